This is an optimization exercise on Yosys and OpenROAD, whose aim is small area and a short achievable clock period, not a production implementation.
At most, simulation tests tie the RTL to the original design; equivalence was not proved.
Order is by start time. A run may have started before the one above it ended, and the first run may already hold edits.
Not every run is shown, and edits may drop behaviour that the tests do not exercise.
For runs 2 to 15, 17, 19, 23, 25, 26, 28 and 39, only the layout was checked, not whether the RTL still works.
The flow treats the clock pin as an ideal source, which a real chip does not have.
Power figures rest on the tool's default switching activity, not on a simulated workload.

### flow/design.v
package exec_pkg;
    typedef logic [32-1:0] word_t;     
    typedef logic [5-1:0] shamt_t;   
    typedef enum logic [4:0] {
        ALU_PA   = 5'd0,     
        ALU_PB   = 5'd1,     
        ALU_ADD  = 5'd2,
        ALU_SUB  = 5'd3,
        ALU_SUBU = 5'd4,
        ALU_OR   = 5'd5,
        ALU_AND  = 5'd6,
        ALU_XOR  = 5'd7,
        ALU_NOR  = 5'd8,
        ALU_SLT  = 5'd9,     
        ALU_SLTU = 5'd10,    
        ALU_SLL  = 5'd11,
        ALU_SRL  = 5'd12,
        ALU_SRA  = 5'd13,
        ALU_NOP  = 5'd14
    } alu_op_t;
    typedef enum logic [1:0] {
        A_RS   = 2'd0,       
        A_LINK = 2'd1,       
        A_EXT  = 2'd2,       
        A_SPC  = 2'd3        
    } src_a_t;
    typedef enum logic [1:0] {
        B_RT  = 2'd0,        
        B_EXT = 2'd1         
    } src_b_t;
    typedef enum logic [1:0] {
        FWD_NONE = 2'd0,     
        FWD_ALU  = 2'd1,     
        FWD_MEM  = 2'd2      
    } fwd_t;
endpackage
module alu_logic (
    input  exec_pkg::word_t    a_i,
    input  exec_pkg::word_t    b_i,
    input  exec_pkg::alu_op_t  op_i,
    output exec_pkg::word_t    y_o
);
    localparam int W = 32;
    exec_pkg::word_t      diff;
    logic [W:0] slt_diff;
    assign diff = a_i + ~b_i + 1'b1;
    assign slt_diff = {a_i[W-1], a_i} + {~b_i[W-1], ~b_i} + 1'b1;
    always_comb
    begin
        case (op_i)
            exec_pkg::ALU_PA:
                y_o = a_i;
            exec_pkg::ALU_PB:
                y_o = b_i;
            exec_pkg::ALU_ADD:
                y_o = a_i + b_i;
            exec_pkg::ALU_SUB,
            exec_pkg::ALU_SUBU:
                y_o = diff;      
            exec_pkg::ALU_OR:
                y_o = a_i | b_i;
            exec_pkg::ALU_AND:
                y_o = a_i & b_i;
            exec_pkg::ALU_XOR:
                y_o = a_i ^ b_i;
            exec_pkg::ALU_NOR:
                y_o = ~(a_i | b_i);
            exec_pkg::ALU_SLT:
                y_o = exec_pkg::word_t'(slt_diff[W]);
            exec_pkg::ALU_SLTU:
                y_o = exec_pkg::word_t'(a_i < b_i);
            default:
                y_o = '0;        
        endcase
    end
endmodule
module barrel_shifter (
    input  exec_pkg::word_t    value_i,
    input  exec_pkg::shamt_t   amount_i,
    input  exec_pkg::alu_op_t  op_i,
    output exec_pkg::word_t    y_o
);
    localparam int W      = 32;
    localparam int LEVELS = 5;
    logic  is_shift;
    logic  is_left;
    logic  fill;
    exec_pkg::word_t level [0:LEVELS];
    function automatic exec_pkg::word_t bit_rev(exec_pkg::word_t x);
        exec_pkg::word_t r;
        for (int i = 0; i < W; i++)
            r[i] = x[W-1-i];
        bit_rev = r;
    endfunction
    assign is_shift = (op_i == exec_pkg::ALU_SLL) || (op_i == exec_pkg::ALU_SRL) || (op_i == exec_pkg::ALU_SRA);
    assign is_left  = (op_i == exec_pkg::ALU_SLL);
    assign fill     = (op_i == exec_pkg::ALU_SRA) && value_i[W-1];   
    assign level[0] = is_left ? bit_rev(value_i) : value_i;
    for (genvar i = 0; i < LEVELS; i++)
    begin : g_level
        localparam int STEP = 1 << i;
        assign level[i+1] = amount_i[i] ? {{STEP{fill}}, level[i][W-1:STEP]}
                                        : level[i];
    end
    always_comb
    begin
        if (!is_shift)
            y_o = '0;
        else if (is_left)
            y_o = bit_rev(level[LEVELS]);    
        else
            y_o = level[LEVELS];
    end
endmodule
module operand_select (
    input  logic               clk,
    input  logic               rst,
    input  logic               valid_i,
    input  exec_pkg::alu_op_t  alu_op_i,
    input  exec_pkg::src_a_t   src_a_i,
    input  exec_pkg::src_b_t   src_b_i,
    input  exec_pkg::fwd_t     fwd_a_i,
    input  exec_pkg::fwd_t     fwd_b_i,
    input  exec_pkg::fwd_t     fwd_st_i,
    input  logic               spc_clr_i,
    input  exec_pkg::word_t    rs_i,
    input  exec_pkg::word_t    rt_i,
    input  exec_pkg::word_t    ext_i,
    input  exec_pkg::word_t    pc_i,
    input  exec_pkg::word_t    fw_alu_i,
    input  exec_pkg::word_t    fw_mem_i,
    output logic               valid_o,
    output exec_pkg::alu_op_t  alu_op_o,
    output exec_pkg::word_t    a_o,
    output exec_pkg::word_t    b_o,
    output exec_pkg::word_t    store_o,
    output exec_pkg::word_t    spc_o
);
    exec_pkg::word_t rs_fwd;
    exec_pkg::word_t rt_fwd;
    exec_pkg::word_t st_fwd;
    exec_pkg::word_t link_addr;
    exec_pkg::word_t a_sel;
    exec_pkg::word_t b_sel;
    function automatic exec_pkg::word_t fwd_pick(exec_pkg::fwd_t sel, exec_pkg::word_t reg_val,
                                       exec_pkg::word_t alu_val, exec_pkg::word_t mem_val);
        exec_pkg::word_t pick;
        case (sel)
            exec_pkg::FWD_ALU: pick = alu_val;
            exec_pkg::FWD_MEM: pick = mem_val;
            default: pick = reg_val;     
        endcase
        fwd_pick = pick;
    endfunction
    assign rs_fwd = fwd_pick(fwd_a_i, rs_i, fw_alu_i, fw_mem_i);
    assign rt_fwd = fwd_pick(fwd_b_i, rt_i, fw_alu_i, fw_mem_i);
    assign st_fwd = fwd_pick(fwd_st_i, rt_i, fw_alu_i, fw_mem_i);
    assign link_addr = pc_i + exec_pkg::word_t'(4);    
    always_comb
    begin
        case (src_a_i)
            exec_pkg::A_LINK:  a_sel = link_addr;
            exec_pkg::A_EXT:   a_sel = ext_i;
            exec_pkg::A_SPC:   a_sel = spc_o;      
            default: a_sel = rs_fwd;
        endcase
    end
    assign b_sel = (src_b_i == exec_pkg::B_EXT) ? ext_i : rt_fwd;
    always_ff @(posedge clk)
    begin
        if (!rst)
            spc_o <= '0;
        else if (spc_clr_i)
            spc_o <= '0;
        else if (valid_i)
            spc_o <= pc_i;
    end
    always_ff @(posedge clk)
    begin
        if (!rst)
        begin
            valid_o  <= 1'b0;
            alu_op_o <= exec_pkg::ALU_NOP;
        end
        else
        begin
            valid_o <= valid_i;
            if (valid_i)
                alu_op_o <= alu_op_i;
        end
    end
    always_ff @(posedge clk)
    begin
        if (valid_i)
        begin
            a_o     <= a_sel;
            b_o     <= b_sel;
            store_o <= st_fwd;
        end
    end
endmodule
module result_stage (
    input  logic               clk,
    input  logic               rst,
    input  logic               valid_i,
    input  exec_pkg::alu_op_t  op_i,
    input  exec_pkg::word_t    a_i,
    input  exec_pkg::word_t    b_i,
    input  exec_pkg::word_t    store_i,
    output logic               valid_o,
    output exec_pkg::word_t    result_o,
    output exec_pkg::word_t    store_data_o
);
    exec_pkg::word_t alu_y;
    exec_pkg::word_t shift_y;
    alu_logic i_alu (
        .a_i  (a_i),
        .b_i  (b_i),
        .op_i (op_i),
        .y_o  (alu_y)
    );
    barrel_shifter i_shifter (
        .value_i  (b_i),
        .amount_i (a_i[5-1:0]),
        .op_i     (op_i),
        .y_o      (shift_y)
    );
    always_ff @(posedge clk)
    begin
        if (!rst)
        begin
            valid_o      <= 1'b0;
            result_o     <= '0;
            store_data_o <= '0;
        end
        else
        begin
            valid_o <= valid_i;
            if (valid_i)
            begin
                result_o     <= alu_y | shift_y;     
                store_data_o <= store_i;
            end
        end
    end
endmodule
module exec_stage (
    input  logic               clk,
    input  logic               rst,
    input  logic               valid_i,
    input  exec_pkg::alu_op_t  alu_op_i,
    input  exec_pkg::src_a_t   src_a_i,
    input  exec_pkg::src_b_t   src_b_i,
    input  exec_pkg::fwd_t     fwd_a_i,
    input  exec_pkg::fwd_t     fwd_b_i,
    input  exec_pkg::fwd_t     fwd_st_i,
    input  logic               spc_clr_i,
    input  exec_pkg::word_t    rs_i,
    input  exec_pkg::word_t    rt_i,
    input  exec_pkg::word_t    ext_i,
    input  exec_pkg::word_t    pc_i,
    input  exec_pkg::word_t    fw_alu_i,
    input  exec_pkg::word_t    fw_mem_i,
    output logic               valid_o,
    output exec_pkg::word_t    result_o,
    output exec_pkg::word_t    store_data_o,
    output exec_pkg::word_t    spc_o
);
    logic    op_valid;
    exec_pkg::alu_op_t op_alu;
    exec_pkg::word_t   op_a;
    exec_pkg::word_t   op_b;
    exec_pkg::word_t   op_store;
    operand_select i_operand_select (
        .clk       (clk),
        .rst       (rst),
        .valid_i   (valid_i),
        .alu_op_i  (alu_op_i),
        .src_a_i   (src_a_i),
        .src_b_i   (src_b_i),
        .fwd_a_i   (fwd_a_i),
        .fwd_b_i   (fwd_b_i),
        .fwd_st_i  (fwd_st_i),
        .spc_clr_i (spc_clr_i),
        .rs_i      (rs_i),
        .rt_i      (rt_i),
        .ext_i     (ext_i),
        .pc_i      (pc_i),
        .fw_alu_i  (fw_alu_i),
        .fw_mem_i  (fw_mem_i),
        .valid_o   (op_valid),
        .alu_op_o  (op_alu),
        .a_o       (op_a),
        .b_o       (op_b),
        .store_o   (op_store),
        .spc_o     (spc_o)
    );
    result_stage i_result_stage (
        .clk          (clk),
        .rst          (rst),
        .valid_i      (op_valid),
        .op_i         (op_alu),
        .a_i          (op_a),
        .b_i          (op_b),
        .store_i      (op_store),
        .valid_o      (valid_o),
        .result_o     (result_o),
        .store_data_o (store_data_o)
    );
endmodule
### flow/run.sh
#!/bin/bash
# synth_recipe.tcl (not shown) runs the flow's synth.tcl, then flattens the netlist and writes it again
# the make line also repeats each setting of config.mk as NAME=value (left out here)
make -C /OpenROAD-flow-scripts/flow DESIGN_CONFIG=/design/flow/config.mk WORK_HOME=/design/flow/orfs CLKGATE_MAP_FILE= SYNTH_SCRIPT=/design/flow/synth_recipe.tcl finish
### flow/config.mk
export PLATFORM = sky130hd
export DESIGN_NAME = exec_stage
export DESIGN_NICKNAME = exec_stage
export VERILOG_FILES = /design/flow/design.v
export SDC_FILE = /design/flow/constraint.sdc
export NUM_CORES = 4
export LEC_CHECK = 0
export CAP_MARGIN = 20
export CORE_MARGIN = 2
export CORE_UTILIZATION = 25
export SLEW_MARGIN = 20
### flow/constraint.sdc
create_clock -name core_clock -period 4.5 [get_ports {clk}]
set_input_delay 0.9000 -clock core_clock [delete_from_list [all_inputs] [get_ports {clk}]]
set_output_delay 0.9000 -clock core_clock [all_outputs]
set_load 0.01 [all_outputs]
==> key figures, run 1 <==
Clocking
  – Num CTS Buffers: 17
  – Worst-path clk slew: 0.08 ns
  – TritonCTS clock tree: done
  – Clk root buf: clkbuf_16
  – Postcts setup bufs: 0
  – CTS Buffer Depth: 2
  – Latest clock arrival within the worst-skew pair: 0.51 ns
  – H-tree Lvls: 4
  – Gates resized, CTS repair: 0
  – Hold-fix buffers at CTS: 0
  – Clock sink count: 199

Power and ir drop
  – Power per cell area: 285 nW/um2
  – Total power: 6.56 mW
  – Leakage: 8.64 nW
  – Worst VDD drop: 0.259 mV

Logic synthesis
  – Largest area contributor in the netlist: edfxtp_1
  – Async set-reset flop share out of synthesis: 0
  – Post-Synthesis Cells: 2,193
  – Syn_area_per_cell: 8.32 um2
  – Ys Warns: 5
  – Number of synthesized flops with an enable pin: 96
  – Largest cells by area after synthesis: edfxtp_1, dfxtp_1, ha_1
  – Sequential cell area fraction in the yosys report: 0.271
  – Synth cell types: 76
  – Main flop type after synthesis: dfxtp_1
  – Net count after synthesis: 2,526
  – Syn Std Cell Area: 18,200 um2
  – Seq cells post-synth: 199
  – Post-synth top area share: 0.158

Floorplanning
  – Boundary Pins: 308
  – Initial Utilization: 0.251
  – Die Wd: 274 um
  – Die footprint: 75,200 um2
  – Placeable Area: 72,600 um2
  – Row count: 99
  – Die Ht: 274 um

Worst hold path
  – Worst hold endpoint: i_result_stage.result_o[3]
  – Worst hold path class: flip-flop to flip-flop
  – Hold path depth: 2
  – Hold path start: i_result_stage.result_o[3]

Worst setup path
  – Crit path kind: flip-flop to flip-flop
  – WP data arrival: 4.14 ns
  – CP dominant cell by count: nor2_1
  – Worst r2r path cells: 11
  – CP max stage delay: 0.59 ns
  – Crit. End Element: flip-flop
  – WP buf/inv: 1
  – Slowest cell on crit path: edfxtp_1
  – Worst R2R Start: i_operand_select.b_o[11]
  – Delay-heaviest family, CP: compound AO/OA/AOI/OAI gates
  – CP Max Fanout: 8
  – Required time at the worst-slack endpoint: 4.88 ns
  – R2R setup slack: 0.74 ns
  – Critical path cell sequence: inv_1, ha_1, nor2_1, nand2_1, nor4_1, a2111oi_0, nor2_1, a21oi_1, a221o_1, a221oi_1, nor2_1
  – Crit start category: flip-flop
  – RR Endpoint: i_result_stage.result_o[23]

GRT
  – Global Route Usage Sum: 0.215
  – Total grt overflow: 0
  – Vias in the first global route: 18,000
  – Largest net degree at the start of global routing: 94
  – First-pass GRT wire length: 121,000 um
  – Initial antenna violation count: 1

STA
  – Slew headroom: 0.190
  – WHS: 0.509 ns
  – Final Hold Fails: 0
  – Worst-Margin Slew: 1.21 ns
  – Final worst slack: 0.740 ns
  – RSZ-0062 raised after global routing: no
  – Period minus WS final: 3.76 ns
  – Crit share post-route: 0.836
  – Setup TNS: 0 ns
  – Endpoints failing setup: 0
  – Max Freq: 0.266 GHz
  – Slew Limit Fails: 0
  – Clock Skew: 0.0155 ns

Placement
  – Place WS: 0.540 ns
  – DP HPWL: 63,800 um
  – Number of port buffers: 307
  – Dpl cells: 3,355
  – RD Place Congestion: 1.04

Final layout
  – Final Non-Filler Cells: 3,387
  – P&R area growth vs syn: 26.1%
  – Nets: 2,748
  – Ant. Diodes: 0
  – Most frequent cells in the layout: clkdlybuf4s50_1, nand2_1, o21ai_0
  – Layout fillers: 7,724
  – Commonest non-fill, non-tap cell in the layout: clkdlybuf4s50_1
  – Share of post-route cells with drive strength above 1: 0.0869

Drt
  – Post-route DRC violation count: 0
  – Post-route ant nets: 0
  – 1st-iter DRT viols: 2,326
  – Drt pass-1 iters: 8
  – DR vias/cell: 5.57
  – Total Wirelength: 82,700 um
  – Average wire per standard cell: 24.4 um
  – Via count: 18,900

Status
  – Status: finished clean

Job
  – Max_cap viols: 0
==> worst max path at each step <==
stage / startpoint / end / slack, ns / cells past startpoint
3_5_place_dp: pc_i[2] / i_operand_select.a_o[30] / 0.54 / 10
2_1_floorplan: i_operand_select.a_o[1] / i_result_stage.result_o[27] / 0.84 / 14
3_3_place_gp: pc_i[2] / i_operand_select.a_o[26] / 0.57 / 10
6_report: i_operand_select.b_o[11] / i_result_stage.result_o[23] / 0.74 / 11
5_1_grt: i_operand_select.b_o[9] / i_result_stage.result_o[27] / 0.42 / 11
4_1_cts: i_operand_select.alu_op_o[0] / i_result_stage.result_o[9] / 0.82 / 9
==> sequential cells by signal (all words and copies together) (netlist names) <==
| signal | flops |
|---|---|
| i_operand_select.a_o | 32 |
| i_operand_select.b_o | 32 |
| i_operand_select.spc_o | 32 |
| i_operand_select.store_o | 32 |
| i_result_stage.result_o | 32 |
| i_result_stage.store_data_o | 32 |
| i_operand_select.alu_op_o | 5 |
| i_operand_select.valid_o | 1 |
| i_result_stage.valid_o | 1 |
==> through the flow <==
| step | utilization | cell area, um2 |
|---|---|---|
| CTS | 0.317 | 23000 |
| global placement | 0.309 | 22400 |
| detailed placement | 0.309 | 22400 |
| floorplan | - | 18200 |
| global route | 0.317 | 23000 |
| finish | 0.317 | 23000 |
==> power by group <==
part / switching (mW) / internal [mW] / leakage, nW / total, mW
Sequential: 0.192 / 2.07 / 1.79 / 2.26
Clock: 0.856 / 0.807 / 0.294 / 1.66
Combinational: 1.58 / 1.05 / 6.56 / 2.63
==> tightest hold or removal path, delay by kind of cell (launching register included) <==
| family | cells | cell delay (ns) |
|---|---|---|
| flops | 1 | 0.33 |
| simple gates | 1 | 0.07 |
| compound gates | 1 | 0.07 |
==> layer usage <==
layer	share of wire	global-route usage	up-vias
met5	0	0	-
met2	0.44	0.327	1024
met3	0.10	0.0596	162
met1	0.43	0.290	9042
met4	0.035	0.0791	0
li1	-	-	8636
==> area by class of cell <==
class	instances	area, um2	area share
repair buffers	374	3590	0.156
flip-flops and latches	199	4950	0.215
clock inverters	13	153	0.00663
well taps	959	1200	0.0522
multi-input cells	1718	12300	0.534
inverters	105	394	0.0171
clock buffers	19	443	0.0193
==> synthesized netlist by cell type (63+ instances only) <==
master and count:
mux4_2 63, mux2i_1 119, nor2_1 191, inv_1 101
nand2_1 225, o21ai_0 197, clkbuf_1 138, a21oi_1 155
dfxtp_1 103, ha_1 120, a22oi_1 123, edfxtp_1 96
==> cell families (layout without fill, tap and decap cells) <==
kind of cell,count (synthesis),in the layout,share of synthesized area
AO/OA/AOI/OAI,728,728,0.259
AND/OR/NAND/NOR,638,638,0.159
buffers and inverters,276,511,0.0583
flip-flops,199,199,0.271
multiplexers,193,193,0.150
adder cells (fa/ha/maj),122,122,0.0845
XOR/XNOR,37,37,0.0178
==> inputs of run 2 (changes only) <==
--- a/flow/design.v
+++ b/flow/design.v
@@ -34,81 +34,59 @@
         FWD_MEM  = 2'd2      
     } fwd_t;
+    typedef logic [11-1:0] ctrl_t;
 endpackage
 module alu_logic (
     input  exec_pkg::word_t    a_i,
     input  exec_pkg::word_t    b_i,
-    input  exec_pkg::alu_op_t  op_i,
+    input  exec_pkg::ctrl_t    ctrl_i,
     output exec_pkg::word_t    y_o
 );
     localparam int W = 32;
-    exec_pkg::word_t      diff;
-    logic [W:0] slt_diff;
-    assign diff = a_i + ~b_i + 1'b1;
-    assign slt_diff = {a_i[W-1], a_i} + {~b_i[W-1], ~b_i} + 1'b1;
-    always_comb
-    begin
-        case (op_i)
-            exec_pkg::ALU_PA:
-                y_o = a_i;
-            exec_pkg::ALU_PB:
-                y_o = b_i;
-            exec_pkg::ALU_ADD:
-                y_o = a_i + b_i;
-            exec_pkg::ALU_SUB,
-            exec_pkg::ALU_SUBU:
-                y_o = diff;      
-            exec_pkg::ALU_OR:
-                y_o = a_i | b_i;
-            exec_pkg::ALU_AND:
-                y_o = a_i & b_i;
-            exec_pkg::ALU_XOR:
-                y_o = a_i ^ b_i;
-            exec_pkg::ALU_NOR:
-                y_o = ~(a_i | b_i);
-            exec_pkg::ALU_SLT:
-                y_o = exec_pkg::word_t'(slt_diff[W]);
-            exec_pkg::ALU_SLTU:
-                y_o = exec_pkg::word_t'(a_i < b_i);
-            default:
-                y_o = '0;        
-        endcase
-    end
+    logic [W:0]      sum;
+    exec_pkg::word_t logic_y;
+    logic            lt_u;
+    logic            lt_s;
+    logic            lt;
+    logic [3:0]      lut;
+    assign sum = {1'b0, a_i} + {1'b0, b_i} + {{W{1'b0}}, ctrl_i[5]};
+    assign lt_u = ~sum[W];
+    assign lt_s = (a_i[W-1] == b_i[W-1]) ? a_i[W-1] : sum[W-1];
+    assign lt   = ctrl_i[7] ? lt_s : lt_u;
+    assign lut = ctrl_i[3:0];
+    for (genvar i = 0; i < W; i++)
+    begin : g_logic
+        assign logic_y[i] = lut[{a_i[i], b_i[i]}];
+    end
+    assign y_o = logic_y
+               | (sum[W-1:0] & {W{ctrl_i[4]}})
+               | {{(W-1){1'b0}}, lt & ctrl_i[6]};
 endmodule
 module barrel_shifter (
     input  exec_pkg::word_t    value_i,
     input  exec_pkg::shamt_t   amount_i,
-    input  exec_pkg::alu_op_t  op_i,
+    input  exec_pkg::ctrl_t    ctrl_i,
     output exec_pkg::word_t    y_o
 );
     localparam int W      = 32;
     localparam int LEVELS = 5;
-    logic  is_shift;
-    logic  is_left;
-    logic  fill;
-    exec_pkg::word_t level [0:LEVELS];
-    function automatic exec_pkg::word_t bit_rev(exec_pkg::word_t x);
-        exec_pkg::word_t r;
-        for (int i = 0; i < W; i++)
-            r[i] = x[W-1-i];
-        bit_rev = r;
-    endfunction
-    assign is_shift = (op_i == exec_pkg::ALU_SLL) || (op_i == exec_pkg::ALU_SRL) || (op_i == exec_pkg::ALU_SRA);
-    assign is_left  = (op_i == exec_pkg::ALU_SLL);
-    assign fill     = (op_i == exec_pkg::ALU_SRA) && value_i[W-1];   
-    assign level[0] = is_left ? bit_rev(value_i) : value_i;
+    exec_pkg::shamt_t rot;
+    logic             fill;
+    logic             rot_zero;
+    exec_pkg::word_t  level [0:LEVELS];
+    exec_pkg::word_t  keep;
+    assign rot      = ctrl_i[9] ? exec_pkg::shamt_t'(-amount_i) : amount_i;
+    assign rot_zero = (amount_i == '0);
+    assign fill     = ctrl_i[10] & value_i[W-1];    
+    assign level[0] = value_i;
     for (genvar i = 0; i < LEVELS; i++)
     begin : g_level
         localparam int STEP = 1 << i;
-        assign level[i+1] = amount_i[i] ? {{STEP{fill}}, level[i][W-1:STEP]}
-                                        : level[i];
-    end
-    always_comb
-    begin
-        if (!is_shift)
-            y_o = '0;
-        else if (is_left)
-            y_o = bit_rev(level[LEVELS]);    
-        else
-            y_o = level[LEVELS];
+        assign level[i+1] = rot[i] ? {level[i][STEP-1:0], level[i][W-1:STEP]}
+                                   : level[i];
+    end
+    for (genvar i = 0; i < W; i++)
+    begin : g_mask
+        assign keep[i] = rot_zero | ((32'(rot) + i >= W) == ctrl_i[9]);
+        assign y_o[i]  = ctrl_i[8] & (keep[i] ? level[LEVELS][i] : fill);
     end
 endmodule
@@ -131,5 +109,5 @@
     input  exec_pkg::word_t    fw_mem_i,
     output logic               valid_o,
-    output exec_pkg::alu_op_t  alu_op_o,
+    output exec_pkg::ctrl_t    ctrl_o,
     output exec_pkg::word_t    a_o,
     output exec_pkg::word_t    b_o,
@@ -143,13 +121,8 @@
     exec_pkg::word_t a_sel;
     exec_pkg::word_t b_sel;
+    exec_pkg::ctrl_t ctrl;
     function automatic exec_pkg::word_t fwd_pick(exec_pkg::fwd_t sel, exec_pkg::word_t reg_val,
                                        exec_pkg::word_t alu_val, exec_pkg::word_t mem_val);
-        exec_pkg::word_t pick;
-        case (sel)
-            exec_pkg::FWD_ALU: pick = alu_val;
-            exec_pkg::FWD_MEM: pick = mem_val;
-            default: pick = reg_val;     
-        endcase
-        fwd_pick = pick;
+        fwd_pick = sel[1] ? mem_val : (sel[0] ? alu_val : reg_val);
     endfunction
     assign rs_fwd = fwd_pick(fwd_a_i, rs_i, fw_alu_i, fw_mem_i);
@@ -166,5 +139,26 @@
         endcase
     end
-    assign b_sel = (src_b_i == exec_pkg::B_EXT) ? ext_i : rt_fwd;
+    assign b_sel = src_b_i[0] ? ext_i : rt_fwd;
+    always_comb
+    begin
+        ctrl = '0;
+        case (alu_op_i)
+            exec_pkg::ALU_PA:   ctrl[3:0] = 4'b1100;
+            exec_pkg::ALU_PB:   ctrl[3:0] = 4'b1010;
+            exec_pkg::ALU_ADD:  ctrl[4] = 1'b1;
+            exec_pkg::ALU_SUB,
+            exec_pkg::ALU_SUBU: begin ctrl[4] = 1'b1; ctrl[5] = 1'b1; end
+            exec_pkg::ALU_OR:   ctrl[3:0] = 4'b1110;
+            exec_pkg::ALU_AND:  ctrl[3:0] = 4'b1000;
+            exec_pkg::ALU_XOR:  ctrl[3:0] = 4'b0110;
+            exec_pkg::ALU_NOR:  ctrl[3:0] = 4'b0001;
+            exec_pkg::ALU_SLT:  begin ctrl[6] = 1'b1; ctrl[7] = 1'b1; ctrl[5] = 1'b1; end
+            exec_pkg::ALU_SLTU: begin ctrl[6] = 1'b1; ctrl[5] = 1'b1; end
+            exec_pkg::ALU_SLL:  begin ctrl[8] = 1'b1; ctrl[9] = 1'b1; end
+            exec_pkg::ALU_SRL:  ctrl[8] = 1'b1;
+            exec_pkg::ALU_SRA:  begin ctrl[8] = 1'b1; ctrl[10] = 1'b1; end
+            default: ;           
+        endcase
+    end
     always_ff @(posedge clk)
     begin
@@ -179,23 +173,14 @@
     begin
         if (!rst)
-        begin
-            valid_o  <= 1'b0;
-            alu_op_o <= exec_pkg::ALU_NOP;
-        end
+            valid_o <= 1'b0;
         else
-        begin
             valid_o <= valid_i;
-            if (valid_i)
-                alu_op_o <= alu_op_i;
-        end
-    end
-    always_ff @(posedge clk)
-    begin
-        if (valid_i)
-        begin
-            a_o     <= a_sel;
-            b_o     <= b_sel;
-            store_o <= st_fwd;
-        end
+    end
+    always_ff @(posedge clk)
+    begin
+        ctrl_o  <= ctrl;
+        a_o     <= a_sel;
+        b_o     <= b_sel ^ {32{ctrl[5]}};
+        store_o <= st_fwd;
     end
 endmodule
@@ -204,5 +189,5 @@
     input  logic               rst,
     input  logic               valid_i,
-    input  exec_pkg::alu_op_t  op_i,
+    input  exec_pkg::ctrl_t    ctrl_i,
     input  exec_pkg::word_t    a_i,
     input  exec_pkg::word_t    b_i,
@@ -215,13 +200,13 @@
     exec_pkg::word_t shift_y;
     alu_logic i_alu (
-        .a_i  (a_i),
-        .b_i  (b_i),
-        .op_i (op_i),
-        .y_o  (alu_y)
+        .a_i    (a_i),
+        .b_i    (b_i),
+        .ctrl_i (ctrl_i),
+        .y_o    (alu_y)
     );
     barrel_shifter i_shifter (
         .value_i  (b_i),
         .amount_i (a_i[5-1:0]),
-        .op_i     (op_i),
+        .ctrl_i   (ctrl_i),
         .y_o      (shift_y)
     );
@@ -229,18 +214,12 @@
     begin
         if (!rst)
-        begin
-            valid_o      <= 1'b0;
-            result_o     <= '0;
-            store_data_o <= '0;
-        end
+            valid_o <= 1'b0;
         else
-        begin
             valid_o <= valid_i;
-            if (valid_i)
-            begin
-                result_o     <= alu_y | shift_y;     
-                store_data_o <= store_i;
-            end
-        end
+    end
+    always_ff @(posedge clk)
+    begin
+        result_o     <= alu_y | shift_y;     
+        store_data_o <= store_i;
     end
 endmodule
@@ -268,5 +247,5 @@
 );
     logic    op_valid;
-    exec_pkg::alu_op_t op_alu;
+    exec_pkg::ctrl_t   op_ctrl;
     exec_pkg::word_t   op_a;
     exec_pkg::word_t   op_b;
@@ -290,5 +269,5 @@
         .fw_mem_i  (fw_mem_i),
         .valid_o   (op_valid),
-        .alu_op_o  (op_alu),
+        .ctrl_o    (op_ctrl),
         .a_o       (op_a),
         .b_o       (op_b),
@@ -300,5 +279,5 @@
         .rst          (rst),
         .valid_i      (op_valid),
-        .op_i         (op_alu),
+        .ctrl_i       (op_ctrl),
         .a_i          (op_a),
         .b_i          (op_b),
==> key figures, run 2 <==
Power and ir drop
  – Power per cell area: 373 nW/um2 (+31%)
  – Worst VDD drop: 0.290 mV (+12%)
  – Total power: 7.19 mW (+9.7%)
  – Leakage: 7.80 nW (-9.6%)

Drt
  – 1st-iter DRT viols: 1,084 (-53%)
  – Drt pass-1 iters: 5 (-3)
  – Total Wirelength: 60,000 um (-28%)
  – DR vias/cell: 5.16 (-7.3%)
  – Post-route DRC violation count: 0 (unchanged)
  – Post-route ant nets: 0 (unchanged)
  – Via count: 13,600 (-28%)
  – Average wire per standard cell: 22.7 um (-6.9%)

STA
  – Slew headroom: 0.255 (+0.0652)
  – Slew Limit Fails: 0 (unchanged)
  – Final Hold Fails: 0 (unchanged)
  – Clock Skew: 0.0421 ns (+0.0266 ns)
  – Endpoints failing setup: 0 (unchanged)
  – Worst-Margin Slew: 1.12 ns (-0.0912 ns)
  – Crit share post-route: 0.862 (+0.0260)
  – Period minus WS final: 3.88 ns (+0.117 ns)
  – Setup TNS: 0 ns (unchanged)
  – Max Freq: 0.258 GHz (-3.0%)
  – RSZ-0062 raised after global routing: no

Clocking
  – Num CTS Buffers: 28 (+11)
  – Hold-fix buffers at CTS: 0 (unchanged)
  – Clock sink count: 205 (+3.0%)
  – Worst-path clk slew: 0.06 ns (-0.02 ns)
  – Latest clock arrival within the worst-skew pair: 0.60 ns (+0.09 ns)
  – Postcts setup bufs: 0 (unchanged)
  – H-tree Lvls: 1 (-3)
  – Gates resized, CTS repair: 0 (unchanged)
  – Clk root buf: clkbuf_16
  – TritonCTS clock tree: done
  – CTS Buffer Depth: 3 (+1)

Floorplanning
  – Die footprint: 60,100 um2 (-20%)
  – Die Wd: 245 um (-11%)
  – Row count: 88 (-11%)
  – Initial Utilization: 0.252 (+0.00110)
  – Die Ht: 245 um (-11%)
  – Boundary Pins: 308 (unchanged)
  – Placeable Area: 57,600 um2 (-21%)

Logic synthesis
  – Syn_area_per_cell: 9.09 um2 (+9.2%)
  – Seq cells post-synth: 205 (+3.0%)
  – Most numerous cell in the Yosys netlist: mux2i_1
  – Post-synth top cells: mux2i_1, dfxtp_1, nand2_1
  – Largest area contributor in the netlist: dfxtp_1
  – Number of synthesized flops with an enable pin: 0 (-100%)
  – Ys Warns: 4 (-1)
  – Synth cell types: 69 (-9.2%)
  – Net count after synthesis: 1,850 (-27%)
  – Main flop type after synthesis: dfxtp_1
  – Post-synth top area share: 0.282 (+0.124)
  – Async set-reset flop share out of synthesis: 0 (unchanged)
  – Largest cells by area after synthesis: dfxtp_1, mux4_2, mux2i_1
  – Post-Synthesis Cells: 1,600 (-27%)
  – Syn Std Cell Area: 14,500 um2 (-20%)
  – Sequential cell area fraction in the yosys report: 0.282 (+0.0113)

GRT
  – Initial antenna violation count: 5 (+4)
  – Total grt overflow: 0 (unchanged)
  – Largest net degree at the start of global routing: 65 (-31%)
  – Vias in the first global route: 13,700 (-24%)
  – Global Route Usage Sum: 0.195 (-0.0201)
  – First-pass GRT wire length: 89,500 um (-26%)

Placement
  – RD Place Congestion: 0.929 (-11%)
  – DP HPWL: 47,200 um (-26%)
  – Number of port buffers: 306 (-0.33%)

Worst hold path
  – Worst hold path class: flip-flop to flip-flop

Final layout
  – Most frequent cells in the layout: clkdlybuf4s50_1, mux2i_1, dfxtp_1
  – Share of post-route cells with drive strength above 1: 0.114 (+0.0275)
  – Nets: 2,100 (-24%)
  – Commonest non-fill, non-tap cell in the layout: clkdlybuf4s50_1
  – P&R area growth vs syn: 32.8%

Worst setup path
  – WP data arrival: 4.33 ns (+0.19 ns)
  – Crit start category: flip-flop
  – Crit path kind: flip-flop to flip-flop
  – Crit. End Element: flip-flop
  – CP Max Fanout: 6 (-2)
  – Required time at the worst-slack endpoint: 4.95 ns (+0.07 ns)

Status
  – Status: finished clean

Job
  – Max_cap viols: 0 (unchanged)
## run 2: cell count changes in the layout (fill, tap and decap cells not counted), sizes merged, moves of 57 or more
cell	previous run	this run
nor2	192	132
mux2i	119	208
ha	120	37
dfxtp	103	205
inv	111	25
o21ai	200	143
a22oi	123	15
edfxtp	96	0
## run 2: final cells by class
class	instances	area, um2
sequential	205	4110
multi-input combinational	1250	9870
fill	5925	38300
tap	765	957
clock inverter	14	183
clock buffer	37	805
timing repair buffer	342	3290
inverter	23	86.3
antenna	1	2.50
## run 2: cell families (layout without fill, tap and decap cells)
kind of cell,after synthesis,in the layout,synth area share
simple gates,429,429,0.128
mux,312,312,0.299
xor+xnor,91,91,0.0564
fa+ha+maj,39,39,0.0346
other cells,0,1,0
compound gates,379,379,0.160
flops,205,205,0.282
buf+inv,145,416,0.0398
## run 2: where the power goes
group          leakage, nW  total, mW  switching, mW  internal [mW]
clock network        0.484       2.38          0.943           1.43
logic                 5.61       2.61           1.42           1.18
registers             1.71       2.21          0.202           2.01
## run 2: final timing paths
check / from / end / slack, ns / cells past startpoint
worst max-delay path: i_operand_select.b_o[0] / i_result_stage.result_o[28] / 0.62 / 12
worst max register to register: i_operand_select.b_o[0] / i_result_stage.result_o[28] / 0.62 / 12
worst min register to register: i_operand_select.store_o[27] / i_result_stage.store_data_o[27] / 0.32 / 0
worst min-delay path: i_operand_select.store_o[27] / i_result_stage.store_data_o[27] / 0.32 / 0
## run 2: metrics by stage
stage	cells	worst slack, ns	hold WS, ns	util	instance area, um2
4_1_cts	2636	0.739	0.325	0.335	19300
3_3_place_gp	2585	0.701	0.310	0.318	18300
5_1_grt	2636	0.532	0.334	0.335	19300
2_1_floorplan	1600	1.38	0.310	-	14500
6_report	2637	0.623	0.325	0.335	19300
3_5_place_dp	2585	0.649	0.312	0.318	18300
## run 2: routing by layer
metal | GRT usage | vias up | wire length [um]
met5 | 0 | - | 38
met4 | 0.0473 | 6 | 1390
met3 | 0.0535 | 73 | 5260
met2 | 0.312 | 561 | 27300
met1 | 0.259 | 6587 | 26000
li1 | - | 6384 | -
## run 2: critical path, cell delays in order, from the launching register on
cell	delay, ns
dfxtp_1	0.59
fa_1	0.32
inv_1	0.07
fa_1	0.38
nand2b_1	0.20
a21oi_1	0.28
o31ai_1	0.16
buf_4	0.17
a211oi_1	0.55
nor3b_1	0.24
o31ai_1	0.33
xor2_1	0.11
a221o_1	0.35
==> inputs of run 3 (changes only) <==
--- a/flow/design.v
+++ b/flow/design.v
@@ -42,5 +42,6 @@
     output exec_pkg::word_t    y_o
 );
-    localparam int W = 32;
+    localparam int W     = 32;
+    localparam int LOG_W = $clog2(W);
     logic [W:0]      sum;
     exec_pkg::word_t logic_y;
@@ -49,5 +50,32 @@
     logic            lt;
     logic [3:0]      lut;
-    assign sum = {1'b0, a_i} + {1'b0, b_i} + {{W{1'b0}}, ctrl_i[5]};
+    logic [W-1:0] p;
+    logic [W-1:0] g;
+    logic [W-1:0] gp [0:LOG_W];      
+    logic [W-1:0] pp [0:LOG_W];      
+    assign p = a_i ^ b_i;
+    assign g = {a_i[W-1:1] & b_i[W-1:1],
+                (a_i[0] & b_i[0]) | (p[0] & ctrl_i[5])};
+    assign gp[0] = g;
+    assign pp[0] = p;
+    for (genvar l = 0; l < LOG_W; l++)
+    begin : g_pfx
+        for (genvar i = 0; i < W; i++)
+        begin : g_bit
+            if ((i >> l) & 1)
+            begin : g_op
+                localparam int J = ((i >> l) << l) - 1;
+                assign gp[l+1][i] = gp[l][i] | (pp[l][i] & gp[l][J]);
+                assign pp[l+1][i] = pp[l][i] & pp[l][J];
+            end
+            else
+            begin : g_pass
+                assign gp[l+1][i] = gp[l][i];
+                assign pp[l+1][i] = pp[l][i];
+            end
+        end
+    end
+    assign sum[0]   = p[0] ^ ctrl_i[5];
+    assign sum[W:1] = {gp[LOG_W][W-1], p[W-1:1] ^ gp[LOG_W][W-2:0]};
     assign lt_u = ~sum[W];
     assign lt_s = (a_i[W-1] == b_i[W-1]) ? a_i[W-1] : sum[W-1];
@@ -75,5 +103,5 @@
     exec_pkg::word_t  level [0:LEVELS];
     exec_pkg::word_t  keep;
-    assign rot      = ctrl_i[9] ? exec_pkg::shamt_t'(-amount_i) : amount_i;
+    assign rot      = amount_i;
     assign rot_zero = (amount_i == '0);
     assign fill     = ctrl_i[10] & value_i[W-1];    
@@ -115,6 +143,4 @@
     output exec_pkg::word_t    spc_o
 );
-    exec_pkg::word_t rs_fwd;
-    exec_pkg::word_t rt_fwd;
     exec_pkg::word_t st_fwd;
     exec_pkg::word_t link_addr;
@@ -122,22 +148,40 @@
     exec_pkg::word_t b_sel;
     exec_pkg::ctrl_t ctrl;
-    function automatic exec_pkg::word_t fwd_pick(exec_pkg::fwd_t sel, exec_pkg::word_t reg_val,
-                                       exec_pkg::word_t alu_val, exec_pkg::word_t mem_val);
-        fwd_pick = sel[1] ? mem_val : (sel[0] ? alu_val : reg_val);
-    endfunction
-    assign rs_fwd = fwd_pick(fwd_a_i, rs_i, fw_alu_i, fw_mem_i);
-    assign rt_fwd = fwd_pick(fwd_b_i, rt_i, fw_alu_i, fw_mem_i);
-    assign st_fwd = fwd_pick(fwd_st_i, rt_i, fw_alu_i, fw_mem_i);
-    assign link_addr = pc_i + exec_pkg::word_t'(4);    
-    always_comb
-    begin
-        case (src_a_i)
-            exec_pkg::A_LINK:  a_sel = link_addr;
-            exec_pkg::A_EXT:   a_sel = ext_i;
-            exec_pkg::A_SPC:   a_sel = spc_o;      
-            default: a_sel = rs_fwd;
-        endcase
-    end
-    assign b_sel = src_b_i[0] ? ext_i : rt_fwd;
+    logic a_rs, a_fa, a_fm, a_link, a_ext, a_spc;
+    logic b_rt, b_fa, b_fm, b_ext;
+    logic s_rt, s_fa, s_fm;
+    assign a_rs   = (src_a_i == exec_pkg::A_RS) & (fwd_a_i == exec_pkg::FWD_NONE);
+    assign a_fa   = (src_a_i == exec_pkg::A_RS) & (fwd_a_i == exec_pkg::FWD_ALU);
+    assign a_fm   = (src_a_i == exec_pkg::A_RS) & fwd_a_i[1];
+    assign a_link = (src_a_i == exec_pkg::A_LINK);
+    assign a_ext  = (src_a_i == exec_pkg::A_EXT);
+    assign a_spc  = (src_a_i == exec_pkg::A_SPC);
+    assign b_rt   = ~src_b_i[0] & (fwd_b_i == exec_pkg::FWD_NONE);
+    assign b_fa   = ~src_b_i[0] & (fwd_b_i == exec_pkg::FWD_ALU);
+    assign b_fm   = ~src_b_i[0] & fwd_b_i[1];
+    assign b_ext  = src_b_i[0];
+    assign s_rt   = (fwd_st_i == exec_pkg::FWD_NONE);
+    assign s_fa   = (fwd_st_i == exec_pkg::FWD_ALU);
+    assign s_fm   = fwd_st_i[1];
+    exec_pkg::word_t carry;      
+    assign carry[2:0] = 3'b100;
+    for (genvar i = 3; i < 32; i++)
+    begin : g_inc
+        assign carry[i] = &pc_i[i-1:2];
+    end
+    assign link_addr = pc_i ^ carry;     
+    assign a_sel = ({32{a_rs}}   & rs_i)
+                 | ({32{a_fa}}   & fw_alu_i)
+                 | ({32{a_fm}}   & fw_mem_i)
+                 | ({32{a_link}} & link_addr)
+                 | ({32{a_ext}}  & ext_i)
+                 | ({32{a_spc}}  & spc_o);     
+    assign b_sel = ({32{b_rt}}  & rt_i)
+                 | ({32{b_fa}}  & fw_alu_i)
+                 | ({32{b_fm}}  & fw_mem_i)
+                 | ({32{b_ext}} & ext_i);
+    assign st_fwd = ({32{s_rt}} & rt_i)
+                  | ({32{s_fa}} & fw_alu_i)
+                  | ({32{s_fm}} & fw_mem_i);
     always_comb
     begin
@@ -180,5 +224,7 @@
     begin
         ctrl_o  <= ctrl;
-        a_o     <= a_sel;
+        a_o     <= {a_sel[32-1:5],
+                    ctrl[9] ? exec_pkg::shamt_t'(-a_sel[5-1:0])
+                                          : a_sel[5-1:0]};
         b_o     <= b_sel ^ {32{ctrl[5]}};
         store_o <= st_fwd;
--- a/flow/config.mk
+++ b/flow/config.mk
@@ -8,4 +8,4 @@
 export CAP_MARGIN = 20
 export CORE_MARGIN = 2
-export CORE_UTILIZATION = 25
+export CORE_UTILIZATION = 50
 export SLEW_MARGIN = 20
==> key figures, run 3 <==
GRT
  – Global Route Usage Sum: 0.368 (+0.173)
  – Total grt overflow: 0 (unchanged)
  – Largest net degree at the start of global routing: 71 (+9.2%)
  – Vias in the first global route: 14,400 (+5.6%)
  – Initial antenna violation count: 3 (-2)
  – First-pass GRT wire length: 86,700 um (-3.1%)

Final layout
  – Share of post-route cells with drive strength above 1: 0.0997 (-0.0147)
  – P&R area growth vs syn: 28.3%
  – Most frequent cells in the layout: clkdlybuf4s50_1, nand2_1, nor2_1
  – Final Non-Filler Cells: 2,392 (-9.3%)
  – Nets: 2,248 (+7.0%)
  – Commonest non-fill, non-tap cell in the layout: clkdlybuf4s50_1

Drt
  – Drt pass-1 iters: 6 (+1)
  – Post-route ant nets: 0 (unchanged)
  – 1st-iter DRT viols: 1,770 (+63%)
  – Total Wirelength: 57,200 um (-4.7%)
  – Average wire per standard cell: 23.9 um (+5.1%)
  – Post-route DRC violation count: 0 (unchanged)
  – DR vias/cell: 6.31 (+22%)
  – Via count: 15,100 (+11%)

Logic synthesis
  – Largest cells by area after synthesis: dfxtp_1, mux4_2, mux2i_1
  – Largest area contributor in the netlist: dfxtp_1
  – Syn Std Cell Area: 14,500 um2 (-0.39%)
  – Synth cell types: 71 (+2.9%)
  – Proportion of synthesized area in mux cells: 0.199 (-0.0995)
  – Async set-reset flop share out of synthesis: 0 (unchanged)
  – Ys Warns: 7 (+3)
  – Syn_area_per_cell: 8.18 um2 (-10%)
  – XOR/XNOR Fraction of Synth Area: 0.0466 (-0.00980)
  – Main flop type after synthesis: dfxtp_1
  – Area share of fa/ha/maj cells after synthesis: 0.0420 (+0.00739)
  – Seq cells post-synth: 205 (unchanged)
  – Number of synthesized flops with an enable pin: 0 (unchanged)
  – Post-Synthesis Cells: 1,770 (+11%)
  – Most numerous cell in the Yosys netlist: nand2_1
  – Sequential cell area fraction in the yosys report: 0.283 (+0.00110)
  – Post-synth top cells: nand2_1, dfxtp_1, nor2_1
  – Simple-gate share of the synthesized area: 0.168 (+0.0390)
  – Post-synth top area share: 0.283 (+0.00110)
  – Largest family of logic cells by synthesized area: compound AO/OA/AOI/OAI gates
  – Post-synthesis compound-gate area fraction: 0.210 (+0.0499)
  – Net count after synthesis: 2,026 (+9.5%)

Placement
  – Dpl cells: 2,350 (-9.1%)
  – Number of port buffers: 306 (unchanged)
  – RD Place Congestion: 0.968 (+4.3%)
  – Place WS: 0.502 ns (-0.147 ns)
  – DP HPWL: 42,900 um (-9.1%)

Power and ir drop
  – Power per cell area: 367 nW/um2 (-1.6%)
  – Leakage: 7.23 nW (-7.4%)
  – Worst VDD drop: 0.310 mV (+7.0%)

Worst setup path
  – WP buf/inv: 1 (-1)
  – Required time at the worst-slack endpoint: 4.91 ns (-0.04 ns)
  – Critical path cell sequence: fa_1, inv_1, fa_1, nand2b_1, a211oi_1, o21ai_1, a21oi_1, o21ai_0, a21oi_1, o21ai_0, a31o_2
  – CP Max Fanout: 6 (unchanged)
  – R2R setup slack: 0.77 ns (+0.14 ns)
  – Crit. End Element: flip-flop
  – Crit start category: flip-flop
  – CP max stage delay: 0.47 ns (-0.12 ns)
  – Crit path kind: flip-flop to flip-flop
  – Slowest cell on crit path: dfxtp_1
  – WP data arrival: 4.14 ns (-0.19 ns)
  – Delay-heaviest family, CP: compound AO/OA/AOI/OAI gates

STA
  – Slew headroom: 0.273 (+0.0176)
  – Slew Limit Fails: 0 (unchanged)
  – Setup TNS: 0 ns (unchanged)
  – Clock Skew: 0.0206 ns (-0.0215 ns)
  – Max Freq: 0.268 GHz (+3.9%)
  – Crit share post-route: 0.830 (-0.0320)
  – Period minus WS final: 3.73 ns (-0.144 ns)
  – Endpoints failing setup: 0 (unchanged)
  – RSZ-0062 raised after global routing: no
  – Final worst slack: 0.767 ns (+0.144 ns)
  – Final Hold Fails: 0 (unchanged)
  – Worst-Margin Slew: 1.09 ns (-0.0264 ns)
  – WHS: 0.324 ns (-0.000342 ns)

Status
  – Status: finished clean

Worst hold path
  – Worst hold path class: flip-flop to flip-flop

Floorplanning
  – Initial Utilization: 0.506 (+0.253)
  – Boundary Pins: 308 (unchanged)
  – Placeable Area: 28,600 um2 (-50%)
  – Die Ht: 174 um (-29%)
  – Row count: 62 (-30%)
  – Die Wd: 174 um (-29%)
  – Die footprint: 30,300 um2 (-50%)

Clocking
  – Latest clock arrival within the worst-skew pair: 0.53 ns (-0.07 ns)
  – Gates resized, CTS repair: 0 (unchanged)
  – CTS Buffer Depth: 3 (unchanged)
  – Num CTS Buffers: 24 (-14%)
  – Clock sink count: 205 (unchanged)
  – Worst-path clk slew: 0.06 ns (about the same)
  – Postcts setup bufs: 0 (unchanged)
  – H-tree Lvls: 1 (unchanged)
  – Hold-fix buffers at CTS: 0 (unchanged)
  – Clk root buf: clkbuf_16
  – TritonCTS clock tree: done

Job
  – Max_cap viols: 0 (unchanged)
## run 3: cell count changes after synthesis, moves of 38 or more
cell,change
a21oi_1,+57
a221oi_1,+54
mux2i_1,-106
nand2_1,+70
nor2_1,+69
xor2_1,-38
## run 3: cell families after synthesis
family	Yosys count
muxes	197
buffers and inverters	184
adders and majority gates	45
DFF	205
xor gates and xnor gates	77
and+or+nand+nor	571
AOI/OAI and AO/OA	491
## run 3: stage by stage
stage | power, mW | cell area [um2] | utilization
finish | 6.81 | 18600 | 0.649
global placement | 4.60 | 17700 | 0.618
detailed placement | 4.64 | 17700 | 0.618
global route | 7.10 | 18600 | 0.649
floorplan | 3.70 | 14500 | -
CTS | 6.79 | 18600 | 0.649
## run 3: power breakdown
| part | total, mW | internal, mW | switching, mW |
|---|---|---|---|
| clock network | 2.15 | 1.36 | 0.793 |
| registers | 2.19 | 2.01 | 0.185 |
| logic | 2.47 | 1.12 | 1.35 |
| total | 6.81 | 4.48 | 2.33 |
## run 3: area by class of cell
type,instances,area [um2]
diodes,1,2.50
clock buffers,29,681
clock inverters,12,196
fillers,2441,10000
inverters,36,135
multi-input cells,1381,9650
flip-flops and latches,205,4110
well taps,384,480
repair buffers,344,3320
## run 3: final timing paths
| check | startpoint | cells after the start | to |
|---|---|---|---|
| worst max-delay path | i_operand_select.b_o[0] | 11 | i_result_stage.result_o[0] |
| worst max register to register | i_operand_select.b_o[0] | 11 | i_result_stage.result_o[0] |
| worst min-delay path | i_operand_select.store_o[26] | 0 | i_result_stage.store_data_o[26] |
| worst min register to register | i_operand_select.store_o[26] | 0 | i_result_stage.store_data_o[26] |
## run 3: routing by layer
layer / wire length [um] / GRT usage
met3: 5720 / 0.0779
met5: 13 / 0
met1: 22100 / 0.463
met4: 3050 / 0.168
met2: 26300 / 0.604
==> inputs of run 4 (changes only) <==
==> flow/flow/run.sh (new file) <==
#!/bin/bash
cp standard.sh standard_copy.sh.txt
cp synth_recipe.tcl synth_recipe_copy.tcl.txt
export BUFFER_PORTS_ARGS="-buffer_cell sky130_fd_sc_hd__buf_1"
bash standard.sh > standard.log 2>&1
==> flow/standard.sh (new file) <==
#!/bin/bash
# synth_recipe.tcl (not shown) runs the flow's synth.tcl, then flattens the netlist and writes it again
# the make line also repeats each setting of config.mk as NAME=value (left out here)
make -C /OpenROAD-flow-scripts/flow DESIGN_CONFIG=/design/flow/config.mk WORK_HOME=/design/flow/orfs CLKGATE_MAP_FILE= SYNTH_SCRIPT=/design/flow/synth_recipe.tcl "${@:-finish}"
removed: flow/run.sh
==> key figures, run 4 <==
Status
  – Status: finished clean

Worst setup path
  – Crit path kind: flip-flop to flip-flop
  – Critical path cell sequence: fa_1, inv_1, fa_1, nand2b_1, a211oi_1, o21ai_1, a21oi_1, o21ai_0, a21oi_1, o21ai_0, a31o_2
  – WP data arrival: 4.07 ns (-0.07 ns)
  – Slowest cell on crit path: dfxtp_1
  – CP max stage delay: 0.49 ns (+0.02 ns)
  – Delay-heaviest family, CP: compound AO/OA/AOI/OAI gates
  – WP buf/inv: 1 (unchanged)
  – Required time at the worst-slack endpoint: 4.91 ns (about the same)
  – CP Max Fanout: 6 (unchanged)
  – Crit. End Element: flip-flop
  – Crit start category: flip-flop

Logic synthesis
  – Post-synth top area share: 0.283 (unchanged)
  – Post-synth top cells: nand2_1, dfxtp_1, nor2_1
  – Sequential cell area fraction in the yosys report: 0.283 (unchanged)
  – Most numerous cell in the Yosys netlist: nand2_1
  – Net count after synthesis: 2,026 (unchanged)
  – Post-Synthesis Cells: 1,770 (unchanged)
  – Main flop type after synthesis: dfxtp_1
  – Async set-reset flop share out of synthesis: 0 (unchanged)
  – Largest area contributor in the netlist: dfxtp_1
  – Ys Warns: 7 (unchanged)
  – Number of synthesized flops with an enable pin: 0 (unchanged)
  – Synth cell types: 71 (unchanged)
  – Largest cells by area after synthesis: dfxtp_1, mux4_2, mux2i_1
  – Syn Std Cell Area: 14,500 um2 (unchanged)
  – Seq cells post-synth: 205 (unchanged)
  – Syn_area_per_cell: 8.18 um2 (unchanged)

STA
  – Period minus WS final: 3.66 ns (-0.0730 ns)
  – Slew headroom: 0.363 (+0.0906)
  – Clock Skew: 0.0109 ns (-0.00970 ns)
  – Setup TNS: 0 ns (unchanged)
  – Final worst slack: 0.840 ns (+0.0730 ns)
  – Max Freq: 0.273 GHz (+2.0%)
  – Endpoints failing setup: 0 (unchanged)
  – Worst-Margin Slew: 0.955 ns (-0.136 ns)
  – Crit share post-route: 0.813 (-0.0162)
  – RSZ-0062 raised after global routing: no
  – Slew Limit Fails: 0 (unchanged)
  – Final Hold Fails: 0 (unchanged)

Final layout
  – Commonest non-fill, non-tap cell in the layout: buf_1
  – Ant. Diodes: 0 (-1)
  – Layout fillers: 2,678 (+9.7%)
  – Nets: 2,250 (+0.089%)
  – Share of post-route cells with drive strength above 1: 0.0991 (-0.000597)
  – P&R area growth vs syn: 14.6%
  – Most frequent cells in the layout: buf_1, nand2_1, nor2_1

GRT
  – Vias in the first global route: 13,800 (-4.2%)
  – Largest net degree at the start of global routing: 71 (unchanged)
  – Global Route Usage Sum: 0.351 (-0.0164)
  – Total grt overflow: 0 (unchanged)
  – First-pass GRT wire length: 83,000 um (-4.3%)
  – Initial antenna violation count: 2 (-1)

Drt
  – Average wire per standard cell: 22.9 um (-4.2%)
  – Drt pass-1 iters: 7 (+1)
  – Total Wirelength: 54,800 um (-4.1%)
  – Post-route DRC violation count: 0 (unchanged)
  – Post-route ant nets: 0 (unchanged)
  – Via count: 14,800 (-1.7%)
  – 1st-iter DRT viols: 1,504 (-15%)
  – DR vias/cell: 6.20 (-1.7%)

Power and ir drop
  – Power per cell area: 377 nW/um2 (+2.7%)
  – Leakage: 6.39 nW (-12%)
  – Total power: 6.25 mW (-8.3%)
  – Worst VDD drop: 0.386 mV (+25%)

Clocking
  – CTS Buffer Depth: 3 (unchanged)
  – Clock sink count: 205 (unchanged)
  – H-tree Lvls: 1 (unchanged)
  – Postcts setup bufs: 0 (unchanged)
  – Clk root buf: clkbuf_16
  – TritonCTS clock tree: done
  – Worst-path clk slew: 0.06 ns (about the same)
  – Num CTS Buffers: 23 (-4.2%)
  – Gates resized, CTS repair: 0 (unchanged)
  – Hold-fix buffers at CTS: 0 (unchanged)
  – Latest clock arrival within the worst-skew pair: 0.52 ns (about the same)

Floorplanning
  – Die footprint: 30,300 um2 (unchanged)
  – Die Wd: 174 um (unchanged)
  – Initial Utilization: 0.506 (unchanged)
  – Boundary Pins: 308 (unchanged)
  – Die Ht: 174 um (unchanged)
  – Placeable Area: 28,600 um2 (unchanged)
  – Row count: 62 (unchanged)

Worst hold path
  – Worst hold path class: flip-flop to flip-flop

Job
  – Max_cap viols: 0 (unchanged)

Placement
  – Number of port buffers: 306 (unchanged)
  – RD Place Congestion: 0.966 (-0.27%)
  – Place WS: 0.942 ns (+0.440 ns)
  – DP HPWL: 41,400 um (-3.6%)
-- run 4: path summary, 6_finish.rpt --
| path | from | endpoint | slack [ns] | cells after the start |
|---|---|---|---|---|
| worst max-delay path | i_operand_select.b_o[0] | i_result_stage.result_o[0] | 0.84 | 11 |
| worst min-delay path | i_operand_select.store_o[11] | i_result_stage.store_data_o[11] | 0.33 | 0 |
| worst max register to register | i_operand_select.b_o[0] | i_result_stage.result_o[0] | 0.84 | 11 |
| worst min register to register | i_operand_select.store_o[11] | i_result_stage.store_data_o[11] | 0.33 | 0 |
-- run 4: final cells by class --
cell class,instances,area (um2),share of cell area
Sequential cell,205,4110,0.248
Tap cell,384,480,0.0290
Clock buffer,30,632,0.0381
Multi-Input combinational cell,1381,9650,0.582
Timing Repair Buffer,347,1490,0.0898
Inverter,36,135,0.00814
Clock inverter,10,90.1,0.00543
-- run 4: layer usage --
layer  share of wire  up-vias  GRT usage  wire (um)
li1                -     6877          -          -
met2            0.46      785      0.575      25400
met5         0.00024        -          0         13
met1            0.40     7040      0.466      22100
met4           0.036        2      0.114       1990
met3           0.097      122     0.0700       5300
-- run 4: logic make-up after synthesis --
logic type | synth area share
simple gates | 0.168
compound gates | 0.210
flops | 0.283
mux | 0.199
buf+inv | 0.0518
xor+xnor | 0.0466
fa+ha+maj | 0.0420
-- run 4: report_power, final --
part	switching [mW]	leakage [nW]	internal, mW
Sequential	0.185	1.71	2.01
Clock	0.775	0.349	1.05
Combinational	1.33	4.33	0.900
Total	2.29	6.39	3.96
-- run 4: per-stage QoR --
stage | cell area (um2) | utilization | cells | hold WS [ns]
2_1_floorplan | 14500 | - | 1770 | 0.310
3_3_place_gp | 15900 | 0.554 | 2352 | 0.310
3_5_place_dp | 15900 | 0.554 | 2352 | 0.312
4_1_cts | 16600 | 0.579 | 2392 | 0.326
5_1_grt | 16600 | 0.580 | 2393 | 0.332
6_report | 16600 | 0.580 | 2393 | 0.325
==> inputs of run 5 (changes only) <==
--- a/flow/config.mk
+++ b/flow/config.mk
@@ -9,3 +9,4 @@
 export CORE_MARGIN = 2
 export CORE_UTILIZATION = 50
+export SETUP_SLACK_MARGIN = 1.5
 export SLEW_MARGIN = 20
==> key figures, run 5 <==
Clocking
  – Clock sink count: 205 (unchanged)
  – Worst-path clk slew: 0.06 ns (about the same)
  – Clk root buf: clkbuf_16
  – Num CTS Buffers: 23 (unchanged)
  – H-tree Lvls: 1 (unchanged)
  – Latest clock arrival within the worst-skew pair: 0.52 ns (about the same)
  – TritonCTS clock tree: done
  – CTS Buffer Depth: 3 (unchanged)

STA
  – RSZ-0062 raised after global routing: yes
  – Period minus WS final: 2.88 ns (-0.775 ns)
  – Clock Skew: 0.0100 ns (-0.000851 ns)
  – Slew headroom: 0.370 (+0.00690)
  – Slew Limit Fails: 0 (unchanged)
  – Final Hold Fails: 0 (unchanged)
  – Endpoints failing setup: 0 (unchanged)
  – Worst-Margin Slew: 0.945 ns (-0.0104 ns)
  – Setup TNS: 0 ns (unchanged)
  – Max Freq: 0.347 GHz (+27%)
  – Crit share post-route: 0.641 (-0.172)

Logic synthesis
  – Largest area contributor in the netlist: dfxtp_1
  – Number of synthesized flops with an enable pin: 0 (unchanged)
  – Largest cells by area after synthesis: dfxtp_1, mux4_2, mux2i_1
  – XOR/XNOR Fraction of Synth Area: 0.0466 (unchanged)
  – Post-synth top cells: nand2_1, dfxtp_1, nor2_1
  – Net count after synthesis: 2,026 (unchanged)
  – Post-synth top area share: 0.283 (unchanged)
  – Post-synthesis compound-gate area fraction: 0.210 (unchanged)
  – Ys Warns: 7 (unchanged)
  – Simple-gate share of the synthesized area: 0.168 (unchanged)
  – Syn_area_per_cell: 8.18 um2 (unchanged)
  – Area share of fa/ha/maj cells after synthesis: 0.0420 (unchanged)
  – Syn Std Cell Area: 14,500 um2 (unchanged)
  – Main flop type after synthesis: dfxtp_1
  – Post-Synthesis Cells: 1,770 (unchanged)
  – Sequential cell area fraction in the yosys report: 0.283 (unchanged)
  – Largest family of logic cells by synthesized area: compound AO/OA/AOI/OAI gates
  – Async set-reset flop share out of synthesis: 0 (unchanged)
  – Most numerous cell in the Yosys netlist: nand2_1
  – Synth cell types: 71 (unchanged)
  – Proportion of synthesized area in mux cells: 0.199 (unchanged)
  – Seq cells post-synth: 205 (unchanged)

Power and ir drop
  – Net Sw Frac: 0.367 (+0.000599)
  – Worst VDD drop: 0.385 mV (-0.36%)
  – Switching pwr: 2.31 mW (+1.0%)
  – Share of power burned in registers: 0.348 (-0.003)
  – Pint: 3.99 mW (+0.75%)
  – Clock share of power: 0.289 (-0.003)
  – Leakage: 6.45 nW (+0.90%)
  – Comb power frac: 0.363 (+0.006)
  – Power per cell area: 376 nW/um2 (-0.17%)

Drt
  – Total Wirelength: 55,000 um (+0.34%)
  – Drt pass-1 iters: 6 (-1)
  – DR vias/cell: 6.21 (+0.24%)
  – 1st-iter DRT viols: 1,364 (-9.3%)
  – Average wire per standard cell: 22.9 um (about the same)
  – Via count: 14,900 (+0.57%)
  – Post-route ant nets: 0 (unchanged)
  – Post-route DRC violation count: 0 (unchanged)

Worst setup path
  – CP Max Fanout: 55 (+49)
  – Crit start category: flip-flop
  – Worst r2r path cells: 8 (-3)
  – Crit. End Element: flip-flop
  – WP data arrival: 3.29 ns (-0.78 ns)
  – Crit path kind: flip-flop to flip-flop
  – Worst R2R Start: i_operand_select.a_o[0]
  – Required time at the worst-slack endpoint: 4.91 ns (about the same)
  – CP startpoint: i_operand_select.a_o[0]

Floorplanning
  – Placeable Area: 28,600 um2 (unchanged)
  – Die footprint: 30,300 um2 (unchanged)
  – Initial Utilization: 0.506 (unchanged)
  – Die Wd: 174 um (unchanged)
  – Row count: 62 (unchanged)
  – Boundary Pins: 308 (unchanged)
  – Die Ht: 174 um (unchanged)

Placement
  – DP HPWL: 41,400 um (unchanged)
  – RD Place Congestion: 0.966 (unchanged)
  – Dpl cells: 2,352 (unchanged)
  – Number of port buffers: 306 (unchanged)

Final layout
  – Ant. Diodes: 0 (unchanged)
  – Commonest non-fill, non-tap cell in the layout: buf_1
  – Nets: 2,258 (+0.36%)
  – P&R area growth vs syn: 15.7%
  – Most frequent cells in the layout: buf_1, nand2_1, nor2_1
  – Final Non-Filler Cells: 2,401 (+0.33%)
  – Share of post-route cells with drive strength above 1: 0.112 (+0.0125)

GRT
  – First-pass GRT wire length: 83,100 um (+0.17%)
  – Global Route Usage Sum: 0.352 (+0.000562)
  – Total grt overflow: 0 (unchanged)
  – Initial antenna violation count: 2 (unchanged)
  – Largest net degree at the start of global routing: 71 (unchanged)
  – Vias in the first global route: 13,900 (+0.45%)

Worst hold path
  – Worst hold path class: flip-flop to flip-flop
  – Hold path start: i_operand_select.store_o[11]
  – Hold path depth: 0 (unchanged)

Job
  – Max_cap viols: 0 (unchanged)

Status
  – Status: finished clean
## run 5: cell count changes in the layout (fill, tap and decap cells not counted), moves of 2 or more
cell / delta
o21ai_0: -3
dfxtp_1: -2
a21oi_2: +6
buf_4: +6
nor4_1: -2
a21oi_1: -7
o21ai_1: +2
nor4_2: +2
a211oi_1: -2
## run 5: kinds of logic (layout without fill, tap and decap cells)
| kind of cell | after synthesis | in the layout |
|---|---|---|
| AOI/OAI and AO/OA | 491 | 491 |
| xor gates and xnor gates | 77 | 77 |
| adders and majority gates | 45 | 45 |
| and+or+nand+nor | 571 | 571 |
| DFF | 205 | 205 |
| muxes | 197 | 197 |
| buffers and inverters | 184 | 431 |
## run 5: per-stage QoR
stage | hold WS (ns) | total power [mW] | setup WS (ns) | area [um2] | utilization
final | 0.325 | 6.30 | 1.62 | 16800 | 0.586
after global routing | 0.332 | 6.62 | 1.47 | 16800 | 0.586
after CTS | 0.326 | 6.25 | 1.43 | 16600 | 0.581
after detailed placement | 0.312 | 4.41 | 0.942 | 15900 | 0.554
after global placement | 0.310 | 4.38 | 0.930 | 15900 | 0.554
after floorplan | 0.310 | 3.70 | 1.54 | 14500 | -
## run 5: layer usage
metal	share of wire	track usage
met5	0.00024	0
met2	0.46	0.578
met4	0.038	0.115
met3	0.097	0.0706
met1	0.40	0.464
## run 5: power by group through the flow
stage / Clock [mW] / Combinational, mW / Sequential (mW)
2_1_floorplan: 0 / 1.51 / 2.19
3_3_place_gp: 0 / 2.15 / 2.23
3_5_place_dp: 0 / 2.18 / 2.23
4_1_cts: 1.85 / 2.20 / 2.19
5_1_grt: 1.92 / 2.48 / 2.22
6_report: 1.82 / 2.28 / 2.20
## run 5: area by class of cell
type                            count  area (um2)
Inverter                           36         135
Multi-Input combinational cell   1381        9740
Clock buffer                       30         632
Tap cell                          384         480
Timing Repair Buffer              355        1570
Fill cell                        2652       11900
Sequential cell                   205        4120
Clock inverter                     10        90.1
## run 5: worst paths after layout
check | end | slack, ns
hold reg to reg | i_result_stage.store_data_o[11] | 0.33
setup reg to reg | i_result_stage.result_o[0] | 1.62
hold / removal | i_result_stage.store_data_o[11] | 0.33
setup / recovery | i_result_stage.result_o[0] | 1.62
## run 5: critical path, stage by stage (launching register included)
cell,delay (ns)
dfxtp_2,0.36
buf_12,0.29
mux2_2,0.40
mux2i_1,0.34
o21ai_0,0.17
o21ai_0,0.37
nand2_1,0.24
a221o_1,0.34
a31o_2,0.21
## run 5: repair_timing
| action | 4_1_cts | 5_1_grt |
|---|---|---|
| setup buffers | 2 | 6 |
| pin swaps | 2 | 6 |
| resized for setup | 9 | 20 |
| hold buffers | 0 | 0 |
| endpoints found under the setup margin | 19 | 25 |
==> inputs of run 6 (changes only) <==
--- a/flow/config.mk
+++ b/flow/config.mk
@@ -6,7 +6,8 @@
 export NUM_CORES = 4
 export LEC_CHECK = 0
+export ABC_CLOCK_PERIOD_IN_PS = 2300
 export CAP_MARGIN = 20
 export CORE_MARGIN = 2
 export CORE_UTILIZATION = 50
-export SETUP_SLACK_MARGIN = 1.5
+export SETUP_SLACK_MARGIN = 2.2
 export SLEW_MARGIN = 20
==> key figures, run 6 <==
Worst hold path
  – Worst hold endpoint: i_result_stage.store_data_o[3]
  – Hold path depth: 0 (unchanged)
  – Hold path start: i_operand_select.store_o[3]
  – Worst hold path class: flip-flop to flip-flop

Logic synthesis
  – Largest cells by area after synthesis: dfxtp_1, mux4_2, mux2i_1
  – Syn Std Cell Area: 14,500 um2 (unchanged)
  – Net count after synthesis: 2,026 (unchanged)
  – Syn_area_per_cell: 8.18 um2 (unchanged)
  – Ys Warns: 7 (unchanged)
  – Post-synth top cells: nand2_1, dfxtp_1, nor2_1
  – Number of synthesized flops with an enable pin: 0 (unchanged)
  – Most numerous cell in the Yosys netlist: nand2_1
  – Synth cell types: 71 (unchanged)
  – Sequential cell area fraction in the yosys report: 0.283 (unchanged)
  – Post-Synthesis Cells: 1,770 (unchanged)
  – Seq cells post-synth: 205 (unchanged)
  – Post-synth top area share: 0.283 (unchanged)
  – Largest area contributor in the netlist: dfxtp_1
  – Async set-reset flop share out of synthesis: 0 (unchanged)
  – Main flop type after synthesis: dfxtp_1

Drt
  – DR vias/cell: 6.21 (about the same)
  – Via count: 15,200 (+1.7%)
  – Drt pass-1 iters: 6 (unchanged)
  – 1st-iter DRT viols: 1,604 (+18%)
  – Total Wirelength: 56,300 um (+2.4%)
  – Average wire per standard cell: 23.1 um (+0.71%)
  – Post-route DRC violation count: 0 (unchanged)
  – Post-route ant nets: 0 (unchanged)

Worst setup path
  – Crit. End Element: flip-flop
  – Slowest cell on crit path: dfxtp_4
  – R2R setup slack: 1.75 ns (+0.13 ns)
  – CP dominant cell by count: fa_2
  – Critical path cell sequence: fa_2, inv_2, fa_2, nand2b_4, a211oi_4, o21ai_4, a21oi_4, buf_4, o21ai_2, nand2b_1, xor2_1, a221o_1
  – Crit start category: flip-flop
  – Worst r2r path cells: 12 (+4)
  – Delay-heaviest family, CP: compound AO/OA/AOI/OAI gates
  – Worst R2R Start: i_operand_select.a_o[0]
  – Crit path kind: flip-flop to flip-flop
  – RR Endpoint: i_result_stage.result_o[21]
  – WP buf/inv: 2 (+1)
  – CP Max Fanout: 4 (-93%)
  – Required time at the worst-slack endpoint: 4.90 ns (about the same)
  – WP data arrival: 3.15 ns (-0.14 ns)
  – CP max stage delay: 0.38 ns (-0.02 ns)

GRT
  – Vias in the first global route: 14,300 (+3.2%)
  – Total grt overflow: 0 (unchanged)
  – Global Route Usage Sum: 0.360 (+0.00859)
  – Initial antenna violation count: 2 (unchanged)
  – Largest net degree at the start of global routing: 71 (unchanged)
  – First-pass GRT wire length: 85,400 um (+2.7%)

Clocking
  – TritonCTS clock tree: done
  – Worst-path clk slew: 0.06 ns (about the same)
  – Num CTS Buffers: 23 (unchanged)
  – Clock sink count: 205 (unchanged)
  – H-tree Lvls: 1 (unchanged)
  – Latest clock arrival within the worst-skew pair: 0.52 ns (about the same)
  – CTS Buffer Depth: 3 (unchanged)
  – Hold-fix buffers at CTS: 0 (unchanged)
  – Clk root buf: clkbuf_16

Power and ir drop
  – Worst VDD drop: 0.286 mV (-26%)
  – Total power: 6.81 mW (+8.0%)
  – Power per cell area: 378 nW/um2 (+0.54%)
  – Leakage: 6.92 nW (+7.3%)

Floorplanning
  – Initial Utilization: 0.506 (unchanged)
  – Placeable Area: 28,600 um2 (unchanged)
  – Boundary Pins: 308 (unchanged)
  – Die Wd: 174 um (unchanged)
  – Die footprint: 30,300 um2 (unchanged)
  – Die Ht: 174 um (unchanged)
  – Row count: 62 (unchanged)

Placement
  – DP HPWL: 40,800 um (-1.4%)
  – Number of port buffers: 306 (unchanged)
  – Dpl cells: 2,346 (-0.26%)
  – Place WS: 0.972 ns (+0.0297 ns)
  – RD Place Congestion: 0.973 (+0.77%)

STA
  – Final worst slack: 1.75 ns (+0.134 ns)
  – Slew headroom: 0.287 (-0.0833)
  – Setup TNS: 0 ns (unchanged)
  – RSZ-0062 raised after global routing: yes
  – Period minus WS final: 2.75 ns (-0.134 ns)
  – Crit share post-route: 0.611 (-0.0299)
  – Endpoints failing setup: 0 (unchanged)
  – Worst-Margin Slew: 1.07 ns (+0.125 ns)
  – Max Freq: 0.364 GHz (+4.9%)
  – Clock Skew: 0.0149 ns (+0.00491 ns)
  – Slew Limit Fails: 0 (unchanged)
  – Final Hold Fails: 0 (unchanged)

Final layout
  – Commonest non-fill, non-tap cell in the layout: buf_1
  – Final Non-Filler Cells: 2,442 (+1.7%)
  – Nets: 2,298 (+1.8%)
  – Most frequent cells in the layout: buf_1, nand2_1, nor2_1
  – P&R area growth vs syn: 24.3%
  – Layout fillers: 2,578 (-2.8%)
  – Share of post-route cells with drive strength above 1: 0.183 (+0.0718)

Job
  – Max_cap viols: 0 (unchanged)

Status
  – Status: finished clean
## run 6: cell counts after synthesis
No cell type changed its count.
## run 6: what timing repair did
item | CTS | global route
resized for setup | 91 | 118
setup buffers | 33 | 14
pin swaps | 31 | 43
setup endpoints to repair | 68 | 69
endpoints found under the hold margin | 0 | 0
cloned | 6 | 2
## run 6: final cells by class
cell class	count	area [um2]	share of cell area
multi-input cells	1382	10300	0.572
flip-flops and latches	205	4140	0.230
repair buffers	394	2150	0.119
clock buffers	32	649	0.0361
well taps	384	480	0.0267
inverters	36	146	0.00813
clock inverters	7	144	0.00799
diodes	2	5.00	0.000278
## run 6: through the flow
| stage | util | area, um2 | hold slack [ns] |
|---|---|---|---|
| after floorplan | - | 14700 | 0.310 |
| after global placement | 0.556 | 15900 | 0.311 |
| after detailed placement | 0.556 | 15900 | 0.312 |
| after CTS | 0.610 | 17500 | 0.322 |
| after global routing | 0.629 | 18000 | 0.328 |
| final | 0.629 | 18000 | 0.324 |
## run 6: worst reg2reg max path: stages, from the launching register on
cell and delay, ns:
dfxtp_4 0.38, fa_2 0.22, inv_2 0.04, fa_2 0.35
nand2b_4 0.18, a211oi_4 0.36, o21ai_4 0.12, a21oi_4 0.27
buf_4 0.17, o21ai_2 0.06, nand2b_1 0.09, xor2_1 0.06
a221o_1 0.34
## run 6: cells by family after synthesis
group           count (synthesis)  synth area share
compound gates                491             0.210
fa+ha+maj                      45            0.0420
flops                         205             0.283
mux                           197             0.199
simple gates                  571             0.168
buf+inv                       184            0.0518
xor+xnor                       77            0.0466
## run 6: power breakdown
group	switching [mW]	leakage (nW)	total (mW)	internal, mW
logic	1.47	4.83	2.60	1.13
registers	0.205	1.71	2.22	2.01
clock network	0.760	0.379	1.99	1.23
total	2.44	6.92	6.81	4.37
## run 6: worst max-delay path by stage
stage	startpoint	end	slack (ns)	cells past startpoint
5_1_grt	i_operand_select.a_o[0]	i_result_stage.result_o[26]	1.69	11
3_3_place_gp	pc_i[2]	i_operand_select.a_o[31]	1.01	10
2_1_floorplan	i_operand_select.a_o[1]	i_result_stage.result_o[8]	1.85	14
4_1_cts	i_operand_select.a_o[0]	i_result_stage.result_o[26]	1.81	11
3_5_place_dp	pc_i[2]	i_operand_select.a_o[31]	0.97	10
6_report	i_operand_select.a_o[0]	i_result_stage.result_o[21]	1.75	12
## run 6: per-layer routing
layer	vias up	wire length (um)	track usage
li1	6981	-	-
met1	7229	22700	0.484
met2	831	26200	0.586
met3	129	5320	0.0643
met4	0	2070	0.122
met5	-	0	0
==> inputs of run 7 (changes only) <==
==> flow/flow/run.sh (replaced) <==
#!/bin/bash
# The standard layout with two changes:
#  - Yosys's ABC step maps for area with the script in flow/area.abc
#    (registers, their names and cell types are untouched)
#  - every port gets the smallest buffer, sky130_fd_sc_hd__buf_1
# Each tool's output goes to a log file in this folder.
set -euo pipefail
HERE=$(pwd)

# synthesis script: the standard flow's, with the ABC script swapped
sed -e 's#^source \$::env(SCRIPTS_DIR)/synth_preamble.tcl$#&\nset abc_args [lreplace $abc_args 1 1 $::env(MY_ABC_SCRIPT)]#' \
    "$FLOW_HOME/scripts/synth.tcl" > my_synth_body.tcl
grep -q MY_ABC_SCRIPT my_synth_body.tcl
sed -e "s#^source \$::env(SCRIPTS_DIR)/synth.tcl\$#source $HERE/my_synth_body.tcl#" \
    synth_recipe.tcl > my_synth_recipe.tcl
grep -q my_synth_body my_synth_recipe.tcl

sed -e "s#SYNTH_SCRIPT=[^ ]*#SYNTH_SCRIPT=$HERE/my_synth_recipe.tcl#" standard.sh > my_standard.sh
grep -q my_synth_recipe my_standard.sh

export MY_ABC_SCRIPT="$HERE/flow/area.abc"
export BUFFER_PORTS_ARGS="-buffer_cell sky130_fd_sc_hd__buf_1"
bash my_standard.sh > flow.log 2>&1
==> flow/flow/area.abc (new file) <==
strash
dch
amap
topo
stime -c
--- a/flow/config.mk
+++ b/flow/config.mk
@@ -6,8 +6,7 @@
 export NUM_CORES = 4
 export LEC_CHECK = 0
-export ABC_CLOCK_PERIOD_IN_PS = 2300
 export CAP_MARGIN = 20
 export CORE_MARGIN = 2
 export CORE_UTILIZATION = 50
-export SETUP_SLACK_MARGIN = 2.2
+export SETUP_SLACK_MARGIN = 1.5
 export SLEW_MARGIN = 20
==> key figures, run 7 <==
Status
  – Status: finished clean

Logic synthesis
  – Number of synthesized flops with an enable pin: 0 (unchanged)
  – Post-synth top cells: dfxtp_1, clkinv_1, nor2_1
  – Syn Std Cell Area: 11,900 um2 (-18%)
  – Ys Warns: 7 (unchanged)
  – Seq cells post-synth: 205 (unchanged)
  – Largest cells by area after synthesis: dfxtp_1, o22ai_1, clkinv_1
  – Async set-reset flop share out of synthesis: 0 (unchanged)
  – Most numerous cell in the Yosys netlist: dfxtp_1
  – Post-Synthesis Cells: 1,490 (-16%)
  – Post-synth top area share: 0.345 (+0.0613)
  – Largest area contributor in the netlist: dfxtp_1
  – Syn_area_per_cell: 7.99 um2 (-2.3%)
  – Synth cell types: 47 (-34%)
  – Main flop type after synthesis: dfxtp_1
  – Sequential cell area fraction in the yosys report: 0.345 (+0.0613)
  – Net count after synthesis: 1,746 (-14%)

Clocking
  – Num CTS Buffers: 23 (unchanged)
  – Clock sink count: 205 (unchanged)
  – H-tree Lvls: 1 (unchanged)
  – Latest clock arrival within the worst-skew pair: 0.54 ns (+0.02 ns)
  – Worst-path clk slew: 0.06 ns (about the same)
  – TritonCTS clock tree: done
  – CTS Buffer Depth: 3 (unchanged)
  – Hold-fix buffers at CTS: 0 (unchanged)
  – Clk root buf: clkbuf_16

STA
  – Clock Skew: 0.0139 ns (-0.00104 ns)
  – Max Freq: 0.283 GHz (-22%)
  – Final Hold Fails: 0 (unchanged)
  – Slew headroom: 0.278 (-0.00894)
  – Worst-Margin Slew: 1.08 ns (+0.0108 ns)
  – Final worst slack: 0.960 ns (-0.790 ns)
  – Period minus WS final: 3.54 ns (+0.790 ns)
  – RSZ-0062 raised after global routing: yes
  – Endpoints failing setup: 0 (unchanged)
  – Slew Limit Fails: 0 (unchanged)
  – Setup TNS: 0 ns (unchanged)
  – Crit share post-route: 0.787 (+0.175)

Worst hold path
  – Worst hold path class: flip-flop to flip-flop
  – Worst hold endpoint: i_result_stage.store_data_o[31]
  – Hold path depth: 0 (unchanged)
  – Hold path start: i_operand_select.store_o[31]

GRT
  – Global Route Usage Sum: 0.397 (+0.0369)
  – Vias in the first global route: 13,200 (-8.0%)
  – Largest net degree at the start of global routing: 46 (-35%)
  – Total grt overflow: 0 (unchanged)
  – Initial antenna violation count: 2 (unchanged)
  – First-pass GRT wire length: 76,400 um (-10%)

Drt
  – Wl on met1: 19,900 um (-12%)
  – Total Wirelength: 51,200 um (-9.1%)
  – Drt pass-1 iters: 6 (unchanged)
  – Post-route ant nets: 0 (unchanged)
  – Average wire per standard cell: 23.1 um (about the same)
  – Met2 routed WL: 22,800 um (-13%)
  – DR vias/cell: 6.61 (+6.4%)
  – 1st-iter DRT viols: 2,184 (+36%)
  – Via count: 14,700 (-3.4%)
  – Post-route DRC violation count: 0 (unchanged)
  – Top Metal Used: met4
  – Wire length on met3: 5680 um (+6.7%)

Final layout
  – Fin util: 0.650 (+0.0208)
  – Share of post-route cells with drive strength above 1: 0.102 (-0.0812)
  – Layout fillers: 2,131 (-17%)
  – Final Non-Filler Cells: 2,218 (-9.2%)
  – Nets: 2,137 (-7.0%)
  – Commonest non-fill, non-tap cell in the layout: buf_1
  – Most frequent cells in the layout: buf_1, dfxtp_1, clkinv_1
  – P&R area growth vs syn: 27.7%
  – Sequential Area: 4120 um2 (-0.33%)
  – Multi-input gate area: 7490 um2 (-27%)

Power and ir drop
  – Power per cell area: 407 nW/um2 (+7.7%)
  – Worst VDD drop: 0.336 mV (+17%)
  – Leakage: 5.36 nW (-23%)

Worst setup path
  – Worst R2R Start: i_operand_select.b_o[0]
  – R2R setup slack: 0.96 ns (-0.79 ns)
  – Critical path cell sequence: fa_2, clkinv_2, fa_2, nor2_4, a221oi_4, nor3_2, a2111oi_2, buf_4, nor3_4, nor4_2, buf_4, or4_4, nand2_4, clkinv_4, nor3_4, a211oi_2, a211oi_1, or4_1
  – Slowest cell on crit path: or4_1
  – WP buf/inv: 4 (+2)
  – CP Max Fanout: 5 (+1)
  – Crit start category: flip-flop
  – Worst r2r path cells: 18 (+6)
  – RR Endpoint: i_result_stage.result_o[29]
  – CP max stage delay: 0.46 ns (+0.08 ns)
  – Crit. End Element: flip-flop
  – Required time at the worst-slack endpoint: 4.92 ns (+0.02 ns)
  – Delay-heaviest family, CP: simple AND/OR/NAND/NOR gates
  – WP data arrival: 3.96 ns (+0.81 ns)
  – Crit path kind: flip-flop to flip-flop

Floorplanning
  – Initial Utilization: 0.509 (+0.00281)
  – Die footprint: 25,100 um2 (-17%)
  – Boundary Pins: 308 (unchanged)
  – Row count: 56 (-9.7%)
  – Die Wd: 158 um (-9.1%)
  – Placeable Area: 23,400 um2 (-18%)
  – Die Ht: 158 um (-9.1%)

Placement
  – RD Place Congestion: 1.00 (+3.1%)
  – Place WS: 0.519 ns (-0.453 ns)
  – Dpl cells: 2,158 (-8.0%)
  – Number of port buffers: 306 (unchanged)
  – DP HPWL: 37,500 um (-8.1%)

Job
  – Max_cap viols: 0 (unchanged)
-- run 7: cell types whose count changed in the layout (fill, tap and decap cells not counted), moves of 45 or more --
cell      delta
xnor2_1     -57
o22a_1      +54
a21oi_1     -61
a222oi_1    +45
clkinv_1   +194
nand2_1    -153
mux2i_1     -92
o21ai_0     -45
mux4_2      -69
o22ai_1    +124
-- run 7: cell families after synthesis --
kind of cell               Yosys count  share of synthesized area
and+or+nand+nor                    364                      0.130
adders and majority gates           45                     0.0511
buffers and inverters              203                     0.0640
xor gates and xnor gates             3                    0.00221
DFF                                205                      0.345
AOI/OAI and AO/OA                  670                      0.408
-- run 7: worst max path at each step --
stage / startpoint / end / slack (ns) / depth (start not counted)
after floorplan: i_operand_select.a_o[0] / i_result_stage.result_o[29] / 1.05 / 16
after global placement: i_operand_select.b_o[0] / i_result_stage.result_o[29] / 0.69 / 19
after detailed placement: i_operand_select.b_o[0] / i_result_stage.result_o[28] / 0.52 / 20
after CTS: i_operand_select.b_o[0] / i_result_stage.result_o[30] / 0.98 / 19
after global routing: i_operand_select.b_o[0] / i_result_stage.result_o[27] / 0.75 / 20
final: i_operand_select.b_o[0] / i_result_stage.result_o[29] / 0.96 / 18
-- run 7: area by class of cell --
type,count,share of cell area
diodes,1,0.000165
clock buffers,28,0.0391
clock inverters,14,0.0111
inverters,203,0.0520
multi-input cells,1082,0.493
flip-flops and latches,205,0.271
well taps,319,0.0262
repair buffers,366,0.108
-- run 7: metrics by stage --
step                total power [mW]  hold slack [ns]  cell area, um2
floorplan                       3.38            0.310           12000
global route                    6.46            0.331           15200
global placement                4.04            0.310           13900
detailed placement              4.07            0.313           13900
finish                          6.19            0.323           15200
CTS                             6.08            0.325           15000
-- run 7: report_power, final --
| group | internal (mW) | switching (mW) | total (mW) |
|---|---|---|---|
| Clock | 1.13 | 0.808 | 1.93 |
| Combinational | 0.778 | 1.31 | 2.09 |
| Sequential | 2.03 | 0.142 | 2.17 |
-- run 7: timing repair --
action	4_1_cts	5_1_grt
setup endpoints to repair	30	38
cloned	0	0
resized for setup	53	48
setup buffers	10	7
pin swaps	11	22
-- run 7: worst reg2reg max path, stage by stage, from the launching register on --
cell and delay [ns]:
dfxtp_4 0.35, fa_2 0.38, clkinv_2 0.06, fa_2 0.23
nor2_4 0.05, a221oi_4 0.28, nor3_2 0.07, a2111oi_2 0.28
buf_4 0.21, nor3_4 0.04, nor4_2 0.17, buf_4 0.20
or4_4 0.16, nand2_4 0.06, clkinv_4 0.12, nor3_4 0.05
a211oi_2 0.18, a211oi_1 0.10, or4_1 0.46
-- run 7: layer usage --
metal | vias up | track usage
met4 | 0 | 0.178
met1 | 6828 | 0.538
met5 | - | 0
met2 | 977 | 0.624
li1 | 6681 | -
met3 | 171 | 0.0670
==> inputs of run 8 (changes only) <==
--- a/flow/config.mk
+++ b/flow/config.mk
@@ -9,4 +9,3 @@
 export CORE_MARGIN = 2
 export CORE_UTILIZATION = 50
-export SETUP_SLACK_MARGIN = 1.5
 export SLEW_MARGIN = 20
==> key figures, run 8 <==
Logic synthesis
  – Sequential cell area fraction in the yosys report: 0.345 (unchanged)
  – Async set-reset flop share out of synthesis: 0 (unchanged)
  – Area share of fa/ha/maj cells after synthesis: 0.0511 (unchanged)
  – Post-synth top cells: dfxtp_1, clkinv_1, nor2_1
  – Simple-gate share of the synthesized area: 0.130 (unchanged)
  – Syn Std Cell Area: 11,900 um2 (unchanged)
  – Largest family of logic cells by synthesized area: compound AO/OA/AOI/OAI gates
  – Ys Warns: 7 (unchanged)
  – Most numerous cell in the Yosys netlist: dfxtp_1
  – Largest area contributor in the netlist: dfxtp_1
  – Net count after synthesis: 1,746 (unchanged)
  – Seq cells post-synth: 205 (unchanged)
  – Post-synth top area share: 0.345 (unchanged)
  – Synth cell types: 47 (unchanged)
  – Main flop type after synthesis: dfxtp_1
  – Proportion of synthesized area in mux cells: 0 (unchanged)
  – XOR/XNOR Fraction of Synth Area: 0.00221 (unchanged)
  – Post-synthesis compound-gate area fraction: 0.408 (unchanged)
  – Largest cells by area after synthesis: dfxtp_1, o22ai_1, clkinv_1
  – Number of synthesized flops with an enable pin: 0 (unchanged)
  – Post-Synthesis Cells: 1,490 (unchanged)
  – Syn_area_per_cell: 7.99 um2 (unchanged)

Final layout
  – P&R area growth vs syn: 23.4%
  – Nets: 2,123 (-0.66%)
  – Most frequent cells in the layout: buf_1, dfxtp_1, clkinv_1
  – Commonest non-fill, non-tap cell in the layout: buf_1
  – Layout fillers: 2,174 (+2.0%)
  – Fin util: 0.628 (-0.0222)
  – Share of post-route cells with drive strength above 1: 0.0488 (-0.0534)

Worst setup path
  – Crit path kind: flip-flop to flip-flop
  – WP data arrival: 4.54 ns (+0.58 ns)
  – Critical path cell sequence: fa_1, clkinv_1, fa_1, nor2_1, a221oi_1, nor3_1, a2111oi_1, buf_4, nor3_1, nor4_1, buf_4, or4_1, nand2_1, clkinv_1, buf_4, nor2_1, nor4_1, nor4_1, a221oi_1, o21ai_0
  – Required time at the worst-slack endpoint: 4.90 ns (-0.02 ns)
  – Slowest cell on crit path: fa_1
  – Crit start category: flip-flop
  – CP max stage delay: 0.44 ns (-0.02 ns)
  – Crit. End Element: flip-flop
  – R2R setup slack: 0.36 ns (-0.60 ns)
  – CP Max Fanout: 4 (-1)

STA
  – Endpoints failing setup: 0 (unchanged)
  – Period minus WS final: 4.14 ns (+0.601 ns)
  – Worst-Margin Slew: 0.924 ns (-0.156 ns)
  – Crit share post-route: 0.920 (+0.134)
  – Slew headroom: 0.380 (+0.102)
  – Final worst slack: 0.359 ns (-0.601 ns)
  – Clock Skew: 0.0147 ns (+0.000793 ns)
  – Slew Limit Fails: 0 (unchanged)
  – Max Freq: 0.242 GHz (-15%)
  – RSZ-0062 raised after global routing: no
  – WHS: 0.323 ns (+0.000339 ns)
  – Setup TNS: 0 ns (unchanged)
  – Final Hold Fails: 0 (unchanged)

Clocking
  – Latest clock arrival within the worst-skew pair: 0.54 ns (about the same)
  – Clk root buf: clkbuf_16
  – Num CTS Buffers: 24 (+4.3%)
  – Clock sink count: 205 (unchanged)
  – TritonCTS clock tree: done
  – CTS Buffer Depth: 3 (unchanged)
  – H-tree Lvls: 1 (unchanged)
  – Postcts setup bufs: 0 (-10)
  – Worst-path clk slew: 0.07 ns (about the same)

Job
  – Max_cap viols: 0 (unchanged)

Placement
  – DP HPWL: 37,700 um (+0.50%)
  – Number of port buffers: 306 (unchanged)
  – Place WS: 0.387 ns (-0.132 ns)
  – RD Place Congestion: 0.990 (-1.3%)

GRT
  – Initial antenna violation count: 3 (+1)
  – Busiest grt layer: met2
  – Vias in the first global route: 13,000 (-1.3%)
  – Met2 GRT Util: 0.611 (-0.0124)
  – Total grt overflow: 0 (unchanged)
  – M3 GR Usage: 0.0860 (+0.0191)
  – Global Route Usage Sum: 0.391 (-0.00657)
  – Largest net degree at the start of global routing: 46 (unchanged)
  – First-pass GRT wire length: 74,900 um (-2.0%)
  – Met1 usage: 0.514 (-0.0237)

Drt
  – DR vias/cell: 6.54 (-0.98%)
  – Post-route DRC violation count: 0 (unchanged)
  – Total Wirelength: 50,700 um (-0.97%)
  – Average wire per standard cell: 23.0 um (-0.43%)
  – Via count: 14,400 (-1.5%)
  – Drt pass-1 iters: 8 (+2)
  – 1st-iter DRT viols: 1,958 (-10%)
  – Post-route ant nets: 0 (unchanged)

Floorplanning
  – Row count: 56 (unchanged)
  – Die Wd: 158 um (unchanged)
  – Die footprint: 25,100 um2 (unchanged)
  – Initial Utilization: 0.509 (unchanged)
  – Placeable Area: 23,400 um2 (unchanged)
  – Die Ht: 158 um (unchanged)
  – Boundary Pins: 308 (unchanged)

Status
  – Status: finished clean

Worst hold path
  – Worst hold path class: flip-flop to flip-flop

Power and ir drop
  – Total power: 6.20 mW (+0.19%)
  – Power per cell area: 422 nW/um2 (+3.7%)
  – Leakage: 5.17 nW (-3.5%)
  – Worst VDD drop: 0.336 mV (about the same)
==> run 8: area by class of cell <==
cell class	instances	area [um2]	share of cell area
clock buffer	35	702	0.0478
timing repair buffer	351	1490	0.101
multi-input combinational	1082	7070	0.481
inverter	203	763	0.0520
antenna	3	7.51	0.000511
tap	319	399	0.0272
clock inverter	8	155	0.0106
sequential	205	4100	0.279
==> run 8: cell families (layout without fill, tap and decap cells) <==
kind of cell | Yosys count | after routing
simple gates | 364 | 364
compound gates | 670 | 670
fa+ha+maj | 45 | 45
xor+xnor | 3 | 3
flops | 205 | 205
buf+inv | 203 | 597
other cells | 0 | 3
==> run 8: path summary, 6_finish.rpt <==
check | startpoint | end | cells after the start
setup reg to reg | i_operand_select.b_o[0] | i_result_stage.result_o[26] | 20
hold / removal | i_operand_select.store_o[8] | i_result_stage.store_data_o[8] | 0
hold reg to reg | i_operand_select.store_o[8] | i_result_stage.store_data_o[8] | 0
setup / recovery | i_operand_select.b_o[0] | i_result_stage.result_o[26] | 20
==> run 8: worst max-delay path: cells and delay by family (launching register included) <==
kind,cells,cell delay (ns)
compound gates,4,1.13
fa+ha+maj,2,0.65
buf+inv,5,0.82
flops,1,0.35
simple gates,9,1.06
==> run 8: routing by layer <==
layer,up-vias,share of wire
li1,6659,-
met1,6673,0.39
met2,949,0.44
met3,154,0.11
met4,0,0.058
met5,-,0
==> run 8: timing repair <==
item                                    CTS  global route
hold buffers                              0             0
endpoints found under the setup margin    0             1
resized for setup                         0             1
==> run 8: through the flow <==
stage	cells	area, um2
after global placement	2160	13800
final	2206	14700
after floorplan	1490	11900
after CTS	2203	14700
after detailed placement	2160	13800
after global routing	2204	14700
==> run 8: report_power, final <==
part | total (mW) | leakage [nW] | switching [mW] | internal [mW]
Sequential | 2.17 | 1.71 | 0.140 | 2.03
Clock | 2.12 | 0.421 | 0.809 | 1.31
Combinational | 1.92 | 3.03 | 1.23 | 0.691
==> inputs of run 9 (changes only) <==
--- a/flow/design.v
+++ b/flow/design.v
@@ -40,22 +40,29 @@
     input  exec_pkg::word_t    b_i,
     input  exec_pkg::ctrl_t    ctrl_i,
+    input  exec_pkg::word_t    shift_i,     
     output exec_pkg::word_t    y_o
 );
     localparam int W     = 32;
     localparam int LOG_W = $clog2(W);
-    logic [W:0]      sum;
-    exec_pkg::word_t logic_y;
-    logic            lt_u;
-    logic            lt_s;
-    logic            lt;
-    logic [3:0]      lut;
     logic [W-1:0] p;
     logic [W-1:0] g;
     logic [W-1:0] gp [0:LOG_W];      
     logic [W-1:0] pp [0:LOG_W];      
+    logic [W-1:0] c;                 
+    logic [3:0]   lut;
+    logic         arith;
+    logic         cin;
+    exec_pkg::word_t other;          
+    exec_pkg::word_t y_c0;           
+    exec_pkg::word_t y_c1;           
+    logic         diff_sign;
+    logic         lt_c0;             
+    logic         lt_c1;             
+    assign lut   = ctrl_i[3:0];
+    assign arith = ctrl_i[4];
+    assign cin   = ctrl_i[5];
     assign p = a_i ^ b_i;
-    assign g = {a_i[W-1:1] & b_i[W-1:1],
-                (a_i[0] & b_i[0]) | (p[0] & ctrl_i[5])};
-    assign gp[0] = g;
+    assign g = a_i & b_i;
+    assign gp[0] = {g[W-1:1], g[0] | (p[0] & cin)};
     assign pp[0] = p;
     for (genvar l = 0; l < LOG_W; l++)
@@ -76,45 +83,62 @@
         end
     end
-    assign sum[0]   = p[0] ^ ctrl_i[5];
-    assign sum[W:1] = {gp[LOG_W][W-1], p[W-1:1] ^ gp[LOG_W][W-2:0]};
-    assign lt_u = ~sum[W];
-    assign lt_s = (a_i[W-1] == b_i[W-1]) ? a_i[W-1] : sum[W-1];
-    assign lt   = ctrl_i[7] ? lt_s : lt_u;
-    assign lut = ctrl_i[3:0];
+    assign c = {gp[LOG_W][W-2:0], cin};
     for (genvar i = 0; i < W; i++)
     begin : g_logic
-        assign logic_y[i] = lut[{a_i[i], b_i[i]}];
+        assign other[i] = lut[{a_i[i], b_i[i]}];
+    end
+    assign diff_sign = (a_i[W-1] == b_i[W-1]);
+    assign lt_c0 = ctrl_i[7] ? (diff_sign ? a_i[W-1] :  p[W-1]) : ~g[W-1];
+    assign lt_c1 = ctrl_i[7] ? (diff_sign ? a_i[W-1] : ~p[W-1]) : ~(g[W-1] | p[W-1]);
+    assign y_c0 = other | ({W{arith}} &  p);
+    assign y_c1 = other | ({W{arith}} & ~p);
+    assign y_o[0] = (c[0] ? y_c1[0] : y_c0[0])
+                  | (ctrl_i[6] & (c[W-1] ? lt_c1 : lt_c0))
+                  | shift_i[0];
+    for (genvar i = 1; i < W; i++)
+    begin : g_pick
+        assign y_o[i] = (c[i] ? y_c1[i] : y_c0[i]) | shift_i[i];
     end
-    assign y_o = logic_y
-               | (sum[W-1:0] & {W{ctrl_i[4]}})
-               | {{(W-1){1'b0}}, lt & ctrl_i[6]};
 endmodule
 module barrel_shifter (
     input  exec_pkg::word_t    value_i,
-    input  exec_pkg::shamt_t   amount_i,
+    input  logic [3:0]         rot_lo_i,
+    input  logic [3:0]         rot_hi_i,
+    input  logic               rot_16_i,
     input  exec_pkg::ctrl_t    ctrl_i,
     output exec_pkg::word_t    y_o
 );
-    localparam int W      = 32;
-    localparam int LEVELS = 5;
+    localparam int W = 32;
     exec_pkg::shamt_t rot;
-    logic             fill;
     logic             rot_zero;
-    exec_pkg::word_t  level [0:LEVELS];
-    exec_pkg::word_t  keep;
-    assign rot      = amount_i;
-    assign rot_zero = (amount_i == '0);
+    logic             fill;
+    exec_pkg::word_t  rot_a;         
+    exec_pkg::word_t  rot_b;         
+    exec_pkg::word_t  rot_c;         
+    exec_pkg::word_t  keep;          
+    exec_pkg::word_t  fill_bit;      
+    assign rot = {rot_16_i,
+                  rot_hi_i[2] | rot_hi_i[3], rot_hi_i[1] | rot_hi_i[3],
+                  rot_lo_i[2] | rot_lo_i[3], rot_lo_i[1] | rot_lo_i[3]};
+    assign rot_zero = rot_lo_i[0] & rot_hi_i[0] & ~rot_16_i;
     assign fill     = ctrl_i[10] & value_i[W-1];    
-    assign level[0] = value_i;
-    for (genvar i = 0; i < LEVELS; i++)
-    begin : g_level
-        localparam int STEP = 1 << i;
-        assign level[i+1] = rot[i] ? {level[i][STEP-1:0], level[i][W-1:STEP]}
-                                   : level[i];
+    for (genvar i = 0; i < W; i++)
+    begin : g_rot
+        assign rot_a[i] = (rot_lo_i[0] & value_i[i])
+                        | (rot_lo_i[1] & value_i[(i + 1) % W])
+                        | (rot_lo_i[2] & value_i[(i + 2) % W])
+                        | (rot_lo_i[3] & value_i[(i + 3) % W]);
+        assign rot_b[i] = (rot_hi_i[0] & rot_a[i])
+                        | (rot_hi_i[1] & rot_a[(i + 4) % W])
+                        | (rot_hi_i[2] & rot_a[(i + 8) % W])
+                        | (rot_hi_i[3] & rot_a[(i + 12) % W]);
+        assign rot_c[i] = rot_16_i ? rot_b[(i + 16) % W] : rot_b[i];
     end
     for (genvar i = 0; i < W; i++)
     begin : g_mask
-        assign keep[i] = rot_zero | ((32'(rot) + i >= W) == ctrl_i[9]);
-        assign y_o[i]  = ctrl_i[8] & (keep[i] ? level[LEVELS][i] : fill);
+        assign keep[i]     = ctrl_i[8]
+                           & (rot_zero | ((32'(rot) + i >= W) == ctrl_i[9]));
+        assign fill_bit[i] = ctrl_i[8] & ~keep[i] & fill;
+        assign y_o[i]      = (keep[i] & rot_c[i]) | fill_bit[i];
     end
 endmodule
@@ -141,5 +165,8 @@
     output exec_pkg::word_t    b_o,
     output exec_pkg::word_t    store_o,
-    output exec_pkg::word_t    spc_o
+    output exec_pkg::word_t    spc_o,
+    output logic [3:0]         rot_lo_o,    
+    output logic [3:0]         rot_hi_o,    
+    output logic               rot_16_o     
 );
     exec_pkg::word_t st_fwd;
@@ -184,4 +211,7 @@
                   | ({32{s_fa}} & fw_alu_i)
                   | ({32{s_fm}} & fw_mem_i);
+    exec_pkg::shamt_t rot;
+    assign rot = ctrl[9] ? exec_pkg::shamt_t'(-a_sel[5-1:0])
+                                       : a_sel[5-1:0];
     always_comb
     begin
@@ -224,7 +254,8 @@
     begin
         ctrl_o  <= ctrl;
-        a_o     <= {a_sel[32-1:5],
-                    ctrl[9] ? exec_pkg::shamt_t'(-a_sel[5-1:0])
-                                          : a_sel[5-1:0]};
+        a_o     <= a_sel;
+        rot_lo_o <= 4'b0001 << rot[1:0];
+        rot_hi_o <= 4'b0001 << rot[3:2];
+        rot_16_o <= rot[4];
         b_o     <= b_sel ^ {32{ctrl[5]}};
         store_o <= st_fwd;
@@ -239,4 +270,7 @@
     input  exec_pkg::word_t    b_i,
     input  exec_pkg::word_t    store_i,
+    input  logic [3:0]         rot_lo_i,
+    input  logic [3:0]         rot_hi_i,
+    input  logic               rot_16_i,
     output logic               valid_o,
     output exec_pkg::word_t    result_o,
@@ -245,16 +279,19 @@
     exec_pkg::word_t alu_y;
     exec_pkg::word_t shift_y;
-    alu_logic i_alu (
-        .a_i    (a_i),
-        .b_i    (b_i),
-        .ctrl_i (ctrl_i),
-        .y_o    (alu_y)
-    );
     barrel_shifter i_shifter (
         .value_i  (b_i),
-        .amount_i (a_i[5-1:0]),
+        .rot_lo_i (rot_lo_i),
+        .rot_hi_i (rot_hi_i),
+        .rot_16_i (rot_16_i),
         .ctrl_i   (ctrl_i),
         .y_o      (shift_y)
     );
+    alu_logic i_alu (
+        .a_i     (a_i),
+        .b_i     (b_i),
+        .ctrl_i  (ctrl_i),
+        .shift_i (shift_y),
+        .y_o     (alu_y)
+    );
     always_ff @(posedge clk)
     begin
@@ -266,5 +303,5 @@
     always_ff @(posedge clk)
     begin
-        result_o     <= alu_y | shift_y;     
+        result_o     <= alu_y;
         store_data_o <= store_i;
     end
@@ -297,4 +334,7 @@
     exec_pkg::word_t   op_b;
     exec_pkg::word_t   op_store;
+    logic [3:0]        op_rot_lo;
+    logic [3:0]        op_rot_hi;
+    logic              op_rot_16;
     operand_select i_operand_select (
         .clk       (clk),
@@ -319,5 +359,8 @@
         .b_o       (op_b),
         .store_o   (op_store),
-        .spc_o     (spc_o)
+        .spc_o     (spc_o),
+        .rot_lo_o  (op_rot_lo),
+        .rot_hi_o  (op_rot_hi),
+        .rot_16_o  (op_rot_16)
     );
     result_stage i_result_stage (
@@ -329,4 +372,7 @@
         .b_i          (op_b),
         .store_i      (op_store),
+        .rot_lo_i     (op_rot_lo),
+        .rot_hi_i     (op_rot_hi),
+        .rot_16_i     (op_rot_16),
         .valid_o      (valid_o),
         .result_o     (result_o),
--- a/flow/flow/run.sh
+++ b/flow/flow/run.sh
@@ -3,4 +3,5 @@
 #  - Yosys's ABC step maps for area with the script in flow/area.abc
 #    (registers, their names and cell types are untouched)
+#  - no full/half adder cell extraction (ADDER_MAP_FILE empty)
 #  - every port gets the smallest buffer, sky130_fd_sc_hd__buf_1
 # Each tool's output goes to a log file in this folder.
@@ -21,3 +22,4 @@
 export MY_ABC_SCRIPT="$HERE/flow/area.abc"
 export BUFFER_PORTS_ARGS="-buffer_cell sky130_fd_sc_hd__buf_1"
+export ADDER_MAP_FILE=""
 bash my_standard.sh > flow.log 2>&1
==> flow/flow/area.abc (replaced) <==
&get -n
&st
&dch
&nf
&put
topo
stime -c
--- a/flow/config.mk
+++ b/flow/config.mk
@@ -9,3 +9,7 @@
 export CORE_MARGIN = 2
 export CORE_UTILIZATION = 50
+export CTS_BUF_LIST = sky130_fd_sc_hd__clkbuf_8
+export CTS_CLUSTER_DIAMETER = 60
+export CTS_CLUSTER_SIZE = 20
+export SETUP_SLACK_MARGIN = 1.9
 export SLEW_MARGIN = 20
==> key figures, run 9 <==
Status
  – Status: finished clean

Worst hold path
  – Worst hold path class: flip-flop to flip-flop

Clocking
  – Clk root buf: clkbuf_8
  – Worst-path clk slew: 0.09 ns (+0.02 ns)
  – TritonCTS clock tree: done
  – Num CTS Buffers: 24 (unchanged)
  – H-tree Lvls: 1 (unchanged)
  – Latest clock arrival within the worst-skew pair: 0.59 ns (+0.05 ns)
  – CTS Buffer Depth: 3 (unchanged)
  – Clock sink count: 214 (+4.4%)

Worst setup path
  – WP data arrival: 3.28 ns (-1.26 ns)
  – Crit start category: flip-flop
  – CP Max Fanout: 7 (+3)
  – Critical path cell sequence: maj3_2, a21oi_4, o311ai_4, a221o_2, a311o_2, a21o_4, xor2_1, a211o_1
  – CP max stage delay: 0.52 ns (+0.08 ns)
  – Required time at the worst-slack endpoint: 4.97 ns (+0.07 ns)
  – Crit. End Element: flip-flop
  – Slowest cell on crit path: a311o_2
  – Crit path kind: flip-flop to flip-flop

Logic synthesis
  – Simple-gate share of the synthesized area: 0.193 (+0.0631)
  – Ys Warns: 5 (-2)
  – Syn_area_per_cell: 8.46 um2 (+5.8%)
  – Main flop type after synthesis: dfxtp_1
  – Largest area contributor in the netlist: dfxtp_1
  – Largest family of logic cells by synthesized area: compound AO/OA/AOI/OAI gates
  – Post-synth top cells: nand2_1, dfxtp_1, a222oi_1
  – Async set-reset flop share out of synthesis: 0 (unchanged)
  – Area share of fa/ha/maj cells after synthesis: 0.00322 (-0.0479)
  – Net count after synthesis: 1,681 (-3.7%)
  – Post-Synthesis Cells: 1,470 (-1.3%)
  – Seq cells post-synth: 214 (+4.4%)
  – Number of synthesized flops with an enable pin: 0 (unchanged)
  – Post-synthesis compound-gate area fraction: 0.291 (-0.117)
  – XOR/XNOR Fraction of Synth Area: 0.0761 (+0.0739)
  – Most numerous cell in the Yosys netlist: nand2_1
  – Syn Std Cell Area: 12,400 um2 (+4.4%)
  – Synth cell types: 55 (+17%)
  – Post-synth top area share: 0.345 (about the same)
  – Largest cells by area after synthesis: dfxtp_1, nand2_1, a222oi_1
  – Sequential cell area fraction in the yosys report: 0.345 (about the same)
  – Proportion of synthesized area in mux cells: 0.0872 (+0.0872)

Final layout
  – Nets: 2,085 (-1.8%)
  – Most frequent cells in the layout: nand2_1, buf_1, dfxtp_1
  – Commonest non-fill, non-tap cell in the layout: nand2_1
  – Final Non-Filler Cells: 2,217 (+0.50%)
  – Share of post-route cells with drive strength above 1: 0.123 (+0.0743)
  – P&R area growth vs syn: 25.0%

Drt
  – Post-route DRC violation count: 0 (unchanged)
  – Post-route ant nets: 0 (unchanged)
  – DR vias/cell: 6.42 (-1.9%)
  – 1st-iter DRT viols: 2,156 (+10%)
  – Total Wirelength: 48,700 um (-3.9%)
  – Drt pass-1 iters: 12 (+4)
  – Via count: 14,200 (-1.4%)
  – Average wire per standard cell: 22.0 um (-4.4%)

Power and ir drop
  – Total power: 5.77 mW (-6.9%)
  – Power per cell area: 372 nW/um2 (-12%)
  – Worst VDD drop: 0.296 mV (-12%)
  – Leakage: 6.18 nW (+20%)

GRT
  – Total grt overflow: 0 (unchanged)
  – Vias in the first global route: 12,900 (-0.96%)
  – Largest net degree at the start of global routing: 43 (-6.5%)
  – Initial antenna violation count: 1 (-2)
  – First-pass GRT wire length: 73,400 um (-1.9%)
  – Global Route Usage Sum: 0.356 (-0.0350)

Floorplanning
  – Placeable Area: 24,400 um2 (+4.2%)
  – Die Ht: 162 um (+2.1%)
  – Initial Utilization: 0.510 (+0.000878)
  – Row count: 57 (+1.8%)
  – Die Wd: 162 um (+2.1%)
  – Die footprint: 26,100 um2 (+4.3%)
  – Boundary Pins: 308 (unchanged)

Job
  – Max_cap viols: 0 (unchanged)

STA
  – Period minus WS final: 2.80 ns (-1.34 ns)
  – Final worst slack: 1.70 ns (+1.34 ns)
  – Endpoints failing setup: 0 (unchanged)
  – Setup TNS: 0 ns (unchanged)
  – Slew Limit Fails: 0 (unchanged)
  – RSZ-0062 raised after global routing: yes
  – Final Hold Fails: 0 (unchanged)
  – Slew headroom: 0.352 (-0.0287)
  – Worst-Margin Slew: 0.973 ns (+0.0488 ns)
  – Crit share post-route: 0.623 (-0.297)
  – Max Freq: 0.357 GHz (+48%)
  – Clock Skew: 0.0161 ns (+0.00139 ns)

Placement
  – DP HPWL: 35,000 um (-7.1%)
  – RD Place Congestion: 0.996 (+0.59%)
  – Place WS: 0.880 ns (+0.493 ns)
  – Dpl cells: 2,138 (-1.0%)
  – Number of port buffers: 306 (unchanged)
[run 9: changes by cell type after synthesis, sizes merged, moves of 44 or more]
cell / previous run / this run
a222oi: 45 / 117
clkinv: 203 / 16
nand2: 87 / 352
nor2: 193 / 95
o22a: 54 / 0
o22ai: 131 / 1
xnor2: 2 / 46
xor2: 1 / 62
[run 9: worst paths after layout]
check,from,to,slack (ns),cells past startpoint
setup / recovery,i_operand_select.b_o[0],i_result_stage.result_o[24],1.70,8
hold / removal,i_operand_select.store_o[16],i_result_stage.store_data_o[16],0.33,0
hold reg to reg,i_operand_select.store_o[16],i_result_stage.store_data_o[16],0.33,0
setup reg to reg,i_operand_select.b_o[0],i_result_stage.result_o[24],1.70,8
[run 9: cell families after synthesis]
group	count (synthesis)
DFF	214
adders and majority gates	4
muxes	68
AOI/OAI and AO/OA	494
and+or+nand+nor	566
buffers and inverters	16
xor gates and xnor gates	108
[run 9: power by group]
group	internal (mW)	total, mW	leakage [nW]	switching [mW]
Sequential	2.10	2.35	1.79	0.242
Combinational	0.834	2.05	4.14	1.22
Clock	0.548	1.37	0.252	0.827
Total	3.49	5.77	6.18	2.29
[run 9: per-stage QoR]
| step | cell area, um2 | hold WS, ns | utilization |
|---|---|---|---|
| 3_3_place_gp | 14400 | 0.310 | 0.592 |
| 5_1_grt | 15500 | 0.336 | 0.637 |
| 4_1_cts | 15200 | 0.329 | 0.625 |
| 2_1_floorplan | 12600 | 0.310 | - |
| 3_5_place_dp | 14400 | 0.312 | 0.592 |
| 6_report | 15500 | 0.332 | 0.637 |
[run 9: final cells by class]
cell class                 count  area (um2)
multi-input combinational   1242        8550
fill                        2257        8850
clock inverter                20         156
sequential                   214        4320
clock buffer                  24         330
inverter                      16        61.3
antenna                        1        2.50
tap                          324         405
timing repair buffer         376        1720
[run 9: routing by layer]
layer,vias up,routed length (um),global-route usage
met3,113,5290,0.0718
li1,6550,-,-
met1,6703,19300,0.478
met4,0,1870,0.132
met5,-,0,0
met2,872,22200,0.569
[run 9: what timing repair did]
item | in CTS | in global routing
pin swaps | 17 | 19
setup buffers | 17 | 15
endpoints found under the setup margin | 36 | 44
resized for setup | 44 | 63
hold buffers | 0 | 0
cloned | 2 | 0
[run 9: critical path, delay by kind of cell (launching register included)]
family                     cells  cell delay [ns]
DFF                            1             0.35
adders and majority gates      1             0.34
xor gates and xnor gates       1             0.16
AOI/OAI and AO/OA              6             1.84
==> inputs of run 10 (changes only) <==
--- a/flow/flow/run.sh
+++ b/flow/flow/run.sh
@@ -20,5 +20,5 @@
 grep -q my_synth_recipe my_standard.sh
 
-export MY_ABC_SCRIPT="$HERE/flow/area.abc"
+export MY_ABC_SCRIPT="$FLOW_HOME/scripts/abc_speed.script"
 export BUFFER_PORTS_ARGS="-buffer_cell sky130_fd_sc_hd__buf_1"
 export ADDER_MAP_FILE=""
removed: flow/flow/area.abc
==> key figures, run 10 <==
Power and ir drop
  – Net Sw Frac: 0.402 (+0.00591)
  – Leakage: 6.26 nW (+1.3%)
  – Comb power frac: 0.362 (+0.006)
  – Switching pwr: 2.46 mW (+7.6%)
  – Power per cell area: 365 nW/um2 (-1.7%)
  – Clock share of power: 0.255 (+0.017)
  – Total power: 6.12 mW (+6.0%)
  – Pint: 3.66 mW (+5.0%)
  – Worst VDD drop: 0.333 mV (+12%)
  – Share of power burned in registers: 0.383 (-0.023)

Drt
  – 1st-iter DRT viols: 1,328 (-38%)
  – Wire length on met3: 4680 um (-11%)
  – Drt pass-1 iters: 6 (-6)
  – Average wire per standard cell: 22.3 um (+1.5%)
  – Wl on met1: 21,900 um (+13%)
  – Post-route ant nets: 0 (unchanged)
  – Total Wirelength: 52,000 um (+6.7%)
  – Via count: 14,200 (+0.035%)
  – Post-route DRC violation count: 0 (unchanged)
  – Top Metal Used: met4
  – DR vias/cell: 6.11 (-4.9%)
  – Met2 routed WL: 23,800 um (+7.1%)

Floorplanning
  – Row count: 61 (+7.0%)
  – Initial Utilization: 0.508 (-0.00207)
  – Placeable Area: 27,700 um2 (+14%)
  – Die Wd: 172 um (+6.2%)
  – Die footprint: 29,500 um2 (+13%)
  – Boundary Pins: 308 (unchanged)
  – Die Ht: 172 um (+6.2%)

Worst setup path
  – Slowest cell on crit path: or4b_1
  – WP data arrival: 3.14 ns (-0.14 ns)
  – Crit start category: flip-flop
  – CP max stage delay: 0.54 ns (+0.02 ns)
  – Critical path cell sequence: o22ai_1, o2111ai_2, nand3_2, a21bo_4, a21oi_4, a221o_4, a311oi_4, or4b_1, o211ai_1
  – Crit. End Element: flip-flop
  – Required time at the worst-slack endpoint: 4.99 ns (+0.02 ns)
  – Crit path kind: flip-flop to flip-flop
  – CP Max Fanout: 5 (-2)

STA
  – Max Freq: 0.376 GHz (+5.5%)
  – Worst-Margin Slew: 0.957 ns (-0.0153 ns)
  – Final Hold Fails: 0 (unchanged)
  – Slew headroom: 0.361 (+0.00932)
  – Clock Skew: 0.0547 ns (+0.0386 ns)
  – Period minus WS final: 2.66 ns (-0.146 ns)
  – RSZ-0062 raised after global routing: yes
  – Setup TNS: 0 ns (unchanged)
  – Crit share post-route: 0.591 (-0.0324)
  – Slew Limit Fails: 0 (unchanged)
  – Endpoints failing setup: 0 (unchanged)

Logic synthesis
  – Largest area contributor in the netlist: dfxtp_1
  – Largest cells by area after synthesis: dfxtp_1, a22oi_1, mux2i_1
  – Main flop type after synthesis: dfxtp_1
  – Seq cells post-synth: 214 (unchanged)
  – Most numerous cell in the Yosys netlist: dfxtp_1
  – Syn_area_per_cell: 8.25 um2 (-2.4%)
  – Post-synth top area share: 0.305 (-0.0400)
  – Post-synth top cells: dfxtp_1, nand2_1, nor2_1
  – Ys Warns: 5 (unchanged)
  – Async set-reset flop share out of synthesis: 0 (unchanged)
  – Sequential cell area fraction in the yosys report: 0.305 (-0.0400)
  – Number of synthesized flops with an enable pin: 0 (unchanged)
  – Post-Synthesis Cells: 1,704 (+16%)
  – Net count after synthesis: 1,915 (+14%)
  – Syn Std Cell Area: 14,100 um2 (+13%)
  – Synth cell types: 68 (+24%)

Clocking
  – H-tree Lvls: 1 (unchanged)
  – Hold-fix buffers at CTS: 0 (unchanged)
  – Num CTS Buffers: 23 (-4.2%)
  – TritonCTS clock tree: done
  – Clock sink count: 214 (unchanged)
  – Worst-path clk slew: 0.12 ns (+0.03 ns)
  – Clk root buf: clkbuf_8
  – CTS Buffer Depth: 3 (unchanged)
  – Latest clock arrival within the worst-skew pair: 0.61 ns (+0.02 ns)

GRT
  – Global Route Usage Sum: 0.340 (-0.0157)
  – Vias in the first global route: 13,100 (+1.6%)
  – Largest net degree at the start of global routing: 79 (+84%)
  – Initial antenna violation count: 0 (-1)
  – First-pass GRT wire length: 77,200 um (+5.2%)
  – Total grt overflow: 0 (unchanged)

Placement
  – DP HPWL: 38,000 um (+8.5%)
  – RD Place Congestion: 0.932 (-6.3%)
  – DP Area: 15,300 um2 (+6.3%)
  – Number of port buffers: 306 (unchanged)

Final layout
  – Ant. Diodes: 0 (-1)
  – Most frequent cells in the layout: buf_1, nand2_1, dfxtp_1
  – Nets: 2,148 (+3.0%)
  – Commonest non-fill, non-tap cell in the layout: buf_1
  – P&R area growth vs syn: 19.1%
  – Share of post-route cells with drive strength above 1: 0.167 (+0.0437)
  – Post-route cell area: 16,800 um2 (+7.8%)

Job
  – Max_cap viols: 0 (unchanged)

Worst hold path
  – Worst hold path class: flip-flop to flip-flop

Status
  – Status: finished clean
## run 10: cell types whose count changed after synthesis, sizes merged, moves of 35 or more
| cell | before | now |
|---|---|---|
| nor2 | 95 | 157 |
| nand2 | 352 | 191 |
| a222oi | 117 | 15 |
| xnor2 | 46 | 98 |
| mux2i | 34 | 86 |
| buf | 0 | 35 |
| mux2 | 2 | 48 |
| o21ai | 91 | 131 |
| clkbuf | 0 | 135 |
| a22oi | 45 | 129 |
## run 10: logic make-up (layout without fill, tap and decap cells)
| kind of cell | count (synthesis) | in the layout | share of synthesized area |
|---|---|---|---|
| compound gates | 508 | 508 | 0.240 |
| xor+xnor | 146 | 146 | 0.0915 |
| fa+ha+maj | 10 | 10 | 0.00730 |
| buf+inv | 178 | 428 | 0.0497 |
| flops | 214 | 214 | 0.305 |
| mux | 171 | 171 | 0.159 |
| simple gates | 477 | 477 | 0.147 |
## run 10: final cells by class
cell class	count	area [um2]
multi-input combinational	1312	9520
fill	2580	11000
inverter	8	30.0
timing repair buffer	378	1730
clock buffer	24	330
clock inverter	18	259
sequential	214	4410
tap	378	473
## run 10: layer usage
layer / vias to the layer above / global-route usage
met4: 0 / 0.120
met3: 91 / 0.0642
met5: - / 0
met2: 706 / 0.530
met1: 6759 / 0.470
li1: 6687 / -
## run 10: power groups by stage
stage / registers (mW) / logic, mW / clock network [mW]
global route: 2.38 / 2.40 / 1.66
finish: 2.35 / 2.22 / 1.56
CTS: 2.34 / 2.04 / 1.59
detailed placement: 2.40 / 1.93 / 0
floorplan: 2.25 / 1.45 / 0
global placement: 2.39 / 1.91 / 0
## run 10: path summary, 6_finish.rpt
path	from	cells past startpoint	slack [ns]	end
worst max-delay path	i_operand_select.a_o[0]	9	1.84	i_result_stage.result_o[29]
worst min-delay path	i_operand_select.store_o[10]	0	0.32	i_result_stage.store_data_o[10]
worst max register to register	i_operand_select.a_o[0]	9	1.84	i_result_stage.result_o[29]
worst min register to register	i_operand_select.store_o[10]	0	0.32	i_result_stage.store_data_o[10]
## run 10: through the flow
stage          setup slack (ns)  std cells  utilization  hold slack [ns]
2_1_floorplan              1.87       1704            -            0.310
3_3_place_gp               1.17       2253        0.554            0.310
3_5_place_dp               1.15       2253        0.554            0.314
4_1_cts                    1.83       2314        0.590            0.319
5_1_grt                    1.71       2332        0.605            0.322
6_report                   1.84       2332        0.605            0.319
## run 10: what timing repair did
| item | CTS | global route |
|---|---|---|
| pin swaps | 15 | 19 |
| resized for setup | 92 | 58 |
| setup buffers | 19 | 18 |
| endpoints found under the setup margin | 32 | 33 |
## run 10: worst max-delay path, delay by kind of cell, from the launching register on
family	cells	cell delay, ns
DFF	1	0.40
and+or+nand+nor	2	0.75
AOI/OAI and AO/OA	7	1.38
==> inputs of run 11 (changes only) <==
--- a/flow/flow/run.sh
+++ b/flow/flow/run.sh
@@ -4,4 +4,5 @@
 #    (registers, their names and cell types are untouched)
 #  - no full/half adder cell extraction (ADDER_MAP_FILE empty)
+#  - the resizer may swap cells of any footprint (MATCH_CELL_FOOTPRINT=0)
 #  - every port gets the smallest buffer, sky130_fd_sc_hd__buf_1
 # Each tool's output goes to a log file in this folder.
@@ -17,5 +18,5 @@
 grep -q my_synth_body my_synth_recipe.tcl
 
-sed -e "s#SYNTH_SCRIPT=[^ ]*#SYNTH_SCRIPT=$HERE/my_synth_recipe.tcl#" standard.sh > my_standard.sh
+sed -e "s#SYNTH_SCRIPT=[^ ]*#SYNTH_SCRIPT=$HERE/my_synth_recipe.tcl MATCH_CELL_FOOTPRINT=0#" standard.sh > my_standard.sh
 grep -q my_synth_recipe my_standard.sh
 
==> key figures, run 11 <==
Final layout
  – Final Non-Filler Cells: 2,324 (-0.34%)
  – Layout fillers: 2,638 (+2.2%)
  – Multi-input gate area: 9490 um2 (-0.32%)
  – Ant. Diodes: 0 (unchanged)
  – Most frequent cells in the layout: buf_1, nand2_1, dfxtp_1
  – Commonest non-fill, non-tap cell in the layout: buf_1
  – P&R area growth vs syn: 17.8%
  – Share of post-route cells with drive strength above 1: 0.163 (-0.00343)
  – Sequential Area: 4400 um2 (-0.28%)
  – Nets: 2,143 (-0.23%)

Logic synthesis
  – Ys Warns: 5 (unchanged)
  – Syn Std Cell Area: 14,100 um2 (unchanged)
  – Post-synth top cells: dfxtp_1, nand2_1, nor2_1
  – Async set-reset flop share out of synthesis: 0 (unchanged)
  – Syn_area_per_cell: 8.25 um2 (unchanged)
  – Synth cell types: 68 (unchanged)
  – Sequential cell area fraction in the yosys report: 0.305 (unchanged)
  – Largest area contributor in the netlist: dfxtp_1
  – Post-Synthesis Cells: 1,704 (unchanged)
  – Largest cells by area after synthesis: dfxtp_1, a22oi_1, mux2i_1
  – Net count after synthesis: 1,915 (unchanged)
  – Most numerous cell in the Yosys netlist: dfxtp_1
  – Post-synth top area share: 0.305 (unchanged)
  – Number of synthesized flops with an enable pin: 0 (unchanged)
  – Seq cells post-synth: 214 (unchanged)
  – Main flop type after synthesis: dfxtp_1

Worst hold path
  – Worst hold path class: flip-flop to flip-flop
  – Hold path depth: 0 (unchanged)

STA
  – Setup TNS: 0 ns (unchanged)
  – Worst-Margin Slew: 0.952 ns (-0.00530 ns)
  – Clock Skew: 0.0235 ns (-0.0311 ns)
  – RSZ-0062 raised after global routing: yes
  – Crit share post-route: 0.586 (-0.00443)
  – Slew headroom: 0.365 (+0.00440)
  – Endpoints failing setup: 0 (unchanged)
  – Slew Limit Fails: 0 (unchanged)
  – Period minus WS final: 2.64 ns (-0.0200 ns)
  – Final Hold Fails: 0 (unchanged)
  – Final worst slack: 1.86 ns (+0.0199 ns)
  – Max Freq: 0.379 GHz (+0.76%)

Drt
  – Via count: 14,200 (-0.035%)
  – 1st-iter DRT viols: 1,406 (+5.9%)
  – Post-route DRC violation count: 0 (unchanged)
  – Total Wirelength: 51,400 um (-1.1%)
  – Drt pass-1 iters: 6 (unchanged)
  – DR vias/cell: 6.13 (+0.31%)
  – Average wire per standard cell: 22.1 um (-0.72%)
  – Post-route ant nets: 0 (unchanged)

GRT
  – Vias in the first global route: 12,800 (-2.3%)
  – First-pass GRT wire length: 76,500 um (-1.0%)
  – Initial antenna violation count: 0 (unchanged)
  – Global Route Usage Sum: 0.336 (-0.00369)
  – Total grt overflow: 0 (unchanged)
  – Largest net degree at the start of global routing: 42 (-47%)

Clocking
  – TritonCTS clock tree: done
  – Latest clock arrival within the worst-skew pair: 0.58 ns (-0.03 ns)
  – H-tree Lvls: 1 (unchanged)
  – Worst-path clk slew: 0.11 ns (about the same)
  – Hold-fix buffers at CTS: 0 (unchanged)
  – Num CTS Buffers: 21 (-8.7%)
  – Clock sink count: 214 (unchanged)
  – Clk root buf: clkbuf_8
  – CTS Buffer Depth: 3 (unchanged)

Power and ir drop
  – Clock share of power: 0.229 (-0.026)
  – Switching pwr: 2.37 mW (-3.7%)
  – Share of power burned in registers: 0.400 (+0.017)
  – Worst VDD drop: 0.299 mV (-10%)
  – Power per cell area: 355 nW/um2 (-2.9%)
  – Comb power frac: 0.371 (+0.009)
  – Leakage: 6.18 nW (-1.3%)
  – Net Sw Frac: 0.403 (+0.000968)
  – Pint: 3.51 mW (-4.1%)

Status
  – Status: finished clean

Worst setup path
  – Crit start category: flip-flop
  – Worst R2R Start: i_operand_select.b_o[0]
  – CP Max Fanout: 6 (+1)
  – WP data arrival: 3.12 ns (-0.02 ns)
  – R2R setup slack: 1.86 ns (+0.02 ns)
  – Required time at the worst-slack endpoint: 4.99 ns (about the same)
  – Worst r2r path cells: 9 (unchanged)
  – CP startpoint: i_operand_select.b_o[0]
  – Crit. End Element: flip-flop
  – RR Endpoint: i_result_stage.result_o[29]
  – Crit path kind: flip-flop to flip-flop
  – Critical path endpoint: i_result_stage.result_o[29]

Floorplanning
  – Row count: 61 (unchanged)
  – Die footprint: 29,500 um2 (unchanged)
  – Die Ht: 172 um (unchanged)
  – Placeable Area: 27,700 um2 (unchanged)
  – Initial Utilization: 0.508 (unchanged)
  – Die Wd: 172 um (unchanged)
  – Boundary Pins: 308 (unchanged)

Placement
  – Number of port buffers: 306 (unchanged)
  – Place WS: 1.14 ns (-0.00476 ns)
  – Dpl cells: 2,255 (+0.089%)
  – DP HPWL: 38,000 um (about the same)
  – RD Place Congestion: 0.955 (+2.4%)

Job
  – Max_cap viols: 0 (unchanged)
-- run 11: cell counts after synthesis --
No cell type changed its count.
-- run 11: worst min path at each step --
stage / to / slack [ns] / startpoint
floorplan: i_result_stage.store_data_o[0] / 0.31 / i_operand_select.store_o[0]
global placement: i_result_stage.store_data_o[28] / 0.31 / i_operand_select.store_o[28]
detailed placement: i_result_stage.store_data_o[26] / 0.31 / i_operand_select.store_o[26]
CTS: i_result_stage.store_data_o[25] / 0.34 / i_operand_select.store_o[25]
global route: i_result_stage.store_data_o[9] / 0.34 / i_operand_select.store_o[9]
finish: i_result_stage.store_data_o[5] / 0.33 / i_operand_select.store_o[5]
-- run 11: layer usage --
metal / GRT usage / wire length [um] / up-vias
met5: 0 / 0 / -
met4: 0.100 / 1440 / 0
met3: 0.0552 / 4320 / 72
met2: 0.530 / 23600 / 714
met1: 0.473 / 22000 / 6772
li1: - / - / 6680
-- run 11: cell type report --
cell class,instances,share of cell area
repair buffers,375,0.103
multi-input cells,1312,0.573
clock inverters,16,0.0112
well taps,378,0.0285
inverters,8,0.00181
clock buffers,21,0.0174
flip-flops and latches,214,0.265
-- run 11: power by group through the flow --
stage / registers, mW / logic (mW) / clock network (mW)
4_1_cts: 2.34 / 2.05 / 1.37
5_1_grt: 2.38 / 2.36 / 1.45
3_3_place_gp: 2.40 / 1.91 / 0
6_report: 2.35 / 2.18 / 1.35
2_1_floorplan: 2.25 / 1.45 / 0
3_5_place_dp: 2.40 / 1.93 / 0
-- run 11: worst max-delay path, cell delays in order (launching register included) --
cell       delay [ns]
dfxtp_4          0.39
o22ai_1          0.11
o2111ai_2        0.32
nand3_2          0.20
a21bo_4          0.27
a21oi_4          0.26
a211o_4          0.26
a311oi_4         0.11
or4b_1           0.53
o211ai_1         0.10
-- run 11: stage by stage --
stage	hold slack [ns]	utilization	total power [mW]	area, um2
global route	0.343	0.598	6.19	16600
floorplan	0.310	-	3.70	14100
finish	0.333	0.598	5.88	16600
global placement	0.311	0.555	4.30	15400
detailed placement	0.312	0.555	4.33	15400
CTS	0.337	0.586	5.76	16200
-- run 11: kinds of logic after synthesis --
logic type | share of synthesized area
multiplexers | 0.159
buffers and inverters | 0.0497
XOR/XNOR | 0.0915
adder cells (fa/ha/maj) | 0.00730
AO/OA/AOI/OAI | 0.240
flip-flops | 0.305
AND/OR/NAND/NOR | 0.147
-- run 11: timing repair --
action | 4_1_cts | 5_1_grt
gates resized for setup | 89 | 57
endpoints found under the setup margin | 34 | 33
setup buffers | 18 | 14
pin swaps | 16 | 18
==> inputs of run 12 (changes only) <==
--- a/flow/design.v
+++ b/flow/design.v
@@ -34,9 +34,9 @@
         FWD_MEM  = 2'd2      
     } fwd_t;
-    typedef logic [11-1:0] ctrl_t;
+    typedef logic [10-1:0] ctrl_t;
 endpackage
 module alu_logic (
-    input  exec_pkg::word_t    a_i,
-    input  exec_pkg::word_t    b_i,
+    input  exec_pkg::word_t    p_i,
+    input  exec_pkg::word_t    g_i,
     input  exec_pkg::ctrl_t    ctrl_i,
     input  exec_pkg::word_t    shift_i,     
@@ -45,10 +45,7 @@
     localparam int W     = 32;
     localparam int LOG_W = $clog2(W);
-    logic [W-1:0] p;
-    logic [W-1:0] g;
     logic [W-1:0] gp [0:LOG_W];      
     logic [W-1:0] pp [0:LOG_W];      
     logic [W-1:0] c;                 
-    logic [3:0]   lut;
     logic         arith;
     logic         cin;
@@ -56,14 +53,11 @@
     exec_pkg::word_t y_c0;           
     exec_pkg::word_t y_c1;           
-    logic         diff_sign;
+    logic         signs_differ;
     logic         lt_c0;             
     logic         lt_c1;             
-    assign lut   = ctrl_i[3:0];
-    assign arith = ctrl_i[4];
-    assign cin   = ctrl_i[5];
-    assign p = a_i ^ b_i;
-    assign g = a_i & b_i;
-    assign gp[0] = {g[W-1:1], g[0] | (p[0] & cin)};
-    assign pp[0] = p;
+    assign arith = ctrl_i[3];
+    assign cin   = ctrl_i[4];
+    assign gp[0] = {g_i[W-1:1], g_i[0] | (p_i[0] & cin)};
+    assign pp[0] = p_i;
     for (genvar l = 0; l < LOG_W; l++)
     begin : g_pfx
@@ -84,15 +78,14 @@
     end
     assign c = {gp[LOG_W][W-2:0], cin};
-    for (genvar i = 0; i < W; i++)
-    begin : g_logic
-        assign other[i] = lut[{a_i[i], b_i[i]}];
-    end
-    assign diff_sign = (a_i[W-1] == b_i[W-1]);
-    assign lt_c0 = ctrl_i[7] ? (diff_sign ? a_i[W-1] :  p[W-1]) : ~g[W-1];
-    assign lt_c1 = ctrl_i[7] ? (diff_sign ? a_i[W-1] : ~p[W-1]) : ~(g[W-1] | p[W-1]);
-    assign y_c0 = other | ({W{arith}} &  p);
-    assign y_c1 = other | ({W{arith}} & ~p);
+    assign other = ({W{ctrl_i[0]}} & ~(p_i | g_i))
+                 | ({W{ctrl_i[1]}}  & p_i)
+                 | ({W{ctrl_i[2]}} & g_i);
+    assign signs_differ = ~p_i[W-1];
+    assign lt_c0 = ctrl_i[6] ? (signs_differ ? g_i[W-1] :  p_i[W-1]) : ~g_i[W-1];
+    assign lt_c1 = ctrl_i[6] ? (signs_differ ? g_i[W-1] : ~p_i[W-1]) : ~(g_i[W-1] | p_i[W-1]);
+    assign y_c0 = other | ({W{arith}} &  p_i);
+    assign y_c1 = other | ({W{arith}} & ~p_i);
     assign y_o[0] = (c[0] ? y_c1[0] : y_c0[0])
-                  | (ctrl_i[6] & (c[W-1] ? lt_c1 : lt_c0))
+                  | (ctrl_i[5] & (c[W-1] ? lt_c1 : lt_c0))
                   | shift_i[0];
     for (genvar i = 1; i < W; i++)
@@ -122,5 +115,5 @@
                   rot_lo_i[2] | rot_lo_i[3], rot_lo_i[1] | rot_lo_i[3]};
     assign rot_zero = rot_lo_i[0] & rot_hi_i[0] & ~rot_16_i;
-    assign fill     = ctrl_i[10] & value_i[W-1];    
+    assign fill     = ctrl_i[9] & value_i[W-1];    
     for (genvar i = 0; i < W; i++)
     begin : g_rot
@@ -137,7 +130,7 @@
     for (genvar i = 0; i < W; i++)
     begin : g_mask
-        assign keep[i]     = ctrl_i[8]
-                           & (rot_zero | ((32'(rot) + i >= W) == ctrl_i[9]));
-        assign fill_bit[i] = ctrl_i[8] & ~keep[i] & fill;
+        assign keep[i]     = ctrl_i[7]
+                           & (rot_zero | ((32'(rot) + i >= W) == ctrl_i[8]));
+        assign fill_bit[i] = ctrl_i[7] & ~keep[i] & fill;
         assign y_o[i]      = (keep[i] & rot_c[i]) | fill_bit[i];
     end
@@ -162,6 +155,6 @@
     output logic               valid_o,
     output exec_pkg::ctrl_t    ctrl_o,
-    output exec_pkg::word_t    a_o,
-    output exec_pkg::word_t    b_o,
+    output exec_pkg::word_t    p_o,         
+    output exec_pkg::word_t    g_o,         
     output exec_pkg::word_t    store_o,
     output exec_pkg::word_t    spc_o,
@@ -175,4 +168,8 @@
     exec_pkg::word_t b_sel;
     exec_pkg::ctrl_t ctrl;
+    logic            zero_a;
+    logic            zero_b;
+    exec_pkg::word_t a_op;
+    exec_pkg::word_t b_op;
     logic a_rs, a_fa, a_fm, a_link, a_ext, a_spc;
     logic b_rt, b_fa, b_fm, b_ext;
@@ -212,5 +209,5 @@
                   | ({32{s_fm}} & fw_mem_i);
     exec_pkg::shamt_t rot;
-    assign rot = ctrl[9] ? exec_pkg::shamt_t'(-a_sel[5-1:0])
+    assign rot = ctrl[8] ? exec_pkg::shamt_t'(-a_sel[5-1:0])
                                        : a_sel[5-1:0];
     always_comb
@@ -218,21 +215,25 @@
         ctrl = '0;
         case (alu_op_i)
-            exec_pkg::ALU_PA:   ctrl[3:0] = 4'b1100;
-            exec_pkg::ALU_PB:   ctrl[3:0] = 4'b1010;
-            exec_pkg::ALU_ADD:  ctrl[4] = 1'b1;
+            exec_pkg::ALU_PA,                                
+            exec_pkg::ALU_PB,                                
+            exec_pkg::ALU_XOR:  ctrl[1] = 1'b1;
+            exec_pkg::ALU_ADD:  ctrl[3] = 1'b1;
             exec_pkg::ALU_SUB,
-            exec_pkg::ALU_SUBU: begin ctrl[4] = 1'b1; ctrl[5] = 1'b1; end
-            exec_pkg::ALU_OR:   ctrl[3:0] = 4'b1110;
-            exec_pkg::ALU_AND:  ctrl[3:0] = 4'b1000;
-            exec_pkg::ALU_XOR:  ctrl[3:0] = 4'b0110;
-            exec_pkg::ALU_NOR:  ctrl[3:0] = 4'b0001;
-            exec_pkg::ALU_SLT:  begin ctrl[6] = 1'b1; ctrl[7] = 1'b1; ctrl[5] = 1'b1; end
-            exec_pkg::ALU_SLTU: begin ctrl[6] = 1'b1; ctrl[5] = 1'b1; end
-            exec_pkg::ALU_SLL:  begin ctrl[8] = 1'b1; ctrl[9] = 1'b1; end
-            exec_pkg::ALU_SRL:  ctrl[8] = 1'b1;
-            exec_pkg::ALU_SRA:  begin ctrl[8] = 1'b1; ctrl[10] = 1'b1; end
+            exec_pkg::ALU_SUBU: begin ctrl[3] = 1'b1; ctrl[4] = 1'b1; end
+            exec_pkg::ALU_OR:   begin ctrl[1] = 1'b1; ctrl[2] = 1'b1; end
+            exec_pkg::ALU_AND:  ctrl[2] = 1'b1;
+            exec_pkg::ALU_NOR:  ctrl[0] = 1'b1;
+            exec_pkg::ALU_SLT:  begin ctrl[5] = 1'b1; ctrl[6] = 1'b1; ctrl[4] = 1'b1; end
+            exec_pkg::ALU_SLTU: begin ctrl[5] = 1'b1; ctrl[4] = 1'b1; end
+            exec_pkg::ALU_SLL:  begin ctrl[7] = 1'b1; ctrl[8] = 1'b1; end
+            exec_pkg::ALU_SRL:  ctrl[7] = 1'b1;
+            exec_pkg::ALU_SRA:  begin ctrl[7] = 1'b1; ctrl[9] = 1'b1; end
             default: ;           
         endcase
     end
+    assign zero_a = (alu_op_i == exec_pkg::ALU_PB) | ctrl[7];
+    assign zero_b = (alu_op_i == exec_pkg::ALU_PA);
+    assign a_op   = a_sel & {32{~zero_a}};
+    assign b_op   = (b_sel & {32{~zero_b}}) ^ {32{ctrl[4]}};
     always_ff @(posedge clk)
     begin
@@ -254,9 +255,9 @@
     begin
         ctrl_o  <= ctrl;
-        a_o     <= a_sel;
+        p_o     <= a_op ^ b_op;
+        g_o     <= a_op & b_op;
         rot_lo_o <= 4'b0001 << rot[1:0];
         rot_hi_o <= 4'b0001 << rot[3:2];
         rot_16_o <= rot[4];
-        b_o     <= b_sel ^ {32{ctrl[5]}};
         store_o <= st_fwd;
     end
@@ -267,6 +268,6 @@
     input  logic               valid_i,
     input  exec_pkg::ctrl_t    ctrl_i,
-    input  exec_pkg::word_t    a_i,
-    input  exec_pkg::word_t    b_i,
+    input  exec_pkg::word_t    p_i,         
+    input  exec_pkg::word_t    g_i,         
     input  exec_pkg::word_t    store_i,
     input  logic [3:0]         rot_lo_i,
@@ -280,5 +281,5 @@
     exec_pkg::word_t shift_y;
     barrel_shifter i_shifter (
-        .value_i  (b_i),
+        .value_i  (p_i),
         .rot_lo_i (rot_lo_i),
         .rot_hi_i (rot_hi_i),
@@ -288,6 +289,6 @@
     );
     alu_logic i_alu (
-        .a_i     (a_i),
-        .b_i     (b_i),
+        .p_i     (p_i),
+        .g_i     (g_i),
         .ctrl_i  (ctrl_i),
         .shift_i (shift_y),
@@ -331,6 +332,6 @@
     logic    op_valid;
     exec_pkg::ctrl_t   op_ctrl;
-    exec_pkg::word_t   op_a;
-    exec_pkg::word_t   op_b;
+    exec_pkg::word_t   op_p;
+    exec_pkg::word_t   op_g;
     exec_pkg::word_t   op_store;
     logic [3:0]        op_rot_lo;
@@ -356,6 +357,6 @@
         .valid_o   (op_valid),
         .ctrl_o    (op_ctrl),
-        .a_o       (op_a),
-        .b_o       (op_b),
+        .p_o       (op_p),
+        .g_o       (op_g),
         .store_o   (op_store),
         .spc_o     (spc_o),
@@ -369,6 +370,6 @@
         .valid_i      (op_valid),
         .ctrl_i       (op_ctrl),
-        .a_i          (op_a),
-        .b_i          (op_b),
+        .p_i          (op_p),
+        .g_i          (op_g),
         .store_i      (op_store),
         .rot_lo_i     (op_rot_lo),
==> key figures, run 12 <==
Drt
  – Drt pass-1 iters: 6 (unchanged)
  – Post-route DRC violation count: 0 (unchanged)
  – Total Wirelength: 54,600 um (+6.2%)
  – 1st-iter DRT viols: 1,428 (+1.6%)
  – Post-route ant nets: 0 (unchanged)
  – DR vias/cell: 6.05 (-1.2%)
  – Average wire per standard cell: 21.7 um (-1.7%)
  – Via count: 15,200 (+6.7%)

Logic synthesis
  – Ys Warns: 5 (unchanged)
  – Net count after synthesis: 2,112 (+10%)
  – Sequential cell area fraction in the yosys report: 0.295 (-0.00967)
  – Post-synthesis compound-gate area fraction: 0.265 (+0.0245)
  – Main flop type after synthesis: dfxtp_1
  – Async set-reset flop share out of synthesis: 0 (unchanged)
  – Post-synth top area share: 0.295 (-0.00967)
  – Post-synth top cells: nor2_1, dfxtp_1, nand2_1
  – Syn Std Cell Area: 14,500 um2 (+2.8%)
  – Largest family of logic cells by synthesized area: compound AO/OA/AOI/OAI gates
  – Simple-gate share of the synthesized area: 0.206 (+0.0590)
  – Area share of fa/ha/maj cells after synthesis: 0 (-0.00730)
  – Seq cells post-synth: 213 (-0.47%)
  – Syn_area_per_cell: 7.60 um2 (-7.9%)
  – Post-Synthesis Cells: 1,901 (+12%)
  – Proportion of synthesized area in mux cells: 0.109 (-0.0506)
  – Largest area contributor in the netlist: dfxtp_1
  – Largest cells by area after synthesis: dfxtp_1, mux2i_1, a22oi_1
  – Number of synthesized flops with an enable pin: 0 (unchanged)
  – Synth cell types: 67 (-1.5%)
  – XOR/XNOR Fraction of Synth Area: 0.0709 (-0.0206)
  – Most numerous cell in the Yosys netlist: nor2_1

Placement
  – RD Place Congestion: 0.931 (-2.5%)
  – Place WS: 1.08 ns (-0.0594 ns)
  – DP HPWL: 41,000 um (+8.0%)
  – Number of port buffers: 306 (unchanged)

Floorplanning
  – Die Wd: 174 um (+1.4%)
  – Row count: 62 (+1.6%)
  – Placeable Area: 28,500 um2 (+3.0%)
  – Initial Utilization: 0.506 (-0.00121)
  – Die Ht: 174 um (+1.4%)
  – Boundary Pins: 308 (unchanged)
  – Die footprint: 30,300 um2 (+2.7%)

Final layout
  – Nets: 2,321 (+8.3%)
  – Share of post-route cells with drive strength above 1: 0.103 (-0.0604)
  – P&R area growth vs syn: 14.8%
  – Most frequent cells in the layout: buf_1, nor2_1, nand2_1
  – Commonest non-fill, non-tap cell in the layout: buf_1

STA
  – RSZ-0062 raised after global routing: yes
  – Final Hold Fails: 0 (unchanged)
  – Max Freq: 0.380 GHz (+0.30%)
  – Period minus WS final: 2.63 ns (-0.00782 ns)
  – Final worst slack: 1.87 ns (+0.00782 ns)
  – Slew Limit Fails: 0 (unchanged)
  – Crit share post-route: 0.585 (-0.00174)
  – Clock Skew: 0.0506 ns (+0.0271 ns)
  – Setup TNS: 0 ns (unchanged)
  – WHS: 0.296 ns (-0.0372 ns)
  – Slew headroom: 0.382 (+0.0163)
  – Worst-Margin Slew: 0.927 ns (-0.0255 ns)
  – Endpoints failing setup: 0 (unchanged)

Clocking
  – Clock sink count: 213 (-0.47%)
  – Clk root buf: clkbuf_8
  – CTS Buffer Depth: 3 (unchanged)
  – H-tree Lvls: 1 (unchanged)
  – Latest clock arrival within the worst-skew pair: 0.60 ns (+0.02 ns)
  – TritonCTS clock tree: done
  – Worst-path clk slew: 0.12 ns (about the same)
  – Num CTS Buffers: 22 (+4.8%)

GRT
  – Total grt overflow: 0 (unchanged)
  – Met1 usage: 0.478 (+0.00576)
  – First-pass GRT wire length: 83,400 um (+9.1%)
  – Met2 GRT Util: 0.562 (+0.0325)
  – Vias in the first global route: 13,900 (+8.4%)
  – Initial antenna violation count: 3 (+3)
  – Global Route Usage Sum: 0.349 (+0.0125)
  – M3 GR Usage: 0.0564 (+0.00121)
  – Busiest grt layer: met2
  – Largest net degree at the start of global routing: 65 (+55%)

Worst hold path
  – Worst hold path class: flip-flop to flip-flop

Job
  – Max_cap viols: 0 (unchanged)

Worst setup path
  – Crit. End Element: flip-flop
  – CP Max Fanout: 23 (+17)
  – R2R setup slack: 1.87 ns (about the same)
  – WP data arrival: 3.03 ns (-0.09 ns)
  – Required time at the worst-slack endpoint: 4.90 ns (-0.09 ns)
  – Crit start category: flip-flop
  – Crit path kind: flip-flop to flip-flop

Power and ir drop
  – Power per cell area: 373 nW/um2 (+5.2%)
  – Leakage: 6.35 nW (+2.7%)
  – Worst VDD drop: 0.306 mV (+2.3%)

Status
  – Status: finished clean
## run 12: cell types whose count changed after synthesis, sizes merged, moves of 15 or more
cell    delta
mux4      -33
nor2      +95
mux2i     +36
xor2      -26
a21oi     +35
mux2      -25
buf       +16
a222oi    -15
nor2b     +28
## run 12: cell type report
class,count,area [um2]
diodes,3,7.51
clock buffers,24,330
clock inverters,15,180
fillers,2774,12000
inverters,19,75.1
multi-input cells,1489,9580
flip-flops and latches,213,4310
well taps,384,480
repair buffers,365,1630
## run 12: final timing paths
check,start,endpoint,depth (start not counted)
setup / recovery,i_operand_select.rot_lo_o[1],i_result_stage.result_o[11],9
setup reg to reg,i_operand_select.rot_lo_o[1],i_result_stage.result_o[11],9
hold reg to reg,i_operand_select.store_o[25],i_result_stage.store_data_o[25],0
hold / removal,i_operand_select.store_o[25],i_result_stage.store_data_o[25],0
## run 12: logic make-up after synthesis
family | after synthesis
xor+xnor | 117
compound gates | 563
buf+inv | 199
simple gates | 660
mux | 149
flops | 213
## run 12: what timing repair did
item                                    CTS  global route
gates resized for setup                  33            62
endpoints found under the setup margin   53            67
hold buffers                              0             0
setup buffers                            12             5
pin swaps                                 6            12
## run 12: through the flow
step / std cells / utilization / power (mW) / cell area [um2]
6_report: 2512 / 0.581 / 6.19 / 16600
5_1_grt: 2509 / 0.581 / 6.52 / 16600
4_1_cts: 2504 / 0.575 / 6.10 / 16400
3_5_place_dp: 2453 / 0.551 / 4.63 / 15700
3_3_place_gp: 2453 / 0.551 / 4.60 / 15700
2_1_floorplan: 1901 / - / 3.93 / 14500
## run 12: worst max-delay path, cell delays in order (launching register included)
cell,delay [ns]
dfxtp_4,0.45
buf_4,0.22
or3_1,0.42
o21ai_2,0.13
inv_1,0.06
o21ai_0,0.21
mux2i_1,0.31
mux2i_1,0.15
a221oi_1,0.28
o21ai_1,0.19
## run 12: report_power, final
group	leakage [nW]	switching, mW	internal (mW)	total (mW)
logic	4.32	1.39	0.885	2.28
clock network	0.256	0.872	0.572	1.44
registers	1.78	0.340	2.13	2.47
total	6.35	2.60	3.59	6.19
## run 12: layer usage
layer	part of all wire	vias up
met5	0	-
met4	0.034	0
met3	0.081	92
met2	0.45	728
met1	0.43	7134
li1	-	7244
==> inputs of run 13 (changes only) <==
--- a/flow/design.v
+++ b/flow/design.v
@@ -96,42 +96,41 @@
 module barrel_shifter (
     input  exec_pkg::word_t    value_i,
-    input  logic [3:0]         rot_lo_i,
-    input  logic [3:0]         rot_hi_i,
-    input  logic               rot_16_i,
+    input  logic [3:0]         sh_lo_i,
+    input  logic [3:0]         sh_hi_i,
+    input  logic               sh_16_i,
     input  exec_pkg::ctrl_t    ctrl_i,
     output exec_pkg::word_t    y_o
 );
     localparam int W = 32;
-    exec_pkg::shamt_t rot;
-    logic             rot_zero;
     logic             fill;
-    exec_pkg::word_t  rot_a;         
-    exec_pkg::word_t  rot_b;         
-    exec_pkg::word_t  rot_c;         
-    exec_pkg::word_t  keep;          
-    exec_pkg::word_t  fill_bit;      
-    assign rot = {rot_16_i,
-                  rot_hi_i[2] | rot_hi_i[3], rot_hi_i[1] | rot_hi_i[3],
-                  rot_lo_i[2] | rot_lo_i[3], rot_lo_i[1] | rot_lo_i[3]};
-    assign rot_zero = rot_lo_i[0] & rot_hi_i[0] & ~rot_16_i;
-    assign fill     = ctrl_i[9] & value_i[W-1];    
+    logic [W+2:0]     val_f;         
+    logic [W+11:0]    sh_a_f;
+    logic [W+15:0]    sh_b_f;
+    exec_pkg::word_t  sh_a;          
+    exec_pkg::word_t  sh_b;          
+    exec_pkg::word_t  sh_c;          
+    assign fill  = ctrl_i[9] & value_i[W-1];    
+    assign val_f = {{3{fill}}, value_i};
     for (genvar i = 0; i < W; i++)
-    begin : g_rot
-        assign rot_a[i] = (rot_lo_i[0] & value_i[i])
-                        | (rot_lo_i[1] & value_i[(i + 1) % W])
-                        | (rot_lo_i[2] & value_i[(i + 2) % W])
-                        | (rot_lo_i[3] & value_i[(i + 3) % W]);
-        assign rot_b[i] = (rot_hi_i[0] & rot_a[i])
-                        | (rot_hi_i[1] & rot_a[(i + 4) % W])
-                        | (rot_hi_i[2] & rot_a[(i + 8) % W])
-                        | (rot_hi_i[3] & rot_a[(i + 12) % W]);
-        assign rot_c[i] = rot_16_i ? rot_b[(i + 16) % W] : rot_b[i];
+    begin : g_sh_a
+        assign sh_a[i] = (sh_lo_i[0] & val_f[i])
+                       | (sh_lo_i[1] & val_f[i + 1])
+                       | (sh_lo_i[2] & val_f[i + 2])
+                       | (sh_lo_i[3] & val_f[i + 3]);
     end
+    assign sh_a_f = {{12{fill}}, sh_a};
     for (genvar i = 0; i < W; i++)
-    begin : g_mask
-        assign keep[i]     = ctrl_i[7]
-                           & (rot_zero | ((32'(rot) + i >= W) == ctrl_i[8]));
-        assign fill_bit[i] = ctrl_i[7] & ~keep[i] & fill;
-        assign y_o[i]      = (keep[i] & rot_c[i]) | fill_bit[i];
+    begin : g_sh_b
+        assign sh_b[i] = (sh_hi_i[0] & sh_a_f[i])
+                       | (sh_hi_i[1] & sh_a_f[i + 4])
+                       | (sh_hi_i[2] & sh_a_f[i + 8])
+                       | (sh_hi_i[3] & sh_a_f[i + 12]);
+    end
+    assign sh_b_f = {{16{fill}}, sh_b};
+    for (genvar i = 0; i < W; i++)
+    begin : g_out
+        assign sh_c[i] = sh_16_i ? sh_b_f[i + 16] : sh_b[i];
+        assign y_o[i]  = (ctrl_i[7] & sh_c[i])
+                       | (ctrl_i[8]  & sh_c[W-1-i]);
     end
 endmodule
@@ -159,7 +158,7 @@
     output exec_pkg::word_t    store_o,
     output exec_pkg::word_t    spc_o,
-    output logic [3:0]         rot_lo_o,    
-    output logic [3:0]         rot_hi_o,    
-    output logic               rot_16_o     
+    output logic [3:0]         sh_lo_o,     
+    output logic [3:0]         sh_hi_o,     
+    output logic               sh_16_o      
 );
     exec_pkg::word_t st_fwd;
@@ -208,7 +207,4 @@
                   | ({32{s_fa}} & fw_alu_i)
                   | ({32{s_fm}} & fw_mem_i);
-    exec_pkg::shamt_t rot;
-    assign rot = ctrl[8] ? exec_pkg::shamt_t'(-a_sel[5-1:0])
-                                       : a_sel[5-1:0];
     always_comb
     begin
@@ -226,5 +222,5 @@
             exec_pkg::ALU_SLT:  begin ctrl[5] = 1'b1; ctrl[6] = 1'b1; ctrl[4] = 1'b1; end
             exec_pkg::ALU_SLTU: begin ctrl[5] = 1'b1; ctrl[4] = 1'b1; end
-            exec_pkg::ALU_SLL:  begin ctrl[7] = 1'b1; ctrl[8] = 1'b1; end
+            exec_pkg::ALU_SLL:  ctrl[8] = 1'b1;
             exec_pkg::ALU_SRL:  ctrl[7] = 1'b1;
             exec_pkg::ALU_SRA:  begin ctrl[7] = 1'b1; ctrl[9] = 1'b1; end
@@ -232,8 +228,13 @@
         endcase
     end
-    assign zero_a = (alu_op_i == exec_pkg::ALU_PB) | ctrl[7];
+    exec_pkg::word_t b_rev;
+    for (genvar i = 0; i < 32; i++)
+    begin : g_rev
+        assign b_rev[i] = ctrl[8] ? b_sel[32-1-i] : b_sel[i];
+    end
+    assign zero_a = (alu_op_i == exec_pkg::ALU_PB) | ctrl[8] | ctrl[7];
     assign zero_b = (alu_op_i == exec_pkg::ALU_PA);
     assign a_op   = a_sel & {32{~zero_a}};
-    assign b_op   = (b_sel & {32{~zero_b}}) ^ {32{ctrl[4]}};
+    assign b_op   = (b_rev & {32{~zero_b}}) ^ {32{ctrl[4]}};
     always_ff @(posedge clk)
     begin
@@ -257,7 +258,7 @@
         p_o     <= a_op ^ b_op;
         g_o     <= a_op & b_op;
-        rot_lo_o <= 4'b0001 << rot[1:0];
-        rot_hi_o <= 4'b0001 << rot[3:2];
-        rot_16_o <= rot[4];
+        sh_lo_o <= 4'b0001 << a_sel[1:0];
+        sh_hi_o <= 4'b0001 << a_sel[3:2];
+        sh_16_o <= a_sel[4];
         store_o <= st_fwd;
     end
@@ -271,7 +272,7 @@
     input  exec_pkg::word_t    g_i,         
     input  exec_pkg::word_t    store_i,
-    input  logic [3:0]         rot_lo_i,
-    input  logic [3:0]         rot_hi_i,
-    input  logic               rot_16_i,
+    input  logic [3:0]         sh_lo_i,
+    input  logic [3:0]         sh_hi_i,
+    input  logic               sh_16_i,
     output logic               valid_o,
     output exec_pkg::word_t    result_o,
@@ -282,7 +283,7 @@
     barrel_shifter i_shifter (
         .value_i  (p_i),
-        .rot_lo_i (rot_lo_i),
-        .rot_hi_i (rot_hi_i),
-        .rot_16_i (rot_16_i),
+        .sh_lo_i (sh_lo_i),
+        .sh_hi_i (sh_hi_i),
+        .sh_16_i (sh_16_i),
         .ctrl_i   (ctrl_i),
         .y_o      (shift_y)
@@ -335,7 +336,7 @@
     exec_pkg::word_t   op_g;
     exec_pkg::word_t   op_store;
-    logic [3:0]        op_rot_lo;
-    logic [3:0]        op_rot_hi;
-    logic              op_rot_16;
+    logic [3:0]        op_sh_lo;
+    logic [3:0]        op_sh_hi;
+    logic              op_sh_16;
     operand_select i_operand_select (
         .clk       (clk),
@@ -361,7 +362,7 @@
         .store_o   (op_store),
         .spc_o     (spc_o),
-        .rot_lo_o  (op_rot_lo),
-        .rot_hi_o  (op_rot_hi),
-        .rot_16_o  (op_rot_16)
+        .sh_lo_o  (op_sh_lo),
+        .sh_hi_o  (op_sh_hi),
+        .sh_16_o  (op_sh_16)
     );
     result_stage i_result_stage (
@@ -373,7 +374,7 @@
         .g_i          (op_g),
         .store_i      (op_store),
-        .rot_lo_i     (op_rot_lo),
-        .rot_hi_i     (op_rot_hi),
-        .rot_16_i     (op_rot_16),
+        .sh_lo_i     (op_sh_lo),
+        .sh_hi_i     (op_sh_hi),
+        .sh_16_i     (op_sh_16),
         .valid_o      (valid_o),
         .result_o     (result_o),
==> key figures, run 13 <==
GRT
  – Vias in the first global route: 13,700 (-1.4%)
  – Initial antenna violation count: 9 (+6)
  – Largest net degree at the start of global routing: 65 (unchanged)
  – Global Route Usage Sum: 0.387 (+0.0382)
  – Total grt overflow: 0 (unchanged)
  – First-pass GRT wire length: 83,500 um (+0.13%)

Placement
  – Number of port buffers: 306 (unchanged)
  – DP HPWL: 44,300 um (+8.0%)
  – Dpl cells: 2,294 (-6.5%)
  – RD Place Congestion: 1.04 (+11%)

Power and ir drop
  – Share of power burned in registers: 0.422 (+0.023)
  – Power per cell area: 380 nW/um2 (+1.7%)
  – Pint: 3.44 mW (-4.2%)
  – Total power: 5.94 mW (-4.0%)
  – Switching pwr: 2.50 mW (-3.8%)
  – Leakage: 6.01 nW (-5.4%)
  – Worst VDD drop: 0.253 mV (-17%)
  – Clock share of power: 0.247 (+0.014)
  – Net Sw Frac: 0.421 (+0.000885)
  – Comb power frac: 0.330 (-0.038)

Worst setup path
  – Required time at the worst-slack endpoint: 4.99 ns (+0.09 ns)
  – CP Max Fanout: 31 (+35%)
  – Critical path cell sequence: clkbuf_2, buf_4, nor4_2, buf_6, a22oi_1, a31oi_1, nor2b_1
  – Crit. End Element: flip-flop
  – Crit path kind: input port to flip-flop
  – CP max stage delay: 0.56 ns (+0.11 ns)
  – WP data arrival: 3.08 ns (+0.05 ns)
  – Slowest cell on crit path: a31oi_1
  – Delay-heaviest family, CP: buffers and inverters
  – R2R setup slack: 1.97 ns (+0.10 ns)
  – WP buf/inv: 3 (+1)
  – Crit start category: input port

Floorplanning
  – Die footprint: 28,400 um2 (-6.3%)
  – Row count: 60 (-3.2%)
  – Die Ht: 168 um (-3.2%)
  – Die Wd: 168 um (-3.2%)
  – Boundary Pins: 308 (unchanged)
  – Placeable Area: 26,700 um2 (-6.4%)
  – Initial Utilization: 0.506 (-0.000553)

STA
  – Final Hold Fails: 0 (unchanged)
  – Worst-Margin Slew: 1.15 ns (+0.223 ns)
  – Clock Skew: 0.0249 ns (-0.0257 ns)
  – Slew Limit Fails: 0 (unchanged)
  – Endpoints failing setup: 0 (unchanged)
  – Crit share post-route: 0.575 (-0.00925)
  – Max Freq: 0.386 GHz (+1.6%)
  – RSZ-0062 raised after global routing: yes
  – Slew headroom: 0.234 (-0.148)
  – Setup TNS: 0 ns (unchanged)
  – Period minus WS final: 2.59 ns (-0.0416 ns)

Final layout
  – Commonest non-fill, non-tap cell in the layout: buf_1
  – Share of post-route cells with drive strength above 1: 0.0888 (-0.0142)
  – Nets: 2,199 (-5.3%)
  – P&R area growth vs syn: 15.8%
  – Most frequent cells in the layout: buf_1, nand2_1, dfxtp_1
  – Final Non-Filler Cells: 2,353 (-6.3%)

Logic synthesis
  – Post-synth top area share: 0.315 (+0.0205)
  – Syn Std Cell Area: 13,500 um2 (-6.5%)
  – Main flop type after synthesis: dfxtp_1
  – Most numerous cell in the Yosys netlist: nand2_1
  – Largest cells by area after synthesis: dfxtp_1, nand2_1, mux2i_1
  – Ys Warns: 5 (unchanged)
  – Syn_area_per_cell: 7.62 um2 (+0.27%)
  – Post-Synthesis Cells: 1,773 (-6.7%)
  – Largest area contributor in the netlist: dfxtp_1
  – Post-synth top cells: nand2_1, dfxtp_1, nor2_1
  – Sequential cell area fraction in the yosys report: 0.315 (+0.0205)
  – Synth cell types: 64 (-4.5%)
  – Seq cells post-synth: 213 (unchanged)
  – Number of synthesized flops with an enable pin: 0 (unchanged)
  – Net count after synthesis: 1,984 (-6.1%)
  – Async set-reset flop share out of synthesis: 0 (unchanged)

Clocking
  – Worst-path clk slew: 0.10 ns (-0.02 ns)
  – H-tree Lvls: 1 (unchanged)
  – Latest clock arrival within the worst-skew pair: 0.58 ns (-0.02 ns)
  – CTS Buffer Depth: 3 (unchanged)
  – Clock sink count: 213 (unchanged)
  – Clk root buf: clkbuf_8
  – Hold-fix buffers at CTS: 0 (unchanged)
  – TritonCTS clock tree: done
  – Num CTS Buffers: 23 (+4.5%)

Drt
  – Total Wirelength: 57,200 um (+4.7%)
  – Post-route ant nets: 0 (unchanged)
  – 1st-iter DRT viols: 1,642 (+15%)
  – DR vias/cell: 6.31 (+4.3%)
  – Via count: 14,900 (-2.3%)
  – Average wire per standard cell: 24.3 um (+12%)
  – Post-route DRC violation count: 0 (unchanged)
  – Drt pass-1 iters: 6 (unchanged)

Job
  – Max_cap viols: 0 (unchanged)

Worst hold path
  – Worst hold path class: flip-flop to flip-flop

Status
  – Status: finished clean
==> run 13: cell types whose count changed after synthesis, moves of 27 or more <==
cell     change
a221o_1     +27
mux2i_1     -35
nand2_1     +32
nor2_1      -75
nor3b_1     +28
xnor2_1     -49
xor2_1      +39
==> run 13: final timing paths <==
path,startpoint,endpoint,cells past startpoint
worst max-delay path,src_a_i[1],i_operand_select.g_o[7],7
worst min-delay path,i_operand_select.store_o[8],i_result_stage.store_data_o[8],0
worst max register to register,i_operand_select.sh_hi_o[3],i_result_stage.result_o[7],6
worst min register to register,i_operand_select.store_o[8],i_result_stage.store_data_o[8],0
==> run 13: layout make-up <==
type,instances,area [um2]
Fill cell,2572,11100
Clock buffer,23,317
Sequential cell,213,4280
Inverter,28,109
Timing Repair Buffer,355,1560
Multi-Input combinational cell,1367,8700
Antenna cell,8,20.0
Clock inverter,18,236
Tap cell,341,427
==> run 13: layer usage <==
layer | GRT usage | vias to the layer above | share of wire
li1 | - | 6867 | -
met1 | 0.439 | 6947 | 0.36
met2 | 0.673 | 838 | 0.49
met3 | 0.0792 | 199 | 0.086
met4 | 0.229 | 2 | 0.071
met5 | 0 | - | 0.00019
==> run 13: power by group through the flow <==
stage / registers (mW) / logic [mW] / clock network, mW
final: 2.51 / 1.96 / 1.47
after global routing: 2.54 / 2.11 / 1.56
after CTS: 2.48 / 1.89 / 1.49
after detailed placement: 2.53 / 1.87 / 0
after global placement: 2.52 / 1.86 / 0
after floorplan: 2.30 / 1.37 / 0
==> run 13: logic make-up (layout without fill, tap and decap cells) <==
kind of cell,count (synthesis),in the layout,share of synthesized area
multiplexers,95,95,0.0747
AND/OR/NAND/NOR,624,624,0.212
AO/OA/AOI/OAI,541,541,0.274
XOR/XNOR,107,107,0.0693
other,0,8,0
buffers and inverters,193,424,0.0550
flip-flops,213,213,0.315
==> run 13: per-stage QoR <==
stage	area [um2]	util	hold slack (ns)	worst slack [ns]
detailed placement	14800	0.554	0.312	1.20
floorplan	13500	-	0.310	1.90
CTS	15400	0.578	0.325	1.90
finish	15700	0.586	0.326	1.91
global placement	14800	0.554	0.311	1.26
global route	15600	0.585	0.324	1.82
==> run 13: worst reg2reg max path: cells and delay by family (launching register included) <==
family / cells / cell delay, ns
compound gates: 3 / 0.83
flops: 1 / 0.91
simple gates: 3 / 0.68
==> run 13: repair_timing <==
item / in CTS / in global routing
resized for setup: 15 / 59
pin swaps: 2 / 10
endpoints found under the setup margin: 34 / 63
setup buffers: 6 / 4
==> inputs of run 14 (changes only) <==
--- a/flow/config.mk
+++ b/flow/config.mk
@@ -12,4 +12,4 @@
 export CTS_CLUSTER_DIAMETER = 60
 export CTS_CLUSTER_SIZE = 20
-export SETUP_SLACK_MARGIN = 1.9
+export SETUP_SLACK_MARGIN = 2.5
 export SLEW_MARGIN = 20
==> key figures, run 14 <==
Power and ir drop
  – Net Sw Frac: 0.421 (about the same)
  – Leakage: 7.92 nW (+32%)
  – Share of power burned in registers: 0.366 (-0.056)
  – Switching pwr: 2.85 mW (+14%)
  – Pint: 3.92 mW (+14%)
  – Comb power frac: 0.431 (+0.101)
  – Clock share of power: 0.202 (-0.045)
  – Power per cell area: 339 nW/um2 (-11%)
  – Total power: 6.78 mW (+14%)
  – Worst VDD drop: 0.355 mV (+40%)

STA
  – Final Hold Fails: 0 (unchanged)
  – RSZ-0062 raised after global routing: yes
  – Max Freq: 0.420 GHz (+8.6%)
  – Slew headroom: 0.214 (-0.0198)
  – Clock Skew: 0.0562 ns (+0.0313 ns)
  – Setup TNS: 0 ns (unchanged)
  – Crit share post-route: 0.530 (-0.0458)
  – Worst-Margin Slew: 1.18 ns (+0.0297 ns)
  – Period minus WS final: 2.38 ns (-0.206 ns)
  – Slew Limit Fails: 0 (unchanged)
  – Endpoints failing setup: 0 (unchanged)

Logic synthesis
  – Sequential cell area fraction in the yosys report: 0.315 (unchanged)
  – Seq cells post-synth: 213 (unchanged)
  – Post-Synthesis Cells: 1,773 (unchanged)
  – Most numerous cell in the Yosys netlist: nand2_1
  – Net count after synthesis: 1,984 (unchanged)
  – Async set-reset flop share out of synthesis: 0 (unchanged)
  – Post-synth top area share: 0.315 (unchanged)
  – Ys Warns: 5 (unchanged)
  – Largest area contributor in the netlist: dfxtp_1
  – Main flop type after synthesis: dfxtp_1
  – Largest cells by area after synthesis: dfxtp_1, nand2_1, mux2i_1
  – Post-synth top cells: nand2_1, dfxtp_1, nor2_1
  – Number of synthesized flops with an enable pin: 0 (unchanged)
  – Syn_area_per_cell: 7.62 um2 (unchanged)
  – Syn Std Cell Area: 13,500 um2 (unchanged)
  – Synth cell types: 64 (unchanged)

Floorplanning
  – Die footprint: 28,400 um2 (unchanged)
  – Die Wd: 168 um (unchanged)
  – Die Ht: 168 um (unchanged)
  – Boundary Pins: 308 (unchanged)
  – Initial Utilization: 0.506 (unchanged)
  – Placeable Area: 26,700 um2 (unchanged)
  – Row count: 60 (unchanged)

Worst setup path
  – CP max stage delay: 0.45 ns (-0.11 ns)
  – Crit. path cell count: 10 (+3)
  – CP Max Fanout: 7 (-77%)
  – Crit. End Element: flip-flop
  – Required time at the worst-slack endpoint: 4.93 ns (-0.06 ns)
  – Worst r2r path cells: 10 (+4)
  – Critical path cell sequence: buf_12, buf_4, buf_6, a22oi_2, nand2_2, a222oi_1, nand2_1, nor2_1, a31oi_2, a221o_1
  – Delay-heaviest family, CP: compound AO/OA/AOI/OAI gates
  – Crit path kind: flip-flop to flip-flop
  – WP data arrival: 2.82 ns (-0.26 ns)
  – Worst R2R Start: i_operand_select.sh_lo_o[0]
  – Crit start category: flip-flop
  – WP buf/inv: 3 (unchanged)
  – CP startpoint: i_operand_select.sh_lo_o[0]
  – Slowest cell on crit path: a221o_1

GRT
  – Vias in the first global route: 15,100 (+11%)
  – Largest net degree at the start of global routing: 39 (-40%)
  – Global Route Usage Sum: 0.410 (+0.0225)
  – First-pass GRT wire length: 88,700 um (+6.2%)
  – Initial antenna violation count: 4 (-5)
  – Total grt overflow: 0 (unchanged)

Worst hold path
  – Worst hold path class: flip-flop to flip-flop
  – Hold path depth: 0 (unchanged)
  – Hold path start: i_operand_select.store_o[29]

Placement
  – RD Place Congestion: 0.998 (-3.6%)
  – Number of port buffers: 306 (unchanged)
  – DP HPWL: 44,200 um (about the same)

Drt
  – Drt pass-1 iters: 7 (+1)
  – Via count: 16,700 (+12%)
  – Average wire per standard cell: 26.0 um (+7.0%)
  – 1st-iter DRT viols: 1,998 (+22%)
  – Post-route ant nets: 0 (unchanged)
  – Total Wirelength: 66,000 um (+15%)
  – Post-route DRC violation count: 0 (unchanged)
  – DR vias/cell: 6.57 (+4.0%)

Clocking
  – Worst-path clk slew: 0.12 ns (+0.02 ns)
  – H-tree Lvls: 1 (unchanged)
  – Num CTS Buffers: 21 (-8.7%)
  – Latest clock arrival within the worst-skew pair: 0.61 ns (+0.03 ns)
  – TritonCTS clock tree: done
  – Clock sink count: 213 (unchanged)
  – CTS Buffer Depth: 3 (unchanged)
  – Clk root buf: clkbuf_8

Final layout
  – Nets: 2,388 (+8.6%)
  – Commonest non-fill, non-tap cell in the layout: buf_1
  – P&R area growth vs syn: 47.8%
  – Most frequent cells in the layout: buf_1, nand2_1, buf_4
  – Share of post-route cells with drive strength above 1: 0.340 (+0.251)
  – Layout fillers: 1,907 (-26%)

Job
  – Max_cap viols: 0 (unchanged)

Status
  – Status: finished clean
## run 14: cell counts after synthesis
Identical to the previous run, type by type.
## run 14: cells by family (layout without fill, tap and decap cells)
group | Yosys count | after routing | share of synthesized area
and+or+nand+nor | 624 | 626 | 0.212
AOI/OAI and AO/OA | 541 | 541 | 0.274
DFF | 213 | 213 | 0.315
buffers and inverters | 193 | 610 | 0.0550
xor gates and xnor gates | 107 | 107 | 0.0693
muxes | 95 | 95 | 0.0747
other | 0 | 5 | 0
## run 14: worst register-to-register path, cell delays in order (launching register included)
cell	delay (ns)
dfxtp_4	0.37
buf_12	0.14
buf_4	0.13
buf_6	0.12
a22oi_2	0.18
nand2_2	0.13
a222oi_1	0.34
nand2_1	0.14
nor2_1	0.13
a31oi_2	0.10
a221o_1	0.45
## run 14: final timing paths
| path | endpoint | slack (ns) |
|---|---|---|
| worst max-delay path | i_result_stage.result_o[3] | 2.12 |
| worst max register to register | i_result_stage.result_o[3] | 2.12 |
| worst min register to register | i_result_stage.store_data_o[29] | 0.33 |
| worst min-delay path | i_result_stage.store_data_o[29] | 0.33 |
## run 14: power by group through the flow
stage	logic (mW)	registers (mW)	clock network [mW]
2_1_floorplan	1.45	2.30	0
3_3_place_gp	1.93	2.49	0
4_1_cts	2.50	2.46	1.38
5_1_grt	3.06	2.51	1.44
6_report	2.92	2.48	1.37
3_5_place_dp	1.94	2.50	0
## run 14: stage by stage
| stage | instance area, um2 | util | setup slack [ns] | std cells | hold slack (ns) |
|---|---|---|---|---|---|
| after detailed placement | 15200 | 0.569 | 1.24 | 2294 | 0.312 |
| after CTS | 18000 | 0.675 | 2.12 | 2448 | 0.325 |
| after global routing | 20000 | 0.747 | 2.04 | 2535 | 0.330 |
| after floorplan | 14200 | - | 1.92 | 1773 | 0.310 |
| final | 20000 | 0.747 | 2.12 | 2538 | 0.326 |
| after global placement | 15200 | 0.569 | 1.25 | 2294 | 0.312 |
## run 14: area by class of cell
cell class / count / area [um2] / area share
diodes: 5 / 12.5 / 0.000626
clock buffers: 21 / 289 / 0.0145
multi-input cells: 1369 / 10500 / 0.527
flip-flops and latches: 213 / 4400 / 0.220
repair buffers: 544 / 4010 / 0.201
clock inverters: 17 / 186 / 0.00933
well taps: 341 / 427 / 0.0214
inverters: 28 / 118 / 0.00589
## run 14: per-layer routing
metal  part of all wire  wire length, um  global-route usage  up-vias
met3               0.10             6690              0.0830      436
met1               0.33            21800               0.449     7797
met5                  0                0                   0        -
met4               0.11             7180               0.298        0
li1                   -                -                   -     7244
met2               0.46            30300               0.705     1186
## run 14: timing repair
item / 4_1_cts / 5_1_grt
cloned: 9 / 13
gates resized for setup: 438 / 294
setup buffers: 107 / 71
hold buffers: 0 / 0
pin swaps: 114 / 119
endpoints found under the setup margin: 142 / 145
==> inputs of run 15 (changes only) <==
--- a/flow/config.mk
+++ b/flow/config.mk
@@ -12,4 +12,4 @@
 export CTS_CLUSTER_DIAMETER = 60
 export CTS_CLUSTER_SIZE = 20
-export SETUP_SLACK_MARGIN = 2.5
+export SETUP_SLACK_MARGIN = 2.2
 export SLEW_MARGIN = 20
==> key figures, run 15 <==
Status
  – Status: finished clean

Placement
  – DP HPWL: 44,800 um (+1.3%)
  – Number of port buffers: 306 (unchanged)
  – RD Place Congestion: 0.966 (-3.3%)
  – Dpl cells: 2,289 (-0.22%)

Drt
  – DR vias/cell: 6.36 (-3.1%)
  – Total Wirelength: 59,200 um (-10%)
  – Post-route DRC violation count: 0 (unchanged)
  – Post-route ant nets: 0 (unchanged)
  – 1st-iter DRT viols: 1,641 (-18%)
  – Via count: 15,200 (-8.6%)
  – Drt pass-1 iters: 6 (-1)
  – Average wire per standard cell: 24.7 um (-4.8%)

GRT
  – Largest net degree at the start of global routing: 65 (+67%)
  – Initial antenna violation count: 9 (+5)
  – First-pass GRT wire length: 84,500 um (-4.8%)
  – Global Route Usage Sum: 0.393 (-0.0169)
  – Vias in the first global route: 13,900 (-8.1%)
  – Total grt overflow: 0 (unchanged)

Logic synthesis
  – Seq cells post-synth: 213 (unchanged)
  – Net count after synthesis: 1,984 (unchanged)
  – Syn Std Cell Area: 13,500 um2 (unchanged)
  – Largest area contributor in the netlist: dfxtp_1
  – Most numerous cell in the Yosys netlist: nand2_1
  – Area share of fa/ha/maj cells after synthesis: 0 (unchanged)
  – Largest cells by area after synthesis: dfxtp_1, nand2_1, mux2i_1
  – Proportion of synthesized area in mux cells: 0.0747 (unchanged)
  – Ys Warns: 5 (unchanged)
  – Syn_area_per_cell: 7.62 um2 (unchanged)
  – Largest family of logic cells by synthesized area: compound AO/OA/AOI/OAI gates
  – Post-synthesis compound-gate area fraction: 0.274 (unchanged)
  – XOR/XNOR Fraction of Synth Area: 0.0693 (unchanged)
  – Simple-gate share of the synthesized area: 0.212 (unchanged)
  – Post-synth top cells: nand2_1, dfxtp_1, nor2_1
  – Post-Synthesis Cells: 1,773 (unchanged)
  – Number of synthesized flops with an enable pin: 0 (unchanged)
  – Post-synth top area share: 0.315 (unchanged)
  – Async set-reset flop share out of synthesis: 0 (unchanged)
  – Sequential cell area fraction in the yosys report: 0.315 (unchanged)
  – Main flop type after synthesis: dfxtp_1
  – Synth cell types: 64 (unchanged)

Final layout
  – Layout fillers: 2,500 (+31%)
  – Fin util: 0.631 (-0.117)
  – Final Non-Filler Cells: 2,394 (-5.7%)
  – Multi-input gate area: 9350 um2 (-11%)
  – Nets: 2,243 (-6.1%)
  – P&R area growth vs syn: 24.7%
  – Commonest non-fill, non-tap cell in the layout: buf_1
  – Most frequent cells in the layout: buf_1, nand2_1, dfxtp_1
  – Sequential Area: 4340 um2 (-1.5%)
  – Share of post-route cells with drive strength above 1: 0.168 (-0.172)

STA
  – Endpoints failing setup: 0 (unchanged)
  – Slew Limit Fails: 0 (unchanged)
  – Max Freq: 0.414 GHz (-1.3%)
  – Final Hold Fails: 0 (unchanged)
  – Crit share post-route: 0.537 (+0.00689)
  – Worst-Margin Slew: 0.958 ns (-0.221 ns)
  – Clock Skew: 0.0259 ns (-0.0303 ns)
  – RSZ-0062 raised after global routing: yes
  – Period minus WS final: 2.41 ns (+0.0310 ns)
  – Setup TNS: 0 ns (unchanged)
  – Slew headroom: 0.361 (+0.148)

Worst setup path
  – CP Max Fanout: 4 (-3)
  – Crit. End Element: flip-flop
  – CP max stage delay: 0.42 ns (-0.03 ns)
  – WP buf/inv: 2 (-1)
  – WP data arrival: 2.87 ns (+0.05 ns)
  – Delay-heaviest family, CP: simple AND/OR/NAND/NOR gates
  – Crit start category: input port
  – Critical path cell sequence: buf_2, nand3_2, or3_4, nor4_4, buf_4, and4_4, nand4_1, xor2_1, o22ai_2, xnor2_1
  – Crit path kind: input port to flip-flop
  – Required time at the worst-slack endpoint: 4.96 ns (+0.03 ns)
  – Slowest cell on crit path: or3_4

Job
  – Max_cap viols: 0 (unchanged)

Clocking
  – Clk root buf: clkbuf_8
  – Clock sink count: 213 (unchanged)
  – Worst-path clk slew: 0.11 ns (about the same)
  – Num CTS Buffers: 21 (unchanged)
  – Latest clock arrival within the worst-skew pair: 0.59 ns (-0.02 ns)
  – CTS Buffer Depth: 3 (unchanged)
  – H-tree Lvls: 1 (unchanged)
  – Hold-fix buffers at CTS: 0 (unchanged)
  – TritonCTS clock tree: done

Floorplanning
  – Die Ht: 168 um (unchanged)
  – Die Wd: 168 um (unchanged)
  – Placeable Area: 26,700 um2 (unchanged)
  – Die footprint: 28,400 um2 (unchanged)
  – Boundary Pins: 308 (unchanged)
  – Row count: 60 (unchanged)
  – Initial Utilization: 0.506 (unchanged)

Worst hold path
  – Worst hold path class: flip-flop to flip-flop

Power and ir drop
  – Total power: 6.20 mW (-8.6%)
  – Power per cell area: 368 nW/um2 (+8.4%)
  – Worst VDD drop: 0.335 mV (-5.4%)
  – Leakage: 6.42 nW (-19%)
run 15: cell counts after synthesis:
Identical to the previous run, type by type.
run 15: area by class of cell:
class,count,area share
antenna,6,0.000891
tap,341,0.0253
timing repair buffer,400,0.127
clock buffer,22,0.0180
timing repair inverter,1,0.000297
sequential,213,0.257
inverter,28,0.00676
clock inverter,16,0.00980
multi-input combinational,1367,0.555
run 15: metrics by stage:
step / cell area, um2 / hold slack (ns) / setup slack [ns]
2_1_floorplan: 13700 / 0.310 / 1.92
3_3_place_gp: 14800 / 0.311 / 1.28
3_5_place_dp: 14800 / 0.312 / 1.26
4_1_cts: 15800 / 0.330 / 2.11
5_1_grt: 16800 / 0.342 / 1.98
6_report: 16900 / 0.327 / 2.09
run 15: worst reg2reg max path: cells and delay by family (launching register included):
kind                   cells  cell delay [ns]
AO/OA/AOI/OAI              4             0.83
flip-flops                 1             0.45
AND/OR/NAND/NOR            3             0.88
buffers and inverters      1             0.11
run 15: logic make-up (layout without fill, tap and decap cells):
family | count (synthesis) | in the layout
and+or+nand+nor | 624 | 624
AOI/OAI and AO/OA | 541 | 541
DFF | 213 | 213
buffers and inverters | 193 | 467
xor gates and xnor gates | 107 | 107
muxes | 95 | 95
other | 0 | 6
run 15: what timing repair did:
item	CTS	global route
pin swaps	21	48
setup buffers	18	37
gates resized for setup	136	173
gates cloned	1	3
setup endpoints to repair	103	95
run 15: metal layers:
metal  up-vias  share of wire  track usage
met5         -        0.00069            0
met4         6          0.087        0.272
met3       255          0.092       0.0846
met2       956           0.47        0.669
met1      7067           0.35        0.439
li1       6946              -            -
run 15: path summary, 6_finish.rpt:
kind | depth (start not counted) | slack, ns | end | start
max | 10 | 2.09 | i_operand_select.p_o[30] | pc_i[6]
min | 0 | 0.33 | i_result_stage.store_data_o[16] | i_operand_select.store_o[16]
max reg2reg | 8 | 2.13 | i_result_stage.result_o[27] | i_operand_select.p_o[5]
min reg2reg | 0 | 0.33 | i_result_stage.store_data_o[16] | i_operand_select.store_o[16]
run 15: power breakdown:
part	switching [mW]	internal (mW)	total, mW	leakage [nW]
logic	1.41	0.930	2.34	4.41
clock network	0.835	0.523	1.36	0.233
registers	0.355	2.14	2.50	1.78
==> inputs of run 16 (changes only) <==
--- a/flow/design.v
+++ b/flow/design.v
@@ -44,5 +44,5 @@
 );
     localparam int W     = 32;
-    localparam int LOG_W = $clog2(W);
+    localparam int LOG_W = 5;      
     logic [W-1:0] gp [0:LOG_W];      
     logic [W-1:0] pp [0:LOG_W];      
--- a/flow/config.mk
+++ b/flow/config.mk
@@ -12,4 +12,4 @@
 export CTS_CLUSTER_DIAMETER = 60
 export CTS_CLUSTER_SIZE = 20
-export SETUP_SLACK_MARGIN = 2.2
+export SETUP_SLACK_MARGIN = 1.9
 export SLEW_MARGIN = 20
==> key figures, run 16 <==
Status
  – Status: finished clean

Clocking
  – Hold-fix buffers at CTS: 0 (unchanged)
  – CTS Buffer Depth: 3 (unchanged)
  – H-tree Lvls: 1 (unchanged)
  – Clock sink count: 213 (unchanged)
  – TritonCTS clock tree: done
  – Latest clock arrival within the worst-skew pair: 0.58 ns (about the same)
  – Worst-path clk slew: 0.10 ns (about the same)
  – Num CTS Buffers: 23 (+9.5%)
  – Clk root buf: clkbuf_8

Logic synthesis
  – Simple-gate share of the synthesized area: 0.212 (unchanged)
  – Proportion of synthesized area in mux cells: 0.0747 (unchanged)
  – Area share of fa/ha/maj cells after synthesis: 0 (unchanged)
  – Ys Warns: 5 (unchanged)
  – Largest family of logic cells by synthesized area: compound AO/OA/AOI/OAI gates
  – Main flop type after synthesis: dfxtp_1
  – Seq cells post-synth: 213 (unchanged)
  – Async set-reset flop share out of synthesis: 0 (unchanged)
  – Post-Synthesis Cells: 1,773 (unchanged)
  – Largest area contributor in the netlist: dfxtp_1
  – Synth cell types: 64 (unchanged)
  – Post-synth top cells: nand2_1, dfxtp_1, nor2_1
  – Number of synthesized flops with an enable pin: 0 (unchanged)
  – Most numerous cell in the Yosys netlist: nand2_1
  – Post-synth top area share: 0.315 (unchanged)
  – Post-synthesis compound-gate area fraction: 0.274 (unchanged)
  – Syn_area_per_cell: 7.62 um2 (unchanged)
  – Net count after synthesis: 1,984 (unchanged)
  – Sequential cell area fraction in the yosys report: 0.315 (unchanged)
  – XOR/XNOR Fraction of Synth Area: 0.0693 (unchanged)
  – Largest cells by area after synthesis: dfxtp_1, nand2_1, mux2i_1
  – Syn Std Cell Area: 13,500 um2 (unchanged)

Final layout
  – Commonest non-fill, non-tap cell in the layout: buf_1
  – Layout fillers: 2,572 (+2.9%)
  – P&R area growth vs syn: 15.8%
  – Share of post-route cells with drive strength above 1: 0.0888 (-0.0792)
  – Most frequent cells in the layout: buf_1, nand2_1, dfxtp_1
  – Nets: 2,199 (-2.0%)

Drt
  – Average wire per standard cell: 24.3 um (-1.8%)
  – Total Wirelength: 57,200 um (-3.5%)
  – 1st-iter DRT viols: 1,642 (+0.061%)
  – Via count: 14,900 (-2.5%)
  – Post-route ant nets: 0 (unchanged)
  – Drt pass-1 iters: 6 (unchanged)
  – Post-route DRC violation count: 0 (unchanged)
  – DR vias/cell: 6.31 (-0.78%)

Placement
  – Number of port buffers: 306 (unchanged)
  – DP HPWL: 44,300 um (-1.2%)
  – RD Place Congestion: 1.04 (+7.3%)

Floorplanning
  – Row count: 60 (unchanged)
  – Die Ht: 168 um (unchanged)
  – Boundary Pins: 308 (unchanged)
  – Placeable Area: 26,700 um2 (unchanged)
  – Die footprint: 28,400 um2 (unchanged)
  – Die Wd: 168 um (unchanged)
  – Initial Utilization: 0.506 (unchanged)

STA
  – Endpoints failing setup: 0 (unchanged)
  – Slew Limit Fails: 0 (unchanged)
  – Crit share post-route: 0.575 (+0.0389)
  – RSZ-0062 raised after global routing: yes
  – Clock Skew: 0.0249 ns (-0.00102 ns)
  – Slew headroom: 0.234 (-0.128)
  – Period minus WS final: 2.59 ns (+0.175 ns)
  – Worst-Margin Slew: 1.15 ns (+0.192 ns)
  – Setup TNS: 0 ns (unchanged)
  – WHS: 0.326 ns (-0.00134 ns)
  – Max Freq: 0.386 GHz (-6.8%)
  – Final Hold Fails: 0 (unchanged)

Worst setup path
  – Critical path cell sequence: clkbuf_2, buf_4, nor4_2, buf_6, a22oi_1, a31oi_1, nor2b_1
  – WP buf/inv: 3 (+1)
  – Crit. End Element: flip-flop
  – Delay-heaviest family, CP: buffers and inverters
  – CP max stage delay: 0.56 ns (+0.14 ns)
  – WP data arrival: 3.08 ns (+0.21 ns)
  – Crit start category: input port
  – Crit path kind: input port to flip-flop
  – Required time at the worst-slack endpoint: 4.99 ns (+0.03 ns)
  – CP Max Fanout: 31 (+27)
  – Slowest cell on crit path: a31oi_1

GRT
  – Total grt overflow: 0 (unchanged)
  – Largest net degree at the start of global routing: 65 (unchanged)
  – First-pass GRT wire length: 83,500 um (-1.1%)
  – Global Route Usage Sum: 0.387 (-0.00562)
  – Vias in the first global route: 13,700 (-1.6%)
  – Initial antenna violation count: 9 (unchanged)

Power and ir drop
  – Leakage: 6.01 nW (-6.5%)
  – Worst VDD drop: 0.253 mV (-25%)
  – Share of power burned in registers: 0.422 (+0.019)
  – Pint: 3.44 mW (-4.4%)
  – Power per cell area: 380 nW/um2 (+3.2%)
  – Net Sw Frac: 0.421 (+0.00172)
  – Switching pwr: 2.50 mW (-3.7%)
  – Comb power frac: 0.330 (-0.048)
  – Clock share of power: 0.247 (+0.028)

Job
  – Max_cap viols: 0 (unchanged)

Worst hold path
  – Worst hold path class: flip-flop to flip-flop
## run 16: routing by layer
layer / track usage / share of wire / vias to the layer above
li1: - / - / 6867
met1: 0.439 / 0.36 / 6947
met2: 0.673 / 0.49 / 838
met3: 0.0792 / 0.086 / 199
met4: 0.229 / 0.071 / 2
met5: 0 / 0.00019 / -
## run 16: power by group through the flow
stage               logic [mW]  registers, mW  clock network (mW)
finish                    1.96           2.51                1.47
global route              2.11           2.54                1.56
CTS                       1.89           2.48                1.49
detailed placement        1.87           2.53                   0
global placement          1.86           2.52                   0
floorplan                 1.37           2.30                   0
## run 16: worst paths after layout
check,endpoint,cells past startpoint,slack [ns],startpoint
max,i_operand_select.g_o[7],7,1.91,src_a_i[1]
min,i_result_stage.store_data_o[8],0,0.33,i_operand_select.store_o[8]
max reg2reg,i_result_stage.result_o[7],6,1.97,i_operand_select.sh_hi_o[3]
min reg2reg,i_result_stage.store_data_o[8],0,0.33,i_operand_select.store_o[8]
## run 16: logic make-up after synthesis
logic type / count (synthesis)
compound gates: 541
xor+xnor: 107
mux: 95
buf+inv: 193
flops: 213
simple gates: 624
## run 16: cell type report
class,count,area (um2),share of cell area
Antenna cell,8,20.0,0.00128
Clock buffer,23,317,0.0202
Clock inverter,18,236,0.0151
Inverter,28,109,0.00695
Multi-Input combinational cell,1367,8700,0.556
Sequential cell,213,4280,0.273
Tap cell,341,427,0.0273
Timing Repair Buffer,355,1560,0.0998
## run 16: repair_timing
action | 4_1_cts | 5_1_grt
setup buffers | 6 | 4
resized for setup | 15 | 59
pin swaps | 2 | 10
endpoints found under the setup margin | 34 | 63
## run 16: per-stage QoR
step / std cells / util / setup WS (ns) / area, um2 / total power, mW
after global routing: 2348 / 0.585 / 1.82 / 15600 / 6.20
after detailed placement: 2294 / 0.554 / 1.20 / 14800 / 4.40
after global placement: 2294 / 0.554 / 1.26 / 14800 / 4.37
after CTS: 2341 / 0.578 / 1.90 / 15400 / 5.86
final: 2353 / 0.586 / 1.91 / 15700 / 5.94
after floorplan: 1773 / - / 1.90 / 13500 / 3.66
==> inputs of run 17 (changes only) <==
--- a/flow/design.v
+++ b/flow/design.v
@@ -34,9 +34,9 @@
         FWD_MEM  = 2'd2      
     } fwd_t;
-    typedef logic [10-1:0] ctrl_t;
+    typedef logic [11-1:0] ctrl_t;
 endpackage
 module alu_logic (
+    input  exec_pkg::word_t    a_i,
     input  exec_pkg::word_t    p_i,
-    input  exec_pkg::word_t    g_i,
     input  exec_pkg::ctrl_t    ctrl_i,
     input  exec_pkg::word_t    shift_i,     
@@ -48,4 +48,6 @@
     logic [W-1:0] pp [0:LOG_W];      
     logic [W-1:0] c;                 
+    logic [W-1:0] g_i;               
+    logic [3:0]   lut;
     logic         arith;
     logic         cin;
@@ -56,7 +58,8 @@
     logic         lt_c0;             
     logic         lt_c1;             
-    assign arith = ctrl_i[3];
-    assign cin   = ctrl_i[4];
-    assign gp[0] = {g_i[W-1:1], g_i[0] | (p_i[0] & cin)};
+    assign arith = ctrl_i[4];
+    assign cin   = ctrl_i[5];
+    assign g_i = a_i & ~p_i;
+    assign gp[0] = {g_i[W-1:1], p_i[0] ? cin : a_i[0]};
     assign pp[0] = p_i;
     for (genvar l = 0; l < LOG_W; l++)
@@ -78,14 +81,16 @@
     end
     assign c = {gp[LOG_W][W-2:0], cin};
-    assign other = ({W{ctrl_i[0]}} & ~(p_i | g_i))
-                 | ({W{ctrl_i[1]}}  & p_i)
-                 | ({W{ctrl_i[2]}} & g_i);
+    assign lut = ctrl_i[3:0];
+    for (genvar i = 0; i < W; i++)
+    begin : g_logic
+        assign other[i] = lut[{a_i[i], p_i[i]}];
+    end
     assign signs_differ = ~p_i[W-1];
-    assign lt_c0 = ctrl_i[6] ? (signs_differ ? g_i[W-1] :  p_i[W-1]) : ~g_i[W-1];
-    assign lt_c1 = ctrl_i[6] ? (signs_differ ? g_i[W-1] : ~p_i[W-1]) : ~(g_i[W-1] | p_i[W-1]);
+    assign lt_c0 = ctrl_i[7] ? (signs_differ ? a_i[W-1] :  p_i[W-1]) : ~g_i[W-1];
+    assign lt_c1 = ctrl_i[7] ? (signs_differ ? a_i[W-1] : ~p_i[W-1]) : ~(g_i[W-1] | p_i[W-1]);
     assign y_c0 = other | ({W{arith}} &  p_i);
     assign y_c1 = other | ({W{arith}} & ~p_i);
     assign y_o[0] = (c[0] ? y_c1[0] : y_c0[0])
-                  | (ctrl_i[5] & (c[W-1] ? lt_c1 : lt_c0))
+                  | (ctrl_i[6] & (c[W-1] ? lt_c1 : lt_c0))
                   | shift_i[0];
     for (genvar i = 1; i < W; i++)
@@ -110,5 +115,5 @@
     exec_pkg::word_t  sh_b;          
     exec_pkg::word_t  sh_c;          
-    assign fill  = ctrl_i[9] & value_i[W-1];    
+    assign fill  = ctrl_i[10] & value_i[W-1];    
     assign val_f = {{3{fill}}, value_i};
     for (genvar i = 0; i < W; i++)
@@ -131,6 +136,6 @@
     begin : g_out
         assign sh_c[i] = sh_16_i ? sh_b_f[i + 16] : sh_b[i];
-        assign y_o[i]  = (ctrl_i[7] & sh_c[i])
-                       | (ctrl_i[8]  & sh_c[W-1-i]);
+        assign y_o[i]  = (ctrl_i[8] & sh_c[i])
+                       | (ctrl_i[9]  & sh_c[W-1-i]);
     end
 endmodule
@@ -154,6 +159,6 @@
     output logic               valid_o,
     output exec_pkg::ctrl_t    ctrl_o,
+    output exec_pkg::word_t    a_o,
     output exec_pkg::word_t    p_o,         
-    output exec_pkg::word_t    g_o,         
     output exec_pkg::word_t    store_o,
     output exec_pkg::word_t    spc_o,
@@ -168,5 +173,6 @@
     exec_pkg::ctrl_t ctrl;
     logic            zero_a;
-    logic            zero_b;
+    logic            inv_b;
+    logic [3:0]      lut_ab;     
     exec_pkg::word_t a_op;
     exec_pkg::word_t b_op;
@@ -207,34 +213,39 @@
                   | ({32{s_fa}} & fw_alu_i)
                   | ({32{s_fm}} & fw_mem_i);
+    assign inv_b = alu_op_i[3] ? (~alu_op_i[2] & ~(alu_op_i[1] & alu_op_i[0]))
+                               : (alu_op_i[2] | alu_op_i[0]);
+    assign zero_a = alu_op_i[3] & (alu_op_i[2] | (alu_op_i[1] & alu_op_i[0]));
     always_comb
     begin
-        ctrl = '0;
+        ctrl   = '0;
+        lut_ab = 4'b0000;
         case (alu_op_i)
-            exec_pkg::ALU_PA,                                
-            exec_pkg::ALU_PB,                                
-            exec_pkg::ALU_XOR:  ctrl[1] = 1'b1;
-            exec_pkg::ALU_ADD:  ctrl[3] = 1'b1;
+            exec_pkg::ALU_PA:   lut_ab = 4'b1100;
+            exec_pkg::ALU_PB:   lut_ab = 4'b1010;
+            exec_pkg::ALU_ADD,
             exec_pkg::ALU_SUB,
-            exec_pkg::ALU_SUBU: begin ctrl[3] = 1'b1; ctrl[4] = 1'b1; end
-            exec_pkg::ALU_OR:   begin ctrl[1] = 1'b1; ctrl[2] = 1'b1; end
-            exec_pkg::ALU_AND:  ctrl[2] = 1'b1;
-            exec_pkg::ALU_NOR:  ctrl[0] = 1'b1;
-            exec_pkg::ALU_SLT:  begin ctrl[5] = 1'b1; ctrl[6] = 1'b1; ctrl[4] = 1'b1; end
-            exec_pkg::ALU_SLTU: begin ctrl[5] = 1'b1; ctrl[4] = 1'b1; end
-            exec_pkg::ALU_SLL:  ctrl[8] = 1'b1;
-            exec_pkg::ALU_SRL:  ctrl[7] = 1'b1;
-            exec_pkg::ALU_SRA:  begin ctrl[7] = 1'b1; ctrl[9] = 1'b1; end
+            exec_pkg::ALU_SUBU: ctrl[4] = 1'b1;
+            exec_pkg::ALU_OR:   lut_ab = 4'b1110;
+            exec_pkg::ALU_AND:  lut_ab = 4'b1000;
+            exec_pkg::ALU_XOR:  lut_ab = 4'b0110;
+            exec_pkg::ALU_NOR:  lut_ab = 4'b0001;
+            exec_pkg::ALU_SLT:  begin ctrl[6] = 1'b1; ctrl[7] = 1'b1; end
+            exec_pkg::ALU_SLTU: ctrl[6] = 1'b1;
+            exec_pkg::ALU_SLL:  ctrl[9] = 1'b1;
+            exec_pkg::ALU_SRL:  ctrl[8] = 1'b1;
+            exec_pkg::ALU_SRA:  begin ctrl[8] = 1'b1; ctrl[10] = 1'b1; end
             default: ;           
         endcase
+        for (int k = 0; k < 4; k++)
+            ctrl[k] = lut_ab[{k[1], k[1] ^ k[0] ^ inv_b}];
+        ctrl[5] = inv_b;
     end
     exec_pkg::word_t b_rev;
     for (genvar i = 0; i < 32; i++)
     begin : g_rev
-        assign b_rev[i] = ctrl[8] ? b_sel[32-1-i] : b_sel[i];
+        assign b_rev[i] = ctrl[9] ? b_sel[32-1-i] : b_sel[i];
     end
-    assign zero_a = (alu_op_i == exec_pkg::ALU_PB) | ctrl[8] | ctrl[7];
-    assign zero_b = (alu_op_i == exec_pkg::ALU_PA);
-    assign a_op   = a_sel & {32{~zero_a}};
-    assign b_op   = (b_rev & {32{~zero_b}}) ^ {32{ctrl[4]}};
+    assign a_op = a_sel & {32{~zero_a}};
+    assign b_op = b_rev ^ {32{inv_b}};
     always_ff @(posedge clk)
     begin
@@ -256,6 +267,6 @@
     begin
         ctrl_o  <= ctrl;
+        a_o     <= a_op;
         p_o     <= a_op ^ b_op;
-        g_o     <= a_op & b_op;
         sh_lo_o <= 4'b0001 << a_sel[1:0];
         sh_hi_o <= 4'b0001 << a_sel[3:2];
@@ -269,6 +280,6 @@
     input  logic               valid_i,
     input  exec_pkg::ctrl_t    ctrl_i,
+    input  exec_pkg::word_t    a_i,
     input  exec_pkg::word_t    p_i,         
-    input  exec_pkg::word_t    g_i,         
     input  exec_pkg::word_t    store_i,
     input  logic [3:0]         sh_lo_i,
@@ -290,6 +301,6 @@
     );
     alu_logic i_alu (
+        .a_i     (a_i),
         .p_i     (p_i),
-        .g_i     (g_i),
         .ctrl_i  (ctrl_i),
         .shift_i (shift_y),
@@ -333,6 +344,6 @@
     logic    op_valid;
     exec_pkg::ctrl_t   op_ctrl;
+    exec_pkg::word_t   op_a;
     exec_pkg::word_t   op_p;
-    exec_pkg::word_t   op_g;
     exec_pkg::word_t   op_store;
     logic [3:0]        op_sh_lo;
@@ -358,6 +369,6 @@
         .valid_o   (op_valid),
         .ctrl_o    (op_ctrl),
+        .a_o       (op_a),
         .p_o       (op_p),
-        .g_o       (op_g),
         .store_o   (op_store),
         .spc_o     (spc_o),
@@ -371,6 +382,6 @@
         .valid_i      (op_valid),
         .ctrl_i       (op_ctrl),
+        .a_i          (op_a),
         .p_i          (op_p),
-        .g_i          (op_g),
         .store_i      (op_store),
         .sh_lo_i     (op_sh_lo),
==> key figures, run 17 <==
Status
  – Status: finished clean

Logic synthesis
  – Most numerous cell in the Yosys netlist: dfxtp_1
  – Largest cells by area after synthesis: dfxtp_1, mux2i_1, xnor2_1
  – Simple-gate share of the synthesized area: 0.170 (-0.0416)
  – Net count after synthesis: 1,873 (-5.6%)
  – Main flop type after synthesis: dfxtp_1
  – Seq cells post-synth: 214 (+0.47%)
  – Post-synthesis compound-gate area fraction: 0.263 (-0.0103)
  – Syn_area_per_cell: 8.38 um2 (+9.9%)
  – Post-Synthesis Cells: 1,662 (-6.3%)
  – Async set-reset flop share out of synthesis: 0 (unchanged)
  – Post-synth top area share: 0.308 (-0.00778)
  – Sequential cell area fraction in the yosys report: 0.308 (-0.00778)
  – Syn Std Cell Area: 13,900 um2 (+3.0%)
  – Largest area contributor in the netlist: dfxtp_1
  – Area share of fa/ha/maj cells after synthesis: 0 (unchanged)
  – Post-synth top cells: dfxtp_1, nand2_1, a21oi_1
  – Largest family of logic cells by synthesized area: compound AO/OA/AOI/OAI gates
  – Proportion of synthesized area in mux cells: 0.130 (+0.0555)
  – Synth cell types: 85 (+33%)
  – Ys Warns: 5 (unchanged)
  – XOR/XNOR Fraction of Synth Area: 0.0698 (+0.000491)
  – Number of synthesized flops with an enable pin: 0 (unchanged)

STA
  – RSZ-0062 raised after global routing: yes
  – Worst-Margin Slew: 1.06 ns (-0.0870 ns)
  – Period minus WS final: 2.62 ns (+0.0279 ns)
  – Max Freq: 0.382 GHz (-1.1%)
  – Crit share post-route: 0.582 (+0.00619)
  – Slew headroom: 0.292 (+0.0580)
  – Slew Limit Fails: 0 (unchanged)
  – Final Hold Fails: 0 (unchanged)
  – Setup TNS: 0 ns (unchanged)
  – Clock Skew: 0.0380 ns (+0.0131 ns)
  – Endpoints failing setup: 0 (unchanged)

Drt
  – Total Wirelength: 59,200 um (+3.5%)
  – DR vias/cell: 6.36 (+0.79%)
  – Post-route DRC violation count: 0 (unchanged)
  – Post-route ant nets: 0 (unchanged)
  – Drt pass-1 iters: 8 (+2)
  – Average wire per standard cell: 25.7 um (+5.7%)
  – 1st-iter DRT viols: 1,665 (+1.4%)
  – Via count: 14,700 (-1.3%)

GRT
  – Global Route Usage Sum: 0.392 (+0.00478)
  – Initial antenna violation count: 7 (-2)
  – Largest net degree at the start of global routing: 46 (-29%)
  – Vias in the first global route: 13,400 (-1.8%)
  – First-pass GRT wire length: 85,300 um (+2.1%)
  – Total grt overflow: 0 (unchanged)

Worst hold path
  – Worst hold path class: flip-flop to flip-flop
  – Hold path depth: 0 (unchanged)
  – Worst hold endpoint: i_result_stage.store_data_o[9]
  – Hold path start: i_operand_select.store_o[9]

Clocking
  – CTS Buffer Depth: 3 (unchanged)
  – H-tree Lvls: 1 (unchanged)
  – Latest clock arrival within the worst-skew pair: 0.59 ns (about the same)
  – TritonCTS clock tree: done
  – Num CTS Buffers: 21 (-8.7%)
  – Hold-fix buffers at CTS: 0 (unchanged)
  – Clock sink count: 214 (+0.47%)
  – Clk root buf: clkbuf_8
  – Worst-path clk slew: 0.10 ns (about the same)

Placement
  – RD Place Congestion: 0.984 (-5.0%)
  – Dpl cells: 2,235 (-2.6%)
  – DP Area: 15,200 um2 (+2.9%)
  – Number of port buffers: 306 (unchanged)
  – DP HPWL: 46,200 um (+4.4%)

Worst setup path
  – WP buf/inv: 1 (-2)
  – Crit start category: flip-flop
  – Crit path kind: flip-flop to flip-flop
  – CP Max Fanout: 24 (-23%)
  – Required time at the worst-slack endpoint: 4.95 ns (-0.04 ns)
  – R2R setup slack: 1.88 ns (-0.09 ns)
  – Delay-heaviest family, CP: compound AO/OA/AOI/OAI gates
  – Worst r2r path cells: 8 (+2)
  – WP data arrival: 3.07 ns (about the same)
  – Crit. End Element: flip-flop
  – Critical path cell sequence: buf_4, a22oi_2, a21boi_0, a2111o_1, mux2_2, a21oi_1, o21ai_0, a311o_1
  – CP max stage delay: 0.45 ns (-0.11 ns)
  – Slowest cell on crit path: dfxtp_4
  – RR Endpoint: i_result_stage.result_o[26]
  – Worst R2R Start: i_operand_select.sh_lo_o[2]

Floorplanning
  – Die footprint: 29,200 um2 (+2.9%)
  – Initial Utilization: 0.504 (-0.00182)
  – Row count: 61 (+1.7%)
  – Die Wd: 171 um (+1.5%)
  – Die Ht: 171 um (+1.5%)
  – Placeable Area: 27,600 um2 (+3.4%)
  – Boundary Pins: 308 (unchanged)

Job
  – Max_cap viols: 0 (unchanged)

Final layout
  – Post-route cell area: 16,300 um2 (+4.0%)
  – P&R area growth vs syn: 16.9%
  – Nets: 2,117 (-3.7%)
  – Commonest non-fill, non-tap cell in the layout: buf_1
  – Most frequent cells in the layout: buf_1, nand2_1, dfxtp_1
  – Share of post-route cells with drive strength above 1: 0.131 (+0.0418)
  – Final Non-Filler Cells: 2,304 (-2.1%)
  – Fin util: 0.589 (+0.00340)

Power and ir drop
  – Worst VDD drop: 0.349 mV (+38%)
  – Leakage: 5.84 nW (-2.8%)
  – Power per cell area: 390 nW/um2 (+2.8%)
run 17: per-stage QoR:
stage	setup slack [ns]	hold slack, ns	power, mW
floorplan	1.81	0.310	3.99
global placement	0.875	0.310	4.74
detailed placement	0.843	0.312	4.75
CTS	1.78	0.316	6.21
global route	1.82	0.313	6.64
finish	1.88	0.319	6.35
run 17: logic make-up (layout without fill, tap and decap cells):
logic type | count (synthesis) | after routing
xor+xnor | 111 | 111
simple gates | 488 | 489
mux | 139 | 139
flops | 214 | 214
other cells | 0 | 5
compound gates | 529 | 529
buf+inv | 181 | 439
run 17: area by class of cell:
cell class	instances	area, um2
clock inverter	15	188
multi-input combinational	1268	9130
sequential	214	4330
inverter	23	86.3
clock buffer	23	317
tap	378	473
fill	2662	11400
antenna	5	12.5
timing repair buffer	378	1750
run 17: worst max-delay path by stage:
| stage | to | cells past startpoint | slack, ns | start |
|---|---|---|---|---|
| final | i_result_stage.result_o[26] | 8 | 1.88 | i_operand_select.sh_lo_o[2] |
| after global routing | i_result_stage.result_o[26] | 8 | 1.82 | i_operand_select.p_o[3] |
| after CTS | i_operand_select.p_o[22] | 6 | 1.78 | src_a_i[0] |
| after detailed placement | i_operand_select.p_o[0] | 8 | 0.84 | src_a_i[1] |
| after global placement | i_operand_select.p_o[0] | 8 | 0.88 | src_a_i[1] |
| after floorplan | i_operand_select.p_o[2] | 8 | 1.81 | src_a_i[1] |
run 17: worst reg2reg max path, stage by stage (launching register included):
cell      delay (ns)
dfxtp_4         0.45
buf_4           0.20
a22oi_2         0.34
a21boi_0        0.17
a2111o_1        0.38
mux2_2          0.33
a21oi_1         0.18
o21ai_0         0.13
a311o_1         0.33
run 17: timing repair:
item	in CTS	in global routing
hold endpoints to repair	0	0
gates cloned	0	1
setup endpoints to repair	58	62
pin swaps	6	13
setup buffers	5	20
resized for setup	43	51
run 17: layer usage:
metal,global-route usage,wire (um)
met1,0.460,21500
met2,0.658,27800
met4,0.242,4740
met3,0.0782,5100
met5,0,24
run 17: power by group:
group	switching, mW	internal (mW)	total, mW
Combinational	1.43	0.978	2.41
Clock	0.839	0.548	1.39
Sequential	0.407	2.15	2.56
==> inputs of run 18 (changes only) <==
==> flow/design.v: back to that of run 16 <==
--- a/flow/config.mk
+++ b/flow/config.mk
@@ -8,5 +8,5 @@
 export CAP_MARGIN = 20
 export CORE_MARGIN = 2
-export CORE_UTILIZATION = 50
+export CORE_UTILIZATION = 65
 export CTS_BUF_LIST = sky130_fd_sc_hd__clkbuf_8
 export CTS_CLUSTER_DIAMETER = 60
==> key figures, run 18 <==
Logic synthesis
  – Proportion of synthesized area in mux cells: 0.0747 (-0.0555)
  – Ys Warns: 5 (unchanged)
  – Number of synthesized flops with an enable pin: 0 (unchanged)
  – Post-synthesis compound-gate area fraction: 0.274 (+0.0103)
  – Area share of fa/ha/maj cells after synthesis: 0 (unchanged)
  – Sequential cell area fraction in the yosys report: 0.315 (+0.00778)
  – Async set-reset flop share out of synthesis: 0 (unchanged)
  – Net count after synthesis: 1,984 (+5.9%)
  – Post-synth top area share: 0.315 (+0.00778)
  – Seq cells post-synth: 213 (-0.47%)
  – Largest area contributor in the netlist: dfxtp_1
  – Synth cell types: 64 (-25%)
  – XOR/XNOR Fraction of Synth Area: 0.0693 (-0.000491)
  – Syn Std Cell Area: 13,500 um2 (-2.9%)
  – Largest cells by area after synthesis: dfxtp_1, nand2_1, mux2i_1
  – Largest family of logic cells by synthesized area: compound AO/OA/AOI/OAI gates
  – Syn_area_per_cell: 7.62 um2 (-9.0%)
  – Simple-gate share of the synthesized area: 0.212 (+0.0416)
  – Post-Synthesis Cells: 1,773 (+6.7%)
  – Most numerous cell in the Yosys netlist: nand2_1
  – Main flop type after synthesis: dfxtp_1
  – Post-synth top cells: nand2_1, dfxtp_1, nor2_1

Worst setup path
  – CP Max Fanout: 5 (-79%)
  – Crit start category: input port
  – Required time at the worst-slack endpoint: 4.96 ns (about the same)
  – Crit. End Element: flip-flop
  – CP startpoint: pc_i[6]
  – WP data arrival: 3.10 ns (+0.03 ns)
  – Crit path kind: input port to flip-flop
  – Worst R2R Start: i_operand_select.p_o[31]

Final layout
  – Commonest non-fill, non-tap cell in the layout: buf_1
  – Layout fillers: 1,520 (-43%)
  – Share of post-route cells with drive strength above 1: 0.0851 (-0.0456)
  – Sequential Area: 4290 um2 (-0.93%)
  – Multi-input gate area: 8750 um2 (-4.1%)
  – Most frequent cells in the layout: buf_1, nand2_1, dfxtp_1
  – Fin util: 0.760 (+0.171)
  – Post-route cell area: 15,400 um2 (-5.2%)
  – P&R area growth vs syn: 14.1%
  – Nets: 2,187 (+3.3%)

Drt
  – 1st-iter DRT viols: 2,530 (+52%)
  – Via count: 15,700 (+7.4%)
  – Drt pass-1 iters: 10 (+2)
  – DR vias/cell: 6.94 (+9.2%)
  – Total Wirelength: 55,500 um (-6.2%)
  – Post-route DRC violation count: 0 (unchanged)
  – Average wire per standard cell: 24.5 um (-4.6%)
  – Post-route ant nets: 0 (unchanged)

Clocking
  – Num CTS Buffers: 19 (-9.5%)
  – CTS Buffer Depth: 3 (unchanged)
  – Worst-path clk slew: 0.11 ns (about the same)
  – Clock sink count: 213 (-0.47%)
  – TritonCTS clock tree: done
  – H-tree Lvls: 1 (unchanged)
  – Latest clock arrival within the worst-skew pair: 0.57 ns (-0.02 ns)
  – Clk root buf: clkbuf_8

Placement
  – DP HPWL: 41,300 um (-11%)
  – RD Place Congestion: 1.08 (+9.4%)
  – DP Area: 14,700 um2 (-3.7%)
  – Place WS: 1.18 ns (+0.341 ns)
  – Number of port buffers: 306 (unchanged)

STA
  – Endpoints failing setup: 0 (unchanged)
  – WHS: 0.339 ns (+0.0199 ns)
  – Slew headroom: 0.235 (-0.0563)
  – Final Hold Fails: 0 (unchanged)
  – Crit share post-route: 0.586 (+0.00435)
  – Max Freq: 0.379 GHz (-0.74%)
  – RSZ-0062 raised after global routing: yes
  – Clock Skew: 0.0428 ns (+0.00478 ns)
  – Slew Limit Fails: 0 (unchanged)
  – Period minus WS final: 2.64 ns (+0.0196 ns)
  – Final worst slack: 1.86 ns (-0.0196 ns)
  – Worst-Margin Slew: 1.15 ns (+0.0845 ns)
  – Setup TNS: 0 ns (unchanged)

Job
  – Max_cap viols: 0 (unchanged)

GRT
  – Global Route Usage Sum: 0.483 (+0.0916)
  – Met2 GRT Util: 0.789 (+0.131)
  – Largest net degree at the start of global routing: 65 (+41%)
  – Vias in the first global route: 14,300 (+6.9%)
  – Total grt overflow: 0 (unchanged)
  – First-pass GRT wire length: 81,500 um (-4.4%)
  – M3 GR Usage: 0.113 (+0.0344)
  – Busiest grt layer: met2
  – Met1 usage: 0.539 (+0.0790)
  – Initial antenna violation count: 9 (+2)

Power and ir drop
  – Worst VDD drop: 0.378 mV (+8.0%)
  – Leakage: 5.92 nW (+1.3%)
  – Power per cell area: 374 nW/um2 (-4.1%)

Floorplanning
  – Row count: 52 (-15%)
  – Die Wd: 148 um (-13%)
  – Die footprint: 22,000 um2 (-25%)
  – Die Ht: 148 um (-13%)
  – Placeable Area: 20,300 um2 (-27%)
  – Boundary Pins: 308 (unchanged)
  – Initial Utilization: 0.666 (+0.162)

Worst hold path
  – Worst hold path class: flip-flop to flip-flop
  – Hold path start: i_operand_select.store_o[28]

Status
  – Status: finished clean
-- run 18: critical path, stage by stage --
cell	delay, ns
buf_1	0.14
nand3_1	0.15
or3_4	0.44
nor4_4	0.35
buf_4	0.18
nand2_2	0.10
nor3_1	0.27
a21oi_1	0.09
o22a_1	0.27
xor2_1	0.19
-- run 18: path summary, 6_finish.rpt --
check	end	slack (ns)	cells past startpoint
worst max-delay path	i_operand_select.p_o[26]	1.86	10
worst min-delay path	i_result_stage.store_data_o[28]	0.34	0
worst max register to register	i_result_stage.result_o[4]	1.97	7
worst min register to register	i_result_stage.store_data_o[28]	0.34	0
-- run 18: per-layer routing --
metal	wire length [um]	part of all wire	up-vias
li1	-	-	6839
met1	17900	0.32	7089
met2	24900	0.45	1395
met3	6660	0.12	409
met4	6070	0.11	4
met5	25	0.00045	-
-- run 18: area by class of cell --
| class | instances | area share |
|---|---|---|
| multi-input combinational | 1367 | 0.567 |
| timing repair buffer | 347 | 0.0968 |
| antenna | 9 | 0.00146 |
| sequential | 213 | 0.278 |
| clock inverter | 13 | 0.0108 |
| inverter | 28 | 0.00681 |
| tap | 270 | 0.0219 |
| clock buffer | 19 | 0.0170 |
-- run 18: kinds of logic after synthesis --
group / count (synthesis)
buffers and inverters: 193
and+or+nand+nor: 624
muxes: 95
DFF: 213
AOI/OAI and AO/OA: 541
xor gates and xnor gates: 107
-- run 18: timing repair --
action | CTS | global route
endpoints found under the setup margin | 32 | 81
resized for setup | 15 | 67
hold buffers | 0 | 0
pin swaps | 2 | 7
setup buffers | 2 | 6
-- run 18: through the flow --
step	std cells	power (mW)
floorplan	1773	3.66
global placement	2217	4.28
detailed placement	2217	4.33
CTS	2251	5.60
global route	2262	5.99
finish	2266	5.77
-- run 18: power by group --
part	internal, mW	switching (mW)
sequential	2.13	0.379
clock	0.511	0.789
combinational	0.726	1.24
==> inputs of run 19 (changes only) <==
--- a/flow/design.v
+++ b/flow/design.v
@@ -111,5 +111,10 @@
     exec_pkg::word_t  sh_c;          
     assign fill  = ctrl_i[9] & value_i[W-1];    
-    assign val_f = {{3{fill}}, value_i};
+    exec_pkg::word_t  value_r;       
+    for (genvar i = 0; i < W; i++)
+    begin : g_rev
+        assign value_r[i] = ctrl_i[8] ? value_i[W-1-i] : value_i[i];
+    end
+    assign val_f = {{3{fill}}, value_r};
     for (genvar i = 0; i < W; i++)
     begin : g_sh_a
@@ -228,13 +233,8 @@
         endcase
     end
-    exec_pkg::word_t b_rev;
-    for (genvar i = 0; i < 32; i++)
-    begin : g_rev
-        assign b_rev[i] = ctrl[8] ? b_sel[32-1-i] : b_sel[i];
-    end
     assign zero_a = (alu_op_i == exec_pkg::ALU_PB) | ctrl[8] | ctrl[7];
     assign zero_b = (alu_op_i == exec_pkg::ALU_PA);
     assign a_op   = a_sel & {32{~zero_a}};
-    assign b_op   = (b_rev & {32{~zero_b}}) ^ {32{ctrl[4]}};
+    assign b_op   = (b_sel & {32{~zero_b}}) ^ {32{ctrl[4]}};
     always_ff @(posedge clk)
     begin
--- a/flow/config.mk
+++ b/flow/config.mk
@@ -8,5 +8,5 @@
 export CAP_MARGIN = 20
 export CORE_MARGIN = 2
-export CORE_UTILIZATION = 65
+export CORE_UTILIZATION = 50
 export CTS_BUF_LIST = sky130_fd_sc_hd__clkbuf_8
 export CTS_CLUSTER_DIAMETER = 60
==> key figures, run 19 <==
Status
  – Status: finished clean

Worst setup path
  – RR Endpoint: i_result_stage.result_o[31]
  – Required time at the worst-slack endpoint: 4.94 ns (-0.02 ns)
  – WP data arrival: 3.13 ns (+0.03 ns)
  – Worst r2r path cells: 9 (+2)
  – CP max stage delay: 0.45 ns (about the same)
  – Critical path cell sequence: buf_8, mux2_4, a22oi_2, nand2_2, a22o_1, a221oi_4, a21oi_4, a221oi_4, o211ai_1
  – Crit. End Element: flip-flop
  – R2R setup slack: 1.81 ns (-0.16 ns)
  – Slowest cell on crit path: dfxtp_4
  – CP Max Fanout: 6 (+1)
  – Crit path kind: flip-flop to flip-flop
  – Worst R2R Start: i_operand_select.ctrl_o[8]
  – Crit start category: flip-flop
  – CP dominant cell by count: a221oi_4

STA
  – Final Hold Fails: 0 (unchanged)
  – Period minus WS final: 2.69 ns (+0.0498 ns)
  – RSZ-0062 raised after global routing: yes
  – Setup TNS: 0 ns (unchanged)
  – Worst-Margin Slew: 1.11 ns (-0.0333 ns)
  – Endpoints failing setup: 0 (unchanged)
  – Slew Limit Fails: 0 (unchanged)
  – Max Freq: 0.372 GHz (-1.9%)
  – Crit share post-route: 0.597 (+0.0111)
  – WHS: 0.333 ns (-0.00581 ns)
  – Clock Skew: 0.0206 ns (-0.0222 ns)
  – Slew headroom: 0.257 (+0.0222)

Job
  – Max_cap viols: 0 (unchanged)

Logic synthesis
  – Synth cell types: 73 (+14%)
  – Number of synthesized flops with an enable pin: 0 (unchanged)
  – Syn Std Cell Area: 13,600 um2 (+0.48%)
  – Syn_area_per_cell: 8.05 um2 (+5.5%)
  – Largest area contributor in the netlist: dfxtp_1
  – Post-synth top area share: 0.314 (-0.00151)
  – Ys Warns: 5 (unchanged)
  – Net count after synthesis: 1,899 (-4.3%)
  – Sequential cell area fraction in the yosys report: 0.314 (-0.00151)
  – Post-Synthesis Cells: 1,688 (-4.8%)
  – Largest cells by area after synthesis: dfxtp_1, a22oi_1, mux2i_1
  – Seq cells post-synth: 213 (unchanged)
  – Main flop type after synthesis: dfxtp_1
  – Post-synth top cells: dfxtp_1, nor2_1, nand2_1
  – Most numerous cell in the Yosys netlist: dfxtp_1
  – Async set-reset flop share out of synthesis: 0 (unchanged)

Placement
  – DP HPWL: 45,300 um (+9.6%)
  – RD Place Congestion: 0.996 (-7.5%)
  – Number of port buffers: 306 (unchanged)
  – Dpl cells: 2,214 (-0.14%)
  – DP Area: 14,800 um2 (+1.1%)

GRT
  – Global Route Usage Sum: 0.396 (-0.0873)
  – Vias in the first global route: 14,000 (-2.7%)
  – Largest net degree at the start of global routing: 65 (unchanged)
  – Total grt overflow: 0 (unchanged)
  – First-pass GRT wire length: 85,500 um (+4.9%)
  – Initial antenna violation count: 5 (-4)

Floorplanning
  – Die Wd: 169 um (+14%)
  – Die footprint: 28,500 um2 (+30%)
  – Boundary Pins: 308 (unchanged)
  – Row count: 60 (+15%)
  – Placeable Area: 26,800 um2 (+32%)
  – Die Ht: 169 um (+14%)
  – Initial Utilization: 0.507 (-0.159)

Drt
  – Drt pass-1 iters: 6 (-4)
  – DR vias/cell: 6.46 (-7.0%)
  – Post-route DRC violation count: 0 (unchanged)
  – Post-route ant nets: 0 (unchanged)
  – 1st-iter DRT viols: 1,558 (-38%)
  – Average wire per standard cell: 25.7 um (+5.0%)
  – Total Wirelength: 59,100 um (+6.4%)
  – Via count: 14,800 (-5.9%)

Clocking
  – Latest clock arrival within the worst-skew pair: 0.58 ns (about the same)
  – Clk root buf: clkbuf_8
  – CTS Buffer Depth: 3 (unchanged)
  – Num CTS Buffers: 22 (+3)
  – Clock sink count: 213 (unchanged)
  – Worst-path clk slew: 0.11 ns (about the same)
  – Hold-fix buffers at CTS: 0 (unchanged)
  – TritonCTS clock tree: done
  – H-tree Lvls: 1 (unchanged)

Worst hold path
  – Worst hold endpoint: i_result_stage.store_data_o[3]
  – Hold path start: i_operand_select.store_o[3]
  – Worst hold path class: flip-flop to flip-flop
  – Hold path depth: 0 (unchanged)

Power and ir drop
  – Leakage: 6.08 nW (+2.7%)
  – Worst VDD drop: 0.358 mV (-5.2%)
  – Power per cell area: 378 nW/um2 (+1.1%)

Final layout
  – P&R area growth vs syn: 19.9%
  – Commonest non-fill, non-tap cell in the layout: buf_1
  – Multi-input gate area: 9180 um2 (+4.8%)
  – Post-route cell area: 16,300 um2 (+5.6%)
  – Sequential Area: 4280 um2 (-0.23%)
  – Final Non-Filler Cells: 2,295 (+1.3%)
  – Most frequent cells in the layout: buf_1, dfxtp_1, nor2_1
  – Share of post-route cells with drive strength above 1: 0.144 (+0.0585)
  – Layout fillers: 2,538 (+67%)
  – Nets: 2,146 (-1.9%)
[run 19: cell types whose count changed in the layout (fill, tap and decap cells not counted), moves of 16 or more]
cell,change
nor2b_1,-16
a22oi_2,+25
nand2_1,-105
xor2_1,-31
buf_4,+26
mux2_4,+16
xnor2_1,+26
mux2_2,+19
o21ai_0,-28
nand3_1,-39
[run 19: metrics by stage]
stage / setup slack [ns] / utilization / power [mW]
final: 1.81 / 0.608 / 6.16
after detailed placement: 0.981 / 0.553 / 4.41
after global placement: 1.04 / 0.553 / 4.40
after global routing: 1.69 / 0.608 / 6.40
after CTS: 1.82 / 0.589 / 5.94
after floorplan: 1.91 / - / 3.67
[run 19: where the power goes]
group / switching, mW / internal [mW] / total, mW
registers: 0.345 / 2.11 / 2.45
clock network: 0.873 / 0.573 / 1.45
logic: 1.36 / 0.897 / 2.26
total: 2.58 / 3.58 / 6.16
[run 19: cells by family after synthesis]
kind of cell	count (synthesis)	synth area share
mux	126	0.0997
flops	213	0.314
buf+inv	175	0.0537
simple gates	530	0.186
compound gates	545	0.283
xor+xnor	99	0.0638
[run 19: what timing repair did]
item,CTS,global route
resized for setup,64,76
pin swaps,25,44
cloned,1,3
setup endpoints to repair,76,55
setup buffers,19,15
[run 19: worst max-delay path by stage]
stage | slack [ns] | cells past startpoint | start | to
after CTS | 1.82 | 9 | i_operand_select.ctrl_o[8] | i_result_stage.result_o[26]
after global placement | 1.04 | 8 | i_operand_select.ctrl_o[8] | i_result_stage.result_o[31]
after global routing | 1.69 | 9 | i_operand_select.ctrl_o[8] | i_result_stage.result_o[26]
after floorplan | 1.91 | 8 | src_a_i[1] | i_operand_select.p_o[2]
after detailed placement | 0.98 | 8 | fwd_a_i[1] | i_operand_select.p_o[30]
final | 1.81 | 9 | i_operand_select.ctrl_o[8] | i_result_stage.result_o[31]
[run 19: final cells by class]
class                   instances  area share
inverters                      16     0.00392
diodes                          3    0.000461
well taps                     341      0.0262
flip-flops and latches        213       0.263
repair inverters                1    0.000307
repair buffers                379       0.111
clock buffers                  23      0.0194
multi-input cells            1302       0.563
clock inverters                17      0.0128
[run 19: per-layer routing]
layer	global-route usage	routed length (um)	up-vias	part of all wire
met5	0	23	-	0.00039
met4	0.266	4820	4	0.082
met3	0.0802	4660	227	0.079
met2	0.676	28500	827	0.48
met1	0.448	21100	7023	0.36
li1	-	-	6734	-
[run 19: worst max-delay path: cells and delay by family (launching register included)]
family | cells | cell delay, ns
muxes | 1 | 0.34
buffers and inverters | 1 | 0.16
DFF | 1 | 0.45
AOI/OAI and AO/OA | 6 | 1.43
and+or+nand+nor | 1 | 0.16
==> inputs of run 20 (changes only) <==
--- a/flow/design.v
+++ b/flow/design.v
@@ -111,10 +111,5 @@
     exec_pkg::word_t  sh_c;          
     assign fill  = ctrl_i[9] & value_i[W-1];    
-    exec_pkg::word_t  value_r;       
-    for (genvar i = 0; i < W; i++)
-    begin : g_rev
-        assign value_r[i] = ctrl_i[8] ? value_i[W-1-i] : value_i[i];
-    end
-    assign val_f = {{3{fill}}, value_r};
+    assign val_f = {{3{fill}}, value_i};
     for (genvar i = 0; i < W; i++)
     begin : g_sh_a
@@ -233,8 +228,13 @@
         endcase
     end
+    exec_pkg::word_t b_rev;
+    for (genvar i = 0; i < 32; i++)
+    begin : g_rev
+        assign b_rev[i] = ctrl[8] ? b_sel[32-1-i] : b_sel[i];
+    end
     assign zero_a = (alu_op_i == exec_pkg::ALU_PB) | ctrl[8] | ctrl[7];
     assign zero_b = (alu_op_i == exec_pkg::ALU_PA);
     assign a_op   = a_sel & {32{~zero_a}};
-    assign b_op   = (b_sel & {32{~zero_b}}) ^ {32{ctrl[4]}};
+    assign b_op   = (b_rev & {32{~zero_b}}) ^ {32{ctrl[4]}};
     always_ff @(posedge clk)
     begin
--- a/flow/flow/run.sh
+++ b/flow/flow/run.sh
@@ -24,3 +24,5 @@
 export BUFFER_PORTS_ARGS="-buffer_cell sky130_fd_sc_hd__buf_1"
 export ADDER_MAP_FILE=""
+# clock tree: as ORFS builds it, without dummy load cells
+export CTS_ARGS="-sink_clustering_enable -repair_clock_nets -dont_use_dummy_load -sink_clustering_size 20 -sink_clustering_max_diameter 60 -buf_list sky130_fd_sc_hd__clkbuf_8"
 bash my_standard.sh > flow.log 2>&1
==> key figures, run 20 <==
STA
  – Clock Skew: 0.0485 ns (+0.0279 ns)
  – Setup TNS: 0 ns (unchanged)
  – Endpoints failing setup: 0 (unchanged)
  – Final Hold Fails: 0 (unchanged)
  – Crit share post-route: 0.576 (-0.0205)
  – Period minus WS final: 2.59 ns (-0.0923 ns)
  – Worst-Margin Slew: 1.16 ns (+0.0435 ns)
  – RSZ-0062 raised after global routing: yes
  – Max Freq: 0.385 GHz (+3.6%)
  – Slew headroom: 0.228 (-0.0290)
  – Slew Limit Fails: 0 (unchanged)

Final layout
  – Fin util: 0.578 (-0.0293)
  – Multi-input gate area: 8730 um2 (-4.9%)
  – P&R area growth vs syn: 14.4%
  – Post-route cell area: 15,500 um2 (-5.1%)
  – Sequential Area: 4280 um2 (about the same)
  – Commonest non-fill, non-tap cell in the layout: buf_1
  – Share of post-route cells with drive strength above 1: 0.0814 (-0.0621)
  – Nets: 2,202 (+2.6%)
  – Layout fillers: 2,603 (+2.6%)
  – Most frequent cells in the layout: buf_1, nand2_1, dfxtp_1

Worst setup path
  – WP data arrival: 3.01 ns (-0.12 ns)
  – Required time at the worst-slack endpoint: 4.91 ns (-0.03 ns)
  – Crit start category: input port
  – Worst r2r path cells: 8 (-1)
  – Worst R2R Start: i_operand_select.p_o[0]
  – CP Max Fanout: 29 (+23)
  – Critical path endpoint: i_operand_select.g_o[6]
  – RR Endpoint: i_result_stage.result_o[30]
  – Crit path kind: input port to flip-flop
  – CP startpoint: fwd_a_i[1]
  – R2R setup slack: 1.96 ns (+0.15 ns)
  – Crit. End Element: flip-flop

Status
  – Status: finished clean

Logic synthesis
  – Post-synth top area share: 0.315 (+0.00151)
  – Sequential cell area fraction in the yosys report: 0.315 (+0.00151)
  – Post-synth top cells: nand2_1, dfxtp_1, nor2_1
  – Async set-reset flop share out of synthesis: 0 (unchanged)
  – Largest cells by area after synthesis: dfxtp_1, nand2_1, mux2i_1
  – Post-Synthesis Cells: 1,773 (+5.0%)
  – Syn_area_per_cell: 7.62 um2 (-5.3%)
  – Net count after synthesis: 1,984 (+4.5%)
  – Most numerous cell in the Yosys netlist: nand2_1
  – Number of synthesized flops with an enable pin: 0 (unchanged)
  – Ys Warns: 5 (unchanged)
  – Main flop type after synthesis: dfxtp_1
  – Syn Std Cell Area: 13,500 um2 (-0.48%)
  – Largest area contributor in the netlist: dfxtp_1
  – Synth cell types: 64 (-12%)
  – Seq cells post-synth: 213 (unchanged)

Floorplanning
  – Boundary Pins: 308 (unchanged)
  – Row count: 60 (unchanged)
  – Die footprint: 28,400 um2 (-0.47%)
  – Die Ht: 168 um (-0.23%)
  – Initial Utilization: 0.506 (-0.00101)
  – Die Wd: 168 um (-0.23%)
  – Placeable Area: 26,700 um2 (-0.28%)

Power and ir drop
  – Net Sw Frac: 0.405 (-0.0137)
  – Leakage: 5.92 nW (-2.6%)
  – Pint: 3.31 mW (-7.4%)
  – Power per cell area: 360 nW/um2 (-4.7%)
  – Clock share of power: 0.196 (-0.039)
  – Worst VDD drop: 0.239 mV (-33%)
  – Switching pwr: 2.26 mW (-13%)
  – Share of power burned in registers: 0.451 (+0.052)
  – Comb power frac: 0.353 (-0.014)

Drt
  – Post-route DRC violation count: 0 (unchanged)
  – Total Wirelength: 57,000 um (-3.5%)
  – Post-route ant nets: 0 (unchanged)
  – Drt pass-1 iters: 6 (unchanged)
  – Average wire per standard cell: 24.4 um (-5.2%)
  – Via count: 14,800 (-0.30%)
  – DR vias/cell: 6.32 (-2.1%)
  – 1st-iter DRT viols: 1,637 (+5.1%)

Placement
  – DP Area: 14,800 um2 (-0.19%)
  – DP HPWL: 44,300 um (-2.3%)
  – Number of port buffers: 306 (unchanged)
  – RD Place Congestion: 1.04 (+4.1%)

Clocking
  – Clock sink count: 213 (unchanged)
  – H-tree Lvls: 1 (unchanged)
  – CTS Buffer Depth: 3 (unchanged)
  – Hold-fix buffers at CTS: 0 (unchanged)
  – Worst-path clk slew: 0.10 ns (about the same)
  – Latest clock arrival within the worst-skew pair: 0.57 ns (about the same)
  – TritonCTS clock tree: done
  – Clk root buf: clkbuf_8
  – Num CTS Buffers: 23 (+4.5%)

GRT
  – First-pass GRT wire length: 83,000 um (-3.0%)
  – Total grt overflow: 0 (unchanged)
  – Largest net degree at the start of global routing: 65 (unchanged)
  – Initial antenna violation count: 9 (+4)
  – Global Route Usage Sum: 0.385 (-0.0109)
  – Vias in the first global route: 13,600 (-2.7%)

Worst hold path
  – Worst hold path class: flip-flop to flip-flop

Job
  – Max_cap viols: 0 (unchanged)
## run 20: stage by stage
step	hold WS, ns	total power, mW	setup WS (ns)	cells
2_1_floorplan	0.310	3.66	1.90	1773
3_3_place_gp	0.311	4.37	1.26	2294
3_5_place_dp	0.312	4.40	1.20	2294
4_1_cts	0.287	5.48	1.90	2324
5_1_grt	0.282	5.82	1.79	2333
6_report	0.288	5.57	1.91	2336
## run 20: cells by family (layout without fill, tap and decap cells)
group,Yosys count,count (layout),synth area share
buf+inv,193,409,0.0550
xor+xnor,107,107,0.0693
simple gates,624,624,0.212
flops,213,213,0.315
mux,95,95,0.0747
compound gates,541,541,0.274
other cells,0,6,0
## run 20: worst min path at each step
stage | from | end | slack, ns | cells after the start
CTS | i_operand_select.store_o[4] | i_result_stage.store_data_o[4] | 0.29 | 0
floorplan | i_operand_select.store_o[0] | i_result_stage.store_data_o[0] | 0.31 | 0
global route | i_operand_select.store_o[4] | i_result_stage.store_data_o[4] | 0.28 | 0
detailed placement | i_operand_select.store_o[11] | i_result_stage.store_data_o[11] | 0.31 | 0
global placement | i_operand_select.store_o[14] | i_result_stage.store_data_o[14] | 0.31 | 0
finish | i_operand_select.store_o[4] | i_result_stage.store_data_o[4] | 0.29 | 0
## run 20: worst max-delay path: stages
cell and delay, ns:
buf_1 0.35, buf_6 0.33, nor4_4 0.11, clkbuf_8 0.23, a221o_1 0.29, o21ai_0 0.62
nor2_1 0.16
## run 20: layout make-up
cell class / instances / share of cell area
Clock buffer: 23 / 0.0205
Inverter: 28 / 0.00704
Multi-Input combinational cell: 1367 / 0.565
Timing Repair Buffer: 358 / 0.103
Sequential cell: 213 / 0.277
Antenna cell: 6 / 0.000971
Tap cell: 341 / 0.0276
## run 20: layer usage
metal / GRT usage / up-vias / part of all wire
li1: - / 6846 / -
met3: 0.0835 / 212 / 0.087
met4: 0.230 / 2 / 0.074
met5: 0 / - / 0.00023
met1: 0.435 / 6880 / 0.36
met2: 0.667 / 830 / 0.48
## run 20: repair_timing
| item | in CTS | in global routing |
|---|---|---|
| setup buffers | 7 | 5 |
| gates resized for setup | 16 | 58 |
| endpoints found under the hold margin | 0 | 0 |
| pin swaps | 2 | 9 |
| gates cloned | 0 | 1 |
| setup endpoints to repair | 41 | 62 |
## run 20: power groups by stage
| stage | Combinational (mW) | Clock (mW) | Sequential [mW] |
|---|---|---|---|
| global placement | 1.86 | 0 | 2.52 |
| detailed placement | 1.87 | 0 | 2.53 |
| CTS | 1.89 | 1.10 | 2.48 |
| global route | 2.11 | 1.17 | 2.54 |
| finish | 1.97 | 1.09 | 2.51 |
| floorplan | 1.37 | 0 | 2.30 |
==> inputs of run 21 (changes only) <==
--- a/flow/flow/run.sh
+++ b/flow/flow/run.sh
@@ -21,5 +21,5 @@
 grep -q my_synth_recipe my_standard.sh
 
-export MY_ABC_SCRIPT="$FLOW_HOME/scripts/abc_speed.script"
+export MY_ABC_SCRIPT="$HERE/flow/map.abc"
 export BUFFER_PORTS_ARGS="-buffer_cell sky130_fd_sc_hd__buf_1"
 export ADDER_MAP_FILE=""
==> flow/flow/map.abc (new file) <==
&get -n
&st
&dch
&nf
&put
topo
stime -c
==> key figures, run 21 <==
Status
  – Status: finished clean

Final layout
  – Final Non-Filler Cells: 2,165 (-7.3%)
  – Share of post-route cells with drive strength above 1: 0.0813 (-0.000147)
  – Fin util: 0.619 (+0.0407)
  – Nets: 2,058 (-6.5%)
  – Commonest non-fill, non-tap cell in the layout: buf_1
  – Most frequent cells in the layout: buf_1, nand2_1, dfxtp_1
  – P&R area growth vs syn: 22.9%

STA
  – Setup TNS: 0 ns (unchanged)
  – Crit share post-route: 0.602 (+0.0258)
  – Endpoints failing setup: 0 (unchanged)
  – Final worst slack: 1.79 ns (-0.116 ns)
  – Slew headroom: 0.375 (+0.147)
  – RSZ-0062 raised after global routing: yes
  – Period minus WS final: 2.71 ns (+0.116 ns)
  – Final Hold Fails: 0 (unchanged)
  – Clock Skew: 0.0730 ns (+0.0246 ns)
  – Slew Limit Fails: 0 (unchanged)
  – Worst-Margin Slew: 0.937 ns (-0.220 ns)
  – Max Freq: 0.369 GHz (-4.3%)

Drt
  – Drt pass-1 iters: 17 (+11)
  – 1st-iter DRT viols: 2,480 (+51%)
  – Post-route ant nets: 0 (unchanged)
  – Total Wirelength: 48,100 um (-16%)
  – Via count: 14,000 (-5.2%)
  – DR vias/cell: 6.47 (+2.3%)
  – Average wire per standard cell: 22.2 um (-9.0%)
  – Post-route DRC violation count: 0 (unchanged)

Clocking
  – Num CTS Buffers: 19 (-17%)
  – Worst-path clk slew: 0.10 ns (about the same)
  – H-tree Lvls: 1 (unchanged)
  – TritonCTS clock tree: done
  – Hold-fix buffers at CTS: 0 (unchanged)
  – Latest clock arrival within the worst-skew pair: 0.56 ns (about the same)
  – CTS Buffer Depth: 3 (unchanged)
  – Clock sink count: 213 (unchanged)
  – Clk root buf: clkbuf_8

Worst setup path
  – Delay-heaviest family, CP: compound AO/OA/AOI/OAI gates
  – WP data arrival: 3.10 ns (+0.09 ns)
  – WP buf/inv: 1 (-2)
  – R2R setup slack: 1.79 ns (-0.17 ns)
  – Slowest cell on crit path: a221oi_2
  – Crit. End Element: flip-flop
  – Crit start category: flip-flop
  – Worst R2R Start: i_operand_select.p_o[0]
  – Crit path kind: flip-flop to flip-flop
  – Critical path cell sequence: a21o_1, a21oi_4, o21ai_4, buf_4, a221oi_2, o21ai_0, and2_0, or3_1, a41o_1
  – Worst r2r path cells: 9 (+1)
  – CP Max Fanout: 5 (-83%)
  – Required time at the worst-slack endpoint: 4.89 ns (-0.02 ns)
  – RR Endpoint: i_result_stage.result_o[13]
  – CP max stage delay: 0.46 ns (-0.16 ns)

Logic synthesis
  – Post-Synthesis Cells: 1,453 (-18%)
  – Ys Warns: 5 (unchanged)
  – Post-synth top area share: 0.364 (+0.0484)
  – Largest area contributor in the netlist: dfxtp_1
  – Async set-reset flop share out of synthesis: 0 (unchanged)
  – Number of synthesized flops with an enable pin: 0 (unchanged)
  – Syn Std Cell Area: 11,700 um2 (-13%)
  – Seq cells post-synth: 213 (unchanged)
  – Synth cell types: 46 (-28%)
  – Main flop type after synthesis: dfxtp_1
  – Largest cells by area after synthesis: dfxtp_1, a222oi_1, nand2_1
  – Sequential cell area fraction in the yosys report: 0.364 (+0.0484)
  – Net count after synthesis: 1,664 (-16%)
  – Most numerous cell in the Yosys netlist: nand2_1
  – Post-synth top cells: nand2_1, dfxtp_1, nor2_1
  – Syn_area_per_cell: 8.07 um2 (+5.8%)

Floorplanning
  – Boundary Pins: 308 (unchanged)
  – Row count: 56 (-6.7%)
  – Initial Utilization: 0.504 (-0.00194)
  – Die footprint: 24,700 um2 (-13%)
  – Placeable Area: 23,300 um2 (-13%)
  – Die Ht: 157 um (-6.7%)
  – Die Wd: 157 um (-6.7%)

Placement
  – DP HPWL: 34,700 um (-22%)
  – Number of port buffers: 306 (unchanged)
  – Place WS: 1.12 ns (-0.0849 ns)
  – Dpl cells: 2,116 (-7.8%)
  – RD Place Congestion: 1.01 (-2.7%)

Worst hold path
  – Hold path depth: 0 (unchanged)
  – Worst hold path class: flip-flop to flip-flop
  – Hold path start: i_operand_select.store_o[27]
  – Worst hold endpoint: i_result_stage.store_data_o[27]

GRT
  – Vias in the first global route: 12,300 (-9.4%)
  – Total grt overflow: 0 (unchanged)
  – Global Route Usage Sum: 0.372 (-0.0133)
  – Largest net degree at the start of global routing: 36 (-45%)
  – First-pass GRT wire length: 71,300 um (-14%)
  – Initial antenna violation count: 1 (-8)

Power and ir drop
  – Leakage: 5.54 nW (-6.3%)
  – Power per cell area: 370 nW/um2 (+2.7%)
  – Worst VDD drop: 0.259 mV (+8.3%)
  – Total power: 5.33 mW (-4.3%)

Job
  – Max_cap viols: 0 (unchanged)
==> run 21: cell types whose count changed in the layout (fill, tap and decap cells not counted), sizes merged, moves of 24 or more <==
cell and change:
nand2 +58, inv -26, a222oi +124, xor2 -31, nand3 -24, a221oi -44, o21ai -69, mux2i -56
a21oi -25, nor3 +31, a22oi -30
==> run 21: routing by layer <==
metal / global-route usage / routed length (um) / share of wire
met1: 0.493 / 18400 / 0.38
met2: 0.588 / 21200 / 0.44
met3: 0.0818 / 5910 / 0.12
met4: 0.152 / 2600 / 0.054
met5: 0 / 0 / 0
==> run 21: worst max-delay path by stage <==
stage | cells after the start | start | slack (ns) | endpoint
finish | 9 | i_operand_select.p_o[0] | 1.79 | i_result_stage.result_o[13]
global placement | 9 | pc_i[2] | 1.15 | i_operand_select.p_o[29]
detailed placement | 9 | pc_i[2] | 1.12 | i_operand_select.p_o[29]
CTS | 8 | i_operand_select.p_o[0] | 1.82 | i_result_stage.result_o[22]
floorplan | 5 | alu_op_i[4] | 1.76 | i_operand_select.p_o[0]
global route | 9 | i_operand_select.p_o[0] | 1.77 | i_result_stage.result_o[13]
==> run 21: layout make-up <==
cell class,instances,area [um2]
Tap cell,319,399
Timing Repair inverter,1,7.51
Sequential cell,213,4290
Timing Repair Buffer,371,1670
Fill cell,2248,8860
Antenna cell,1,2.50
Multi-Input combinational cell,1222,7690
Inverter,19,75.1
Clock buffer,19,262
==> run 21: repair_timing <==
action | in CTS | in global routing
pin swaps | 12 | 22
resized for setup | 25 | 37
setup endpoints to repair | 59 | 75
cloned | 1 | 1
setup buffers | 14 | 13
==> run 21: cells by family (layout without fill, tap and decap cells) <==
kind of cell / Yosys count / after routing / synth area share
XOR/XNOR: 80 / 80 / 0.0598
other: 0 / 1 / 0
AND/OR/NAND/NOR: 640 / 640 / 0.237
multiplexers: 31 / 31 / 0.0265
flip-flops: 213 / 213 / 0.364
buffers and inverters: 19 / 410 / 0.00609
AO/OA/AOI/OAI: 470 / 471 / 0.307
==> run 21: power by group <==
group          internal [mW]  leakage [nW]  total [mW]  switching (mW)
logic                  0.721          3.63        1.81            1.09
clock network          0.379         0.137        1.02           0.641
registers               2.13          1.77        2.50           0.369
total                   3.23          5.54        5.33            2.10
==> run 21: per-stage QoR <==
step / hold slack [ns] / cell area (um2)
floorplan: 0.310 / 11900
global placement: 0.310 / 13700
detailed placement: 0.312 / 13700
CTS: 0.305 / 14200
global route: 0.316 / 14400
finish: 0.329 / 14400
==> inputs of run 22 (changes only) <==
--- a/flow/flow/run.sh
+++ b/flow/flow/run.sh
@@ -24,5 +24,3 @@
 export BUFFER_PORTS_ARGS="-buffer_cell sky130_fd_sc_hd__buf_1"
 export ADDER_MAP_FILE=""
-# clock tree: as ORFS builds it, without dummy load cells
-export CTS_ARGS="-sink_clustering_enable -repair_clock_nets -dont_use_dummy_load -sink_clustering_size 20 -sink_clustering_max_diameter 60 -buf_list sky130_fd_sc_hd__clkbuf_8"
 bash my_standard.sh > flow.log 2>&1
==> key figures, run 22 <==
Worst setup path
  – Slowest cell on crit path: a221o_2
  – Worst R2R Start: i_operand_select.ctrl_o[4]
  – Required time at the worst-slack endpoint: 4.94 ns (+0.05 ns)
  – R2R setup slack: 1.91 ns (+0.12 ns)
  – WP data arrival: 3.03 ns (-0.07 ns)
  – Critical path cell sequence: a21o_1, a21oi_4, o21ai_4, a221o_2, a2111oi_4, buf_4, o21ai_4, a221o_1, o211ai_1
  – Crit. End Element: flip-flop
  – CP max stage delay: 0.45 ns (about the same)
  – Crit start category: flip-flop
  – RR Endpoint: i_result_stage.result_o[25]
  – Worst r2r path cells: 9 (unchanged)
  – CP dominant cell by count: o21ai_4
  – Crit path kind: flip-flop to flip-flop
  – CP Max Fanout: 7 (+2)

Logic synthesis
  – Async set-reset flop share out of synthesis: 0 (unchanged)
  – Net count after synthesis: 1,664 (unchanged)
  – Largest area contributor in the netlist: dfxtp_1
  – Post-synthesis compound-gate area fraction: 0.307 (unchanged)
  – Syn Std Cell Area: 11,700 um2 (unchanged)
  – Post-synth top area share: 0.364 (unchanged)
  – Seq cells post-synth: 213 (unchanged)
  – Ys Warns: 5 (unchanged)
  – XOR/XNOR Fraction of Synth Area: 0.0598 (unchanged)
  – Area share of fa/ha/maj cells after synthesis: 0 (unchanged)
  – Post-Synthesis Cells: 1,453 (unchanged)
  – Post-synth top cells: nand2_1, dfxtp_1, nor2_1
  – Proportion of synthesized area in mux cells: 0.0265 (unchanged)
  – Syn_area_per_cell: 8.07 um2 (unchanged)
  – Main flop type after synthesis: dfxtp_1
  – Synth cell types: 46 (unchanged)
  – Largest family of logic cells by synthesized area: compound AO/OA/AOI/OAI gates
  – Most numerous cell in the Yosys netlist: nand2_1
  – Sequential cell area fraction in the yosys report: 0.364 (unchanged)
  – Number of synthesized flops with an enable pin: 0 (unchanged)
  – Largest cells by area after synthesis: dfxtp_1, a222oi_1, nand2_1
  – Simple-gate share of the synthesized area: 0.237 (unchanged)

Drt
  – Drt pass-1 iters: 13 (-4)
  – Post-route ant nets: 0 (unchanged)
  – Via count: 14,200 (+1.1%)
  – Post-route DRC violation count: 0 (unchanged)
  – Average wire per standard cell: 22.2 um (-0.14%)
  – 1st-iter DRT viols: 2,587 (+4.3%)
  – Total Wirelength: 48,500 um (+0.88%)
  – DR vias/cell: 6.47 (about the same)

Floorplanning
  – Initial Utilization: 0.504 (unchanged)
  – Row count: 56 (unchanged)
  – Placeable Area: 23,300 um2 (unchanged)
  – Die Wd: 157 um (unchanged)
  – Die footprint: 24,700 um2 (unchanged)
  – Die Ht: 157 um (unchanged)
  – Boundary Pins: 308 (unchanged)

STA
  – Max Freq: 0.386 GHz (+4.7%)
  – Worst-Margin Slew: 0.938 ns (+0.00141 ns)
  – Final worst slack: 1.91 ns (+0.121 ns)
  – Final Hold Fails: 0 (unchanged)
  – Crit share post-route: 0.575 (-0.0269)
  – Period minus WS final: 2.59 ns (-0.121 ns)
  – RSZ-0062 raised after global routing: yes
  – Setup TNS: 0 ns (unchanged)
  – Slew headroom: 0.374 (-0.000941)
  – Clock Skew: 0.0217 ns (-0.0513 ns)
  – Slew Limit Fails: 0 (unchanged)
  – Endpoints failing setup: 0 (unchanged)

GRT
  – Global Route Usage Sum: 0.370 (-0.00170)
  – Vias in the first global route: 12,300 (+0.33%)
  – First-pass GRT wire length: 71,200 um (-0.20%)
  – Initial antenna violation count: 1 (unchanged)
  – Largest net degree at the start of global routing: 36 (unchanged)
  – Total grt overflow: 0 (unchanged)

Placement
  – Number of port buffers: 306 (unchanged)
  – DP HPWL: 34,700 um (unchanged)
  – RD Place Congestion: 1.01 (unchanged)
  – DP Area: 13,700 um2 (unchanged)
  – Place WS: 1.12 ns (unchanged)

Power and ir drop
  – Power per cell area: 386 nW/um2 (+4.4%)
  – Leakage: 5.67 nW (+2.3%)
  – Worst VDD drop: 0.255 mV (-1.6%)

Final layout
  – Layout fillers: 2,197 (-2.3%)
  – Post-route cell area: 14,700 um2 (+1.9%)
  – Commonest non-fill, non-tap cell in the layout: buf_1
  – P&R area growth vs syn: 25.2%
  – Share of post-route cells with drive strength above 1: 0.0911 (+0.00975)
  – Nets: 2,067 (+0.44%)
  – Most frequent cells in the layout: buf_1, nand2_1, dfxtp_1

Job
  – Max_cap viols: 0 (unchanged)

Clocking
  – H-tree Lvls: 1 (unchanged)
  – Worst-path clk slew: 0.11 ns (about the same)
  – TritonCTS clock tree: done
  – CTS Buffer Depth: 3 (unchanged)
  – Clk root buf: clkbuf_8
  – Latest clock arrival within the worst-skew pair: 0.57 ns (about the same)
  – Clock sink count: 213 (unchanged)
  – Hold-fix buffers at CTS: 0 (unchanged)
  – Num CTS Buffers: 19 (unchanged)

Worst hold path
  – Worst hold path class: flip-flop to flip-flop
  – Hold path depth: 0 (unchanged)
  – Worst hold endpoint: i_result_stage.store_data_o[2]
  – Hold path start: i_operand_select.store_o[2]

Status
  – Status: finished clean
==> run 22: worst max-delay path by stage <==
stage	start	to
final	i_operand_select.ctrl_o[4]	i_result_stage.result_o[25]
after global placement	pc_i[2]	i_operand_select.p_o[29]
after floorplan	alu_op_i[4]	i_operand_select.p_o[0]
after CTS	alu_op_i[2]	i_operand_select.p_o[6]
after global routing	src_a_i[0]	i_operand_select.p_o[20]
after detailed placement	pc_i[2]	i_operand_select.p_o[29]
==> run 22: area by class of cell <==
type	instances	area [um2]	share of cell area
diodes	1	2.50	0.000170
clock inverters	13	176	0.0120
flip-flops and latches	213	4290	0.292
inverters	19	75.1	0.00511
repair buffers	380	1770	0.121
well taps	319	399	0.0272
repair inverters	1	7.51	0.000511
clock buffers	19	262	0.0178
multi-input cells	1222	7700	0.525
==> run 22: what timing repair did <==
item / in CTS / in global routing
pin swaps: 15 / 20
endpoints found under the setup margin: 54 / 87
resized for setup: 26 / 37
cloned: 0 / 2
endpoints found under the hold margin: 0 / 0
setup buffers: 12 / 24
==> run 22: cell families after synthesis <==
logic type / count (synthesis)
compound gates: 470
xor+xnor: 80
buf+inv: 19
flops: 213
mux: 31
simple gates: 640
==> run 22: per-layer routing <==
| metal | vias up | wire length (um) | track usage |
|---|---|---|---|
| met5 | - | 0 | 0 |
| met4 | 0 | 2560 | 0.155 |
| met3 | 166 | 5920 | 0.0793 |
| met2 | 1014 | 21600 | 0.582 |
| met1 | 6496 | 18400 | 0.492 |
| li1 | 6484 | - | - |
==> run 22: worst max-delay path: cells and delay by family (launching register included) <==
kind	cells	cell delay, ns
compound gates	8	1.89
flops	1	0.34
buf+inv	1	0.21
==> run 22: report_power, final <==
part           total, mW  internal (mW)  switching [mW]
combinational       1.83          0.728            1.10
clock               1.35          0.598           0.749
sequential          2.49           2.13           0.364
==> run 22: stage by stage <==
stage          total power, mW  instances  hold WS [ns]  utilization
2_1_floorplan             3.47       1453         0.310            -
3_3_place_gp              4.14       2116         0.310        0.590
3_5_place_dp              4.15       2116         0.312        0.590
4_1_cts                   5.54       2160         0.312        0.617
5_1_grt                   5.92       2187         0.326        0.631
6_report                  5.67       2187         0.317        0.631
==> inputs of run 23 (changes only) <==
--- a/flow/design.v
+++ b/flow/design.v
@@ -34,9 +34,9 @@
         FWD_MEM  = 2'd2      
     } fwd_t;
-    typedef logic [10-1:0] ctrl_t;
+    typedef logic [11-1:0] ctrl_t;
 endpackage
 module alu_logic (
-    input  exec_pkg::word_t    p_i,
-    input  exec_pkg::word_t    g_i,
+    input  exec_pkg::word_t    a_i,
+    input  exec_pkg::word_t    b_i,
     input  exec_pkg::ctrl_t    ctrl_i,
     input  exec_pkg::word_t    shift_i,     
@@ -48,4 +48,7 @@
     logic [W-1:0] pp [0:LOG_W];      
     logic [W-1:0] c;                 
+    logic [W-1:0] p_i;               
+    logic [W-1:0] g_i;               
+    logic [3:0]   lut;
     logic         arith;
     logic         cin;
@@ -56,6 +59,8 @@
     logic         lt_c0;             
     logic         lt_c1;             
-    assign arith = ctrl_i[3];
-    assign cin   = ctrl_i[4];
+    assign arith = ctrl_i[4];
+    assign cin   = ctrl_i[5];
+    assign p_i = a_i ^ b_i;
+    assign g_i = a_i & b_i;
     assign gp[0] = {g_i[W-1:1], g_i[0] | (p_i[0] & cin)};
     assign pp[0] = p_i;
@@ -78,14 +83,16 @@
     end
     assign c = {gp[LOG_W][W-2:0], cin};
-    assign other = ({W{ctrl_i[0]}} & ~(p_i | g_i))
-                 | ({W{ctrl_i[1]}}  & p_i)
-                 | ({W{ctrl_i[2]}} & g_i);
+    assign lut = ctrl_i[3:0];
+    for (genvar i = 0; i < W; i++)
+    begin : g_logic
+        assign other[i] = lut[{a_i[i], b_i[i]}];
+    end
     assign signs_differ = ~p_i[W-1];
-    assign lt_c0 = ctrl_i[6] ? (signs_differ ? g_i[W-1] :  p_i[W-1]) : ~g_i[W-1];
-    assign lt_c1 = ctrl_i[6] ? (signs_differ ? g_i[W-1] : ~p_i[W-1]) : ~(g_i[W-1] | p_i[W-1]);
+    assign lt_c0 = ctrl_i[7] ? (signs_differ ? g_i[W-1] :  p_i[W-1]) : ~g_i[W-1];
+    assign lt_c1 = ctrl_i[7] ? (signs_differ ? g_i[W-1] : ~p_i[W-1]) : ~(g_i[W-1] | p_i[W-1]);
     assign y_c0 = other | ({W{arith}} &  p_i);
     assign y_c1 = other | ({W{arith}} & ~p_i);
     assign y_o[0] = (c[0] ? y_c1[0] : y_c0[0])
-                  | (ctrl_i[5] & (c[W-1] ? lt_c1 : lt_c0))
+                  | (ctrl_i[6] & (c[W-1] ? lt_c1 : lt_c0))
                   | shift_i[0];
     for (genvar i = 1; i < W; i++)
@@ -110,5 +117,5 @@
     exec_pkg::word_t  sh_b;          
     exec_pkg::word_t  sh_c;          
-    assign fill  = ctrl_i[9] & value_i[W-1];    
+    assign fill  = ctrl_i[10] & value_i[W-1];    
     assign val_f = {{3{fill}}, value_i};
     for (genvar i = 0; i < W; i++)
@@ -131,6 +138,6 @@
     begin : g_out
         assign sh_c[i] = sh_16_i ? sh_b_f[i + 16] : sh_b[i];
-        assign y_o[i]  = (ctrl_i[7] & sh_c[i])
-                       | (ctrl_i[8]  & sh_c[W-1-i]);
+        assign y_o[i]  = (ctrl_i[8] & sh_c[i])
+                       | (ctrl_i[9]  & sh_c[W-1-i]);
     end
 endmodule
@@ -154,6 +161,6 @@
     output logic               valid_o,
     output exec_pkg::ctrl_t    ctrl_o,
-    output exec_pkg::word_t    p_o,         
-    output exec_pkg::word_t    g_o,         
+    output exec_pkg::word_t    a_o,
+    output exec_pkg::word_t    b_o,
     output exec_pkg::word_t    store_o,
     output exec_pkg::word_t    spc_o,
@@ -167,8 +174,4 @@
     exec_pkg::word_t b_sel;
     exec_pkg::ctrl_t ctrl;
-    logic            zero_a;
-    logic            zero_b;
-    exec_pkg::word_t a_op;
-    exec_pkg::word_t b_op;
     logic a_rs, a_fa, a_fm, a_link, a_ext, a_spc;
     logic b_rt, b_fa, b_fm, b_ext;
@@ -211,18 +214,18 @@
         ctrl = '0;
         case (alu_op_i)
-            exec_pkg::ALU_PA,                                
-            exec_pkg::ALU_PB,                                
-            exec_pkg::ALU_XOR:  ctrl[1] = 1'b1;
-            exec_pkg::ALU_ADD:  ctrl[3] = 1'b1;
+            exec_pkg::ALU_PA:   ctrl[3:0] = 4'b1100;
+            exec_pkg::ALU_PB:   ctrl[3:0] = 4'b1010;
+            exec_pkg::ALU_XOR:  ctrl[3:0] = 4'b0110;
+            exec_pkg::ALU_ADD:  ctrl[4] = 1'b1;
             exec_pkg::ALU_SUB,
-            exec_pkg::ALU_SUBU: begin ctrl[3] = 1'b1; ctrl[4] = 1'b1; end
-            exec_pkg::ALU_OR:   begin ctrl[1] = 1'b1; ctrl[2] = 1'b1; end
-            exec_pkg::ALU_AND:  ctrl[2] = 1'b1;
-            exec_pkg::ALU_NOR:  ctrl[0] = 1'b1;
-            exec_pkg::ALU_SLT:  begin ctrl[5] = 1'b1; ctrl[6] = 1'b1; ctrl[4] = 1'b1; end
-            exec_pkg::ALU_SLTU: begin ctrl[5] = 1'b1; ctrl[4] = 1'b1; end
-            exec_pkg::ALU_SLL:  ctrl[8] = 1'b1;
-            exec_pkg::ALU_SRL:  ctrl[7] = 1'b1;
-            exec_pkg::ALU_SRA:  begin ctrl[7] = 1'b1; ctrl[9] = 1'b1; end
+            exec_pkg::ALU_SUBU: begin ctrl[4] = 1'b1; ctrl[5] = 1'b1; end
+            exec_pkg::ALU_OR:   ctrl[3:0] = 4'b1110;
+            exec_pkg::ALU_AND:  ctrl[3:0] = 4'b1000;
+            exec_pkg::ALU_NOR:  ctrl[3:0] = 4'b0001;
+            exec_pkg::ALU_SLT:  begin ctrl[6] = 1'b1; ctrl[7] = 1'b1; ctrl[5] = 1'b1; end
+            exec_pkg::ALU_SLTU: begin ctrl[6] = 1'b1; ctrl[5] = 1'b1; end
+            exec_pkg::ALU_SLL:  ctrl[9] = 1'b1;
+            exec_pkg::ALU_SRL:  ctrl[8] = 1'b1;
+            exec_pkg::ALU_SRA:  begin ctrl[8] = 1'b1; ctrl[10] = 1'b1; end
             default: ;           
         endcase
@@ -231,10 +234,6 @@
     for (genvar i = 0; i < 32; i++)
     begin : g_rev
-        assign b_rev[i] = ctrl[8] ? b_sel[32-1-i] : b_sel[i];
+        assign b_rev[i] = ctrl[9] ? b_sel[32-1-i] : b_sel[i];
     end
-    assign zero_a = (alu_op_i == exec_pkg::ALU_PB) | ctrl[8] | ctrl[7];
-    assign zero_b = (alu_op_i == exec_pkg::ALU_PA);
-    assign a_op   = a_sel & {32{~zero_a}};
-    assign b_op   = (b_rev & {32{~zero_b}}) ^ {32{ctrl[4]}};
     always_ff @(posedge clk)
     begin
@@ -256,6 +255,6 @@
     begin
         ctrl_o  <= ctrl;
-        p_o     <= a_op ^ b_op;
-        g_o     <= a_op & b_op;
+        a_o     <= a_sel;
+        b_o     <= b_rev ^ {32{ctrl[5]}};
         sh_lo_o <= 4'b0001 << a_sel[1:0];
         sh_hi_o <= 4'b0001 << a_sel[3:2];
@@ -269,6 +268,6 @@
     input  logic               valid_i,
     input  exec_pkg::ctrl_t    ctrl_i,
-    input  exec_pkg::word_t    p_i,         
-    input  exec_pkg::word_t    g_i,         
+    input  exec_pkg::word_t    a_i,
+    input  exec_pkg::word_t    b_i,         
     input  exec_pkg::word_t    store_i,
     input  logic [3:0]         sh_lo_i,
@@ -282,5 +281,5 @@
     exec_pkg::word_t shift_y;
     barrel_shifter i_shifter (
-        .value_i  (p_i),
+        .value_i  (b_i),
         .sh_lo_i (sh_lo_i),
         .sh_hi_i (sh_hi_i),
@@ -290,6 +289,6 @@
     );
     alu_logic i_alu (
-        .p_i     (p_i),
-        .g_i     (g_i),
+        .a_i     (a_i),
+        .b_i     (b_i),
         .ctrl_i  (ctrl_i),
         .shift_i (shift_y),
@@ -333,6 +332,6 @@
     logic    op_valid;
     exec_pkg::ctrl_t   op_ctrl;
-    exec_pkg::word_t   op_p;
-    exec_pkg::word_t   op_g;
+    exec_pkg::word_t   op_a;
+    exec_pkg::word_t   op_b;
     exec_pkg::word_t   op_store;
     logic [3:0]        op_sh_lo;
@@ -358,6 +357,6 @@
         .valid_o   (op_valid),
         .ctrl_o    (op_ctrl),
-        .p_o       (op_p),
-        .g_o       (op_g),
+        .a_o       (op_a),
+        .b_o       (op_b),
         .store_o   (op_store),
         .spc_o     (spc_o),
@@ -371,6 +370,6 @@
         .valid_i      (op_valid),
         .ctrl_i       (op_ctrl),
-        .p_i          (op_p),
-        .g_i          (op_g),
+        .a_i          (op_a),
+        .b_i          (op_b),
         .store_i      (op_store),
         .sh_lo_i     (op_sh_lo),
--- a/flow/flow/run.sh
+++ b/flow/flow/run.sh
@@ -24,3 +24,5 @@
 export BUFFER_PORTS_ARGS="-buffer_cell sky130_fd_sc_hd__buf_1"
 export ADDER_MAP_FILE=""
+# clock tree: as ORFS builds it, without dummy load cells
+export CTS_ARGS="-sink_clustering_enable -repair_clock_nets -dont_use_dummy_load -sink_clustering_size 20 -sink_clustering_max_diameter 60 -buf_list sky130_fd_sc_hd__clkbuf_8"
 bash my_standard.sh > flow.log 2>&1
==> key figures, run 23 <==
Placement
  – RD Place Congestion: 0.978 (-3.0%)
  – Dpl cells: 2,021 (-4.5%)
  – Number of port buffers: 306 (unchanged)
  – DP HPWL: 35,300 um (+1.9%)

Logic synthesis
  – Async set-reset flop share out of synthesis: 0 (unchanged)
  – Syn Std Cell Area: 11,800 um2 (+0.92%)
  – Number of synthesized flops with an enable pin: 0 (unchanged)
  – Synth cell types: 48 (+4.3%)
  – Largest cells by area after synthesis: dfxtp_1, a222oi_1, nand2_1
  – Largest area contributor in the netlist: dfxtp_1
  – Main flop type after synthesis: dfxtp_1
  – Most numerous cell in the Yosys netlist: nand2_1
  – Net count after synthesis: 1,569 (-5.7%)
  – Syn_area_per_cell: 8.71 um2 (+8.0%)
  – Post-synth top cells: nand2_1, dfxtp_1, a21oi_1
  – Post-synth top area share: 0.361 (-0.00331)
  – Ys Warns: 5 (unchanged)
  – Sequential cell area fraction in the yosys report: 0.361 (-0.00331)
  – Post-Synthesis Cells: 1,358 (-6.5%)
  – Seq cells post-synth: 213 (unchanged)

STA
  – Slew headroom: 0.200 (-0.175)
  – Period minus WS final: 2.75 ns (+0.165 ns)
  – Setup TNS: 0 ns (unchanged)
  – Endpoints failing setup: 0 (unchanged)
  – Slew Limit Fails: 0 (unchanged)
  – Final Hold Fails: 0 (unchanged)
  – Clock Skew: 0.0475 ns (+0.0259 ns)
  – Worst-Margin Slew: 1.20 ns (+0.257 ns)
  – RSZ-0062 raised after global routing: yes
  – Crit share post-route: 0.612 (+0.0366)
  – Max Freq: 0.363 GHz (-6.0%)

Drt
  – Post-route DRC violation count: 0 (unchanged)
  – Drt pass-1 iters: 15 (+2)
  – Average wire per standard cell: 23.5 um (+5.9%)
  – DR vias/cell: 6.59 (+1.7%)
  – 1st-iter DRT viols: 2,493 (-3.6%)
  – Total Wirelength: 48,400 um (-0.23%)
  – Post-route ant nets: 0 (unchanged)
  – Via count: 13,600 (-4.2%)

GRT
  – Vias in the first global route: 12,200 (-1.3%)
  – Global Route Usage Sum: 0.377 (+0.00654)
  – Largest net degree at the start of global routing: 66 (+83%)
  – Initial antenna violation count: 3 (+2)
  – Total grt overflow: 0 (unchanged)
  – First-pass GRT wire length: 72,000 um (+1.2%)

Worst setup path
  – R2R setup slack: 1.75 ns (-0.16 ns)
  – Worst R2R Start: i_operand_select.ctrl_o[5]
  – Worst r2r path cells: 9 (unchanged)
  – WP buf/inv: 1 (unchanged)
  – Critical path cell sequence: maj3_2, maj3_2, a31oi_4, o311ai_4, a221o_2, buf_12, nand3_2, a21oi_2, or3_4
  – WP data arrival: 3.16 ns (+0.13 ns)
  – CP dominant cell by count: maj3_2
  – Crit path kind: flip-flop to flip-flop
  – Required time at the worst-slack endpoint: 4.91 ns (-0.03 ns)
  – Crit. End Element: flip-flop
  – Delay-heaviest family, CP: compound AO/OA/AOI/OAI gates
  – RR Endpoint: i_result_stage.result_o[26]
  – CP max stage delay: 0.48 ns (+0.03 ns)
  – CP Max Fanout: 5 (-2)
  – CP startpoint: i_operand_select.ctrl_o[5]
  – Crit start category: flip-flop
  – Slowest cell on crit path: a221o_2

Final layout
  – Final Non-Filler Cells: 2,060 (-5.8%)
  – Commonest non-fill, non-tap cell in the layout: buf_1
  – P&R area growth vs syn: 22.7%
  – Most frequent cells in the layout: buf_1, nand2_1, dfxtp_1
  – Share of post-route cells with drive strength above 1: 0.105 (+0.0142)
  – Nets: 1,952 (-5.6%)
  – Layout fillers: 2,152 (-2.0%)

Floorplanning
  – Boundary Pins: 308 (unchanged)
  – Die Wd: 158 um (+0.45%)
  – Placeable Area: 23,300 um2 (+0.30%)
  – Die footprint: 24,900 um2 (+0.89%)
  – Initial Utilization: 0.507 (+0.00310)
  – Row count: 56 (unchanged)
  – Die Ht: 158 um (+0.45%)

Worst hold path
  – Hold path start: i_operand_select.store_o[13]
  – Worst hold endpoint: i_result_stage.store_data_o[13]
  – Worst hold path class: flip-flop to flip-flop
  – Hold path depth: 0 (unchanged)

Power and ir drop
  – Worst VDD drop: 0.257 mV (+0.84%)
  – Power per cell area: 356 nW/um2 (-8.0%)
  – Leakage: 5.39 nW (-5.0%)

Status
  – Status: finished clean

Clocking
  – Hold-fix buffers at CTS: 0 (unchanged)
  – Worst-path clk slew: 0.11 ns (about the same)
  – Clock sink count: 213 (unchanged)
  – H-tree Lvls: 1 (unchanged)
  – Latest clock arrival within the worst-skew pair: 0.55 ns (-0.02 ns)
  – Num CTS Buffers: 19 (unchanged)
  – Clk root buf: clkbuf_8
  – TritonCTS clock tree: done
  – CTS Buffer Depth: 3 (unchanged)

Job
  – Max_cap viols: 0 (unchanged)
-- run 23: changes by cell type in the layout (fill, tap and decap cells not counted), moves of 12 or more --
| cell | change |
|---|---|
| a222oi_1 | -16 |
| a21oi_1 | +30 |
| nor2_1 | -73 |
| o21ai_0 | +12 |
| nand2_1 | -24 |
| nor3b_1 | -17 |
| mux4_2 | +32 |
| nor3_1 | -31 |
| buf_4 | -12 |
| a22oi_1 | -30 |
-- run 23: worst max-delay path by stage --
stage	end	slack, ns	depth (start not counted)
final	i_result_stage.result_o[26]	1.75	9
after global routing	i_result_stage.result_o[26]	1.73	9
after floorplan	i_operand_select.b_o[0]	1.65	4
after global placement	i_operand_select.a_o[30]	1.17	8
after detailed placement	i_operand_select.a_o[30]	1.12	8
after CTS	i_result_stage.result_o[26]	1.73	9
-- run 23: report_power, final --
part	total [mW]	leakage [nW]	internal [mW]	switching [mW]
clock	1.00	0.137	0.379	0.623
combinational	1.80	3.47	0.726	1.07
sequential	2.36	1.78	2.10	0.264
-- run 23: through the flow --
step	instance area, um2	total power, mW	worst slack, ns	utilization	hold slack, ns
after floorplan	11900	3.34	1.65	-	0.310
after global placement	13800	3.96	1.17	0.591	0.310
after detailed placement	13800	3.98	1.12	0.591	0.312
after CTS	14200	5.02	1.73	0.609	0.273
after global routing	14500	5.41	1.73	0.622	0.263
final	14500	5.16	1.75	0.622	0.270
-- run 23: metal layers --
layer  track usage  up-vias  part of all wire  wire length [um]
li1              -     6113                 -                 -
met1         0.534     6340              0.40             19400
met2         0.566      987              0.44             21200
met3        0.0641      124              0.11              5500
met4         0.159        2             0.047              2270
met5             0        -           0.00043                21
-- run 23: final cells by class --
type                            instances  area, um2  share of cell area
Multi-Input combinational cell       1133       7910               0.545
Sequential cell                       213       4290               0.296
Timing Repair Buffer                  362       1590               0.110
Tap cell                              319        399              0.0275
Clock buffer                           19        262              0.0180
Inverter                               12       48.8             0.00336
Antenna cell                            2       5.00            0.000345
-- run 23: what timing repair did --
action / in CTS / in global routing
gates cloned: 0 / 0
setup buffers: 7 / 11
endpoints found under the setup margin: 33 / 34
pin swaps: 7 / 15
resized for setup: 30 / 52
-- run 23: logic make-up (layout without fill, tap and decap cells) --
logic type | count (synthesis) | count (layout) | synth area share
compound gates | 468 | 468 | 0.289
flops | 213 | 213 | 0.361
buf+inv | 12 | 393 | 0.00381
xor+xnor | 92 | 92 | 0.0681
mux | 65 | 65 | 0.0889
other cells | 0 | 2 | 0
fa+ha+maj | 6 | 6 | 0.00508
simple gates | 502 | 502 | 0.185
==> inputs of run 24 (changes only) <==
==> flow/design.v: back to that of run 16 <==
--- a/flow/config.mk
+++ b/flow/config.mk
@@ -12,4 +12,4 @@
 export CTS_CLUSTER_DIAMETER = 60
 export CTS_CLUSTER_SIZE = 20
-export SETUP_SLACK_MARGIN = 1.9
+export SETUP_SLACK_MARGIN = 2.2
 export SLEW_MARGIN = 20
==> key figures, run 24 <==
Drt
  – Post-route ant nets: 0 (unchanged)
  – Average wire per standard cell: 22.6 um (-3.7%)
  – Drt pass-1 iters: 11 (-4)
  – Via count: 14,300 (+5.7%)
  – Wl on met1: 19,100 um (-1.5%)
  – Wire length on met3: 5960 um (+8.5%)
  – 1st-iter DRT viols: 2,337 (-6.3%)
  – Post-route DRC violation count: 0 (unchanged)
  – Top Metal Used: met4
  – Met2 routed WL: 22,300 um (+4.9%)
  – Total Wirelength: 49,900 um (+3.1%)
  – DR vias/cell: 6.50 (-1.3%)

GRT
  – Global Route Usage Sum: 0.381 (+0.00424)
  – Vias in the first global route: 12,500 (+2.5%)
  – Total grt overflow: 0 (unchanged)
  – Initial antenna violation count: 1 (-2)
  – First-pass GRT wire length: 73,000 um (+1.3%)
  – Largest net degree at the start of global routing: 37 (-44%)

Logic synthesis
  – Most numerous cell in the Yosys netlist: nand2_1
  – Number of synthesized flops with an enable pin: 0 (unchanged)
  – Async set-reset flop share out of synthesis: 0 (unchanged)
  – Seq cells post-synth: 213 (unchanged)
  – Syn_area_per_cell: 8.07 um2 (-7.4%)
  – Synth cell types: 46 (-4.2%)
  – Largest area contributor in the netlist: dfxtp_1
  – Largest cells by area after synthesis: dfxtp_1, a222oi_1, nand2_1
  – Post-synth top area share: 0.364 (+0.00331)
  – Post-Synthesis Cells: 1,453 (+7.0%)
  – Net count after synthesis: 1,664 (+6.1%)
  – Ys Warns: 5 (unchanged)
  – Main flop type after synthesis: dfxtp_1
  – Sequential cell area fraction in the yosys report: 0.364 (+0.00331)
  – Post-synth top cells: nand2_1, dfxtp_1, nor2_1
  – Syn Std Cell Area: 11,700 um2 (-0.91%)

STA
  – Endpoints failing setup: 0 (unchanged)
  – Period minus WS final: 2.60 ns (-0.156 ns)
  – RSZ-0062 raised after global routing: yes
  – Worst-Margin Slew: 0.903 ns (-0.293 ns)
  – Setup TNS: 0 ns (unchanged)
  – Slew headroom: 0.397 (+0.198)
  – Clock Skew: 0.0604 ns (+0.0129 ns)
  – Final Hold Fails: 0 (unchanged)
  – Crit share post-route: 0.577 (-0.0346)
  – Slew Limit Fails: 0 (unchanged)
  – Max Freq: 0.385 GHz (+6.0%)

Final layout
  – Post-route cell area: 15,300 um2 (+5.2%)
  – Final Non-Filler Cells: 2,206 (+7.1%)
  – Share of post-route cells with drive strength above 1: 0.142 (+0.0369)
  – Commonest non-fill, non-tap cell in the layout: nand2_1
  – Most frequent cells in the layout: nand2_1, buf_1, dfxtp_1
  – Nets: 2,099 (+7.5%)
  – P&R area growth vs syn: 30.2%

Clocking
  – Latest clock arrival within the worst-skew pair: 0.56 ns (about the same)
  – H-tree Lvls: 1 (unchanged)
  – Clock sink count: 213 (unchanged)
  – Clk root buf: clkbuf_8
  – CTS Buffer Depth: 3 (unchanged)
  – TritonCTS clock tree: done
  – Num CTS Buffers: 19 (unchanged)
  – Worst-path clk slew: 0.11 ns (about the same)
  – Hold-fix buffers at CTS: 0 (unchanged)

Worst setup path
  – CP Max Fanout: 4 (-1)
  – Critical path cell sequence: a21o_1, a21oi_4, o21ai_4, a221o_2, buf_4, buf_6, buf_4, and2_1, or3_1, o2111ai_2, nand3_2
  – Crit path kind: flip-flop to flip-flop
  – CP max stage delay: 0.48 ns (about the same)
  – WP data arrival: 3.02 ns (-0.14 ns)
  – WP buf/inv: 3 (+2)
  – Delay-heaviest family, CP: compound AO/OA/AOI/OAI gates
  – Crit. End Element: flip-flop
  – CP dominant cell by count: buf_4
  – Required time at the worst-slack endpoint: 4.92 ns (about the same)
  – Crit start category: flip-flop
  – Slowest cell on crit path: a221o_2

Power and ir drop
  – Worst VDD drop: 0.269 mV (+4.6%)
  – Leakage: 5.95 nW (+10%)
  – Power per cell area: 364 nW/um2 (+2.4%)

Floorplanning
  – Row count: 56 (unchanged)
  – Initial Utilization: 0.504 (-0.00310)
  – Die Ht: 157 um (-0.44%)
  – Die footprint: 24,700 um2 (-0.89%)
  – Placeable Area: 23,300 um2 (-0.30%)
  – Die Wd: 157 um (-0.44%)
  – Boundary Pins: 308 (unchanged)

Worst hold path
  – Worst hold path class: flip-flop to flip-flop

Placement
  – Number of port buffers: 306 (unchanged)
  – Dpl cells: 2,110 (+4.4%)
  – DP Area: 13,700 um2 (-0.59%)
  – DP HPWL: 34,700 um (-1.9%)
  – RD Place Congestion: 1.01 (+3.2%)

Status
  – Status: finished clean

Job
  – Max_cap viols: 0 (unchanged)
## run 24: changes by cell type after synthesis, moves of 9 or more
cell	change
a21oi_1	-31
a222oi_1	+16
a22oi_1	+30
and3_1	+9
mux4_2	-32
nand2_1	+25
nor2_1	+73
nor3_1	+34
nor3b_1	+16
o21ai_0	-15
xnor2_1	-13
## run 24: area by class of cell
class | count | area, um2
Multi-Input combinational cell | 1222 | 8010
Clock buffer | 19 | 262
Antenna cell | 1 | 2.50
Timing Repair Buffer | 412 | 2200
Sequential cell | 213 | 4300
Timing Repair inverter | 1 | 7.51
Inverter | 19 | 75.1
Tap cell | 319 | 399
Fill cell | 2101 | 8000
## run 24: final timing paths
kind / start / end / slack (ns) / cells after the start
worst min-delay path: i_operand_select.store_o[1] / i_result_stage.store_data_o[1] / 0.31 / 0
worst max-delay path: i_operand_select.p_o[0] / i_result_stage.result_o[9] / 1.90 / 11
worst max register to register: i_operand_select.p_o[0] / i_result_stage.result_o[9] / 1.90 / 11
worst min register to register: i_operand_select.store_o[1] / i_result_stage.store_data_o[1] / 0.31 / 0
## run 24: report_power, final
group          switching, mW  leakage [nW]  internal, mW  total (mW)
Clock                  0.636         0.137         0.379        1.01
Sequential             0.399          1.77          2.13        2.53
Combinational           1.16          4.04         0.851        2.01
Total                   2.19          5.95          3.36        5.56
## run 24: cell families (layout without fill, tap and decap cells)
kind of cell,count (synthesis),after routing,synth area share
AOI/OAI and AO/OA,470,471,0.307
xor gates and xnor gates,80,80,0.0598
buffers and inverters,19,451,0.00609
DFF,213,213,0.364
muxes,31,31,0.0265
other,0,1,0
and+or+nand+nor,640,640,0.237
## run 24: worst register-to-register path: stages, from the launching register on
cell       delay (ns)
dfxtp_4          0.36
a21o_1           0.18
a21oi_4          0.17
o21ai_4          0.10
a221o_2          0.48
buf_4            0.17
buf_6            0.10
buf_4            0.13
and2_1           0.17
or3_1            0.38
o2111ai_2        0.10
nand3_2          0.13
## run 24: timing repair
item                       4_1_cts  5_1_grt
hold endpoints to repair         0        0
setup buffers                   43       29
setup endpoints to repair       96       83
cloned                           2        2
gates resized for setup        100      100
pin swaps                       49       80
## run 24: through the flow
stage | worst slack (ns) | utilization | power [mW] | hold WS (ns)
floorplan | 1.76 | - | 3.48 | 0.310
global placement | 1.14 | 0.590 | 4.14 | 0.311
detailed placement | 1.08 | 0.590 | 4.16 | 0.312
CTS | 1.91 | 0.628 | 5.30 | 0.310
global route | 1.82 | 0.656 | 5.80 | 0.318
finish | 1.90 | 0.656 | 5.56 | 0.310
## run 24: metal layers
metal,track usage,vias to the layer above
met4,0.168,0
met5,0,-
li1,-,6527
met1,0.503,6627
met3,0.0818,165
met2,0.600,1014
==> inputs of run 25 (changes only) <==
==> flow/design.v: back to that of run 17 <==
--- a/flow/config.mk
+++ b/flow/config.mk
@@ -12,4 +12,4 @@
 export CTS_CLUSTER_DIAMETER = 60
 export CTS_CLUSTER_SIZE = 20
-export SETUP_SLACK_MARGIN = 2.2
+export SETUP_SLACK_MARGIN = 1.9
 export SLEW_MARGIN = 20
==> key figures, run 25 <==
Status
  – Status: finished clean

STA
  – Final Hold Fails: 0 (unchanged)
  – Final worst slack: 1.76 ns (-0.141 ns)
  – Slew headroom: 0.303 (-0.0940)
  – Endpoints failing setup: 0 (unchanged)
  – Crit share post-route: 0.609 (+0.0313)
  – Worst-Margin Slew: 1.04 ns (+0.141 ns)
  – Clock Skew: 0.0688 ns (+0.00839 ns)
  – RSZ-0062 raised after global routing: yes
  – Slew Limit Fails: 0 (unchanged)
  – Max Freq: 0.365 GHz (-5.1%)
  – Period minus WS final: 2.74 ns (+0.141 ns)
  – Setup TNS: 0 ns (unchanged)

Power and ir drop
  – Clock share of power: 0.189 (+0.006)
  – Leakage: 5.34 nW (-10%)
  – Switching pwr: 2.16 mW (-1.6%)
  – Net Sw Frac: 0.388 (-0.00698)
  – Share of power burned in registers: 0.459 (+0.003)
  – Pint: 3.41 mW (+1.3%)
  – Power per cell area: 384 nW/um2 (+5.5%)
  – Worst VDD drop: 0.189 mV (-30%)
  – Comb power frac: 0.352 (-0.010)
  – Total power: 5.57 mW (+0.18%)

Worst setup path
  – Required time at the worst-slack endpoint: 4.95 ns (+0.03 ns)
  – Slowest cell on crit path: a221o_2
  – Critical path cell sequence: mux2_4, mux2_4, a31oi_4, o221ai_4, a221o_2, a21o_4, a211o_1, o211ai_1
  – CP Max Fanout: 6 (+2)
  – Crit path kind: flip-flop to flip-flop
  – CP max stage delay: 0.49 ns (about the same)
  – R2R setup slack: 1.76 ns (-0.14 ns)
  – Crit. End Element: flip-flop
  – WP buf/inv: 0 (-3)
  – Crit start category: flip-flop
  – CP dominant cell by count: mux2_4
  – CP startpoint: i_operand_select.p_o[0]
  – Worst R2R Start: i_operand_select.p_o[0]
  – WP data arrival: 3.19 ns (+0.17 ns)
  – Delay-heaviest family, CP: compound AO/OA/AOI/OAI gates

GRT
  – Initial antenna violation count: 1 (unchanged)
  – Largest net degree at the start of global routing: 62 (+68%)
  – Global Route Usage Sum: 0.372 (-0.00877)
  – First-pass GRT wire length: 71,400 um (-2.2%)
  – Vias in the first global route: 12,200 (-2.0%)
  – Total grt overflow: 0 (unchanged)

Placement
  – DP HPWL: 33,600 um (-3.0%)
  – Place WS: 0.981 ns (-0.0986 ns)
  – DP Area: 13,900 um2 (+1.1%)
  – Number of port buffers: 306 (unchanged)
  – RD Place Congestion: 0.996 (-1.3%)
  – Dpl cells: 1,998 (-5.3%)

Final layout
  – Most frequent cells in the layout: buf_1, nand2_1, dfxtp_1
  – Commonest non-fill, non-tap cell in the layout: buf_1
  – Share of post-route cells with drive strength above 1: 0.112 (-0.0298)
  – Final Non-Filler Cells: 2,038 (-7.6%)
  – Nets: 1,932 (-8.0%)
  – Ant. Diodes: 0 (-1)
  – Post-route cell area: 14,500 um2 (-5.1%)
  – P&R area growth vs syn: 22.9%

Logic synthesis
  – Post-synth top area share: 0.363 (-0.000503)
  – Sequential cell area fraction in the yosys report: 0.363 (-0.000503)
  – Seq cells post-synth: 214 (+0.47%)
  – Main flop type after synthesis: dfxtp_1
  – Most numerous cell in the Yosys netlist: nand2_1
  – Synth cell types: 55 (+20%)
  – Number of synthesized flops with an enable pin: 0 (unchanged)
  – Ys Warns: 5 (unchanged)
  – Post-synth top cells: nand2_1, dfxtp_1, a222oi_1
  – Largest cells by area after synthesis: dfxtp_1, a222oi_1, nand2_1
  – Syn_area_per_cell: 8.88 um2 (+10%)
  – Post-Synthesis Cells: 1,328 (-8.6%)
  – Syn Std Cell Area: 11,800 um2 (+0.61%)
  – Async set-reset flop share out of synthesis: 0 (unchanged)
  – Net count after synthesis: 1,539 (-7.5%)
  – Largest area contributor in the netlist: dfxtp_1

Clocking
  – Worst-path clk slew: 0.11 ns (about the same)
  – H-tree Lvls: 1 (unchanged)
  – Hold-fix buffers at CTS: 0 (unchanged)
  – Latest clock arrival within the worst-skew pair: 0.57 ns (about the same)
  – Num CTS Buffers: 21 (+2)
  – Clock sink count: 214 (+0.47%)
  – TritonCTS clock tree: done
  – CTS Buffer Depth: 3 (unchanged)
  – Clk root buf: clkbuf_8

Drt
  – Total Wirelength: 47,000 um (-5.9%)
  – DR vias/cell: 6.59 (+1.5%)
  – Post-route DRC violation count: 0 (unchanged)
  – Drt pass-1 iters: 11 (unchanged)
  – Via count: 13,400 (-6.3%)
  – Post-route ant nets: 0 (unchanged)
  – 1st-iter DRT viols: 2,339 (+0.086%)
  – Average wire per standard cell: 23.0 um (+1.8%)

Floorplanning
  – Initial Utilization: 0.505 (+0.00154)
  – Placeable Area: 23,300 um2 (+0.30%)
  – Die footprint: 24,800 um2 (+0.59%)
  – Boundary Pins: 308 (unchanged)
  – Row count: 56 (unchanged)
  – Die Ht: 158 um (+0.30%)
  – Die Wd: 158 um (+0.30%)

Worst hold path
  – Worst hold path class: flip-flop to flip-flop
  – Hold path start: i_operand_select.store_o[1]

Job
  – Max_cap viols: 0 (unchanged)
[run 25: per-stage QoR]
step | hold WS (ns) | utilization
after global routing | 0.296 | 0.621
after floorplan | 0.310 | -
after detailed placement | 0.312 | 0.594
after CTS | 0.290 | 0.614
final | 0.307 | 0.621
after global placement | 0.310 | 0.594
[run 25: worst paths after layout]
check                                    to  cells past startpoint
max             i_result_stage.result_o[25]                      8
max reg2reg     i_result_stage.result_o[25]                      8
min reg2reg  i_result_stage.store_data_o[1]                      0
min          i_result_stage.store_data_o[1]                      0
[run 25: what timing repair did]
action,4_1_cts,5_1_grt
gates resized for setup,23,46
cloned,1,0
pin swaps,11,6
setup buffers,15,3
setup endpoints to repair,45,50
[run 25: power by group through the flow]
stage / clock network [mW] / logic [mW] / registers (mW)
2_1_floorplan: 0 / 1.15 / 2.53
3_3_place_gp: 0 / 1.78 / 2.56
3_5_place_dp: 0 / 1.80 / 2.57
4_1_cts: 1.08 / 1.87 / 2.53
5_1_grt: 1.14 / 2.12 / 2.60
6_report: 1.05 / 1.96 / 2.55
[run 25: cell families (layout without fill, tap and decap cells)]
kind of cell	count (synthesis)	in the layout	synth area share
compound gates	488	489	0.304
xor+xnor	85	85	0.0631
buf+inv	16	406	0.00509
flops	214	214	0.363
mux	74	74	0.0974
simple gates	451	451	0.167
[run 25: metal layers]
layer | share of wire | track usage | vias up
met3 | 0.12 | 0.0881 | 149
met4 | 0.044 | 0.141 | 2
met2 | 0.45 | 0.572 | 955
met1 | 0.39 | 0.507 | 6248
li1 | - | - | 6083
met5 | 0.00032 | 0 | -
[run 25: worst reg2reg max path, delay by kind of cell (launching register included)]
family,cells,cell delay [ns]
AO/OA/AOI/OAI,6,1.68
flip-flops,1,0.37
multiplexers,2,0.59
[run 25: area by class of cell]
cell class | instances | area (um2)
Timing Repair Buffer | 369 | 1670
Multi-Input combinational cell | 1099 | 7760
Clock buffer | 21 | 289
Inverter | 16 | 60.1
Sequential cell | 214 | 4320
Tap cell | 319 | 399
Fill cell | 2228 | 8840
==> inputs of run 26 (changes only) <==
--- a/flow/design.v
+++ b/flow/design.v
@@ -34,9 +34,9 @@
         FWD_MEM  = 2'd2      
     } fwd_t;
-    typedef logic [11-1:0] ctrl_t;
+    typedef logic [10-1:0] ctrl_t;
 endpackage
 module alu_logic (
-    input  exec_pkg::word_t    a_i,
     input  exec_pkg::word_t    p_i,
+    input  exec_pkg::word_t    g_i,
     input  exec_pkg::ctrl_t    ctrl_i,
     input  exec_pkg::word_t    shift_i,     
@@ -48,6 +48,4 @@
     logic [W-1:0] pp [0:LOG_W];      
     logic [W-1:0] c;                 
-    logic [W-1:0] g_i;               
-    logic [3:0]   lut;
     logic         arith;
     logic         cin;
@@ -58,18 +56,17 @@
     logic         lt_c0;             
     logic         lt_c1;             
-    assign arith = ctrl_i[4];
-    assign cin   = ctrl_i[5];
-    assign g_i = a_i & ~p_i;
-    assign gp[0] = {g_i[W-1:1], p_i[0] ? cin : a_i[0]};
+    assign arith = ctrl_i[3];
+    assign cin   = ctrl_i[4];
+    assign gp[0] = g_i;
     assign pp[0] = p_i;
     for (genvar l = 0; l < LOG_W; l++)
     begin : g_pfx
+        localparam int STEP = 1 << l;
         for (genvar i = 0; i < W; i++)
         begin : g_bit
-            if ((i >> l) & 1)
+            if (i >= STEP)
             begin : g_op
-                localparam int J = ((i >> l) << l) - 1;
-                assign gp[l+1][i] = gp[l][i] | (pp[l][i] & gp[l][J]);
-                assign pp[l+1][i] = pp[l][i] & pp[l][J];
+                assign gp[l+1][i] = gp[l][i] | (pp[l][i] & gp[l][i-STEP]);
+                assign pp[l+1][i] = pp[l][i] & pp[l][i-STEP];
             end
             else
@@ -81,16 +78,14 @@
     end
     assign c = {gp[LOG_W][W-2:0], cin};
-    assign lut = ctrl_i[3:0];
-    for (genvar i = 0; i < W; i++)
-    begin : g_logic
-        assign other[i] = lut[{a_i[i], p_i[i]}];
-    end
+    assign other = ({W{ctrl_i[0]}} & ~(p_i | g_i))
+                 | ({W{ctrl_i[1]}}  & p_i)
+                 | ({W{ctrl_i[2]}} & g_i);
     assign signs_differ = ~p_i[W-1];
-    assign lt_c0 = ctrl_i[7] ? (signs_differ ? a_i[W-1] :  p_i[W-1]) : ~g_i[W-1];
-    assign lt_c1 = ctrl_i[7] ? (signs_differ ? a_i[W-1] : ~p_i[W-1]) : ~(g_i[W-1] | p_i[W-1]);
+    assign lt_c0 = ctrl_i[6] ? (signs_differ ? g_i[W-1] :  p_i[W-1]) : ~g_i[W-1];
+    assign lt_c1 = ctrl_i[6] ? (signs_differ ? g_i[W-1] : ~p_i[W-1]) : ~(g_i[W-1] | p_i[W-1]);
     assign y_c0 = other | ({W{arith}} &  p_i);
     assign y_c1 = other | ({W{arith}} & ~p_i);
     assign y_o[0] = (c[0] ? y_c1[0] : y_c0[0])
-                  | (ctrl_i[6] & (c[W-1] ? lt_c1 : lt_c0))
+                  | (ctrl_i[5] & (c[W-1] ? lt_c1 : lt_c0))
                   | shift_i[0];
     for (genvar i = 1; i < W; i++)
@@ -115,5 +110,5 @@
     exec_pkg::word_t  sh_b;          
     exec_pkg::word_t  sh_c;          
-    assign fill  = ctrl_i[10] & value_i[W-1];    
+    assign fill  = ctrl_i[9] & value_i[W-1];    
     assign val_f = {{3{fill}}, value_i};
     for (genvar i = 0; i < W; i++)
@@ -136,6 +131,6 @@
     begin : g_out
         assign sh_c[i] = sh_16_i ? sh_b_f[i + 16] : sh_b[i];
-        assign y_o[i]  = (ctrl_i[8] & sh_c[i])
-                       | (ctrl_i[9]  & sh_c[W-1-i]);
+        assign y_o[i]  = (ctrl_i[7] & sh_c[i])
+                       | (ctrl_i[8]  & sh_c[W-1-i]);
     end
 endmodule
@@ -159,6 +154,6 @@
     output logic               valid_o,
     output exec_pkg::ctrl_t    ctrl_o,
-    output exec_pkg::word_t    a_o,
     output exec_pkg::word_t    p_o,         
+    output exec_pkg::word_t    g_o,         
     output exec_pkg::word_t    store_o,
     output exec_pkg::word_t    spc_o,
@@ -173,6 +168,5 @@
     exec_pkg::ctrl_t ctrl;
     logic            zero_a;
-    logic            inv_b;
-    logic [3:0]      lut_ab;     
+    logic            zero_b;
     exec_pkg::word_t a_op;
     exec_pkg::word_t b_op;
@@ -213,39 +207,34 @@
                   | ({32{s_fa}} & fw_alu_i)
                   | ({32{s_fm}} & fw_mem_i);
-    assign inv_b = alu_op_i[3] ? (~alu_op_i[2] & ~(alu_op_i[1] & alu_op_i[0]))
-                               : (alu_op_i[2] | alu_op_i[0]);
-    assign zero_a = alu_op_i[3] & (alu_op_i[2] | (alu_op_i[1] & alu_op_i[0]));
     always_comb
     begin
-        ctrl   = '0;
-        lut_ab = 4'b0000;
+        ctrl = '0;
         case (alu_op_i)
-            exec_pkg::ALU_PA:   lut_ab = 4'b1100;
-            exec_pkg::ALU_PB:   lut_ab = 4'b1010;
-            exec_pkg::ALU_ADD,
+            exec_pkg::ALU_PA,                                
+            exec_pkg::ALU_PB,                                
+            exec_pkg::ALU_XOR:  ctrl[1] = 1'b1;
+            exec_pkg::ALU_ADD:  ctrl[3] = 1'b1;
             exec_pkg::ALU_SUB,
-            exec_pkg::ALU_SUBU: ctrl[4] = 1'b1;
-            exec_pkg::ALU_OR:   lut_ab = 4'b1110;
-            exec_pkg::ALU_AND:  lut_ab = 4'b1000;
-            exec_pkg::ALU_XOR:  lut_ab = 4'b0110;
-            exec_pkg::ALU_NOR:  lut_ab = 4'b0001;
-            exec_pkg::ALU_SLT:  begin ctrl[6] = 1'b1; ctrl[7] = 1'b1; end
-            exec_pkg::ALU_SLTU: ctrl[6] = 1'b1;
-            exec_pkg::ALU_SLL:  ctrl[9] = 1'b1;
-            exec_pkg::ALU_SRL:  ctrl[8] = 1'b1;
-            exec_pkg::ALU_SRA:  begin ctrl[8] = 1'b1; ctrl[10] = 1'b1; end
+            exec_pkg::ALU_SUBU: begin ctrl[3] = 1'b1; ctrl[4] = 1'b1; end
+            exec_pkg::ALU_OR:   begin ctrl[1] = 1'b1; ctrl[2] = 1'b1; end
+            exec_pkg::ALU_AND:  ctrl[2] = 1'b1;
+            exec_pkg::ALU_NOR:  ctrl[0] = 1'b1;
+            exec_pkg::ALU_SLT:  begin ctrl[5] = 1'b1; ctrl[6] = 1'b1; ctrl[4] = 1'b1; end
+            exec_pkg::ALU_SLTU: begin ctrl[5] = 1'b1; ctrl[4] = 1'b1; end
+            exec_pkg::ALU_SLL:  ctrl[8] = 1'b1;
+            exec_pkg::ALU_SRL:  ctrl[7] = 1'b1;
+            exec_pkg::ALU_SRA:  begin ctrl[7] = 1'b1; ctrl[9] = 1'b1; end
             default: ;           
         endcase
-        for (int k = 0; k < 4; k++)
-            ctrl[k] = lut_ab[{k[1], k[1] ^ k[0] ^ inv_b}];
-        ctrl[5] = inv_b;
     end
     exec_pkg::word_t b_rev;
     for (genvar i = 0; i < 32; i++)
     begin : g_rev
-        assign b_rev[i] = ctrl[9] ? b_sel[32-1-i] : b_sel[i];
+        assign b_rev[i] = ctrl[8] ? b_sel[32-1-i] : b_sel[i];
     end
-    assign a_op = a_sel & {32{~zero_a}};
-    assign b_op = b_rev ^ {32{inv_b}};
+    assign zero_a = (alu_op_i == exec_pkg::ALU_PB) | ctrl[8] | ctrl[7];
+    assign zero_b = (alu_op_i == exec_pkg::ALU_PA);
+    assign a_op   = a_sel & {32{~zero_a}};
+    assign b_op   = (b_rev & {32{~zero_b}}) ^ {32{ctrl[4]}};
     always_ff @(posedge clk)
     begin
@@ -267,6 +256,7 @@
     begin
         ctrl_o  <= ctrl;
-        a_o     <= a_op;
         p_o     <= a_op ^ b_op;
+        g_o     <= {a_op[32-1:1] & b_op[32-1:1],
+                    (a_op[0] & b_op[0]) | ((a_op[0] ^ b_op[0]) & ctrl[4])};
         sh_lo_o <= 4'b0001 << a_sel[1:0];
         sh_hi_o <= 4'b0001 << a_sel[3:2];
@@ -280,6 +270,6 @@
     input  logic               valid_i,
     input  exec_pkg::ctrl_t    ctrl_i,
-    input  exec_pkg::word_t    a_i,
     input  exec_pkg::word_t    p_i,         
+    input  exec_pkg::word_t    g_i,         
     input  exec_pkg::word_t    store_i,
     input  logic [3:0]         sh_lo_i,
@@ -301,6 +291,6 @@
     );
     alu_logic i_alu (
-        .a_i     (a_i),
         .p_i     (p_i),
+        .g_i     (g_i),
         .ctrl_i  (ctrl_i),
         .shift_i (shift_y),
@@ -344,6 +334,6 @@
     logic    op_valid;
     exec_pkg::ctrl_t   op_ctrl;
-    exec_pkg::word_t   op_a;
     exec_pkg::word_t   op_p;
+    exec_pkg::word_t   op_g;
     exec_pkg::word_t   op_store;
     logic [3:0]        op_sh_lo;
@@ -369,6 +359,6 @@
         .valid_o   (op_valid),
         .ctrl_o    (op_ctrl),
-        .a_o       (op_a),
         .p_o       (op_p),
+        .g_o       (op_g),
         .store_o   (op_store),
         .spc_o     (spc_o),
@@ -382,6 +372,6 @@
         .valid_i      (op_valid),
         .ctrl_i       (op_ctrl),
-        .a_i          (op_a),
         .p_i          (op_p),
+        .g_i          (op_g),
         .store_i      (op_store),
         .sh_lo_i     (op_sh_lo),
--- a/flow/flow/run.sh
+++ b/flow/flow/run.sh
@@ -24,5 +24,3 @@
 export BUFFER_PORTS_ARGS="-buffer_cell sky130_fd_sc_hd__buf_1"
 export ADDER_MAP_FILE=""
-# clock tree: as ORFS builds it, without dummy load cells
-export CTS_ARGS="-sink_clustering_enable -repair_clock_nets -dont_use_dummy_load -sink_clustering_size 20 -sink_clustering_max_diameter 60 -buf_list sky130_fd_sc_hd__clkbuf_8"
 bash my_standard.sh > flow.log 2>&1
==> key figures, run 26 <==
Logic synthesis
  – Main flop type after synthesis: dfxtp_1
  – Syn_area_per_cell: 7.88 um2 (-11%)
  – Seq cells post-synth: 213 (-0.47%)
  – Post-synthesis compound-gate area fraction: 0.286 (-0.0173)
  – XOR/XNOR Fraction of Synth Area: 0.0509 (-0.0122)
  – Post-synth top area share: 0.326 (-0.0370)
  – Largest area contributor in the netlist: dfxtp_1
  – Largest family of logic cells by synthesized area: simple AND/OR/NAND/NOR gates
  – Async set-reset flop share out of synthesis: 0 (unchanged)
  – Net count after synthesis: 1,869 (+21%)
  – Proportion of synthesized area in mux cells: 0.0222 (-0.0752)
  – Sequential cell area fraction in the yosys report: 0.326 (-0.0370)
  – Number of synthesized flops with an enable pin: 0 (unchanged)
  – Synth cell types: 53 (-3.6%)
  – Ys Warns: 5 (unchanged)
  – Post-Synthesis Cells: 1,658 (+25%)
  – Post-synth top cells: nand2_1, dfxtp_1, nor2_1
  – Most numerous cell in the Yosys netlist: nand2_1
  – Syn Std Cell Area: 13,100 um2 (+11%)
  – Largest cells by area after synthesis: dfxtp_1, nand2_1, a222oi_1
  – Simple-gate share of the synthesized area: 0.306 (+0.138)
  – Area share of fa/ha/maj cells after synthesis: 0 (unchanged)

Final layout
  – Multi-input gate area: 8900 um2 (+15%)
  – Fin util: 0.613 (-0.00844)
  – Commonest non-fill, non-tap cell in the layout: buf_1
  – Sequential Area: 4280 um2 (-0.81%)
  – Most frequent cells in the layout: buf_1, nand2_1, dfxtp_1
  – Nets: 2,259 (+17%)
  – Share of post-route cells with drive strength above 1: 0.0723 (-0.0400)
  – P&R area growth vs syn: 21.1%
  – Layout fillers: 2,434 (+9.2%)
  – Ant. Diodes: 0 (unchanged)
  – Post-route cell area: 15,800 um2 (+9.2%)

Drt
  – Drt pass-1 iters: 10 (-1)
  – Met2 routed WL: 24,900 um (+19%)
  – Total Wirelength: 54,400 um (+16%)
  – Post-route ant nets: 0 (unchanged)
  – Top Metal Used: met4
  – 1st-iter DRT viols: 2,199 (-6.0%)
  – DR vias/cell: 6.67 (+1.2%)
  – Average wire per standard cell: 22.7 um (-1.4%)
  – Post-route DRC violation count: 0 (unchanged)
  – Wire length on met3: 6320 um (+11%)
  – Wl on met1: 20,700 um (+13%)
  – Via count: 16,000 (+19%)

Worst setup path
  – Required time at the worst-slack endpoint: 5.01 ns (+0.06 ns)
  – Crit. End Element: flip-flop
  – WP data arrival: 3.11 ns (-0.08 ns)
  – CP Max Fanout: 33 (+27)
  – Crit start category: input port
  – Crit path kind: input port to flip-flop

STA
  – Crit share post-route: 0.579 (-0.0300)
  – Final Hold Fails: 0 (unchanged)
  – Worst-Margin Slew: 1.09 ns (+0.0413 ns)
  – Endpoints failing setup: 0 (unchanged)
  – RSZ-0062 raised after global routing: yes
  – Clock Skew: 0.0500 ns (-0.0189 ns)
  – Setup TNS: 0 ns (unchanged)
  – Slew headroom: 0.275 (-0.0278)
  – Slew Limit Fails: 0 (unchanged)
  – WHS: 0.304 ns (-0.00273 ns)
  – Period minus WS final: 2.60 ns (-0.135 ns)
  – Max Freq: 0.384 GHz (+5.2%)

Power and ir drop
  – Clock share of power: 0.227 (+0.038)
  – Switching pwr: 2.49 mW (+16%)
  – Power per cell area: 372 nW/um2 (-3.1%)
  – Comb power frac: 0.332 (-0.020)
  – Total power: 5.89 mW (+5.9%)
  – Share of power burned in registers: 0.441 (-0.018)
  – Leakage: 5.68 nW (+6.3%)
  – Net Sw Frac: 0.423 (+0.0355)
  – Pint: 3.40 mW (-0.26%)
  – Worst VDD drop: 0.280 mV (+49%)

Floorplanning
  – Die Ht: 166 um (+5.1%)
  – Initial Utilization: 0.506 (about the same)
  – Placeable Area: 25,800 um2 (+11%)
  – Die footprint: 27,400 um2 (+11%)
  – Row count: 59 (+5.4%)
  – Die Wd: 166 um (+5.1%)
  – Boundary Pins: 308 (unchanged)

GRT
  – Initial antenna violation count: 0 (-1)
  – Total grt overflow: 0 (unchanged)
  – First-pass GRT wire length: 83,300 um (+17%)
  – Global Route Usage Sum: 0.374 (+0.00182)
  – Largest net degree at the start of global routing: 97 (+56%)
  – Vias in the first global route: 15,000 (+22%)

Clocking
  – Clock sink count: 213 (-0.47%)
  – Latest clock arrival within the worst-skew pair: 0.58 ns (about the same)
  – CTS Buffer Depth: 3 (unchanged)
  – H-tree Lvls: 1 (unchanged)
  – Num CTS Buffers: 21 (unchanged)
  – TritonCTS clock tree: done
  – Hold-fix buffers at CTS: 0 (unchanged)
  – Clk root buf: clkbuf_8
  – Worst-path clk slew: 0.11 ns (about the same)

Placement
  – Number of port buffers: 306 (unchanged)
  – RD Place Congestion: 1.02 (+2.7%)
  – DP HPWL: 40,300 um (+20%)
  – DP Area: 15,100 um2 (+9.1%)

Worst hold path
  – Worst hold path class: flip-flop to flip-flop

Status
  – Status: finished clean

Job
  – Max_cap viols: 0 (unchanged)
## run 26: changes by cell type after synthesis, moves of 34 or more
cell | previous run | this run
nor3_1 | 11 | 54
a222oi_1 | 119 | 76
nor2_1 | 81 | 179
o21ai_0 | 58 | 94
nand4_1 | 8 | 48
nand3b_1 | 1 | 35
## run 26: layout make-up
cell class,instances,share of cell area
Tap cell,335,0.0265
Timing Repair Buffer,367,0.104
Multi-Input combinational cell,1415,0.562
Inverter,30,0.00735
Sequential cell,213,0.270
Clock inverter,14,0.00933
Clock buffer,23,0.0200
## run 26: cell families after synthesis
group | count (synthesis)
AOI/OAI and AO/OA | 530
xor gates and xnor gates | 76
buffers and inverters | 30
DFF | 213
muxes | 29
and+or+nand+nor | 780
## run 26: power groups by stage
stage	clock network [mW]	registers (mW)	logic (mW)
floorplan	0	2.49	1.06
global placement	0	2.59	1.79
detailed placement	0	2.60	1.80
CTS	1.35	2.56	1.84
global route	1.43	2.61	2.11
finish	1.34	2.60	1.96
## run 26: repair_timing
action / CTS / global route
gates cloned: 0 / 0
endpoints found under the hold margin: 0 / 0
pin swaps: 6 / 12
endpoints found under the setup margin: 28 / 46
gates resized for setup: 12 / 29
setup buffers: 5 / 11
## run 26: stage by stage
stage / instances / setup WS, ns
after floorplan: 1658 / 1.81
after global placement: 2344 / 1.17
after detailed placement: 2344 / 1.13
after CTS: 2386 / 1.89
after global routing: 2397 / 1.82
final: 2397 / 1.90
## run 26: critical path, cell delays in order
cell        delay, ns
buf_1            0.18
or3b_4           0.44
or2_4            0.29
clkinvlp_4       0.45
nor2_1           0.14
nor3_1           0.31
xnor2_1          0.21
xor2_1           0.16
## run 26: routing by layer
layer  vias to the layer above  track usage
met4                         0        0.179
met2                      1072        0.604
met5                         -            0
met1                      7461        0.474
met3                       164       0.0846
li1                       7296            -
## run 26: worst paths after layout
check                                    start                               to  slack [ns]  depth (start not counted)
hold reg to reg   i_operand_select.store_o[21]  i_result_stage.store_data_o[21]        0.30                          0
setup / recovery                   alu_op_i[2]         i_operand_select.p_o[25]        1.90                          8
hold / removal    i_operand_select.store_o[21]  i_result_stage.store_data_o[21]        0.30                          0
setup reg to reg      i_operand_select.p_o[28]      i_result_stage.result_o[24]        1.93                          7
==> inputs of run 27 (changes only) <==
--- a/flow/design.v
+++ b/flow/design.v
@@ -45,6 +45,6 @@
     localparam int W     = 32;
     localparam int LOG_W = 5;      
-    logic [W-1:0] gp [0:LOG_W];      
-    logic [W-1:0] pp [0:LOG_W];      
+    logic [W-1:0] gp [0:LOG_W+1];    
+    logic [W-1:0] pp [0:LOG_W+1];    
     logic [W-1:0] c;                 
     logic         arith;
@@ -60,10 +60,11 @@
     assign gp[0] = g_i;
     assign pp[0] = p_i;
-    for (genvar l = 0; l < LOG_W; l++)
+    for (genvar l = 0; l <= LOG_W; l++)
     begin : g_pfx
-        localparam int STEP = 1 << l;
         for (genvar i = 0; i < W; i++)
         begin : g_bit
-            if (i >= STEP)
+            localparam int STEP = (l == 0 || l == LOG_W) ? 1 : (1 << l);
+            localparam bit ODD  = (i % 2) == 1;
+            if ((l < LOG_W) ? (ODD && i >= STEP) : (!ODD && i >= 1))
             begin : g_op
                 assign gp[l+1][i] = gp[l][i] | (pp[l][i] & gp[l][i-STEP]);
@@ -77,5 +78,5 @@
         end
     end
-    assign c = {gp[LOG_W][W-2:0], cin};
+    assign c = {gp[LOG_W+1][W-2:0], cin};
     assign other = ({W{ctrl_i[0]}} & ~(p_i | g_i))
                  | ({W{ctrl_i[1]}}  & p_i)
==> key figures, run 27 <==
Worst setup path
  – Crit path kind: flip-flop to flip-flop
  – WP buf/inv: 0 (-2)
  – Required time at the worst-slack endpoint: 4.89 ns (-0.12 ns)
  – RR Endpoint: i_result_stage.result_o[26]
  – Worst R2R Start: i_operand_select.p_o[22]
  – Critical path cell sequence: a222oi_1, a21boi_0, nor4_2, a22oi_1, a221oi_1, o21ai_1
  – Worst r2r path cells: 6 (-1)
  – Slowest cell on crit path: dfxtp_1
  – Crit. End Element: flip-flop
  – CP Max Fanout: 11 (-67%)
  – Critical path endpoint: i_result_stage.result_o[26]
  – R2R setup slack: 1.88 ns (-0.05 ns)
  – WP data arrival: 3.01 ns (-0.10 ns)
  – Crit. path cell count: 6 (-2)
  – Delay-heaviest family, CP: compound AO/OA/AOI/OAI gates
  – CP startpoint: i_operand_select.p_o[22]
  – CP max stage delay: 0.51 ns (+0.06 ns)
  – Crit start category: flip-flop

Logic synthesis
  – Largest cells by area after synthesis: dfxtp_1, a222oi_1, nand2_1
  – Number of synthesized flops with an enable pin: 0 (unchanged)
  – Syn_area_per_cell: 7.98 um2 (+1.3%)
  – Net count after synthesis: 1,684 (-9.9%)
  – Largest area contributor in the netlist: dfxtp_1
  – Synth cell types: 46 (-13%)
  – Post-synth top area share: 0.363 (+0.0363)
  – Post-synth top cells: nand2_1, dfxtp_1, nor2_1
  – Main flop type after synthesis: dfxtp_1
  – Post-Synthesis Cells: 1,473 (-11%)
  – Most numerous cell in the Yosys netlist: nand2_1
  – Seq cells post-synth: 213 (unchanged)
  – Async set-reset flop share out of synthesis: 0 (unchanged)
  – Sequential cell area fraction in the yosys report: 0.363 (+0.0363)
  – Ys Warns: 5 (unchanged)
  – Syn Std Cell Area: 11,800 um2 (-10%)

Clocking
  – Latest clock arrival within the worst-skew pair: 0.57 ns (about the same)
  – Worst-path clk slew: 0.11 ns (about the same)
  – CTS Buffer Depth: 3 (unchanged)
  – Clk root buf: clkbuf_8
  – H-tree Lvls: 1 (unchanged)
  – Clock sink count: 213 (unchanged)
  – Num CTS Buffers: 20 (-4.8%)
  – TritonCTS clock tree: done

STA
  – Setup TNS: 0 ns (unchanged)
  – Slew Limit Fails: 0 (unchanged)
  – Endpoints failing setup: 0 (unchanged)
  – Max Freq: 0.381 GHz (-0.74%)
  – Final Hold Fails: 0 (unchanged)
  – Period minus WS final: 2.62 ns (+0.0194 ns)
  – Worst-Margin Slew: 0.919 ns (-0.166 ns)
  – Clock Skew: 0.0244 ns (-0.0256 ns)
  – Crit share post-route: 0.583 (+0.00432)
  – RSZ-0062 raised after global routing: no
  – Slew headroom: 0.384 (+0.108)

Placement
  – Number of port buffers: 306 (unchanged)
  – RD Place Congestion: 1.00 (-2.0%)
  – DP HPWL: 36,200 um (-10%)
  – DP Area: 13,700 um2 (-9.3%)

GRT
  – First-pass GRT wire length: 73,200 um (-12%)
  – Total grt overflow: 0 (unchanged)
  – Global Route Usage Sum: 0.381 (+0.00696)
  – Initial antenna violation count: 1 (+1)
  – Vias in the first global route: 12,700 (-15%)
  – Largest net degree at the start of global routing: 37 (-62%)

Floorplanning
  – Initial Utilization: 0.505 (about the same)
  – Row count: 56 (-5.1%)
  – Die footprint: 24,800 um2 (-9.8%)
  – Die Ht: 157 um (-5.0%)
  – Die Wd: 157 um (-5.0%)
  – Placeable Area: 23,300 um2 (-10%)
  – Boundary Pins: 308 (unchanged)

Power and ir drop
  – Worst VDD drop: 0.329 mV (+17%)
  – Clock share of power: 0.239 (+0.012)
  – Leakage: 5.55 nW (-2.2%)
  – Comb power frac: 0.313 (-0.019)
  – Share of power burned in registers: 0.448 (+0.007)
  – Net Sw Frac: 0.408 (-0.0154)
  – Pint: 3.37 mW (-0.97%)
  – Power per cell area: 391 nW/um2 (+5.0%)
  – Switching pwr: 2.32 mW (-7.0%)

Drt
  – Post-route DRC violation count: 0 (unchanged)
  – 1st-iter DRT viols: 2,325 (+5.7%)
  – Via count: 14,400 (-10%)
  – Average wire per standard cell: 22.8 um (+0.21%)
  – Drt pass-1 iters: 14 (+4)
  – Total Wirelength: 49,800 um (-8.5%)
  – DR vias/cell: 6.58 (-1.4%)
  – Post-route ant nets: 0 (unchanged)

Status
  – Status: finished clean

Worst hold path
  – Worst hold path class: flip-flop to flip-flop
  – Hold path depth: 0 (unchanged)

Job
  – Max_cap viols: 0 (unchanged)

Final layout
  – Share of post-route cells with drive strength above 1: 0.0850 (+0.0128)
  – Post-route cell area: 14,500 um2 (-8.1%)
  – P&R area growth vs syn: 23.7%
  – Commonest non-fill, non-tap cell in the layout: buf_1
  – Most frequent cells in the layout: buf_1, nand2_1, dfxtp_1
  – Ant. Diodes: 0 (unchanged)
  – Nets: 2,067 (-8.5%)
[run 27: cell count changes in the layout (fill, tap and decap cells not counted), sizes merged, moves of 10 or more]
cell,delta
nand2,+19
xor2,+15
a21oi,-17
a22oi,-10
nand4,-35
or4b,-32
o21ai,-17
nand3b,-35
nor4,-12
clkinv,-17
nand4bb,-32
a222oi,+51
a31oi,-15
[run 27: kinds of logic after synthesis]
| kind of cell | synth area share |
|---|---|
| simple gates | 0.236 |
| compound gates | 0.304 |
| flops | 0.363 |
| xor+xnor | 0.0663 |
| mux | 0.0272 |
| buf+inv | 0.00447 |
[run 27: how the worst min path moves through the flow]
| stage | startpoint | to | slack (ns) |
|---|---|---|---|
| 6_report | i_operand_select.store_o[4] | i_result_stage.store_data_o[4] | 0.32 |
| 5_1_grt | i_operand_select.store_o[4] | i_result_stage.store_data_o[4] | 0.32 |
| 4_1_cts | i_operand_select.store_o[4] | i_result_stage.store_data_o[4] | 0.32 |
| 3_5_place_dp | i_operand_select.store_o[11] | i_result_stage.store_data_o[11] | 0.31 |
| 3_3_place_gp | i_operand_select.store_o[25] | i_result_stage.store_data_o[25] | 0.31 |
| 2_1_floorplan | i_operand_select.store_o[0] | i_result_stage.store_data_o[0] | 0.31 |
[run 27: timing repair]
item,in CTS,in global routing
pin swaps,4,10
hold buffers,0,0
resized for setup,25,43
endpoints found under the setup margin,65,76
cloned,1,0
setup buffers,2,17
[run 27: per-layer routing]
| layer | track usage | vias to the layer above | part of all wire |
|---|---|---|---|
| met2 | 0.595 | 1092 | 0.44 |
| met1 | 0.489 | 6607 | 0.38 |
| li1 | - | 6494 | - |
| met5 | 0 | - | 0.00022 |
| met3 | 0.0851 | 206 | 0.12 |
| met4 | 0.205 | 2 | 0.065 |
[run 27: cell type report]
class,count,area (um2)
Clock buffer,21,289
Clock inverter,15,181
Fill cell,2188,8720
Inverter,14,56.3
Multi-Input combinational cell,1246,7710
Sequential cell,213,4300
Tap cell,319,399
Timing Repair Buffer,360,1600
Timing Repair inverter,1,7.51
[run 27: power by group through the flow]
stage          logic [mW]  clock network (mW)  registers, mW
2_1_floorplan       0.967                   0           2.47
3_3_place_gp         1.61                   0           2.54
3_5_place_dp         1.63                   0           2.55
4_1_cts              1.66                1.38           2.51
5_1_grt              1.92                1.45           2.56
6_report             1.78                1.36           2.55
[run 27: worst reg2reg max path, stage by stage, from the launching register on]
cell      delay [ns]
dfxtp_1         0.51
a222oi_1        0.50
a21boi_0        0.20
nor4_2          0.49
a22oi_1         0.21
a221oi_1        0.34
o21ai_1         0.19
[run 27: per-stage QoR]
step                      hold slack, ns  power [mW]  cells  setup WS (ns)  utilization
after floorplan                    0.310        3.44   1473           1.76            -
after global placement             0.311        4.16   2132           1.18        0.590
after detailed placement           0.312        4.17   2132           1.08        0.590
after CTS                          0.322        5.55   2171           1.83        0.614
after global routing               0.324        5.93   2189           1.86        0.625
final                              0.324        5.68   2189           1.88        0.625
==> inputs of run 28 (changes only) <==
--- a/flow/design.v
+++ b/flow/design.v
@@ -45,6 +45,6 @@
     localparam int W     = 32;
     localparam int LOG_W = 5;      
-    logic [W-1:0] gp [0:LOG_W+1];    
-    logic [W-1:0] pp [0:LOG_W+1];    
+    logic [W-1:0] gp [0:LOG_W];      
+    logic [W-1:0] pp [0:LOG_W];      
     logic [W-1:0] c;                 
     logic         arith;
@@ -60,14 +60,13 @@
     assign gp[0] = g_i;
     assign pp[0] = p_i;
-    for (genvar l = 0; l <= LOG_W; l++)
+    for (genvar l = 0; l < LOG_W; l++)
     begin : g_pfx
         for (genvar i = 0; i < W; i++)
         begin : g_bit
-            localparam int STEP = (l == 0 || l == LOG_W) ? 1 : (1 << l);
-            localparam bit ODD  = (i % 2) == 1;
-            if ((l < LOG_W) ? (ODD && i >= STEP) : (!ODD && i >= 1))
+            if ((i >> l) & 1)
             begin : g_op
-                assign gp[l+1][i] = gp[l][i] | (pp[l][i] & gp[l][i-STEP]);
-                assign pp[l+1][i] = pp[l][i] & pp[l][i-STEP];
+                localparam int J = ((i >> l) << l) - 1;
+                assign gp[l+1][i] = gp[l][i] | (pp[l][i] & gp[l][J]);
+                assign pp[l+1][i] = pp[l][i] & pp[l][J];
             end
             else
@@ -78,5 +77,5 @@
         end
     end
-    assign c = {gp[LOG_W+1][W-2:0], cin};
+    assign c = {gp[LOG_W][W-2:0], cin};
     assign other = ({W{ctrl_i[0]}} & ~(p_i | g_i))
                  | ({W{ctrl_i[1]}}  & p_i)
--- a/flow/config.mk
+++ b/flow/config.mk
@@ -10,6 +10,6 @@
 export CORE_UTILIZATION = 50
 export CTS_BUF_LIST = sky130_fd_sc_hd__clkbuf_8
-export CTS_CLUSTER_DIAMETER = 60
-export CTS_CLUSTER_SIZE = 20
+export CTS_CLUSTER_DIAMETER = 50
+export CTS_CLUSTER_SIZE = 16
 export SETUP_SLACK_MARGIN = 1.9
 export SLEW_MARGIN = 20
==> key figures, run 28 <==
Worst hold path
  – Hold path start: i_operand_select.store_o[10]
  – Worst hold endpoint: i_result_stage.store_data_o[10]
  – Hold path depth: 0 (unchanged)
  – Worst hold path class: flip-flop to flip-flop

STA
  – Slew Limit Fails: 0 (unchanged)
  – Period minus WS final: 2.58 ns (-0.0455 ns)
  – Final Hold Fails: 0 (unchanged)
  – Final worst slack: 1.92 ns (+0.0454 ns)
  – Endpoints failing setup: 0 (unchanged)
  – Crit share post-route: 0.573 (-0.0101)
  – Worst-Margin Slew: 1.08 ns (+0.158 ns)
  – Max Freq: 0.388 GHz (+1.8%)
  – RSZ-0062 raised after global routing: no
  – Clock Skew: 0.0343 ns (+0.00993 ns)
  – Setup TNS: 0 ns (unchanged)
  – Slew headroom: 0.278 (-0.105)

Logic synthesis
  – Net count after synthesis: 1,677 (-0.42%)
  – Largest cells by area after synthesis: dfxtp_1, a222oi_1, nand2_1
  – Most numerous cell in the Yosys netlist: nand2_1
  – Syn Std Cell Area: 11,800 um2 (+0.70%)
  – Async set-reset flop share out of synthesis: 0 (unchanged)
  – Number of synthesized flops with an enable pin: 0 (unchanged)
  – Post-Synthesis Cells: 1,466 (-0.48%)
  – Main flop type after synthesis: dfxtp_1
  – Sequential cell area fraction in the yosys report: 0.360 (-0.00253)
  – Synth cell types: 50 (+8.7%)
  – Post-synth top cells: nand2_1, dfxtp_1, nor2_1
  – Syn_area_per_cell: 8.08 um2 (+1.2%)
  – Seq cells post-synth: 213 (unchanged)
  – Largest area contributor in the netlist: dfxtp_1
  – Ys Warns: 5 (unchanged)
  – Post-synth top area share: 0.360 (-0.00253)

Worst setup path
  – Crit start category: input port
  – R2R setup slack: 2.02 ns (+0.14 ns)
  – Worst R2R Start: i_operand_select.sh_lo_o[0]
  – Crit. End Element: flip-flop
  – Crit path kind: input port to flip-flop
  – Required time at the worst-slack endpoint: 4.99 ns (+0.10 ns)
  – RR Endpoint: i_result_stage.result_o[12]
  – Worst r2r path cells: 8 (+2)
  – WP data arrival: 3.07 ns (+0.06 ns)
  – CP Max Fanout: 23 (+12)

Clocking
  – Clock sink count: 213 (unchanged)
  – Worst-path clk slew: 0.09 ns (-0.02 ns)
  – Latest clock arrival within the worst-skew pair: 0.57 ns (about the same)
  – Clk root buf: clkbuf_8
  – TritonCTS clock tree: done
  – H-tree Lvls: 1 (unchanged)
  – Num CTS Buffers: 25 (+25%)
  – CTS Buffer Depth: 3 (unchanged)
  – Hold-fix buffers at CTS: 0 (unchanged)

Drt
  – Drt pass-1 iters: 13 (-1)
  – Post-route DRC violation count: 0 (unchanged)
  – 1st-iter DRT viols: 2,426 (+4.3%)
  – Via count: 14,100 (-1.8%)
  – Total Wirelength: 49,300 um (-1.1%)
  – Post-route ant nets: 0 (unchanged)
  – Average wire per standard cell: 22.5 um (-1.1%)
  – DR vias/cell: 6.46 (-1.8%)

Final layout
  – P&R area growth vs syn: 24.5%
  – Post-route cell area: 14,700 um2 (+1.4%)
  – Most frequent cells in the layout: buf_1, nand2_1, dfxtp_1
  – Fin util: 0.632 (+0.00670)
  – Share of post-route cells with drive strength above 1: 0.0798 (-0.00526)
  – Sequential Area: 4290 um2 (-0.20%)
  – Commonest non-fill, non-tap cell in the layout: buf_1
  – Multi-input gate area: 7800 um2 (+1.2%)
  – Layout fillers: 2,130 (-2.7%)
  – Nets: 2,061 (-0.29%)

Floorplanning
  – Row count: 56 (unchanged)
  – Initial Utilization: 0.508 (+0.00202)
  – Die Wd: 158 um (+0.34%)
  – Boundary Pins: 308 (unchanged)
  – Die Ht: 158 um (+0.34%)
  – Placeable Area: 23,300 um2 (+0.30%)
  – Die footprint: 24,900 um2 (+0.68%)

GRT
  – Vias in the first global route: 12,400 (-2.1%)
  – Largest net degree at the start of global routing: 36 (-2.7%)
  – Initial antenna violation count: 1 (unchanged)
  – Global Route Usage Sum: 0.373 (-0.00819)
  – First-pass GRT wire length: 71,400 um (-2.5%)
  – Total grt overflow: 0 (unchanged)

Power and ir drop
  – Total power: 6.01 mW (+5.8%)
  – Worst VDD drop: 0.235 mV (-29%)
  – Leakage: 5.68 nW (+2.3%)
  – Power per cell area: 408 nW/um2 (+4.4%)

Placement
  – DP HPWL: 35,000 um (-3.1%)
  – DP Area: 13,800 um2 (+0.58%)
  – RD Place Congestion: 0.936 (-6.6%)
  – Number of port buffers: 306 (unchanged)
  – Place WS: 1.05 ns (-0.0303 ns)

Status
  – Status: finished clean

Job
  – Max_cap viols: 0 (unchanged)
-- run 28: cell types whose count changed in the layout (fill, tap and decap cells not counted), sizes merged, moves of 5 or more --
cell | previous run | this run
nor3 | 47 | 40
o21a | 2 | 7
nor3b | 18 | 24
a31oi | 3 | 14
and2 | 7 | 12
a22oi | 69 | 84
a21boi | 14 | 8
a21oi | 102 | 84
o21ai | 77 | 56
nor2 | 188 | 168
clkbuf | 24 | 29
-- run 28: worst max-delay path by stage --
stage                     cells after the start                     start  slack (ns)                           end
after floorplan                               7                fwd_a_i[0]        1.76       i_operand_select.p_o[2]
after CTS                                     8               alu_op_i[2]        1.82      i_operand_select.p_o[20]
after global placement                        7                   pc_i[2]        1.09      i_operand_select.p_o[25]
after global routing                          7  i_operand_select.p_o[24]        1.89   i_result_stage.result_o[31]
final                                         6               fwd_st_i[1]        1.92  i_operand_select.store_o[15]
after detailed placement                      7                   pc_i[2]        1.05      i_operand_select.p_o[25]
-- run 28: critical path, cell delays in order --
cell	delay, ns
buf_1	0.29
buf_4	0.37
nor2b_2	0.88
buf_4	0.41
a22oi_1	0.12
nand2_1	0.09
-- run 28: kinds of logic after synthesis --
group,synth area share
simple gates,0.238
compound gates,0.305
flops,0.360
xor+xnor,0.0651
mux,0.0271
buf+inv,0.00475
-- run 28: through the flow --
stage                     cells  hold slack [ns]
after global routing       2188            0.330
after global placement     2126            0.310
after floorplan            1466            0.310
after detailed placement   2126            0.312
final                      2190            0.326
after CTS                  2172            0.330
-- run 28: cell type report --
cell class | count | area share
multi-input combinational | 1239 | 0.529
tap | 319 | 0.0271
sequential | 213 | 0.291
clock buffer | 27 | 0.0252
timing repair inverter | 1 | 0.000509
antenna | 3 | 0.000509
timing repair buffer | 355 | 0.104
clock inverter | 18 | 0.0190
inverter | 15 | 0.00407
-- run 28: per-layer routing --
metal	track usage	wire length, um	up-vias
met5	0	0	-
met4	0.177	2770	0
met3	0.0843	6130	157
met2	0.582	21800	1053
met1	0.487	18600	6439
li1	-	-	6497
-- run 28: what timing repair did --
| action | CTS | global route |
|---|---|---|
| setup endpoints to repair | 51 | 91 |
| hold endpoints to repair | 0 | 0 |
| setup buffers | 1 | 13 |
| pin swaps | 4 | 18 |
| gates cloned | 0 | 2 |
| resized for setup | 13 | 43 |
-- run 28: where the power goes --
group	switching, mW	internal [mW]
clock network	0.827	0.896
registers	0.413	2.13
logic	1.06	0.688
total	2.30	3.72
==> inputs of run 29 (changes only) <==
--- a/flow/design.v
+++ b/flow/design.v
@@ -45,6 +45,6 @@
     localparam int W     = 32;
     localparam int LOG_W = 5;      
-    logic [W-1:0] gp [0:LOG_W];      
-    logic [W-1:0] pp [0:LOG_W];      
+    logic [W-1:0] gp [0:LOG_W+1];    
+    logic [W-1:0] pp [0:LOG_W+1];    
     logic [W-1:0] c;                 
     logic         arith;
@@ -60,13 +60,14 @@
     assign gp[0] = g_i;
     assign pp[0] = p_i;
-    for (genvar l = 0; l < LOG_W; l++)
+    for (genvar l = 0; l <= LOG_W; l++)
     begin : g_pfx
         for (genvar i = 0; i < W; i++)
         begin : g_bit
-            if ((i >> l) & 1)
+            localparam int STEP = (l == 0 || l == LOG_W) ? 1 : (1 << l);
+            localparam bit ODD  = (i % 2) == 1;
+            if ((l < LOG_W) ? (ODD && i >= STEP) : (!ODD && i >= 1))
             begin : g_op
-                localparam int J = ((i >> l) << l) - 1;
-                assign gp[l+1][i] = gp[l][i] | (pp[l][i] & gp[l][J]);
-                assign pp[l+1][i] = pp[l][i] & pp[l][J];
+                assign gp[l+1][i] = gp[l][i] | (pp[l][i] & gp[l][i-STEP]);
+                assign pp[l+1][i] = pp[l][i] & pp[l][i-STEP];
             end
             else
@@ -77,5 +78,5 @@
         end
     end
-    assign c = {gp[LOG_W][W-2:0], cin};
+    assign c = {gp[LOG_W+1][W-2:0], cin};
     assign other = ({W{ctrl_i[0]}} & ~(p_i | g_i))
                  | ({W{ctrl_i[1]}}  & p_i)
--- a/flow/config.mk
+++ b/flow/config.mk
@@ -12,4 +12,4 @@
 export CTS_CLUSTER_DIAMETER = 50
 export CTS_CLUSTER_SIZE = 16
-export SETUP_SLACK_MARGIN = 1.9
+export SETUP_SLACK_MARGIN = 2.05
 export SLEW_MARGIN = 20
==> key figures, run 29 <==
Worst setup path
  – Slowest cell on crit path: dfxtp_4
  – Worst R2R Start: i_operand_select.p_o[1]
  – CP max stage delay: 0.39 ns (-0.49 ns)
  – Crit start category: flip-flop
  – R2R setup slack: 2.03 ns (about the same)
  – CP startpoint: i_operand_select.p_o[1]
  – WP data arrival: 2.90 ns (-0.17 ns)
  – CP Max Fanout: 7 (-70%)
  – CP dominant cell by count: a221o_1
  – Crit. End Element: flip-flop
  – Critical path cell sequence: a21oi_4, buf_4, o221ai_4, a21o_1, a221o_1, a31o_1, a221o_1, o211ai_1
  – Crit path kind: flip-flop to flip-flop
  – Required time at the worst-slack endpoint: 4.93 ns (-0.06 ns)

STA
  – Setup TNS: 0 ns (unchanged)
  – Crit share post-route: 0.549 (-0.0236)
  – Final Hold Fails: 0 (unchanged)
  – Endpoints failing setup: 0 (unchanged)
  – RSZ-0062 raised after global routing: yes
  – Slew Limit Fails: 0 (unchanged)
  – Max Freq: 0.404 GHz (+4.3%)
  – Slew headroom: 0.286 (+0.00795)
  – WHS: 0.328 ns (+0.00176 ns)
  – Clock Skew: 0.0288 ns (-0.00548 ns)
  – Period minus WS final: 2.47 ns (-0.106 ns)
  – Worst-Margin Slew: 1.07 ns (-0.00705 ns)

Logic synthesis
  – Seq cells post-synth: 213 (unchanged)
  – Post-Synthesis Cells: 1,473 (+0.48%)
  – Synth cell types: 46 (-8.0%)
  – Largest area contributor in the netlist: dfxtp_1
  – Number of synthesized flops with an enable pin: 0 (unchanged)
  – Ys Warns: 5 (unchanged)
  – Syn Std Cell Area: 11,800 um2 (-0.70%)
  – Most numerous cell in the Yosys netlist: nand2_1
  – Net count after synthesis: 1,684 (+0.42%)
  – Syn_area_per_cell: 7.98 um2 (-1.2%)
  – Async set-reset flop share out of synthesis: 0 (unchanged)
  – Sequential cell area fraction in the yosys report: 0.363 (+0.00253)
  – Largest cells by area after synthesis: dfxtp_1, a222oi_1, nand2_1
  – Post-synth top cells: nand2_1, dfxtp_1, nor2_1
  – Main flop type after synthesis: dfxtp_1
  – Post-synth top area share: 0.363 (+0.00253)

Clocking
  – Latest clock arrival within the worst-skew pair: 0.58 ns (about the same)
  – H-tree Lvls: 1 (unchanged)
  – Num CTS Buffers: 24 (-4.0%)
  – Clock sink count: 213 (unchanged)
  – TritonCTS clock tree: done
  – Clk root buf: clkbuf_8
  – CTS Buffer Depth: 3 (unchanged)
  – Worst-path clk slew: 0.10 ns (about the same)

Worst hold path
  – Hold path start: i_operand_select.store_o[3]
  – Worst hold path class: flip-flop to flip-flop

Final layout
  – Fin util: 0.640 (+0.00814)
  – Nets: 2,087 (+1.3%)
  – Most frequent cells in the layout: buf_1, nand2_1, dfxtp_1
  – Commonest non-fill, non-tap cell in the layout: buf_1
  – P&R area growth vs syn: 26.6%
  – Share of post-route cells with drive strength above 1: 0.111 (+0.0312)

Power and ir drop
  – Worst VDD drop: 0.226 mV (-3.8%)
  – Power per cell area: 392 nW/um2 (-4.0%)
  – Leakage: 5.70 nW (+0.41%)

Drt
  – 1st-iter DRT viols: 2,406 (-0.82%)
  – Average wire per standard cell: 22.6 um (+0.27%)
  – DR vias/cell: 6.50 (+0.64%)
  – Post-route ant nets: 0 (unchanged)
  – Total Wirelength: 49,900 um (+1.3%)
  – Via count: 14,400 (+1.7%)
  – Drt pass-1 iters: 15 (+2)
  – Post-route DRC violation count: 0 (unchanged)

Placement
  – DP HPWL: 35,900 um (+2.5%)
  – Number of port buffers: 306 (unchanged)
  – RD Place Congestion: 0.928 (-0.87%)

Floorplanning
  – Placeable Area: 23,300 um2 (-0.30%)
  – Die footprint: 24,800 um2 (-0.68%)
  – Die Ht: 157 um (-0.34%)
  – Die Wd: 157 um (-0.34%)
  – Initial Utilization: 0.505 (-0.00202)
  – Boundary Pins: 308 (unchanged)
  – Row count: 56 (unchanged)

GRT
  – Total grt overflow: 0 (unchanged)
  – Global Route Usage Sum: 0.376 (+0.00330)
  – Vias in the first global route: 12,700 (+2.5%)
  – Largest net degree at the start of global routing: 37 (+2.8%)
  – Initial antenna violation count: 2 (+1)
  – First-pass GRT wire length: 72,000 um (+0.91%)

Status
  – Status: finished clean

Job
  – Max_cap viols: 0 (unchanged)
## run 29: metrics by stage
step	setup WS, ns	power, mW	area (um2)	instances
after floorplan	1.77	3.44	11900	1473
after global placement	1.36	4.16	13700	2135
after detailed placement	1.35	4.17	13700	2135
after CTS	1.97	5.62	14500	2186
after global routing	1.91	6.07	14900	2212
final	2.03	5.83	14900	2213
## run 29: what timing repair did
action,CTS,global route
endpoints found under the hold margin,0,0
pin swaps,10,44
setup buffers,9,24
endpoints found under the setup margin,48,78
resized for setup,42,71
gates cloned,0,1
hold buffers,0,0
## run 29: logic make-up (layout without fill, tap and decap cells)
| logic type | after synthesis | in the layout | synth area share |
|---|---|---|---|
| buffers and inverters | 14 | 433 | 0.00447 |
| flip-flops | 213 | 213 | 0.363 |
| multiplexers | 32 | 32 | 0.0272 |
| AO/OA/AOI/OAI | 481 | 481 | 0.304 |
| other | 0 | 2 | 0 |
| XOR/XNOR | 89 | 89 | 0.0663 |
| AND/OR/NAND/NOR | 644 | 644 | 0.236 |
## run 29: routing by layer
metal | up-vias | track usage | share of wire
met5 | - | 0 | 0
met4 | 0 | 0.198 | 0.060
met1 | 6580 | 0.495 | 0.38
li1 | 6524 | - | -
met2 | 1086 | 0.577 | 0.44
met3 | 196 | 0.0812 | 0.12
## run 29: layout make-up
type | instances | area, um2
multi-input cells | 1246 | 7860
repair inverters | 1 | 7.51
fillers | 2191 | 8380
repair buffers | 376 | 1730
flip-flops and latches | 213 | 4310
clock buffers | 25 | 344
inverters | 14 | 60.1
diodes | 2 | 5.00
well taps | 319 | 399
clock inverters | 17 | 170
## run 29: report_power, final
group / internal [mW] / switching (mW)
sequential: 2.14 / 0.410
combinational: 0.750 / 1.14
clock: 0.572 / 0.824
total: 3.46 / 2.37
## run 29: path summary, 6_finish.rpt
| path | to | cells past startpoint |
|---|---|---|
| max | i_result_stage.result_o[27] | 8 |
| min reg2reg | i_result_stage.store_data_o[3] | 0 |
| min | i_result_stage.store_data_o[3] | 0 |
| max reg2reg | i_result_stage.result_o[27] | 8 |
## run 29: critical path: cells and delay by family (launching register included)
family | cells | cell delay [ns]
AOI/OAI and AO/OA | 7 | 1.77
DFF | 1 | 0.39
buffers and inverters | 1 | 0.17
==> inputs of run 30 (changes only) <==
--- a/flow/flow/run.sh
+++ b/flow/flow/run.sh
@@ -24,3 +24,7 @@
 export BUFFER_PORTS_ARGS="-buffer_cell sky130_fd_sc_hd__buf_1"
 export ADDER_MAP_FILE=""
+# after CTS: the result register's clock arrives later (flow/skew.tcl)
+export POST_CTS_TCL="$HERE/flow/skew.tcl"
+export SKEW_STAGES=2
+export SKEW_CELL=sky130_fd_sc_hd__clkbuf_4
 bash my_standard.sh > flow.log 2>&1
==> flow/flow/skew.tcl (new file) <==
# Post-CTS step: clock the result register (i_result_stage.result_o*) a
# little later than the rest, through extra clock buffers on its leaf
# clock nets. Its inputs all come from the operand stage's registers, so
# the later clock only lends time to those register-to-register paths
# (it takes time from the result_o output paths). Then re-run the timing
# repair with the new clock arrivals.
set stages [expr {[info exists ::env(SKEW_STAGES)] ? $::env(SKEW_STAGES) : 2}]
set cell   [expr {[info exists ::env(SKEW_CELL)] ? $::env(SKEW_CELL) : "sky130_fd_sc_hd__clkbuf_4"}]
set block  [ord::get_db_block]
set master [[ord::get_db] findMaster $cell]

set groups [dict create]
foreach inst [$block getInsts] {
  if {[string match {i_result_stage.result_o*} [$inst getName]]} {
    set net [[$inst findITerm CLK] getNet]
    dict lappend groups [$net getName] $inst
  }
}

set k 0
dict for {netname insts} $groups {
  set src [$block findNet $netname]
  set sx 0; set sy 0
  foreach inst $insts {
    set loc [$inst getLocation]
    incr sx [lindex $loc 0]; incr sy [lindex $loc 1]
  }
  set cx [expr {$sx / [llength $insts]}]
  set cy [expr {$sy / [llength $insts]}]
  set drv $src
  for {set s 0} {$s < $stages} {incr s} {
    set buf [odb::dbInst_create $block $master "clkskew_${k}_${s}"]
    set out [odb::dbNet_create $block "clkskew_net_${k}_${s}"]
    $out setSigType CLOCK
    [$buf findITerm A] connect $drv
    [$buf findITerm X] connect $out
    $buf setLocation $cx $cy
    $buf setPlacementStatus PLACED
    set drv $out
  }
  foreach inst $insts {
    set ck [$inst findITerm CLK]
    $ck disconnect
    $ck connect $drv
  }
  puts "clock skew: [llength $insts] result registers on $netname moved behind $stages x $cell"
  incr k
}

detailed_placement
check_placement -verbose
estimate_parasitics -placement
report_clock_skew
repair_timing_helper
detailed_placement
check_placement -verbose
--- a/flow/config.mk
+++ b/flow/config.mk
@@ -12,4 +12,4 @@
 export CTS_CLUSTER_DIAMETER = 50
 export CTS_CLUSTER_SIZE = 16
-export SETUP_SLACK_MARGIN = 2.05
+export SETUP_SLACK_MARGIN = 2.2
 export SLEW_MARGIN = 20
==> key figures, run 30 <==
Status
  – Status: finished clean

Power and ir drop
  – Leakage: 5.84 nW (+2.5%)
  – Switching pwr: 2.49 mW (+5.1%)
  – Worst VDD drop: 0.242 mV (+7.1%)
  – Net Sw Frac: 0.403 (-0.00340)
  – Comb power frac: 0.306 (-0.018)
  – Share of power burned in registers: 0.417 (-0.020)
  – Power per cell area: 407 nW/um2 (+3.9%)
  – Clock share of power: 0.276 (+0.037)
  – Total power: 6.18 mW (+6.0%)
  – Pint: 3.69 mW (+6.6%)

Logic synthesis
  – Simple-gate share of the synthesized area: 0.236 (unchanged)
  – Proportion of synthesized area in mux cells: 0.0272 (unchanged)
  – Sequential cell area fraction in the yosys report: 0.363 (unchanged)
  – Synth cell types: 46 (unchanged)
  – Async set-reset flop share out of synthesis: 0 (unchanged)
  – Main flop type after synthesis: dfxtp_1
  – Number of synthesized flops with an enable pin: 0 (unchanged)
  – Post-synth top cells: nand2_1, dfxtp_1, nor2_1
  – Syn_area_per_cell: 7.98 um2 (unchanged)
  – Largest area contributor in the netlist: dfxtp_1
  – Area share of fa/ha/maj cells after synthesis: 0 (unchanged)
  – Post-Synthesis Cells: 1,473 (unchanged)
  – Largest cells by area after synthesis: dfxtp_1, a222oi_1, nand2_1
  – Post-synthesis compound-gate area fraction: 0.304 (unchanged)
  – Largest family of logic cells by synthesized area: compound AO/OA/AOI/OAI gates
  – Seq cells post-synth: 213 (unchanged)
  – Post-synth top area share: 0.363 (unchanged)
  – XOR/XNOR Fraction of Synth Area: 0.0663 (unchanged)
  – Syn Std Cell Area: 11,800 um2 (unchanged)
  – Most numerous cell in the Yosys netlist: nand2_1
  – Ys Warns: 5 (unchanged)
  – Net count after synthesis: 1,684 (unchanged)

Drt
  – Average wire per standard cell: 23.2 um (+2.6%)
  – Via count: 14,700 (+1.9%)
  – Post-route DRC violation count: 0 (unchanged)
  – 1st-iter DRT viols: 2,619 (+8.9%)
  – Total Wirelength: 51,600 um (+3.3%)
  – DR vias/cell: 6.57 (+1.1%)
  – Drt pass-1 iters: 13 (-2)
  – Post-route ant nets: 0 (unchanged)

Final layout
  – P&R area growth vs syn: 29.2%
  – Share of post-route cells with drive strength above 1: 0.126 (+0.0152)
  – Most frequent cells in the layout: buf_1, nand2_1, dfxtp_1
  – Layout fillers: 2,105 (-3.9%)
  – Ant. Diodes: 0 (-2)
  – Final Non-Filler Cells: 2,229 (+0.72%)
  – Nets: 2,103 (+0.77%)
  – Commonest non-fill, non-tap cell in the layout: buf_1
  – Fin util: 0.653 (+0.0133)

GRT
  – Total grt overflow: 0 (unchanged)
  – Largest net degree at the start of global routing: 37 (unchanged)
  – Vias in the first global route: 13,100 (+2.9%)
  – Global Route Usage Sum: 0.396 (+0.0199)
  – First-pass GRT wire length: 76,100 um (+5.6%)
  – Initial antenna violation count: 2 (unchanged)

Worst setup path
  – WP data arrival: 2.76 ns (-0.14 ns)
  – Required time at the worst-slack endpoint: 4.96 ns (+0.03 ns)
  – Crit path kind: input port to flip-flop
  – Crit start category: input port
  – CP Max Fanout: 15 (+8)
  – Crit. End Element: flip-flop

STA
  – Final worst slack: 2.20 ns (+0.168 ns)
  – Crit share post-route: 0.512 (-0.0374)
  – Setup TNS: 0 ns (unchanged)
  – Final Hold Fails: 0 (unchanged)
  – Max Freq: 0.434 GHz (+7.3%)
  – Slew headroom: 0.373 (+0.0869)
  – RSZ-0062 raised after global routing: yes
  – Clock Skew: 0.294 ns (+0.265 ns)
  – Endpoints failing setup: 0 (unchanged)
  – Period minus WS final: 2.30 ns (-0.168 ns)
  – Slew Limit Fails: 0 (unchanged)
  – Worst-Margin Slew: 0.939 ns (-0.132 ns)

Clocking
  – TritonCTS clock tree: done
  – Latest clock arrival within the worst-skew pair: 0.84 ns (+0.26 ns)
  – Worst-path clk slew: 0.10 ns (about the same)
  – Clock sink count: 213 (unchanged)

Worst hold path
  – Worst hold path class: flip-flop to flip-flop

Floorplanning
  – Die footprint: 24,800 um2 (unchanged)
  – Die Ht: 157 um (unchanged)
  – Boundary Pins: 308 (unchanged)
  – Initial Utilization: 0.505 (unchanged)
  – Die Wd: 157 um (unchanged)
  – Placeable Area: 23,300 um2 (unchanged)
  – Row count: 56 (unchanged)

Placement
  – Number of port buffers: 306 (unchanged)
  – Place WS: 1.10 ns (-0.247 ns)
  – RD Place Congestion: 0.968 (+4.3%)
  – Dpl cells: 2,127 (-0.37%)
  – DP HPWL: 35,600 um (-0.93%)

Job
  – Max_cap viols: 0 (unchanged)
[run 30: cell counts after synthesis]
No cell type changed its count.
[run 30: logic make-up (layout without fill, tap and decap cells)]
family,Yosys count,in the layout
buf+inv,14,450
xor+xnor,89,89
simple gates,644,644
mux,32,32
flops,213,213
compound gates,481,482
[run 30: layout make-up, without the clock buffers]
cell class	instances	area, um2	share of cell area
plain buffers	16	120	0.00790
clock inverters	17	181	0.0119
inverters	14	60.1	0.00395
multi-input cells	1247	7930	0.522
flip-flops and latches	213	4320	0.284
well taps	319	399	0.0263
repair buffers	374	1790	0.118
repair inverters	1	7.51	0.000494
[run 30: stage by stage]
stage	cell area (um2)	hold slack [ns]
2_1_floorplan	11900	0.310
3_3_place_gp	13700	0.310
3_5_place_dp	13700	0.312
5_1_grt	15200	0.276
6_report	15200	0.253
[run 30: layer usage]
metal / track usage / vias to the layer above / wire length (um) / share of wire
met2: 0.611 / 1117 / 22700 / 0.44
li1: - / 6572 / - / -
met1: 0.530 / 6767 / 19500 / 0.38
met3: 0.0812 / 193 / 6540 / 0.13
met5: 0 / - / 27 / 0.00052
met4: 0.186 / 4 / 2890 / 0.056
[run 30: worst paths after layout]
path	start	end	slack (ns)	cells after the start
worst max-delay path	alu_op_i[2]	i_operand_select.p_o[18]	2.20	6
worst min-delay path	i_operand_select.g_o[15]	i_result_stage.result_o[15]	0.25	2
worst max register to register	i_operand_select.sh_lo_o[1]	i_result_stage.result_o[31]	2.25	8
worst min register to register	i_operand_select.g_o[15]	i_result_stage.result_o[15]	0.25	2
[run 30: power groups by stage]
stage	combinational, mW	sequential, mW	clock (mW)
2_1_floorplan	0.968	2.47	0
3_5_place_dp	1.58	2.58	0
3_3_place_gp	1.56	2.57	0
6_report	1.89	2.58	1.71
5_1_grt	2.03	2.60	1.82
[run 30: critical path, cell delays in order]
cell      delay, ns
clkbuf_2       0.17
or3b_4         0.44
nor2_2         0.35
a21o_2         0.52
xnor2_1        0.19
xor2_1         0.17
==> inputs of run 31 (changes only) <==
--- a/flow/config.mk
+++ b/flow/config.mk
@@ -12,4 +12,4 @@
 export CTS_CLUSTER_DIAMETER = 50
 export CTS_CLUSTER_SIZE = 16
-export SETUP_SLACK_MARGIN = 2.2
+export SETUP_SLACK_MARGIN = 2.3
 export SLEW_MARGIN = 20
==> key figures, run 31 <==
Power and ir drop
  – Worst VDD drop: 0.282 mV (+16%)
  – Total power: 6.35 mW (+2.7%)
  – Leakage: 6.32 nW (+8.1%)
  – Pint: 3.77 mW (+2.3%)
  – Clock share of power: 0.272 (-0.004)
  – Switching pwr: 2.57 mW (+3.3%)
  – Net Sw Frac: 0.406 (+0.00233)
  – Share of power burned in registers: 0.403 (-0.014)
  – Comb power frac: 0.325 (+0.019)
  – Power per cell area: 396 nW/um2 (-2.6%)

GRT
  – Global Route Usage Sum: 0.403 (+0.00714)
  – Largest net degree at the start of global routing: 37 (unchanged)
  – Vias in the first global route: 13,100 (-0.061%)
  – Initial antenna violation count: 1 (-1)
  – First-pass GRT wire length: 77,000 um (+1.3%)
  – Total grt overflow: 0 (unchanged)

Worst setup path
  – WP data arrival: 2.89 ns (+0.13 ns)
  – R2R setup slack: 2.26 ns (about the same)
  – Required time at the worst-slack endpoint: 5.14 ns (+0.18 ns)
  – Crit start category: flip-flop
  – Worst r2r path cells: 8 (unchanged)
  – Worst R2R Start: i_operand_select.sh_lo_o[0]
  – RR Endpoint: i_result_stage.result_o[27]
  – Crit. End Element: flip-flop
  – Crit path kind: flip-flop to flip-flop
  – CP Max Fanout: 8 (-7)

Logic synthesis
  – Post-synth top cells: nand2_1, dfxtp_1, nor2_1
  – Seq cells post-synth: 213 (unchanged)
  – Most numerous cell in the Yosys netlist: nand2_1
  – Post-synth top area share: 0.363 (unchanged)
  – Number of synthesized flops with an enable pin: 0 (unchanged)
  – Main flop type after synthesis: dfxtp_1
  – Largest cells by area after synthesis: dfxtp_1, a222oi_1, nand2_1
  – Ys Warns: 5 (unchanged)
  – Largest area contributor in the netlist: dfxtp_1
  – Syn_area_per_cell: 7.98 um2 (unchanged)
  – Synth cell types: 46 (unchanged)
  – Syn Std Cell Area: 11,800 um2 (unchanged)
  – Post-Synthesis Cells: 1,473 (unchanged)
  – Sequential cell area fraction in the yosys report: 0.363 (unchanged)
  – Net count after synthesis: 1,684 (unchanged)
  – Async set-reset flop share out of synthesis: 0 (unchanged)

Floorplanning
  – Die Wd: 157 um (unchanged)
  – Initial Utilization: 0.505 (unchanged)
  – Row count: 56 (unchanged)
  – Die Ht: 157 um (unchanged)
  – Boundary Pins: 308 (unchanged)
  – Placeable Area: 23,300 um2 (unchanged)
  – Die footprint: 24,800 um2 (unchanged)

Clocking
  – TritonCTS clock tree: done
  – Worst-path clk slew: 0.09 ns (about the same)
  – Latest clock arrival within the worst-skew pair: 0.85 ns (about the same)
  – Clock sink count: 213 (unchanged)

Drt
  – Drt pass-1 iters: 10 (-3)
  – 1st-iter DRT viols: 2,735 (+4.4%)
  – Post-route DRC violation count: 0 (unchanged)
  – Average wire per standard cell: 24.3 um (+5.1%)
  – Post-route ant nets: 0 (unchanged)
  – DR vias/cell: 6.61 (+0.53%)
  – Via count: 14,900 (+2.0%)
  – Total Wirelength: 55,000 um (+6.6%)

Final layout
  – Commonest non-fill, non-tap cell in the layout: nand2_1
  – P&R area growth vs syn: 36.3%
  – Sequential Area: 4330 um2 (+0.14%)
  – Fin util: 0.689 (+0.0358)
  – Share of post-route cells with drive strength above 1: 0.197 (+0.0711)
  – Layout fillers: 2,028 (-3.7%)
  – Post-route cell area: 16,000 um2 (+5.5%)
  – Nets: 2,132 (+1.4%)
  – Final Non-Filler Cells: 2,261 (+1.4%)
  – Most frequent cells in the layout: nand2_1, buf_1, dfxtp_1
  – Multi-input gate area: 8280 um2 (+4.3%)

Worst hold path
  – Worst hold path class: flip-flop to flip-flop
  – Hold path depth: 2 (unchanged)
  – Worst hold endpoint: i_result_stage.result_o[15]
  – Hold path start: i_operand_select.g_o[15]

STA
  – Slew headroom: 0.404 (+0.0305)
  – Worst-Margin Slew: 0.889 ns (-0.0499 ns)
  – Crit share post-route: 0.499 (-0.0133)
  – Final Hold Fails: 0 (unchanged)
  – Max Freq: 0.446 GHz (+2.7%)
  – Clock Skew: 0.294 ns (-0.000252 ns)
  – Setup TNS: 0 ns (unchanged)
  – Slew Limit Fails: 0 (unchanged)
  – Period minus WS final: 2.24 ns (-0.0599 ns)
  – RSZ-0062 raised after global routing: yes
  – Final worst slack: 2.26 ns (+0.0599 ns)
  – WHS: 0.313 ns (+0.0594 ns)
  – Endpoints failing setup: 0 (unchanged)

Placement
  – Dpl cells: 2,131 (+0.19%)
  – Place WS: 1.13 ns (+0.0271 ns)
  – Number of port buffers: 306 (unchanged)
  – DP HPWL: 36,600 um (+2.7%)
  – RD Place Congestion: 0.996 (+2.9%)
  – DP Area: 13,700 um2 (+0.34%)

Job
  – Max_cap viols: 0 (unchanged)

Status
  – Status: finished clean
==> run 31: cell counts after synthesis <==
No cell type changed its count.
==> run 31: layout make-up, without the clock buffers <==
class	instances	area share
Inverter	14	0.00351
Timing Repair Buffer	404	0.141
Sequential cell	213	0.270
Antenna cell	1	0.000156
Timing Repair inverter	1	0.000468
Buffer	14	0.00656
Clock inverter	20	0.0134
Tap cell	319	0.0249
Multi-Input combinational cell	1247	0.516
==> run 31: how the worst max path moves through the flow <==
| stage | depth (start not counted) | startpoint | to | slack (ns) |
|---|---|---|---|---|
| floorplan | 7 | fwd_a_i[0] | i_operand_select.p_o[2] | 1.77 |
| global placement | 9 | src_b_i[0] | i_operand_select.p_o[12] | 1.11 |
| detailed placement | 9 | src_b_i[0] | i_operand_select.p_o[12] | 1.13 |
| global route | 8 | i_operand_select.sh_lo_o[0] | i_result_stage.result_o[31] | 2.19 |
| finish | 8 | i_operand_select.sh_lo_o[0] | i_result_stage.result_o[27] | 2.26 |
==> run 31: cells by family after synthesis <==
logic type / after synthesis / synth area share
muxes: 32 / 0.0272
xor gates and xnor gates: 89 / 0.0663
AOI/OAI and AO/OA: 481 / 0.304
DFF: 213 / 0.363
buffers and inverters: 14 / 0.00447
and+or+nand+nor: 644 / 0.236
==> run 31: worst max-delay path, stage by stage, from the launching register on <==
cell      delay (ns)
dfxtp_4         0.38
buf_8           0.15
a222oi_1        0.47
nand2_1         0.18
a221o_1         0.37
a21oi_4         0.19
a22oi_2         0.08
a22oi_1         0.23
o211ai_1        0.24
==> run 31: power by group through the flow <==
stage / Combinational (mW) / Clock (mW) / Sequential (mW)
floorplan: 0.968 / 0 / 2.47
global placement: 1.60 / 0 / 2.54
detailed placement: 1.61 / 0 / 2.55
global route: 2.20 / 1.83 / 2.58
finish: 2.06 / 1.73 / 2.56
==> run 31: per-layer routing <==
metal  vias to the layer above  wire (um)  share of wire  track usage
met3                       216       7300           0.13       0.0801
met4                         0       3840          0.070        0.206
li1                       6629          -              -            -
met5                         -          0              0            0
met2                      1204      24200           0.44        0.630
met1                      6893      19600           0.36        0.528
==> inputs of run 32 (changes only) <==
--- a/flow/config.mk
+++ b/flow/config.mk
@@ -12,4 +12,4 @@
 export CTS_CLUSTER_DIAMETER = 50
 export CTS_CLUSTER_SIZE = 16
-export SETUP_SLACK_MARGIN = 2.3
+export SETUP_SLACK_MARGIN = 2.4
 export SLEW_MARGIN = 20
==> key figures, run 32 <==
STA
  – Worst-Margin Slew: 0.808 ns (-0.0804 ns)
  – RSZ-0062 raised after global routing: yes
  – Crit share post-route: 0.501 (+0.00198)
  – Endpoints failing setup: 0 (unchanged)
  – Clock Skew: 0.299 ns (+0.00512 ns)
  – Final Hold Fails: 0 (unchanged)
  – Max Freq: 0.444 GHz (-0.40%)
  – Slew Limit Fails: 0 (unchanged)
  – Period minus WS final: 2.25 ns (+0.00893 ns)
  – Slew headroom: 0.461 (+0.0573)
  – Setup TNS: 0 ns (unchanged)

Logic synthesis
  – Sequential cell area fraction in the yosys report: 0.363 (unchanged)
  – Ys Warns: 5 (unchanged)
  – Seq cells post-synth: 213 (unchanged)
  – Post-synth top area share: 0.363 (unchanged)
  – Post-Synthesis Cells: 1,473 (unchanged)
  – Net count after synthesis: 1,684 (unchanged)
  – Main flop type after synthesis: dfxtp_1
  – Synth cell types: 46 (unchanged)
  – Post-synth top cells: nand2_1, dfxtp_1, nor2_1
  – Number of synthesized flops with an enable pin: 0 (unchanged)
  – Syn Std Cell Area: 11,800 um2 (unchanged)
  – Most numerous cell in the Yosys netlist: nand2_1
  – Syn_area_per_cell: 7.98 um2 (unchanged)
  – Largest cells by area after synthesis: dfxtp_1, a222oi_1, nand2_1
  – Async set-reset flop share out of synthesis: 0 (unchanged)
  – Largest area contributor in the netlist: dfxtp_1

Worst setup path
  – Required time at the worst-slack endpoint: 5.05 ns (-0.09 ns)
  – Slowest cell on crit path: or3b_4
  – Crit start category: input port
  – Crit path kind: input port to flip-flop
  – Crit. End Element: flip-flop
  – Critical path cell sequence: buf_12, or3b_4, or2_4, buf_12, clkinvlp_4, clkbuf_16, buf_6, nor2_4, nor3_4, xnor2_2, xor2_1
  – Delay-heaviest family, CP: simple AND/OR/NAND/NOR gates
  – WP buf/inv: 5 (+4)
  – CP Max Fanout: 8 (unchanged)
  – CP dominant cell by count: buf_12
  – CP max stage delay: 0.41 ns (-0.06 ns)
  – WP data arrival: 2.80 ns (-0.09 ns)

GRT
  – Vias in the first global route: 13,600 (+3.8%)
  – Total grt overflow: 0 (unchanged)
  – First-pass GRT wire length: 79,300 um (+3.0%)
  – Global Route Usage Sum: 0.414 (+0.0110)
  – Largest net degree at the start of global routing: 37 (unchanged)
  – Initial antenna violation count: 1 (unchanged)

Drt
  – Post-route ant nets: 0 (unchanged)
  – Post-route DRC violation count: 0 (unchanged)
  – Total Wirelength: 56,100 um (+1.9%)
  – Via count: 15,400 (+3.2%)
  – DR vias/cell: 6.72 (+1.7%)
  – Drt pass-1 iters: 12 (+2)
  – 1st-iter DRT viols: 2,805 (+2.6%)
  – Average wire per standard cell: 24.4 um (+0.43%)

Floorplanning
  – Die Wd: 157 um (unchanged)
  – Boundary Pins: 308 (unchanged)
  – Placeable Area: 23,300 um2 (unchanged)
  – Die footprint: 24,800 um2 (unchanged)
  – Initial Utilization: 0.505 (unchanged)
  – Row count: 56 (unchanged)
  – Die Ht: 157 um (unchanged)

Final layout
  – Most frequent cells in the layout: nand2_1, buf_1, dfxtp_1
  – Multi-input gate area: 8760 um2 (+5.8%)
  – Share of post-route cells with drive strength above 1: 0.262 (+0.0645)
  – P&R area growth vs syn: 44.9%
  – Commonest non-fill, non-tap cell in the layout: nand2_1
  – Layout fillers: 1,861 (-8.2%)
  – Sequential Area: 4350 um2 (+0.49%)
  – Nets: 2,165 (+1.5%)

Clocking
  – Latest clock arrival within the worst-skew pair: 0.87 ns (+0.02 ns)
  – Worst-path clk slew: 0.09 ns (about the same)
  – TritonCTS clock tree: done
  – Clock sink count: 213 (unchanged)

Worst hold path
  – Worst hold path class: flip-flop to flip-flop

Placement
  – RD Place Congestion: 0.984 (-1.2%)
  – Number of port buffers: 306 (unchanged)
  – DP HPWL: 35,500 um (-2.9%)

Status
  – Status: finished clean

Power and ir drop
  – Leakage: 6.73 nW (+6.5%)
  – Total power: 6.81 mW (+7.3%)
  – Power per cell area: 400 nW/um2 (+0.98%)
  – Worst VDD drop: 0.256 mV (-9.3%)

Job
  – Max_cap viols: 0 (unchanged)
[run 32: stage by stage]
step                cells  instance area, um2  hold WS (ns)  worst slack (ns)  utilization
detailed placement   2128               13700         0.312              1.04        0.588
floorplan            1473               11900         0.310              1.77            -
global placement     2128               13700         0.310              1.10        0.588
global route         2294               17000         0.335              2.18        0.732
finish               2295               17000         0.327              2.25        0.732
[run 32: path summary, 6_finish.rpt]
kind	startpoint	cells after the start	slack, ns	end
min	i_operand_select.store_o[8]	0	0.33	i_result_stage.store_data_o[8]
max	alu_op_i[2]	11	2.25	i_operand_select.p_o[22]
min reg2reg	i_operand_select.store_o[8]	0	0.33	i_result_stage.store_data_o[8]
max reg2reg	i_operand_select.sh_lo_o[0]	8	2.29	i_result_stage.result_o[18]
[run 32: worst register-to-register path, cell delays in order (launching register included)]
cell      delay, ns
dfxtp_4        0.40
buf_8          0.16
a222oi_1       0.44
nand2_1        0.14
buf_4          0.16
a222oi_1       0.39
a22oi_2        0.17
a222oi_1       0.33
nand3_1        0.15
[run 32: cell families (layout without fill, tap and decap cells)]
family                 Yosys count  count (layout)  synth area share
flip-flops                     213             213             0.363
buffers and inverters           14             515           0.00447
other                            0               1                 0
AND/OR/NAND/NOR                644             644             0.236
AO/OA/AOI/OAI                  481             482             0.304
multiplexers                    32              32            0.0272
XOR/XNOR                        89              89            0.0663
[run 32: power breakdown]
| group | internal, mW | total [mW] | switching (mW) |
|---|---|---|---|
| clock | 1.02 | 1.96 | 0.940 |
| sequential | 2.15 | 2.53 | 0.378 |
| combinational | 0.973 | 2.32 | 1.35 |
[run 32: metal layers]
metal  routed length (um)  vias to the layer above  part of all wire  track usage
li1                     -                     6695                 -            -
met1                19800                     7144              0.35        0.531
met2                25300                     1310              0.45        0.661
met3                 7230                      275              0.13       0.0873
met4                 3720                        0             0.066        0.203
met5                    0                        -                 0            0
[run 32: area by class of cell, without the clock buffers]
type / count / area share
Buffer: 18 / 0.00793
Clock inverter: 21 / 0.0154
Multi-Input combinational cell: 1247 / 0.514
Inverter: 14 / 0.00353
Timing Repair inverter: 1 / 0.000441
Tap cell: 319 / 0.0234
Antenna cell: 1 / 0.000147
Sequential cell: 213 / 0.255
Timing Repair Buffer: 431 / 0.156
==> inputs of run 33 (changes only) <==
--- a/flow/flow/run.sh
+++ b/flow/flow/run.sh
@@ -1,10 +1,16 @@
 #!/bin/bash
-# The standard layout with two changes:
-#  - Yosys's ABC step maps for area with the script in flow/area.abc
-#    (registers, their names and cell types are untouched)
-#  - no full/half adder cell extraction (ADDER_MAP_FILE empty)
+# The standard layout (standard.sh, ORFS) with these changes:
+#  - synthesis: the ABC mapping step runs flow/map.abc (a delay-driven
+#    &nf mapping with area recovery) instead of ORFS's abc_speed script,
+#    and no full/half adder cells are extracted (ADDER_MAP_FILE empty), so
+#    the RTL's prefix adder reaches ABC as gates. Registers, their names
+#    and cell types are as in the standard flow's synthesis.
+#  - every port gets the smallest buffer, sky130_fd_sc_hd__buf_1
 #  - the resizer may swap cells of any footprint (MATCH_CELL_FOOTPRINT=0)
-#  - every port gets the smallest buffer, sky130_fd_sc_hd__buf_1
-# Each tool's output goes to a log file in this folder.
+#  - after CTS, flow/skew.tcl gives the result register (result_o) a later
+#    clock through extra clock buffers, lending time to the paths from the
+#    operand registers into it, then repairs timing again
+# Each tool's output goes to a log file in this folder (flow.log, and
+# ORFS's per-step logs under orfs/logs).
 set -euo pipefail
 HERE=$(pwd)
--- a/flow/config.mk
+++ b/flow/config.mk
@@ -12,4 +12,4 @@
 export CTS_CLUSTER_DIAMETER = 50
 export CTS_CLUSTER_SIZE = 16
-export SETUP_SLACK_MARGIN = 2.4
+export SETUP_SLACK_MARGIN = 2.2
 export SLEW_MARGIN = 20
==> key figures, run 33 <==
STA
  – Endpoints failing setup: 0 (unchanged)
  – Max Freq: 0.434 GHz (-2.2%)
  – Final Hold Fails: 0 (unchanged)
  – Slew headroom: 0.373 (-0.0878)
  – Crit share post-route: 0.512 (+0.0113)
  – Setup TNS: 0 ns (unchanged)
  – Final worst slack: 2.20 ns (-0.0509 ns)
  – Period minus WS final: 2.30 ns (+0.0509 ns)
  – RSZ-0062 raised after global routing: yes
  – Clock Skew: 0.294 ns (-0.00487 ns)
  – Slew Limit Fails: 0 (unchanged)
  – Worst-Margin Slew: 0.939 ns (+0.130 ns)

Power and ir drop
  – Clock share of power: 0.276 (-0.012)
  – Comb power frac: 0.306 (-0.035)
  – Switching pwr: 2.49 mW (-6.6%)
  – Pint: 3.69 mW (-11%)
  – Worst VDD drop: 0.242 mV (-5.2%)
  – Power per cell area: 407 nW/um2 (+1.7%)
  – Leakage: 5.84 nW (-13%)
  – Net Sw Frac: 0.403 (+0.0116)
  – Share of power burned in registers: 0.417 (+0.046)

Final layout
  – Ant. Diodes: 0 (-1)
  – Commonest non-fill, non-tap cell in the layout: buf_1
  – Most frequent cells in the layout: buf_1, nand2_1, dfxtp_1
  – Share of post-route cells with drive strength above 1: 0.126 (-0.136)
  – Nets: 2,103 (-2.9%)
  – Post-route cell area: 15,200 um2 (-11%)
  – P&R area growth vs syn: 29.2%

Logic synthesis
  – Largest area contributor in the netlist: dfxtp_1
  – Largest family of logic cells by synthesized area: compound AO/OA/AOI/OAI gates
  – Post-Synthesis Cells: 1,473 (unchanged)
  – Ys Warns: 5 (unchanged)
  – Sequential cell area fraction in the yosys report: 0.363 (unchanged)
  – Number of synthesized flops with an enable pin: 0 (unchanged)
  – Post-synth top cells: nand2_1, dfxtp_1, nor2_1
  – Net count after synthesis: 1,684 (unchanged)
  – XOR/XNOR Fraction of Synth Area: 0.0663 (unchanged)
  – Seq cells post-synth: 213 (unchanged)
  – Largest cells by area after synthesis: dfxtp_1, a222oi_1, nand2_1
  – Area share of fa/ha/maj cells after synthesis: 0 (unchanged)
  – Post-synth top area share: 0.363 (unchanged)
  – Simple-gate share of the synthesized area: 0.236 (unchanged)
  – Syn Std Cell Area: 11,800 um2 (unchanged)
  – Synth cell types: 46 (unchanged)
  – Most numerous cell in the Yosys netlist: nand2_1
  – Proportion of synthesized area in mux cells: 0.0272 (unchanged)
  – Syn_area_per_cell: 7.98 um2 (unchanged)
  – Async set-reset flop share out of synthesis: 0 (unchanged)
  – Post-synthesis compound-gate area fraction: 0.304 (unchanged)
  – Main flop type after synthesis: dfxtp_1

Worst setup path
  – WP data arrival: 2.76 ns (-0.04 ns)
  – Crit. End Element: flip-flop
  – Worst r2r path cells: 8 (unchanged)
  – R2R setup slack: 2.25 ns (-0.04 ns)
  – CP Max Fanout: 15 (+7)
  – CP max stage delay: 0.52 ns (+0.11 ns)
  – RR Endpoint: i_result_stage.result_o[31]
  – Required time at the worst-slack endpoint: 4.96 ns (-0.09 ns)
  – Crit start category: input port
  – Worst R2R Start: i_operand_select.sh_lo_o[1]
  – Crit path kind: input port to flip-flop
  – Slowest cell on crit path: a21o_2
  – Critical path cell sequence: clkbuf_2, or3b_4, nor2_2, a21o_2, xnor2_1, xor2_1

Placement
  – Place WS: 1.10 ns (+0.0594 ns)
  – Number of port buffers: 306 (unchanged)
  – RD Place Congestion: 0.968 (-1.6%)
  – DP Area: 13,700 um2 (-0.18%)
  – DP HPWL: 35,600 um (+0.26%)

Drt
  – Top Metal Used: met5
  – Post-route DRC violation count: 0 (unchanged)
  – 1st-iter DRT viols: 2,619 (-6.6%)
  – DR vias/cell: 6.57 (-2.2%)
  – Total Wirelength: 51,600 um (-8.0%)
  – Wl on met1: 19,500 um (-1.5%)
  – Post-route ant nets: 0 (unchanged)
  – Via count: 14,700 (-5.0%)
  – Met2 routed WL: 22,700 um (-11%)
  – Wire length on met3: 6540 um (-9.6%)
  – Drt pass-1 iters: 13 (+1)
  – Average wire per standard cell: 23.2 um (-5.3%)

Status
  – Status: finished clean

GRT
  – Vias in the first global route: 13,100 (-3.6%)
  – Global Route Usage Sum: 0.396 (-0.0182)
  – Largest net degree at the start of global routing: 37 (unchanged)
  – Initial antenna violation count: 2 (+1)
  – First-pass GRT wire length: 76,100 um (-4.1%)
  – Total grt overflow: 0 (unchanged)

Clocking
  – Latest clock arrival within the worst-skew pair: 0.84 ns (-0.03 ns)
  – Worst-path clk slew: 0.10 ns (about the same)
  – TritonCTS clock tree: done
  – Clock sink count: 213 (unchanged)

Floorplanning
  – Row count: 56 (unchanged)
  – Die Ht: 157 um (unchanged)
  – Placeable Area: 23,300 um2 (unchanged)
  – Die footprint: 24,800 um2 (unchanged)
  – Die Wd: 157 um (unchanged)
  – Boundary Pins: 308 (unchanged)
  – Initial Utilization: 0.505 (unchanged)

Worst hold path
  – Worst hold path class: flip-flop to flip-flop
  – Hold path start: i_operand_select.g_o[15]
  – Worst hold endpoint: i_result_stage.result_o[15]
  – Hold path depth: 2 (+2)

Job
  – Max_cap viols: 0 (unchanged)
[run 33: cell counts after synthesis]
Identical to the previous run, type by type.
[run 33: worst max-delay path, delay by kind of cell]
family                 cells  cell delay (ns)
buffers and inverters      1             0.17
AO/OA/AOI/OAI              1             0.52
AND/OR/NAND/NOR            2             0.79
XOR/XNOR                   2             0.36
[run 33: power by group through the flow]
| stage | clock network, mW | registers [mW] | logic, mW |
|---|---|---|---|
| after floorplan | 0 | 2.47 | 0.968 |
| after global placement | 0 | 2.57 | 1.56 |
| after detailed placement | 0 | 2.58 | 1.58 |
| after global routing | 1.82 | 2.60 | 2.03 |
| final | 1.71 | 2.58 | 1.89 |
[run 33: kinds of logic (layout without fill, tap and decap cells)]
family | Yosys count | in the layout
and+or+nand+nor | 644 | 644
AOI/OAI and AO/OA | 481 | 482
muxes | 32 | 32
xor gates and xnor gates | 89 | 89
DFF | 213 | 213
buffers and inverters | 14 | 450
[run 33: layout make-up, without the clock buffers]
cell class              instances  area, um2
inverters                      14       60.1
plain buffers                  16        120
repair inverters                1       7.51
flip-flops and latches        213       4320
repair buffers                374       1790
clock inverters                17        181
well taps                     319        399
fillers                      2105       8070
multi-input cells            1247       7930
[run 33: per-stage QoR]
stage               std cells  utilization  hold slack [ns]  total power, mW
finish                   2229        0.653            0.253             6.18
global route             2229        0.653            0.276             6.44
detailed placement       2127        0.587            0.312             4.16
global placement         2127        0.587            0.310             4.14
floorplan                1473            -            0.310             3.44
[run 33: worst max path at each step]
stage	depth (start not counted)	to	from	slack, ns
3_3_place_gp	7	i_result_stage.result_o[31]	i_operand_select.p_o[1]	1.14
3_5_place_dp	7	i_result_stage.result_o[31]	i_operand_select.p_o[1]	1.10
6_report	6	i_operand_select.p_o[18]	alu_op_i[2]	2.20
5_1_grt	6	i_operand_select.p_o[7]	alu_op_i[0]	2.16
2_1_floorplan	7	i_operand_select.p_o[2]	fwd_a_i[0]	1.77
[run 33: routing by layer]
metal / global-route usage / vias to the layer above
li1: - / 6572
met1: 0.530 / 6767
met2: 0.611 / 1117
met3: 0.0812 / 193
met4: 0.186 / 4
met5: 0 / -
==> inputs of run 34 (changes only) <==
==> flow/flow/map.abc (replaced) <==
&get -n
&st
&dch
&nf
&st
&dch
&nf
&put
topo
stime -c
==> key figures, run 34 <==
GRT
  – Total grt overflow: 0 (unchanged)
  – First-pass GRT wire length: 78,200 um (+2.8%)
  – Initial antenna violation count: 1 (-1)
  – Vias in the first global route: 13,700 (+4.8%)
  – Global Route Usage Sum: 0.410 (+0.0145)
  – Largest net degree at the start of global routing: 45 (+22%)

Final layout
  – Share of post-route cells with drive strength above 1: 0.158 (+0.0321)
  – Nets: 2,070 (-1.6%)
  – Commonest non-fill, non-tap cell in the layout: buf_1
  – P&R area growth vs syn: 31.7%
  – Most frequent cells in the layout: buf_1, nand2_1, dfxtp_1
  – Ant. Diodes: 0 (unchanged)

Worst setup path
  – WP data arrival: 2.76 ns (about the same)
  – Crit. End Element: flip-flop
  – WP buf/inv: 2 (+1)
  – CP max stage delay: 0.46 ns (-0.06 ns)
  – Delay-heaviest family, CP: compound AO/OA/AOI/OAI gates
  – Slowest cell on crit path: a311oi_2
  – Crit path kind: input port to flip-flop
  – CP Max Fanout: 32 (+17)
  – Required time at the worst-slack endpoint: 4.93 ns (-0.03 ns)
  – Critical path cell sequence: clkbuf_2, nor2b_2, buf_12, a222oi_1, nand2_1, o21ai_1, nor2_1, xnor2_1, a311oi_2
  – Crit start category: input port

Placement
  – DP HPWL: 36,400 um (+2.2%)
  – RD Place Congestion: 0.998 (+3.0%)
  – Number of port buffers: 306 (unchanged)

Clocking
  – Latest clock arrival within the worst-skew pair: 0.83 ns (about the same)
  – Clock sink count: 213 (unchanged)
  – TritonCTS clock tree: done
  – Worst-path clk slew: 0.08 ns (-0.02 ns)

STA
  – Crit share post-route: 0.518 (+0.00574)
  – Worst-Margin Slew: 0.776 ns (-0.163 ns)
  – Setup TNS: 0 ns (unchanged)
  – WHS: 0.248 ns (-0.00577 ns)
  – Slew Limit Fails: 0 (unchanged)
  – Slew headroom: 0.482 (+0.109)
  – Max Freq: 0.429 GHz (-1.1%)
  – Final Hold Fails: 0 (unchanged)
  – Clock Skew: 0.271 ns (-0.0231 ns)
  – Period minus WS final: 2.33 ns (+0.0258 ns)
  – Endpoints failing setup: 0 (unchanged)
  – RSZ-0062 raised after global routing: yes

Power and ir drop
  – Power per cell area: 404 nW/um2 (-0.59%)
  – Worst VDD drop: 0.265 mV (+9.4%)
  – Leakage: 5.55 nW (-5.0%)

Floorplanning
  – Die Wd: 156 um (-0.76%)
  – Row count: 55 (-1.8%)
  – Placeable Area: 22,700 um2 (-2.4%)
  – Boundary Pins: 308 (unchanged)
  – Die Ht: 156 um (-0.76%)
  – Initial Utilization: 0.510 (+0.00432)
  – Die footprint: 24,400 um2 (-1.5%)

Logic synthesis
  – Syn_area_per_cell: 8.19 um2 (+2.6%)
  – XOR/XNOR Fraction of Synth Area: 0.0567 (-0.00955)
  – Post-synth top cells: nand2_1, dfxtp_1, a222oi_1
  – Simple-gate share of the synthesized area: 0.164 (-0.0722)
  – Post-synth top area share: 0.368 (+0.00568)
  – Number of synthesized flops with an enable pin: 0 (unchanged)
  – Post-synthesis compound-gate area fraction: 0.390 (+0.0864)
  – Synth cell types: 48 (+4.3%)
  – Largest area contributor in the netlist: dfxtp_1
  – Syn Std Cell Area: 11,600 um2 (-1.5%)
  – Net count after synthesis: 1,624 (-3.6%)
  – Area share of fa/ha/maj cells after synthesis: 0 (unchanged)
  – Main flop type after synthesis: dfxtp_1
  – Largest family of logic cells by synthesized area: compound AO/OA/AOI/OAI gates
  – Proportion of synthesized area in mux cells: 0 (-0.0272)
  – Post-Synthesis Cells: 1,413 (-4.1%)
  – Largest cells by area after synthesis: dfxtp_1, a222oi_1, nand2_1
  – Ys Warns: 5 (unchanged)
  – Most numerous cell in the Yosys netlist: nand2_1
  – Async set-reset flop share out of synthesis: 0 (unchanged)
  – Sequential cell area fraction in the yosys report: 0.368 (+0.00568)
  – Seq cells post-synth: 213 (unchanged)

Job
  – Max_cap viols: 0 (unchanged)

Drt
  – Drt pass-1 iters: 12 (-1)
  – Average wire per standard cell: 24.2 um (+4.6%)
  – Post-route ant nets: 0 (unchanged)
  – DR vias/cell: 6.94 (+5.5%)
  – 1st-iter DRT viols: 3,097 (+18%)
  – Post-route DRC violation count: 0 (unchanged)
  – Total Wirelength: 52,300 um (+1.4%)
  – Via count: 15,000 (+2.3%)

Worst hold path
  – Worst hold path class: flip-flop to flip-flop

Status
  – Status: finished clean
## run 34: cell count changes after synthesis, sizes merged, moves of 12 or more
cell / previous run / this run
o31ai: 4 / 16
xor2: 41 / 21
nand3: 39 / 24
a21oi: 102 / 131
a222oi: 127 / 144
o21ai: 77 / 119
nor3: 47 / 29
clkinv: 14 / 66
a31oi: 3 / 40
mux2i: 32 / 0
nand2: 289 / 226
nor2: 188 / 75
nor3b: 18 / 3
## run 34: worst paths after layout
kind / endpoint / slack, ns / depth (start not counted) / from
worst max-delay path: i_operand_select.g_o[17] / 2.17 / 9 / fwd_b_i[1]
worst min-delay path: i_result_stage.result_o[30] / 0.25 / 1 / i_operand_select.g_o[30]
worst max register to register: i_result_stage.result_o[22] / 2.27 / 8 / i_operand_select.sh_lo_o[0]
worst min register to register: i_result_stage.result_o[30] / 0.25 / 1 / i_operand_select.g_o[30]
## run 34: metrics by stage
step | utilization | area [um2] | cells | setup WS (ns) | total power, mW
2_1_floorplan | - | 11700 | 1413 | 1.38 | 3.45
3_5_place_dp | 0.595 | 13500 | 2043 | 1.23 | 4.16
3_3_place_gp | 0.595 | 13500 | 2043 | 1.24 | 4.14
6_report | 0.671 | 15200 | 2162 | 2.17 | 6.16
5_1_grt | 0.671 | 15200 | 2162 | 2.13 | 6.41
## run 34: layout make-up, without the clock buffers
class / count / area [um2]
inverters: 66 / 255
fillers: 2029 / 7470
plain buffers: 14 / 105
clock inverters: 19 / 168
multi-input cells: 1135 / 7610
flip-flops and latches: 213 / 4340
well taps: 285 / 357
repair buffers: 404 / 2050
## run 34: worst register-to-register path, cell delays in order (launching register included)
cell and delay [ns]:
dfxtp_4 0.38, buf_12 0.15, a222oi_1 0.43, nand2_1 0.16, a221o_1 0.42, nor2_1 0.15
a21oi_1 0.11, a222oi_1 0.33, o211ai_1 0.21
## run 34: cell families (layout without fill, tap and decap cells)
group | count (synthesis) | after routing
simple gates | 430 | 430
compound gates | 629 | 630
flops | 213 | 213
xor+xnor | 75 | 75
buf+inv | 66 | 529
## run 34: power breakdown
| group | leakage [nW] | internal, mW | total (mW) | switching [mW] |
|---|---|---|---|---|
| Clock | 0.330 | 0.772 | 1.63 | 0.855 |
| Combinational | 3.44 | 0.818 | 2.03 | 1.21 |
| Sequential | 1.78 | 2.15 | 2.50 | 0.359 |
## run 34: per-layer routing
metal / track usage / wire length [um]
met4: 0.191 / 2820
met5: 0 / 16
met1: 0.528 / 19300
met2: 0.657 / 23500
met3: 0.0919 / 6680
==> inputs of run 35 (changes only) <==
--- a/flow/flow/run.sh
+++ b/flow/flow/run.sh
@@ -8,4 +8,5 @@
 #  - every port gets the smallest buffer, sky130_fd_sc_hd__buf_1
 #  - the resizer may swap cells of any footprint (MATCH_CELL_FOOTPRINT=0)
+#  - the clock tree has no dummy load cells (CTS_ARGS)
 #  - after CTS, flow/skew.tcl gives the result register (result_o) a later
 #    clock through extra clock buffers, lending time to the paths from the
@@ -30,4 +31,6 @@
 export BUFFER_PORTS_ARGS="-buffer_cell sky130_fd_sc_hd__buf_1"
 export ADDER_MAP_FILE=""
+# clock tree: as ORFS builds it with config.mk's CTS settings, without dummy load cells
+export CTS_ARGS="-sink_clustering_enable -repair_clock_nets -dont_use_dummy_load -sink_clustering_size 16 -sink_clustering_max_diameter 50 -buf_list sky130_fd_sc_hd__clkbuf_8"
 # after CTS: the result register's clock arrives later (flow/skew.tcl)
 export POST_CTS_TCL="$HERE/flow/skew.tcl"
==> flow/flow/map.abc (replaced) <==
&get -n
&st
&dch
&nf
&put
topo
stime -c
==> key figures, run 35 <==
Power and ir drop
  – Net Sw Frac: 0.392 (-0.00206)
  – Comb power frac: 0.333 (+0.003)
  – Power per cell area: 387 nW/um2 (-4.4%)
  – Pint: 3.58 mW (-4.2%)
  – Leakage: 5.88 nW (+5.8%)
  – Switching pwr: 2.30 mW (-5.0%)
  – Share of power burned in registers: 0.437 (+0.031)
  – Total power: 5.88 mW (-4.5%)
  – Worst VDD drop: 0.220 mV (-17%)
  – Clock share of power: 0.230 (-0.034)

Final layout
  – Post-route cell area: 15,200 um2 (-0.15%)
  – Layout fillers: 2,115 (+4.2%)
  – Multi-input gate area: 7970 um2 (+4.7%)
  – P&R area growth vs syn: 29.4%
  – Share of post-route cells with drive strength above 1: 0.131 (-0.0273)
  – Nets: 2,122 (+2.5%)
  – Sequential Area: 4320 um2 (-0.43%)
  – Commonest non-fill, non-tap cell in the layout: buf_1
  – Most frequent cells in the layout: buf_1, nand2_1, dfxtp_1

Clocking
  – Worst-path clk slew: 0.10 ns (+0.02 ns)
  – TritonCTS clock tree: done
  – Clock sink count: 213 (unchanged)
  – Latest clock arrival within the worst-skew pair: 0.84 ns (about the same)

Worst setup path
  – RR Endpoint: i_result_stage.result_o[0]
  – Worst R2R Start: i_operand_select.p_o[13]
  – R2R setup slack: 2.31 ns (+0.04 ns)
  – WP data arrival: 2.81 ns (+0.05 ns)
  – Crit start category: input port
  – CP Max Fanout: 35 (+9.4%)
  – Slowest cell on crit path: a222oi_1
  – CP max stage delay: 0.42 ns (-0.04 ns)
  – Crit. End Element: flip-flop
  – Critical path cell sequence: buf_8, nor3b_4, buf_6, a222oi_1, nand2_1, nor2_1, nor3_2, xnor2_1, xor2_1
  – Worst r2r path cells: 7 (-1)
  – Crit path kind: input port to flip-flop
  – WP buf/inv: 2 (unchanged)
  – Delay-heaviest family, CP: simple AND/OR/NAND/NOR gates
  – Required time at the worst-slack endpoint: 4.98 ns (+0.05 ns)

Logic synthesis
  – XOR/XNOR Fraction of Synth Area: 0.0663 (+0.00955)
  – Syn_area_per_cell: 7.98 um2 (-2.6%)
  – Area share of fa/ha/maj cells after synthesis: 0 (unchanged)
  – Post-synth top cells: nand2_1, dfxtp_1, nor2_1
  – Post-synth top area share: 0.363 (-0.00568)
  – Largest area contributor in the netlist: dfxtp_1
  – Largest family of logic cells by synthesized area: compound AO/OA/AOI/OAI gates
  – Post-synthesis compound-gate area fraction: 0.304 (-0.0864)
  – Main flop type after synthesis: dfxtp_1
  – Post-Synthesis Cells: 1,473 (+4.2%)
  – Ys Warns: 5 (unchanged)
  – Seq cells post-synth: 213 (unchanged)
  – Syn Std Cell Area: 11,800 um2 (+1.6%)
  – Proportion of synthesized area in mux cells: 0.0272 (+0.0272)
  – Synth cell types: 46 (-4.2%)
  – Largest cells by area after synthesis: dfxtp_1, a222oi_1, nand2_1
  – Net count after synthesis: 1,684 (+3.7%)
  – Most numerous cell in the Yosys netlist: nand2_1
  – Simple-gate share of the synthesized area: 0.236 (+0.0722)
  – Async set-reset flop share out of synthesis: 0 (unchanged)
  – Sequential cell area fraction in the yosys report: 0.363 (-0.00568)
  – Number of synthesized flops with an enable pin: 0 (unchanged)

GRT
  – Initial antenna violation count: 3 (+2)
  – Vias in the first global route: 13,200 (-3.7%)
  – First-pass GRT wire length: 76,200 um (-2.6%)
  – Global Route Usage Sum: 0.397 (-0.0136)
  – Total grt overflow: 0 (unchanged)
  – Largest net degree at the start of global routing: 37 (-18%)

Drt
  – 1st-iter DRT viols: 2,734 (-12%)
  – Total Wirelength: 52,500 um (+0.35%)
  – Drt pass-1 iters: 14 (+2)
  – Via count: 14,800 (-1.3%)
  – Post-route ant nets: 0 (unchanged)
  – DR vias/cell: 6.64 (-4.3%)
  – Post-route DRC violation count: 0 (unchanged)
  – Average wire per standard cell: 23.6 um (-2.7%)

STA
  – Final Hold Fails: 0 (unchanged)
  – Clock Skew: 0.325 ns (+0.0536 ns)
  – Endpoints failing setup: 0 (unchanged)
  – Slew headroom: 0.377 (-0.105)
  – RSZ-0062 raised after global routing: yes
  – Setup TNS: 0 ns (unchanged)
  – Crit share post-route: 0.517 (-0.000533)
  – Slew Limit Fails: 0 (unchanged)
  – Worst-Margin Slew: 0.933 ns (+0.157 ns)
  – Period minus WS final: 2.33 ns (-0.00240 ns)
  – Final worst slack: 2.17 ns (+0.00240 ns)
  – Max Freq: 0.430 GHz (+0.10%)

Floorplanning
  – Placeable Area: 23,300 um2 (+2.4%)
  – Boundary Pins: 308 (unchanged)
  – Row count: 56 (+1.8%)
  – Die Ht: 157 um (+0.76%)
  – Die footprint: 24,800 um2 (+1.5%)
  – Initial Utilization: 0.505 (-0.00432)
  – Die Wd: 157 um (+0.76%)

Job
  – Max_cap viols: 0 (unchanged)

Worst hold path
  – Hold path start: i_operand_select.g_o[15]
  – Hold path depth: 2 (+1)
  – Worst hold path class: flip-flop to flip-flop
  – Worst hold endpoint: i_result_stage.result_o[15]

Placement
  – DP Area: 13,700 um2 (+1.0%)
  – DP HPWL: 35,600 um (-2.2%)
  – Number of port buffers: 306 (unchanged)
  – RD Place Congestion: 0.968 (-3.0%)
  – Place WS: 1.10 ns (-0.124 ns)

Status
  – Status: finished clean
run 35: changes by cell type after synthesis, sizes merged, moves of 32 or more:
| cell | change |
|---|---|
| nor2 | +113 |
| o21ai | -42 |
| a31oi | -37 |
| mux2i | +32 |
| nand2 | +63 |
| clkinv | -52 |
run 35: through the flow:
| stage | cells | hold slack (ns) | util |
|---|---|---|---|
| 2_1_floorplan | 1473 | 0.310 | - |
| 3_3_place_gp | 2127 | 0.310 | 0.587 |
| 3_5_place_dp | 2127 | 0.312 | 0.587 |
| 5_1_grt | 2228 | 0.288 | 0.654 |
| 6_report | 2229 | 0.266 | 0.654 |
run 35: routing by layer:
metal  track usage  wire, um  vias to the layer above  share of wire
met5             0        11                        -        0.00021
met4         0.202      3190                        2          0.061
met3        0.0856      6940                      216           0.13
met2         0.607     23000                     1194           0.44
met1         0.527     19400                     6785           0.37
li1              -         -                     6596              -
run 35: power by group through the flow:
stage	clock network, mW	logic, mW	registers [mW]
3_5_place_dp	0	1.58	2.58
2_1_floorplan	0	0.968	2.47
5_1_grt	1.45	2.09	2.59
6_report	1.35	1.96	2.57
3_3_place_gp	0	1.56	2.57
run 35: how the worst max path moves through the flow:
stage | start | endpoint | depth (start not counted)
6_report | src_b_i[0] | i_operand_select.p_o[30] | 9
5_1_grt | alu_op_i[2] | i_operand_select.p_o[30] | 8
3_5_place_dp | i_operand_select.p_o[1] | i_result_stage.result_o[31] | 7
3_3_place_gp | i_operand_select.p_o[1] | i_result_stage.result_o[31] | 7
2_1_floorplan | fwd_a_i[0] | i_operand_select.p_o[2] | 7
run 35: layout make-up, without the clock buffers:
cell class,instances,share of cell area
Inverter,14,0.00395
Tap cell,319,0.0262
Buffer,16,0.00789
Antenna cell,1,0.000164
Timing Repair Buffer,392,0.131
Timing Repair inverter,2,0.000822
Multi-Input combinational cell,1247,0.523
Sequential cell,213,0.284
run 35: logic make-up (layout without fill, tap and decap cells):
| logic type | after synthesis | in the layout |
|---|---|---|
| AO/OA/AOI/OAI | 481 | 482 |
| XOR/XNOR | 89 | 89 |
| buffers and inverters | 14 | 449 |
| flip-flops | 213 | 213 |
| multiplexers | 32 | 32 |
| other | 0 | 1 |
| AND/OR/NAND/NOR | 644 | 644 |
run 35: tightest hold or removal path: stages, from the launching register on:
cell and delay, ns:
dfxtp_1 0.36, a222oi_1 0.09, nand3_1 0.08
==> inputs of run 36 (changes only) <==
--- a/flow/flow/run.sh
+++ b/flow/flow/run.sh
@@ -8,5 +8,4 @@
 #  - every port gets the smallest buffer, sky130_fd_sc_hd__buf_1
 #  - the resizer may swap cells of any footprint (MATCH_CELL_FOOTPRINT=0)
-#  - the clock tree has no dummy load cells (CTS_ARGS)
 #  - after CTS, flow/skew.tcl gives the result register (result_o) a later
 #    clock through extra clock buffers, lending time to the paths from the
@@ -31,6 +30,4 @@
 export BUFFER_PORTS_ARGS="-buffer_cell sky130_fd_sc_hd__buf_1"
 export ADDER_MAP_FILE=""
-# clock tree: as ORFS builds it with config.mk's CTS settings, without dummy load cells
-export CTS_ARGS="-sink_clustering_enable -repair_clock_nets -dont_use_dummy_load -sink_clustering_size 16 -sink_clustering_max_diameter 50 -buf_list sky130_fd_sc_hd__clkbuf_8"
 # after CTS: the result register's clock arrives later (flow/skew.tcl)
 export POST_CTS_TCL="$HERE/flow/skew.tcl"
--- a/flow/config.mk
+++ b/flow/config.mk
@@ -12,4 +12,4 @@
 export CTS_CLUSTER_DIAMETER = 50
 export CTS_CLUSTER_SIZE = 16
-export SETUP_SLACK_MARGIN = 2.2
+export SETUP_SLACK_MARGIN = 2.1
 export SLEW_MARGIN = 20
==> key figures, run 36 <==
Worst setup path
  – Crit start category: input port
  – Critical path cell sequence: buf_1, nand4_1, nor2_1, nand4_1, xor2_1, nor2_1, o21ai_1, xor2_1
  – CP max stage delay: 0.42 ns (about the same)
  – Crit. End Element: flip-flop
  – Slowest cell on crit path: nor2_1
  – CP Max Fanout: 6 (-83%)
  – WP data arrival: 2.86 ns (+0.05 ns)
  – Crit path kind: input port to flip-flop
  – R2R setup slack: 2.19 ns (-0.12 ns)
  – Required time at the worst-slack endpoint: 5.01 ns (+0.03 ns)

Clocking
  – Latest clock arrival within the worst-skew pair: 0.84 ns (about the same)
  – Clock sink count: 213 (unchanged)
  – Worst-path clk slew: 0.10 ns (about the same)
  – TritonCTS clock tree: done

GRT
  – Vias in the first global route: 13,100 (-1.1%)
  – Global Route Usage Sum: 0.386 (-0.0108)
  – First-pass GRT wire length: 74,300 um (-2.5%)
  – Initial antenna violation count: 0 (-3)
  – Largest net degree at the start of global routing: 37 (unchanged)
  – Total grt overflow: 0 (unchanged)

Power and ir drop
  – Leakage: 5.72 nW (-2.6%)
  – Power per cell area: 414 nW/um2 (+7.0%)
  – Clock share of power: 0.293 (+0.063)
  – Comb power frac: 0.296 (-0.037)
  – Net Sw Frac: 0.397 (+0.00564)
  – Pint: 3.70 mW (+3.3%)
  – Worst VDD drop: 0.320 mV (+45%)
  – Switching pwr: 2.44 mW (+5.7%)
  – Share of power burned in registers: 0.411 (-0.026)

Drt
  – 1st-iter DRT viols: 2,577 (-5.7%)
  – Post-route ant nets: 0 (unchanged)
  – Drt pass-1 iters: 13 (-1)
  – Average wire per standard cell: 22.7 um (-3.8%)
  – Via count: 14,500 (-2.3%)
  – Post-route DRC violation count: 0 (unchanged)
  – Total Wirelength: 50,300 um (-4.2%)
  – DR vias/cell: 6.51 (-1.8%)

Placement
  – Dpl cells: 2,134 (+0.33%)
  – Place WS: 1.17 ns (+0.0686 ns)
  – DP HPWL: 35,800 um (+0.63%)
  – Number of port buffers: 306 (unchanged)
  – RD Place Congestion: 0.998 (+3.1%)

Logic synthesis
  – Post-Synthesis Cells: 1,473 (unchanged)
  – Ys Warns: 5 (unchanged)
  – Syn_area_per_cell: 7.98 um2 (unchanged)
  – Sequential cell area fraction in the yosys report: 0.363 (unchanged)
  – Largest area contributor in the netlist: dfxtp_1
  – Most numerous cell in the Yosys netlist: nand2_1
  – Seq cells post-synth: 213 (unchanged)
  – Post-synth top cells: nand2_1, dfxtp_1, nor2_1
  – Syn Std Cell Area: 11,800 um2 (unchanged)
  – Synth cell types: 46 (unchanged)
  – Largest cells by area after synthesis: dfxtp_1, a222oi_1, nand2_1
  – Post-synth top area share: 0.363 (unchanged)
  – Main flop type after synthesis: dfxtp_1
  – Number of synthesized flops with an enable pin: 0 (unchanged)
  – Async set-reset flop share out of synthesis: 0 (unchanged)
  – Net count after synthesis: 1,684 (unchanged)

STA
  – Period minus WS final: 2.35 ns (+0.0177 ns)
  – Slew Limit Fails: 0 (unchanged)
  – Final Hold Fails: 0 (unchanged)
  – Setup TNS: 0 ns (unchanged)
  – Clock Skew: 0.290 ns (-0.0343 ns)
  – Max Freq: 0.426 GHz (-0.75%)
  – Final worst slack: 2.15 ns (-0.0177 ns)
  – Worst-Margin Slew: 1.06 ns (+0.126 ns)
  – Endpoints failing setup: 0 (unchanged)
  – Crit share post-route: 0.521 (+0.00393)
  – Slew headroom: 0.294 (-0.0829)
  – RSZ-0062 raised after global routing: yes

Floorplanning
  – Initial Utilization: 0.505 (unchanged)
  – Die Wd: 157 um (unchanged)
  – Die footprint: 24,800 um2 (unchanged)
  – Boundary Pins: 308 (unchanged)
  – Die Ht: 157 um (unchanged)
  – Row count: 56 (unchanged)
  – Placeable Area: 23,300 um2 (unchanged)

Final layout
  – P&R area growth vs syn: 26.1%
  – Share of post-route cells with drive strength above 1: 0.101 (-0.0304)
  – Final Non-Filler Cells: 2,219 (-0.45%)
  – Commonest non-fill, non-tap cell in the layout: buf_1
  – Layout fillers: 2,174 (+2.8%)
  – Ant. Diodes: 0 (-1)
  – Nets: 2,094 (-1.3%)
  – Most frequent cells in the layout: buf_1, nand2_1, dfxtp_1
  – Fin util: 0.637 (-0.0169)

Worst hold path
  – Worst hold path class: flip-flop to flip-flop

Status
  – Status: finished clean

Job
  – Max_cap viols: 0 (unchanged)
[run 36: cell counts after synthesis]
Identical to the previous run, type by type.
[run 36: final timing paths]
kind,startpoint,endpoint,cells after the start
worst max-delay path,pc_i[19],i_operand_select.p_o[31],8
worst min-delay path,i_operand_select.g_o[15],i_result_stage.result_o[15],2
worst min register to register,i_operand_select.g_o[15],i_result_stage.result_o[15],2
worst max register to register,i_operand_select.p_o[9],i_result_stage.result_o[29],7
[run 36: worst max-delay path, delay by kind of cell]
kind	cells	cell delay (ns)
simple gates	4	0.96
buf+inv	1	0.27
xor+xnor	2	0.33
compound gates	1	0.38
[run 36: layout make-up, without the clock buffers]
| type | count | area [um2] | share of cell area |
|---|---|---|---|
| Timing Repair Buffer | 366 | 1640 | 0.111 |
| Timing Repair inverter | 1 | 7.51 | 0.000506 |
| Clock inverter | 18 | 231 | 0.0156 |
| Buffer | 16 | 120 | 0.00810 |
| Inverter | 14 | 56.3 | 0.00380 |
| Multi-Input combinational cell | 1246 | 7730 | 0.521 |
| Tap cell | 319 | 399 | 0.0269 |
| Sequential cell | 213 | 4290 | 0.289 |
[run 36: stage by stage]
step                total power, mW  hold WS, ns  cell area (um2)
floorplan                      3.44        0.310            11900
global placement               4.16        0.310            13700
global route                   6.40        0.309            14800
detailed placement             4.17        0.312            13700
finish                         6.13        0.270            14800
[run 36: cells by family after synthesis]
group                     Yosys count  synth area share
DFF                               213             0.363
xor gates and xnor gates           89            0.0663
and+or+nand+nor                   644             0.236
muxes                              32            0.0272
AOI/OAI and AO/OA                 481             0.304
buffers and inverters              14           0.00447
[run 36: power groups by stage]
stage / Clock, mW / Sequential [mW] / Combinational (mW)
6_report: 1.80 / 2.52 / 1.81
5_1_grt: 1.90 / 2.54 / 1.95
3_5_place_dp: 0 / 2.53 / 1.64
3_3_place_gp: 0 / 2.53 / 1.63
2_1_floorplan: 0 / 2.47 / 0.968
[run 36: per-layer routing]
layer  part of all wire  track usage  up-vias  routed length, um
li1                   -            -     6546                  -
met1               0.38        0.503     6584              19100
met2               0.44        0.595     1118              22100
met3               0.12       0.0843      207               6010
met4              0.063        0.208        0               3160
met5                  0            0        -                  0
==> inputs of run 37 (changes only) <==
--- a/flow/config.mk
+++ b/flow/config.mk
@@ -8,8 +8,8 @@
 export CAP_MARGIN = 20
 export CORE_MARGIN = 2
-export CORE_UTILIZATION = 50
+export CORE_UTILIZATION = 56
 export CTS_BUF_LIST = sky130_fd_sc_hd__clkbuf_8
 export CTS_CLUSTER_DIAMETER = 50
 export CTS_CLUSTER_SIZE = 16
-export SETUP_SLACK_MARGIN = 2.1
+export SETUP_SLACK_MARGIN = 2.2
 export SLEW_MARGIN = 20
==> key figures, run 37 <==
Logic synthesis
  – Largest cells by area after synthesis: dfxtp_1, a222oi_1, nand2_1
  – Seq cells post-synth: 213 (unchanged)
  – Syn Std Cell Area: 11,800 um2 (unchanged)
  – Sequential cell area fraction in the yosys report: 0.363 (unchanged)
  – Post-Synthesis Cells: 1,473 (unchanged)
  – Post-synth top cells: nand2_1, dfxtp_1, nor2_1
  – Largest area contributor in the netlist: dfxtp_1
  – Most numerous cell in the Yosys netlist: nand2_1
  – Net count after synthesis: 1,684 (unchanged)
  – Async set-reset flop share out of synthesis: 0 (unchanged)
  – Post-synth top area share: 0.363 (unchanged)
  – Ys Warns: 5 (unchanged)
  – Number of synthesized flops with an enable pin: 0 (unchanged)
  – Synth cell types: 46 (unchanged)
  – Main flop type after synthesis: dfxtp_1
  – Syn_area_per_cell: 7.98 um2 (unchanged)

Worst setup path
  – Worst r2r path cells: 4 (-3)
  – Crit path kind: flip-flop to flip-flop
  – Required time at the worst-slack endpoint: 5.23 ns (+0.22 ns)
  – CP dominant cell by count: o21ai_0
  – CP Max Fanout: 26 (+20)
  – Crit start category: flip-flop
  – Worst R2R Start: i_operand_select.ctrl_o[3]
  – Slowest cell on crit path: clkinv_1
  – Crit. End Element: flip-flop
  – CP startpoint: i_operand_select.ctrl_o[3]
  – WP data arrival: 3.07 ns (+0.21 ns)
  – Critical path cell sequence: clkinv_1, o21ai_0, a21oi_1, o21ai_0
  – CP max stage delay: 0.91 ns (+0.49 ns)

GRT
  – First-pass GRT wire length: 76,100 um (+2.4%)
  – Total grt overflow: 0 (unchanged)
  – Initial antenna violation count: 3 (+3)
  – Vias in the first global route: 13,500 (+3.5%)
  – Largest net degree at the start of global routing: 37 (unchanged)
  – Global Route Usage Sum: 0.439 (+0.0531)

Drt
  – Met2 routed WL: 22,800 um (+3.1%)
  – Total Wirelength: 51,900 um (+3.1%)
  – DR vias/cell: 6.84 (+5.0%)
  – 1st-iter DRT viols: 2,754 (+6.9%)
  – Top Metal Used: met4
  – Average wire per standard cell: 23.7 um (+4.4%)
  – Drt pass-1 iters: 19 (+6)
  – Post-route ant nets: 0 (unchanged)
  – Wl on met1: 18,100 um (-5.1%)
  – Via count: 15,000 (+3.8%)
  – Wire length on met3: 7330 um (+22%)
  – Post-route DRC violation count: 0 (unchanged)

Placement
  – RD Place Congestion: 1.03 (+3.1%)
  – Place WS: 0.965 ns (-0.205 ns)
  – DP HPWL: 35,200 um (-1.7%)
  – Number of port buffers: 306 (unchanged)
  – Dpl cells: 2,087 (-2.2%)

Floorplanning
  – Initial Utilization: 0.565 (+0.0592)
  – Die Wd: 149 um (-5.4%)
  – Boundary Pins: 308 (unchanged)
  – Placeable Area: 20,800 um2 (-10%)
  – Row count: 53 (-5.4%)
  – Die footprint: 22,200 um2 (-10%)
  – Die Ht: 149 um (-5.4%)

Power and ir drop
  – Power per cell area: 404 nW/um2 (-2.2%)
  – Leakage: 5.91 nW (+3.3%)
  – Worst VDD drop: 0.299 mV (-6.4%)
  – Total power: 6.15 mW (+0.23%)

Clocking
  – Clock sink count: 213 (unchanged)
  – Worst-path clk slew: 0.09 ns (about the same)
  – TritonCTS clock tree: done
  – Latest clock arrival within the worst-skew pair: 0.85 ns (about the same)

Final layout
  – Commonest non-fill, non-tap cell in the layout: buf_1
  – Share of post-route cells with drive strength above 1: 0.131 (+0.0305)
  – P&R area growth vs syn: 29.2%
  – Nets: 2,111 (+0.81%)
  – Fin util: 0.730 (+0.0924)
  – Final Non-Filler Cells: 2,193 (-1.2%)
  – Most frequent cells in the layout: buf_1, nand2_1, dfxtp_1

Worst hold path
  – Hold path depth: 2 (unchanged)
  – Worst hold path class: flip-flop to flip-flop
  – Hold path start: i_operand_select.g_o[15]

STA
  – Final worst slack: 2.15 ns (+0.000110 ns)
  – Slew Limit Fails: 0 (unchanged)
  – Slew headroom: 0.359 (+0.0651)
  – Final Hold Fails: 0 (unchanged)
  – Setup TNS: 0 ns (unchanged)
  – RSZ-0062 raised after global routing: yes
  – Worst-Margin Slew: 0.960 ns (-0.0989 ns)
  – Crit share post-route: 0.521 (about the same)
  – Endpoints failing setup: 0 (unchanged)
  – Max Freq: 0.426 GHz (about the same)
  – Period minus WS final: 2.35 ns (-0.000110 ns)
  – Clock Skew: 0.293 ns (+0.00302 ns)

Job
  – Max_cap viols: 0 (unchanged)

Status
  – Status: finished clean
-- run 37: cell counts after synthesis --
Identical to the previous run, type by type.
-- run 37: cells by family (layout without fill, tap and decap cells) --
kind of cell,count (synthesis),count (layout),share of synthesized area
multiplexers,32,32,0.0272
buffers and inverters,14,454,0.00447
XOR/XNOR,89,89,0.0663
AO/OA/AOI/OAI,481,482,0.304
AND/OR/NAND/NOR,644,645,0.236
other,0,3,0
flip-flops,213,213,0.363
-- run 37: cell type report, without the clock buffers --
class	instances	area, um2
repair inverters	1	7.51
flip-flops and latches	213	4300
plain buffers	16	120
multi-input cells	1248	7950
fillers	1702	5630
repair buffers	383	1860
inverters	14	60.1
diodes	3	7.51
well taps	275	344
clock inverters	14	190
-- run 37: path summary, 6_finish.rpt --
kind	to	slack, ns
min	i_result_stage.result_o[15]	0.27
max reg2reg	i_result_stage.result_o[6]	2.15
max	i_result_stage.result_o[6]	2.15
min reg2reg	i_result_stage.result_o[15]	0.27
-- run 37: worst max-delay path, delay by kind of cell, from the launching register on --
kind                   cells  cell delay, ns
buffers and inverters      1            0.91
DFF                        1            0.74
AOI/OAI and AO/OA          3            0.84
-- run 37: metal layers --
layer	vias up	GRT usage
li1	6587	-
met1	6803	0.562
met2	1331	0.682
met3	284	0.105
met4	0	0.242
met5	-	0
-- run 37: where the power goes --
part / internal, mW / total [mW] / leakage [nW] / switching (mW)
Combinational: 0.736 / 1.89 / 3.80 / 1.15
Clock: 0.847 / 1.71 / 0.340 / 0.864
Sequential: 2.13 / 2.55 / 1.77 / 0.416
Total: 3.72 / 6.15 / 5.91 / 2.43
-- run 37: through the flow --
step / cell area (um2) / hold slack [ns]
finish: 15200 / 0.265
global route: 15200 / 0.299
floorplan: 11900 / 0.310
detailed placement: 13600 / 0.312
global placement: 13600 / 0.310
==> inputs of run 38 (changes only) <==
--- a/flow/design.v
+++ b/flow/design.v
@@ -158,8 +158,5 @@
     output exec_pkg::word_t    g_o,         
     output exec_pkg::word_t    store_o,
-    output exec_pkg::word_t    spc_o,
-    output logic [3:0]         sh_lo_o,     
-    output logic [3:0]         sh_hi_o,     
-    output logic               sh_16_o      
+    output exec_pkg::word_t    spc_o
 );
     exec_pkg::word_t st_fwd;
@@ -259,8 +256,8 @@
         p_o     <= a_op ^ b_op;
         g_o     <= {a_op[32-1:1] & b_op[32-1:1],
-                    (a_op[0] & b_op[0]) | ((a_op[0] ^ b_op[0]) & ctrl[4])};
-        sh_lo_o <= 4'b0001 << a_sel[1:0];
-        sh_hi_o <= 4'b0001 << a_sel[3:2];
-        sh_16_o <= a_sel[4];
+                    (a_op[0] & b_op[0]) | ((a_op[0] ^ b_op[0]) & ctrl[4])}
+                 | {{(32-9){1'b0}},
+                    {a_sel[4], 4'b0001 << a_sel[3:2], 4'b0001 << a_sel[1:0]}
+                        & {9{ctrl[7] | ctrl[8]}}};
         store_o <= st_fwd;
     end
@@ -274,7 +271,4 @@
     input  exec_pkg::word_t    g_i,         
     input  exec_pkg::word_t    store_i,
-    input  logic [3:0]         sh_lo_i,
-    input  logic [3:0]         sh_hi_i,
-    input  logic               sh_16_i,
     output logic               valid_o,
     output exec_pkg::word_t    result_o,
@@ -285,7 +279,7 @@
     barrel_shifter i_shifter (
         .value_i  (p_i),
-        .sh_lo_i (sh_lo_i),
-        .sh_hi_i (sh_hi_i),
-        .sh_16_i (sh_16_i),
+        .sh_lo_i (g_i[3:0]),     
+        .sh_hi_i (g_i[7:4]),
+        .sh_16_i (g_i[8]),
         .ctrl_i   (ctrl_i),
         .y_o      (shift_y)
@@ -338,7 +332,4 @@
     exec_pkg::word_t   op_g;
     exec_pkg::word_t   op_store;
-    logic [3:0]        op_sh_lo;
-    logic [3:0]        op_sh_hi;
-    logic              op_sh_16;
     operand_select i_operand_select (
         .clk       (clk),
@@ -363,8 +354,5 @@
         .g_o       (op_g),
         .store_o   (op_store),
-        .spc_o     (spc_o),
-        .sh_lo_o  (op_sh_lo),
-        .sh_hi_o  (op_sh_hi),
-        .sh_16_o  (op_sh_16)
+        .spc_o     (spc_o)
     );
     result_stage i_result_stage (
@@ -376,7 +364,4 @@
         .g_i          (op_g),
         .store_i      (op_store),
-        .sh_lo_i     (op_sh_lo),
-        .sh_hi_i     (op_sh_hi),
-        .sh_16_i     (op_sh_16),
         .valid_o      (valid_o),
         .result_o     (result_o),
--- a/flow/config.mk
+++ b/flow/config.mk
@@ -8,5 +8,5 @@
 export CAP_MARGIN = 20
 export CORE_MARGIN = 2
-export CORE_UTILIZATION = 56
+export CORE_UTILIZATION = 50
 export CTS_BUF_LIST = sky130_fd_sc_hd__clkbuf_8
 export CTS_CLUSTER_DIAMETER = 50
==> key figures, run 38 <==
Placement
  – Dpl cells: 2,080 (-0.34%)
  – DP HPWL: 35,100 um (-0.36%)
  – Place WS: 1.10 ns (+0.135 ns)
  – Number of port buffers: 306 (unchanged)
  – RD Place Congestion: 1.02 (-0.87%)

Drt
  – 1st-iter DRT viols: 2,969 (+7.8%)
  – Drt pass-1 iters: 13 (-6)
  – Post-route DRC violation count: 0 (unchanged)
  – DR vias/cell: 6.64 (-3.0%)
  – Via count: 14,500 (-3.4%)
  – Total Wirelength: 50,500 um (-2.7%)
  – Average wire per standard cell: 23.1 um (-2.3%)
  – Post-route ant nets: 0 (unchanged)

Worst setup path
  – Crit start category: input port
  – Crit path kind: input port to flip-flop
  – WP buf/inv: 2 (+1)
  – Crit. End Element: flip-flop
  – Delay-heaviest family, CP: simple AND/OR/NAND/NOR gates
  – CP max stage delay: 0.34 ns (-0.57 ns)
  – Critical path cell sequence: buf_1, or3_4, clkinvlp_4, nor2_4, and2_4, o21ai_1, xor2_1
  – Required time at the worst-slack endpoint: 4.93 ns (-0.30 ns)
  – Slowest cell on crit path: buf_1
  – WP data arrival: 2.68 ns (-0.39 ns)
  – CP Max Fanout: 15 (-42%)

STA
  – Worst-Margin Slew: 1.00 ns (+0.0449 ns)
  – Crit share post-route: 0.500 (-0.0210)
  – Period minus WS final: 2.25 ns (-0.0944 ns)
  – Final Hold Fails: 0 (unchanged)
  – Slew headroom: 0.329 (-0.0300)
  – RSZ-0062 raised after global routing: yes
  – Endpoints failing setup: 0 (unchanged)
  – Slew Limit Fails: 0 (unchanged)
  – Clock Skew: 0.299 ns (+0.00516 ns)
  – Final worst slack: 2.25 ns (+0.0944 ns)
  – WHS: 0.265 ns (-0.000650 ns)
  – Max Freq: 0.444 GHz (+4.2%)
  – Setup TNS: 0 ns (unchanged)

GRT
  – Initial antenna violation count: 1 (-2)
  – Total grt overflow: 0 (unchanged)
  – Global Route Usage Sum: 0.396 (-0.0426)
  – Vias in the first global route: 13,000 (-3.7%)
  – Met1 usage: 0.517 (-0.0453)
  – M3 GR Usage: 0.0950 (-0.00959)
  – First-pass GRT wire length: 75,400 um (-0.94%)
  – Met2 GRT Util: 0.617 (-0.0649)
  – Busiest grt layer: met2
  – Largest net degree at the start of global routing: 38 (+2.7%)

Final layout
  – Share of post-route cells with drive strength above 1: 0.115 (-0.0156)
  – Nets: 2,093 (-0.85%)
  – Multi-input gate area: 7790 um2 (-2.0%)
  – Final Non-Filler Cells: 2,183 (-0.46%)
  – P&R area growth vs syn: 27.9%
  – Most frequent cells in the layout: nand2_1, buf_1, dfxtp_1
  – Commonest non-fill, non-tap cell in the layout: nand2_1
  – Sequential Area: 4110 um2 (-4.4%)
  – Layout fillers: 2,047 (+20%)

Floorplanning
  – Die footprint: 24,300 um2 (+9.8%)
  – Row count: 55 (+3.8%)
  – Initial Utilization: 0.510 (-0.0544)
  – Die Wd: 156 um (+4.8%)
  – Placeable Area: 22,600 um2 (+8.7%)
  – Boundary Pins: 308 (unchanged)
  – Die Ht: 156 um (+4.8%)

Logic synthesis
  – Syn Std Cell Area: 11,600 um2 (-1.7%)
  – Largest cells by area after synthesis: dfxtp_1, a222oi_1, nand2_1
  – Main flop type after synthesis: dfxtp_1
  – Most numerous cell in the Yosys netlist: nand2_1
  – Sequential cell area fraction in the yosys report: 0.353 (-0.00915)
  – Net count after synthesis: 1,669 (-0.89%)
  – Post-synth top area share: 0.353 (-0.00915)
  – Post-synth top cells: nand2_1, dfxtp_1, nor2_1
  – Number of synthesized flops with an enable pin: 0 (unchanged)
  – Seq cells post-synth: 204 (-4.2%)
  – Post-Synthesis Cells: 1,458 (-1.0%)
  – Ys Warns: 5 (unchanged)
  – Synth cell types: 49 (+6.5%)
  – Async set-reset flop share out of synthesis: 0 (unchanged)
  – Largest area contributor in the netlist: dfxtp_1
  – Syn_area_per_cell: 7.92 um2 (-0.73%)

Power and ir drop
  – Switching pwr: 2.38 mW (-2.1%)
  – Net Sw Frac: 0.401 (+0.00575)
  – Clock share of power: 0.268 (-0.010)
  – Total power: 5.93 mW (-3.5%)
  – Worst VDD drop: 0.256 mV (-14%)
  – Comb power frac: 0.321 (+0.014)
  – Leakage: 5.76 nW (-2.6%)
  – Pint: 3.55 mW (-4.4%)
  – Share of power burned in registers: 0.411 (-0.004)
  – Power per cell area: 401 nW/um2 (-0.74%)

Status
  – Status: finished clean

Clocking
  – Clock sink count: 204 (-4.2%)
  – Latest clock arrival within the worst-skew pair: 0.85 ns (about the same)
  – TritonCTS clock tree: done
  – Worst-path clk slew: 0.09 ns (about the same)

Worst hold path
  – Worst hold path class: flip-flop to flip-flop

Job
  – Max_cap viols: 0 (unchanged)
-- run 38: cell count changes after synthesis, moves of 5 or more --
cell	previous run	this run
nor2_1	188	170
a22oi_1	69	80
a21boi_0	14	6
a221oi_1	21	16
nand2_1	289	300
a221o_1	14	6
dfxtp_1	213	204
o21a_1	2	9
-- run 38: routing by layer --
layer  vias to the layer above  part of all wire  wire length [um]
li1                       6532                 -                 -
met1                      6635              0.37             18800
met2                      1126              0.44             22100
met3                       200              0.13              6390
met4                         0             0.063              3190
met5                         -                 0                 0
-- run 38: worst paths after layout --
path / to / slack, ns / cells past startpoint / startpoint
worst max-delay path: i_operand_select.p_o[12] / 2.25 / 7 / alu_op_i[2]
worst min-delay path: i_result_stage.result_o[13] / 0.26 / 2 / i_operand_select.g_o[13]
worst max register to register: i_result_stage.result_o[6] / 2.28 / 9 / i_operand_select.g_o[0]
worst min register to register: i_result_stage.result_o[13] / 0.26 / 2 / i_operand_select.g_o[13]
-- run 38: stage by stage --
stage,area [um2],util
after global routing,14800,0.653
after global placement,13400,0.593
after detailed placement,13400,0.593
after floorplan,11700,-
final,14800,0.653
-- run 38: cell type report, without the clock buffers --
cell class | count | share of cell area
Buffer | 12 | 0.00610
Tap cell | 285 | 0.0241
Timing Repair inverter | 1 | 0.000508
Timing Repair Buffer | 384 | 0.125
Sequential cell | 204 | 0.278
Antenna cell | 1 | 0.000169
Clock inverter | 17 | 0.0130
Multi-Input combinational cell | 1244 | 0.527
Inverter | 12 | 0.00356
-- run 38: logic make-up after synthesis --
group	synth area share
compound gates	0.309
xor+xnor	0.0690
flops	0.353
simple gates	0.236
mux	0.0286
buf+inv	0.00390
-- run 38: power groups by stage --
| stage | combinational [mW] | sequential (mW) | clock, mW |
|---|---|---|---|
| 2_1_floorplan | 0.966 | 2.41 | 0 |
| 3_3_place_gp | 1.61 | 2.45 | 0 |
| 3_5_place_dp | 1.62 | 2.46 | 0 |
| 5_1_grt | 2.04 | 2.46 | 1.68 |
| 6_report | 1.90 | 2.44 | 1.59 |
-- run 38: worst min-delay path: stages, from the launching register on --
cell      delay [ns]
dfxtp_1         0.36
a222oi_1        0.08
nand3_1         0.08
==> inputs of run 39 (changes only) <==
--- a/flow/design.v
+++ b/flow/design.v
@@ -235,12 +235,11 @@
     assign a_op   = a_sel & {32{~zero_a}};
     assign b_op   = (b_rev & {32{~zero_b}}) ^ {32{ctrl[4]}};
+    logic spc_load;
+    logic spc_hold;
+    assign spc_load = rst & ~spc_clr_i & valid_i;
+    assign spc_hold = rst & ~spc_clr_i & ~valid_i;
     always_ff @(posedge clk)
     begin
-        if (!rst)
-            spc_o <= '0;
-        else if (spc_clr_i)
-            spc_o <= '0;
-        else if (valid_i)
-            spc_o <= pc_i;
+        spc_o <= ({32{spc_load}} & pc_i) | ({32{spc_hold}} & spc_o);
     end
     always_ff @(posedge clk)
==> key figures, run 39 <==
Status
  – Status: finished clean

Power and ir drop
  – Leakage: 5.69 nW (-1.2%)
  – Total power: 6.09 mW (+2.6%)
  – Worst VDD drop: 0.265 mV (+3.7%)
  – Power per cell area: 406 nW/um2 (+1.2%)

Worst setup path
  – Slowest cell on crit path: and4_4
  – Worst r2r path cells: 9 (unchanged)
  – WP buf/inv: 2 (unchanged)
  – Crit path kind: input port to flip-flop
  – R2R setup slack: 2.29 ns (about the same)
  – RR Endpoint: i_result_stage.result_o[29]
  – CP max stage delay: 0.31 ns (-0.03 ns)
  – Crit start category: input port
  – Required time at the worst-slack endpoint: 4.97 ns (+0.04 ns)
  – WP data arrival: 2.70 ns (+0.02 ns)
  – Delay-heaviest family, CP: simple AND/OR/NAND/NOR gates
  – Worst R2R Start: i_operand_select.g_o[0]
  – Crit. End Element: flip-flop
  – CP Max Fanout: 13 (-2)
  – Critical path cell sequence: buf_1, and4_4, and3_4, buf_4, nand2_1, xor2_1, o21ai_0, nand2_1, xor2_1
  – CP startpoint: pc_i[3]

Placement
  – RD Place Congestion: 0.982 (-3.7%)
  – DP HPWL: 35,200 um (+0.46%)
  – Number of port buffers: 306 (unchanged)
  – Dpl cells: 2,063 (-0.82%)

STA
  – Worst-Margin Slew: 0.756 ns (-0.248 ns)
  – RSZ-0062 raised after global routing: yes
  – Slew headroom: 0.495 (+0.166)
  – Max Freq: 0.448 GHz (+0.86%)
  – Endpoints failing setup: 0 (unchanged)
  – Final Hold Fails: 0 (unchanged)
  – WHS: 0.208 ns (-0.0569 ns)
  – Setup TNS: 0 ns (unchanged)
  – Clock Skew: 0.300 ns (+0.00135 ns)
  – Crit share post-route: 0.496 (-0.00427)
  – Slew Limit Fails: 0 (unchanged)
  – Period minus WS final: 2.23 ns (-0.0192 ns)

Floorplanning
  – Boundary Pins: 308 (unchanged)
  – Placeable Area: 22,600 um2 (unchanged)
  – Die footprint: 24,200 um2 (-0.44%)
  – Die Ht: 156 um (-0.22%)
  – Row count: 55 (unchanged)
  – Die Wd: 156 um (-0.22%)
  – Initial Utilization: 0.508 (-0.00232)

Logic synthesis
  – Post-synth top area share: 0.355 (+0.00162)
  – Async set-reset flop share out of synthesis: 0 (unchanged)
  – Number of synthesized flops with an enable pin: 0 (unchanged)
  – Largest family of logic cells by synthesized area: compound AO/OA/AOI/OAI gates
  – Syn_area_per_cell: 7.98 um2 (+0.65%)
  – Post-Synthesis Cells: 1,442 (-1.1%)
  – Simple-gate share of the synthesized area: 0.237 (+0.00130)
  – Most numerous cell in the Yosys netlist: nand2_1
  – Area share of fa/ha/maj cells after synthesis: 0 (unchanged)
  – Largest area contributor in the netlist: dfxtp_1
  – Syn Std Cell Area: 11,500 um2 (-0.45%)
  – Net count after synthesis: 1,653 (-0.96%)
  – Seq cells post-synth: 204 (unchanged)
  – Sequential cell area fraction in the yosys report: 0.355 (+0.00162)
  – Post-synthesis compound-gate area fraction: 0.337 (+0.0282)
  – Main flop type after synthesis: dfxtp_1
  – XOR/XNOR Fraction of Synth Area: 0.0640 (-0.00502)
  – Synth cell types: 52 (+6.1%)
  – Post-synth top cells: nand2_1, dfxtp_1, nor2_1
  – Largest cells by area after synthesis: dfxtp_1, a222oi_1, nand2_1
  – Proportion of synthesized area in mux cells: 0.000870 (-0.0277)
  – Ys Warns: 5 (unchanged)

Clocking
  – Worst-path clk slew: 0.09 ns (about the same)
  – Clock sink count: 204 (unchanged)
  – Latest clock arrival within the worst-skew pair: 0.85 ns (about the same)
  – TritonCTS clock tree: done

Final layout
  – Share of post-route cells with drive strength above 1: 0.131 (+0.0157)
  – Most frequent cells in the layout: nand2_1, buf_1, dfxtp_1
  – Commonest non-fill, non-tap cell in the layout: nand2_1
  – Final Non-Filler Cells: 2,180 (-0.14%)
  – P&R area growth vs syn: 30.2%
  – Nets: 2,084 (-0.43%)

GRT
  – Total grt overflow: 0 (unchanged)
  – Global Route Usage Sum: 0.413 (+0.0166)
  – Initial antenna violation count: 4 (+3)
  – First-pass GRT wire length: 78,400 um (+3.9%)
  – Largest net degree at the start of global routing: 36 (-5.3%)
  – Vias in the first global route: 13,600 (+4.3%)

Worst hold path
  – Worst hold endpoint: i_result_stage.result_o[0]
  – Hold path depth: 2 (unchanged)
  – Hold path start: i_operand_select.ctrl_o[5]
  – Worst hold path class: flip-flop to flip-flop

Drt
  – Post-route ant nets: 0 (unchanged)
  – 1st-iter DRT viols: 2,707 (-8.8%)
  – Drt pass-1 iters: 14 (+1)
  – DR vias/cell: 6.75 (+1.6%)
  – Post-route DRC violation count: 0 (unchanged)
  – Via count: 14,700 (+1.5%)
  – Total Wirelength: 51,900 um (+2.8%)
  – Average wire per standard cell: 23.8 um (+2.9%)

Job
  – Max_cap viols: 0 (unchanged)
## run 39: cell types whose count changed in the layout (fill, tap and decap cells not counted), moves of 6 or more
cell / before / now
a21boi_0: 4 / 10
a21o_1: 12 / 5
a222oi_1: 129 / 122
a22o_1: 7 / 37
buf_4: 60 / 66
dfxtp_1: 191 / 181
mux2i_1: 33 / 1
nand3_1: 36 / 27
nor2_1: 167 / 128
nor2b_1: 3 / 12
nor3_1: 36 / 45
o21ai_1: 26 / 14
xor2_1: 44 / 32
## run 39: worst reg2reg max path: cells and delay by family (launching register included)
kind                   cells  cell delay [ns]
AOI/OAI and AO/OA          5             1.30
buffers and inverters      3             0.43
DFF                        1             0.40
and+or+nand+nor            1             0.17
## run 39: worst max path at each step
stage / to / depth (start not counted)
after detailed placement: i_operand_select.p_o[30] / 8
final: i_operand_select.p_o[11] / 9
after global placement: i_operand_select.p_o[30] / 8
after floorplan: i_operand_select.p_o[2] / 7
after global routing: i_operand_select.p_o[1] / 9
## run 39: logic make-up after synthesis
group	after synthesis
multiplexers	1
flip-flops	204
AND/OR/NAND/NOR	615
AO/OA/AOI/OAI	521
buffers and inverters	17
XOR/XNOR	84
## run 39: layout make-up, without the clock buffers
class / instances / area [um2]
Antenna cell: 4 / 10.0
Buffer: 12 / 90.1
Clock inverter: 20 / 241
Fill cell: 2047 / 7660
Inverter: 17 / 71.3
Multi-Input combinational cell: 1223 / 7820
Sequential cell: 204 / 4140
Tap cell: 285 / 357
Timing Repair Buffer: 390 / 1920
Timing Repair inverter: 1 / 5.00
## run 39: per-layer routing
metal	up-vias	global-route usage	wire length, um
met5	-	0	0
met4	0	0.224	3430
met3	238	0.100	6650
met2	1235	0.634	22500
met1	6667	0.536	19300
li1	6568	-	-
## run 39: power by group
part | switching, mW | internal (mW)
clock network | 0.862 | 0.845
logic | 1.17 | 0.751
registers | 0.398 | 2.06
total | 2.43 | 3.65
## run 39: per-stage QoR
stage	instance area, um2	setup WS [ns]	util
after floorplan	11700	1.83	-
after global placement	13400	1.25	0.593
after detailed placement	13400	1.17	0.593
after global routing	15000	2.19	0.661
final	15000	2.27	0.662
==> inputs of run 40 (changes only) <==
--- a/flow/design.v
+++ b/flow/design.v
@@ -235,11 +235,12 @@
     assign a_op   = a_sel & {32{~zero_a}};
     assign b_op   = (b_rev & {32{~zero_b}}) ^ {32{ctrl[4]}};
-    logic spc_load;
-    logic spc_hold;
-    assign spc_load = rst & ~spc_clr_i & valid_i;
-    assign spc_hold = rst & ~spc_clr_i & ~valid_i;
     always_ff @(posedge clk)
     begin
-        spc_o <= ({32{spc_load}} & pc_i) | ({32{spc_hold}} & spc_o);
+        if (!rst)
+            spc_o <= '0;
+        else if (spc_clr_i)
+            spc_o <= '0;
+        else if (valid_i)
+            spc_o <= pc_i;
     end
     always_ff @(posedge clk)
--- a/flow/flow/run.sh
+++ b/flow/flow/run.sh
@@ -8,4 +8,6 @@
 #  - every port gets the smallest buffer, sky130_fd_sc_hd__buf_1
 #  - the resizer may swap cells of any footprint (MATCH_CELL_FOOTPRINT=0)
+#  - after global placement, flow/inbuf.tcl gives the control inputs
+#    (operation, selects, valid, clear, reset) a stronger port buffer
 #  - after CTS, flow/skew.tcl gives the result register (result_o) a later
 #    clock through extra clock buffers, lending time to the paths from the
@@ -34,3 +36,5 @@
 export SKEW_STAGES=2
 export SKEW_CELL=sky130_fd_sc_hd__clkbuf_4
+# after global placement: stronger buffers on the control inputs (flow/inbuf.tcl)
+export POST_GLOBAL_PLACE_TCL="$HERE/flow/inbuf.tcl"
 bash my_standard.sh > flow.log 2>&1
==> flow/flow/inbuf.tcl (new file) <==
# After global placement: the buffers of the control inputs (operation,
# operand and forwarding selects, valid, clear and reset), which each fan
# out to a whole datapath word, get a stronger buffer cell.
set block [ord::get_db_block]
set cell  [expr {[info exists ::env(CTRL_INBUF_CELL)] ? $::env(CTRL_INBUF_CELL) : "sky130_fd_sc_hd__buf_4"}]
foreach bterm [$block getBTerms] {
  set name [$bterm getName]
  if {![regexp {^(src_a_i|src_b_i|fwd_a_i|fwd_b_i|fwd_st_i|alu_op_i|valid_i|spc_clr_i|rst)(\[|$)} $name]} { continue }
  set net [$bterm getNet]
  foreach it [$net getITerms] {
    set inst [$it getInst]
    if {[$it isInputSignal] && [string match {*buf_1} [[$inst getMaster] getName]]} {
      replace_cell [get_cells [$inst getName]] $cell
      puts "input buffer [$inst getName] for $name -> $cell"
    }
  }
}
detailed_placement
==> key figures, run 40 <==
STA
  – RSZ-0062 raised after global routing: yes
  – Setup TNS: 0 ns (unchanged)
  – Slew headroom: 0.474 (-0.0213)
  – Worst-Margin Slew: 0.789 ns (+0.0331 ns)
  – Clock Skew: 0.286 ns (-0.0144 ns)
  – Crit share post-route: 0.500 (+0.00407)
  – Slew Limit Fails: 0 (unchanged)
  – Period minus WS final: 2.25 ns (+0.0183 ns)
  – Endpoints failing setup: 0 (unchanged)
  – Final Hold Fails: 0 (unchanged)
  – WHS: 0.292 ns (+0.0845 ns)
  – Max Freq: 0.444 GHz (-0.81%)

Worst hold path
  – Worst hold path class: flip-flop to flip-flop
  – Hold path depth: 2 (unchanged)
  – Hold path start: i_operand_select.g_o[11]
  – Worst hold endpoint: i_result_stage.result_o[11]

GRT
  – Largest net degree at the start of global routing: 38 (+5.6%)
  – Total grt overflow: 0 (unchanged)
  – Initial antenna violation count: 0 (-4)
  – First-pass GRT wire length: 75,000 um (-4.4%)
  – Global Route Usage Sum: 0.393 (-0.0200)
  – Vias in the first global route: 12,900 (-4.8%)

Drt
  – Total Wirelength: 50,800 um (-2.0%)
  – Post-route ant nets: 0 (unchanged)
  – DR vias/cell: 6.64 (-1.6%)
  – Via count: 14,500 (-1.4%)
  – Drt pass-1 iters: 11 (-3)
  – 1st-iter DRT viols: 2,819 (+4.1%)
  – Top Metal Used: met4
  – Post-route DRC violation count: 0 (unchanged)
  – Wl on met1: 18,800 um (-2.5%)
  – Average wire per standard cell: 23.3 um (-2.3%)
  – Met2 routed WL: 22,700 um (+0.77%)
  – Wire length on met3: 6640 um (about the same)

Worst setup path
  – Slowest cell on crit path: and2_2
  – RR Endpoint: i_result_stage.result_o[21]
  – CP dominant cell by count: buf_4
  – WP buf/inv: 3 (+1)
  – Crit. End Element: flip-flop
  – CP Max Fanout: 14 (+1)
  – R2R setup slack: 2.29 ns (about the same)
  – Crit path kind: input port to flip-flop
  – CP max stage delay: 0.42 ns (+0.11 ns)
  – WP data arrival: 2.71 ns (about the same)
  – Worst R2R Start: i_operand_select.g_o[0]
  – Crit start category: input port
  – Required time at the worst-slack endpoint: 4.96 ns (about the same)
  – Critical path cell sequence: buf_4, nand2_2, or3_4, clkinvlp_4, buf_4, nor2_4, and2_2, o21ai_2, xor2_1
  – Worst r2r path cells: 9 (unchanged)
  – Delay-heaviest family, CP: simple AND/OR/NAND/NOR gates

Logic synthesis
  – Synth cell types: 49 (-5.8%)
  – Post-synth top cells: nand2_1, dfxtp_1, nor2_1
  – Number of synthesized flops with an enable pin: 0 (unchanged)
  – Largest area contributor in the netlist: dfxtp_1
  – Largest cells by area after synthesis: dfxtp_1, a222oi_1, nand2_1
  – Sequential cell area fraction in the yosys report: 0.353 (-0.00162)
  – Async set-reset flop share out of synthesis: 0 (unchanged)
  – Syn Std Cell Area: 11,600 um2 (+0.46%)
  – Syn_area_per_cell: 7.92 um2 (-0.65%)
  – Post-Synthesis Cells: 1,458 (+1.1%)
  – Post-synth top area share: 0.353 (-0.00162)
  – Net count after synthesis: 1,669 (+0.97%)
  – Seq cells post-synth: 204 (unchanged)
  – Main flop type after synthesis: dfxtp_1
  – Ys Warns: 5 (unchanged)
  – Most numerous cell in the Yosys netlist: nand2_1

Final layout
  – Layout fillers: 2,091 (+2.1%)
  – Sequential Area: 4120 um2 (-0.54%)
  – Ant. Diodes: 0 (-4)
  – Multi-input gate area: 7790 um2 (-0.37%)
  – Commonest non-fill, non-tap cell in the layout: nand2_1
  – Most frequent cells in the layout: nand2_1, buf_1, dfxtp_1
  – Share of post-route cells with drive strength above 1: 0.122 (-0.00904)
  – Post-route cell area: 14,900 um2 (-0.37%)
  – Fin util: 0.659 (-0.00243)
  – P&R area growth vs syn: 29.2%
  – Nets: 2,093 (+0.43%)

Floorplanning
  – Placeable Area: 22,600 um2 (unchanged)
  – Die footprint: 24,300 um2 (+0.44%)
  – Die Ht: 156 um (+0.22%)
  – Boundary Pins: 308 (unchanged)
  – Row count: 55 (unchanged)
  – Die Wd: 156 um (+0.22%)
  – Initial Utilization: 0.510 (+0.00232)

Power and ir drop
  – Comb power frac: 0.311 (-0.005)
  – Leakage: 5.84 nW (+2.6%)
  – Net Sw Frac: 0.393 (-0.00648)
  – Worst VDD drop: 0.225 mV (-15%)
  – Pint: 3.67 mW (+0.35%)
  – Share of power burned in registers: 0.403 (about the same)
  – Switching pwr: 2.38 mW (-2.3%)
  – Clock share of power: 0.286 (+0.005)
  – Power per cell area: 405 nW/um2 (-0.35%)

Clocking
  – TritonCTS clock tree: done
  – Latest clock arrival within the worst-skew pair: 0.85 ns (about the same)
  – Worst-path clk slew: 0.08 ns (about the same)
  – Clock sink count: 204 (unchanged)

Placement
  – DP HPWL: 35,100 um (-0.39%)
  – Number of port buffers: 306 (unchanged)
  – DP Area: 13,500 um2 (+0.51%)

Status
  – Status: finished clean

Job
  – Max_cap viols: 0 (unchanged)
==> run 40: cell count changes after synthesis, moves of 8 or more <==
| cell | change |
|---|---|
| nand3_1 | +8 |
| xor2_1 | +12 |
| a22o_1 | -30 |
| mux2i_1 | +32 |
| nor2b_1 | -10 |
| nor2_1 | +40 |
==> run 40: layer usage <==
layer  up-vias  GRT usage
met5         -          0
met4         0      0.163
met3       184     0.0989
met2      1126      0.618
met1      6657      0.515
li1       6532          -
==> run 40: metrics by stage <==
step	std cells	setup WS, ns	power [mW]
after floorplan	1458	1.80	3.38
after global placement	2080	1.13	4.06
after detailed placement	2080	1.09	4.08
after global routing	2185	2.16	6.28
final	2185	2.25	6.04
==> run 40: logic make-up (layout without fill, tap and decap cells) <==
kind of cell,count (synthesis),count (layout),share of synthesized area
AOI/OAI and AO/OA,485,485,0.309
xor gates and xnor gates,91,91,0.0690
buffers and inverters,12,451,0.00390
DFF,204,204,0.353
muxes,33,33,0.0286
and+or+nand+nor,633,636,0.236
==> run 40: power groups by stage <==
stage	sequential [mW]	combinational, mW	clock [mW]
detailed placement	2.46	1.63	0
floorplan	2.41	0.966	0
finish	2.43	1.88	1.73
global placement	2.45	1.61	0
global route	2.46	2.02	1.81
==> run 40: worst register-to-register path: stages (launching register included) <==
cell and delay (ns):
dfxtp_4 0.42, buf_8 0.17, a222oi_1 0.44, nand2_1 0.20
a222oi_1 0.41, buf_4 0.19, a31oi_2 0.17, nand2_1 0.10
and3_1 0.13, o21ai_0 0.11
==> run 40: how the worst max path moves through the flow <==
stage	endpoint	slack [ns]	startpoint	cells after the start
after floorplan	i_operand_select.p_o[2]	1.80	fwd_a_i[1]	7
after global placement	i_operand_select.p_o[30]	1.13	pc_i[2]	8
after detailed placement	i_operand_select.p_o[30]	1.09	pc_i[2]	8
after global routing	i_result_stage.result_o[15]	2.16	i_operand_select.g_o[1]	8
final	i_operand_select.p_o[20]	2.25	alu_op_i[0]	9
==> run 40: final cells by class, without the clock buffers <==
class                           instances  share of cell area
Multi-Input combinational cell       1245               0.522
Buffer                                 12             0.00604
Sequential cell                       204               0.276
Inverter                               12             0.00352
Clock inverter                         14              0.0115
Tap cell                              285              0.0239
Timing Repair Buffer                  382               0.129
==> inputs of run 41 (changes only) <==
--- a/flow/flow/run.sh
+++ b/flow/flow/run.sh
@@ -34,5 +34,5 @@
 # after CTS: the result register's clock arrives later (flow/skew.tcl)
 export POST_CTS_TCL="$HERE/flow/skew.tcl"
-export SKEW_STAGES=2
+export SKEW_STAGES=3
 export SKEW_CELL=sky130_fd_sc_hd__clkbuf_4
 # after global placement: stronger buffers on the control inputs (flow/inbuf.tcl)
--- a/flow/config.mk
+++ b/flow/config.mk
@@ -12,4 +12,4 @@
 export CTS_CLUSTER_DIAMETER = 50
 export CTS_CLUSTER_SIZE = 16
-export SETUP_SLACK_MARGIN = 2.2
+export SETUP_SLACK_MARGIN = 2.35
 export SLEW_MARGIN = 20
==> key figures, run 41 <==
Worst setup path
  – Critical path cell sequence: buf_6
  – CP max stage delay: 0.36 ns (-0.06 ns)
  – Worst R2R Start: i_operand_select.g_o[0]
  – Slowest cell on crit path: dfxtp_2
  – Required time at the worst-slack endpoint: 3.60 ns (-1.36 ns)
  – RR Endpoint: i_result_stage.result_o[15]
  – Crit path kind: flip-flop to primary output
  – Crit. End Element: primary output
  – Crit. path cell count: 1 (-8)
  – Crit start category: flip-flop
  – R2R setup slack: 2.47 ns (+0.18 ns)
  – WP buf/inv: 1 (-2)
  – WP data arrival: 1.42 ns (-1.29 ns)
  – CP Max Fanout: 1 (-13)
  – Worst r2r path cells: 8 (-1)
  – Delay-heaviest family, CP: flip-flops

Logic synthesis
  – Largest area contributor in the netlist: dfxtp_1
  – Post-Synthesis Cells: 1,458 (unchanged)
  – Post-synth top cells: nand2_1, dfxtp_1, nor2_1
  – Ys Warns: 5 (unchanged)
  – Main flop type after synthesis: dfxtp_1
  – Largest cells by area after synthesis: dfxtp_1, a222oi_1, nand2_1
  – Seq cells post-synth: 204 (unchanged)
  – Net count after synthesis: 1,669 (unchanged)
  – Syn_area_per_cell: 7.92 um2 (unchanged)
  – Syn Std Cell Area: 11,600 um2 (unchanged)
  – Most numerous cell in the Yosys netlist: nand2_1
  – Post-synth top area share: 0.353 (unchanged)
  – Synth cell types: 49 (unchanged)
  – Async set-reset flop share out of synthesis: 0 (unchanged)
  – Sequential cell area fraction in the yosys report: 0.353 (unchanged)
  – Number of synthesized flops with an enable pin: 0 (unchanged)

Final layout
  – Share of post-route cells with drive strength above 1: 0.160 (+0.0380)
  – P&R area growth vs syn: 31.7%
  – Final Non-Filler Cells: 2,187 (+0.092%)
  – Nets: 2,094 (+0.048%)
  – Layout fillers: 1,982 (-5.2%)
  – Commonest non-fill, non-tap cell in the layout: nand2_1
  – Most frequent cells in the layout: nand2_1, buf_1, dfxtp_1

STA
  – Endpoints failing setup: 0 (unchanged)
  – RSZ-0062 raised after global routing: yes
  – Crit share post-route: 0.515 (+0.0146)
  – Worst-Margin Slew: 0.782 ns (-0.00746 ns)
  – Slew Limit Fails: 0 (unchanged)
  – Final Hold Fails: 0 (unchanged)
  – Max Freq: 0.432 GHz (-2.8%)
  – Setup TNS: 0 ns (unchanged)
  – Clock Skew: 0.405 ns (+0.119 ns)
  – Slew headroom: 0.478 (+0.00426)
  – WHS: 0.182 ns (-0.110 ns)
  – Period minus WS final: 2.32 ns (+0.0657 ns)

Drt
  – Post-route ant nets: 0 (unchanged)
  – DR vias/cell: 6.66 (+0.44%)
  – Drt pass-1 iters: 13 (+2)
  – 1st-iter DRT viols: 2,986 (+5.9%)
  – Total Wirelength: 52,000 um (+2.2%)
  – Average wire per standard cell: 23.8 um (+2.1%)
  – Via count: 14,600 (+0.53%)
  – Post-route DRC violation count: 0 (unchanged)

Power and ir drop
  – Leakage: 6.05 nW (+3.7%)
  – Power per cell area: 398 nW/um2 (-1.6%)
  – Total power: 6.06 mW (+0.29%)
  – Worst VDD drop: 0.265 mV (+18%)

Floorplanning
  – Row count: 55 (unchanged)
  – Die Wd: 156 um (unchanged)
  – Die footprint: 24,300 um2 (unchanged)
  – Boundary Pins: 308 (unchanged)
  – Die Ht: 156 um (unchanged)
  – Initial Utilization: 0.510 (unchanged)
  – Placeable Area: 22,600 um2 (unchanged)

Status
  – Status: finished clean

GRT
  – First-pass GRT wire length: 76,400 um (+1.9%)
  – Total grt overflow: 0 (unchanged)
  – Global Route Usage Sum: 0.403 (+0.0105)
  – Largest net degree at the start of global routing: 35 (-7.9%)
  – Vias in the first global route: 13,300 (+2.6%)
  – Initial antenna violation count: 1 (+1)

Worst hold path
  – Worst hold endpoint: i_result_stage.result_o[0]
  – Hold path start: i_operand_select.ctrl_o[6]
  – Hold path depth: 3 (+1)
  – Worst hold path class: flip-flop to flip-flop

Placement
  – Dpl cells: 2,079 (-0.048%)
  – Number of port buffers: 306 (unchanged)
  – DP HPWL: 35,200 um (+0.33%)

Clocking
  – TritonCTS clock tree: done
  – Worst-path clk slew: 0.10 ns (+0.02 ns)
  – Clock sink count: 204 (unchanged)
  – Latest clock arrival within the worst-skew pair: 0.95 ns (+0.10 ns)

Job
  – Max_cap viols: 0 (unchanged)
[run 41: logic make-up (layout without fill, tap and decap cells)]
| kind of cell | count (synthesis) | in the layout | share of synthesized area |
|---|---|---|---|
| compound gates | 485 | 485 | 0.309 |
| xor+xnor | 91 | 91 | 0.0690 |
| buf+inv | 12 | 452 | 0.00390 |
| flops | 204 | 204 | 0.353 |
| mux | 33 | 33 | 0.0286 |
| other cells | 0 | 3 | 0 |
| simple gates | 633 | 634 | 0.236 |
[run 41: worst max-delay path by stage]
| stage | startpoint | to | slack, ns |
|---|---|---|---|
| 2_1_floorplan | fwd_a_i[1] | i_operand_select.p_o[2] | 1.80 |
| 3_3_place_gp | pc_i[2] | i_operand_select.p_o[30] | 1.10 |
| 3_5_place_dp | pc_i[2] | i_operand_select.p_o[21] | 1.09 |
| 5_1_grt | i_result_stage.result_o[6] | result_o[6] | 2.14 |
| 6_report | i_result_stage.result_o[17] | result_o[17] | 2.18 |
[run 41: cell type report, without the clock buffers]
cell class	instances	area, um2	area share
Antenna cell	3	7.51	0.000493
Buffer	15	113	0.00740
Clock inverter	14	140	0.00921
Inverter	12	56.3	0.00370
Multi-Input combinational cell	1243	7870	0.517
Sequential cell	204	4140	0.272
Tap cell	285	357	0.0234
Timing Repair Buffer	381	2130	0.140
Timing Repair inverter	2	15.0	0.000987
[run 41: where the power goes]
part	switching, mW	internal, mW
Sequential	0.444	2.06
Clock	0.791	0.844
Combinational	1.13	0.786
Total	2.37	3.69
[run 41: metal layers]
metal  wire, um  GRT usage  vias to the layer above
met5          0          0                        -
met2      22800      0.629                     1176
li1           -          -                     6523
met3       6730      0.100                      234
met4       3350      0.222                        0
met1      19100      0.512                     6643
[run 41: metrics by stage]
stage	cell area, um2	util	setup WS [ns]
after floorplan	11700	-	1.80
after global placement	13400	0.594	1.10
after detailed placement	13500	0.596	1.09
after global routing	15200	0.672	2.14
final	15200	0.672	2.18
==> inputs of run 42 (changes only) <==
--- a/flow/flow/run.sh
+++ b/flow/flow/run.sh
@@ -34,5 +34,5 @@
 # after CTS: the result register's clock arrives later (flow/skew.tcl)
 export POST_CTS_TCL="$HERE/flow/skew.tcl"
-export SKEW_STAGES=3
+export SKEW_STAGES=2
 export SKEW_CELL=sky130_fd_sc_hd__clkbuf_4
 # after global placement: stronger buffers on the control inputs (flow/inbuf.tcl)
--- a/flow/config.mk
+++ b/flow/config.mk
@@ -12,4 +12,4 @@
 export CTS_CLUSTER_DIAMETER = 50
 export CTS_CLUSTER_SIZE = 16
-export SETUP_SLACK_MARGIN = 2.35
+export SETUP_SLACK_MARGIN = 2.3
 export SLEW_MARGIN = 20
==> key figures, run 42 <==
Floorplanning
  – Boundary Pins: 308 (unchanged)
  – Row count: 55 (unchanged)
  – Placeable Area: 22,600 um2 (unchanged)
  – Die footprint: 24,300 um2 (unchanged)
  – Die Wd: 156 um (unchanged)
  – Initial Utilization: 0.510 (unchanged)
  – Die Ht: 156 um (unchanged)

Worst setup path
  – Crit. End Element: flip-flop
  – CP Max Fanout: 15 (+14)
  – Crit start category: input port
  – Worst r2r path cells: 9 (+1)
  – Crit path kind: input port to flip-flop
  – Required time at the worst-slack endpoint: 4.97 ns (+1.37 ns)
  – WP data arrival: 2.67 ns (+1.25 ns)

STA
  – Final Hold Fails: 0 (unchanged)
  – Endpoints failing setup: 0 (unchanged)
  – Setup TNS: 0 ns (unchanged)
  – Final worst slack: 2.29 ns (+0.108 ns)
  – Period minus WS final: 2.21 ns (-0.108 ns)
  – RSZ-0062 raised after global routing: yes
  – Slew Limit Fails: 0 (unchanged)
  – Max Freq: 0.453 GHz (+4.9%)
  – Crit share post-route: 0.491 (-0.0240)
  – Clock Skew: 0.296 ns (-0.109 ns)
  – Worst-Margin Slew: 0.955 ns (+0.173 ns)
  – Slew headroom: 0.364 (-0.114)

Final layout
  – P&R area growth vs syn: 31.2%
  – Most frequent cells in the layout: nand2_1, buf_1, dfxtp_1
  – Commonest non-fill, non-tap cell in the layout: nand2_1
  – Nets: 2,097 (+0.14%)
  – Layout fillers: 2,026 (+2.2%)
  – Share of post-route cells with drive strength above 1: 0.160 (-0.000336)

Clocking
  – TritonCTS clock tree: done
  – Latest clock arrival within the worst-skew pair: 0.86 ns (-0.09 ns)
  – Worst-path clk slew: 0.08 ns (-0.02 ns)
  – Clock sink count: 204 (unchanged)

Status
  – Status: finished clean

Worst hold path
  – Worst hold path class: flip-flop to flip-flop
  – Hold path depth: 3 (unchanged)

Power and ir drop
  – Net Sw Frac: 0.397 (+0.00659)
  – Comb power frac: 0.315 (-0.002)
  – Pint: 3.70 mW (+0.14%)
  – Worst VDD drop: 0.218 mV (-18%)
  – Share of power burned in registers: 0.407 (-0.006)
  – Switching pwr: 2.44 mW (+2.9%)
  – Power per cell area: 405 nW/um2 (+1.6%)
  – Total power: 6.13 mW (+1.2%)
  – Clock share of power: 0.277 (+0.007)
  – Leakage: 6.04 nW (-0.26%)

Logic synthesis
  – Main flop type after synthesis: dfxtp_1
  – Syn Std Cell Area: 11,600 um2 (unchanged)
  – Ys Warns: 5 (unchanged)
  – Most numerous cell in the Yosys netlist: nand2_1
  – Seq cells post-synth: 204 (unchanged)
  – Syn_area_per_cell: 7.92 um2 (unchanged)
  – Sequential cell area fraction in the yosys report: 0.353 (unchanged)
  – Largest cells by area after synthesis: dfxtp_1, a222oi_1, nand2_1
  – Number of synthesized flops with an enable pin: 0 (unchanged)
  – Net count after synthesis: 1,669 (unchanged)
  – Synth cell types: 49 (unchanged)
  – Post-Synthesis Cells: 1,458 (unchanged)
  – Largest area contributor in the netlist: dfxtp_1
  – Post-synth top cells: nand2_1, dfxtp_1, nor2_1
  – Post-synth top area share: 0.353 (unchanged)
  – Async set-reset flop share out of synthesis: 0 (unchanged)

Placement
  – Place WS: 1.13 ns (+0.0367 ns)
  – Number of port buffers: 306 (unchanged)
  – DP HPWL: 34,900 um (-0.83%)

Drt
  – Post-route ant nets: 0 (unchanged)
  – Via count: 14,700 (+0.68%)
  – DR vias/cell: 6.70 (+0.59%)
  – Average wire per standard cell: 23.6 um (-0.57%)
  – Post-route DRC violation count: 0 (unchanged)
  – 1st-iter DRT viols: 2,717 (-9.0%)
  – Drt pass-1 iters: 13 (unchanged)
  – Total Wirelength: 51,700 um (-0.48%)

GRT
  – Vias in the first global route: 13,300 (+0.17%)
  – First-pass GRT wire length: 77,200 um (+1.0%)
  – Initial antenna violation count: 1 (unchanged)
  – Total grt overflow: 0 (unchanged)
  – Largest net degree at the start of global routing: 37 (+5.7%)
  – Global Route Usage Sum: 0.405 (+0.00112)

Job
  – Max_cap viols: 0 (unchanged)
## run 42: cell counts after synthesis
Identical to the previous run, type by type.
## run 42: worst paths after layout
kind / start / to / slack (ns)
worst min-delay path: i_operand_select.ctrl_o[6] / i_result_stage.result_o[0] / 0.27
worst max register to register: i_operand_select.g_o[0] / i_result_stage.result_o[2] / 2.31
worst max-delay path: alu_op_i[0] / i_operand_select.p_o[12] / 2.29
worst min register to register: i_operand_select.ctrl_o[6] / i_result_stage.result_o[0] / 0.27
## run 42: power groups by stage
stage	sequential, mW	clock (mW)	combinational (mW)
finish	2.50	1.70	1.93
global route	2.52	1.81	2.07
detailed placement	2.51	0	1.59
global placement	2.50	0	1.57
floorplan	2.41	0	0.966
## run 42: area by class of cell, without the clock buffers
cell class                 instances  area, um2  share of cell area
sequential                       204       4140               0.273
inverter                          12       52.6             0.00347
multi-input combinational       1244       7860               0.519
antenna                            1       2.50            0.000165
tap                              285        357              0.0235
clock inverter                    19        243              0.0160
timing repair inverter             1       7.51            0.000495
buffer                            12       90.1             0.00595
timing repair buffer             387       2070               0.137
## run 42: cell families (layout without fill, tap and decap cells)
kind of cell	after synthesis	after routing	synth area share
other	0	1	0
XOR/XNOR	91	91	0.0690
multiplexers	33	33	0.0286
flip-flops	204	204	0.353
AND/OR/NAND/NOR	633	635	0.236
buffers and inverters	12	455	0.00390
AO/OA/AOI/OAI	485	485	0.309
## run 42: critical path: stages
cell and delay (ns):
buf_4 0.15, nand2_2 0.15, or3_4 0.25, clkinvlp_4 0.15
buf_4 0.16, nor2_4 0.17, and2_4 0.31, o21ai_1 0.21
xor2_1 0.20
## run 42: metrics by stage
| stage | instances | instance area (um2) | utilization | hold slack [ns] |
|---|---|---|---|---|
| finish | 2189 | 15200 | 0.669 | 0.273 |
| global route | 2188 | 15200 | 0.669 | 0.304 |
| detailed placement | 2077 | 13500 | 0.595 | 0.313 |
| global placement | 2077 | 13400 | 0.593 | 0.310 |
| floorplan | 1458 | 11700 | - | 0.310 |
## run 42: per-layer routing
| metal | GRT usage | routed length, um | up-vias |
|---|---|---|---|
| li1 | - | - | 6550 |
| met1 | 0.522 | 18900 | 6720 |
| met2 | 0.640 | 23100 | 1193 |
| met3 | 0.0831 | 6450 | 212 |
| met4 | 0.210 | 3290 | 0 |
| met5 | 0 | 0 | - |
==> inputs of run 43 (changes only) <==
--- a/flow/flow/run.sh
+++ b/flow/flow/run.sh
@@ -8,6 +8,4 @@
 #  - every port gets the smallest buffer, sky130_fd_sc_hd__buf_1
 #  - the resizer may swap cells of any footprint (MATCH_CELL_FOOTPRINT=0)
-#  - after global placement, flow/inbuf.tcl gives the control inputs
-#    (operation, selects, valid, clear, reset) a stronger port buffer
 #  - after CTS, flow/skew.tcl gives the result register (result_o) a later
 #    clock through extra clock buffers, lending time to the paths from the
@@ -36,5 +34,3 @@
 export SKEW_STAGES=2
 export SKEW_CELL=sky130_fd_sc_hd__clkbuf_4
-# after global placement: stronger buffers on the control inputs (flow/inbuf.tcl)
-export POST_GLOBAL_PLACE_TCL="$HERE/flow/inbuf.tcl"
 bash my_standard.sh > flow.log 2>&1
--- a/flow/config.mk
+++ b/flow/config.mk
@@ -12,4 +12,4 @@
 export CTS_CLUSTER_DIAMETER = 50
 export CTS_CLUSTER_SIZE = 16
-export SETUP_SLACK_MARGIN = 2.3
+export SETUP_SLACK_MARGIN = 2.25
 export SLEW_MARGIN = 20
removed: flow/flow/inbuf.tcl
==> key figures, run 43 <==
Logic synthesis
  – Area share of fa/ha/maj cells after synthesis: 0 (unchanged)
  – Net count after synthesis: 1,669 (unchanged)
  – Largest area contributor in the netlist: dfxtp_1
  – Most numerous cell in the Yosys netlist: nand2_1
  – Ys Warns: 5 (unchanged)
  – Async set-reset flop share out of synthesis: 0 (unchanged)
  – Syn_area_per_cell: 7.92 um2 (unchanged)
  – Sequential cell area fraction in the yosys report: 0.353 (unchanged)
  – Synth cell types: 49 (unchanged)
  – Seq cells post-synth: 204 (unchanged)
  – Largest cells by area after synthesis: dfxtp_1, a222oi_1, nand2_1
  – Proportion of synthesized area in mux cells: 0.0286 (unchanged)
  – Largest family of logic cells by synthesized area: compound AO/OA/AOI/OAI gates
  – Post-synth top area share: 0.353 (unchanged)
  – Post-synthesis compound-gate area fraction: 0.309 (unchanged)
  – Main flop type after synthesis: dfxtp_1
  – XOR/XNOR Fraction of Synth Area: 0.0690 (unchanged)
  – Number of synthesized flops with an enable pin: 0 (unchanged)
  – Syn Std Cell Area: 11,600 um2 (unchanged)
  – Simple-gate share of the synthesized area: 0.236 (unchanged)
  – Post-synth top cells: nand2_1, dfxtp_1, nor2_1
  – Post-Synthesis Cells: 1,458 (unchanged)

STA
  – Endpoints failing setup: 0 (unchanged)
  – Max Freq: 0.439 GHz (-3.1%)
  – Worst-Margin Slew: 0.939 ns (-0.0154 ns)
  – Slew Limit Fails: 0 (unchanged)
  – Period minus WS final: 2.28 ns (+0.0706 ns)
  – Final Hold Fails: 0 (unchanged)
  – Setup TNS: 0 ns (unchanged)
  – Crit share post-route: 0.506 (+0.0157)
  – Slew headroom: 0.374 (+0.0103)
  – Clock Skew: 0.284 ns (-0.0121 ns)
  – RSZ-0062 raised after global routing: yes

Power and ir drop
  – Leakage: 5.94 nW (-1.6%)
  – Switching pwr: 2.44 mW (about the same)
  – Power per cell area: 399 nW/um2 (-1.5%)
  – Worst VDD drop: 0.251 mV (+15%)
  – Clock share of power: 0.265 (-0.012)
  – Share of power burned in registers: 0.408 (about the same)
  – Comb power frac: 0.327 (+0.012)
  – Pint: 3.56 mW (-3.8%)
  – Net Sw Frac: 0.407 (+0.00939)

Drt
  – Post-route DRC violation count: 0 (unchanged)
  – Drt pass-1 iters: 15 (+2)
  – 1st-iter DRT viols: 2,753 (+1.3%)
  – Average wire per standard cell: 23.9 um (+0.98%)
  – Via count: 14,700 (-0.15%)
  – Post-route ant nets: 0 (unchanged)
  – Total Wirelength: 52,400 um (+1.4%)
  – DR vias/cell: 6.67 (-0.56%)

Floorplanning
  – Die Ht: 156 um (unchanged)
  – Initial Utilization: 0.510 (unchanged)
  – Row count: 55 (unchanged)
  – Die Wd: 156 um (unchanged)
  – Die footprint: 24,300 um2 (unchanged)
  – Boundary Pins: 308 (unchanged)
  – Placeable Area: 22,600 um2 (unchanged)

Placement
  – RD Place Congestion: 0.958
  – Number of port buffers: 306 (unchanged)
  – DP HPWL: 35,100 um (+0.61%)

Worst setup path
  – Crit path kind: input port to flip-flop
  – Required time at the worst-slack endpoint: 4.94 ns (-0.03 ns)
  – Crit start category: input port
  – Crit. End Element: flip-flop
  – WP data arrival: 2.72 ns (+0.05 ns)
  – CP Max Fanout: 7 (-8)

GRT
  – First-pass GRT wire length: 77,900 um (+0.90%)
  – Initial antenna violation count: 2 (+1)
  – Total grt overflow: 0 (unchanged)
  – Vias in the first global route: 13,300 (-0.22%)
  – Global Route Usage Sum: 0.412 (+0.00718)
  – Largest net degree at the start of global routing: 37 (unchanged)

Clocking
  – Latest clock arrival within the worst-skew pair: 0.85 ns (about the same)
  – Clock sink count: 204 (unchanged)
  – Worst-path clk slew: 0.09 ns (about the same)
  – TritonCTS clock tree: done

Job
  – Max_cap viols: 0 (unchanged)

Final layout
  – Most frequent cells in the layout: nand2_1, buf_1, dfxtp_1
  – P&R area growth vs syn: 30.2%
  – Nets: 2,105 (+0.38%)
  – Fin util: 0.664 (-0.00492)
  – Multi-input gate area: 7870 um2 (about the same)
  – Sequential Area: 4120 um2 (-0.42%)
  – Share of post-route cells with drive strength above 1: 0.143 (-0.0170)
  – Layout fillers: 2,026 (unchanged)
  – Commonest non-fill, non-tap cell in the layout: nand2_1

Status
  – Status: finished clean

Worst hold path
  – Worst hold path class: flip-flop to flip-flop
==> run 43: cell types whose count changed in the layout (fill, tap and decap cells not counted), moves of 3 or more <==
cell | before | now
a21oi_2 | 9 | 6
buf_1 | 245 | 271
buf_12 | 2 | 6
buf_2 | 21 | 1
buf_4 | 86 | 69
buf_6 | 23 | 9
bufinv_16 | 3 | 0
clkbuf_2 | 7 | 31
clkbuf_8 | 24 | 27
dfxtp_1 | 172 | 182
dfxtp_2 | 26 | 18
inv_1 | 0 | 3
o21ai_2 | 2 | 5
==> run 43: path summary, 6_finish.rpt <==
path / cells after the start / from / slack, ns / to
worst max-delay path: 6 / src_a_i[0] / 2.22 / i_operand_select.g_o[1]
worst min-delay path: 4 / i_operand_select.ctrl_o[5] / 0.28 / i_result_stage.result_o[0]
worst max register to register: 7 / i_operand_select.g_o[2] / 2.22 / i_result_stage.result_o[15]
worst min register to register: 4 / i_operand_select.ctrl_o[5] / 0.28 / i_result_stage.result_o[0]
==> run 43: logic make-up after synthesis <==
logic type      after synthesis
buf+inv                      12
mux                          33
simple gates                633
compound gates              485
xor+xnor                     91
flops                       204
==> run 43: worst max-delay path: stages <==
cell and delay, ns:
clkbuf_2 0.25, nor2b_1 0.61, a22o_1 0.25, a21oi_1 0.06, and3_1 0.24, o32ai_1 0.40
==> run 43: power by group through the flow <==
stage / logic (mW) / clock network, mW / registers, mW
after floorplan: 0.966 / 0 / 2.41
after global placement: 1.61 / 0 / 2.46
after detailed placement: 1.62 / 0 / 2.46
after global routing: 2.10 / 1.68 / 2.47
final: 1.96 / 1.59 / 2.45
==> run 43: final cells by class, without the clock buffers <==
class,instances,area share
repair inverters,1,0.000499
clock inverters,18,0.0101
inverters,12,0.00349
well taps,285,0.0237
diodes,1,0.000166
plain buffers,12,0.00599
repair buffers,393,0.134
multi-input cells,1245,0.523
flip-flops and latches,204,0.274
==> run 43: layer usage <==
metal,GRT usage,vias to the layer above,part of all wire
li1,-,6560,-
met1,0.524,6646,0.36
met2,0.655,1210,0.44
met3,0.110,235,0.14
met4,0.183,2,0.064
met5,0,-,0.00025
==> run 43: through the flow <==
| stage | worst slack [ns] | hold slack (ns) | power (mW) | instance area [um2] | cells |
|---|---|---|---|---|---|
| finish | 2.22 | 0.278 | 6.00 | 15000 | 2198 |
| global route | 2.17 | 0.318 | 6.24 | 15000 | 2198 |
| detailed placement | 1.12 | 0.312 | 4.08 | 13400 | 2081 |
| global placement | 1.15 | 0.311 | 4.07 | 13400 | 2081 |
| floorplan | 1.80 | 0.310 | 3.38 | 11700 | 1458 |

-- port drivers added, routing unchanged --
In the flow no input, the clock included, has a driving cell. The finished layouts below were timed again as built, in two steps.
Step 1 assumes that a clkbuf_16 drives the clock port and a buf_2 every other input.
Step 2, shift: input delay + t, output delay - t, t = (earliest + latest rising clock arrival at the registers) / 2. This alone moves slack from input paths to output paths.
Slacks: ideal / step 1 / step 2; pairs: ideal / step 1.
run	t, ns	slack for setup (ns)	latest minus earliest clock arrival (ns)	pins driven straight from the clock port
run 1	0.564	0.740 / 0.740 / 0.602	0.019 / 0.019	1
run 2	0.641	0.623 / 0.623 / 0.623	0.042 / 0.042	1
run 3	0.575	0.767 / 0.767 / 0.457	0.023 / 0.023	1
run 4	0.564	0.840 / 0.840 / 0.840	0.020 / 0.020	1
run 5	0.563	1.615 / 1.615 / 1.159	0.020 / 0.020	1
run 6	0.568	1.750 / 1.750 / 1.528	0.017 / 0.017	1
run 7	0.586	0.960 / 0.960 / 0.960	0.016 / 0.016	1
run 8	0.585	0.359 / 0.359 / 0.359	0.014 / 0.015	1
run 9	0.633	1.696 / 1.696 / 1.446	0.017 / 0.017	1
run 10	0.627	1.841 / 1.841 / 1.389	0.055 / 0.055	1
run 11	0.615	1.861 / 1.861 / 1.378	0.026 / 0.025	1
run 12	0.629	1.869 / 1.869 / 1.415	0.051 / 0.051	1
run 13	0.607	1.911 / 1.930 / 1.324	0.027 / 0.027	1
run 14	0.633	2.117 / 2.117 / 1.549	0.056 / 0.056	1
run 15	0.623	2.086 / 2.061 / 1.439	0.035 / 0.035	1
run 16	0.607	1.911 / 1.930 / 1.324	0.027 / 0.027	1
run 17	0.619	1.883 / 1.883 / 1.301	0.043 / 0.044	1
run 18	0.604	1.863 / 1.892 / 1.288	0.044 / 0.044	1
run 19	0.621	1.814 / 1.814 / 1.318	0.026 / 0.027	1
run 20	0.588	1.906 / 1.926 / 1.339	0.075 / 0.075	1
run 21	0.571	1.790 / 1.790 / 1.420	0.085 / 0.086	1
run 22	0.606	1.911 / 1.911 / 1.387	0.023 / 0.022	1
run 23	0.574	1.746 / 1.746 / 1.372	0.058 / 0.059	1
run 24	0.575	1.901 / 1.901 / 1.681	0.063 / 0.062	1
run 25	0.582	1.761 / 1.761 / 1.382	0.072 / 0.071	1
run 26	0.604	1.895 / 1.924 / 1.320	0.055 / 0.056	1
run 27	0.609	1.876 / 1.876 / 1.314	0.025 / 0.025	1
run 28	0.597	1.921 / 1.918 / 1.320	0.036 / 0.035	1
run 29	0.609	2.028 / 2.028 / 1.446	0.028 / 0.029	1
run 30	0.740	2.196 / 2.212 / 1.472	0.295 / 0.294	1
run 31	0.751	2.256 / 2.256 / 1.519	0.294 / 0.294	1
run 32	0.766	2.247 / 2.237 / 1.471	0.299 / 0.299	1
run 33	0.740	2.196 / 2.212 / 1.472	0.295 / 0.294	1
run 34	0.742	2.170 / 2.164 / 1.422	0.282 / 0.282	1
run 35	0.720	2.172 / 2.170 / 1.450	0.325 / 0.324	1
run 36	0.744	2.155 / 2.150 / 1.406	0.290 / 0.290	1
run 37	0.749	2.155 / 2.155 / 1.440	0.293 / 0.294	1
run 38	0.752	2.249 / 2.221 / 1.519	0.298 / 0.299	1
run 39	0.742	2.269 / 2.236 / 1.511	0.300 / 0.300	1
run 40	0.750	2.250 / 2.233 / 1.517	0.288 / 0.288	1
run 41	0.791	2.185 / 2.142 / 1.507	0.405 / 0.405	1
run 42	0.754	2.293 / 2.263 / 1.557	0.297 / 0.297	1
run 43	0.752	2.222 / 2.209 / 1.457	0.290 / 0.289	1
Clock arrivals are far apart in run 35, run 39 and run 41, so t is only a midpoint there and step 2 fits no single register. For run 32, which loses most, drivers alone change the setup slack by -0.010 ns; drivers and shift together by -0.776 ns.
